From an optimization exercise on the open Yosys and OpenROAD flow, aimed at small area, a short achievable clock period and few clock cycles per item; shortcuts taken in it are not production practice.
Where RTL was checked, it was by simulation tests only, not by an equivalence proof against the original.
Order is by start time. A run may have started before the one above it ended, and the first run may already hold edits.
Some runs may be left out. An edit can pass the tests and still lose a function that they never use.
Only the layout flow was run in runs 2 to 9, 12, 17, 22 and 23; the RTL was not checked for function there.

===== flow/run.sh =====
#!/bin/bash
# synth_recipe.tcl (not shown) runs the flow's synth.tcl, then flattens the netlist and writes it again
# the make line also repeats each setting of config.mk as NAME=value (left out here)
make -C /OpenROAD-flow-scripts/flow DESIGN_CONFIG=/design/flow/config.mk WORK_HOME=/design/flow/orfs CLKGATE_MAP_FILE= SYNTH_SCRIPT=/design/flow/synth_recipe.tcl finish

===== flow/config.mk =====
export PLATFORM = sky130hd
export DESIGN_NAME = quad_disc_root
export DESIGN_NICKNAME = quad_disc_root
export VERILOG_FILES = /design/flow/design.v
export SDC_FILE = /design/flow/constraint.sdc
export NUM_CORES = 4
export LEC_CHECK = 0
export CAP_MARGIN = 20
export CORE_MARGIN = 2
export CORE_UTILIZATION = 30
export SLEW_MARGIN = 20

===== flow/constraint.sdc =====
create_clock -name core_clock -period 13.5 [get_ports {CLK}]
set_input_delay 2.7000 -clock core_clock [delete_from_list [all_inputs] [get_ports {CLK}]]
set_output_delay 2.7000 -clock core_clock [all_outputs]
set_load 0.01 [all_outputs]

===== flow/design.v =====
package quad_pkg;
   localparam int W_IN_DEF   = 16;
   localparam int W_DISC_DEF = 2*W_IN_DEF + 2;
   localparam int W_ROOT_DEF = W_IN_DEF + 1;
   localparam logic [1:0] ST_NONE   = 2'd0;
   localparam logic [1:0] ST_DOUBLE = 2'd1;
   localparam logic [1:0] ST_TWO    = 2'd2;
   localparam logic [1:0] ST_DEGEN  = 2'd3;
   typedef enum logic [1:0] {
      S_IDLE,
      S_LOAD,
      S_ROOT,
      S_DONE
   } state_t;
endpackage
module quad_disc_root #(
   parameter int W_IN   = quad_pkg::W_IN_DEF,
   parameter int W_DISC = 2*W_IN + 2,
   parameter int W_ROOT = W_IN + 1
) (
   input  logic                     CLK,
   input  logic                     RST,
   input  logic                     START,
   input  logic signed [W_IN-1:0]   A,
   input  logic signed [W_IN-1:0]   B,
   input  logic signed [W_IN-1:0]   C,
   output logic                     BUSY,
   output logic                     DONE,
   output logic signed [W_DISC-1:0] DISC,
   output logic        [W_ROOT-1:0] SQRT,
   output logic                     EXACT,
   output logic        [1:0]        ST
);
   logic        v0;
   logic [15:0] a0, b0, c0;
   always_ff @(posedge CLK) begin
      v0 <= START & ~RST;
      a0 <= A;
      b0 <= B;
      c0 <= C;
   end
   wire css0, csc0;
   assign css0 = ~(a0[0] & c0[12]) ^ ~(a0[1] & c0[11]) ^ ~(a0[2] & c0[10]);
   assign csc0 = (~(a0[0] & c0[12]) & ~(a0[1] & c0[11])) | (~(a0[0] & c0[12]) & ~(a0[2] & c0[10])) | (~(a0[1] & c0[11]) & ~(a0[2] & c0[10]));
   wire cshs0, cshc0;
   assign cshs0 = ~(a0[3] & c0[9]) ^ ~(a0[4] & c0[8]);
   assign cshc0 = ~(a0[3] & c0[9]) & ~(a0[4] & c0[8]);
   wire css1, csc1;
   assign css1 = ~(a0[0] & c0[13]) ^ ~(a0[1] & c0[12]) ^ ~(a0[2] & c0[11]);
   assign csc1 = (~(a0[0] & c0[13]) & ~(a0[1] & c0[12])) | (~(a0[0] & c0[13]) & ~(a0[2] & c0[11])) | (~(a0[1] & c0[12]) & ~(a0[2] & c0[11]));
   wire css2, csc2;
   assign css2 = ~(a0[3] & c0[10]) ^ ~(a0[4] & c0[9]) ^ ~(a0[5] & c0[8]);
   assign csc2 = (~(a0[3] & c0[10]) & ~(a0[4] & c0[9])) | (~(a0[3] & c0[10]) & ~(a0[5] & c0[8])) | (~(a0[4] & c0[9]) & ~(a0[5] & c0[8]));
   wire cshs1, cshc1;
   assign cshs1 = ~(a0[6] & c0[7]) ^ ~(a0[7] & c0[6]);
   assign cshc1 = ~(a0[6] & c0[7]) & ~(a0[7] & c0[6]);
   wire css3, csc3;
   assign css3 = ~(a0[0] & c0[14]) ^ ~(a0[1] & c0[13]) ^ ~(a0[2] & c0[12]);
   assign csc3 = (~(a0[0] & c0[14]) & ~(a0[1] & c0[13])) | (~(a0[0] & c0[14]) & ~(a0[2] & c0[12])) | (~(a0[1] & c0[13]) & ~(a0[2] & c0[12]));
   wire css4, csc4;
   assign css4 = ~(a0[3] & c0[11]) ^ ~(a0[4] & c0[10]) ^ ~(a0[5] & c0[9]);
   assign csc4 = (~(a0[3] & c0[11]) & ~(a0[4] & c0[10])) | (~(a0[3] & c0[11]) & ~(a0[5] & c0[9])) | (~(a0[4] & c0[10]) & ~(a0[5] & c0[9]));
   wire css5, csc5;
   assign css5 = ~(a0[6] & c0[8]) ^ ~(a0[7] & c0[7]) ^ ~(a0[8] & c0[6]);
   assign csc5 = (~(a0[6] & c0[8]) & ~(a0[7] & c0[7])) | (~(a0[6] & c0[8]) & ~(a0[8] & c0[6])) | (~(a0[7] & c0[7]) & ~(a0[8] & c0[6]));
   wire css6, csc6;
   assign css6 = ~(a0[9] & c0[5]) ^ ~(a0[10] & c0[4]) ^ ~(a0[11] & c0[3]);
   assign csc6 = (~(a0[9] & c0[5]) & ~(a0[10] & c0[4])) | (~(a0[9] & c0[5]) & ~(a0[11] & c0[3])) | (~(a0[10] & c0[4]) & ~(a0[11] & c0[3]));
   wire css7, csc7;
   assign css7 = a0[0] & c0[15] ^ ~(a0[1] & c0[14]) ^ ~(a0[2] & c0[13]);
   assign csc7 = (a0[0] & c0[15] & ~(a0[1] & c0[14])) | (a0[0] & c0[15] & ~(a0[2] & c0[13])) | (~(a0[1] & c0[14]) & ~(a0[2] & c0[13]));
   wire css8, csc8;
   assign css8 = ~(a0[3] & c0[12]) ^ ~(a0[4] & c0[11]) ^ ~(a0[5] & c0[10]);
   assign csc8 = (~(a0[3] & c0[12]) & ~(a0[4] & c0[11])) | (~(a0[3] & c0[12]) & ~(a0[5] & c0[10])) | (~(a0[4] & c0[11]) & ~(a0[5] & c0[10]));
   wire css9, csc9;
   assign css9 = ~(a0[6] & c0[9]) ^ ~(a0[7] & c0[8]) ^ ~(a0[8] & c0[7]);
   assign csc9 = (~(a0[6] & c0[9]) & ~(a0[7] & c0[8])) | (~(a0[6] & c0[9]) & ~(a0[8] & c0[7])) | (~(a0[7] & c0[8]) & ~(a0[8] & c0[7]));
   wire css10, csc10;
   assign css10 = ~(a0[9] & c0[6]) ^ ~(a0[10] & c0[5]) ^ ~(a0[11] & c0[4]);
   assign csc10 = (~(a0[9] & c0[6]) & ~(a0[10] & c0[5])) | (~(a0[9] & c0[6]) & ~(a0[11] & c0[4])) | (~(a0[10] & c0[5]) & ~(a0[11] & c0[4]));
   wire css11, csc11;
   assign css11 = a0[1] & c0[15] ^ ~(a0[2] & c0[14]) ^ ~(a0[3] & c0[13]);
   assign csc11 = (a0[1] & c0[15] & ~(a0[2] & c0[14])) | (a0[1] & c0[15] & ~(a0[3] & c0[13])) | (~(a0[2] & c0[14]) & ~(a0[3] & c0[13]));
   wire css12, csc12;
   assign css12 = ~(a0[4] & c0[12]) ^ ~(a0[5] & c0[11]) ^ ~(a0[6] & c0[10]);
   assign csc12 = (~(a0[4] & c0[12]) & ~(a0[5] & c0[11])) | (~(a0[4] & c0[12]) & ~(a0[6] & c0[10])) | (~(a0[5] & c0[11]) & ~(a0[6] & c0[10]));
   wire css13, csc13;
   assign css13 = ~(a0[7] & c0[9]) ^ ~(a0[8] & c0[8]) ^ ~(a0[9] & c0[7]);
   assign csc13 = (~(a0[7] & c0[9]) & ~(a0[8] & c0[8])) | (~(a0[7] & c0[9]) & ~(a0[9] & c0[7])) | (~(a0[8] & c0[8]) & ~(a0[9] & c0[7]));
   wire css14, csc14;
   assign css14 = ~(a0[10] & c0[6]) ^ ~(a0[11] & c0[5]) ^ ~(a0[12] & c0[4]);
   assign csc14 = (~(a0[10] & c0[6]) & ~(a0[11] & c0[5])) | (~(a0[10] & c0[6]) & ~(a0[12] & c0[4])) | (~(a0[11] & c0[5]) & ~(a0[12] & c0[4]));
   wire cshs2, cshc2;
   assign cshs2 = ~(a0[13] & c0[3]) ^ ~(a0[14] & c0[2]);
   assign cshc2 = ~(a0[13] & c0[3]) & ~(a0[14] & c0[2]);
   wire css15, csc15;
   assign css15 = a0[2] & c0[15] ^ ~(a0[3] & c0[14]) ^ ~(a0[4] & c0[13]);
   assign csc15 = (a0[2] & c0[15] & ~(a0[3] & c0[14])) | (a0[2] & c0[15] & ~(a0[4] & c0[13])) | (~(a0[3] & c0[14]) & ~(a0[4] & c0[13]));
   wire css16, csc16;
   assign css16 = ~(a0[5] & c0[12]) ^ ~(a0[6] & c0[11]) ^ ~(a0[7] & c0[10]);
   assign csc16 = (~(a0[5] & c0[12]) & ~(a0[6] & c0[11])) | (~(a0[5] & c0[12]) & ~(a0[7] & c0[10])) | (~(a0[6] & c0[11]) & ~(a0[7] & c0[10]));
   wire css17, csc17;
   assign css17 = ~(a0[8] & c0[9]) ^ ~(a0[9] & c0[8]) ^ ~(a0[10] & c0[7]);
   assign csc17 = (~(a0[8] & c0[9]) & ~(a0[9] & c0[8])) | (~(a0[8] & c0[9]) & ~(a0[10] & c0[7])) | (~(a0[9] & c0[8]) & ~(a0[10] & c0[7]));
   wire css18, csc18;
   assign css18 = a0[3] & c0[15] ^ ~(a0[4] & c0[14]) ^ ~(a0[5] & c0[13]);
   assign csc18 = (a0[3] & c0[15] & ~(a0[4] & c0[14])) | (a0[3] & c0[15] & ~(a0[5] & c0[13])) | (~(a0[4] & c0[14]) & ~(a0[5] & c0[13]));
   wire css19, csc19;
   assign css19 = ~(a0[6] & c0[12]) ^ ~(a0[7] & c0[11]) ^ ~(a0[8] & c0[10]);
   assign csc19 = (~(a0[6] & c0[12]) & ~(a0[7] & c0[11])) | (~(a0[6] & c0[12]) & ~(a0[8] & c0[10])) | (~(a0[7] & c0[11]) & ~(a0[8] & c0[10]));
   wire css20, csc20;
   assign css20 = ~(a0[0] & c0[8]) ^ ~(a0[1] & c0[7]) ^ ~(a0[2] & c0[6]);
   assign csc20 = (~(a0[0] & c0[8]) & ~(a0[1] & c0[7])) | (~(a0[0] & c0[8]) & ~(a0[2] & c0[6])) | (~(a0[1] & c0[7]) & ~(a0[2] & c0[6]));
   wire cshs3, cshc3;
   assign cshs3 = ~(a0[3] & c0[5]) ^ ~(a0[4] & c0[4]);
   assign cshc3 = ~(a0[3] & c0[5]) & ~(a0[4] & c0[4]);
   wire css21, csc21;
   assign css21 = ~(a0[0] & c0[9]) ^ ~(a0[1] & c0[8]) ^ ~(a0[2] & c0[7]);
   assign csc21 = (~(a0[0] & c0[9]) & ~(a0[1] & c0[8])) | (~(a0[0] & c0[9]) & ~(a0[2] & c0[7])) | (~(a0[1] & c0[8]) & ~(a0[2] & c0[7]));
   wire css22, csc22;
   assign css22 = ~(a0[3] & c0[6]) ^ ~(a0[4] & c0[5]) ^ ~(a0[5] & c0[4]);
   assign csc22 = (~(a0[3] & c0[6]) & ~(a0[4] & c0[5])) | (~(a0[3] & c0[6]) & ~(a0[5] & c0[4])) | (~(a0[4] & c0[5]) & ~(a0[5] & c0[4]));
   wire cshs4, cshc4;
   assign cshs4 = ~(a0[6] & c0[3]) ^ ~(a0[7] & c0[2]);
   assign cshc4 = ~(a0[6] & c0[3]) & ~(a0[7] & c0[2]);
   wire css23, csc23;
   assign css23 = ~(a0[0] & c0[10]) ^ ~(a0[1] & c0[9]) ^ ~(a0[2] & c0[8]);
   assign csc23 = (~(a0[0] & c0[10]) & ~(a0[1] & c0[9])) | (~(a0[0] & c0[10]) & ~(a0[2] & c0[8])) | (~(a0[1] & c0[9]) & ~(a0[2] & c0[8]));
   wire css24, csc24;
   assign css24 = ~(a0[3] & c0[7]) ^ ~(a0[4] & c0[6]) ^ ~(a0[5] & c0[5]);
   assign csc24 = (~(a0[3] & c0[7]) & ~(a0[4] & c0[6])) | (~(a0[3] & c0[7]) & ~(a0[5] & c0[5])) | (~(a0[4] & c0[6]) & ~(a0[5] & c0[5]));
   wire css25, csc25;
   assign css25 = ~(a0[6] & c0[4]) ^ ~(a0[7] & c0[3]) ^ ~(a0[8] & c0[2]);
   assign csc25 = (~(a0[6] & c0[4]) & ~(a0[7] & c0[3])) | (~(a0[6] & c0[4]) & ~(a0[8] & c0[2])) | (~(a0[7] & c0[3]) & ~(a0[8] & c0[2]));
   wire css26, csc26;
   assign css26 = ~(a0[9] & c0[1]) ^ ~(a0[10] & c0[0]) ^ b0[0] & b0[11];
   assign csc26 = (~(a0[9] & c0[1]) & ~(a0[10] & c0[0])) | (~(a0[9] & c0[1]) & b0[0] & b0[11]) | (~(a0[10] & c0[0]) & b0[0] & b0[11]);
   wire cshs5, cshc5;
   assign cshs5 = b0[1] & b0[10] ^ b0[2] & b0[9];
   assign cshc5 = b0[1] & b0[10] & b0[2] & b0[9];
   wire css27, csc27;
   assign css27 = ~(a0[0] & c0[11]) ^ ~(a0[1] & c0[10]) ^ ~(a0[2] & c0[9]);
   assign csc27 = (~(a0[0] & c0[11]) & ~(a0[1] & c0[10])) | (~(a0[0] & c0[11]) & ~(a0[2] & c0[9])) | (~(a0[1] & c0[10]) & ~(a0[2] & c0[9]));
   wire css28, csc28;
   assign css28 = ~(a0[3] & c0[8]) ^ ~(a0[4] & c0[7]) ^ ~(a0[5] & c0[6]);
   assign csc28 = (~(a0[3] & c0[8]) & ~(a0[4] & c0[7])) | (~(a0[3] & c0[8]) & ~(a0[5] & c0[6])) | (~(a0[4] & c0[7]) & ~(a0[5] & c0[6]));
   wire css29, csc29;
   assign css29 = ~(a0[6] & c0[5]) ^ ~(a0[7] & c0[4]) ^ ~(a0[8] & c0[3]);
   assign csc29 = (~(a0[6] & c0[5]) & ~(a0[7] & c0[4])) | (~(a0[6] & c0[5]) & ~(a0[8] & c0[3])) | (~(a0[7] & c0[4]) & ~(a0[8] & c0[3]));
   wire css30, csc30;
   assign css30 = ~(a0[9] & c0[2]) ^ ~(a0[10] & c0[1]) ^ ~(a0[11] & c0[0]);
   assign csc30 = (~(a0[9] & c0[2]) & ~(a0[10] & c0[1])) | (~(a0[9] & c0[2]) & ~(a0[11] & c0[0])) | (~(a0[10] & c0[1]) & ~(a0[11] & c0[0]));
   wire css31, csc31;
   assign css31 = b0[0] & b0[12] ^ b0[1] & b0[11] ^ b0[2] & b0[10];
   assign csc31 = (b0[0] & b0[12] & b0[1] & b0[11]) | (b0[0] & b0[12] & b0[2] & b0[10]) | (b0[1] & b0[11] & b0[2] & b0[10]);
   wire cshs6, cshc6;
   assign cshs6 = b0[3] & b0[9] ^ b0[4] & b0[8];
   assign cshc6 = b0[3] & b0[9] & b0[4] & b0[8];
   wire css32, csc32;
   assign css32 = ~(a0[5] & c0[7]) ^ ~(a0[6] & c0[6]) ^ ~(a0[7] & c0[5]);
   assign csc32 = (~(a0[5] & c0[7]) & ~(a0[6] & c0[6])) | (~(a0[5] & c0[7]) & ~(a0[7] & c0[5])) | (~(a0[6] & c0[6]) & ~(a0[7] & c0[5]));
   wire css33, csc33;
   assign css33 = ~(a0[8] & c0[4]) ^ ~(a0[9] & c0[3]) ^ ~(a0[10] & c0[2]);
   assign csc33 = (~(a0[8] & c0[4]) & ~(a0[9] & c0[3])) | (~(a0[8] & c0[4]) & ~(a0[10] & c0[2])) | (~(a0[9] & c0[3]) & ~(a0[10] & c0[2]));
   wire css34, csc34;
   assign css34 = ~(a0[11] & c0[1]) ^ ~(a0[12] & c0[0]) ^ b0[0] & b0[13];
   assign csc34 = (~(a0[11] & c0[1]) & ~(a0[12] & c0[0])) | (~(a0[11] & c0[1]) & b0[0] & b0[13]) | (~(a0[12] & c0[0]) & b0[0] & b0[13]);
   wire css35, csc35;
   assign css35 = b0[1] & b0[12] ^ b0[2] & b0[11] ^ b0[3] & b0[10];
   assign csc35 = (b0[1] & b0[12] & b0[2] & b0[11]) | (b0[1] & b0[12] & b0[3] & b0[10]) | (b0[2] & b0[11] & b0[3] & b0[10]);
   wire css36, csc36;
   assign css36 = b0[4] & b0[9] ^ b0[5] & b0[8] ^ b0[6] & b0[7];
   assign csc36 = (b0[4] & b0[9] & b0[5] & b0[8]) | (b0[4] & b0[9] & b0[6] & b0[7]) | (b0[5] & b0[8] & b0[6] & b0[7]);
   wire css37, csc37;
   assign css37 = b0[7] ^ 1'b1 ^ css0;
   assign csc37 = (b0[7] & 1'b1) | (b0[7] & css0) | (1'b1 & css0);
   wire css38, csc38;
   assign css38 = ~(a0[8] & c0[5]) ^ ~(a0[9] & c0[4]) ^ ~(a0[10] & c0[3]);
   assign csc38 = (~(a0[8] & c0[5]) & ~(a0[9] & c0[4])) | (~(a0[8] & c0[5]) & ~(a0[10] & c0[3])) | (~(a0[9] & c0[4]) & ~(a0[10] & c0[3]));
   wire css39, csc39;
   assign css39 = ~(a0[11] & c0[2]) ^ ~(a0[12] & c0[1]) ^ ~(a0[13] & c0[0]);
   assign csc39 = (~(a0[11] & c0[2]) & ~(a0[12] & c0[1])) | (~(a0[11] & c0[2]) & ~(a0[13] & c0[0])) | (~(a0[12] & c0[1]) & ~(a0[13] & c0[0]));
   wire css40, csc40;
   assign css40 = b0[0] & b0[14] ^ b0[1] & b0[13] ^ b0[2] & b0[12];
   assign csc40 = (b0[0] & b0[14] & b0[1] & b0[13]) | (b0[0] & b0[14] & b0[2] & b0[12]) | (b0[1] & b0[13] & b0[2] & b0[12]);
   wire css41, csc41;
   assign css41 = b0[3] & b0[11] ^ b0[4] & b0[10] ^ b0[5] & b0[9];
   assign csc41 = (b0[3] & b0[11] & b0[4] & b0[10]) | (b0[3] & b0[11] & b0[5] & b0[9]) | (b0[4] & b0[10] & b0[5] & b0[9]);
   wire css42, csc42;
   assign css42 = b0[6] & b0[8] ^ 1'b1 ^ csc0;
   assign csc42 = (b0[6] & b0[8] & 1'b1) | (b0[6] & b0[8] & csc0) | (1'b1 & csc0);
   wire css43, csc43;
   assign css43 = cshc0 ^ css1 ^ css2;
   assign csc43 = (cshc0 & css1) | (cshc0 & css2) | (css1 & css2);
   wire css44, csc44;
   assign css44 = ~(a0[12] & c0[2]) ^ ~(a0[13] & c0[1]) ^ ~(a0[14] & c0[0]);
   assign csc44 = (~(a0[12] & c0[2]) & ~(a0[13] & c0[1])) | (~(a0[12] & c0[2]) & ~(a0[14] & c0[0])) | (~(a0[13] & c0[1]) & ~(a0[14] & c0[0]));
   wire css45, csc45;
   assign css45 = ~(b0[15] & b0[0]) ^ b0[1] & b0[14] ^ b0[2] & b0[13];
   assign csc45 = (~(b0[15] & b0[0]) & b0[1] & b0[14]) | (~(b0[15] & b0[0]) & b0[2] & b0[13]) | (b0[1] & b0[14] & b0[2] & b0[13]);
   wire css46, csc46;
   assign css46 = b0[3] & b0[12] ^ b0[4] & b0[11] ^ b0[5] & b0[10];
   assign csc46 = (b0[3] & b0[12] & b0[4] & b0[11]) | (b0[3] & b0[12] & b0[5] & b0[10]) | (b0[4] & b0[11] & b0[5] & b0[10]);
   wire css47, csc47;
   assign css47 = b0[6] & b0[9] ^ b0[7] & b0[8] ^ b0[8];
   assign csc47 = (b0[6] & b0[9] & b0[7] & b0[8]) | (b0[6] & b0[9] & b0[8]) | (b0[7] & b0[8] & b0[8]);
   wire css48, csc48;
   assign css48 = csc1 ^ csc2 ^ cshc1;
   assign csc48 = (csc1 & csc2) | (csc1 & cshc1) | (csc2 & cshc1);
   wire css49, csc49;
   assign css49 = css3 ^ css4 ^ css5;
   assign csc49 = (css3 & css4) | (css3 & css5) | (css4 & css5);
   wire css50, csc50;
   assign css50 = ~(a0[12] & c0[3]) ^ ~(a0[13] & c0[2]) ^ ~(a0[14] & c0[1]);
   assign csc50 = (~(a0[12] & c0[3]) & ~(a0[13] & c0[2])) | (~(a0[12] & c0[3]) & ~(a0[14] & c0[1])) | (~(a0[13] & c0[2]) & ~(a0[14] & c0[1]));
   wire css51, csc51;
   assign css51 = a0[15] & c0[0] ^ ~(b0[15] & b0[1]) ^ b0[2] & b0[14];
   assign csc51 = (a0[15] & c0[0] & ~(b0[15] & b0[1])) | (a0[15] & c0[0] & b0[2] & b0[14]) | (~(b0[15] & b0[1]) & b0[2] & b0[14]);
   wire css52, csc52;
   assign css52 = b0[3] & b0[13] ^ b0[4] & b0[12] ^ b0[5] & b0[11];
   assign csc52 = (b0[3] & b0[13] & b0[4] & b0[12]) | (b0[3] & b0[13] & b0[5] & b0[11]) | (b0[4] & b0[12] & b0[5] & b0[11]);
   wire css53, csc53;
   assign css53 = b0[6] & b0[10] ^ b0[7] & b0[9] ^ csc3;
   assign csc53 = (b0[6] & b0[10] & b0[7] & b0[9]) | (b0[6] & b0[10] & csc3) | (b0[7] & b0[9] & csc3);
   wire css54, csc54;
   assign css54 = csc4 ^ csc5 ^ csc6;
   assign csc54 = (csc4 & csc5) | (csc4 & csc6) | (csc5 & csc6);
   wire css55, csc55;
   assign css55 = css7 ^ css8 ^ css9;
   assign csc55 = (css7 & css8) | (css7 & css9) | (css8 & css9);
   wire css56, csc56;
   assign css56 = a0[15] & c0[1] ^ ~(b0[15] & b0[2]) ^ b0[3] & b0[14];
   assign csc56 = (a0[15] & c0[1] & ~(b0[15] & b0[2])) | (a0[15] & c0[1] & b0[3] & b0[14]) | (~(b0[15] & b0[2]) & b0[3] & b0[14]);
   wire css57, csc57;
   assign css57 = b0[4] & b0[13] ^ b0[5] & b0[12] ^ b0[6] & b0[11];
   assign csc57 = (b0[4] & b0[13] & b0[5] & b0[12]) | (b0[4] & b0[13] & b0[6] & b0[11]) | (b0[5] & b0[12] & b0[6] & b0[11]);
   wire css58, csc58;
   assign css58 = b0[7] & b0[10] ^ b0[8] & b0[9] ^ b0[9];
   assign csc58 = (b0[7] & b0[10] & b0[8] & b0[9]) | (b0[7] & b0[10] & b0[9]) | (b0[8] & b0[9] & b0[9]);
   wire css59, csc59;
   assign css59 = 1'b1 ^ csc7 ^ csc8;
   assign csc59 = (1'b1 & csc7) | (1'b1 & csc8) | (csc7 & csc8);
   wire css60, csc60;
   assign css60 = csc9 ^ csc10 ^ css11;
   assign csc60 = (csc9 & csc10) | (csc9 & css11) | (csc10 & css11);
   wire css61, csc61;
   assign css61 = css12 ^ css13 ^ css14;
   assign csc61 = (css12 & css13) | (css12 & css14) | (css13 & css14);
   wire css62, csc62;
   assign css62 = ~(a0[11] & c0[6]) ^ ~(a0[12] & c0[5]) ^ ~(a0[13] & c0[4]);
   assign csc62 = (~(a0[11] & c0[6]) & ~(a0[12] & c0[5])) | (~(a0[11] & c0[6]) & ~(a0[13] & c0[4])) | (~(a0[12] & c0[5]) & ~(a0[13] & c0[4]));
   wire css63, csc63;
   assign css63 = ~(a0[14] & c0[3]) ^ a0[15] & c0[2] ^ ~(b0[15] & b0[3]);
   assign csc63 = (~(a0[14] & c0[3]) & a0[15] & c0[2]) | (~(a0[14] & c0[3]) & ~(b0[15] & b0[3])) | (a0[15] & c0[2] & ~(b0[15] & b0[3]));
   wire css64, csc64;
   assign css64 = b0[4] & b0[14] ^ b0[5] & b0[13] ^ b0[6] & b0[12];
   assign csc64 = (b0[4] & b0[14] & b0[5] & b0[13]) | (b0[4] & b0[14] & b0[6] & b0[12]) | (b0[5] & b0[13] & b0[6] & b0[12]);
   wire css65, csc65;
   assign css65 = b0[7] & b0[11] ^ b0[8] & b0[10] ^ csc11;
   assign csc65 = (b0[7] & b0[11] & b0[8] & b0[10]) | (b0[7] & b0[11] & csc11) | (b0[8] & b0[10] & csc11);
   wire css66, csc66;
   assign css66 = csc12 ^ csc13 ^ csc14;
   assign csc66 = (csc12 & csc13) | (csc12 & csc14) | (csc13 & csc14);
   wire css67, csc67;
   assign css67 = cshc2 ^ css15 ^ css16;
   assign csc67 = (cshc2 & css15) | (cshc2 & css16) | (css15 & css16);
   wire css68, csc68;
   assign css68 = ~(a0[9] & c0[9]) ^ ~(a0[10] & c0[8]) ^ ~(a0[11] & c0[7]);
   assign csc68 = (~(a0[9] & c0[9]) & ~(a0[10] & c0[8])) | (~(a0[9] & c0[9]) & ~(a0[11] & c0[7])) | (~(a0[10] & c0[8]) & ~(a0[11] & c0[7]));
   wire css69, csc69;
   assign css69 = ~(a0[12] & c0[6]) ^ ~(a0[13] & c0[5]) ^ ~(a0[14] & c0[4]);
   assign csc69 = (~(a0[12] & c0[6]) & ~(a0[13] & c0[5])) | (~(a0[12] & c0[6]) & ~(a0[14] & c0[4])) | (~(a0[13] & c0[5]) & ~(a0[14] & c0[4]));
   wire css70, csc70;
   assign css70 = a0[15] & c0[3] ^ ~(b0[15] & b0[4]) ^ b0[5] & b0[14];
   assign csc70 = (a0[15] & c0[3] & ~(b0[15] & b0[4])) | (a0[15] & c0[3] & b0[5] & b0[14]) | (~(b0[15] & b0[4]) & b0[5] & b0[14]);
   wire css71, csc71;
   assign css71 = b0[6] & b0[13] ^ b0[7] & b0[12] ^ b0[8] & b0[11];
   assign csc71 = (b0[6] & b0[13] & b0[7] & b0[12]) | (b0[6] & b0[13] & b0[8] & b0[11]) | (b0[7] & b0[12] & b0[8] & b0[11]);
   wire css72, csc72;
   assign css72 = b0[9] & b0[10] ^ b0[10] ^ csc15;
   assign csc72 = (b0[9] & b0[10] & b0[10]) | (b0[9] & b0[10] & csc15) | (b0[10] & csc15);
   wire css73, csc73;
   assign css73 = csc16 ^ csc17 ^ css18;
   assign csc73 = (csc16 & csc17) | (csc16 & css18) | (csc17 & css18);
   wire css74, csc74;
   assign css74 = a0[4] & c0[15] ^ ~(a0[5] & c0[14]) ^ ~(a0[6] & c0[13]);
   assign csc74 = (a0[4] & c0[15] & ~(a0[5] & c0[14])) | (a0[4] & c0[15] & ~(a0[6] & c0[13])) | (~(a0[5] & c0[14]) & ~(a0[6] & c0[13]));
   wire css75, csc75;
   assign css75 = ~(a0[7] & c0[12]) ^ ~(a0[8] & c0[11]) ^ ~(a0[9] & c0[10]);
   assign csc75 = (~(a0[7] & c0[12]) & ~(a0[8] & c0[11])) | (~(a0[7] & c0[12]) & ~(a0[9] & c0[10])) | (~(a0[8] & c0[11]) & ~(a0[9] & c0[10]));
   wire css76, csc76;
   assign css76 = ~(a0[10] & c0[9]) ^ ~(a0[11] & c0[8]) ^ ~(a0[12] & c0[7]);
   assign csc76 = (~(a0[10] & c0[9]) & ~(a0[11] & c0[8])) | (~(a0[10] & c0[9]) & ~(a0[12] & c0[7])) | (~(a0[11] & c0[8]) & ~(a0[12] & c0[7]));
   wire css77, csc77;
   assign css77 = ~(a0[13] & c0[6]) ^ ~(a0[14] & c0[5]) ^ a0[15] & c0[4];
   assign csc77 = (~(a0[13] & c0[6]) & ~(a0[14] & c0[5])) | (~(a0[13] & c0[6]) & a0[15] & c0[4]) | (~(a0[14] & c0[5]) & a0[15] & c0[4]);
   wire css78, csc78;
   assign css78 = ~(b0[15] & b0[5]) ^ b0[6] & b0[14] ^ b0[7] & b0[13];
   assign csc78 = (~(b0[15] & b0[5]) & b0[6] & b0[14]) | (~(b0[15] & b0[5]) & b0[7] & b0[13]) | (b0[6] & b0[14] & b0[7] & b0[13]);
   wire css79, csc79;
   assign css79 = b0[8] & b0[12] ^ b0[9] & b0[11] ^ csc18;
   assign csc79 = (b0[8] & b0[12] & b0[9] & b0[11]) | (b0[8] & b0[12] & csc18) | (b0[9] & b0[11] & csc18);
   wire css80, csc80;
   assign css80 = a0[5] & c0[15] ^ ~(a0[6] & c0[14]) ^ ~(a0[7] & c0[13]);
   assign csc80 = (a0[5] & c0[15] & ~(a0[6] & c0[14])) | (a0[5] & c0[15] & ~(a0[7] & c0[13])) | (~(a0[6] & c0[14]) & ~(a0[7] & c0[13]));
   wire css81, csc81;
   assign css81 = ~(a0[8] & c0[12]) ^ ~(a0[9] & c0[11]) ^ ~(a0[10] & c0[10]);
   assign csc81 = (~(a0[8] & c0[12]) & ~(a0[9] & c0[11])) | (~(a0[8] & c0[12]) & ~(a0[10] & c0[10])) | (~(a0[9] & c0[11]) & ~(a0[10] & c0[10]));
   wire css82, csc82;
   assign css82 = ~(a0[11] & c0[9]) ^ ~(a0[12] & c0[8]) ^ ~(a0[13] & c0[7]);
   assign csc82 = (~(a0[11] & c0[9]) & ~(a0[12] & c0[8])) | (~(a0[11] & c0[9]) & ~(a0[13] & c0[7])) | (~(a0[12] & c0[8]) & ~(a0[13] & c0[7]));
   wire css83, csc83;
   assign css83 = ~(a0[14] & c0[6]) ^ a0[15] & c0[5] ^ ~(b0[15] & b0[6]);
   assign csc83 = (~(a0[14] & c0[6]) & a0[15] & c0[5]) | (~(a0[14] & c0[6]) & ~(b0[15] & b0[6])) | (a0[15] & c0[5] & ~(b0[15] & b0[6]));
   wire css84, csc84;
   assign css84 = b0[7] & b0[14] ^ b0[8] & b0[13] ^ b0[9] & b0[12];
   assign csc84 = (b0[7] & b0[14] & b0[8] & b0[13]) | (b0[7] & b0[14] & b0[9] & b0[12]) | (b0[8] & b0[13] & b0[9] & b0[12]);
   wire css85, csc85;
   assign css85 = a0[6] & c0[15] ^ ~(a0[7] & c0[14]) ^ ~(a0[8] & c0[13]);
   assign csc85 = (a0[6] & c0[15] & ~(a0[7] & c0[14])) | (a0[6] & c0[15] & ~(a0[8] & c0[13])) | (~(a0[7] & c0[14]) & ~(a0[8] & c0[13]));
   wire css86, csc86;
   assign css86 = ~(a0[9] & c0[12]) ^ ~(a0[10] & c0[11]) ^ ~(a0[11] & c0[10]);
   assign csc86 = (~(a0[9] & c0[12]) & ~(a0[10] & c0[11])) | (~(a0[9] & c0[12]) & ~(a0[11] & c0[10])) | (~(a0[10] & c0[11]) & ~(a0[11] & c0[10]));
   wire css87, csc87;
   assign css87 = ~(a0[12] & c0[9]) ^ ~(a0[13] & c0[8]) ^ ~(a0[14] & c0[7]);
   assign csc87 = (~(a0[12] & c0[9]) & ~(a0[13] & c0[8])) | (~(a0[12] & c0[9]) & ~(a0[14] & c0[7])) | (~(a0[13] & c0[8]) & ~(a0[14] & c0[7]));
   wire css88, csc88;
   assign css88 = a0[7] & c0[15] ^ ~(a0[8] & c0[14]) ^ ~(a0[9] & c0[13]);
   assign csc88 = (a0[7] & c0[15] & ~(a0[8] & c0[14])) | (a0[7] & c0[15] & ~(a0[9] & c0[13])) | (~(a0[8] & c0[14]) & ~(a0[9] & c0[13]));
   wire css89, csc89;
   assign css89 = ~(a0[10] & c0[12]) ^ ~(a0[11] & c0[11]) ^ ~(a0[12] & c0[10]);
   assign csc89 = (~(a0[10] & c0[12]) & ~(a0[11] & c0[11])) | (~(a0[10] & c0[12]) & ~(a0[12] & c0[10])) | (~(a0[11] & c0[11]) & ~(a0[12] & c0[10]));
   wire cshs7, cshc7;
   assign cshs7 = ~(a0[0] & c0[4]) ^ ~(a0[1] & c0[3]);
   assign cshc7 = ~(a0[0] & c0[4]) & ~(a0[1] & c0[3]);
   wire css90, csc90;
   assign css90 = ~(a0[0] & c0[5]) ^ ~(a0[1] & c0[4]) ^ ~(a0[2] & c0[3]);
   assign csc90 = (~(a0[0] & c0[5]) & ~(a0[1] & c0[4])) | (~(a0[0] & c0[5]) & ~(a0[2] & c0[3])) | (~(a0[1] & c0[4]) & ~(a0[2] & c0[3]));
   wire css91, csc91;
   assign css91 = ~(a0[0] & c0[6]) ^ ~(a0[1] & c0[5]) ^ ~(a0[2] & c0[4]);
   assign csc91 = (~(a0[0] & c0[6]) & ~(a0[1] & c0[5])) | (~(a0[0] & c0[6]) & ~(a0[2] & c0[4])) | (~(a0[1] & c0[5]) & ~(a0[2] & c0[4]));
   wire css92, csc92;
   assign css92 = ~(a0[3] & c0[3]) ^ ~(a0[4] & c0[2]) ^ ~(a0[5] & c0[1]);
   assign csc92 = (~(a0[3] & c0[3]) & ~(a0[4] & c0[2])) | (~(a0[3] & c0[3]) & ~(a0[5] & c0[1])) | (~(a0[4] & c0[2]) & ~(a0[5] & c0[1]));
   wire cshs8, cshc8;
   assign cshs8 = ~(a0[6] & c0[0]) ^ b0[0] & b0[7];
   assign cshc8 = ~(a0[6] & c0[0]) & b0[0] & b0[7];
   wire css93, csc93;
   assign css93 = ~(a0[0] & c0[7]) ^ ~(a0[1] & c0[6]) ^ ~(a0[2] & c0[5]);
   assign csc93 = (~(a0[0] & c0[7]) & ~(a0[1] & c0[6])) | (~(a0[0] & c0[7]) & ~(a0[2] & c0[5])) | (~(a0[1] & c0[6]) & ~(a0[2] & c0[5]));
   wire css94, csc94;
   assign css94 = ~(a0[3] & c0[4]) ^ ~(a0[4] & c0[3]) ^ ~(a0[5] & c0[2]);
   assign csc94 = (~(a0[3] & c0[4]) & ~(a0[4] & c0[3])) | (~(a0[3] & c0[4]) & ~(a0[5] & c0[2])) | (~(a0[4] & c0[3]) & ~(a0[5] & c0[2]));
   wire css95, csc95;
   assign css95 = ~(a0[6] & c0[1]) ^ ~(a0[7] & c0[0]) ^ b0[0] & b0[8];
   assign csc95 = (~(a0[6] & c0[1]) & ~(a0[7] & c0[0])) | (~(a0[6] & c0[1]) & b0[0] & b0[8]) | (~(a0[7] & c0[0]) & b0[0] & b0[8]);
   wire cshs9, cshc9;
   assign cshs9 = b0[1] & b0[7] ^ b0[2] & b0[6];
   assign cshc9 = b0[1] & b0[7] & b0[2] & b0[6];
   wire css96, csc96;
   assign css96 = ~(a0[5] & c0[3]) ^ ~(a0[6] & c0[2]) ^ ~(a0[7] & c0[1]);
   assign csc96 = (~(a0[5] & c0[3]) & ~(a0[6] & c0[2])) | (~(a0[5] & c0[3]) & ~(a0[7] & c0[1])) | (~(a0[6] & c0[2]) & ~(a0[7] & c0[1]));
   wire css97, csc97;
   assign css97 = ~(a0[8] & c0[0]) ^ b0[0] & b0[9] ^ b0[1] & b0[8];
   assign csc97 = (~(a0[8] & c0[0]) & b0[0] & b0[9]) | (~(a0[8] & c0[0]) & b0[1] & b0[8]) | (b0[0] & b0[9] & b0[1] & b0[8]);
   wire css98, csc98;
   assign css98 = b0[2] & b0[7] ^ b0[3] & b0[6] ^ b0[4] & b0[5];
   assign csc98 = (b0[2] & b0[7] & b0[3] & b0[6]) | (b0[2] & b0[7] & b0[4] & b0[5]) | (b0[3] & b0[6] & b0[4] & b0[5]);
   wire css99, csc99;
   assign css99 = b0[5] ^ 1'b1 ^ css20;
   assign csc99 = (b0[5] & 1'b1) | (b0[5] & css20) | (1'b1 & css20);
   wire css100, csc100;
   assign css100 = ~(a0[8] & c0[1]) ^ ~(a0[9] & c0[0]) ^ b0[0] & b0[10];
   assign csc100 = (~(a0[8] & c0[1]) & ~(a0[9] & c0[0])) | (~(a0[8] & c0[1]) & b0[0] & b0[10]) | (~(a0[9] & c0[0]) & b0[0] & b0[10]);
   wire css101, csc101;
   assign css101 = b0[1] & b0[9] ^ b0[2] & b0[8] ^ b0[3] & b0[7];
   assign csc101 = (b0[1] & b0[9] & b0[2] & b0[8]) | (b0[1] & b0[9] & b0[3] & b0[7]) | (b0[2] & b0[8] & b0[3] & b0[7]);
   wire css102, csc102;
   assign css102 = b0[4] & b0[6] ^ 1'b1 ^ csc20;
   assign csc102 = (b0[4] & b0[6] & 1'b1) | (b0[4] & b0[6] & csc20) | (1'b1 & csc20);
   wire css103, csc103;
   assign css103 = cshc3 ^ css21 ^ css22;
   assign csc103 = (cshc3 & css21) | (cshc3 & css22) | (css21 & css22);
   wire css104, csc104;
   assign css104 = b0[3] & b0[8] ^ b0[4] & b0[7] ^ b0[5] & b0[6];
   assign csc104 = (b0[3] & b0[8] & b0[4] & b0[7]) | (b0[3] & b0[8] & b0[5] & b0[6]) | (b0[4] & b0[7] & b0[5] & b0[6]);
   wire css105, csc105;
   assign css105 = b0[6] ^ 1'b1 ^ csc21;
   assign csc105 = (b0[6] & 1'b1) | (b0[6] & csc21) | (1'b1 & csc21);
   wire css106, csc106;
   assign css106 = csc22 ^ cshc4 ^ css23;
   assign csc106 = (csc22 & cshc4) | (csc22 & css23) | (cshc4 & css23);
   wire css107, csc107;
   assign css107 = css24 ^ css25 ^ css26;
   assign csc107 = (css24 & css25) | (css24 & css26) | (css25 & css26);
   wire css108, csc108;
   assign css108 = b0[5] & b0[7] ^ 1'b1 ^ csc23;
   assign csc108 = (b0[5] & b0[7] & 1'b1) | (b0[5] & b0[7] & csc23) | (1'b1 & csc23);
   wire css109, csc109;
   assign css109 = csc24 ^ csc25 ^ csc26;
   assign csc109 = (csc24 & csc25) | (csc24 & csc26) | (csc25 & csc26);
   wire css110, csc110;
   assign css110 = cshc5 ^ css27 ^ css28;
   assign csc110 = (cshc5 & css27) | (cshc5 & css28) | (css27 & css28);
   wire css111, csc111;
   assign css111 = css29 ^ css30 ^ css31;
   assign csc111 = (css29 & css30) | (css29 & css31) | (css30 & css31);
   wire css112, csc112;
   assign css112 = cshs0 ^ csc27 ^ csc28;
   assign csc112 = (cshs0 & csc27) | (cshs0 & csc28) | (csc27 & csc28);
   wire css113, csc113;
   assign css113 = csc29 ^ csc30 ^ csc31;
   assign csc113 = (csc29 & csc30) | (csc29 & csc31) | (csc30 & csc31);
   wire css114, csc114;
   assign css114 = cshc6 ^ css32 ^ css33;
   assign csc114 = (cshc6 & css32) | (cshc6 & css33) | (css32 & css33);
   wire css115, csc115;
   assign css115 = css34 ^ css35 ^ css36;
   assign csc115 = (css34 & css35) | (css34 & css36) | (css35 & css36);
   wire css116, csc116;
   assign css116 = cshs1 ^ csc32 ^ csc33;
   assign csc116 = (cshs1 & csc32) | (cshs1 & csc33) | (csc32 & csc33);
   wire css117, csc117;
   assign css117 = csc34 ^ csc35 ^ csc36;
   assign csc117 = (csc34 & csc35) | (csc34 & csc36) | (csc35 & csc36);
   wire css118, csc118;
   assign css118 = csc37 ^ css38 ^ css39;
   assign csc118 = (csc37 & css38) | (csc37 & css39) | (css38 & css39);
   wire css119, csc119;
   assign css119 = css40 ^ css41 ^ css42;
   assign csc119 = (css40 & css41) | (css40 & css42) | (css41 & css42);
   wire css120, csc120;
   assign css120 = css6 ^ csc38 ^ csc39;
   assign csc120 = (css6 & csc38) | (css6 & csc39) | (csc38 & csc39);
   wire css121, csc121;
   assign css121 = csc40 ^ csc41 ^ csc42;
   assign csc121 = (csc40 & csc41) | (csc40 & csc42) | (csc41 & csc42);
   wire css122, csc122;
   assign css122 = csc43 ^ css44 ^ css45;
   assign csc122 = (csc43 & css44) | (csc43 & css45) | (css44 & css45);
   wire css123, csc123;
   assign css123 = css46 ^ css47 ^ css48;
   assign csc123 = (css46 & css47) | (css46 & css48) | (css47 & css48);
   wire css124, csc124;
   assign css124 = css10 ^ csc44 ^ csc45;
   assign csc124 = (css10 & csc44) | (css10 & csc45) | (csc44 & csc45);
   wire css125, csc125;
   assign css125 = csc46 ^ csc47 ^ csc48;
   assign csc125 = (csc46 & csc47) | (csc46 & csc48) | (csc47 & csc48);
   wire css126, csc126;
   assign css126 = csc49 ^ css50 ^ css51;
   assign csc126 = (csc49 & css50) | (csc49 & css51) | (css50 & css51);
   wire css127, csc127;
   assign css127 = css52 ^ css53 ^ css54;
   assign csc127 = (css52 & css53) | (css52 & css54) | (css53 & css54);
   wire css128, csc128;
   assign css128 = cshs2 ^ csc50 ^ csc51;
   assign csc128 = (cshs2 & csc50) | (cshs2 & csc51) | (csc50 & csc51);
   wire css129, csc129;
   assign css129 = csc52 ^ csc53 ^ csc54;
   assign csc129 = (csc52 & csc53) | (csc52 & csc54) | (csc53 & csc54);
   wire css130, csc130;
   assign css130 = csc55 ^ css56 ^ css57;
   assign csc130 = (csc55 & css56) | (csc55 & css57) | (css56 & css57);
   wire css131, csc131;
   assign css131 = css58 ^ css59 ^ css60;
   assign csc131 = (css58 & css59) | (css58 & css60) | (css59 & css60);
   wire css132, csc132;
   assign css132 = css17 ^ csc56 ^ csc57;
   assign csc132 = (css17 & csc56) | (css17 & csc57) | (csc56 & csc57);
   wire css133, csc133;
   assign css133 = csc58 ^ csc59 ^ csc60;
   assign csc133 = (csc58 & csc59) | (csc58 & csc60) | (csc59 & csc60);
   wire css134, csc134;
   assign css134 = csc61 ^ css62 ^ css63;
   assign csc134 = (csc61 & css62) | (csc61 & css63) | (css62 & css63);
   wire css135, csc135;
   assign css135 = css64 ^ css65 ^ css66;
   assign csc135 = (css64 & css65) | (css64 & css66) | (css65 & css66);
   wire css136, csc136;
   assign css136 = css19 ^ csc62 ^ csc63;
   assign csc136 = (css19 & csc62) | (css19 & csc63) | (csc62 & csc63);
   wire css137, csc137;
   assign css137 = csc64 ^ csc65 ^ csc66;
   assign csc137 = (csc64 & csc65) | (csc64 & csc66) | (csc65 & csc66);
   wire css138, csc138;
   assign css138 = csc67 ^ css68 ^ css69;
   assign csc138 = (csc67 & css68) | (csc67 & css69) | (css68 & css69);
   wire css139, csc139;
   assign css139 = css70 ^ css71 ^ css72;
   assign csc139 = (css70 & css71) | (css70 & css72) | (css71 & css72);
   wire css140, csc140;
   assign css140 = csc19 ^ csc68 ^ csc69;
   assign csc140 = (csc19 & csc68) | (csc19 & csc69) | (csc68 & csc69);
   wire css141, csc141;
   assign css141 = csc70 ^ csc71 ^ csc72;
   assign csc141 = (csc70 & csc71) | (csc70 & csc72) | (csc71 & csc72);
   wire css142, csc142;
   assign css142 = csc73 ^ css74 ^ css75;
   assign csc142 = (csc73 & css74) | (csc73 & css75) | (css74 & css75);
   wire css143, csc143;
   assign css143 = css76 ^ css77 ^ css78;
   assign csc143 = (css76 & css77) | (css76 & css78) | (css77 & css78);
   wire css144, csc144;
   assign css144 = b0[10] & b0[11] ^ b0[11] ^ csc74;
   assign csc144 = (b0[10] & b0[11] & b0[11]) | (b0[10] & b0[11] & csc74) | (b0[11] & csc74);
   wire css145, csc145;
   assign css145 = csc75 ^ csc76 ^ csc77;
   assign csc145 = (csc75 & csc76) | (csc75 & csc77) | (csc76 & csc77);
   wire css146, csc146;
   assign css146 = csc78 ^ csc79 ^ css80;
   assign csc146 = (csc78 & csc79) | (csc78 & css80) | (csc79 & css80);
   wire css147, csc147;
   assign css147 = css81 ^ css82 ^ css83;
   assign csc147 = (css81 & css82) | (css81 & css83) | (css82 & css83);
   wire css148, csc148;
   assign css148 = a0[15] & c0[6] ^ ~(b0[15] & b0[7]) ^ b0[8] & b0[14];
   assign csc148 = (a0[15] & c0[6] & ~(b0[15] & b0[7])) | (a0[15] & c0[6] & b0[8] & b0[14]) | (~(b0[15] & b0[7]) & b0[8] & b0[14]);
   wire css149, csc149;
   assign css149 = b0[9] & b0[13] ^ b0[10] & b0[12] ^ csc80;
   assign csc149 = (b0[9] & b0[13] & b0[10] & b0[12]) | (b0[9] & b0[13] & csc80) | (b0[10] & b0[12] & csc80);
   wire css150, csc150;
   assign css150 = csc81 ^ csc82 ^ csc83;
   assign csc150 = (csc81 & csc82) | (csc81 & csc83) | (csc82 & csc83);
   wire css151, csc151;
   assign css151 = csc84 ^ css85 ^ css86;
   assign csc151 = (csc84 & css85) | (csc84 & css86) | (css85 & css86);
   wire css152, csc152;
   assign css152 = ~(a0[13] & c0[9]) ^ ~(a0[14] & c0[8]) ^ a0[15] & c0[7];
   assign csc152 = (~(a0[13] & c0[9]) & ~(a0[14] & c0[8])) | (~(a0[13] & c0[9]) & a0[15] & c0[7]) | (~(a0[14] & c0[8]) & a0[15] & c0[7]);
   wire css153, csc153;
   assign css153 = ~(b0[15] & b0[8]) ^ b0[9] & b0[14] ^ b0[10] & b0[13];
   assign csc153 = (~(b0[15] & b0[8]) & b0[9] & b0[14]) | (~(b0[15] & b0[8]) & b0[10] & b0[13]) | (b0[9] & b0[14] & b0[10] & b0[13]);
   wire css154, csc154;
   assign css154 = b0[11] & b0[12] ^ b0[12] ^ csc85;
   assign csc154 = (b0[11] & b0[12] & b0[12]) | (b0[11] & b0[12] & csc85) | (b0[12] & csc85);
   wire css155, csc155;
   assign css155 = csc86 ^ csc87 ^ css88;
   assign csc155 = (csc86 & csc87) | (csc86 & css88) | (csc87 & css88);
   wire css156, csc156;
   assign css156 = a0[8] & c0[15] ^ ~(a0[9] & c0[14]) ^ ~(a0[10] & c0[13]);
   assign csc156 = (a0[8] & c0[15] & ~(a0[9] & c0[14])) | (a0[8] & c0[15] & ~(a0[10] & c0[13])) | (~(a0[9] & c0[14]) & ~(a0[10] & c0[13]));
   wire css157, csc157;
   assign css157 = ~(a0[11] & c0[12]) ^ ~(a0[12] & c0[11]) ^ ~(a0[13] & c0[10]);
   assign csc157 = (~(a0[11] & c0[12]) & ~(a0[12] & c0[11])) | (~(a0[11] & c0[12]) & ~(a0[13] & c0[10])) | (~(a0[12] & c0[11]) & ~(a0[13] & c0[10]));
   wire css158, csc158;
   assign css158 = ~(a0[14] & c0[9]) ^ a0[15] & c0[8] ^ ~(b0[15] & b0[9]);
   assign csc158 = (~(a0[14] & c0[9]) & a0[15] & c0[8]) | (~(a0[14] & c0[9]) & ~(b0[15] & b0[9])) | (a0[15] & c0[8] & ~(b0[15] & b0[9]));
   wire css159, csc159;
   assign css159 = b0[10] & b0[14] ^ b0[11] & b0[13] ^ csc88;
   assign csc159 = (b0[10] & b0[14] & b0[11] & b0[13]) | (b0[10] & b0[14] & csc88) | (b0[11] & b0[13] & csc88);
   wire css160, csc160;
   assign css160 = a0[9] & c0[15] ^ ~(a0[10] & c0[14]) ^ ~(a0[11] & c0[13]);
   assign csc160 = (a0[9] & c0[15] & ~(a0[10] & c0[14])) | (a0[9] & c0[15] & ~(a0[11] & c0[13])) | (~(a0[10] & c0[14]) & ~(a0[11] & c0[13]));
   wire css161, csc161;
   assign css161 = ~(a0[12] & c0[12]) ^ ~(a0[13] & c0[11]) ^ ~(a0[14] & c0[10]);
   assign csc161 = (~(a0[12] & c0[12]) & ~(a0[13] & c0[11])) | (~(a0[12] & c0[12]) & ~(a0[14] & c0[10])) | (~(a0[13] & c0[11]) & ~(a0[14] & c0[10]));
   wire css162, csc162;
   assign css162 = a0[15] & c0[9] ^ ~(b0[15] & b0[10]) ^ b0[11] & b0[14];
   assign csc162 = (a0[15] & c0[9] & ~(b0[15] & b0[10])) | (a0[15] & c0[9] & b0[11] & b0[14]) | (~(b0[15] & b0[10]) & b0[11] & b0[14]);
   wire css163, csc163;
   assign css163 = a0[10] & c0[15] ^ ~(a0[11] & c0[14]) ^ ~(a0[12] & c0[13]);
   assign csc163 = (a0[10] & c0[15] & ~(a0[11] & c0[14])) | (a0[10] & c0[15] & ~(a0[12] & c0[13])) | (~(a0[11] & c0[14]) & ~(a0[12] & c0[13]));
   wire cshs10, cshc10;
   assign cshs10 = ~(a0[0] & c0[2]) ^ ~(a0[1] & c0[1]);
   assign cshc10 = ~(a0[0] & c0[2]) & ~(a0[1] & c0[1]);
   wire css164, csc164;
   assign css164 = ~(a0[0] & c0[3]) ^ ~(a0[1] & c0[2]) ^ ~(a0[2] & c0[1]);
   assign csc164 = (~(a0[0] & c0[3]) & ~(a0[1] & c0[2])) | (~(a0[0] & c0[3]) & ~(a0[2] & c0[1])) | (~(a0[1] & c0[2]) & ~(a0[2] & c0[1]));
   wire css165, csc165;
   assign css165 = ~(a0[2] & c0[2]) ^ ~(a0[3] & c0[1]) ^ ~(a0[4] & c0[0]);
   assign csc165 = (~(a0[2] & c0[2]) & ~(a0[3] & c0[1])) | (~(a0[2] & c0[2]) & ~(a0[4] & c0[0])) | (~(a0[3] & c0[1]) & ~(a0[4] & c0[0]));
   wire css166, csc166;
   assign css166 = b0[0] & b0[5] ^ b0[1] & b0[4] ^ b0[2] & b0[3];
   assign csc166 = (b0[0] & b0[5] & b0[1] & b0[4]) | (b0[0] & b0[5] & b0[2] & b0[3]) | (b0[1] & b0[4] & b0[2] & b0[3]);
   wire css167, csc167;
   assign css167 = ~(a0[3] & c0[2]) ^ ~(a0[4] & c0[1]) ^ ~(a0[5] & c0[0]);
   assign csc167 = (~(a0[3] & c0[2]) & ~(a0[4] & c0[1])) | (~(a0[3] & c0[2]) & ~(a0[5] & c0[0])) | (~(a0[4] & c0[1]) & ~(a0[5] & c0[0]));
   wire css168, csc168;
   assign css168 = b0[0] & b0[6] ^ b0[1] & b0[5] ^ b0[2] & b0[4];
   assign csc168 = (b0[0] & b0[6] & b0[1] & b0[5]) | (b0[0] & b0[6] & b0[2] & b0[4]) | (b0[1] & b0[5] & b0[2] & b0[4]);
   wire cshs11, cshc11;
   assign cshs11 = 1'b1 ^ cshc7;
   assign cshc11 = 1'b1 & cshc7;
   wire css169, csc169;
   assign css169 = b0[1] & b0[6] ^ b0[2] & b0[5] ^ b0[3] & b0[4];
   assign csc169 = (b0[1] & b0[6] & b0[2] & b0[5]) | (b0[1] & b0[6] & b0[3] & b0[4]) | (b0[2] & b0[5] & b0[3] & b0[4]);
   wire css170, csc170;
   assign css170 = b0[4] ^ 1'b1 ^ csc90;
   assign csc170 = (b0[4] & 1'b1) | (b0[4] & csc90) | (1'b1 & csc90);
   wire css171, csc171;
   assign css171 = css91 ^ css92 ^ cshs8;
   assign csc171 = (css91 & css92) | (css91 & cshs8) | (css92 & cshs8);
   wire css172, csc172;
   assign css172 = b0[3] & b0[5] ^ 1'b1 ^ csc91;
   assign csc172 = (b0[3] & b0[5] & 1'b1) | (b0[3] & b0[5] & csc91) | (1'b1 & csc91);
   wire css173, csc173;
   assign css173 = csc92 ^ cshc8 ^ css93;
   assign csc173 = (csc92 & cshc8) | (csc92 & css93) | (cshc8 & css93);
   wire css174, csc174;
   assign css174 = css94 ^ css95 ^ cshs9;
   assign csc174 = (css94 & css95) | (css94 & cshs9) | (css95 & cshs9);
   wire css175, csc175;
   assign css175 = cshs3 ^ csc93 ^ csc94;
   assign csc175 = (cshs3 & csc93) | (cshs3 & csc94) | (csc93 & csc94);
   wire css176, csc176;
   assign css176 = csc95 ^ cshc9 ^ css96;
   assign csc176 = (csc95 & cshc9) | (csc95 & css96) | (cshc9 & css96);
   wire css177, csc177;
   assign css177 = css97 ^ css98 ^ css99;
   assign csc177 = (css97 & css98) | (css97 & css99) | (css98 & css99);
   wire css178, csc178;
   assign css178 = cshs4 ^ csc96 ^ csc97;
   assign csc178 = (cshs4 & csc96) | (cshs4 & csc97) | (csc96 & csc97);
   wire css179, csc179;
   assign css179 = csc98 ^ csc99 ^ css100;
   assign csc179 = (csc98 & csc99) | (csc98 & css100) | (csc99 & css100);
   wire css180, csc180;
   assign css180 = css101 ^ css102 ^ css103;
   assign csc180 = (css101 & css102) | (css101 & css103) | (css102 & css103);
   wire css181, csc181;
   assign css181 = cshs5 ^ csc100 ^ csc101;
   assign csc181 = (cshs5 & csc100) | (cshs5 & csc101) | (csc100 & csc101);
   wire css182, csc182;
   assign css182 = csc102 ^ csc103 ^ css104;
   assign csc182 = (csc102 & csc103) | (csc102 & css104) | (csc103 & css104);
   wire css183, csc183;
   assign css183 = css105 ^ css106 ^ css107;
   assign csc183 = (css105 & css106) | (css105 & css107) | (css106 & css107);
   wire css184, csc184;
   assign css184 = cshs6 ^ csc104 ^ csc105;
   assign csc184 = (cshs6 & csc104) | (cshs6 & csc105) | (csc104 & csc105);
   wire css185, csc185;
   assign css185 = csc106 ^ csc107 ^ css108;
   assign csc185 = (csc106 & csc107) | (csc106 & css108) | (csc107 & css108);
   wire css186, csc186;
   assign css186 = css109 ^ css110 ^ css111;
   assign csc186 = (css109 & css110) | (css109 & css111) | (css110 & css111);
   wire css187, csc187;
   assign css187 = css37 ^ csc108 ^ csc109;
   assign csc187 = (css37 & csc108) | (css37 & csc109) | (csc108 & csc109);
   wire css188, csc188;
   assign css188 = csc110 ^ csc111 ^ css112;
   assign csc188 = (csc110 & csc111) | (csc110 & css112) | (csc111 & css112);
   wire css189, csc189;
   assign css189 = css113 ^ css114 ^ css115;
   assign csc189 = (css113 & css114) | (css113 & css115) | (css114 & css115);
   wire css190, csc190;
   assign css190 = css43 ^ csc112 ^ csc113;
   assign csc190 = (css43 & csc112) | (css43 & csc113) | (csc112 & csc113);
   wire css191, csc191;
   assign css191 = csc114 ^ csc115 ^ css116;
   assign csc191 = (csc114 & csc115) | (csc114 & css116) | (csc115 & css116);
   wire css192, csc192;
   assign css192 = css117 ^ css118 ^ css119;
   assign csc192 = (css117 & css118) | (css117 & css119) | (css118 & css119);
   wire css193, csc193;
   assign css193 = css49 ^ csc116 ^ csc117;
   assign csc193 = (css49 & csc116) | (css49 & csc117) | (csc116 & csc117);
   wire css194, csc194;
   assign css194 = csc118 ^ csc119 ^ css120;
   assign csc194 = (csc118 & csc119) | (csc118 & css120) | (csc119 & css120);
   wire css195, csc195;
   assign css195 = css121 ^ css122 ^ css123;
   assign csc195 = (css121 & css122) | (css121 & css123) | (css122 & css123);
   wire css196, csc196;
   assign css196 = css55 ^ csc120 ^ csc121;
   assign csc196 = (css55 & csc120) | (css55 & csc121) | (csc120 & csc121);
   wire css197, csc197;
   assign css197 = csc122 ^ csc123 ^ css124;
   assign csc197 = (csc122 & csc123) | (csc122 & css124) | (csc123 & css124);
   wire css198, csc198;
   assign css198 = css125 ^ css126 ^ css127;
   assign csc198 = (css125 & css126) | (css125 & css127) | (css126 & css127);
   wire css199, csc199;
   assign css199 = css61 ^ csc124 ^ csc125;
   assign csc199 = (css61 & csc124) | (css61 & csc125) | (csc124 & csc125);
   wire css200, csc200;
   assign css200 = csc126 ^ csc127 ^ css128;
   assign csc200 = (csc126 & csc127) | (csc126 & css128) | (csc127 & css128);
   wire css201, csc201;
   assign css201 = css129 ^ css130 ^ css131;
   assign csc201 = (css129 & css130) | (css129 & css131) | (css130 & css131);
   wire css202, csc202;
   assign css202 = css67 ^ csc128 ^ csc129;
   assign csc202 = (css67 & csc128) | (css67 & csc129) | (csc128 & csc129);
   wire css203, csc203;
   assign css203 = csc130 ^ csc131 ^ css132;
   assign csc203 = (csc130 & csc131) | (csc130 & css132) | (csc131 & css132);
   wire css204, csc204;
   assign css204 = css133 ^ css134 ^ css135;
   assign csc204 = (css133 & css134) | (css133 & css135) | (css134 & css135);
   wire css205, csc205;
   assign css205 = css73 ^ csc132 ^ csc133;
   assign csc205 = (css73 & csc132) | (css73 & csc133) | (csc132 & csc133);
   wire css206, csc206;
   assign css206 = csc134 ^ csc135 ^ css136;
   assign csc206 = (csc134 & csc135) | (csc134 & css136) | (csc135 & css136);
   wire css207, csc207;
   assign css207 = css137 ^ css138 ^ css139;
   assign csc207 = (css137 & css138) | (css137 & css139) | (css138 & css139);
   wire css208, csc208;
   assign css208 = css79 ^ csc136 ^ csc137;
   assign csc208 = (css79 & csc136) | (css79 & csc137) | (csc136 & csc137);
   wire css209, csc209;
   assign css209 = csc138 ^ csc139 ^ css140;
   assign csc209 = (csc138 & csc139) | (csc138 & css140) | (csc139 & css140);
   wire css210, csc210;
   assign css210 = css141 ^ css142 ^ css143;
   assign csc210 = (css141 & css142) | (css141 & css143) | (css142 & css143);
   wire css211, csc211;
   assign css211 = css84 ^ csc140 ^ csc141;
   assign csc211 = (css84 & csc140) | (css84 & csc141) | (csc140 & csc141);
   wire css212, csc212;
   assign css212 = csc142 ^ csc143 ^ css144;
   assign csc212 = (csc142 & csc143) | (csc142 & css144) | (csc143 & css144);
   wire css213, csc213;
   assign css213 = css145 ^ css146 ^ css147;
   assign csc213 = (css145 & css146) | (css145 & css147) | (css146 & css147);
   wire css214, csc214;
   assign css214 = css87 ^ csc144 ^ csc145;
   assign csc214 = (css87 & csc144) | (css87 & csc145) | (csc144 & csc145);
   wire css215, csc215;
   assign css215 = csc146 ^ csc147 ^ css148;
   assign csc215 = (csc146 & csc147) | (csc146 & css148) | (csc147 & css148);
   wire css216, csc216;
   assign css216 = css149 ^ css150 ^ css151;
   assign csc216 = (css149 & css150) | (css149 & css151) | (css150 & css151);
   wire css217, csc217;
   assign css217 = css89 ^ csc148 ^ csc149;
   assign csc217 = (css89 & csc148) | (css89 & csc149) | (csc148 & csc149);
   wire css218, csc218;
   assign css218 = csc150 ^ csc151 ^ css152;
   assign csc218 = (csc150 & csc151) | (csc150 & css152) | (csc151 & css152);
   wire css219, csc219;
   assign css219 = css153 ^ css154 ^ css155;
   assign csc219 = (css153 & css154) | (css153 & css155) | (css154 & css155);
   wire css220, csc220;
   assign css220 = csc89 ^ csc152 ^ csc153;
   assign csc220 = (csc89 & csc152) | (csc89 & csc153) | (csc152 & csc153);
   wire css221, csc221;
   assign css221 = csc154 ^ csc155 ^ css156;
   assign csc221 = (csc154 & csc155) | (csc154 & css156) | (csc155 & css156);
   wire css222, csc222;
   assign css222 = css157 ^ css158 ^ css159;
   assign csc222 = (css157 & css158) | (css157 & css159) | (css158 & css159);
   wire css223, csc223;
   assign css223 = b0[12] & b0[13] ^ b0[13] ^ csc156;
   assign csc223 = (b0[12] & b0[13] & b0[13]) | (b0[12] & b0[13] & csc156) | (b0[13] & csc156);
   wire css224, csc224;
   assign css224 = csc157 ^ csc158 ^ csc159;
   assign csc224 = (csc157 & csc158) | (csc157 & csc159) | (csc158 & csc159);
   wire css225, csc225;
   assign css225 = css160 ^ css161 ^ css162;
   assign csc225 = (css160 & css161) | (css160 & css162) | (css161 & css162);
   wire css226, csc226;
   assign css226 = ~(a0[13] & c0[12]) ^ ~(a0[14] & c0[11]) ^ a0[15] & c0[10];
   assign csc226 = (~(a0[13] & c0[12]) & ~(a0[14] & c0[11])) | (~(a0[13] & c0[12]) & a0[15] & c0[10]) | (~(a0[14] & c0[11]) & a0[15] & c0[10]);
   wire css227, csc227;
   assign css227 = ~(b0[15] & b0[11]) ^ b0[12] & b0[14] ^ csc160;
   assign csc227 = (~(b0[15] & b0[11]) & b0[12] & b0[14]) | (~(b0[15] & b0[11]) & csc160) | (b0[12] & b0[14] & csc160);
   wire css228, csc228;
   assign css228 = csc161 ^ csc162 ^ css163;
   assign csc228 = (csc161 & csc162) | (csc161 & css163) | (csc162 & css163);
   wire css229, csc229;
   assign css229 = a0[11] & c0[15] ^ ~(a0[12] & c0[14]) ^ ~(a0[13] & c0[13]);
   assign csc229 = (a0[11] & c0[15] & ~(a0[12] & c0[14])) | (a0[11] & c0[15] & ~(a0[13] & c0[13])) | (~(a0[12] & c0[14]) & ~(a0[13] & c0[13]));
   wire css230, csc230;
   assign css230 = ~(a0[14] & c0[12]) ^ a0[15] & c0[11] ^ ~(b0[15] & b0[12]);
   assign csc230 = (~(a0[14] & c0[12]) & a0[15] & c0[11]) | (~(a0[14] & c0[12]) & ~(b0[15] & b0[12])) | (a0[15] & c0[11] & ~(b0[15] & b0[12]));
   wire css231, csc231;
   assign css231 = b0[13] & b0[14] ^ b0[14] ^ csc163;
   assign csc231 = (b0[13] & b0[14] & b0[14]) | (b0[13] & b0[14] & csc163) | (b0[14] & csc163);
   wire css232, csc232;
   assign css232 = a0[12] & c0[15] ^ ~(a0[13] & c0[14]) ^ ~(a0[14] & c0[13]);
   assign csc232 = (a0[12] & c0[15] & ~(a0[13] & c0[14])) | (a0[12] & c0[15] & ~(a0[14] & c0[13])) | (~(a0[13] & c0[14]) & ~(a0[14] & c0[13]));
   wire css233, csc233;
   assign css233 = ~(a0[2] & c0[0]) ^ b0[0] & b0[3] ^ b0[1] & b0[2];
   assign csc233 = (~(a0[2] & c0[0]) & b0[0] & b0[3]) | (~(a0[2] & c0[0]) & b0[1] & b0[2]) | (b0[0] & b0[3] & b0[1] & b0[2]);
   wire css234, csc234;
   assign css234 = ~(a0[3] & c0[0]) ^ b0[0] & b0[4] ^ b0[1] & b0[3];
   assign csc234 = (~(a0[3] & c0[0]) & b0[0] & b0[4]) | (~(a0[3] & c0[0]) & b0[1] & b0[3]) | (b0[0] & b0[4] & b0[1] & b0[3]);
   wire cshs12, cshc12;
   assign cshs12 = 1'b1 ^ cshc10;
   assign cshc12 = 1'b1 & cshc10;
   wire css235, csc235;
   assign css235 = b0[3] ^ 1'b1 ^ cshs7;
   assign csc235 = (b0[3] & 1'b1) | (b0[3] & cshs7) | (1'b1 & cshs7);
   wire css236, csc236;
   assign css236 = csc164 ^ css165 ^ css166;
   assign csc236 = (csc164 & css165) | (csc164 & css166) | (css165 & css166);
   wire css237, csc237;
   assign css237 = css90 ^ csc165 ^ csc166;
   assign csc237 = (css90 & csc165) | (css90 & csc166) | (csc165 & csc166);
   wire css238, csc238;
   assign css238 = css167 ^ css168 ^ cshs11;
   assign csc238 = (css167 & css168) | (css167 & cshs11) | (css168 & cshs11);
   wire css239, csc239;
   assign css239 = csc167 ^ csc168 ^ cshc11;
   assign csc239 = (csc167 & csc168) | (csc167 & cshc11) | (csc168 & cshc11);
   wire css240, csc240;
   assign css240 = css169 ^ css170 ^ css171;
   assign csc240 = (css169 & css170) | (css169 & css171) | (css170 & css171);
   wire css241, csc241;
   assign css241 = csc169 ^ csc170 ^ csc171;
   assign csc241 = (csc169 & csc170) | (csc169 & csc171) | (csc170 & csc171);
   wire css242, csc242;
   assign css242 = css172 ^ css173 ^ css174;
   assign csc242 = (css172 & css173) | (css172 & css174) | (css173 & css174);
   wire css243, csc243;
   assign css243 = csc172 ^ csc173 ^ csc174;
   assign csc243 = (csc172 & csc173) | (csc172 & csc174) | (csc173 & csc174);
   wire css244, csc244;
   assign css244 = css175 ^ css176 ^ css177;
   assign csc244 = (css175 & css176) | (css175 & css177) | (css176 & css177);
   wire css245, csc245;
   assign css245 = csc175 ^ csc176 ^ csc177;
   assign csc245 = (csc175 & csc176) | (csc175 & csc177) | (csc176 & csc177);
   wire css246, csc246;
   assign css246 = css178 ^ css179 ^ css180;
   assign csc246 = (css178 & css179) | (css178 & css180) | (css179 & css180);
   wire css247, csc247;
   assign css247 = csc178 ^ csc179 ^ csc180;
   assign csc247 = (csc178 & csc179) | (csc178 & csc180) | (csc179 & csc180);
   wire css248, csc248;
   assign css248 = css181 ^ css182 ^ css183;
   assign csc248 = (css181 & css182) | (css181 & css183) | (css182 & css183);
   wire css249, csc249;
   assign css249 = csc181 ^ csc182 ^ csc183;
   assign csc249 = (csc181 & csc182) | (csc181 & csc183) | (csc182 & csc183);
   wire css250, csc250;
   assign css250 = css184 ^ css185 ^ css186;
   assign csc250 = (css184 & css185) | (css184 & css186) | (css185 & css186);
   wire css251, csc251;
   assign css251 = csc184 ^ csc185 ^ csc186;
   assign csc251 = (csc184 & csc185) | (csc184 & csc186) | (csc185 & csc186);
   wire css252, csc252;
   assign css252 = css187 ^ css188 ^ css189;
   assign csc252 = (css187 & css188) | (css187 & css189) | (css188 & css189);
   wire css253, csc253;
   assign css253 = csc187 ^ csc188 ^ csc189;
   assign csc253 = (csc187 & csc188) | (csc187 & csc189) | (csc188 & csc189);
   wire css254, csc254;
   assign css254 = css190 ^ css191 ^ css192;
   assign csc254 = (css190 & css191) | (css190 & css192) | (css191 & css192);
   wire css255, csc255;
   assign css255 = csc190 ^ csc191 ^ csc192;
   assign csc255 = (csc190 & csc191) | (csc190 & csc192) | (csc191 & csc192);
   wire css256, csc256;
   assign css256 = css193 ^ css194 ^ css195;
   assign csc256 = (css193 & css194) | (css193 & css195) | (css194 & css195);
   wire css257, csc257;
   assign css257 = csc193 ^ csc194 ^ csc195;
   assign csc257 = (csc193 & csc194) | (csc193 & csc195) | (csc194 & csc195);
   wire css258, csc258;
   assign css258 = css196 ^ css197 ^ css198;
   assign csc258 = (css196 & css197) | (css196 & css198) | (css197 & css198);
   wire css259, csc259;
   assign css259 = csc196 ^ csc197 ^ csc198;
   assign csc259 = (csc196 & csc197) | (csc196 & csc198) | (csc197 & csc198);
   wire css260, csc260;
   assign css260 = css199 ^ css200 ^ css201;
   assign csc260 = (css199 & css200) | (css199 & css201) | (css200 & css201);
   wire css261, csc261;
   assign css261 = csc199 ^ csc200 ^ csc201;
   assign csc261 = (csc199 & csc200) | (csc199 & csc201) | (csc200 & csc201);
   wire css262, csc262;
   assign css262 = css202 ^ css203 ^ css204;
   assign csc262 = (css202 & css203) | (css202 & css204) | (css203 & css204);
   wire css263, csc263;
   assign css263 = csc202 ^ csc203 ^ csc204;
   assign csc263 = (csc202 & csc203) | (csc202 & csc204) | (csc203 & csc204);
   wire css264, csc264;
   assign css264 = css205 ^ css206 ^ css207;
   assign csc264 = (css205 & css206) | (css205 & css207) | (css206 & css207);
   wire css265, csc265;
   assign css265 = csc205 ^ csc206 ^ csc207;
   assign csc265 = (csc205 & csc206) | (csc205 & csc207) | (csc206 & csc207);
   wire css266, csc266;
   assign css266 = css208 ^ css209 ^ css210;
   assign csc266 = (css208 & css209) | (css208 & css210) | (css209 & css210);
   wire css267, csc267;
   assign css267 = csc208 ^ csc209 ^ csc210;
   assign csc267 = (csc208 & csc209) | (csc208 & csc210) | (csc209 & csc210);
   wire css268, csc268;
   assign css268 = css211 ^ css212 ^ css213;
   assign csc268 = (css211 & css212) | (css211 & css213) | (css212 & css213);
   wire css269, csc269;
   assign css269 = csc211 ^ csc212 ^ csc213;
   assign csc269 = (csc211 & csc212) | (csc211 & csc213) | (csc212 & csc213);
   wire css270, csc270;
   assign css270 = css214 ^ css215 ^ css216;
   assign csc270 = (css214 & css215) | (css214 & css216) | (css215 & css216);
   wire css271, csc271;
   assign css271 = csc214 ^ csc215 ^ csc216;
   assign csc271 = (csc214 & csc215) | (csc214 & csc216) | (csc215 & csc216);
   wire css272, csc272;
   assign css272 = css217 ^ css218 ^ css219;
   assign csc272 = (css217 & css218) | (css217 & css219) | (css218 & css219);
   wire css273, csc273;
   assign css273 = csc217 ^ csc218 ^ csc219;
   assign csc273 = (csc217 & csc218) | (csc217 & csc219) | (csc218 & csc219);
   wire css274, csc274;
   assign css274 = css220 ^ css221 ^ css222;
   assign csc274 = (css220 & css221) | (css220 & css222) | (css221 & css222);
   wire css275, csc275;
   assign css275 = csc220 ^ csc221 ^ csc222;
   assign csc275 = (csc220 & csc221) | (csc220 & csc222) | (csc221 & csc222);
   wire css276, csc276;
   assign css276 = css223 ^ css224 ^ css225;
   assign csc276 = (css223 & css224) | (css223 & css225) | (css224 & css225);
   wire css277, csc277;
   assign css277 = csc223 ^ csc224 ^ csc225;
   assign csc277 = (csc223 & csc224) | (csc223 & csc225) | (csc224 & csc225);
   wire css278, csc278;
   assign css278 = css226 ^ css227 ^ css228;
   assign csc278 = (css226 & css227) | (css226 & css228) | (css227 & css228);
   wire css279, csc279;
   assign css279 = csc226 ^ csc227 ^ csc228;
   assign csc279 = (csc226 & csc227) | (csc226 & csc228) | (csc227 & csc228);
   wire css280, csc280;
   assign css280 = css229 ^ css230 ^ css231;
   assign csc280 = (css229 & css230) | (css229 & css231) | (css230 & css231);
   wire css281, csc281;
   assign css281 = a0[15] & c0[12] ^ ~(b0[15] & b0[13]) ^ csc229;
   assign csc281 = (a0[15] & c0[12] & ~(b0[15] & b0[13])) | (a0[15] & c0[12] & csc229) | (~(b0[15] & b0[13]) & csc229);
   wire css282, csc282;
   assign css282 = csc230 ^ csc231 ^ css232;
   assign csc282 = (csc230 & csc231) | (csc230 & css232) | (csc231 & css232);
   wire css283, csc283;
   assign css283 = a0[13] & c0[15] ^ ~(a0[14] & c0[14]) ^ a0[15] & c0[13];
   assign csc283 = (a0[13] & c0[15] & ~(a0[14] & c0[14])) | (a0[13] & c0[15] & a0[15] & c0[13]) | (~(a0[14] & c0[14]) & a0[15] & c0[13]);
   wire css284, csc284;
   assign css284 = ~(b0[15] & b0[14]) ^ b0[15] ^ csc232;
   assign csc284 = (~(b0[15] & b0[14]) & b0[15]) | (~(b0[15] & b0[14]) & csc232) | (b0[15] & csc232);
   wire cshs13, cshc13;
   assign cshs13 = a0[14] & c0[15] ^ a0[15] & c0[14];
   assign cshc13 = a0[14] & c0[15] & a0[15] & c0[14];
   wire cshs14, cshc14;
   assign cshs14 = ~(a0[0] & c0[0]) ^ b0[0] & b0[1];
   assign cshc14 = ~(a0[0] & c0[0]) & b0[0] & b0[1];
   wire css285, csc285;
   assign css285 = ~(a0[0] & c0[1]) ^ ~(a0[1] & c0[0]) ^ b0[0] & b0[2];
   assign csc285 = (~(a0[0] & c0[1]) & ~(a0[1] & c0[0])) | (~(a0[0] & c0[1]) & b0[0] & b0[2]) | (~(a0[1] & c0[0]) & b0[0] & b0[2]);
   wire css286, csc286;
   assign css286 = b0[2] ^ 1'b1 ^ cshs10;
   assign csc286 = (b0[2] & 1'b1) | (b0[2] & cshs10) | (1'b1 & cshs10);
   wire css287, csc287;
   assign css287 = css164 ^ csc233 ^ css234;
   assign csc287 = (css164 & csc233) | (css164 & css234) | (csc233 & css234);
   wire css288, csc288;
   assign css288 = csc234 ^ cshc12 ^ css235;
   assign csc288 = (csc234 & cshc12) | (csc234 & css235) | (cshc12 & css235);
   wire css289, csc289;
   assign css289 = csc235 ^ csc236 ^ css237;
   assign csc289 = (csc235 & csc236) | (csc235 & css237) | (csc236 & css237);
   wire css290, csc290;
   assign css290 = csc237 ^ csc238 ^ css239;
   assign csc290 = (csc237 & csc238) | (csc237 & css239) | (csc238 & css239);
   wire css291, csc291;
   assign css291 = csc239 ^ csc240 ^ css241;
   assign csc291 = (csc239 & csc240) | (csc239 & css241) | (csc240 & css241);
   wire css292, csc292;
   assign css292 = csc241 ^ csc242 ^ css243;
   assign csc292 = (csc241 & csc242) | (csc241 & css243) | (csc242 & css243);
   wire css293, csc293;
   assign css293 = csc243 ^ csc244 ^ css245;
   assign csc293 = (csc243 & csc244) | (csc243 & css245) | (csc244 & css245);
   wire css294, csc294;
   assign css294 = csc245 ^ csc246 ^ css247;
   assign csc294 = (csc245 & csc246) | (csc245 & css247) | (csc246 & css247);
   wire css295, csc295;
   assign css295 = csc247 ^ csc248 ^ css249;
   assign csc295 = (csc247 & csc248) | (csc247 & css249) | (csc248 & css249);
   wire css296, csc296;
   assign css296 = csc249 ^ csc250 ^ css251;
   assign csc296 = (csc249 & csc250) | (csc249 & css251) | (csc250 & css251);
   wire css297, csc297;
   assign css297 = csc251 ^ csc252 ^ css253;
   assign csc297 = (csc251 & csc252) | (csc251 & css253) | (csc252 & css253);
   wire css298, csc298;
   assign css298 = csc253 ^ csc254 ^ css255;
   assign csc298 = (csc253 & csc254) | (csc253 & css255) | (csc254 & css255);
   wire css299, csc299;
   assign css299 = csc255 ^ csc256 ^ css257;
   assign csc299 = (csc255 & csc256) | (csc255 & css257) | (csc256 & css257);
   wire css300, csc300;
   assign css300 = csc257 ^ csc258 ^ css259;
   assign csc300 = (csc257 & csc258) | (csc257 & css259) | (csc258 & css259);
   wire css301, csc301;
   assign css301 = csc259 ^ csc260 ^ css261;
   assign csc301 = (csc259 & csc260) | (csc259 & css261) | (csc260 & css261);
   wire css302, csc302;
   assign css302 = csc261 ^ csc262 ^ css263;
   assign csc302 = (csc261 & csc262) | (csc261 & css263) | (csc262 & css263);
   wire css303, csc303;
   assign css303 = csc263 ^ csc264 ^ css265;
   assign csc303 = (csc263 & csc264) | (csc263 & css265) | (csc264 & css265);
   wire css304, csc304;
   assign css304 = csc265 ^ csc266 ^ css267;
   assign csc304 = (csc265 & csc266) | (csc265 & css267) | (csc266 & css267);
   wire css305, csc305;
   assign css305 = csc267 ^ csc268 ^ css269;
   assign csc305 = (csc267 & csc268) | (csc267 & css269) | (csc268 & css269);
   wire css306, csc306;
   assign css306 = csc269 ^ csc270 ^ css271;
   assign csc306 = (csc269 & csc270) | (csc269 & css271) | (csc270 & css271);
   wire css307, csc307;
   assign css307 = csc271 ^ csc272 ^ css273;
   assign csc307 = (csc271 & csc272) | (csc271 & css273) | (csc272 & css273);
   wire css308, csc308;
   assign css308 = csc273 ^ csc274 ^ css275;
   assign csc308 = (csc273 & csc274) | (csc273 & css275) | (csc274 & css275);
   wire css309, csc309;
   assign css309 = csc275 ^ csc276 ^ css277;
   assign csc309 = (csc275 & csc276) | (csc275 & css277) | (csc276 & css277);
   wire css310, csc310;
   assign css310 = csc277 ^ csc278 ^ css279;
   assign csc310 = (csc277 & csc278) | (csc277 & css279) | (csc278 & css279);
   wire css311, csc311;
   assign css311 = csc279 ^ csc280 ^ css281;
   assign csc311 = (csc279 & csc280) | (csc279 & css281) | (csc280 & css281);
   wire css312, csc312;
   assign css312 = csc281 ^ csc282 ^ css283;
   assign csc312 = (csc281 & csc282) | (csc281 & css283) | (csc282 & css283);
   wire css313, csc313;
   assign css313 = 1'b1 ^ csc283 ^ csc284;
   assign csc313 = (1'b1 & csc283) | (1'b1 & csc284) | (csc283 & csc284);
   wire cshs15, cshc15;
   assign cshs15 = ~(a0[15] & c0[15]) ^ 1'b1;
   assign cshc15 = ~(a0[15] & c0[15]) & 1'b1;
   wire cshs16, cshc16;
   assign cshs16 = b0[1] ^ 1'b1;
   assign cshc16 = b0[1] & 1'b1;
   wire css314, csc314;
   assign css314 = 1'b1 ^ cshc14 ^ css285;
   assign csc314 = (1'b1 & cshc14) | (1'b1 & css285) | (cshc14 & css285);
   wire css315, csc315;
   assign css315 = css233 ^ csc285 ^ css286;
   assign csc315 = (css233 & csc285) | (css233 & css286) | (csc285 & css286);
   wire css316, csc316;
   assign css316 = cshs12 ^ csc286 ^ css287;
   assign csc316 = (cshs12 & csc286) | (cshs12 & css287) | (csc286 & css287);
   wire css317, csc317;
   assign css317 = css236 ^ csc287 ^ css288;
   assign csc317 = (css236 & csc287) | (css236 & css288) | (csc287 & css288);
   wire css318, csc318;
   assign css318 = css238 ^ csc288 ^ css289;
   assign csc318 = (css238 & csc288) | (css238 & css289) | (csc288 & css289);
   wire css319, csc319;
   assign css319 = css240 ^ csc289 ^ css290;
   assign csc319 = (css240 & csc289) | (css240 & css290) | (csc289 & css290);
   wire css320, csc320;
   assign css320 = css242 ^ csc290 ^ css291;
   assign csc320 = (css242 & csc290) | (css242 & css291) | (csc290 & css291);
   wire css321, csc321;
   assign css321 = css244 ^ csc291 ^ css292;
   assign csc321 = (css244 & csc291) | (css244 & css292) | (csc291 & css292);
   wire css322, csc322;
   assign css322 = css246 ^ csc292 ^ css293;
   assign csc322 = (css246 & csc292) | (css246 & css293) | (csc292 & css293);
   wire css323, csc323;
   assign css323 = css248 ^ csc293 ^ css294;
   assign csc323 = (css248 & csc293) | (css248 & css294) | (csc293 & css294);
   wire css324, csc324;
   assign css324 = css250 ^ csc294 ^ css295;
   assign csc324 = (css250 & csc294) | (css250 & css295) | (csc294 & css295);
   wire css325, csc325;
   assign css325 = css252 ^ csc295 ^ css296;
   assign csc325 = (css252 & csc295) | (css252 & css296) | (csc295 & css296);
   wire css326, csc326;
   assign css326 = css254 ^ csc296 ^ css297;
   assign csc326 = (css254 & csc296) | (css254 & css297) | (csc296 & css297);
   wire css327, csc327;
   assign css327 = css256 ^ csc297 ^ css298;
   assign csc327 = (css256 & csc297) | (css256 & css298) | (csc297 & css298);
   wire css328, csc328;
   assign css328 = css258 ^ csc298 ^ css299;
   assign csc328 = (css258 & csc298) | (css258 & css299) | (csc298 & css299);
   wire css329, csc329;
   assign css329 = css260 ^ csc299 ^ css300;
   assign csc329 = (css260 & csc299) | (css260 & css300) | (csc299 & css300);
   wire css330, csc330;
   assign css330 = css262 ^ csc300 ^ css301;
   assign csc330 = (css262 & csc300) | (css262 & css301) | (csc300 & css301);
   wire css331, csc331;
   assign css331 = css264 ^ csc301 ^ css302;
   assign csc331 = (css264 & csc301) | (css264 & css302) | (csc301 & css302);
   wire css332, csc332;
   assign css332 = css266 ^ csc302 ^ css303;
   assign csc332 = (css266 & csc302) | (css266 & css303) | (csc302 & css303);
   wire css333, csc333;
   assign css333 = css268 ^ csc303 ^ css304;
   assign csc333 = (css268 & csc303) | (css268 & css304) | (csc303 & css304);
   wire css334, csc334;
   assign css334 = css270 ^ csc304 ^ css305;
   assign csc334 = (css270 & csc304) | (css270 & css305) | (csc304 & css305);
   wire css335, csc335;
   assign css335 = css272 ^ csc305 ^ css306;
   assign csc335 = (css272 & csc305) | (css272 & css306) | (csc305 & css306);
   wire css336, csc336;
   assign css336 = css274 ^ csc306 ^ css307;
   assign csc336 = (css274 & csc306) | (css274 & css307) | (csc306 & css307);
   wire css337, csc337;
   assign css337 = css276 ^ csc307 ^ css308;
   assign csc337 = (css276 & csc307) | (css276 & css308) | (csc307 & css308);
   wire css338, csc338;
   assign css338 = css278 ^ csc308 ^ css309;
   assign csc338 = (css278 & csc308) | (css278 & css309) | (csc308 & css309);
   wire css339, csc339;
   assign css339 = css280 ^ csc309 ^ css310;
   assign csc339 = (css280 & csc309) | (css280 & css310) | (csc309 & css310);
   wire css340, csc340;
   assign css340 = css282 ^ csc310 ^ css311;
   assign csc340 = (css282 & csc310) | (css282 & css311) | (csc310 & css311);
   wire css341, csc341;
   assign css341 = css284 ^ csc311 ^ css312;
   assign csc341 = (css284 & csc311) | (css284 & css312) | (csc311 & css312);
   wire css342, csc342;
   assign css342 = cshs13 ^ csc312 ^ css313;
   assign csc342 = (cshs13 & csc312) | (cshs13 & css313) | (csc312 & css313);
   wire css343, csc343;
   assign css343 = cshc13 ^ csc313 ^ cshs15;
   assign csc343 = (cshc13 & csc313) | (cshc13 & cshs15) | (csc313 & cshs15);
   logic        v1, z1;
   logic [33:0] x1, y1;
   always_ff @(posedge CLK) begin
      v1 <= v0 & ~RST;
      z1 <= (a0 == 16'd0);
      x1 <= {cshc15, csc342, csc341, csc340, csc339, csc338, csc337, csc336, csc335, csc334, csc333, csc332, csc331, csc330, csc329, csc328, csc327, csc326, csc325, csc324, csc323, csc322, csc321, csc320, csc319, csc318, csc317, csc316, csc315, csc314, cshc16, cshs14, 1'b0, b0[0]};
      y1 <= {csc343, css343, css342, css341, css340, css339, css338, css337, css336, css335, css334, css333, css332, css331, css330, css329, css328, css327, css326, css325, css324, css323, css322, css321, css320, css319, css318, css317, css316, css315, css314, cshs16, 1'b0, 1'b0};
   end
   logic [33:0] d1;
   assign d1 = x1 + y1;
   logic [3:0] t2_0;
   logic [0:0] r2_0;
   logic [1:0] m2_0;
   assign t2_0 = 4'(d1[33:32]) - 4'(2'b01);
   assign r2_0 = ~t2_0[3];
   assign m2_0 = t2_0[3] ? 2'(d1[33:32]) : t2_0[1:0];
   logic        v2, z2;
   logic [33:0] d2;
   logic [0:0] r2;
   logic [1:0] m2;
   always_ff @(posedge CLK) begin
      v2 <= v1 & ~RST;
      z2 <= z1;
      d2 <= d1;
      r2 <= r2_0;
      m2 <= m2_0;
   end
   logic [4:0] t3_0;
   logic [1:0] r3_0;
   logic [2:0] m3_0;
   assign t3_0 = 5'({m2, d2[31:30]}) - 5'({r2, 2'b01});
   assign r3_0 = {r2, ~t3_0[4]};
   assign m3_0 = t3_0[4] ? 3'({m2, d2[31:30]}) : t3_0[2:0];
   logic [5:0] t3_1;
   logic [2:0] r3_1;
   logic [3:0] m3_1;
   assign t3_1 = 6'({m3_0, d2[29:28]}) - 6'({r3_0, 2'b01});
   assign r3_1 = {r3_0, ~t3_1[5]};
   assign m3_1 = t3_1[5] ? 4'({m3_0, d2[29:28]}) : t3_1[3:0];
   logic        v3, z3;
   logic [33:0] d3;
   logic [2:0] r3;
   logic [3:0] m3;
   always_ff @(posedge CLK) begin
      v3 <= v2 & ~RST;
      z3 <= z2;
      d3 <= d2;
      r3 <= r3_1;
      m3 <= m3_1;
   end
   logic [6:0] t4_0;
   logic [3:0] r4_0;
   logic [4:0] m4_0;
   assign t4_0 = 7'({m3, d3[27:26]}) - 7'({r3, 2'b01});
   assign r4_0 = {r3, ~t4_0[6]};
   assign m4_0 = t4_0[6] ? 5'({m3, d3[27:26]}) : t4_0[4:0];
   logic [7:0] t4_1;
   logic [4:0] r4_1;
   logic [5:0] m4_1;
   assign t4_1 = 8'({m4_0, d3[25:24]}) - 8'({r4_0, 2'b01});
   assign r4_1 = {r4_0, ~t4_1[7]};
   assign m4_1 = t4_1[7] ? 6'({m4_0, d3[25:24]}) : t4_1[5:0];
   logic        v4, z4;
   logic [33:0] d4;
   logic [4:0] r4;
   logic [5:0] m4;
   always_ff @(posedge CLK) begin
      v4 <= v3 & ~RST;
      z4 <= z3;
      d4 <= d3;
      r4 <= r4_1;
      m4 <= m4_1;
   end
   logic [8:0] t5_0;
   logic [5:0] r5_0;
   logic [6:0] m5_0;
   assign t5_0 = 9'({m4, d4[23:22]}) - 9'({r4, 2'b01});
   assign r5_0 = {r4, ~t5_0[8]};
   assign m5_0 = t5_0[8] ? 7'({m4, d4[23:22]}) : t5_0[6:0];
   logic [9:0] t5_1;
   logic [6:0] r5_1;
   logic [7:0] m5_1;
   assign t5_1 = 10'({m5_0, d4[21:20]}) - 10'({r5_0, 2'b01});
   assign r5_1 = {r5_0, ~t5_1[9]};
   assign m5_1 = t5_1[9] ? 8'({m5_0, d4[21:20]}) : t5_1[7:0];
   logic        v5, z5;
   logic [33:0] d5;
   logic [6:0] r5;
   logic [7:0] m5;
   always_ff @(posedge CLK) begin
      v5 <= v4 & ~RST;
      z5 <= z4;
      d5 <= d4;
      r5 <= r5_1;
      m5 <= m5_1;
   end
   logic [10:0] t6_0;
   logic [7:0] r6_0;
   logic [8:0] m6_0;
   assign t6_0 = 11'({m5, d5[19:18]}) - 11'({r5, 2'b01});
   assign r6_0 = {r5, ~t6_0[10]};
   assign m6_0 = t6_0[10] ? 9'({m5, d5[19:18]}) : t6_0[8:0];
   logic [11:0] t6_1;
   logic [8:0] r6_1;
   logic [9:0] m6_1;
   assign t6_1 = 12'({m6_0, d5[17:16]}) - 12'({r6_0, 2'b01});
   assign r6_1 = {r6_0, ~t6_1[11]};
   assign m6_1 = t6_1[11] ? 10'({m6_0, d5[17:16]}) : t6_1[9:0];
   logic        v6, z6;
   logic [33:0] d6;
   logic [8:0] r6;
   logic [9:0] m6;
   always_ff @(posedge CLK) begin
      v6 <= v5 & ~RST;
      z6 <= z5;
      d6 <= d5;
      r6 <= r6_1;
      m6 <= m6_1;
   end
   logic [12:0] t7_0;
   logic [9:0] r7_0;
   logic [10:0] m7_0;
   assign t7_0 = 13'({m6, d6[15:14]}) - 13'({r6, 2'b01});
   assign r7_0 = {r6, ~t7_0[12]};
   assign m7_0 = t7_0[12] ? 11'({m6, d6[15:14]}) : t7_0[10:0];
   logic [13:0] t7_1;
   logic [10:0] r7_1;
   logic [11:0] m7_1;
   assign t7_1 = 14'({m7_0, d6[13:12]}) - 14'({r7_0, 2'b01});
   assign r7_1 = {r7_0, ~t7_1[13]};
   assign m7_1 = t7_1[13] ? 12'({m7_0, d6[13:12]}) : t7_1[11:0];
   logic        v7, z7;
   logic [33:0] d7;
   logic [10:0] r7;
   logic [11:0] m7;
   always_ff @(posedge CLK) begin
      v7 <= v6 & ~RST;
      z7 <= z6;
      d7 <= d6;
      r7 <= r7_1;
      m7 <= m7_1;
   end
   logic [14:0] t8_0;
   logic [11:0] r8_0;
   logic [12:0] m8_0;
   assign t8_0 = 15'({m7, d7[11:10]}) - 15'({r7, 2'b01});
   assign r8_0 = {r7, ~t8_0[14]};
   assign m8_0 = t8_0[14] ? 13'({m7, d7[11:10]}) : t8_0[12:0];
   logic [15:0] t8_1;
   logic [12:0] r8_1;
   logic [13:0] m8_1;
   assign t8_1 = 16'({m8_0, d7[9:8]}) - 16'({r8_0, 2'b01});
   assign r8_1 = {r8_0, ~t8_1[15]};
   assign m8_1 = t8_1[15] ? 14'({m8_0, d7[9:8]}) : t8_1[13:0];
   logic        v8, z8;
   logic [33:0] d8;
   logic [12:0] r8;
   logic [13:0] m8;
   always_ff @(posedge CLK) begin
      v8 <= v7 & ~RST;
      z8 <= z7;
      d8 <= d7;
      r8 <= r8_1;
      m8 <= m8_1;
   end
   logic [16:0] t9_0;
   logic [13:0] r9_0;
   logic [14:0] m9_0;
   assign t9_0 = 17'({m8, d8[7:6]}) - 17'({r8, 2'b01});
   assign r9_0 = {r8, ~t9_0[16]};
   assign m9_0 = t9_0[16] ? 15'({m8, d8[7:6]}) : t9_0[14:0];
   logic [17:0] t9_1;
   logic [14:0] r9_1;
   logic [15:0] m9_1;
   assign t9_1 = 18'({m9_0, d8[5:4]}) - 18'({r9_0, 2'b01});
   assign r9_1 = {r9_0, ~t9_1[17]};
   assign m9_1 = t9_1[17] ? 16'({m9_0, d8[5:4]}) : t9_1[15:0];
   logic        v9, z9;
   logic [33:0] d9;
   logic [14:0] r9;
   logic [15:0] m9;
   always_ff @(posedge CLK) begin
      v9 <= v8 & ~RST;
      z9 <= z8;
      d9 <= d8;
      r9 <= r9_1;
      m9 <= m9_1;
   end
   logic [18:0] t10_0;
   logic [15:0] r10_0;
   logic [16:0] m10_0;
   assign t10_0 = 19'({m9, d9[3:2]}) - 19'({r9, 2'b01});
   assign r10_0 = {r9, ~t10_0[18]};
   assign m10_0 = t10_0[18] ? 17'({m9, d9[3:2]}) : t10_0[16:0];
   logic [19:0] t10_1;
   logic [16:0] r10_1;
   logic [17:0] m10_1;
   assign t10_1 = 20'({m10_0, d9[1:0]}) - 20'({r10_0, 2'b01});
   assign r10_1 = {r10_0, ~t10_1[19]};
   assign m10_1 = t10_1[19] ? 18'({m10_0, d9[1:0]}) : t10_1[17:0];
   logic        v10, z10;
   logic [33:0] d10;
   logic [16:0] r10;
   logic [17:0] m10;
   always_ff @(posedge CLK) begin
      v10 <= v9 & ~RST;
      z10 <= z9;
      d10 <= d9;
      r10 <= r10_1;
      m10 <= m10_1;
   end
   logic [1:0] st_n;
   always_comb begin
      if (z10)               st_n = quad_pkg::ST_DEGEN;
      else if (d10[33])      st_n = quad_pkg::ST_NONE;
      else if (d10 == 34'd0) st_n = quad_pkg::ST_DOUBLE;
      else                   st_n = quad_pkg::ST_TWO;
   end
   always_ff @(posedge CLK) begin
      if (RST) begin
         DONE  <= 1'b0;
         DISC  <= '0;
         SQRT  <= '0;
         EXACT <= 1'b0;
         ST    <= quad_pkg::ST_NONE;
      end else begin
         DONE <= v10;
         if (v10) begin
            DISC  <= d10;
            SQRT  <= (st_n == quad_pkg::ST_TWO) ? r10 : 17'd0;
            EXACT <= (st_n == quad_pkg::ST_DOUBLE) ||
                     (st_n == quad_pkg::ST_TWO && m10 == 18'd0);
            ST    <= st_n;
         end
      end
   end
   assign BUSY = 1'b0;
endmodule

==> qor.csv, run 1 <==
stage,metric,value,unit
outcome,run status,"complete, no violations",
setup_path,Worst Path Required,13.99,ns
routing,DRT antenna net count,0,
routing,# DRC,0,
cts,CTS tree,built,
synthesis,Yosys reg bits,656,
place,DP Wirelength,59700,µm
cts,"Clk pin slew, worst setup/hold paths",0.06,ns
cts,post_cts resized,0,
routing,vias after detailed routing,23600,
synthesis,Post-synth EDFFs,0,
routing,routed len/inst,15.8,µm
cts,Max clock buf depth,3,
synthesis,top cell type by total area after synthesis,dfxtp_1,
synthesis,Synth Flop Type,dfxtp_1,
sta,Slew @ Worst Pin,1.07,ns
finish,fillers,11500,
finish,Final Net Count,4080,
finish,area of the multi-input gates,19400,µm²
synthesis,largest cells by area after synthesis,"dfxtp_1 (38%), fa_1 (16%), ha_1 (7.9%)",
sta,RSZ-0062 raised after global routing,no,
synthesis,mean post-synth cell area,9.97,µm²
global_routing,grt ovf,0,
place,PortBufs,104,
routing,WL final,80600,µm
finish,share of cells above drive strength 1,0.0599,
global_routing,initial antenna violation count,0,
floorplan,Top Ports,107,
global_routing,global-route wire length before repair,128000,µm
synthesis,most frequent cell after synthesis,dfxtp_1,
setup_path,Worst Setup Path Type,reg2reg,
sta,minimum clock period,5.92,ns
routing,DR vias/cell,4.62,
finish,Syn-to-layout area delta,14.6,%
global_routing,largest net degree at the start of global routing,50,
floorplan,Starting Density,0.301,
cts,htree depth,3,
setup_path,crit-path max FO,26,
finish,register area,13100,µm²
cts,Num CTS Buffers,68,
synthesis,Synth top cells by count,"dfxtp_1 (656), inv_1 (367), nand2_1 (333)",
synthesis,"Seq/Total Area, Yosys",0.382,
setup_path,Worst EP arrival,6.41,ns
worst_hold_path,Min-Delay Path Class,reg2reg,
sta,final setup violation count,0,
global_routing,Total GRT Usage,0.139,
run,Max-cap violations,0,
floorplan,core area,114000,µm²
floorplan,Die Y,342,µm
cts,Worst-Skew Late Latency,0.62,ns
setup_path,Worst setup SP type,flop,
synthesis,Synth top area share,0.382,
sta,Slew Limit Fails,0,
sta,final hold viol count,0,
sta,clock skew,0.0245,ns
setup_path,crit end category,flop,
routing,Initial DRC Count,1436,
synthesis,"Cell Area, Synth",34400,µm²
floorplan,Die X,342,µm
cts,# Post-CTS Setup Buffers,0,
routing,Pre-Repair DR Iteration Count,5,
sta,f_max,169,MHz
sta,Setup TNS,0,ns
place,DP Worst Slack,7.65,ns
synthesis,Synth cell types,85,
place,Final GP Congestion,0.885,
cts,root buf cell,clkbuf_16,
cts,Hold Buf Count CTS,0,
cts,Clock Sink Count,656,
sta,period utilization,0.438,
finish,Final Util,0.345,
sta,setup slack after layout,7.58,ns
floorplan,row cnt,124,
sta,Slew HR,0.288,
floorplan,die area,117000,µm²
synthesis,Mapped Cells,3447,
global_routing,number of global-route vias before repair,24100,
synthesis,Synth async-reset ratio,0,
synthesis,count of warnings emitted by yosys,1,
[metrics by stage]
stage / area, µm² / instances / hold slack [ns]
2_1_floorplan: 34400 / 3448 / 0.310
3_3_place_gp: 37000 / 4979 / 0.310
3_5_place_dp: 37000 / 4979 / 0.312
4_1_cts: 39400 / 5102 / 0.317
5_1_grt: 39400 / 5102 / 0.321
6_report: 39400 / 5103 / 0.306
[layout make-up]
cell class | count | area share
flip-flops and latches | 656 | 0.333
clock buffers | 86 | 0.0470
repair buffers | 128 | 0.0309
diodes | 1 | 0.0000635
clock inverters | 37 | 0.0124
well taps | 1512 | 0.0480
multi-input cells | 2312 | 0.493
inverters | 371 | 0.0354
[layout by cell type (no fill, tap or decap), types with 36 or more instances in the layout]
cell	n
a21o_1	48
a21oi_1	155
and2_1	159
clkbuf_16	68
clkdlybuf4s50_1	103
dfxtp_1	655
fa_1	276
ha_1	216
inv_1	367
mux2i_1	42
nand2_1	333
nand3_1	36
nor2_1	198
nor2b_1	37
nor3_1	37
o21a_1	44
o21ai_0	110
xnor2_1	159
xor2_1	78
[path summary, 6_finish.rpt]
| kind | from | end | slack [ns] | depth (start not counted) |
|---|---|---|---|---|
| max | d9[2] | m10[5] | 7.58 | 20 |
| min | d8[15] | d9[15] | 0.31 | 0 |
| max reg2reg | d9[2] | m10[5] | 7.58 | 20 |
| min reg2reg | d8[15] | d9[15] | 0.31 | 0 |
[cell families (layout without fill, tap and decap cells)]
| logic type | after synthesis | count (layout) | synth area share |
|---|---|---|---|
| AND/OR/NAND/NOR | 929 | 929 | 0.129 |
| buffers and inverters | 480 | 622 | 0.0535 |
| flip-flops | 656 | 656 | 0.382 |
| AO/OA/AOI/OAI | 557 | 557 | 0.106 |
| multiplexers | 75 | 75 | 0.0233 |
| other | 1 | 3 | 0.000109 |
| adder cells (fa/ha/maj) | 511 | 511 | 0.245 |
| XOR/XNOR | 238 | 238 | 0.0609 |
[metal layers]
layer	vias to the layer above	GRT usage	part of all wire
li1	11500	-	-
met1	11300	0.181	0.45
met2	623	0.228	0.45
met3	189	0.0228	0.051
met4	0	0.0568	0.040
met5	-	0	0
[critical path: stages (launching register included)]
cell and delay, ns:
dfxtp_1 0.49, inv_1 0.13, ha_1 0.25, nor2b_1 0.17, o31a_1 0.24, o21a_1 0.24
o21ai_1 0.15, o21bai_1 0.15, buf_4 0.28, inv_1 0.27, o31ai_1 0.43, ha_1 0.37
and3_1 0.22, and3_1 0.22, and4_1 0.25, a221o_1 0.30, a31o_2 0.23, a31oi_1 0.27
o211a_1 0.67, inv_2 0.14, mux2_2 0.30
[flip-flops by register name, indices dropped and copies added (netlist names), 12 cells and up]
signal  cells
d9         33
DISC       33
x1         33
d4         33
m9         16
a0         16
d5         33
m10        18
d8         33
r8         13
m7         12
r9         15
d2         33
d10        33
c0         16
r10        17
SQRT       17
y1         32
m8         14
d7         33
d3         33
d6         33
b0         16
Testbench counts, summed over its fixed seeds: cycles 2,496, items 2,400.
Power of run 1 is left out: the tool's default activity adds up to more than one toggle a clock period on the data nets, which glitch-free logic cannot reach.
==> run 2, diff against run 1 <==
--- a/flow/design.v
+++ b/flow/design.v
@@ -1029,108 +1029,297 @@
    wire cshs15, cshc15;
    assign cshs15 = ~(a0[15] & c0[15]) ^ 1'b1;
    assign cshc15 = ~(a0[15] & c0[15]) & 1'b1;
-   wire cshs16, cshc16;
-   assign cshs16 = b0[1] ^ 1'b1;
-   assign cshc16 = b0[1] & 1'b1;
-   wire css314, csc314;
-   assign css314 = 1'b1 ^ cshc14 ^ css285;
-   assign csc314 = (1'b1 & cshc14) | (1'b1 & css285) | (cshc14 & css285);
-   wire css315, csc315;
-   assign css315 = css233 ^ csc285 ^ css286;
-   assign csc315 = (css233 & csc285) | (css233 & css286) | (csc285 & css286);
-   wire css316, csc316;
-   assign css316 = cshs12 ^ csc286 ^ css287;
-   assign csc316 = (cshs12 & csc286) | (cshs12 & css287) | (csc286 & css287);
-   wire css317, csc317;
-   assign css317 = css236 ^ csc287 ^ css288;
-   assign csc317 = (css236 & csc287) | (css236 & css288) | (csc287 & css288);
-   wire css318, csc318;
-   assign css318 = css238 ^ csc288 ^ css289;
-   assign csc318 = (css238 & csc288) | (css238 & css289) | (csc288 & css289);
-   wire css319, csc319;
-   assign css319 = css240 ^ csc289 ^ css290;
-   assign csc319 = (css240 & csc289) | (css240 & css290) | (csc289 & css290);
-   wire css320, csc320;
-   assign css320 = css242 ^ csc290 ^ css291;
-   assign csc320 = (css242 & csc290) | (css242 & css291) | (csc290 & css291);
-   wire css321, csc321;
-   assign css321 = css244 ^ csc291 ^ css292;
-   assign csc321 = (css244 & csc291) | (css244 & css292) | (csc291 & css292);
-   wire css322, csc322;
-   assign css322 = css246 ^ csc292 ^ css293;
-   assign csc322 = (css246 & csc292) | (css246 & css293) | (csc292 & css293);
-   wire css323, csc323;
-   assign css323 = css248 ^ csc293 ^ css294;
-   assign csc323 = (css248 & csc293) | (css248 & css294) | (csc293 & css294);
-   wire css324, csc324;
-   assign css324 = css250 ^ csc294 ^ css295;
-   assign csc324 = (css250 & csc294) | (css250 & css295) | (csc294 & css295);
-   wire css325, csc325;
-   assign css325 = css252 ^ csc295 ^ css296;
-   assign csc325 = (css252 & csc295) | (css252 & css296) | (csc295 & css296);
-   wire css326, csc326;
-   assign css326 = css254 ^ csc296 ^ css297;
-   assign csc326 = (css254 & csc296) | (css254 & css297) | (csc296 & css297);
-   wire css327, csc327;
-   assign css327 = css256 ^ csc297 ^ css298;
-   assign csc327 = (css256 & csc297) | (css256 & css298) | (csc297 & css298);
-   wire css328, csc328;
-   assign css328 = css258 ^ csc298 ^ css299;
-   assign csc328 = (css258 & csc298) | (css258 & css299) | (csc298 & css299);
-   wire css329, csc329;
-   assign css329 = css260 ^ csc299 ^ css300;
-   assign csc329 = (css260 & csc299) | (css260 & css300) | (csc299 & css300);
-   wire css330, csc330;
-   assign css330 = css262 ^ csc300 ^ css301;
-   assign csc330 = (css262 & csc300) | (css262 & css301) | (csc300 & css301);
-   wire css331, csc331;
-   assign css331 = css264 ^ csc301 ^ css302;
-   assign csc331 = (css264 & csc301) | (css264 & css302) | (csc301 & css302);
-   wire css332, csc332;
-   assign css332 = css266 ^ csc302 ^ css303;
-   assign csc332 = (css266 & csc302) | (css266 & css303) | (csc302 & css303);
-   wire css333, csc333;
-   assign css333 = css268 ^ csc303 ^ css304;
-   assign csc333 = (css268 & csc303) | (css268 & css304) | (csc303 & css304);
-   wire css334, csc334;
-   assign css334 = css270 ^ csc304 ^ css305;
-   assign csc334 = (css270 & csc304) | (css270 & css305) | (csc304 & css305);
-   wire css335, csc335;
-   assign css335 = css272 ^ csc305 ^ css306;
-   assign csc335 = (css272 & csc305) | (css272 & css306) | (csc305 & css306);
-   wire css336, csc336;
-   assign css336 = css274 ^ csc306 ^ css307;
-   assign csc336 = (css274 & csc306) | (css274 & css307) | (csc306 & css307);
-   wire css337, csc337;
-   assign css337 = css276 ^ csc307 ^ css308;
-   assign csc337 = (css276 & csc307) | (css276 & css308) | (csc307 & css308);
-   wire css338, csc338;
-   assign css338 = css278 ^ csc308 ^ css309;
-   assign csc338 = (css278 & csc308) | (css278 & css309) | (csc308 & css309);
-   wire css339, csc339;
-   assign css339 = css280 ^ csc309 ^ css310;
-   assign csc339 = (css280 & csc309) | (css280 & css310) | (csc309 & css310);
-   wire css340, csc340;
-   assign css340 = css282 ^ csc310 ^ css311;
-   assign csc340 = (css282 & csc310) | (css282 & css311) | (csc310 & css311);
-   wire css341, csc341;
-   assign css341 = css284 ^ csc311 ^ css312;
-   assign csc341 = (css284 & csc311) | (css284 & css312) | (csc311 & css312);
-   wire css342, csc342;
-   assign css342 = cshs13 ^ csc312 ^ css313;
-   assign csc342 = (cshs13 & csc312) | (cshs13 & css313) | (csc312 & css313);
-   wire css343, csc343;
-   assign css343 = cshc13 ^ csc313 ^ cshs15;
-   assign csc343 = (cshc13 & csc313) | (cshc13 & cshs15) | (csc313 & cshs15);
    logic        v1, z1;
-   logic [33:0] x1, y1;
+   logic q1_0_0;
+   logic q1_2_0;
+   logic q1_2_1;
+   logic q1_2_2;
+   logic q1_3_0;
+   logic q1_3_1;
+   logic q1_3_2;
+   logic q1_4_0;
+   logic q1_4_1;
+   logic q1_4_2;
+   logic q1_5_0;
+   logic q1_5_1;
+   logic q1_5_2;
+   logic q1_6_0;
+   logic q1_6_1;
+   logic q1_6_2;
+   logic q1_7_0;
+   logic q1_7_1;
+   logic q1_7_2;
+   logic q1_8_0;
+   logic q1_8_1;
+   logic q1_8_2;
+   logic q1_9_0;
+   logic q1_9_1;
+   logic q1_9_2;
+   logic q1_10_0;
+   logic q1_10_1;
+   logic q1_10_2;
+   logic q1_11_0;
+   logic q1_11_1;
+   logic q1_11_2;
+   logic q1_12_0;
+   logic q1_12_1;
+   logic q1_12_2;
+   logic q1_13_0;
+   logic q1_13_1;
+   logic q1_13_2;
+   logic q1_14_0;
+   logic q1_14_1;
+   logic q1_14_2;
+   logic q1_15_0;
+   logic q1_15_1;
+   logic q1_15_2;
+   logic q1_16_0;
+   logic q1_16_1;
+   logic q1_16_2;
+   logic q1_17_0;
+   logic q1_17_1;
+   logic q1_17_2;
+   logic q1_18_0;
+   logic q1_18_1;
+   logic q1_18_2;
+   logic q1_19_0;
+   logic q1_19_1;
+   logic q1_19_2;
+   logic q1_20_0;
+   logic q1_20_1;
+   logic q1_20_2;
+   logic q1_21_0;
+   logic q1_21_1;
+   logic q1_21_2;
+   logic q1_22_0;
+   logic q1_22_1;
+   logic q1_22_2;
+   logic q1_23_0;
+   logic q1_23_1;
+   logic q1_23_2;
+   logic q1_24_0;
+   logic q1_24_1;
+   logic q1_24_2;
+   logic q1_25_0;
+   logic q1_25_1;
+   logic q1_25_2;
+   logic q1_26_0;
+   logic q1_26_1;
+   logic q1_26_2;
+   logic q1_27_0;
+   logic q1_27_1;
+   logic q1_27_2;
+   logic q1_28_0;
+   logic q1_28_1;
+   logic q1_28_2;
+   logic q1_29_0;
+   logic q1_29_1;
+   logic q1_29_2;
+   logic q1_30_0;
+   logic q1_30_1;
+   logic q1_30_2;
+   logic q1_31_0;
+   logic q1_31_1;
+   logic q1_31_2;
+   logic q1_32_0;
+   logic q1_32_1;
+   logic q1_32_2;
+   logic q1_33_0;
    always_ff @(posedge CLK) begin
       v1 <= v0 & ~RST;
       z1 <= (a0 == 16'd0);
-      x1 <= {cshc15, csc342, csc341, csc340, csc339, csc338, csc337, csc336, csc335, csc334, csc333, csc332, csc331, csc330, csc329, csc328, csc327, csc326, csc325, csc324, csc323, csc322, csc321, csc320, csc319, csc318, csc317, csc316, csc315, csc314, cshc16, cshs14, 1'b0, b0[0]};
-      y1 <= {csc343, css343, css342, css341, css340, css339, css338, css337, css336, css335, css334, css333, css332, css331, css330, css329, css328, css327, css326, css325, css324, css323, css322, css321, css320, css319, css318, css317, css316, css315, css314, cshs16, 1'b0, 1'b0};
-   end
-   logic [33:0] d1;
+      q1_0_0 <= b0[0];
+      q1_2_0 <= b0[1];
+      q1_2_1 <= 1'b1;
+      q1_2_2 <= cshs14;
+      q1_3_0 <= 1'b1;
+      q1_3_1 <= cshc14;
+      q1_3_2 <= css285;
+      q1_4_0 <= css233;
+      q1_4_1 <= csc285;
+      q1_4_2 <= css286;
+      q1_5_0 <= cshs12;
+      q1_5_1 <= csc286;
+      q1_5_2 <= css287;
+      q1_6_0 <= css236;
+      q1_6_1 <= csc287;
+      q1_6_2 <= css288;
+      q1_7_0 <= css238;
+      q1_7_1 <= csc288;
+      q1_7_2 <= css289;
+      q1_8_0 <= css240;
+      q1_8_1 <= csc289;
+      q1_8_2 <= css290;
+      q1_9_0 <= css242;
+      q1_9_1 <= csc290;
+      q1_9_2 <= css291;
+      q1_10_0 <= css244;
+      q1_10_1 <= csc291;
+      q1_10_2 <= css292;
+      q1_11_0 <= css246;
+      q1_11_1 <= csc292;
+      q1_11_2 <= css293;
+      q1_12_0 <= css248;
+      q1_12_1 <= csc293;
+      q1_12_2 <= css294;
+      q1_13_0 <= css250;
+      q1_13_1 <= csc294;
+      q1_13_2 <= css295;
+      q1_14_0 <= css252;
+      q1_14_1 <= csc295;
+      q1_14_2 <= css296;
+      q1_15_0 <= css254;
+      q1_15_1 <= csc296;
+      q1_15_2 <= css297;
+      q1_16_0 <= css256;
+      q1_16_1 <= csc297;
+      q1_16_2 <= css298;
+      q1_17_0 <= css258;
+      q1_17_1 <= csc298;
+      q1_17_2 <= css299;
+      q1_18_0 <= css260;
+      q1_18_1 <= csc299;
+      q1_18_2 <= css300;
+      q1_19_0 <= css262;
+      q1_19_1 <= csc300;
+      q1_19_2 <= css301;
+      q1_20_0 <= css264;
+      q1_20_1 <= csc301;
+      q1_20_2 <= css302;
+      q1_21_0 <= css266;
+      q1_21_1 <= csc302;
+      q1_21_2 <= css303;
+      q1_22_0 <= css268;
+      q1_22_1 <= csc303;
+      q1_22_2 <= css304;
+      q1_23_0 <= css270;
+      q1_23_1 <= csc304;
+      q1_23_2 <= css305;
+      q1_24_0 <= css272;
+      q1_24_1 <= csc305;
+      q1_24_2 <= css306;
+      q1_25_0 <= css274;
+      q1_25_1 <= csc306;
+      q1_25_2 <= css307;
+      q1_26_0 <= css276;
+      q1_26_1 <= csc307;
+      q1_26_2 <= css308;
+      q1_27_0 <= css278;
+      q1_27_1 <= csc308;
+      q1_27_2 <= css309;
+      q1_28_0 <= css280;
+      q1_28_1 <= csc309;
+      q1_28_2 <= css310;
+      q1_29_0 <= css282;
+      q1_29_1 <= csc310;
+      q1_29_2 <= css311;
+      q1_30_0 <= css284;
+      q1_30_1 <= csc311;
+      q1_30_2 <= css312;
+      q1_31_0 <= cshs13;
+      q1_31_1 <= csc312;
+      q1_31_2 <= css313;
+      q1_32_0 <= cshc13;
+      q1_32_1 <= csc313;
+      q1_32_2 <= cshs15;
+      q1_33_0 <= cshc15;
+   end
+   wire cths0, cthc0;
+   assign cths0 = q1_2_0 ^ q1_2_1;
+   assign cthc0 = q1_2_0 & q1_2_1;
+   wire cts0, ctc0;
+   assign cts0 = q1_3_0 ^ q1_3_1 ^ q1_3_2;
+   assign ctc0 = (q1_3_0 & q1_3_1) | (q1_3_0 & q1_3_2) | (q1_3_1 & q1_3_2);
+   wire cts1, ctc1;
+   assign cts1 = q1_4_0 ^ q1_4_1 ^ q1_4_2;
+   assign ctc1 = (q1_4_0 & q1_4_1) | (q1_4_0 & q1_4_2) | (q1_4_1 & q1_4_2);
+   wire cts2, ctc2;
+   assign cts2 = q1_5_0 ^ q1_5_1 ^ q1_5_2;
+   assign ctc2 = (q1_5_0 & q1_5_1) | (q1_5_0 & q1_5_2) | (q1_5_1 & q1_5_2);
+   wire cts3, ctc3;
+   assign cts3 = q1_6_0 ^ q1_6_1 ^ q1_6_2;
+   assign ctc3 = (q1_6_0 & q1_6_1) | (q1_6_0 & q1_6_2) | (q1_6_1 & q1_6_2);
+   wire cts4, ctc4;
+   assign cts4 = q1_7_0 ^ q1_7_1 ^ q1_7_2;
+   assign ctc4 = (q1_7_0 & q1_7_1) | (q1_7_0 & q1_7_2) | (q1_7_1 & q1_7_2);
+   wire cts5, ctc5;
+   assign cts5 = q1_8_0 ^ q1_8_1 ^ q1_8_2;
+   assign ctc5 = (q1_8_0 & q1_8_1) | (q1_8_0 & q1_8_2) | (q1_8_1 & q1_8_2);
+   wire cts6, ctc6;
+   assign cts6 = q1_9_0 ^ q1_9_1 ^ q1_9_2;
+   assign ctc6 = (q1_9_0 & q1_9_1) | (q1_9_0 & q1_9_2) | (q1_9_1 & q1_9_2);
+   wire cts7, ctc7;
+   assign cts7 = q1_10_0 ^ q1_10_1 ^ q1_10_2;
+   assign ctc7 = (q1_10_0 & q1_10_1) | (q1_10_0 & q1_10_2) | (q1_10_1 & q1_10_2);
+   wire cts8, ctc8;
+   assign cts8 = q1_11_0 ^ q1_11_1 ^ q1_11_2;
+   assign ctc8 = (q1_11_0 & q1_11_1) | (q1_11_0 & q1_11_2) | (q1_11_1 & q1_11_2);
+   wire cts9, ctc9;
+   assign cts9 = q1_12_0 ^ q1_12_1 ^ q1_12_2;
+   assign ctc9 = (q1_12_0 & q1_12_1) | (q1_12_0 & q1_12_2) | (q1_12_1 & q1_12_2);
+   wire cts10, ctc10;
+   assign cts10 = q1_13_0 ^ q1_13_1 ^ q1_13_2;
+   assign ctc10 = (q1_13_0 & q1_13_1) | (q1_13_0 & q1_13_2) | (q1_13_1 & q1_13_2);
+   wire cts11, ctc11;
+   assign cts11 = q1_14_0 ^ q1_14_1 ^ q1_14_2;
+   assign ctc11 = (q1_14_0 & q1_14_1) | (q1_14_0 & q1_14_2) | (q1_14_1 & q1_14_2);
+   wire cts12, ctc12;
+   assign cts12 = q1_15_0 ^ q1_15_1 ^ q1_15_2;
+   assign ctc12 = (q1_15_0 & q1_15_1) | (q1_15_0 & q1_15_2) | (q1_15_1 & q1_15_2);
+   wire cts13, ctc13;
+   assign cts13 = q1_16_0 ^ q1_16_1 ^ q1_16_2;
+   assign ctc13 = (q1_16_0 & q1_16_1) | (q1_16_0 & q1_16_2) | (q1_16_1 & q1_16_2);
+   wire cts14, ctc14;
+   assign cts14 = q1_17_0 ^ q1_17_1 ^ q1_17_2;
+   assign ctc14 = (q1_17_0 & q1_17_1) | (q1_17_0 & q1_17_2) | (q1_17_1 & q1_17_2);
+   wire cts15, ctc15;
+   assign cts15 = q1_18_0 ^ q1_18_1 ^ q1_18_2;
+   assign ctc15 = (q1_18_0 & q1_18_1) | (q1_18_0 & q1_18_2) | (q1_18_1 & q1_18_2);
+   wire cts16, ctc16;
+   assign cts16 = q1_19_0 ^ q1_19_1 ^ q1_19_2;
+   assign ctc16 = (q1_19_0 & q1_19_1) | (q1_19_0 & q1_19_2) | (q1_19_1 & q1_19_2);
+   wire cts17, ctc17;
+   assign cts17 = q1_20_0 ^ q1_20_1 ^ q1_20_2;
+   assign ctc17 = (q1_20_0 & q1_20_1) | (q1_20_0 & q1_20_2) | (q1_20_1 & q1_20_2);
+   wire cts18, ctc18;
+   assign cts18 = q1_21_0 ^ q1_21_1 ^ q1_21_2;
+   assign ctc18 = (q1_21_0 & q1_21_1) | (q1_21_0 & q1_21_2) | (q1_21_1 & q1_21_2);
+   wire cts19, ctc19;
+   assign cts19 = q1_22_0 ^ q1_22_1 ^ q1_22_2;
+   assign ctc19 = (q1_22_0 & q1_22_1) | (q1_22_0 & q1_22_2) | (q1_22_1 & q1_22_2);
+   wire cts20, ctc20;
+   assign cts20 = q1_23_0 ^ q1_23_1 ^ q1_23_2;
+   assign ctc20 = (q1_23_0 & q1_23_1) | (q1_23_0 & q1_23_2) | (q1_23_1 & q1_23_2);
+   wire cts21, ctc21;
+   assign cts21 = q1_24_0 ^ q1_24_1 ^ q1_24_2;
+   assign ctc21 = (q1_24_0 & q1_24_1) | (q1_24_0 & q1_24_2) | (q1_24_1 & q1_24_2);
+   wire cts22, ctc22;
+   assign cts22 = q1_25_0 ^ q1_25_1 ^ q1_25_2;
+   assign ctc22 = (q1_25_0 & q1_25_1) | (q1_25_0 & q1_25_2) | (q1_25_1 & q1_25_2);
+   wire cts23, ctc23;
+   assign cts23 = q1_26_0 ^ q1_26_1 ^ q1_26_2;
+   assign ctc23 = (q1_26_0 & q1_26_1) | (q1_26_0 & q1_26_2) | (q1_26_1 & q1_26_2);
+   wire cts24, ctc24;
+   assign cts24 = q1_27_0 ^ q1_27_1 ^ q1_27_2;
+   assign ctc24 = (q1_27_0 & q1_27_1) | (q1_27_0 & q1_27_2) | (q1_27_1 & q1_27_2);
+   wire cts25, ctc25;
+   assign cts25 = q1_28_0 ^ q1_28_1 ^ q1_28_2;
+   assign ctc25 = (q1_28_0 & q1_28_1) | (q1_28_0 & q1_28_2) | (q1_28_1 & q1_28_2);
+   wire cts26, ctc26;
+   assign cts26 = q1_29_0 ^ q1_29_1 ^ q1_29_2;
+   assign ctc26 = (q1_29_0 & q1_29_1) | (q1_29_0 & q1_29_2) | (q1_29_1 & q1_29_2);
+   wire cts27, ctc27;
+   assign cts27 = q1_30_0 ^ q1_30_1 ^ q1_30_2;
+   assign ctc27 = (q1_30_0 & q1_30_1) | (q1_30_0 & q1_30_2) | (q1_30_1 & q1_30_2);
+   wire cts28, ctc28;
+   assign cts28 = q1_31_0 ^ q1_31_1 ^ q1_31_2;
+   assign ctc28 = (q1_31_0 & q1_31_1) | (q1_31_0 & q1_31_2) | (q1_31_1 & q1_31_2);
+   wire cts29, ctc29;
+   assign cts29 = q1_32_0 ^ q1_32_1 ^ q1_32_2;
+   assign ctc29 = (q1_32_0 & q1_32_1) | (q1_32_0 & q1_32_2) | (q1_32_1 & q1_32_2);
+   logic [33:0] x1, y1, d1;
+   assign x1 = {q1_33_0, ctc28, ctc27, ctc26, ctc25, ctc24, ctc23, ctc22, ctc21, ctc20, ctc19, ctc18, ctc17, ctc16, ctc15, ctc14, ctc13, ctc12, ctc11, ctc10, ctc9, ctc8, ctc7, ctc6, ctc5, ctc4, ctc3, ctc2, ctc1, ctc0, cthc0, q1_2_2, 1'b0, q1_0_0};
+   assign y1 = {ctc29, cts29, cts28, cts27, cts26, cts25, cts24, cts23, cts22, cts21, cts20, cts19, cts18, cts17, cts16, cts15, cts14, cts13, cts12, cts11, cts10, cts9, cts8, cts7, cts6, cts5, cts4, cts3, cts2, cts1, cts0, cths0, 1'b0, 1'b0};
    assign d1 = x1 + y1;
    logic [3:0] t2_0;
    logic [0:0] r2_0;
@@ -1201,143 +1390,209 @@
    assign t5_0 = 9'({m4, d4[23:22]}) - 9'({r4, 2'b01});
    assign r5_0 = {r4, ~t5_0[8]};
    assign m5_0 = t5_0[8] ? 7'({m4, d4[23:22]}) : t5_0[6:0];
-   logic [9:0] t5_1;
-   logic [6:0] r5_1;
-   logic [7:0] m5_1;
-   assign t5_1 = 10'({m5_0, d4[21:20]}) - 10'({r5_0, 2'b01});
-   assign r5_1 = {r5_0, ~t5_1[9]};
-   assign m5_1 = t5_1[9] ? 8'({m5_0, d4[21:20]}) : t5_1[7:0];
    logic        v5, z5;
    logic [33:0] d5;
-   logic [6:0] r5;
-   logic [7:0] m5;
+   logic [5:0] r5;
+   logic [6:0] m5;
    always_ff @(posedge CLK) begin
       v5 <= v4 & ~RST;
       z5 <= z4;
       d5 <= d4;
-      r5 <= r5_1;
-      m5 <= m5_1;
+      r5 <= r5_0;
+      m5 <= m5_0;
    end
-   logic [10:0] t6_0;
-   logic [7:0] r6_0;
-   logic [8:0] m6_0;
-   assign t6_0 = 11'({m5, d5[19:18]}) - 11'({r5, 2'b01});
-   assign r6_0 = {r5, ~t6_0[10]};
-   assign m6_0 = t6_0[10] ? 9'({m5, d5[19:18]}) : t6_0[8:0];
-   logic [11:0] t6_1;
-   logic [8:0] r6_1;
-   logic [9:0] m6_1;
-   assign t6_1 = 12'({m6_0, d5[17:16]}) - 12'({r6_0, 2'b01});
-   assign r6_1 = {r6_0, ~t6_1[11]};
-   assign m6_1 = t6_1[11] ? 10'({m6_0, d5[17:16]}) : t6_1[9:0];
+   logic [9:0] t6_0;
+   logic [6:0] r6_0;
+   logic [7:0] m6_0;
+   assign t6_0 = 10'({m5, d5[21:20]}) - 10'({r5, 2'b01});
+   assign r6_0 = {r5, ~t6_0[9]};
+   assign m6_0 = t6_0[9] ? 8'({m5, d5[21:20]}) : t6_0[7:0];
    logic        v6, z6;
    logic [33:0] d6;
-   logic [8:0] r6;
-   logic [9:0] m6;
+   logic [6:0] r6;
+   logic [7:0] m6;
    always_ff @(posedge CLK) begin
       v6 <= v5 & ~RST;
       z6 <= z5;
       d6 <= d5;
-      r6 <= r6_1;
-      m6 <= m6_1;
+      r6 <= r6_0;
+      m6 <= m6_0;
    end
-   logic [12:0] t7_0;
-   logic [9:0] r7_0;
-   logic [10:0] m7_0;
-   assign t7_0 = 13'({m6, d6[15:14]}) - 13'({r6, 2'b01});
-   assign r7_0 = {r6, ~t7_0[12]};
-   assign m7_0 = t7_0[12] ? 11'({m6, d6[15:14]}) : t7_0[10:0];
-   logic [13:0] t7_1;
-   logic [10:0] r7_1;
-   logic [11:0] m7_1;
-   assign t7_1 = 14'({m7_0, d6[13:12]}) - 14'({r7_0, 2'b01});
-   assign r7_1 = {r7_0, ~t7_1[13]};
-   assign m7_1 = t7_1[13] ? 12'({m7_0, d6[13:12]}) : t7_1[11:0];
+   logic [10:0] t7_0;
+   logic [7:0] r7_0;
+   logic [8:0] m7_0;
+   assign t7_0 = 11'({m6, d6[19:18]}) - 11'({r6, 2'b01});
+   assign r7_0 = {r6, ~t7_0[10]};
+   assign m7_0 = t7_0[10] ? 9'({m6, d6[19:18]}) : t7_0[8:0];
    logic        v7, z7;
    logic [33:0] d7;
-   logic [10:0] r7;
-   logic [11:0] m7;
+   logic [7:0] r7;
+   logic [8:0] m7;
    always_ff @(posedge CLK) begin
       v7 <= v6 & ~RST;
       z7 <= z6;
       d7 <= d6;
-      r7 <= r7_1;
-      m7 <= m7_1;
+      r7 <= r7_0;
+      m7 <= m7_0;
    end
-   logic [14:0] t8_0;
-   logic [11:0] r8_0;
-   logic [12:0] m8_0;
-   assign t8_0 = 15'({m7, d7[11:10]}) - 15'({r7, 2'b01});
-   assign r8_0 = {r7, ~t8_0[14]};
-   assign m8_0 = t8_0[14] ? 13'({m7, d7[11:10]}) : t8_0[12:0];
-   logic [15:0] t8_1;
-   logic [12:0] r8_1;
-   logic [13:0] m8_1;
-   assign t8_1 = 16'({m8_0, d7[9:8]}) - 16'({r8_0, 2'b01});
-   assign r8_1 = {r8_0, ~t8_1[15]};
-   assign m8_1 = t8_1[15] ? 14'({m8_0, d7[9:8]}) : t8_1[13:0];
+   logic [11:0] t8_0;
+   logic [8:0] r8_0;
+   logic [9:0] m8_0;
+   assign t8_0 = 12'({m7, d7[17:16]}) - 12'({r7, 2'b01});
+   assign r8_0 = {r7, ~t8_0[11]};
+   assign m8_0 = t8_0[11] ? 10'({m7, d7[17:16]}) : t8_0[9:0];
    logic        v8, z8;
    logic [33:0] d8;
-   logic [12:0] r8;
-   logic [13:0] m8;
+   logic [8:0] r8;
+   logic [9:0] m8;
    always_ff @(posedge CLK) begin
       v8 <= v7 & ~RST;
       z8 <= z7;
       d8 <= d7;
-      r8 <= r8_1;
-      m8 <= m8_1;
+      r8 <= r8_0;
+      m8 <= m8_0;
    end
-   logic [16:0] t9_0;
-   logic [13:0] r9_0;
-   logic [14:0] m9_0;
-   assign t9_0 = 17'({m8, d8[7:6]}) - 17'({r8, 2'b01});
-   assign r9_0 = {r8, ~t9_0[16]};
-   assign m9_0 = t9_0[16] ? 15'({m8, d8[7:6]}) : t9_0[14:0];
-   logic [17:0] t9_1;
-   logic [14:0] r9_1;
-   logic [15:0] m9_1;
-   assign t9_1 = 18'({m9_0, d8[5:4]}) - 18'({r9_0, 2'b01});
-   assign r9_1 = {r9_0, ~t9_1[17]};
-   assign m9_1 = t9_1[17] ? 16'({m9_0, d8[5:4]}) : t9_1[15:0];
+   logic [12:0] t9_0;
+   logic [9:0] r9_0;
+   logic [10:0] m9_0;
+   assign t9_0 = 13'({m8, d8[15:14]}) - 13'({r8, 2'b01});
+   assign r9_0 = {r8, ~t9_0[12]};
+   assign m9_0 = t9_0[12] ? 11'({m8, d8[15:14]}) : t9_0[10:0];
    logic        v9, z9;
    logic [33:0] d9;
-   logic [14:0] r9;
-   logic [15:0] m9;
+   logic [9:0] r9;
+   logic [10:0] m9;
    always_ff @(posedge CLK) begin
       v9 <= v8 & ~RST;
       z9 <= z8;
       d9 <= d8;
-      r9 <= r9_1;
-      m9 <= m9_1;
+      r9 <= r9_0;
+      m9 <= m9_0;
    end
-   logic [18:0] t10_0;
-   logic [15:0] r10_0;
-   logic [16:0] m10_0;
-   assign t10_0 = 19'({m9, d9[3:2]}) - 19'({r9, 2'b01});
-   assign r10_0 = {r9, ~t10_0[18]};
-   assign m10_0 = t10_0[18] ? 17'({m9, d9[3:2]}) : t10_0[16:0];
-   logic [19:0] t10_1;
-   logic [16:0] r10_1;
-   logic [17:0] m10_1;
-   assign t10_1 = 20'({m10_0, d9[1:0]}) - 20'({r10_0, 2'b01});
-   assign r10_1 = {r10_0, ~t10_1[19]};
-   assign m10_1 = t10_1[19] ? 18'({m10_0, d9[1:0]}) : t10_1[17:0];
+   logic [13:0] t10_0;
+   logic [10:0] r10_0;
+   logic [11:0] m10_0;
+   assign t10_0 = 14'({m9, d9[13:12]}) - 14'({r9, 2'b01});
+   assign r10_0 = {r9, ~t10_0[13]};
+   assign m10_0 = t10_0[13] ? 12'({m9, d9[13:12]}) : t10_0[11:0];
    logic        v10, z10;
    logic [33:0] d10;
-   logic [16:0] r10;
-   logic [17:0] m10;
+   logic [10:0] r10;
+   logic [11:0] m10;
    always_ff @(posedge CLK) begin
       v10 <= v9 & ~RST;
       z10 <= z9;
       d10 <= d9;
-      r10 <= r10_1;
-      m10 <= m10_1;
+      r10 <= r10_0;
+      m10 <= m10_0;
+   end
+   logic [14:0] t11_0;
+   logic [11:0] r11_0;
+   logic [12:0] m11_0;
+   assign t11_0 = 15'({m10, d10[11:10]}) - 15'({r10, 2'b01});
+   assign r11_0 = {r10, ~t11_0[14]};
+   assign m11_0 = t11_0[14] ? 13'({m10, d10[11:10]}) : t11_0[12:0];
+   logic        v11, z11;
+   logic [33:0] d11;
+   logic [11:0] r11;
+   logic [12:0] m11;
+   always_ff @(posedge CLK) begin
+      v11 <= v10 & ~RST;
+      z11 <= z10;
+      d11 <= d10;
+      r11 <= r11_0;
+      m11 <= m11_0;
+   end
+   logic [15:0] t12_0;
+   logic [12:0] r12_0;
+   logic [13:0] m12_0;
+   assign t12_0 = 16'({m11, d11[9:8]}) - 16'({r11, 2'b01});
+   assign r12_0 = {r11, ~t12_0[15]};
+   assign m12_0 = t12_0[15] ? 14'({m11, d11[9:8]}) : t12_0[13:0];
+   logic        v12, z12;
+   logic [33:0] d12;
+   logic [12:0] r12;
+   logic [13:0] m12;
+   always_ff @(posedge CLK) begin
+      v12 <= v11 & ~RST;
+      z12 <= z11;
+      d12 <= d11;
+      r12 <= r12_0;
+      m12 <= m12_0;
+   end
+   logic [16:0] t13_0;
+   logic [13:0] r13_0;
+   logic [14:0] m13_0;
+   assign t13_0 = 17'({m12, d12[7:6]}) - 17'({r12, 2'b01});
+   assign r13_0 = {r12, ~t13_0[16]};
+   assign m13_0 = t13_0[16] ? 15'({m12, d12[7:6]}) : t13_0[14:0];
+   logic        v13, z13;
+   logic [33:0] d13;
+   logic [13:0] r13;
+   logic [14:0] m13;
+   always_ff @(posedge CLK) begin
+      v13 <= v12 & ~RST;
+      z13 <= z12;
+      d13 <= d12;
+      r13 <= r13_0;
+      m13 <= m13_0;
+   end
+   logic [17:0] t14_0;
+   logic [14:0] r14_0;
+   logic [15:0] m14_0;
+   assign t14_0 = 18'({m13, d13[5:4]}) - 18'({r13, 2'b01});
+   assign r14_0 = {r13, ~t14_0[17]};
+   assign m14_0 = t14_0[17] ? 16'({m13, d13[5:4]}) : t14_0[15:0];
+   logic        v14, z14;
+   logic [33:0] d14;
+   logic [14:0] r14;
+   logic [15:0] m14;
+   always_ff @(posedge CLK) begin
+      v14 <= v13 & ~RST;
+      z14 <= z13;
+      d14 <= d13;
+      r14 <= r14_0;
+      m14 <= m14_0;
+   end
+   logic [18:0] t15_0;
+   logic [15:0] r15_0;
+   logic [16:0] m15_0;
+   assign t15_0 = 19'({m14, d14[3:2]}) - 19'({r14, 2'b01});
+   assign r15_0 = {r14, ~t15_0[18]};
+   assign m15_0 = t15_0[18] ? 17'({m14, d14[3:2]}) : t15_0[16:0];
+   logic        v15, z15;
+   logic [33:0] d15;
+   logic [15:0] r15;
+   logic [16:0] m15;
+   always_ff @(posedge CLK) begin
+      v15 <= v14 & ~RST;
+      z15 <= z14;
+      d15 <= d14;
+      r15 <= r15_0;
+      m15 <= m15_0;
+   end
+   logic [19:0] t16_0;
+   logic [16:0] r16_0;
+   logic [17:0] m16_0;
+   assign t16_0 = 20'({m15, d15[1:0]}) - 20'({r15, 2'b01});
+   assign r16_0 = {r15, ~t16_0[19]};
+   assign m16_0 = t16_0[19] ? 18'({m15, d15[1:0]}) : t16_0[17:0];
+   logic        v16, z16;
+   logic [33:0] d16;
+   logic [16:0] r16;
+   logic [17:0] m16;
+   always_ff @(posedge CLK) begin
+      v16 <= v15 & ~RST;
+      z16 <= z15;
+      d16 <= d15;
+      r16 <= r16_0;
+      m16 <= m16_0;
    end
    logic [1:0] st_n;
    always_comb begin
-      if (z10)               st_n = quad_pkg::ST_DEGEN;
-      else if (d10[33])      st_n = quad_pkg::ST_NONE;
-      else if (d10 == 34'd0) st_n = quad_pkg::ST_DOUBLE;
+      if (z16)               st_n = quad_pkg::ST_DEGEN;
+      else if (d16[33])      st_n = quad_pkg::ST_NONE;
+      else if (d16 == 34'd0) st_n = quad_pkg::ST_DOUBLE;
       else                   st_n = quad_pkg::ST_TWO;
    end
    always_ff @(posedge CLK) begin
@@ -1348,12 +1603,12 @@
          EXACT <= 1'b0;
          ST    <= quad_pkg::ST_NONE;
       end else begin
-         DONE <= v10;
-         if (v10) begin
-            DISC  <= d10;
-            SQRT  <= (st_n == quad_pkg::ST_TWO) ? r10 : 17'd0;
+         DONE <= v16;
+         if (v16) begin
+            DISC  <= d16;
+            SQRT  <= (st_n == quad_pkg::ST_TWO) ? r16 : 17'd0;
             EXACT <= (st_n == quad_pkg::ST_DOUBLE) ||
-                     (st_n == quad_pkg::ST_TWO && m10 == 18'd0);
+                     (st_n == quad_pkg::ST_TWO && m16 == 18'd0);
             ST    <= st_n;
          end
       end
==> run 2 against run 1 <==
- still clean on timing, DRC and antenna
- critical path depth decreased by 19
- area after synthesis rose by 22%
- via count increased by 4.9%
- critical endpoint is now DISC[26]
==> qor.csv, run 2 <==
stage,metric,value,unit,change
floorplan,row cnt,137,,was 124
synthesis,XOR/XNOR Fraction of Synth Area,0.0488,,was 0.0609
floorplan,Starting Density,0.301,,about the same
floorplan,Top Ports,107,,unchanged
sta,RSZ-0062 raised after global routing,no,,unchanged
routing,DRT antenna net count,0,,unchanged
place,PortBufs,104,,unchanged
setup_path,Worst Path Required,10.80,ns,was 13.99 ns
sta,final setup violation count,0,,unchanged
sta,Slew @ Worst Pin,1.05,ns,was 1.07 ns
synthesis,top cell type by total area after synthesis,dfxtp_1,,unchanged
routing,Initial DRC Count,1178,,was 1436
cts,htree depth,3,,unchanged
synthesis,most frequent cell after synthesis,dfxtp_1,,unchanged
routing,routed len/inst,13.5,µm,was 15.8 µm
finish,highest-count cells in the layout ignoring fill and taps,"dfxtp_1 (1030), inv_1 (439), nand2_1 (300)",,"was dfxtp_1 (655), inv_1 (367), nand2_1 (333)"
place,DP Wirelength,57400,µm,was 59700 µm
finish,diodes inserted,0,,was 1
sta,f_max,229,MHz,was 169 MHz
floorplan,Die Y,378,µm,was 342 µm
sta,period utilization,0.323,,was 0.438
setup_path,crit-path cells,clkdlybuf4s50_1,,was inv_1 -> ha_1 -> nor2b_1 -> o31a_1 -> o21a_1 -> o21ai_1 -> o21bai_1 -> buf_4 -> inv_1 -> o31ai_1 -> ha_1 -> and3_1 -> and3_1 -> and4_1 -> a221o_1 -> a31o_2 -> a31oi_1 -> o211a_1 -> inv_2 -> mux2_2
synthesis,Yosys reg bits,1032,,was 656
worst_hold_path,Hold Path Cell Cnt,0,,unchanged
synthesis,Synth Flop Type,dfxtp_1,,unchanged
synthesis,"Cell Area, Synth",42000,µm²,was 34400 µm²
sta,Slew HR,0.297,,was 0.288
setup_path,Worst Setup Path Type,reg2out,,was reg2reg
routing,vias after detailed routing,24700,,was 23600
synthesis,Post-synth EDFFs,0,,unchanged
synthesis,largest family of logic cells by synthesized area,adder cells,,unchanged
routing,WL final,79000,µm,was 80600 µm
finish,register area,20700,µm²,was 13100 µm²
setup_path,crit end category,output pin,,was flop
setup_path,Critical Path Max Stage Delay,0.56,ns,was 0.67 ns
synthesis,largest cells by area after synthesis,"dfxtp_1 (49%), fa_1 (13%), ha_1 (6.4%)",,"was dfxtp_1 (38%), fa_1 (16%), ha_1 (7.9%)"
synthesis,Synth top cells by count,"dfxtp_1 (1032), inv_1 (439), nand2_1 (300)",,"was dfxtp_1 (656), inv_1 (367), nand2_1 (333)"
worst_hold_path,Min-Delay Path Class,reg2reg,,unchanged
place,Final GP Congestion,0.848,,was 0.885
sta,clock skew,0.0581,ns,was 0.0245 ns
synthesis,"Seq/Total Area, Yosys",0.492,,was 0.382
cts,post_cts resized,0,,unchanged
floorplan,Die X,378,µm,was 342 µm
synthesis,adder-cell area share of the yosys netlist,0.202,,was 0.245
sta,final hold viol count,0,,unchanged
sta,Setup TNS,0,ns,unchanged
floorplan,die area,143000,µm²,was 117000 µm²
sta,Slew Limit Fails,0,,unchanged
global_routing,Total GRT Usage,0.113,,was 0.139
synthesis,count of warnings emitted by yosys,1,,unchanged
routing,# DRC,0,,unchanged
global_routing,largest net degree at the start of global routing,56,,was 50
run,Max-cap violations,0,,unchanged
global_routing,global-route wire length before repair,130000,µm,was 128000 µm
synthesis,mean post-synth cell area,11.1,µm²,was 9.97 µm²
setup_path,crit-path max FO,2,,was 26
routing,DR vias/cell,4.23,,was 4.62
cts,# Post-CTS Setup Buffers,0,,unchanged
synthesis,Synth async-reset ratio,0,,unchanged
cts,Hold Buf Count CTS,0,,unchanged
cts,CTS tree,built,,unchanged
cts,Max clock buf depth,3,,unchanged
floorplan,core area,139000,µm²,was 114000 µm²
finish,Final Net Count,4432,,was 4080
finish,Final Util,0.350,,was 0.345
sta,minimum clock period,4.36,ns,was 5.92 ns
finish,share of cells above drive strength 1,0.0803,,was 0.0599
global_routing,grt ovf,0,,unchanged
finish,area of the multi-input gates,19200,µm²,was 19400 µm²
cts,Worst-Skew Late Latency,0.72,ns,was 0.62 ns
synthesis,Synth cell types,82,,was 85
outcome,run status,"complete, no violations",,unchanged
setup_path,Crit path max-delay family,buffers and inverters,,was compound AO/OA/AOI/OAI gates
setup_path,Worst EP arrival,1.66,ns,was 6.41 ns
setup_path,Worst path depth,1,,was 20
synthesis,post-synthesis compound-gate area fraction,0.0738,,was 0.106
synthesis,Mapped Cells,3770,,was 3447
setup_path,critical path's slowest cell,clkdlybuf4s50_1,,was o211a_1
global_routing,initial antenna violation count,1,,was 0
cts,root buf cell,clkbuf_16,,unchanged
cts,Num CTS Buffers,100,,was 68
finish,Syn-to-layout area delta,16.1,%,was 14.6%
setup_path,Buf/Inv on CP,1,,was 4
cts,"Clk pin slew, worst setup/hold paths",0.06,ns,about the same
routing,Pre-Repair DR Iteration Count,5,,unchanged
global_routing,number of global-route vias before repair,25100,,was 24100
finish,fillers,13800,,was 11500
setup_path,reg2reg path depth,9,,was 20
finish,"most common cell after layout, fill and taps aside",dfxtp_1,,unchanged
synthesis,Synth top area share,0.492,,was 0.382
synthesis,simple-gate share of the synthesized area,0.0961,,was 0.129
synthesis,mux cell area share after synthesis,0.0371,,was 0.0233
setup_path,Worst setup SP type,flop,,unchanged
cts,Clock Sink Count,1032,,was 656
==> run 2: cell count changes after synthesis, moves of 16 or more <==
cell     delta
a21oi_1    -42
a31oi_1    -16
dfxtp_1   +376
inv_1      +72
mux2_2     +50
nand2_1    -33
nor2_1     -29
nor3_1     +19
o21ai_0    -18
xor2_1     -16
==> run 2: final cells by class <==
type | instances | area share
multi-input cells | 2194 | 0.394
well taps | 1876 | 0.0482
clock buffers | 125 | 0.0560
inverters | 439 | 0.0338
flip-flops and latches | 1032 | 0.424
repair buffers | 121 | 0.0239
clock inverters | 63 | 0.0197
==> run 2: worst paths after layout <==
kind	from	to	slack (ns)
min reg2reg	d8[4]	d9[4]	0.29
min	d8[4]	d9[4]	0.29
max reg2reg	c0[12]	q1_21_2	9.35
max	DISC[26]	DISC[26]	9.14
==> run 2: logic make-up after synthesis <==
| family | after synthesis |
|---|---|
| compound gates | 459 |
| xor+xnor | 234 |
| fa+ha+maj | 515 |
| buf+inv | 545 |
| flops | 1032 |
| mux | 139 |
| other cells | 1 |
| simple gates | 845 |
==> run 2: metal layers <==
metal / global-route usage / vias up / share of wire
li1: - / 12400 / -
met1: 0.148 / 11600 / 0.46
met2: 0.182 / 592 / 0.45
met3: 0.0236 / 169 / 0.057
met4: 0.0401 / 0 / 0.031
met5: 0 / - / 0
==> run 2: through the flow <==
stage                     cell area (µm²)  worst slack (ns)  hold WS [ns]  cells
after floorplan                     42000              9.49         0.310   3771
after global placement              45000              9.07         0.310   5662
after detailed placement            45000              9.00         0.312   5662
after CTS                           48700              9.03         0.285   5850
after global routing                48700              9.03         0.299   5850
final                               48700              9.14         0.291   5850
Power of run 2 is not shown: the default activity estimate is doubtful for this run.
==> run 3: too many edits to list; what changed since run 2 <==
flow/design.v: 1617 -> 1686 lines; modules unchanged: 0
  quad_disc_root: edited, 1602 -> 1671 lines, shown in part
==> module quad_disc_root, changes in run 3, first 36 of 876 lines <==
@@ -921,293 +921,258 @@
    wire cshs13, cshc13;
    assign cshs13 = a0[14] & c0[15] ^ a0[15] & c0[14];
    assign cshc13 = a0[14] & c0[15] & a0[15] & c0[14];
-   wire cshs14, cshc14;
-   assign cshs14 = ~(a0[0] & c0[0]) ^ b0[0] & b0[1];
-   assign cshc14 = ~(a0[0] & c0[0]) & b0[0] & b0[1];
-   wire css285, csc285;
-   assign css285 = ~(a0[0] & c0[1]) ^ ~(a0[1] & c0[0]) ^ b0[0] & b0[2];
-   assign csc285 = (~(a0[0] & c0[1]) & ~(a0[1] & c0[0])) | (~(a0[0] & c0[1]) & b0[0] & b0[2]) | (~(a0[1] & c0[0]) & b0[0] & b0[2]);
-   wire css286, csc286;
-   assign css286 = b0[2] ^ 1'b1 ^ cshs10;
-   assign csc286 = (b0[2] & 1'b1) | (b0[2] & cshs10) | (1'b1 & cshs10);
-   wire css287, csc287;
-   assign css287 = css164 ^ csc233 ^ css234;
-   assign csc287 = (css164 & csc233) | (css164 & css234) | (csc233 & css234);
-   wire css288, csc288;
-   assign css288 = csc234 ^ cshc12 ^ css235;
-   assign csc288 = (csc234 & cshc12) | (csc234 & css235) | (cshc12 & css235);
-   wire css289, csc289;
-   assign css289 = csc235 ^ csc236 ^ css237;
-   assign csc289 = (csc235 & csc236) | (csc235 & css237) | (csc236 & css237);
-   wire css290, csc290;
-   assign css290 = csc237 ^ csc238 ^ css239;
-   assign csc290 = (csc237 & csc238) | (csc237 & css239) | (csc238 & css239);
-   wire css291, csc291;
-   assign css291 = csc239 ^ csc240 ^ css241;
-   assign csc291 = (csc239 & csc240) | (csc239 & css241) | (csc240 & css241);
-   wire css292, csc292;
-   assign css292 = csc241 ^ csc242 ^ css243;
-   assign csc292 = (csc241 & csc242) | (csc241 & css243) | (csc242 & css243);
-   wire css293, csc293;
-   assign css293 = csc243 ^ csc244 ^ css245;
-   assign csc293 = (csc243 & csc244) | (csc243 & css245) | (csc244 & css245);
-   wire css294, csc294;
-   assign css294 = csc245 ^ csc246 ^ css247;
removed: flow/run.sh
==> flow/flow/run.sh (new file) <==
#!/bin/bash
# Layout: the standard flow (standard.sh: ORFS synthesis through finish)
# with one change: the buffers that ORFS puts on every input and output port
# are sky130_fd_sc_hd__buf_2 instead of the delay cell buffer_ports picks by
# default, so the ports' own buffers do not slow the input and output paths.
set -o pipefail
export BUFFER_PORTS_ARGS="-buffer_cell sky130_fd_sc_hd__buf_2"
bash standard.sh > standard.log 2>&1
==> flow/standard.sh (new file) <==
#!/bin/bash
# synth_recipe.tcl (not shown) runs the flow's synth.tcl, then flattens the netlist and writes it again
# the make line also repeats each setting of config.mk as NAME=value (left out here)
make -C /OpenROAD-flow-scripts/flow DESIGN_CONFIG=/design/flow/config.mk WORK_HOME=/design/flow/orfs CLKGATE_MAP_FILE= SYNTH_SCRIPT=/design/flow/synth_recipe.tcl "${@:-finish}"
==> run 3 against run 2 <==
- setup slack improved by 0.37 ns
- synthesized cell count increased by 5.0%
- cell area increased by 1.6%
- critical path type unchanged
- first-iteration DRC count increased by 17%
- hold slack improved by 0.011 ns
- via count increased by 6.1%
- die area increased by 2.9%
- register-to-register slack improved by 0.36 ns
==> qor.csv, run 3 <==
stage,metric,value,unit,change
outcome,run status,"complete, no violations",,unchanged
synthesis,top cell type by total area after synthesis,dfxtp_1,,unchanged
cts,CTS tree,built,,unchanged
setup_path,Critical Path Max Stage Delay,0.43,ns,was 0.56 ns
global_routing,grt met2 use,0.198,,was 0.182
sta,Slew HR,0.202,,was 0.297
global_routing,largest net degree at the start of global routing,57,,was 56
finish,diodes inserted,0,,unchanged
sta,RSZ-0062 raised after global routing,no,,unchanged
setup_path,Worst Path Required,10.80,ns,about the same
synthesis,largest cells by area after synthesis,"dfxtp_1 (50%), fa_1 (13%), ha_1 (6.2%)",,"was dfxtp_1 (49%), fa_1 (13%), ha_1 (6.4%)"
sta,final hold viol count,0,,unchanged
routing,Initial DRC Count,1383,,was 1178
finish,area of the multi-input gates,19400,µm²,was 19200 µm²
global_routing,Total GRT Usage,0.118,,was 0.113
setup_path,crit end category,output pin,,unchanged
floorplan,Die Y,383,µm,was 378 µm
setup_path,Crit path max-delay family,flip-flops,,was buffers and inverters
routing,vias after detailed routing,26300,,was 24700
cts,Max clock buf depth,3,,unchanged
setup_path,crit-path max FO,2,,unchanged
routing,DRT antenna net count,0,,unchanged
sta,Slew @ Worst Pin,1.20,ns,was 1.05 ns
sta,minimum clock period,4.00,ns,was 4.36 ns
synthesis,Mapped Cells,3957,,was 3770
cts,Hold Buf Count CTS,0,,unchanged
place,PortBufs,104,,unchanged
synthesis,"Seq/Total Area, Yosys",0.496,,was 0.492
global_routing,global-route wire length before repair,140000,µm,was 130000 µm
synthesis,Yosys reg bits,1069,,was 1032
place,DP Wirelength,61800,µm,was 57400 µm
cts,# Post-CTS Setup Buffers,0,,unchanged
setup_path,critical path's slowest cell,dfxtp_1,,was clkdlybuf4s50_1
sta,period utilization,0.296,,was 0.323
floorplan,Starting Density,0.301,,about the same
floorplan,Top Ports,107,,unchanged
cts,root buf cell,clkbuf_16,,unchanged
run,Max-cap violations,0,,unchanged
sta,final setup violation count,0,,unchanged
worst_hold_path,Min-Delay Path Class,reg2reg,,unchanged
finish,fillers,14200,,was 13800
synthesis,most frequent cell after synthesis,dfxtp_1,,unchanged
place,Final GP Congestion,0.867,,was 0.848
global_routing,met1 Usage GRT,0.149,,was 0.148
floorplan,Die X,383,µm,was 378 µm
synthesis,"Cell Area, Synth",43200,µm²,was 42000 µm²
cts,post_cts resized,0,,unchanged
sta,Setup TNS,0,ns,unchanged
floorplan,core area,143000,µm²,was 139000 µm²
cts,Num CTS Buffers,103,,was 100
global_routing,initial antenna violation count,1,,unchanged
global_routing,number of global-route vias before repair,26900,,was 25100
floorplan,die area,147000,µm²,was 143000 µm²
floorplan,row cnt,139,,was 137
synthesis,count of warnings emitted by yosys,1,,unchanged
sta,clock skew,0.0478,ns,was 0.0581 ns
finish,share of cells above drive strength 1,0.100,,was 0.0803
cts,Worst-Skew Late Latency,0.70,ns,was 0.72 ns
routing,WL final,86300,µm,was 79000 µm
synthesis,Synth Flop Type,dfxtp_1,,unchanged
global_routing,grt ovf,0,,unchanged
routing,# DRC,0,,unchanged
finish,Syn-to-layout area delta,14.7,%,was 16.1%
sta,f_max,250,MHz,was 229 MHz
finish,highest-count cells in the layout ignoring fill and taps,"dfxtp_1 (1068), inv_1 (528), nand2_1 (330)",,"was dfxtp_1 (1030), inv_1 (439), nand2_1 (300)"
cts,"Clk pin slew, worst setup/hold paths",0.06,ns,about the same
finish,"most common cell after layout, fill and taps aside",dfxtp_1,,unchanged
cts,Clock Sink Count,1069,,was 1032
setup_path,Worst setup SP type,flop,,unchanged
synthesis,mean post-synth cell area,10.9,µm²,was 11.1 µm²
setup_path,Worst EP arrival,1.30,ns,was 1.66 ns
global_routing,GRT Max-Usage Layer,met2,,unchanged
setup_path,crit-path cells,buf_2,,was clkdlybuf4s50_1
synthesis,Synth cell types,83,,was 82
finish,register area,21400,µm²,was 20700 µm²
global_routing,met3 usage in global routing,0.0238,,was 0.0236
synthesis,Synth async-reset ratio,0,,unchanged
setup_path,Worst Setup Path Type,reg2out,,unchanged
synthesis,Post-synth EDFFs,0,,unchanged
routing,routed len/inst,14.2,µm,was 13.5 µm
cts,htree depth,3,,unchanged
finish,Final Net Count,4626,,was 4432
synthesis,Synth top cells by count,"dfxtp_1 (1069), inv_1 (528), nand2_1 (330)",,"was dfxtp_1 (1032), inv_1 (439), nand2_1 (300)"
synthesis,Synth top area share,0.496,,was 0.492
setup_path,Buf/Inv on CP,1,,unchanged
routing,Pre-Repair DR Iteration Count,6,,was 5
routing,DR vias/cell,4.32,,was 4.23
sta,Slew Limit Fails,0,,unchanged
[run 3: cells by family (layout without fill, tap and decap cells)]
| group | count (synthesis) | in the layout | synth area share |
|---|---|---|---|
| adder cells (fa/ha/maj) | 511 | 511 | 0.196 |
| multiplexers | 139 | 139 | 0.0355 |
| AO/OA/AOI/OAI | 516 | 516 | 0.0790 |
| other | 1 | 2 | 0.0000869 |
| flip-flops | 1069 | 1069 | 0.496 |
| buffers and inverters | 632 | 843 | 0.0556 |
| AND/OR/NAND/NOR | 879 | 879 | 0.0960 |
| XOR/XNOR | 210 | 210 | 0.0426 |
[run 3: stage by stage]
step                utilization  setup slack [ns]  hold slack (ns)  area, µm²  cells
finish                    0.345              9.50            0.303      49500   6072
global placement          0.320              9.17            0.310      45800   5880
detailed placement        0.320              9.13            0.312      45800   5880
CTS                       0.345              9.43            0.294      49500   6072
floorplan                     -              9.69            0.310      43200   3958
global route              0.345              9.36            0.298      49500   6072
[run 3: area by class of cell]
| class | count | share of cell area |
|---|---|---|
| flip-flops and latches | 1069 | 0.432 |
| multi-input cells | 2257 | 0.392 |
| clock buffers | 146 | 0.0606 |
| well taps | 1903 | 0.0481 |
| inverters | 529 | 0.0401 |
| clock inverters | 46 | 0.0140 |
| repair buffers | 122 | 0.0132 |
[run 3: path summary, 6_finish.rpt]
check	from	to	slack (ns)	depth (start not counted)
max	DISC[13]	DISC[13]	9.50	1
min	d5[4]	d6[4]	0.30	0
max reg2reg	c0[12]	q1_19_3	9.71	8
min reg2reg	d5[4]	d6[4]	0.30	0
[run 3: layer usage]
| metal | share of wire | vias to the layer above |
|---|---|---|
| met3 | 0.057 | 232 |
| met1 | 0.44 | 12400 |
| li1 | - | 13000 |
| met2 | 0.47 | 655 |
| met5 | 0 | - |
| met4 | 0.034 | 0 |
Power of run 3 is not shown: the default activity estimate is doubtful for this run.
==> run 4, diff against run 3 <==
--- a/flow/design.v
+++ b/flow/design.v
@@ -1393,18 +1393,28 @@
    assign t3_0 = 4'(d2[33:32]) - 4'(2'b01);
    assign r3_0 = ~t3_0[3];
    assign m3_0 = t3_0[3] ? 2'(d2[33:32]) : t3_0[1:0];
-   logic [4:0] t3_1;
-   logic [1:0] r3_1;
-   logic [2:0] m3_1;
-   assign t3_1 = 5'({m3_0, d2[31:30]}) - 5'({r3_0, 2'b01});
-   assign r3_1 = {r3_0, ~t3_1[4]};
-   assign m3_1 = t3_1[4] ? 3'({m3_0, d2[31:30]}) : t3_1[2:0];
-   logic [5:0] t3_2;
-   logic [2:0] r3_2;
-   logic [3:0] m3_2;
-   assign t3_2 = 6'({m3_1, d2[29:28]}) - 6'({r3_1, 2'b01});
-   assign r3_2 = {r3_1, ~t3_2[5]};
-   assign m3_2 = t3_2[5] ? 4'({m3_1, d2[29:28]}) : t3_2[3:0];
+   logic [6:0] x3_1, u3_1, v3_1, y3_1;
+   logic [2:0] r3_1;
+   logic [3:0] m3_1;
+   assign x3_1 = 7'({m3_0, d2[31:28]});
+   assign u3_1 = x3_1 - 7'({r3_0, 3'b001});
+   assign v3_1 = x3_1 - 7'({r3_0, 4'b0100});
+   assign y3_1 = x3_1 - 7'({r3_0, 4'b0000}) - 7'({r3_0, 3'b000}) - 7'(9);
+   always_comb begin
+      if (!y3_1[6]) begin
+         r3_1 = {r3_0, 2'd3};
+         m3_1 = y3_1[3:0];
+      end else if (!v3_1[6]) begin
+         r3_1 = {r3_0, 2'd2};
+         m3_1 = v3_1[3:0];
+      end else if (!u3_1[6]) begin
+         r3_1 = {r3_0, 2'd1};
+         m3_1 = u3_1[3:0];
+      end else begin
+         r3_1 = {r3_0, 2'd0};
+         m3_1 = x3_1[3:0];
+      end
+   end
    logic [1:0] c3_n;
    always_comb begin
       if (z2)               c3_n = quad_pkg::ST_DEGEN;
@@ -1421,21 +1431,31 @@
       v3 <= v2 & ~RST;
       c3 <= c3_n;
       d3 <= d2;
-      r3 <= r3_2;
-      m3 <= m3_2;
+      r3 <= r3_1;
+      m3 <= m3_1;
+   end
+   logic [8:0] x4_0, u4_0, v4_0, y4_0;
+   logic [4:0] r4_0;
+   logic [5:0] m4_0;
+   assign x4_0 = 9'({m3, d3[27:24]});
+   assign u4_0 = x4_0 - 9'({r3, 3'b001});
+   assign v4_0 = x4_0 - 9'({r3, 4'b0100});
+   assign y4_0 = x4_0 - 9'({r3, 4'b0000}) - 9'({r3, 3'b000}) - 9'(9);
+   always_comb begin
+      if (!y4_0[8]) begin
+         r4_0 = {r3, 2'd3};
+         m4_0 = y4_0[5:0];
+      end else if (!v4_0[8]) begin
+         r4_0 = {r3, 2'd2};
+         m4_0 = v4_0[5:0];
+      end else if (!u4_0[8]) begin
+         r4_0 = {r3, 2'd1};
+         m4_0 = u4_0[5:0];
+      end else begin
+         r4_0 = {r3, 2'd0};
+         m4_0 = x4_0[5:0];
+      end
    end
-   logic [6:0] t4_0;
-   logic [3:0] r4_0;
-   logic [4:0] m4_0;
-   assign t4_0 = 7'({m3, d3[27:26]}) - 7'({r3, 2'b01});
-   assign r4_0 = {r3, ~t4_0[6]};
-   assign m4_0 = t4_0[6] ? 5'({m3, d3[27:26]}) : t4_0[4:0];
-   logic [7:0] t4_1;
-   logic [4:0] r4_1;
-   logic [5:0] m4_1;
-   assign t4_1 = 8'({m4_0, d3[25:24]}) - 8'({r4_0, 2'b01});
-   assign r4_1 = {r4_0, ~t4_1[7]};
-   assign m4_1 = t4_1[7] ? 6'({m4_0, d3[25:24]}) : t4_1[5:0];
    logic        v4;
    logic [1:0]  c4;
    logic [33:0] d4;
@@ -1445,20 +1465,36 @@
       v4 <= v3 & ~RST;
       c4 <= c3;
       d4 <= d3;
-      r4 <= r4_1;
-      m4 <= m4_1;
+      r4 <= r4_0;
+      m4 <= m4_0;
+   end
+   logic [10:0] x5_0, u5_0, v5_0, y5_0;
+   logic [6:0] r5_0;
+   logic [7:0] m5_0;
+   assign x5_0 = 11'({m4, d4[23:20]});
+   assign u5_0 = x5_0 - 11'({r4, 3'b001});
+   assign v5_0 = x5_0 - 11'({r4, 4'b0100});
+   assign y5_0 = x5_0 - 11'({r4, 4'b0000}) - 11'({r4, 3'b000}) - 11'(9);
+   always_comb begin
+      if (!y5_0[10]) begin
+         r5_0 = {r4, 2'd3};
+         m5_0 = y5_0[7:0];
+      end else if (!v5_0[10]) begin
+         r5_0 = {r4, 2'd2};
+         m5_0 = v5_0[7:0];
+      end else if (!u5_0[10]) begin
+         r5_0 = {r4, 2'd1};
+         m5_0 = u5_0[7:0];
+      end else begin
+         r5_0 = {r4, 2'd0};
+         m5_0 = x5_0[7:0];
+      end
    end
-   logic [8:0] t5_0;
-   logic [5:0] r5_0;
-   logic [6:0] m5_0;
-   assign t5_0 = 9'({m4, d4[23:22]}) - 9'({r4, 2'b01});
-   assign r5_0 = {r4, ~t5_0[8]};
-   assign m5_0 = t5_0[8] ? 7'({m4, d4[23:22]}) : t5_0[6:0];
    logic        v5;
    logic [1:0]  c5;
    logic [33:0] d5;
-   logic [5:0] r5;
-   logic [6:0] m5;
+   logic [6:0] r5;
+   logic [7:0] m5;
    always_ff @(posedge CLK) begin
       v5 <= v4 & ~RST;
       c5 <= c4;
@@ -1466,17 +1502,33 @@
       r5 <= r5_0;
       m5 <= m5_0;
    end
-   logic [9:0] t6_0;
-   logic [6:0] r6_0;
-   logic [7:0] m6_0;
-   assign t6_0 = 10'({m5, d5[21:20]}) - 10'({r5, 2'b01});
-   assign r6_0 = {r5, ~t6_0[9]};
-   assign m6_0 = t6_0[9] ? 8'({m5, d5[21:20]}) : t6_0[7:0];
+   logic [12:0] x6_0, u6_0, v6_0, y6_0;
+   logic [8:0] r6_0;
+   logic [9:0] m6_0;
+   assign x6_0 = 13'({m5, d5[19:16]});
+   assign u6_0 = x6_0 - 13'({r5, 3'b001});
+   assign v6_0 = x6_0 - 13'({r5, 4'b0100});
+   assign y6_0 = x6_0 - 13'({r5, 4'b0000}) - 13'({r5, 3'b000}) - 13'(9);
+   always_comb begin
+      if (!y6_0[12]) begin
+         r6_0 = {r5, 2'd3};
+         m6_0 = y6_0[9:0];
+      end else if (!v6_0[12]) begin
+         r6_0 = {r5, 2'd2};
+         m6_0 = v6_0[9:0];
+      end else if (!u6_0[12]) begin
+         r6_0 = {r5, 2'd1};
+         m6_0 = u6_0[9:0];
+      end else begin
+         r6_0 = {r5, 2'd0};
+         m6_0 = x6_0[9:0];
+      end
+   end
    logic        v6;
    logic [1:0]  c6;
    logic [33:0] d6;
-   logic [6:0] r6;
-   logic [7:0] m6;
+   logic [8:0] r6;
+   logic [9:0] m6;
    always_ff @(posedge CLK) begin
       v6 <= v5 & ~RST;
       c6 <= c5;
@@ -1484,17 +1536,33 @@
       r6 <= r6_0;
       m6 <= m6_0;
    end
-   logic [10:0] t7_0;
-   logic [7:0] r7_0;
-   logic [8:0] m7_0;
-   assign t7_0 = 11'({m6, d6[19:18]}) - 11'({r6, 2'b01});
-   assign r7_0 = {r6, ~t7_0[10]};
-   assign m7_0 = t7_0[10] ? 9'({m6, d6[19:18]}) : t7_0[8:0];
+   logic [14:0] x7_0, u7_0, v7_0, y7_0;
+   logic [10:0] r7_0;
+   logic [11:0] m7_0;
+   assign x7_0 = 15'({m6, d6[15:12]});
+   assign u7_0 = x7_0 - 15'({r6, 3'b001});
+   assign v7_0 = x7_0 - 15'({r6, 4'b0100});
+   assign y7_0 = x7_0 - 15'({r6, 4'b0000}) - 15'({r6, 3'b000}) - 15'(9);
+   always_comb begin
+      if (!y7_0[14]) begin
+         r7_0 = {r6, 2'd3};
+         m7_0 = y7_0[11:0];
+      end else if (!v7_0[14]) begin
+         r7_0 = {r6, 2'd2};
+         m7_0 = v7_0[11:0];
+      end else if (!u7_0[14]) begin
+         r7_0 = {r6, 2'd1};
+         m7_0 = u7_0[11:0];
+      end else begin
+         r7_0 = {r6, 2'd0};
+         m7_0 = x7_0[11:0];
+      end
+   end
    logic        v7;
    logic [1:0]  c7;
    logic [33:0] d7;
-   logic [7:0] r7;
-   logic [8:0] m7;
+   logic [10:0] r7;
+   logic [11:0] m7;
    always_ff @(posedge CLK) begin
       v7 <= v6 & ~RST;
       c7 <= c6;
@@ -1502,17 +1570,33 @@
       r7 <= r7_0;
       m7 <= m7_0;
    end
-   logic [11:0] t8_0;
-   logic [8:0] r8_0;
-   logic [9:0] m8_0;
-   assign t8_0 = 12'({m7, d7[17:16]}) - 12'({r7, 2'b01});
-   assign r8_0 = {r7, ~t8_0[11]};
-   assign m8_0 = t8_0[11] ? 10'({m7, d7[17:16]}) : t8_0[9:0];
+   logic [16:0] x8_0, u8_0, v8_0, y8_0;
+   logic [12:0] r8_0;
+   logic [13:0] m8_0;
+   assign x8_0 = 17'({m7, d7[11:8]});
+   assign u8_0 = x8_0 - 17'({r7, 3'b001});
+   assign v8_0 = x8_0 - 17'({r7, 4'b0100});
+   assign y8_0 = x8_0 - 17'({r7, 4'b0000}) - 17'({r7, 3'b000}) - 17'(9);
+   always_comb begin
+      if (!y8_0[16]) begin
+         r8_0 = {r7, 2'd3};
+         m8_0 = y8_0[13:0];
+      end else if (!v8_0[16]) begin
+         r8_0 = {r7, 2'd2};
+         m8_0 = v8_0[13:0];
+      end else if (!u8_0[16]) begin
+         r8_0 = {r7, 2'd1};
+         m8_0 = u8_0[13:0];
+      end else begin
+         r8_0 = {r7, 2'd0};
+         m8_0 = x8_0[13:0];
+      end
+   end
    logic        v8;
    logic [1:0]  c8;
    logic [33:0] d8;
-   logic [8:0] r8;
-   logic [9:0] m8;
+   logic [12:0] r8;
+   logic [13:0] m8;
    always_ff @(posedge CLK) begin
       v8 <= v7 & ~RST;
       c8 <= c7;
@@ -1520,17 +1604,33 @@
       r8 <= r8_0;
       m8 <= m8_0;
    end
-   logic [12:0] t9_0;
-   logic [9:0] r9_0;
-   logic [10:0] m9_0;
-   assign t9_0 = 13'({m8, d8[15:14]}) - 13'({r8, 2'b01});
-   assign r9_0 = {r8, ~t9_0[12]};
-   assign m9_0 = t9_0[12] ? 11'({m8, d8[15:14]}) : t9_0[10:0];
+   logic [18:0] x9_0, u9_0, v9_0, y9_0;
+   logic [14:0] r9_0;
+   logic [15:0] m9_0;
+   assign x9_0 = 19'({m8, d8[7:4]});
+   assign u9_0 = x9_0 - 19'({r8, 3'b001});
+   assign v9_0 = x9_0 - 19'({r8, 4'b0100});
+   assign y9_0 = x9_0 - 19'({r8, 4'b0000}) - 19'({r8, 3'b000}) - 19'(9);
+   always_comb begin
+      if (!y9_0[18]) begin
+         r9_0 = {r8, 2'd3};
+         m9_0 = y9_0[15:0];
+      end else if (!v9_0[18]) begin
+         r9_0 = {r8, 2'd2};
+         m9_0 = v9_0[15:0];
+      end else if (!u9_0[18]) begin
+         r9_0 = {r8, 2'd1};
+         m9_0 = u9_0[15:0];
+      end else begin
+         r9_0 = {r8, 2'd0};
+         m9_0 = x9_0[15:0];
+      end
+   end
    logic        v9;
    logic [1:0]  c9;
    logic [33:0] d9;
-   logic [9:0] r9;
-   logic [10:0] m9;
+   logic [14:0] r9;
+   logic [15:0] m9;
    always_ff @(posedge CLK) begin
       v9 <= v8 & ~RST;
       c9 <= c8;
@@ -1538,17 +1638,33 @@
       r9 <= r9_0;
       m9 <= m9_0;
    end
-   logic [13:0] t10_0;
-   logic [10:0] r10_0;
-   logic [11:0] m10_0;
-   assign t10_0 = 14'({m9, d9[13:12]}) - 14'({r9, 2'b01});
-   assign r10_0 = {r9, ~t10_0[13]};
-   assign m10_0 = t10_0[13] ? 12'({m9, d9[13:12]}) : t10_0[11:0];
+   logic [20:0] x10_0, u10_0, v10_0, y10_0;
+   logic [16:0] r10_0;
+   logic [17:0] m10_0;
+   assign x10_0 = 21'({m9, d9[3:0]});
+   assign u10_0 = x10_0 - 21'({r9, 3'b001});
+   assign v10_0 = x10_0 - 21'({r9, 4'b0100});
+   assign y10_0 = x10_0 - 21'({r9, 4'b0000}) - 21'({r9, 3'b000}) - 21'(9);
+   always_comb begin
+      if (!y10_0[20]) begin
+         r10_0 = {r9, 2'd3};
+         m10_0 = y10_0[17:0];
+      end else if (!v10_0[20]) begin
+         r10_0 = {r9, 2'd2};
+         m10_0 = v10_0[17:0];
+      end else if (!u10_0[20]) begin
+         r10_0 = {r9, 2'd1};
+         m10_0 = u10_0[17:0];
+      end else begin
+         r10_0 = {r9, 2'd0};
+         m10_0 = x10_0[17:0];
+      end
+   end
    logic        v10;
    logic [1:0]  c10;
    logic [33:0] d10;
-   logic [10:0] r10;
-   logic [11:0] m10;
+   logic [16:0] r10;
+   logic [17:0] m10;
    always_ff @(posedge CLK) begin
       v10 <= v9 & ~RST;
       c10 <= c9;
@@ -1556,114 +1672,6 @@
       r10 <= r10_0;
       m10 <= m10_0;
    end
-   logic [14:0] t11_0;
-   logic [11:0] r11_0;
-   logic [12:0] m11_0;
-   assign t11_0 = 15'({m10, d10[11:10]}) - 15'({r10, 2'b01});
-   assign r11_0 = {r10, ~t11_0[14]};
-   assign m11_0 = t11_0[14] ? 13'({m10, d10[11:10]}) : t11_0[12:0];
-   logic        v11;
-   logic [1:0]  c11;
-   logic [33:0] d11;
-   logic [11:0] r11;
-   logic [12:0] m11;
-   always_ff @(posedge CLK) begin
-      v11 <= v10 & ~RST;
-      c11 <= c10;
-      d11 <= d10;
-      r11 <= r11_0;
-      m11 <= m11_0;
-   end
-   logic [15:0] t12_0;
-   logic [12:0] r12_0;
-   logic [13:0] m12_0;
-   assign t12_0 = 16'({m11, d11[9:8]}) - 16'({r11, 2'b01});
-   assign r12_0 = {r11, ~t12_0[15]};
-   assign m12_0 = t12_0[15] ? 14'({m11, d11[9:8]}) : t12_0[13:0];
-   logic        v12;
-   logic [1:0]  c12;
-   logic [33:0] d12;
-   logic [12:0] r12;
-   logic [13:0] m12;
-   always_ff @(posedge CLK) begin
-      v12 <= v11 & ~RST;
-      c12 <= c11;
-      d12 <= d11;
-      r12 <= r12_0;
-      m12 <= m12_0;
-   end
-   logic [16:0] t13_0;
-   logic [13:0] r13_0;
-   logic [14:0] m13_0;
-   assign t13_0 = 17'({m12, d12[7:6]}) - 17'({r12, 2'b01});
-   assign r13_0 = {r12, ~t13_0[16]};
-   assign m13_0 = t13_0[16] ? 15'({m12, d12[7:6]}) : t13_0[14:0];
-   logic        v13;
-   logic [1:0]  c13;
-   logic [33:0] d13;
-   logic [13:0] r13;
-   logic [14:0] m13;
-   always_ff @(posedge CLK) begin
-      v13 <= v12 & ~RST;
-      c13 <= c12;
-      d13 <= d12;
-      r13 <= r13_0;
-      m13 <= m13_0;
-   end
-   logic [17:0] t14_0;
-   logic [14:0] r14_0;
-   logic [15:0] m14_0;
-   assign t14_0 = 18'({m13, d13[5:4]}) - 18'({r13, 2'b01});
-   assign r14_0 = {r13, ~t14_0[17]};
-   assign m14_0 = t14_0[17] ? 16'({m13, d13[5:4]}) : t14_0[15:0];
-   logic        v14;
-   logic [1:0]  c14;
-   logic [33:0] d14;
-   logic [14:0] r14;
-   logic [15:0] m14;
-   always_ff @(posedge CLK) begin
-      v14 <= v13 & ~RST;
-      c14 <= c13;
-      d14 <= d13;
-      r14 <= r14_0;
-      m14 <= m14_0;
-   end
-   logic [18:0] t15_0;
-   logic [15:0] r15_0;
-   logic [16:0] m15_0;
-   assign t15_0 = 19'({m14, d14[3:2]}) - 19'({r14, 2'b01});
-   assign r15_0 = {r14, ~t15_0[18]};
-   assign m15_0 = t15_0[18] ? 17'({m14, d14[3:2]}) : t15_0[16:0];
-   logic        v15;
-   logic [1:0]  c15;
-   logic [33:0] d15;
-   logic [15:0] r15;
-   logic [16:0] m15;
-   always_ff @(posedge CLK) begin
-      v15 <= v14 & ~RST;
-      c15 <= c14;
-      d15 <= d14;
-      r15 <= r15_0;
-      m15 <= m15_0;
-   end
-   logic [19:0] t16_0;
-   logic [16:0] r16_0;
-   logic [17:0] m16_0;
-   assign t16_0 = 20'({m15, d15[1:0]}) - 20'({r15, 2'b01});
-   assign r16_0 = {r15, ~t16_0[19]};
-   assign m16_0 = t16_0[19] ? 18'({m15, d15[1:0]}) : t16_0[17:0];
-   logic        v16;
-   logic [1:0]  c16;
-   logic [33:0] d16;
-   logic [16:0] r16;
-   logic [17:0] m16;
-   always_ff @(posedge CLK) begin
-      v16 <= v15 & ~RST;
-      c16 <= c15;
-      d16 <= d15;
-      r16 <= r16_0;
-      m16 <= m16_0;
-   end
    always_ff @(posedge CLK) begin
       if (RST) begin
          DONE  <= 1'b0;
@@ -1672,13 +1680,13 @@
          EXACT <= 1'b0;
          ST    <= quad_pkg::ST_NONE;
       end else begin
-         DONE <= v16;
-         if (v16) begin
-            DISC  <= d16;
-            SQRT  <= (c16 == quad_pkg::ST_TWO) ? r16 : 17'd0;
-            EXACT <= (c16 == quad_pkg::ST_DOUBLE) ||
-                     (c16 == quad_pkg::ST_TWO && m16 == 18'd0);
-            ST    <= c16;
+         DONE <= v10;
+         if (v10) begin
+            DISC  <= d10;
+            SQRT  <= (c10 == quad_pkg::ST_TWO) ? r10 : 17'd0;
+            EXACT <= (c10 == quad_pkg::ST_DOUBLE) ||
+                     (c10 == quad_pkg::ST_TWO && m10 == 18'd0);
+            ST    <= c10;
          end
       end
    end
==> run 4 against run 3 <==
- still clean on timing, DRC and antenna
- routed wire length is 13% higher
- count of clock-buffer cells in the layout is 52 lower
- clock skew decreased by 0.025 ns
- synthesized cell count increased by 9.4%
- flip-flop and latch count decreased by 354
- first-iteration DRC count up 6.9%
- global-route usage increased by 2.1 points
- critical path type is now reg2reg
- critical endpoint is now d2[32]
==> qor.csv, run 4 <==
stage,metric,value,unit,change
sta,minimum clock period,4.11,ns,was 4.00 ns
routing,# DRC,0,,unchanged
synthesis,largest family of logic cells by synthesized area,adder cells,,unchanged
routing,Initial DRC Count,1478,,was 1383
sta,Slew Limit Fails,0,,unchanged
outcome,run status,"complete, no violations",,unchanged
synthesis,Mapped Cells,4330,,was 3957
global_routing,initial antenna violation count,2,,was 1
routing,DRT met1 WL,43000,µm,was 38200 µm
floorplan,core area,139000,µm²,was 143000 µm²
floorplan,Die Y,378,µm,was 383 µm
sta,Setup TNS,0,ns,unchanged
sta,Slew HR,0.268,,was 0.202
run,Max-cap violations,0,,unchanged
routing,DR vias/cell,4.53,,was 4.32
synthesis,most frequent cell after synthesis,dfxtp_1,,unchanged
routing,routed len/inst,15.3,µm,was 14.2 µm
place,Final GP Congestion,0.855,,was 0.867
setup_path,Critical Path Max Stage Delay,0.51,ns,was 0.43 ns
global_routing,largest net degree at the start of global routing,51,,was 57
setup_path,reg2reg path depth,14,,was 8
synthesis,Yosys reg bits,715,,was 1069
cts,Hold Buf Count CTS,0,,unchanged
floorplan,row cnt,137,,was 139
finish,diodes inserted,0,,unchanged
setup_path,Worst Setup Path Type,reg2reg,,was reg2out
sta,clock skew,0.0225,ns,was 0.0478 ns
synthesis,Post-synth EDFFs,0,,unchanged
cts,post_cts resized,0,,unchanged
cts,htree depth,3,,unchanged
cts,CTS tree,built,,unchanged
worst_hold_path,Min-Delay Path Class,reg2reg,,unchanged
setup_path,crit-path cells,inv_1 -> fa_1 -> fa_1 -> inv_1 -> ha_1 -> a21o_1 -> a211oi_1 -> o311ai_1 -> o31a_1 -> o211ai_1 -> o21ai_1 -> a221o_1 -> a21oi_1 -> xnor2_1,,was buf_2
place,DP Wirelength,73500,µm,was 61800 µm
routing,Pre-Repair DR Iteration Count,5,,was 6
global_routing,number of global-route vias before repair,29800,,was 26900
synthesis,mux cell area share after synthesis,0.0178,,was 0.0355
finish,highest-count cells in the layout ignoring fill and taps,"dfxtp_1 (714), inv_1 (667), ha_1 (402)",,"was dfxtp_1 (1068), inv_1 (528), nand2_1 (330)"
setup_path,crit end category,flop,,was output pin
setup_path,crit-path max FO,4,,was 2
sta,f_max,244,MHz,was 250 MHz
sta,final setup violation count,0,,unchanged
floorplan,die area,143000,µm²,was 147000 µm²
synthesis,XOR/XNOR Fraction of Synth Area,0.0603,,was 0.0426
synthesis,"Cell Area, Synth",42000,µm²,was 43200 µm²
sta,RSZ-0062 raised after global routing,no,,unchanged
routing,metal2 WL,46500,µm,was 40200 µm
synthesis,adder-cell area share of the yosys netlist,0.287,,was 0.196
setup_path,Worst EP arrival,4.71,ns,was 1.30 ns
routing,metal3 WL,4650,µm,was 4920 µm
setup_path,Worst setup SP type,flop,,unchanged
place,PortBufs,104,,unchanged
floorplan,Starting Density,0.302,,was 0.301
sta,final hold viol count,0,,unchanged
synthesis,simple-gate share of the synthesized area,0.109,,was 0.0960
synthesis,Synth Flop Type,dfxtp_1,,unchanged
finish,Final Net Count,5216,,was 4626
synthesis,post-synthesis compound-gate area fraction,0.114,,was 0.0790
synthesis,Synth cell types,84,,was 83
finish,"most common cell after layout, fill and taps aside",dfxtp_1,,unchanged
finish,share of cells above drive strength 1,0.0709,,was 0.100
sta,period utilization,0.304,,was 0.296
routing,DRT antenna net count,0,,unchanged
setup_path,Worst Path Required,14.11,ns,was 10.80 ns
finish,Syn-to-layout area delta,13.0,%,was 14.7%
synthesis,Synth top cells by count,"dfxtp_1 (715), inv_1 (667), ha_1 (402)",,"was dfxtp_1 (1069), inv_1 (528), nand2_1 (330)"
setup_path,Buf/Inv on CP,2,,was 1
routing,vias after detailed routing,28800,,was 26300
synthesis,largest cells by area after synthesis,"dfxtp_1 (34%), fa_1 (16%), ha_1 (12%)",,"was dfxtp_1 (50%), fa_1 (13%), ha_1 (6.2%)"
finish,area of the multi-input gates,24700,µm²,was 19400 µm²
synthesis,Synth async-reset ratio,0,,unchanged
global_routing,Total GRT Usage,0.139,,was 0.118
setup_path,critical path's slowest cell,fa_1,,was dfxtp_1
setup_path,Crit path max-delay family,compound AO/OA/AOI/OAI gates,,was flip-flops
synthesis,Synth top area share,0.341,,was 0.496
cts,Worst-Skew Late Latency,0.69,ns,was 0.70 ns
global_routing,global-route wire length before repair,158000,µm,was 140000 µm
finish,fillers,14200,,about the same
synthesis,mean post-synth cell area,9.70,µm²,was 10.9 µm²
sta,Slew @ Worst Pin,1.10,ns,was 1.20 ns
cts,Clock Sink Count,715,,was 1069
cts,Num CTS Buffers,81,,was 103
worst_hold_path,Hold Path Cell Cnt,0,,unchanged
floorplan,Die X,378,µm,was 383 µm
global_routing,grt ovf,0,,unchanged
cts,"Clk pin slew, worst setup/hold paths",0.06,ns,about the same
finish,register area,14300,µm²,was 21400 µm²
routing,WL final,97200,µm,was 86300 µm
synthesis,count of warnings emitted by yosys,1,,unchanged
floorplan,Top Ports,107,,unchanged
synthesis,"Seq/Total Area, Yosys",0.341,,was 0.496
cts,Max clock buf depth,3,,unchanged
cts,root buf cell,clkbuf_16,,unchanged
routing,Max Used Layer,met5,,was met4
setup_path,Worst path depth,14,,was 1
cts,# Post-CTS Setup Buffers,0,,unchanged
synthesis,top cell type by total area after synthesis,dfxtp_1,,unchanged
[run 4: changes by cell type in the layout (fill, tap and decap cells not counted), sizes merged, moves of 39 or more]
| cell | previous run | this run |
|---|---|---|
| mux2 | 88 | 9 |
| inv | 536 | 677 |
| fa | 279 | 342 |
| a21oi | 125 | 205 |
| ha | 214 | 402 |
| clkbuf | 146 | 94 |
| nand2 | 330 | 392 |
| dfxtp | 1069 | 715 |
| o21ai | 101 | 140 |
| xnor2 | 150 | 204 |
[run 4: cell families (layout without fill, tap and decap cells)]
kind of cell	count (synthesis)	in the layout
compound gates	727	727
simple gates	972	972
mux	73	73
other cells	1	2
buf+inv	792	945
fa+ha+maj	761	761
flops	715	715
xor+xnor	289	289
[run 4: layout make-up]
type | instances | share of cell area
timing repair buffer | 132 | 0.0154
clock buffer | 94 | 0.0450
sequential | 715 | 0.302
multi-input combinational | 2824 | 0.521
tap | 1876 | 0.0495
clock inverter | 52 | 0.0153
inverter | 667 | 0.0527
[run 4: per-layer routing]
layer	global-route usage	vias to the layer above
li1	-	14200
met1	0.172	13800
met2	0.239	625
met3	0.0248	197
met4	0.0507	2
met5	0	-
[run 4: final timing paths]
path                from  endpoint  slack, ns
hold / removal     d7[2]     d8[2]       0.31
hold reg to reg    d7[2]     d8[2]       0.31
setup reg to reg  q1_3_0    d2[32]       9.39
setup / recovery  q1_3_0    d2[32]       9.39
[run 4: per-stage QoR]
step                instance area (µm²)  worst slack [ns]  hold slack (ns)  instances  utilization
global route                      47500              9.16            0.317       6360        0.341
detailed placement                44600              9.18            0.312       6214        0.320
finish                            47500              9.39            0.312       6360        0.341
floorplan                         42000              9.25            0.310       4331            -
global placement                  44600              9.18            0.310       6214        0.320
CTS                               47500              9.34            0.318       6360        0.341
[run 4: worst register-to-register path, cell delays in order, from the launching register on]
cell	delay (ns)
dfxtp_1	0.30
inv_1	0.05
fa_1	0.44
fa_1	0.51
inv_1	0.04
ha_1	0.34
a21o_1	0.21
a211oi_1	0.33
o311ai_1	0.26
o31a_1	0.36
o211ai_1	0.36
o21ai_1	0.18
a221o_1	0.35
a21oi_1	0.17
xnor2_1	0.13
Power of run 4 is left out: the tool's default activity adds up to more than one toggle a clock period on the data nets, which glitch-free logic cannot reach.
==> run 5, diff against run 4 <==
==> flow/design.v: back to that of run 3 <==
--- a/flow/config.mk
+++ b/flow/config.mk
@@ -8,4 +8,6 @@
 export CAP_MARGIN = 20
 export CORE_MARGIN = 2
 export CORE_UTILIZATION = 30
+export CTS_BUF_LIST = sky130_fd_sc_hd__clkbuf_8
+export CTS_CLUSTER_SIZE = 30
 export SLEW_MARGIN = 20
==> run 5 against run 4 <==
- cell area grew 4.0%
- count of clock-buffer cells in the layout grew 109
- flip-flop and latch count grew 354
- via count shrank 8.0%
- register-to-register slack gained 0.31 ns
- sequential share of layout area grew 13 points
- synthesized cell count shrank 8.6%
- critical endpoint is now DISC[13]
==> qor.csv, run 5 <==
stage,metric,value,unit,change
setup_path,Crit path max-delay family,flip-flops,,was compound AO/OA/AOI/OAI gates
cts,Num CTS Buffers,163,,was 81
sta,f_max,243,MHz,was 244 MHz
synthesis,largest cells by area after synthesis,"dfxtp_1 (50%), fa_1 (13%), ha_1 (6.2%)",,"was dfxtp_1 (34%), fa_1 (16%), ha_1 (12%)"
synthesis,count of warnings emitted by yosys,1,,unchanged
cts,Clock Sink Count,1069,,was 715
finish,Syn-to-layout area delta,14.3,%,was 13.0%
global_routing,largest net degree at the start of global routing,57,,was 51
place,Final GP Congestion,0.867,,was 0.855
routing,Pre-Repair DR Iteration Count,7,,was 5
setup_path,Worst setup SP type,flop,,unchanged
cts,Hold Buf Count CTS,0,,unchanged
floorplan,Die X,383,µm,was 378 µm
global_routing,Total GRT Usage,0.119,,was 0.139
setup_path,critical path's slowest cell,dfxtp_1,,was fa_1
sta,final setup violation count,0,,unchanged
setup_path,Worst Setup Path Type,reg2out,,was reg2reg
synthesis,mean post-synth cell area,10.9,µm²,was 9.70 µm²
sta,Slew Limit Fails,0,,unchanged
synthesis,Synth cell types,83,,was 84
cts,htree depth,4,,was 3
routing,# DRC,0,,unchanged
setup_path,crit-path cells,buf_2,,was inv_1 -> fa_1 -> fa_1 -> inv_1 -> ha_1 -> a21o_1 -> a211oi_1 -> o311ai_1 -> o31a_1 -> o211ai_1 -> o21ai_1 -> a221o_1 -> a21oi_1 -> xnor2_1
routing,vias after detailed routing,26500,,was 28800
synthesis,"Cell Area, Synth",43200,µm²,was 42000 µm²
sta,minimum clock period,4.12,ns,was 4.11 ns
sta,period utilization,0.305,,was 0.304
synthesis,Synth top cells by count,"dfxtp_1 (1069), inv_1 (528), nand2_1 (330)",,"was dfxtp_1 (715), inv_1 (667), ha_1 (402)"
setup_path,reg2reg path depth,12,,was 14
sta,Slew @ Worst Pin,1.23,ns,was 1.10 ns
finish,"most common cell after layout, fill and taps aside",dfxtp_1,,unchanged
synthesis,Synth async-reset ratio,0,,unchanged
cts,# Post-CTS Setup Buffers,0,,unchanged
worst_hold_path,Hold Path Cell Cnt,0,,unchanged
routing,routed len/inst,14.0,µm,was 15.3 µm
sta,final hold viol count,0,,unchanged
floorplan,Top Ports,107,,unchanged
cts,Max clock buf depth,3,,unchanged
sta,Setup TNS,0,ns,unchanged
floorplan,die area,147000,µm²,was 143000 µm²
cts,"Clk pin slew, worst setup/hold paths",0.07,ns,was 0.06 ns
synthesis,top cell type by total area after synthesis,dfxtp_1,,unchanged
synthesis,"Seq/Total Area, Yosys",0.496,,was 0.341
sta,RSZ-0062 raised after global routing,no,,unchanged
place,PortBufs,104,,unchanged
place,DP Wirelength,61800,µm,was 73500 µm
worst_hold_path,Hold Path Origin,d8[16],,was d7[2]
cts,CTS tree,built,,unchanged
synthesis,Synth top area share,0.496,,was 0.341
worst_hold_path,Worst Hold End,d9[16],,was d8[2]
global_routing,initial antenna violation count,3,,was 2
setup_path,Buf/Inv on CP,1,,was 2
global_routing,global-route wire length before repair,141000,µm,was 158000 µm
synthesis,Post-synth EDFFs,0,,unchanged
global_routing,number of global-route vias before repair,27500,,was 29800
synthesis,Mapped Cells,3957,,was 4330
finish,share of cells above drive strength 1,0.115,,was 0.0709
setup_path,Critical Path Max Stage Delay,0.43,ns,was 0.51 ns
cts,post_cts resized,0,,unchanged
outcome,run status,"complete, no violations",,unchanged
setup_path,crit end category,output pin,,was flop
synthesis,Yosys reg bits,1069,,was 715
finish,Final Net Count,4686,,was 5216
cts,Worst-Skew Late Latency,0.85,ns,was 0.69 ns
cts,root buf cell,clkbuf_8,,was clkbuf_16
setup_path,Worst EP arrival,1.42,ns,was 4.71 ns
setup_path,Worst Path Required,10.80,ns,was 14.11 ns
global_routing,grt ovf,0,,unchanged
floorplan,core area,143000,µm²,was 139000 µm²
routing,Initial DRC Count,1323,,was 1478
synthesis,most frequent cell after synthesis,dfxtp_1,,unchanged
setup_path,origin of the critical flop-to-flop path,q1_11_0,,was q1_3_0
finish,highest-count cells in the layout ignoring fill and taps,"dfxtp_1 (1068), inv_1 (572), nand2_1 (330)",,"was dfxtp_1 (714), inv_1 (667), ha_1 (402)"
finish,fillers,14300,,was 14200
worst_hold_path,Min-Delay Path Class,reg2reg,,unchanged
synthesis,Synth Flop Type,dfxtp_1,,unchanged
floorplan,row cnt,139,,was 137
floorplan,Die Y,383,µm,was 378 µm
run,Max-cap violations,0,,unchanged
setup_path,r2r endpoint,d2[28],,was d2[32]
setup_path,R2R Setup Slk,9.70,ns,was 9.39 ns
setup_path,crit-path max FO,2,,was 4
routing,WL final,86700,µm,was 97200 µm
routing,DRT antenna net count,0,,unchanged
sta,Slew HR,0.178,,was 0.268
routing,DR vias/cell,4.30,,was 4.53
sta,clock skew,0.0571,ns,was 0.0225 ns
floorplan,Starting Density,0.301,,was 0.302
run 5: through the flow:
step / instances / utilization / cell area, µm² / setup slack [ns] / hold slack [ns]
6_report: 6174 / 0.344 / 49400 / 9.38 / 0.306
5_1_grt: 6174 / 0.344 / 49400 / 9.27 / 0.292
4_1_cts: 6172 / 0.344 / 49300 / 9.25 / 0.293
3_5_place_dp: 5880 / 0.320 / 45800 / 9.13 / 0.312
3_3_place_gp: 5880 / 0.320 / 45800 / 9.17 / 0.310
2_1_floorplan: 3958 / - / 43200 / 9.69 / 0.310
run 5: worst max path at each step:
stage | start | to | depth (start not counted)
after floorplan | RST | EXACT | 4
after global placement | RST | SQRT[14] | 4
after detailed placement | RST | SQRT[12] | 4
after CTS | DISC[13] | DISC[13] | 1
after global routing | DISC[13] | DISC[13] | 1
final | DISC[13] | DISC[13] | 1
run 5: layout make-up:
class                      instances  area (µm²)  share of cell area
sequential                      1069       21400               0.434
multi-input combinational       2257       19400               0.393
clock buffer                     203        2790              0.0566
tap                             1903        2380              0.0482
inverter                         529        1990              0.0402
clock inverter                    89         747              0.0151
timing repair buffer             122         656              0.0133
antenna                            2        5.00            0.000101
run 5: cells by family after synthesis:
logic type                 Yosys count  synth area share
xor gates and xnor gates           210            0.0426
AOI/OAI and AO/OA                  516            0.0790
other                                1         0.0000869
and+or+nand+nor                    879            0.0960
buffers and inverters              632            0.0556
muxes                              139            0.0355
DFF                               1069             0.496
adders and majority gates          511             0.196
run 5: routing by layer:
metal,track usage,share of wire,vias up
met5,0,0,-
met4,0.0527,0.032,0
met3,0.0293,0.062,210
met2,0.197,0.46,733
met1,0.147,0.44,12500
li1,-,-,13100
Power of run 5 is not shown: the default activity estimate is doubtful for this run.
==> run 6, diff against run 5 <==
==> flow/design.v: back to that of run 4 <==
==> flow/flow/run.sh (replaced) <==
#!/bin/bash
# Layout: the standard flow (standard.sh: ORFS synthesis through finish)
# with two changes: the buffers that ORFS puts on every input and output port
# are sky130_fd_sc_hd__buf_2 instead of the delay cell buffer_ports picks by
# default, and the timing repair after clock-tree synthesis and global routing
# aims for a setup slack margin, so it sizes the critical paths.
set -o pipefail
export BUFFER_PORTS_ARGS="-buffer_cell sky130_fd_sc_hd__buf_2"
export SETUP_SLACK_MARGIN=9.8
bash standard.sh > standard.log 2>&1
--- a/flow/config.mk
+++ b/flow/config.mk
@@ -8,6 +8,4 @@
 export CAP_MARGIN = 20
 export CORE_MARGIN = 2
 export CORE_UTILIZATION = 30
-export CTS_BUF_LIST = sky130_fd_sc_hd__clkbuf_8
-export CTS_CLUSTER_SIZE = 30
 export SLEW_MARGIN = 20
==> run 6 against run 5 <==
- flip-flop and latch count decreased by 354
- die area decreased by 2.7%
- still clean on timing, DRC and antenna
- count of clock-buffer cells in the layout decreased by 103
- setup slack improved by 0.26 ns
- clock skew decreased by 0.030 ns
- first-iteration DRC count increased by 12%
- register-to-register slack improved by 0.11 ns
- utilization increased by 0.22 points
- synthesized cell count increased by 9.4%
==> qor.csv, run 6 <==
stage,metric,value,unit,change
outcome,run status,"complete, no violations",,unchanged
finish,highest-count cells in the layout ignoring fill and taps,"inv_1 (667), dfxtp_1 (642), nand2_1 (392)",,"was dfxtp_1 (1068), inv_1 (572), nand2_1 (330)"
synthesis,mean post-synth cell area,9.70,µm²,was 10.9 µm²
routing,WL final,99400,µm,was 86700 µm
global_routing,Total GRT Usage,0.140,,was 0.119
setup_path,Worst EP arrival,1.16,ns,was 1.42 ns
setup_path,Buf/Inv on CP,1,,unchanged
synthesis,"Cell Area, Synth",42000,µm²,was 43200 µm²
floorplan,Die Y,378,µm,was 383 µm
cts,Num CTS Buffers,78,,was 163
routing,# DRC,0,,unchanged
sta,final hold viol count,0,,unchanged
global_routing,GRT Max-Usage Layer,met2,,unchanged
synthesis,Synth cell types,84,,was 83
cts,htree depth,3,,was 4
synthesis,Mapped Cells,4330,,was 3957
floorplan,Top Ports,107,,unchanged
place,Final GP Congestion,0.856,,was 0.867
cts,Hold Buf Count CTS,0,,unchanged
floorplan,die area,143000,µm²,was 147000 µm²
sta,RSZ-0062 raised after global routing,yes,,was no
synthesis,Yosys reg bits,715,,was 1069
sta,Setup TNS,0,ns,unchanged
finish,"most common cell after layout, fill and taps aside",inv_1,,was dfxtp_1
sta,minimum clock period,3.86,ns,was 4.12 ns
synthesis,Synth top cells by count,"dfxtp_1 (715), inv_1 (667), ha_1 (402)",,"was dfxtp_1 (1069), inv_1 (528), nand2_1 (330)"
setup_path,Crit path max-delay family,flip-flops,,unchanged
synthesis,"Seq/Total Area, Yosys",0.341,,was 0.496
routing,DR vias/cell,4.57,,was 4.30
global_routing,global-route wire length before repair,160000,µm,was 141000 µm
sta,Slew Limit Fails,0,,unchanged
run,Max-cap violations,0,,unchanged
synthesis,Synth async-reset ratio,0,,unchanged
synthesis,Synth top area share,0.341,,was 0.496
floorplan,Die X,378,µm,was 383 µm
setup_path,critical path's slowest cell,dfxtp_4,,was dfxtp_1
setup_path,Worst Path Required,10.80,ns,about the same
synthesis,most frequent cell after synthesis,dfxtp_1,,unchanged
sta,f_max,259,MHz,was 243 MHz
finish,Syn-to-layout area delta,14.8,%,was 14.3%
sta,period utilization,0.286,,was 0.305
place,DP Wirelength,73700,µm,was 61800 µm
synthesis,count of warnings emitted by yosys,1,,unchanged
global_routing,grt ovf,0,,unchanged
global_routing,grt met2 use,0.241,,was 0.197
routing,vias after detailed routing,29200,,was 26500
synthesis,top cell type by total area after synthesis,dfxtp_1,,unchanged
setup_path,Worst setup SP type,flop,,unchanged
global_routing,met1 Usage GRT,0.177,,was 0.147
cts,Max clock buf depth,3,,unchanged
setup_path,crit-path cells,buf_6,,was buf_2
cts,root buf cell,clkbuf_16,,was clkbuf_8
global_routing,number of global-route vias before repair,30200,,was 27500
sta,Slew HR,0.291,,was 0.178
synthesis,Synth Flop Type,dfxtp_1,,unchanged
worst_hold_path,Min-Delay Path Class,reg2reg,,unchanged
global_routing,largest net degree at the start of global routing,51,,was 57
cts,CTS tree,built,,unchanged
cts,"Clk pin slew, worst setup/hold paths",0.06,ns,was 0.07 ns
sta,clock skew,0.0274,ns,was 0.0571 ns
routing,DRT antenna net count,0,,unchanged
setup_path,crit end category,output pin,,unchanged
floorplan,core area,139000,µm²,was 143000 µm²
synthesis,largest cells by area after synthesis,"dfxtp_1 (34%), fa_1 (16%), ha_1 (12%)",,"was dfxtp_1 (50%), fa_1 (13%), ha_1 (6.2%)"
floorplan,row cnt,137,,was 139
finish,Final Net Count,5245,,was 4686
setup_path,Critical Path Max Stage Delay,0.39,ns,was 0.43 ns
routing,Initial DRC Count,1479,,was 1323
cts,Worst-Skew Late Latency,0.68,ns,was 0.85 ns
finish,share of cells above drive strength 1,0.100,,was 0.115
global_routing,initial antenna violation count,2,,was 3
synthesis,Post-synth EDFFs,0,,unchanged
setup_path,Worst Setup Path Type,reg2out,,unchanged
sta,Slew @ Worst Pin,1.06,ns,was 1.23 ns
place,PortBufs,104,,unchanged
global_routing,met3 usage in global routing,0.0255,,was 0.0293
setup_path,crit-path max FO,2,,unchanged
cts,Clock Sink Count,715,,was 1069
routing,Pre-Repair DR Iteration Count,5,,was 7
sta,final setup violation count,0,,unchanged
finish,fillers,14100,,was 14300
floorplan,Starting Density,0.302,,was 0.301
routing,routed len/inst,15.6,µm,was 14.0 µm
[run 6: kinds of logic after synthesis]
group / count (synthesis) / share of synthesized area
other: 1 / 0.0000893
xor gates and xnor gates: 289 / 0.0603
muxes: 73 / 0.0178
DFF: 715 / 0.341
adders and majority gates: 761 / 0.287
buffers and inverters: 792 / 0.0717
and+or+nand+nor: 972 / 0.109
AOI/OAI and AO/OA: 727 / 0.114
[run 6: timing repair]
action	CTS	global route
setup buffers	19	10
resized for setup	145	57
endpoints found under the hold margin	0	0
setup endpoints to repair	108	107
pin swaps	5	14
cloned	1	2
[run 6: path summary, 6_finish.rpt]
path                                from       end  slack (ns)  cells past startpoint
worst max-delay path            DISC[15]  DISC[15]        9.64                      1
worst min-delay path               d6[4]     d7[4]        0.31                      0
worst max register to register    q1_3_2    d2[32]        9.81                     15
worst min register to register     d6[4]     d7[4]        0.31                      0
[run 6: layout make-up]
| cell class | instances | area, µm² | share of cell area |
|---|---|---|---|
| clock inverter | 40 | 424 | 0.00879 |
| timing repair buffer | 162 | 1340 | 0.0277 |
| clock buffer | 100 | 2160 | 0.0449 |
| antenna | 1 | 2.50 | 0.0000519 |
| tap | 1876 | 2350 | 0.0487 |
| multi-input combinational | 2826 | 25000 | 0.519 |
| sequential | 715 | 14400 | 0.299 |
| inverter | 667 | 2500 | 0.0519 |
[run 6: per-layer routing]
layer	share of wire	vias up
met5	0.00012	-
met4	0.027	2
met3	0.047	190
met2	0.48	649
met1	0.45	14000
li1	-	14300
[run 6: stage by stage]
step	utilization	instance area [µm²]	cells	setup WS [ns]	hold slack, ns
after CTS	0.344	47900	6374	9.56	0.309
after global routing	0.347	48200	6386	9.58	0.314
after floorplan	-	42000	4331	9.77	0.310
after detailed placement	0.321	44600	6214	8.81	0.312
after global placement	0.321	44600	6214	8.87	0.310
final	0.347	48200	6387	9.64	0.310
Power of run 6 is left out: the tool's default activity adds up to more than one toggle a clock period on the data nets, which glitch-free logic cannot reach.
==> run 7, diff against run 6 <==
--- a/flow/design.v
+++ b/flow/design.v
@@ -1391,27 +1391,27 @@
    logic [0:0] r3_0;
    logic [1:0] m3_0;
    assign t3_0 = 4'(d2[33:32]) - 4'(2'b01);
-   assign r3_0 = ~t3_0[3];
+   assign r3_0 = t3_0[3];
    assign m3_0 = t3_0[3] ? 2'(d2[33:32]) : t3_0[1:0];
    logic [6:0] x3_1, u3_1, v3_1, y3_1;
    logic [2:0] r3_1;
    logic [3:0] m3_1;
    assign x3_1 = 7'({m3_0, d2[31:28]});
-   assign u3_1 = x3_1 - 7'({r3_0, 3'b001});
-   assign v3_1 = x3_1 - 7'({r3_0, 4'b0100});
-   assign y3_1 = x3_1 - 7'({r3_0, 4'b0000}) - 7'({r3_0, 3'b000}) - 7'(9);
+   assign u3_1 = x3_1 + {3'b111, r3_0, 3'b111};
+   assign v3_1 = x3_1 + {2'b11, r3_0, 4'b1100};
+   assign y3_1 = x3_1 + {2'b11, r3_0, 4'b1111} + {3'b111, r3_0, 3'b111} - 7'(7);
    always_comb begin
       if (!y3_1[6]) begin
-         r3_1 = {r3_0, 2'd3};
+         r3_1 = {r3_0, 2'd0};
          m3_1 = y3_1[3:0];
       end else if (!v3_1[6]) begin
-         r3_1 = {r3_0, 2'd2};
+         r3_1 = {r3_0, 2'd1};
          m3_1 = v3_1[3:0];
       end else if (!u3_1[6]) begin
-         r3_1 = {r3_0, 2'd1};
+         r3_1 = {r3_0, 2'd2};
          m3_1 = u3_1[3:0];
       end else begin
-         r3_1 = {r3_0, 2'd0};
+         r3_1 = {r3_0, 2'd3};
          m3_1 = x3_1[3:0];
       end
    end
@@ -1438,21 +1438,21 @@
    logic [4:0] r4_0;
    logic [5:0] m4_0;
    assign x4_0 = 9'({m3, d3[27:24]});
-   assign u4_0 = x4_0 - 9'({r3, 3'b001});
-   assign v4_0 = x4_0 - 9'({r3, 4'b0100});
-   assign y4_0 = x4_0 - 9'({r3, 4'b0000}) - 9'({r3, 3'b000}) - 9'(9);
+   assign u4_0 = x4_0 + {3'b111, r3, 3'b111};
+   assign v4_0 = x4_0 + {2'b11, r3, 4'b1100};
+   assign y4_0 = x4_0 + {2'b11, r3, 4'b1111} + {3'b111, r3, 3'b111} - 9'(7);
    always_comb begin
       if (!y4_0[8]) begin
-         r4_0 = {r3, 2'd3};
+         r4_0 = {r3, 2'd0};
          m4_0 = y4_0[5:0];
       end else if (!v4_0[8]) begin
-         r4_0 = {r3, 2'd2};
+         r4_0 = {r3, 2'd1};
          m4_0 = v4_0[5:0];
       end else if (!u4_0[8]) begin
-         r4_0 = {r3, 2'd1};
+         r4_0 = {r3, 2'd2};
          m4_0 = u4_0[5:0];
       end else begin
-         r4_0 = {r3, 2'd0};
+         r4_0 = {r3, 2'd3};
          m4_0 = x4_0[5:0];
       end
    end
@@ -1472,21 +1472,21 @@
    logic [6:0] r5_0;
    logic [7:0] m5_0;
    assign x5_0 = 11'({m4, d4[23:20]});
-   assign u5_0 = x5_0 - 11'({r4, 3'b001});
-   assign v5_0 = x5_0 - 11'({r4, 4'b0100});
-   assign y5_0 = x5_0 - 11'({r4, 4'b0000}) - 11'({r4, 3'b000}) - 11'(9);
+   assign u5_0 = x5_0 + {3'b111, r4, 3'b111};
+   assign v5_0 = x5_0 + {2'b11, r4, 4'b1100};
+   assign y5_0 = x5_0 + {2'b11, r4, 4'b1111} + {3'b111, r4, 3'b111} - 11'(7);
    always_comb begin
       if (!y5_0[10]) begin
-         r5_0 = {r4, 2'd3};
+         r5_0 = {r4, 2'd0};
          m5_0 = y5_0[7:0];
       end else if (!v5_0[10]) begin
-         r5_0 = {r4, 2'd2};
+         r5_0 = {r4, 2'd1};
          m5_0 = v5_0[7:0];
       end else if (!u5_0[10]) begin
-         r5_0 = {r4, 2'd1};
+         r5_0 = {r4, 2'd2};
          m5_0 = u5_0[7:0];
       end else begin
-         r5_0 = {r4, 2'd0};
+         r5_0 = {r4, 2'd3};
          m5_0 = x5_0[7:0];
       end
    end
@@ -1506,21 +1506,21 @@
    logic [8:0] r6_0;
    logic [9:0] m6_0;
    assign x6_0 = 13'({m5, d5[19:16]});
-   assign u6_0 = x6_0 - 13'({r5, 3'b001});
-   assign v6_0 = x6_0 - 13'({r5, 4'b0100});
-   assign y6_0 = x6_0 - 13'({r5, 4'b0000}) - 13'({r5, 3'b000}) - 13'(9);
+   assign u6_0 = x6_0 + {3'b111, r5, 3'b111};
+   assign v6_0 = x6_0 + {2'b11, r5, 4'b1100};
+   assign y6_0 = x6_0 + {2'b11, r5, 4'b1111} + {3'b111, r5, 3'b111} - 13'(7);
    always_comb begin
       if (!y6_0[12]) begin
-         r6_0 = {r5, 2'd3};
+         r6_0 = {r5, 2'd0};
          m6_0 = y6_0[9:0];
       end else if (!v6_0[12]) begin
-         r6_0 = {r5, 2'd2};
+         r6_0 = {r5, 2'd1};
          m6_0 = v6_0[9:0];
       end else if (!u6_0[12]) begin
-         r6_0 = {r5, 2'd1};
+         r6_0 = {r5, 2'd2};
          m6_0 = u6_0[9:0];
       end else begin
-         r6_0 = {r5, 2'd0};
+         r6_0 = {r5, 2'd3};
          m6_0 = x6_0[9:0];
       end
    end
@@ -1540,21 +1540,21 @@
    logic [10:0] r7_0;
    logic [11:0] m7_0;
    assign x7_0 = 15'({m6, d6[15:12]});
-   assign u7_0 = x7_0 - 15'({r6, 3'b001});
-   assign v7_0 = x7_0 - 15'({r6, 4'b0100});
-   assign y7_0 = x7_0 - 15'({r6, 4'b0000}) - 15'({r6, 3'b000}) - 15'(9);
+   assign u7_0 = x7_0 + {3'b111, r6, 3'b111};
+   assign v7_0 = x7_0 + {2'b11, r6, 4'b1100};
+   assign y7_0 = x7_0 + {2'b11, r6, 4'b1111} + {3'b111, r6, 3'b111} - 15'(7);
    always_comb begin
       if (!y7_0[14]) begin
-         r7_0 = {r6, 2'd3};
+         r7_0 = {r6, 2'd0};
          m7_0 = y7_0[11:0];
       end else if (!v7_0[14]) begin
-         r7_0 = {r6, 2'd2};
+         r7_0 = {r6, 2'd1};
          m7_0 = v7_0[11:0];
       end else if (!u7_0[14]) begin
-         r7_0 = {r6, 2'd1};
+         r7_0 = {r6, 2'd2};
          m7_0 = u7_0[11:0];
       end else begin
-         r7_0 = {r6, 2'd0};
+         r7_0 = {r6, 2'd3};
          m7_0 = x7_0[11:0];
       end
    end
@@ -1574,21 +1574,21 @@
    logic [12:0] r8_0;
    logic [13:0] m8_0;
    assign x8_0 = 17'({m7, d7[11:8]});
-   assign u8_0 = x8_0 - 17'({r7, 3'b001});
-   assign v8_0 = x8_0 - 17'({r7, 4'b0100});
-   assign y8_0 = x8_0 - 17'({r7, 4'b0000}) - 17'({r7, 3'b000}) - 17'(9);
+   assign u8_0 = x8_0 + {3'b111, r7, 3'b111};
+   assign v8_0 = x8_0 + {2'b11, r7, 4'b1100};
+   assign y8_0 = x8_0 + {2'b11, r7, 4'b1111} + {3'b111, r7, 3'b111} - 17'(7);
    always_comb begin
       if (!y8_0[16]) begin
-         r8_0 = {r7, 2'd3};
+         r8_0 = {r7, 2'd0};
          m8_0 = y8_0[13:0];
       end else if (!v8_0[16]) begin
-         r8_0 = {r7, 2'd2};
+         r8_0 = {r7, 2'd1};
          m8_0 = v8_0[13:0];
       end else if (!u8_0[16]) begin
-         r8_0 = {r7, 2'd1};
+         r8_0 = {r7, 2'd2};
          m8_0 = u8_0[13:0];
       end else begin
-         r8_0 = {r7, 2'd0};
+         r8_0 = {r7, 2'd3};
          m8_0 = x8_0[13:0];
       end
    end
@@ -1608,21 +1608,21 @@
    logic [14:0] r9_0;
    logic [15:0] m9_0;
    assign x9_0 = 19'({m8, d8[7:4]});
-   assign u9_0 = x9_0 - 19'({r8, 3'b001});
-   assign v9_0 = x9_0 - 19'({r8, 4'b0100});
-   assign y9_0 = x9_0 - 19'({r8, 4'b0000}) - 19'({r8, 3'b000}) - 19'(9);
+   assign u9_0 = x9_0 + {3'b111, r8, 3'b111};
+   assign v9_0 = x9_0 + {2'b11, r8, 4'b1100};
+   assign y9_0 = x9_0 + {2'b11, r8, 4'b1111} + {3'b111, r8, 3'b111} - 19'(7);
    always_comb begin
       if (!y9_0[18]) begin
-         r9_0 = {r8, 2'd3};
+         r9_0 = {r8, 2'd0};
          m9_0 = y9_0[15:0];
       end else if (!v9_0[18]) begin
-         r9_0 = {r8, 2'd2};
+         r9_0 = {r8, 2'd1};
          m9_0 = v9_0[15:0];
       end else if (!u9_0[18]) begin
-         r9_0 = {r8, 2'd1};
+         r9_0 = {r8, 2'd2};
          m9_0 = u9_0[15:0];
       end else begin
-         r9_0 = {r8, 2'd0};
+         r9_0 = {r8, 2'd3};
          m9_0 = x9_0[15:0];
       end
    end
@@ -1642,21 +1642,21 @@
    logic [16:0] r10_0;
    logic [17:0] m10_0;
    assign x10_0 = 21'({m9, d9[3:0]});
-   assign u10_0 = x10_0 - 21'({r9, 3'b001});
-   assign v10_0 = x10_0 - 21'({r9, 4'b0100});
-   assign y10_0 = x10_0 - 21'({r9, 4'b0000}) - 21'({r9, 3'b000}) - 21'(9);
+   assign u10_0 = x10_0 + {3'b111, r9, 3'b111};
+   assign v10_0 = x10_0 + {2'b11, r9, 4'b1100};
+   assign y10_0 = x10_0 + {2'b11, r9, 4'b1111} + {3'b111, r9, 3'b111} - 21'(7);
    always_comb begin
       if (!y10_0[20]) begin
-         r10_0 = {r9, 2'd3};
+         r10_0 = {r9, 2'd0};
          m10_0 = y10_0[17:0];
       end else if (!v10_0[20]) begin
-         r10_0 = {r9, 2'd2};
+         r10_0 = {r9, 2'd1};
          m10_0 = v10_0[17:0];
       end else if (!u10_0[20]) begin
-         r10_0 = {r9, 2'd1};
+         r10_0 = {r9, 2'd2};
          m10_0 = u10_0[17:0];
       end else begin
-         r10_0 = {r9, 2'd0};
+         r10_0 = {r9, 2'd3};
          m10_0 = x10_0[17:0];
       end
    end
@@ -1683,7 +1683,7 @@
          DONE <= v10;
          if (v10) begin
             DISC  <= d10;
-            SQRT  <= (c10 == quad_pkg::ST_TWO) ? r10 : 17'd0;
+            SQRT  <= (c10 == quad_pkg::ST_TWO) ? ~r10 : 17'd0;
             EXACT <= (c10 == quad_pkg::ST_DOUBLE) ||
                      (c10 == quad_pkg::ST_TWO && m10 == 18'd0);
             ST    <= c10;
--- a/flow/config.mk
+++ b/flow/config.mk
@@ -7,5 +7,7 @@
 export LEC_CHECK = 0
 export CAP_MARGIN = 20
 export CORE_MARGIN = 2
-export CORE_UTILIZATION = 30
+export CORE_UTILIZATION = 60
+export CTS_CLUSTER_DIAMETER = 100
+export CTS_CLUSTER_SIZE = 25
 export SLEW_MARGIN = 20
==> run 7 against run 6 <==
- still clean
- register-to-register slack better by 0.12 ns
- critical path depth stayed put
- fmax is 1.9% higher
- sequential share of layout area is 2.3 points higher
- setup slack better by 0.073 ns
- hold slack better by 0.0089 ns
- global-route usage is 12 points higher
- first-iteration DRC count is 3.4% lower
- routed wire length is 7.5% lower
- critical path type unchanged
- highest routed layer is now met4
==> qor.csv, run 7 <==
stage,metric,value,unit,change
outcome,run status,"complete, no violations",,unchanged
synthesis,most frequent cell after synthesis,dfxtp_1,,unchanged
finish,highest-count cells in the layout ignoring fill and taps,"dfxtp_1 (650), inv_1 (496), nand2_1 (397)",,"was inv_1 (667), dfxtp_1 (642), nand2_1 (392)"
run,Max-cap violations,0,,unchanged
synthesis,"Seq/Total Area, Yosys",0.346,,was 0.341
routing,DRT antenna net count,0,,unchanged
setup_path,Worst EP arrival,1.09,ns,was 1.16 ns
finish,diodes inserted,0,,was 1
worst_hold_path,Hold Path Origin,d3[15],,was d6[4]
setup_path,origin of the critical flop-to-flop path,a0[2],,was q1_3_2
global_routing,largest net degree at the start of global routing,67,,was 51
cts,Num CTS Buffers,39,,was 78
sta,f_max,264,MHz,was 259 MHz
global_routing,initial antenna violation count,1,,was 2
synthesis,Synth top cells by count,"dfxtp_1 (715), inv_1 (496), nand2_1 (397)",,"was dfxtp_1 (715), inv_1 (667), ha_1 (402)"
cts,Clock Sink Count,715,,unchanged
finish,Final Net Count,5022,,was 5245
place,PortBufs,104,,unchanged
cts,"Clk pin slew, worst setup/hold paths",0.09,ns,was 0.06 ns
cts,htree depth,2,,was 3
floorplan,die area,71100,µm²,was 143000 µm²
floorplan,row cnt,96,,was 137
synthesis,largest cells by area after synthesis,"dfxtp_1 (35%), fa_1 (17%), ha_1 (10%)",,"was dfxtp_1 (34%), fa_1 (16%), ha_1 (12%)"
sta,minimum clock period,3.79,ns,was 3.86 ns
cts,Max clock buf depth,3,,unchanged
sta,final setup violation count,0,,unchanged
floorplan,Die Y,267,µm,was 378 µm
routing,vias after detailed routing,28400,,was 29200
global_routing,Total GRT Usage,0.263,,was 0.140
sta,final hold viol count,0,,unchanged
setup_path,Worst Path Required,10.80,ns,about the same
setup_path,critical path's slowest cell,dfxtp_2,,was dfxtp_4
synthesis,Yosys reg bits,715,,unchanged
synthesis,Synth async-reset ratio,0,,unchanged
routing,Initial DRC Count,1429,,was 1479
synthesis,Synth cell types,89,,was 84
global_routing,number of global-route vias before repair,28600,,was 30200
synthesis,Post-synth EDFFs,0,,unchanged
sta,RSZ-0062 raised after global routing,yes,,unchanged
cts,root buf cell,clkbuf_16,,unchanged
sta,Slew Limit Fails,0,,unchanged
synthesis,mux cell area share after synthesis,0.0256,,was 0.0178
setup_path,Critical Path Max Stage Delay,0.37,ns,was 0.39 ns
sta,Slew HR,0.274,,was 0.291
cts,Hold Buf Count CTS,0,,unchanged
routing,Pre-Repair DR Iteration Count,6,,was 5
synthesis,Mapped Cells,4215,,was 4330
synthesis,Synth Flop Type,dfxtp_1,,unchanged
sta,hold slack,0.319,ns,was 0.310 ns
cts,Worst-Skew Late Latency,0.60,ns,was 0.68 ns
sta,Slew @ Worst Pin,1.09,ns,was 1.06 ns
finish,"most common cell after layout, fill and taps aside",dfxtp_1,,was inv_1
setup_path,crit-path cells,buf_6,,unchanged
finish,Syn-to-layout area delta,8.11,%,was 14.8%
floorplan,Top Ports,107,,unchanged
synthesis,Synth top area share,0.346,,was 0.341
cts,CTS tree,built,,unchanged
synthesis,post-synthesis compound-gate area fraction,0.114,,about the same
sta,period utilization,0.280,,was 0.286
setup_path,crit-path max FO,2,,unchanged
place,Final GP Congestion,0.884,,was 0.856
floorplan,core area,68500,µm²,was 139000 µm²
routing,routed len/inst,17.7,µm,was 15.6 µm
synthesis,XOR/XNOR Fraction of Synth Area,0.0570,,was 0.0603
worst_hold_path,Min-Delay Path Class,reg2reg,,unchanged
finish,share of cells above drive strength 1,0.0878,,was 0.100
global_routing,global-route wire length before repair,149000,µm,was 160000 µm
synthesis,"Cell Area, Synth",41400,µm²,was 42000 µm²
setup_path,Buf/Inv on CP,1,,unchanged
setup_path,crit end category,output pin,,unchanged
setup_path,Worst Setup Path Type,reg2out,,unchanged
floorplan,Die X,267,µm,was 378 µm
routing,DR vias/cell,5.47,,was 4.57
global_routing,grt ovf,0,,unchanged
synthesis,adder-cell area share of the yosys netlist,0.274,,was 0.287
routing,# DRC,0,,unchanged
synthesis,mean post-synth cell area,9.81,µm²,was 9.70 µm²
floorplan,Starting Density,0.604,,was 0.302
synthesis,count of warnings emitted by yosys,1,,unchanged
sta,clock skew,0.0227,ns,was 0.0274 ns
synthesis,largest family of logic cells by synthesized area,adder cells,,unchanged
sta,Setup TNS,0,ns,unchanged
setup_path,CP Launch Point,DISC[12],,was DISC[15]
setup_path,Worst setup SP type,flop,,unchanged
setup_path,Crit path max-delay family,flip-flops,,unchanged
place,DP Wirelength,69300,µm,was 73700 µm
routing,WL final,91900,µm,was 99400 µm
synthesis,top cell type by total area after synthesis,dfxtp_1,,unchanged
synthesis,simple-gate share of the synthesized area,0.127,,was 0.109
[run 7: cell count changes after synthesis, moves of 14 or more]
cell,before,now
inv_1,667,496
nor2_1,189,259
ha_1,402,333
xnor2_1,204,176
o211ai_1,42,18
o21ai_1,27,4
mux2_2,7,29
a21o_1,64,44
a21oi_1,204,184
o21ai_0,113,132
nor2b_1,39,53
[run 7: logic make-up after synthesis]
| logic type | after synthesis |
|---|---|
| other | 1 |
| buffers and inverters | 620 |
| AOI/OAI and AO/OA | 700 |
| DFF | 715 |
| xor gates and xnor gates | 269 |
| adders and majority gates | 700 |
| and+or+nand+nor | 1108 |
| muxes | 102 |
[run 7: per-stage QoR]
step	instances	worst slack [ns]	cell area (µm²)	util
5_1_grt	5186	9.68	44700	0.653
6_report	5186	9.71	44700	0.653
3_5_place_dp	5099	9.38	42700	0.623
2_1_floorplan	4216	10.04	41400	-
3_3_place_gp	5099	9.52	42700	0.623
4_1_cts	5169	9.67	44400	0.649
[run 7: path summary, 6_finish.rpt]
kind,cells after the start,endpoint,slack (ns)
hold reg to reg,0,d4[15],0.32
hold / removal,0,d4[15],0.32
setup / recovery,1,DISC[12],9.71
setup reg to reg,7,q1_19_3,9.93
[run 7: layout make-up]
cell class                 count  area, µm²
clock buffer                  40        990
clock inverter                16        209
fill                        5694      23700
inverter                     496       1860
multi-input combinational   2882      24900
sequential                   715      14400
tap                          882       1100
timing repair buffer         155       1300
[run 7: metal layers]
metal | wire length, µm | vias to the layer above | track usage | part of all wire
li1 | - | 14000 | - | -
met1 | 41500 | 13600 | 0.346 | 0.45
met2 | 43300 | 624 | 0.448 | 0.47
met3 | 3960 | 182 | 0.0316 | 0.043
met4 | 3150 | 0 | 0.0934 | 0.034
met5 | 0 | - | 0 | 0
[run 7: what timing repair did]
item                       4_1_cts  5_1_grt
setup endpoints to repair       89      115
setup buffers                   13       17
gates cloned                     1        0
pin swaps                        4        7
resized for setup              122       29
Power of run 7 is left out for the same reason.
==> run 8, diff against run 7 <==
--- a/flow/config.mk
+++ b/flow/config.mk
@@ -8,6 +8,4 @@
 export CAP_MARGIN = 20
 export CORE_MARGIN = 2
 export CORE_UTILIZATION = 60
-export CTS_CLUSTER_DIAMETER = 100
-export CTS_CLUSTER_SIZE = 25
 export SLEW_MARGIN = 20
==> run 8 against run 7 <==
- die area unchanged
- flip-flop and latch count unchanged
- clock skew increased by 0.016 ns
- critical path type unchanged
- hold slack got worse by 0.0038 ns
- sequential share of layout area decreased by 1.1 points
- highest routed layer unchanged
- via count increased by 1.3%
- final cell count increased by 1.6%
- cell area increased by 3.6%
==> qor.csv, run 8 <==
stage,metric,value,unit,change
cts,CTS tree,built,,unchanged
sta,Slew HR,0.252,,was 0.274
place,DP Wirelength,69300,µm,unchanged
synthesis,mean post-synth cell area,9.81,µm²,unchanged
worst_hold_path,Hold Path Origin,d3[20],,was d3[15]
sta,Setup TNS,0,ns,unchanged
synthesis,Mapped Cells,4215,,unchanged
routing,vias after detailed routing,28800,,was 28400
setup_path,Worst setup SP type,flop,,unchanged
global_routing,global-route wire length before repair,151000,µm,was 149000 µm
finish,Final Net Count,5058,,was 5022
worst_hold_path,Min-Delay Path Class,reg2reg,,unchanged
setup_path,Buf/Inv on CP,1,,unchanged
global_routing,Total GRT Usage,0.267,,was 0.263
routing,# DRC,0,,unchanged
finish,highest-count cells in the layout ignoring fill and taps,"dfxtp_1 (650), inv_1 (496), nand2_1 (397)",,unchanged
setup_path,origin of the critical flop-to-flop path,q1_5_0,,was a0[2]
synthesis,top cell type by total area after synthesis,dfxtp_1,,unchanged
run,Max-cap violations,0,,unchanged
finish,Syn-to-layout area delta,12.0,%,was 8.11%
place,DP Worst Slack,9.38,ns,unchanged
place,PortBufs,104,,unchanged
synthesis,Yosys reg bits,715,,unchanged
finish,share of cells above drive strength 1,0.103,,was 0.0878
synthesis,largest cells by area after synthesis,"dfxtp_1 (35%), fa_1 (17%), ha_1 (10%)",,unchanged
sta,RSZ-0062 raised after global routing,yes,,unchanged
synthesis,"Seq/Total Area, Yosys",0.346,,unchanged
cts,htree depth,3,,was 2
global_routing,largest net degree at the start of global routing,67,,unchanged
cts,"Clk pin slew, worst setup/hold paths",0.06,ns,was 0.09 ns
routing,DR vias/cell,5.46,,was 5.47
synthesis,Synth async-reset ratio,0,,unchanged
setup_path,crit-path max FO,2,,unchanged
global_routing,initial antenna violation count,1,,unchanged
global_routing,grt ovf,0,,unchanged
setup_path,Worst EP arrival,1.10,ns,was 1.09 ns
sta,period utilization,0.281,,was 0.280
routing,routed len/inst,17.7,µm,about the same
cts,Num CTS Buffers,78,,was 39
synthesis,count of warnings emitted by yosys,1,,unchanged
setup_path,critical path's slowest cell,dfxtp_2,,unchanged
sta,clock skew,0.0392,ns,was 0.0227 ns
setup_path,CP Launch Point,DISC[15],,was DISC[12]
synthesis,Post-synth EDFFs,0,,unchanged
synthesis,Synth cell types,89,,unchanged
routing,Pre-Repair DR Iteration Count,5,,was 6
setup_path,Crit path max-delay family,flip-flops,,unchanged
floorplan,row cnt,96,,unchanged
sta,setup slack after layout,9.70,ns,was 9.71 ns
sta,final hold viol count,0,,unchanged
floorplan,Starting Density,0.604,,unchanged
finish,"most common cell after layout, fill and taps aside",dfxtp_1,,unchanged
setup_path,Worst Path Required,10.80,ns,about the same
synthesis,Synth Flop Type,dfxtp_1,,unchanged
finish,diodes inserted,0,,unchanged
routing,Initial DRC Count,1500,,was 1429
setup_path,Worst Setup Path Type,reg2out,,unchanged
floorplan,Top Ports,107,,unchanged
cts,Max clock buf depth,3,,unchanged
floorplan,Die Y,267,µm,unchanged
cts,Hold Buf Count CTS,0,,unchanged
routing,WL final,93100,µm,was 91900 µm
synthesis,"Cell Area, Synth",41400,µm²,unchanged
place,Final GP Congestion,0.884,,unchanged
sta,final setup violation count,0,,unchanged
synthesis,most frequent cell after synthesis,dfxtp_1,,unchanged
routing,DRT antenna net count,0,,unchanged
sta,f_max,263,MHz,was 264 MHz
sta,Slew @ Worst Pin,1.12,ns,was 1.09 ns
setup_path,crit end category,output pin,,unchanged
floorplan,die area,71100,µm²,unchanged
sta,Slew Limit Fails,0,,unchanged
cts,Worst-Skew Late Latency,0.64,ns,was 0.60 ns
cts,root buf cell,clkbuf_16,,unchanged
floorplan,core area,68500,µm²,unchanged
global_routing,number of global-route vias before repair,29100,,was 28600
synthesis,Synth top cells by count,"dfxtp_1 (715), inv_1 (496), nand2_1 (397)",,unchanged
floorplan,Die X,267,µm,unchanged
cts,Clock Sink Count,715,,unchanged
setup_path,Critical Path Max Stage Delay,0.35,ns,was 0.37 ns
sta,minimum clock period,3.80,ns,was 3.79 ns
synthesis,Synth top area share,0.346,,unchanged
outcome,run status,"complete, no violations",,unchanged
setup_path,crit-path cells,buf_6,,unchanged
[run 8: worst paths after layout]
| check | slack [ns] | end | cells after the start |
|---|---|---|---|
| worst max register to register | 9.86 | d2[33] | 13 |
| worst min-delay path | 0.32 | d4[20] | 0 |
| worst max-delay path | 9.70 | DISC[15] | 1 |
| worst min register to register | 0.32 | d4[20] | 0 |
[run 8: cell families after synthesis]
group,synth area share
adders and majority gates,0.274
buffers and inverters,0.0571
muxes,0.0256
DFF,0.346
other,0.0000907
and+or+nand+nor,0.127
xor gates and xnor gates,0.0570
AOI/OAI and AO/OA,0.114
[run 8: metrics by stage]
step	std cells	instance area [µm²]	util	hold slack [ns]
2_1_floorplan	4216	41400	-	0.310
3_3_place_gp	5099	42700	0.623	0.310
3_5_place_dp	5099	42700	0.623	0.312
4_1_cts	5253	46000	0.672	0.303
5_1_grt	5270	46300	0.676	0.308
6_report	5270	46300	0.676	0.315
[run 8: cell type report]
cell class	count	area [µm²]
Fill cell	5501	22200
Clock buffer	99	2150
Clock inverter	44	647
Multi-Input combinational cell	2882	24900
Tap cell	882	1100
Inverter	496	1860
Sequential cell	715	14400
Timing Repair Buffer	152	1270
[run 8: repair_timing]
| item | in CTS | in global routing |
|---|---|---|
| cloned | 1 | 0 |
| setup endpoints to repair | 90 | 109 |
| pin swaps | 5 | 9 |
| resized for setup | 122 | 31 |
| setup buffers | 10 | 17 |
[run 8: routing by layer]
metal  vias up  routed length [µm]  global-route usage
met5         -                   0                   0
met4         0                2940              0.0957
met3       194                4940              0.0409
met2       724               44200               0.454
met1     13700               41000               0.345
li1      14100                   -                   -
Power of run 8 is left out for the same reason.
--- run 9: outline of the changes from run 8 ---
flow/design.v: 1694 -> 1346 lines; modules unchanged: 0
  quad_disc_root: edited, 1679 -> 1331 lines, shown in part
==> module quad_disc_root, changes in run 9, first 32 of 1889 lines <==
@@ -17,910 +17,584 @@
    output logic        [1:0]        ST
 );
    logic        v0;
-   logic [15:0] a0, b0, c0;
+   logic [15:0] a0, b0;
+   logic [7:0]  one0, two0, neg0;
+   logic [16:0] cx;
+   assign cx = {C, 1'b0};
    always_ff @(posedge CLK) begin
       v0 <= START & ~RST;
       a0 <= A;
       b0 <= B;
-      c0 <= C;
+      for (int k = 0; k < 8; k++) begin
+         one0[k] <= cx[2*k+1] ^ cx[2*k];
+         two0[k] <= (cx[2*k+2] & ~cx[2*k+1] & ~cx[2*k]) | (~cx[2*k+2] & cx[2*k+1] & cx[2*k]);
+         neg0[k] <= ~cx[2*k+2] & (cx[2*k+1] | cx[2*k]);
+      end
    end
-   wire css0, csc0;
-   assign css0 = ~(a0[0] & c0[12]) ^ ~(a0[1] & c0[11]) ^ ~(a0[2] & c0[10]);
-   assign csc0 = (~(a0[0] & c0[12]) & ~(a0[1] & c0[11])) | (~(a0[0] & c0[12]) & ~(a0[2] & c0[10])) | (~(a0[1] & c0[11]) & ~(a0[2] & c0[10]));
    wire cshs0, cshc0;
-   assign cshs0 = ~(a0[3] & c0[9]) ^ ~(a0[4] & c0[8]);
-   assign cshc0 = ~(a0[3] & c0[9]) & ~(a0[4] & c0[8]);
+   assign cshs0 = (((one0[0] & a0[10]) | (two0[0] & a0[9])) ^ neg0[0]) ^ (((one0[1] & a0[8]) | (two0[1] & a0[7])) ^ neg0[1]);
+   assign cshc0 = (((one0[0] & a0[10]) | (two0[0] & a0[9])) ^ neg0[0]) & (((one0[1] & a0[8]) | (two0[1] & a0[7])) ^ neg0[1]);
+   wire css0, csc0;
+   assign css0 = (((one0[0] & a0[12]) | (two0[0] & a0[11])) ^ neg0[0]) ^ (((one0[1] & a0[10]) | (two0[1] & a0[9])) ^ neg0[1]) ^ (((one0[2] & a0[8]) | (two0[2] & a0[7])) ^ neg0[2]);
+   assign csc0 = ((((one0[0] & a0[12]) | (two0[0] & a0[11])) ^ neg0[0]) & (((one0[1] & a0[10]) | (two0[1] & a0[9])) ^ neg0[1])) | ((((one0[0] & a0[12]) | (two0[0] & a0[11])) ^ neg0[0]) & (((one0[2] & a0[8]) | (two0[2] & a0[7])) ^ neg0[2])) | ((((one0[1] & a0[10]) | (two0[1] & a0[9])) ^ neg0[1]) & (((one0[2] & a0[8]) | (two0[2] & a0[7])) ^ neg0[2]));
+   wire cshs1, cshc1;
--- a/flow/config.mk
+++ b/flow/config.mk
@@ -8,4 +8,6 @@
 export CAP_MARGIN = 20
 export CORE_MARGIN = 2
 export CORE_UTILIZATION = 60
+export CTS_CLUSTER_DIAMETER = 100
+export CTS_CLUSTER_SIZE = 25
 export SLEW_MARGIN = 20
==> run 9 against run 8 <==
- global-route usage down 0.75 points
- fmax up 1.3%
- utilization down 2.8 points
- setup slack better by 0.047 ns
- count of clock-buffer cells in the layout down 62
- hold slack better by 0.0066 ns
==> qor.csv, run 9 <==
stage,metric,value,unit,change
outcome,run status,"complete, no violations",,unchanged
synthesis,Synth cell types,96,,was 89
cts,Num CTS Buffers,35,,was 78
floorplan,die area,68200,µm²,was 71100 µm²
global_routing,initial antenna violation count,0,,was 1
sta,final hold viol count,0,,unchanged
finish,Final Net Count,4696,,was 5058
synthesis,"Cell Area, Synth",39700,µm²,was 41400 µm²
synthesis,Synth async-reset ratio,0,,unchanged
sta,Slew HR,0.241,,was 0.252
sta,RSZ-0062 raised after global routing,yes,,unchanged
finish,share of cells above drive strength 1,0.0820,,was 0.103
synthesis,count of warnings emitted by yosys,1,,unchanged
global_routing,met3 usage in global routing,0.0274,,was 0.0409
routing,WL final,86900,µm,was 93100 µm
floorplan,core area,65600,µm²,was 68500 µm²
synthesis,Yosys reg bits,722,,was 715
global_routing,number of global-route vias before repair,26900,,was 29100
routing,Initial DRC Count,1664,,was 1500
cts,"Clk pin slew, worst setup/hold paths",0.10,ns,was 0.06 ns
routing,DRT antenna net count,0,,unchanged
cts,Worst-Skew Late Latency,0.60,ns,was 0.64 ns
synthesis,"Seq/Total Area, Yosys",0.364,,was 0.346
routing,# DRC,0,,unchanged
sta,clock skew,0.0413,ns,was 0.0392 ns
sta,period utilization,0.278,,was 0.281
place,Final GP Congestion,0.902,,was 0.884
place,PortBufs,104,,unchanged
global_routing,grt ovf,0,,unchanged
finish,highest-count cells in the layout ignoring fill and taps,"dfxtp_1 (658), inv_1 (402), ha_1 (326)",,"was dfxtp_1 (650), inv_1 (496), nand2_1 (397)"
global_routing,GRT Max-Usage Layer,met2,,unchanged
finish,area of the multi-input gates,23300,µm²,was 24900 µm²
synthesis,Mapped Cells,4042,,was 4215
cts,Hold Buf Count CTS,0,,unchanged
global_routing,Total GRT Usage,0.259,,was 0.267
setup_path,Worst EP arrival,1.05,ns,was 1.10 ns
synthesis,Synth Flop Type,dfxtp_1,,unchanged
floorplan,row cnt,94,,was 96
sta,Setup TNS,0,ns,unchanged
cts,Clock Sink Count,722,,was 715
cts,Max clock buf depth,3,,unchanged
floorplan,Top Ports,107,,unchanged
synthesis,Synth top cells by count,"dfxtp_1 (722), inv_1 (402), ha_1 (329)",,"was dfxtp_1 (715), inv_1 (496), nand2_1 (397)"
floorplan,Die X,261,µm,was 267 µm
global_routing,met1 Usage GRT,0.329,,was 0.345
setup_path,Worst setup SP type,flop,,unchanged
finish,"most common cell after layout, fill and taps aside",dfxtp_1,,unchanged
cts,root buf cell,clkbuf_16,,unchanged
synthesis,mean post-synth cell area,9.82,µm²,was 9.81 µm²
setup_path,Critical Path Max Stage Delay,0.34,ns,was 0.35 ns
sta,Slew Limit Fails,0,,unchanged
routing,vias after detailed routing,27300,,was 28800
synthesis,largest cells by area after synthesis,"dfxtp_1 (36%), fa_1 (13%), ha_1 (10%)",,"was dfxtp_1 (35%), fa_1 (17%), ha_1 (10%)"
sta,minimum clock period,3.75,ns,was 3.80 ns
setup_path,crit-path cells,buf_6,,unchanged
setup_path,Buf/Inv on CP,1,,unchanged
finish,Syn-to-layout area delta,7.18,%,was 12.0%
cts,htree depth,2,,was 3
setup_path,Worst Path Required,10.80,ns,about the same
floorplan,Die Y,261,µm,was 267 µm
synthesis,most frequent cell after synthesis,dfxtp_1,,unchanged
setup_path,Crit path max-delay family,flip-flops,,unchanged
sta,Slew @ Worst Pin,1.14,ns,was 1.12 ns
floorplan,Starting Density,0.605,,was 0.604
place,DP Wirelength,67600,µm,was 69300 µm
finish,register area,14500,µm²,was 14400 µm²
synthesis,Post-synth EDFFs,0,,unchanged
routing,routed len/inst,17.6,µm,was 17.7 µm
cts,CTS tree,built,,unchanged
setup_path,critical path's slowest cell,dfxtp_2,,unchanged
setup_path,Worst Setup Path Type,reg2out,,unchanged
sta,f_max,267,MHz,was 263 MHz
finish,fillers,5492,,was 5501
worst_hold_path,Min-Delay Path Class,reg2reg,,unchanged
setup_path,crit end category,output pin,,unchanged
routing,Pre-Repair DR Iteration Count,6,,was 5
routing,DR vias/cell,5.52,,was 5.46
synthesis,top cell type by total area after synthesis,dfxtp_1,,unchanged
run,Max-cap violations,0,,unchanged
global_routing,largest net degree at the start of global routing,66,,was 67
global_routing,grt met2 use,0.460,,was 0.454
global_routing,global-route wire length before repair,142000,µm,was 151000 µm
synthesis,Synth top area share,0.364,,was 0.346
setup_path,crit-path max FO,2,,unchanged
sta,final setup violation count,0,,unchanged
-- run 9: cell count changes after synthesis, moves of 16 or more --
cell      before  now
xor2_1        93  120
clkbuf_1      96  126
fa_1         349  249
nand2_1      397  251
a22oi_1        8  124
maj3_1        18    2
xnor2_1      176  263
and2_1       126   31
inv_1        496  402
a21oi_1      184  209
o21ai_0      132  153
-- run 9: metal layers --
metal | part of all wire | vias to the layer above
met5 | 0 | -
met4 | 0.035 | 0
met3 | 0.032 | 122
met2 | 0.50 | 462
met1 | 0.44 | 13000
li1 | - | 13700
-- run 9: through the flow --
stage               cells  instance area (µm²)  setup slack (ns)  hold WS, ns   util
floorplan            4043                39700             10.06        0.310      -
global placement     4886                40900              9.41        0.310  0.623
detailed placement   4886                40900              9.40        0.312  0.623
CTS                  4936                42500              9.67        0.319  0.647
global route         4937                42600              9.69        0.326  0.648
finish               4938                42600              9.75        0.322  0.648
-- run 9: final timing paths --
| path | from | slack, ns | endpoint | cells past startpoint |
|---|---|---|---|---|
| max | DISC[27] | 9.75 | DISC[27] | 1 |
| min | d4[27] | 0.32 | d5[27] | 0 |
| max reg2reg | r8[4] | 9.87 | m9[0] | 9 |
| min reg2reg | d4[27] | 0.32 | d5[27] | 0 |
-- run 9: layout make-up --
| type | instances | area share |
|---|---|---|
| antenna | 1 | 0.0000588 |
| clock buffer | 37 | 0.0212 |
| clock inverter | 6 | 0.00265 |
| inverter | 405 | 0.0358 |
| multi-input combinational | 2762 | 0.547 |
| sequential | 722 | 0.342 |
| tap | 864 | 0.0254 |
| timing repair buffer | 141 | 0.0266 |
-- run 9: worst reg2reg max path, delay by kind of cell, from the launching register on --
family,cells,cell delay [ns]
xor+xnor,1,0.45
simple gates,1,0.54
fa+ha+maj,2,0.68
compound gates,4,1.13
flops,1,0.46
buf+inv,1,0.26
-- run 9: repair_timing --
item / in CTS / in global routing
endpoints found under the setup margin: 68 / 94
setup buffers: 7 / 1
pin swaps: 4 / 6
resized for setup: 124 / 26
-- run 9: cell families after synthesis --
group,count (synthesis),synth area share
adders and majority gates,580,0.230
and+or+nand+nor,846,0.100
buffers and inverters,559,0.0542
other,1,0.0000944
muxes,85,0.0221
AOI/OAI and AO/OA,866,0.145
DFF,722,0.364
xor gates and xnor gates,383,0.0845
Power of run 9 is left out for the same reason.
==> run 10, diff against run 9 <==
--- a/flow/design.v
+++ b/flow/design.v
@@ -610,426 +610,374 @@
    wire css169, csc169;
    assign css169 = ~((((one0[6] & a0[15]) | (two0[6] & a0[15])) ^ neg0[6])) ^ (((one0[7] & a0[14]) | (two0[7] & a0[13])) ^ neg0[7]) ^ ~(b0[15] & b0[14]);
    assign csc169 = (~((((one0[6] & a0[15]) | (two0[6] & a0[15])) ^ neg0[6])) & (((one0[7] & a0[14]) | (two0[7] & a0[13])) ^ neg0[7])) | (~((((one0[6] & a0[15]) | (two0[6] & a0[15])) ^ neg0[6])) & ~(b0[15] & b0[14])) | ((((one0[7] & a0[14]) | (two0[7] & a0[13])) ^ neg0[7]) & ~(b0[15] & b0[14]));
+   wire cshs18, cshc18;
+   assign cshs18 = ((one0[0] & a0[0]) ^ neg0[0]) ^ neg0[0];
+   assign cshc18 = ((one0[0] & a0[0]) ^ neg0[0]) & neg0[0];
+   wire cshs19, cshc19;
+   assign cshs19 = b0[0] & b0[3] ^ b0[1] & b0[2];
+   assign cshc19 = b0[0] & b0[3] & b0[1] & b0[2];
+   wire css170, csc170;
+   assign css170 = b0[0] & b0[4] ^ b0[1] & b0[3] ^ csc122;
+   assign csc170 = (b0[0] & b0[4] & b0[1] & b0[3]) | (b0[0] & b0[4] & csc122) | (b0[1] & b0[3] & csc122);
+   wire css171, csc171;
+   assign css171 = css64 ^ cshc15 ^ css123;
+   assign csc171 = (css64 & cshc15) | (css64 & css123) | (cshc15 & css123);
+   wire css172, csc172;
+   assign css172 = csc123 ^ cshc16 ^ css124;
+   assign csc172 = (csc123 & cshc16) | (csc123 & css124) | (cshc16 & css124);
+   wire css173, csc173;
+   assign css173 = csc124 ^ csc125 ^ css126;
+   assign csc173 = (csc124 & csc125) | (csc124 & css126) | (csc125 & css126);
+   wire css174, csc174;
+   assign css174 = csc126 ^ csc127 ^ css128;
+   assign csc174 = (csc126 & csc127) | (csc126 & css128) | (csc127 & css128);
+   wire css175, csc175;
+   assign css175 = csc128 ^ csc129 ^ css130;
+   assign csc175 = (csc128 & csc129) | (csc128 & css130) | (csc129 & css130);
+   wire css176, csc176;
+   assign css176 = csc130 ^ csc131 ^ css132;
+   assign csc176 = (csc130 & csc131) | (csc130 & css132) | (csc131 & css132);
+   wire css177, csc177;
+   assign css177 = csc132 ^ csc133 ^ css134;
+   assign csc177 = (csc132 & csc133) | (csc132 & css134) | (csc133 & css134);
+   wire css178, csc178;
+   assign css178 = csc134 ^ csc135 ^ css136;
+   assign csc178 = (csc134 & csc135) | (csc134 & css136) | (csc135 & css136);
+   wire css179, csc179;
+   assign css179 = csc136 ^ csc137 ^ css138;
+   assign csc179 = (csc136 & csc137) | (csc136 & css138) | (csc137 & css138);
+   wire css180, csc180;
+   assign css180 = csc138 ^ csc139 ^ css140;
+   assign csc180 = (csc138 & csc139) | (csc138 & css140) | (csc139 & css140);
+   wire css181, csc181;
+   assign css181 = csc140 ^ csc141 ^ css142;
+   assign csc181 = (csc140 & csc141) | (csc140 & css142) | (csc141 & css142);
+   wire css182, csc182;
+   assign css182 = csc142 ^ csc143 ^ css144;
+   assign csc182 = (csc142 & csc143) | (csc142 & css144) | (csc143 & css144);
+   wire css183, csc183;
+   assign css183 = csc144 ^ csc145 ^ css146;
+   assign csc183 = (csc144 & csc145) | (csc144 & css146) | (csc145 & css146);
+   wire css184, csc184;
+   assign css184 = csc146 ^ csc147 ^ css148;
+   assign csc184 = (csc146 & csc147) | (csc146 & css148) | (csc147 & css148);
+   wire css185, csc185;
+   assign css185 = csc148 ^ csc149 ^ css150;
+   assign csc185 = (csc148 & csc149) | (csc148 & css150) | (csc149 & css150);
+   wire css186, csc186;
+   assign css186 = csc150 ^ csc151 ^ css152;
+   assign csc186 = (csc150 & csc151) | (csc150 & css152) | (csc151 & css152);
+   wire css187, csc187;
+   assign css187 = csc152 ^ csc153 ^ css154;
+   assign csc187 = (csc152 & csc153) | (csc152 & css154) | (csc153 & css154);
+   wire css188, csc188;
+   assign css188 = csc154 ^ csc155 ^ css156;
+   assign csc188 = (csc154 & csc155) | (csc154 & css156) | (csc155 & css156);
+   wire css189, csc189;
+   assign css189 = csc156 ^ csc157 ^ css158;
+   assign csc189 = (csc156 & csc157) | (csc156 & css158) | (csc157 & css158);
+   wire css190, csc190;
+   assign css190 = csc158 ^ csc159 ^ css160;
+   assign csc190 = (csc158 & csc159) | (csc158 & css160) | (csc159 & css160);
+   wire css191, csc191;
+   assign css191 = csc160 ^ csc161 ^ css162;
+   assign csc191 = (csc160 & csc161) | (csc160 & css162) | (csc161 & css162);
+   wire css192, csc192;
+   assign css192 = csc162 ^ csc163 ^ css164;
+   assign csc192 = (csc162 & csc163) | (csc162 & css164) | (csc163 & css164);
+   wire css193, csc193;
+   assign css193 = csc164 ^ csc165 ^ css166;
+   assign csc193 = (csc164 & csc165) | (csc164 & css166) | (csc165 & css166);
+   wire css194, csc194;
+   assign css194 = csc166 ^ csc167 ^ css168;
+   assign csc194 = (csc166 & csc167) | (csc166 & css168) | (csc167 & css168);
+   wire css195, csc195;
+   assign css195 = b0[15] ^ csc168 ^ cshc17;
+   assign csc195 = (b0[15] & csc168) | (b0[15] & cshc17) | (csc168 & cshc17);
    logic        v1, z1;
    logic q1_0_0;
    logic q1_2_0;
    logic q1_2_1;
    logic q1_2_2;
-   logic q1_2_3;
    logic q1_3_0;
    logic q1_3_1;
+   logic q1_3_2;
    logic q1_4_0;
    logic q1_4_1;
    logic q1_4_2;
-   logic q1_4_3;
    logic q1_5_0;
    logic q1_5_1;
    logic q1_5_2;
-   logic q1_5_3;
    logic q1_6_0;
    logic q1_6_1;
    logic q1_6_2;
-   logic q1_6_3;
    logic q1_7_0;
    logic q1_7_1;
    logic q1_7_2;
-   logic q1_7_3;
    logic q1_8_0;
    logic q1_8_1;
    logic q1_8_2;
-   logic q1_8_3;
    logic q1_9_0;
    logic q1_9_1;
    logic q1_9_2;
-   logic q1_9_3;
    logic q1_10_0;
    logic q1_10_1;
    logic q1_10_2;
-   logic q1_10_3;
    logic q1_11_0;
    logic q1_11_1;
    logic q1_11_2;
-   logic q1_11_3;
    logic q1_12_0;
    logic q1_12_1;
    logic q1_12_2;
-   logic q1_12_3;
    logic q1_13_0;
    logic q1_13_1;
    logic q1_13_2;
-   logic q1_13_3;
    logic q1_14_0;
    logic q1_14_1;
    logic q1_14_2;
-   logic q1_14_3;
    logic q1_15_0;
    logic q1_15_1;
    logic q1_15_2;
-   logic q1_15_3;
    logic q1_16_0;
    logic q1_16_1;
    logic q1_16_2;
-   logic q1_16_3;
    logic q1_17_0;
    logic q1_17_1;
    logic q1_17_2;
-   logic q1_17_3;
    logic q1_18_0;
    logic q1_18_1;
    logic q1_18_2;
-   logic q1_18_3;
    logic q1_19_0;
    logic q1_19_1;
    logic q1_19_2;
-   logic q1_19_3;
    logic q1_20_0;
    logic q1_20_1;
    logic q1_20_2;
-   logic q1_20_3;
    logic q1_21_0;
    logic q1_21_1;
    logic q1_21_2;
-   logic q1_21_3;
    logic q1_22_0;
    logic q1_22_1;
    logic q1_22_2;
-   logic q1_22_3;
    logic q1_23_0;
    logic q1_23_1;
    logic q1_23_2;
-   logic q1_23_3;
    logic q1_24_0;
    logic q1_24_1;
    logic q1_24_2;
-   logic q1_24_3;
    logic q1_25_0;
    logic q1_25_1;
    logic q1_25_2;
-   logic q1_25_3;
    logic q1_26_0;
    logic q1_26_1;
    logic q1_26_2;
-   logic q1_26_3;
    logic q1_27_0;
    logic q1_27_1;
    logic q1_27_2;
-   logic q1_27_3;
    logic q1_28_0;
    logic q1_28_1;
    logic q1_28_2;
-   logic q1_28_3;
    logic q1_29_0;
    logic q1_29_1;
    logic q1_29_2;
-   logic q1_29_3;
    logic q1_30_0;
    logic q1_30_1;
    logic q1_30_2;
-   logic q1_30_3;
    logic q1_31_0;
    logic q1_31_1;
+   logic q1_31_2;
    logic q1_32_0;
    logic q1_33_0;
    always_ff @(posedge CLK) begin
       v1 <= v0 & ~RST;
       z1 <= (a0 == 16'd0);
       q1_0_0 <= b0[0];
-      q1_2_0 <= ((one0[0] & a0[0]) ^ neg0[0]);
-      q1_2_1 <= neg0[0];
-      q1_2_2 <= b0[0] & b0[1];
-      q1_2_3 <= b0[1];
+      q1_2_0 <= b0[0] & b0[1];
+      q1_2_1 <= b0[1];
+      q1_2_2 <= cshs18;
       q1_3_0 <= (((one0[0] & a0[1]) | (two0[0] & a0[0])) ^ neg0[0]);
       q1_3_1 <= b0[0] & b0[2];
-      q1_4_0 <= b0[0] & b0[3];
-      q1_4_1 <= b0[1] & b0[2];
-      q1_4_2 <= b0[2];
-      q1_4_3 <= css122;
-      q1_5_0 <= b0[0] & b0[4];
-      q1_5_1 <= b0[1] & b0[3];
-      q1_5_2 <= csc122;
-      q1_5_3 <= cshs15;
-      q1_6_0 <= css64;
-      q1_6_1 <= cshc15;
-      q1_6_2 <= css123;
-      q1_6_3 <= cshs16;
-      q1_7_0 <= csc123;
-      q1_7_1 <= cshc16;
-      q1_7_2 <= css124;
-      q1_7_3 <= css125;
-      q1_8_0 <= csc124;
-      q1_8_1 <= csc125;
-      q1_8_2 <= css126;
-      q1_8_3 <= css127;
-      q1_9_0 <= csc126;
-      q1_9_1 <= csc127;
-      q1_9_2 <= css128;
-      q1_9_3 <= css129;
-      q1_10_0 <= csc128;
-      q1_10_1 <= csc129;
-      q1_10_2 <= css130;
-      q1_10_3 <= css131;
-      q1_11_0 <= csc130;
-      q1_11_1 <= csc131;
-      q1_11_2 <= css132;
-      q1_11_3 <= css133;
-      q1_12_0 <= csc132;
-      q1_12_1 <= csc133;
-      q1_12_2 <= css134;
-      q1_12_3 <= css135;
-      q1_13_0 <= csc134;
-      q1_13_1 <= csc135;
-      q1_13_2 <= css136;
-      q1_13_3 <= css137;
-      q1_14_0 <= csc136;
-      q1_14_1 <= csc137;
-      q1_14_2 <= css138;
-      q1_14_3 <= css139;
-      q1_15_0 <= csc138;
-      q1_15_1 <= csc139;
-      q1_15_2 <= css140;
-      q1_15_3 <= css141;
-      q1_16_0 <= csc140;
-      q1_16_1 <= csc141;
-      q1_16_2 <= css142;
-      q1_16_3 <= css143;
-      q1_17_0 <= csc142;
-      q1_17_1 <= csc143;
-      q1_17_2 <= css144;
-      q1_17_3 <= css145;
-      q1_18_0 <= csc144;
-      q1_18_1 <= csc145;
-      q1_18_2 <= css146;
-      q1_18_3 <= css147;
-      q1_19_0 <= csc146;
-      q1_19_1 <= csc147;
-      q1_19_2 <= css148;
-      q1_19_3 <= css149;
-      q1_20_0 <= csc148;
-      q1_20_1 <= csc149;
-      q1_20_2 <= css150;
-      q1_20_3 <= css151;
-      q1_21_0 <= csc150;
-      q1_21_1 <= csc151;
-      q1_21_2 <= css152;
-      q1_21_3 <= css153;
-      q1_22_0 <= csc152;
-      q1_22_1 <= csc153;
-      q1_22_2 <= css154;
-      q1_22_3 <= css155;
-      q1_23_0 <= csc154;
-      q1_23_1 <= csc155;
-      q1_23_2 <= css156;
-      q1_23_3 <= css157;
-      q1_24_0 <= csc156;
-      q1_24_1 <= csc157;
-      q1_24_2 <= css158;
-      q1_24_3 <= css159;
-      q1_25_0 <= csc158;
-      q1_25_1 <= csc159;
-      q1_25_2 <= css160;
-      q1_25_3 <= css161;
-      q1_26_0 <= csc160;
-      q1_26_1 <= csc161;
-      q1_26_2 <= css162;
-      q1_26_3 <= css163;
-      q1_27_0 <= csc162;
-      q1_27_1 <= csc163;
-      q1_27_2 <= css164;
-      q1_27_3 <= css165;
-      q1_28_0 <= csc164;
-      q1_28_1 <= csc165;
-      q1_28_2 <= css166;
-      q1_28_3 <= css167;
-      q1_29_0 <= csc166;
-      q1_29_1 <= csc167;
-      q1_29_2 <= css168;
-      q1_29_3 <= cshs17;
-      q1_30_0 <= b0[15];
-      q1_30_1 <= csc168;
-      q1_30_2 <= cshc17;
-      q1_30_3 <= css169;
+      q1_3_2 <= cshc18;
+      q1_4_0 <= b0[2];
+      q1_4_1 <= css122;
+      q1_4_2 <= cshs19;
+      q1_5_0 <= cshs15;
+      q1_5_1 <= cshc19;
+      q1_5_2 <= css170;
+      q1_6_0 <= cshs16;
+      q1_6_1 <= csc170;
+      q1_6_2 <= css171;
+      q1_7_0 <= css125;
+      q1_7_1 <= csc171;
+      q1_7_2 <= css172;
+      q1_8_0 <= css127;
+      q1_8_1 <= csc172;
+      q1_8_2 <= css173;
+      q1_9_0 <= css129;
+      q1_9_1 <= csc173;
+      q1_9_2 <= css174;
+      q1_10_0 <= css131;
+      q1_10_1 <= csc174;
+      q1_10_2 <= css175;
+      q1_11_0 <= css133;
+      q1_11_1 <= csc175;
+      q1_11_2 <= css176;
+      q1_12_0 <= css135;
+      q1_12_1 <= csc176;
+      q1_12_2 <= css177;
+      q1_13_0 <= css137;
+      q1_13_1 <= csc177;
+      q1_13_2 <= css178;
+      q1_14_0 <= css139;
+      q1_14_1 <= csc178;
+      q1_14_2 <= css179;
+      q1_15_0 <= css141;
+      q1_15_1 <= csc179;
+      q1_15_2 <= css180;
+      q1_16_0 <= css143;
+      q1_16_1 <= csc180;
+      q1_16_2 <= css181;
+      q1_17_0 <= css145;
+      q1_17_1 <= csc181;
+      q1_17_2 <= css182;
+      q1_18_0 <= css147;
+      q1_18_1 <= csc182;
+      q1_18_2 <= css183;
+      q1_19_0 <= css149;
+      q1_19_1 <= csc183;
+      q1_19_2 <= css184;
+      q1_20_0 <= css151;
+      q1_20_1 <= csc184;
+      q1_20_2 <= css185;
+      q1_21_0 <= css153;
+      q1_21_1 <= csc185;
+      q1_21_2 <= css186;
+      q1_22_0 <= css155;
+      q1_22_1 <= csc186;
+      q1_22_2 <= css187;
+      q1_23_0 <= css157;
+      q1_23_1 <= csc187;
+      q1_23_2 <= css188;
+      q1_24_0 <= css159;
+      q1_24_1 <= csc188;
+      q1_24_2 <= css189;
+      q1_25_0 <= css161;
+      q1_25_1 <= csc189;
+      q1_25_2 <= css190;
+      q1_26_0 <= css163;
+      q1_26_1 <= csc190;
+      q1_26_2 <= css191;
+      q1_27_0 <= css165;
+      q1_27_1 <= csc191;
+      q1_27_2 <= css192;
+      q1_28_0 <= css167;
+      q1_28_1 <= csc192;
+      q1_28_2 <= css193;
+      q1_29_0 <= cshs17;
+      q1_29_1 <= csc193;
+      q1_29_2 <= css194;
+      q1_30_0 <= css169;
+      q1_30_1 <= csc194;
+      q1_30_2 <= css195;
       q1_31_0 <= (((one0[7] & a0[15]) | (two0[7] & a0[14])) ^ neg0[7]);
       q1_31_1 <= csc169;
+      q1_31_2 <= csc195;
       q1_32_0 <= ~((((one0[7] & a0[15]) | (two0[7] & a0[15])) ^ neg0[7]));
       q1_33_0 <= 1'b1;
    end
    wire cths0, cthc0;
    assign cths0 = q1_2_0 ^ q1_2_1;
    assign cthc0 = q1_2_0 & q1_2_1;
-   wire cths1, cthc1;
-   assign cths1 = q1_4_0 ^ q1_4_1;
-   assign cthc1 = q1_4_0 & q1_4_1;
    wire cts0, ctc0;
-   assign cts0 = q1_5_0 ^ q1_5_1 ^ q1_5_2;
-   assign ctc0 = (q1_5_0 & q1_5_1) | (q1_5_0 & q1_5_2) | (q1_5_1 & q1_5_2);
+   assign cts0 = q1_3_0 ^ q1_3_1 ^ q1_3_2;
+   assign ctc0 = (q1_3_0 & q1_3_1) | (q1_3_0 & q1_3_2) | (q1_3_1 & q1_3_2);
    wire cts1, ctc1;
-   assign cts1 = q1_6_0 ^ q1_6_1 ^ q1_6_2;
-   assign ctc1 = (q1_6_0 & q1_6_1) | (q1_6_0 & q1_6_2) | (q1_6_1 & q1_6_2);
+   assign cts1 = q1_4_0 ^ q1_4_1 ^ q1_4_2;
+   assign ctc1 = (q1_4_0 & q1_4_1) | (q1_4_0 & q1_4_2) | (q1_4_1 & q1_4_2);
    wire cts2, ctc2;
-   assign cts2 = q1_7_0 ^ q1_7_1 ^ q1_7_2;
-   assign ctc2 = (q1_7_0 & q1_7_1) | (q1_7_0 & q1_7_2) | (q1_7_1 & q1_7_2);
+   assign cts2 = q1_5_0 ^ q1_5_1 ^ q1_5_2;
+   assign ctc2 = (q1_5_0 & q1_5_1) | (q1_5_0 & q1_5_2) | (q1_5_1 & q1_5_2);
    wire cts3, ctc3;
-   assign cts3 = q1_8_0 ^ q1_8_1 ^ q1_8_2;
-   assign ctc3 = (q1_8_0 & q1_8_1) | (q1_8_0 & q1_8_2) | (q1_8_1 & q1_8_2);
+   assign cts3 = q1_6_0 ^ q1_6_1 ^ q1_6_2;
+   assign ctc3 = (q1_6_0 & q1_6_1) | (q1_6_0 & q1_6_2) | (q1_6_1 & q1_6_2);
    wire cts4, ctc4;
-   assign cts4 = q1_9_0 ^ q1_9_1 ^ q1_9_2;
-   assign ctc4 = (q1_9_0 & q1_9_1) | (q1_9_0 & q1_9_2) | (q1_9_1 & q1_9_2);
+   assign cts4 = q1_7_0 ^ q1_7_1 ^ q1_7_2;
+   assign ctc4 = (q1_7_0 & q1_7_1) | (q1_7_0 & q1_7_2) | (q1_7_1 & q1_7_2);
    wire cts5, ctc5;
-   assign cts5 = q1_10_0 ^ q1_10_1 ^ q1_10_2;
-   assign ctc5 = (q1_10_0 & q1_10_1) | (q1_10_0 & q1_10_2) | (q1_10_1 & q1_10_2);
+   assign cts5 = q1_8_0 ^ q1_8_1 ^ q1_8_2;
+   assign ctc5 = (q1_8_0 & q1_8_1) | (q1_8_0 & q1_8_2) | (q1_8_1 & q1_8_2);
    wire cts6, ctc6;
-   assign cts6 = q1_11_0 ^ q1_11_1 ^ q1_11_2;
-   assign ctc6 = (q1_11_0 & q1_11_1) | (q1_11_0 & q1_11_2) | (q1_11_1 & q1_11_2);
+   assign cts6 = q1_9_0 ^ q1_9_1 ^ q1_9_2;
+   assign ctc6 = (q1_9_0 & q1_9_1) | (q1_9_0 & q1_9_2) | (q1_9_1 & q1_9_2);
    wire cts7, ctc7;
-   assign cts7 = q1_12_0 ^ q1_12_1 ^ q1_12_2;
-   assign ctc7 = (q1_12_0 & q1_12_1) | (q1_12_0 & q1_12_2) | (q1_12_1 & q1_12_2);
+   assign cts7 = q1_10_0 ^ q1_10_1 ^ q1_10_2;
+   assign ctc7 = (q1_10_0 & q1_10_1) | (q1_10_0 & q1_10_2) | (q1_10_1 & q1_10_2);
    wire cts8, ctc8;
-   assign cts8 = q1_13_0 ^ q1_13_1 ^ q1_13_2;
-   assign ctc8 = (q1_13_0 & q1_13_1) | (q1_13_0 & q1_13_2) | (q1_13_1 & q1_13_2);
+   assign cts8 = q1_11_0 ^ q1_11_1 ^ q1_11_2;
+   assign ctc8 = (q1_11_0 & q1_11_1) | (q1_11_0 & q1_11_2) | (q1_11_1 & q1_11_2);
    wire cts9, ctc9;
-   assign cts9 = q1_14_0 ^ q1_14_1 ^ q1_14_2;
-   assign ctc9 = (q1_14_0 & q1_14_1) | (q1_14_0 & q1_14_2) | (q1_14_1 & q1_14_2);
+   assign cts9 = q1_12_0 ^ q1_12_1 ^ q1_12_2;
+   assign ctc9 = (q1_12_0 & q1_12_1) | (q1_12_0 & q1_12_2) | (q1_12_1 & q1_12_2);
    wire cts10, ctc10;
-   assign cts10 = q1_15_0 ^ q1_15_1 ^ q1_15_2;
-   assign ctc10 = (q1_15_0 & q1_15_1) | (q1_15_0 & q1_15_2) | (q1_15_1 & q1_15_2);
+   assign cts10 = q1_13_0 ^ q1_13_1 ^ q1_13_2;
+   assign ctc10 = (q1_13_0 & q1_13_1) | (q1_13_0 & q1_13_2) | (q1_13_1 & q1_13_2);
    wire cts11, ctc11;
-   assign cts11 = q1_16_0 ^ q1_16_1 ^ q1_16_2;
-   assign ctc11 = (q1_16_0 & q1_16_1) | (q1_16_0 & q1_16_2) | (q1_16_1 & q1_16_2);
+   assign cts11 = q1_14_0 ^ q1_14_1 ^ q1_14_2;
+   assign ctc11 = (q1_14_0 & q1_14_1) | (q1_14_0 & q1_14_2) | (q1_14_1 & q1_14_2);
    wire cts12, ctc12;
-   assign cts12 = q1_17_0 ^ q1_17_1 ^ q1_17_2;
-   assign ctc12 = (q1_17_0 & q1_17_1) | (q1_17_0 & q1_17_2) | (q1_17_1 & q1_17_2);
+   assign cts12 = q1_15_0 ^ q1_15_1 ^ q1_15_2;
+   assign ctc12 = (q1_15_0 & q1_15_1) | (q1_15_0 & q1_15_2) | (q1_15_1 & q1_15_2);
    wire cts13, ctc13;
-   assign cts13 = q1_18_0 ^ q1_18_1 ^ q1_18_2;
-   assign ctc13 = (q1_18_0 & q1_18_1) | (q1_18_0 & q1_18_2) | (q1_18_1 & q1_18_2);
+   assign cts13 = q1_16_0 ^ q1_16_1 ^ q1_16_2;
+   assign ctc13 = (q1_16_0 & q1_16_1) | (q1_16_0 & q1_16_2) | (q1_16_1 & q1_16_2);
    wire cts14, ctc14;
-   assign cts14 = q1_19_0 ^ q1_19_1 ^ q1_19_2;
-   assign ctc14 = (q1_19_0 & q1_19_1) | (q1_19_0 & q1_19_2) | (q1_19_1 & q1_19_2);
+   assign cts14 = q1_17_0 ^ q1_17_1 ^ q1_17_2;
+   assign ctc14 = (q1_17_0 & q1_17_1) | (q1_17_0 & q1_17_2) | (q1_17_1 & q1_17_2);
    wire cts15, ctc15;
-   assign cts15 = q1_20_0 ^ q1_20_1 ^ q1_20_2;
-   assign ctc15 = (q1_20_0 & q1_20_1) | (q1_20_0 & q1_20_2) | (q1_20_1 & q1_20_2);
+   assign cts15 = q1_18_0 ^ q1_18_1 ^ q1_18_2;
+   assign ctc15 = (q1_18_0 & q1_18_1) | (q1_18_0 & q1_18_2) | (q1_18_1 & q1_18_2);
    wire cts16, ctc16;
-   assign cts16 = q1_21_0 ^ q1_21_1 ^ q1_21_2;
-   assign ctc16 = (q1_21_0 & q1_21_1) | (q1_21_0 & q1_21_2) | (q1_21_1 & q1_21_2);
+   assign cts16 = q1_19_0 ^ q1_19_1 ^ q1_19_2;
+   assign ctc16 = (q1_19_0 & q1_19_1) | (q1_19_0 & q1_19_2) | (q1_19_1 & q1_19_2);
    wire cts17, ctc17;
-   assign cts17 = q1_22_0 ^ q1_22_1 ^ q1_22_2;
-   assign ctc17 = (q1_22_0 & q1_22_1) | (q1_22_0 & q1_22_2) | (q1_22_1 & q1_22_2);
+   assign cts17 = q1_20_0 ^ q1_20_1 ^ q1_20_2;
+   assign ctc17 = (q1_20_0 & q1_20_1) | (q1_20_0 & q1_20_2) | (q1_20_1 & q1_20_2);
    wire cts18, ctc18;
-   assign cts18 = q1_23_0 ^ q1_23_1 ^ q1_23_2;
-   assign ctc18 = (q1_23_0 & q1_23_1) | (q1_23_0 & q1_23_2) | (q1_23_1 & q1_23_2);
+   assign cts18 = q1_21_0 ^ q1_21_1 ^ q1_21_2;
+   assign ctc18 = (q1_21_0 & q1_21_1) | (q1_21_0 & q1_21_2) | (q1_21_1 & q1_21_2);
    wire cts19, ctc19;
-   assign cts19 = q1_24_0 ^ q1_24_1 ^ q1_24_2;
-   assign ctc19 = (q1_24_0 & q1_24_1) | (q1_24_0 & q1_24_2) | (q1_24_1 & q1_24_2);
+   assign cts19 = q1_22_0 ^ q1_22_1 ^ q1_22_2;
+   assign ctc19 = (q1_22_0 & q1_22_1) | (q1_22_0 & q1_22_2) | (q1_22_1 & q1_22_2);
    wire cts20, ctc20;
-   assign cts20 = q1_25_0 ^ q1_25_1 ^ q1_25_2;
-   assign ctc20 = (q1_25_0 & q1_25_1) | (q1_25_0 & q1_25_2) | (q1_25_1 & q1_25_2);
+   assign cts20 = q1_23_0 ^ q1_23_1 ^ q1_23_2;
+   assign ctc20 = (q1_23_0 & q1_23_1) | (q1_23_0 & q1_23_2) | (q1_23_1 & q1_23_2);
    wire cts21, ctc21;
-   assign cts21 = q1_26_0 ^ q1_26_1 ^ q1_26_2;
-   assign ctc21 = (q1_26_0 & q1_26_1) | (q1_26_0 & q1_26_2) | (q1_26_1 & q1_26_2);
+   assign cts21 = q1_24_0 ^ q1_24_1 ^ q1_24_2;
+   assign ctc21 = (q1_24_0 & q1_24_1) | (q1_24_0 & q1_24_2) | (q1_24_1 & q1_24_2);
    wire cts22, ctc22;
-   assign cts22 = q1_27_0 ^ q1_27_1 ^ q1_27_2;
-   assign ctc22 = (q1_27_0 & q1_27_1) | (q1_27_0 & q1_27_2) | (q1_27_1 & q1_27_2);
+   assign cts22 = q1_25_0 ^ q1_25_1 ^ q1_25_2;
+   assign ctc22 = (q1_25_0 & q1_25_1) | (q1_25_0 & q1_25_2) | (q1_25_1 & q1_25_2);
    wire cts23, ctc23;
-   assign cts23 = q1_28_0 ^ q1_28_1 ^ q1_28_2;
-   assign ctc23 = (q1_28_0 & q1_28_1) | (q1_28_0 & q1_28_2) | (q1_28_1 & q1_28_2);
+   assign cts23 = q1_26_0 ^ q1_26_1 ^ q1_26_2;
+   assign ctc23 = (q1_26_0 & q1_26_1) | (q1_26_0 & q1_26_2) | (q1_26_1 & q1_26_2);
    wire cts24, ctc24;
-   assign cts24 = q1_29_0 ^ q1_29_1 ^ q1_29_2;
-   assign ctc24 = (q1_29_0 & q1_29_1) | (q1_29_0 & q1_29_2) | (q1_29_1 & q1_29_2);
+   assign cts24 = q1_27_0 ^ q1_27_1 ^ q1_27_2;
+   assign ctc24 = (q1_27_0 & q1_27_1) | (q1_27_0 & q1_27_2) | (q1_27_1 & q1_27_2);
    wire cts25, ctc25;
-   assign cts25 = q1_30_0 ^ q1_30_1 ^ q1_30_2;
-   assign ctc25 = (q1_30_0 & q1_30_1) | (q1_30_0 & q1_30_2) | (q1_30_1 & q1_30_2);
-   wire cths2, cthc2;
-   assign cths2 = q1_2_2 ^ q1_2_3;
-   assign cthc2 = q1_2_2 & q1_2_3;
+   assign cts25 = q1_28_0 ^ q1_28_1 ^ q1_28_2;
+   assign ctc25 = (q1_28_0 & q1_28_1) | (q1_28_0 & q1_28_2) | (q1_28_1 & q1_28_2);
    wire cts26, ctc26;
-   assign cts26 = q1_3_0 ^ q1_3_1 ^ cthc0;
-   assign ctc26 = (q1_3_0 & q1_3_1) | (q1_3_0 & cthc0) | (q1_3_1 & cthc0);
+   assign cts26 = q1_29_0 ^ q1_29_1 ^ q1_29_2;
+   assign ctc26 = (q1_29_0 & q1_29_1) | (q1_29_0 & q1_29_2) | (q1_29_1 & q1_29_2);
    wire cts27, ctc27;
-   assign cts27 = q1_4_2 ^ q1_4_3 ^ cths1;
-   assign ctc27 = (q1_4_2 & q1_4_3) | (q1_4_2 & cths1) | (q1_4_3 & cths1);
+   assign cts27 = q1_30_0 ^ q1_30_1 ^ q1_30_2;
+   assign ctc27 = (q1_30_0 & q1_30_1) | (q1_30_0 & q1_30_2) | (q1_30_1 & q1_30_2);
    wire cts28, ctc28;
-   assign cts28 = q1_5_3 ^ cthc1 ^ cts0;
-   assign ctc28 = (q1_5_3 & cthc1) | (q1_5_3 & cts0) | (cthc1 & cts0);
-   wire cts29, ctc29;
-   assign cts29 = q1_6_3 ^ ctc0 ^ cts1;
-   assign ctc29 = (q1_6_3 & ctc0) | (q1_6_3 & cts1) | (ctc0 & cts1);
-   wire cts30, ctc30;
-   assign cts30 = q1_7_3 ^ ctc1 ^ cts2;
-   assign ctc30 = (q1_7_3 & ctc1) | (q1_7_3 & cts2) | (ctc1 & cts2);
-   wire cts31, ctc31;
-   assign cts31 = q1_8_3 ^ ctc2 ^ cts3;
-   assign ctc31 = (q1_8_3 & ctc2) | (q1_8_3 & cts3) | (ctc2 & cts3);
-   wire cts32, ctc32;
-   assign cts32 = q1_9_3 ^ ctc3 ^ cts4;
-   assign ctc32 = (q1_9_3 & ctc3) | (q1_9_3 & cts4) | (ctc3 & cts4);
-   wire cts33, ctc33;
-   assign cts33 = q1_10_3 ^ ctc4 ^ cts5;
-   assign ctc33 = (q1_10_3 & ctc4) | (q1_10_3 & cts5) | (ctc4 & cts5);
-   wire cts34, ctc34;
-   assign cts34 = q1_11_3 ^ ctc5 ^ cts6;
-   assign ctc34 = (q1_11_3 & ctc5) | (q1_11_3 & cts6) | (ctc5 & cts6);
-   wire cts35, ctc35;
-   assign cts35 = q1_12_3 ^ ctc6 ^ cts7;
-   assign ctc35 = (q1_12_3 & ctc6) | (q1_12_3 & cts7) | (ctc6 & cts7);
-   wire cts36, ctc36;
-   assign cts36 = q1_13_3 ^ ctc7 ^ cts8;
-   assign ctc36 = (q1_13_3 & ctc7) | (q1_13_3 & cts8) | (ctc7 & cts8);
-   wire cts37, ctc37;
-   assign cts37 = q1_14_3 ^ ctc8 ^ cts9;
-   assign ctc37 = (q1_14_3 & ctc8) | (q1_14_3 & cts9) | (ctc8 & cts9);
-   wire cts38, ctc38;
-   assign cts38 = q1_15_3 ^ ctc9 ^ cts10;
-   assign ctc38 = (q1_15_3 & ctc9) | (q1_15_3 & cts10) | (ctc9 & cts10);
-   wire cts39, ctc39;
-   assign cts39 = q1_16_3 ^ ctc10 ^ cts11;
-   assign ctc39 = (q1_16_3 & ctc10) | (q1_16_3 & cts11) | (ctc10 & cts11);
-   wire cts40, ctc40;
-   assign cts40 = q1_17_3 ^ ctc11 ^ cts12;
-   assign ctc40 = (q1_17_3 & ctc11) | (q1_17_3 & cts12) | (ctc11 & cts12);
-   wire cts41, ctc41;
-   assign cts41 = q1_18_3 ^ ctc12 ^ cts13;
-   assign ctc41 = (q1_18_3 & ctc12) | (q1_18_3 & cts13) | (ctc12 & cts13);
-   wire cts42, ctc42;
-   assign cts42 = q1_19_3 ^ ctc13 ^ cts14;
-   assign ctc42 = (q1_19_3 & ctc13) | (q1_19_3 & cts14) | (ctc13 & cts14);
-   wire cts43, ctc43;
-   assign cts43 = q1_20_3 ^ ctc14 ^ cts15;
-   assign ctc43 = (q1_20_3 & ctc14) | (q1_20_3 & cts15) | (ctc14 & cts15);
-   wire cts44, ctc44;
-   assign cts44 = q1_21_3 ^ ctc15 ^ cts16;
-   assign ctc44 = (q1_21_3 & ctc15) | (q1_21_3 & cts16) | (ctc15 & cts16);
-   wire cts45, ctc45;
-   assign cts45 = q1_22_3 ^ ctc16 ^ cts17;
-   assign ctc45 = (q1_22_3 & ctc16) | (q1_22_3 & cts17) | (ctc16 & cts17);
-   wire cts46, ctc46;
-   assign cts46 = q1_23_3 ^ ctc17 ^ cts18;
-   assign ctc46 = (q1_23_3 & ctc17) | (q1_23_3 & cts18) | (ctc17 & cts18);
-   wire cts47, ctc47;
-   assign cts47 = q1_24_3 ^ ctc18 ^ cts19;
-   assign ctc47 = (q1_24_3 & ctc18) | (q1_24_3 & cts19) | (ctc18 & cts19);
-   wire cts48, ctc48;
-   assign cts48 = q1_25_3 ^ ctc19 ^ cts20;
-   assign ctc48 = (q1_25_3 & ctc19) | (q1_25_3 & cts20) | (ctc19 & cts20);
-   wire cts49, ctc49;
-   assign cts49 = q1_26_3 ^ ctc20 ^ cts21;
-   assign ctc49 = (q1_26_3 & ctc20) | (q1_26_3 & cts21) | (ctc20 & cts21);
-   wire cts50, ctc50;
-   assign cts50 = q1_27_3 ^ ctc21 ^ cts22;
-   assign ctc50 = (q1_27_3 & ctc21) | (q1_27_3 & cts22) | (ctc21 & cts22);
-   wire cts51, ctc51;
-   assign cts51 = q1_28_3 ^ ctc22 ^ cts23;
-   assign ctc51 = (q1_28_3 & ctc22) | (q1_28_3 & cts23) | (ctc22 & cts23);
-   wire cts52, ctc52;
-   assign cts52 = q1_29_3 ^ ctc23 ^ cts24;
-   assign ctc52 = (q1_29_3 & ctc23) | (q1_29_3 & cts24) | (ctc23 & cts24);
-   wire cts53, ctc53;
-   assign cts53 = q1_30_3 ^ ctc24 ^ cts25;
-   assign ctc53 = (q1_30_3 & ctc24) | (q1_30_3 & cts25) | (ctc24 & cts25);
-   wire cts54, ctc54;
-   assign cts54 = q1_31_0 ^ q1_31_1 ^ ctc25;
-   assign ctc54 = (q1_31_0 & q1_31_1) | (q1_31_0 & ctc25) | (q1_31_1 & ctc25);
+   assign cts28 = q1_31_0 ^ q1_31_1 ^ q1_31_2;
+   assign ctc28 = (q1_31_0 & q1_31_1) | (q1_31_0 & q1_31_2) | (q1_31_1 & q1_31_2);
    logic [33:0] x1, y1, d1;
-   assign x1 = {q1_33_0, q1_32_0, ctc53, ctc52, ctc51, ctc50, ctc49, ctc48, ctc47, ctc46, ctc45, ctc44, ctc43, ctc42, ctc41, ctc40, ctc39, ctc38, ctc37, ctc36, ctc35, ctc34, ctc33, ctc32, ctc31, ctc30, ctc29, ctc28, ctc27, ctc26, cthc2, cths0, 1'b0, q1_0_0};
-   assign y1 = {1'b0, ctc54, cts54, cts53, cts52, cts51, cts50, cts49, cts48, cts47, cts46, cts45, cts44, cts43, cts42, cts41, cts40, cts39, cts38, cts37, cts36, cts35, cts34, cts33, cts32, cts31, cts30, cts29, cts28, cts27, cts26, cths2, 1'b0, 1'b0};
+   assign x1 = {q1_33_0, q1_32_0, ctc27, ctc26, ctc25, ctc24, ctc23, ctc22, ctc21, ctc20, ctc19, ctc18, ctc17, ctc16, ctc15, ctc14, ctc13, ctc12, ctc11, ctc10, ctc9, ctc8, ctc7, ctc6, ctc5, ctc4, ctc3, ctc2, ctc1, ctc0, cthc0, q1_2_2, 1'b0, q1_0_0};
+   assign y1 = {1'b0, ctc28, cts28, cts27, cts26, cts25, cts24, cts23, cts22, cts21, cts20, cts19, cts18, cts17, cts16, cts15, cts14, cts13, cts12, cts11, cts10, cts9, cts8, cts7, cts6, cts5, cts4, cts3, cts2, cts1, cts0, cths0, 1'b0, 1'b0};
    assign d1 = x1 + y1;
    logic        v2;
    logic        z2;
==> run 10 against run 9 <==
- clock skew fell by 0.011 ns
- utilization fell by 0.19 points
- sequential share of layout area decreased by 0.26 points
- critical path type unchanged
- count of clock-buffer cells in the layout stayed put
- highest routed layer unchanged
- non-clock buffer count is 18 lower
- via count hardly changed
- critical path depth unchanged
- still clean on timing, DRC and antenna
- die area down 2.4%
- cell area is 2.6% lower
- global-route usage grew 1.5 points
- register-to-register slack barely moved
- routed wire length is 4.2% higher
==> qor.csv, run 10 <==
stage,metric,value,unit,change
floorplan,Die X,258,µm,was 261 µm
sta,Slew @ Worst Pin,1.03,ns,was 1.14 ns
cts,Max clock buf depth,3,,unchanged
setup_path,R2R Setup Slk,9.87,ns,about the same
synthesis,Mapped Cells,3882,,was 4042
synthesis,"Seq/Total Area, Yosys",0.360,,was 0.364
cts,Clock Sink Count,696,,was 722
global_routing,global-route wire length before repair,147000,µm,was 142000 µm
sta,Slew HR,0.310,,was 0.241
sta,period utilization,0.278,,about the same
sta,RSZ-0062 raised after global routing,yes,,unchanged
cts,Num CTS Buffers,36,,was 35
routing,routed len/inst,19.0,µm,was 17.6 µm
finish,Final Net Count,4522,,was 4696
synthesis,count of warnings emitted by yosys,1,,unchanged
routing,vias after detailed routing,27300,,about the same
sta,minimum clock period,3.76,ns,was 3.75 ns
routing,Pre-Repair DR Iteration Count,5,,was 6
routing,WL final,90500,µm,was 86900 µm
finish,Syn-to-layout area delta,6.97,%,was 7.18%
place,dpl cell area,39800,µm²,was 40900 µm²
synthesis,largest cells by area after synthesis,"dfxtp_1 (36%), fa_1 (13%), ha_1 (11%)",,"was dfxtp_1 (36%), fa_1 (13%), ha_1 (10%)"
setup_path,crit end category,output pin,,unchanged
setup_path,Worst Path Required,10.80,ns,about the same
place,Final GP Congestion,0.988,,was 0.902
sta,Slew Limit Fails,0,,unchanged
synthesis,Post-synth EDFFs,0,,unchanged
synthesis,mean post-synth cell area,9.98,µm²,was 9.82 µm²
cts,root buf cell,clkbuf_16,,unchanged
synthesis,"Cell Area, Synth",38800,µm²,was 39700 µm²
synthesis,Synth top area share,0.360,,was 0.364
synthesis,Synth Flop Type,dfxtp_1,,unchanged
floorplan,die area,66600,µm²,was 68200 µm²
synthesis,Synth top cells by count,"dfxtp_1 (696), ha_1 (327), inv_1 (307)",,"was dfxtp_1 (722), inv_1 (402), ha_1 (329)"
worst_hold_path,Min-Delay Path Class,reg2reg,,unchanged
cts,Worst-Skew Late Latency,0.60,ns,about the same
setup_path,Buf/Inv on CP,1,,unchanged
cts,htree depth,2,,unchanged
routing,DRT antenna net count,0,,unchanged
floorplan,Top Ports,107,,unchanged
global_routing,Total GRT Usage,0.274,,was 0.259
floorplan,row cnt,93,,was 94
sta,hold slack,0.324,ns,was 0.322 ns
sta,f_max,266,MHz,was 267 MHz
place,PortBufs,104,,unchanged
setup_path,crit-path max FO,2,,unchanged
sta,final setup violation count,0,,unchanged
floorplan,Die Y,258,µm,was 261 µm
run,Max-cap violations,0,,unchanged
cts,Hold Buf Count CTS,0,,unchanged
place,DP Wirelength,71000,µm,was 67600 µm
setup_path,Crit path max-delay family,flip-flops,,unchanged
outcome,run status,"complete, no violations",,unchanged
setup_path,critical path's slowest cell,dfxtp_2,,unchanged
global_routing,largest net degree at the start of global routing,66,,unchanged
synthesis,most frequent cell after synthesis,dfxtp_1,,unchanged
worst_hold_path,Hold Path Origin,d3[31],,was d4[27]
finish,highest-count cells in the layout ignoring fill and taps,"dfxtp_1 (605), ha_1 (327), inv_1 (307)",,"was dfxtp_1 (658), inv_1 (402), ha_1 (326)"
setup_path,reg2reg path depth,10,,was 9
cts,CTS tree,built,,unchanged
global_routing,initial antenna violation count,0,,unchanged
sta,clock skew,0.0303,ns,was 0.0413 ns
finish,fin area,41500,µm²,was 42600 µm²
routing,DR vias/cell,5.73,,was 5.52
setup_path,Worst setup SP type,flop,,unchanged
global_routing,number of global-route vias before repair,28000,,was 26900
floorplan,core area,64100,µm²,was 65600 µm²
setup_path,origin of the critical flop-to-flop path,two0[6],,was r8[4]
synthesis,Synth async-reset ratio,0,,unchanged
cts,"Clk pin slew, worst setup/hold paths",0.10,ns,about the same
synthesis,top cell type by total area after synthesis,dfxtp_1,,unchanged
routing,# DRC,0,,unchanged
sta,Setup TNS,0,ns,unchanged
sta,final hold viol count,0,,unchanged
synthesis,Yosys reg bits,696,,was 722
worst_hold_path,Worst Hold End,d4[31],,was d5[27]
finish,share of cells above drive strength 1,0.0883,,was 0.0820
global_routing,grt ovf,0,,unchanged
worst_hold_path,Hold Path Cell Cnt,0,,unchanged
setup_path,Worst Setup Path Type,reg2out,,unchanged
setup_path,Worst EP arrival,1.06,ns,was 1.05 ns
floorplan,Starting Density,0.604,,was 0.605
setup_path,crit-path cells,buf_6,,unchanged
finish,"most common cell after layout, fill and taps aside",dfxtp_1,,unchanged
synthesis,Synth cell types,92,,was 96
routing,Initial DRC Count,1541,,was 1664
setup_path,Critical Path Max Stage Delay,0.36,ns,was 0.34 ns
setup_path,r2r endpoint,q1_19_2,,was m9[0]
## run 10: cell count changes after synthesis, moves of 14 or more
cell | previous run | this run
dfxtp_1 | 722 | 696
nand2_1 | 251 | 237
maj3_1 | 2 | 17
inv_1 | 402 | 307
a21oi_1 | 209 | 181
nor2_1 | 258 | 241
## run 10: per-stage QoR
stage / utilization / instances / setup WS (ns)
finish: 0.647 / 4761 / 9.74
global route: 0.647 / 4760 / 9.68
CTS: 0.645 / 4757 / 9.70
detailed placement: 0.621 / 4705 / 9.53
global placement: 0.621 / 4705 / 9.64
floorplan: - / 3883 / 9.81
## run 10: final cells by class
cell class | count | area [µm²]
multi-input combinational | 2728 | 23100
sequential | 696 | 14000
antenna | 1 | 2.50
timing repair buffer | 123 | 995
tap | 855 | 1070
inverter | 311 | 1170
clock buffer | 37 | 915
fill | 5159 | 22700
clock inverter | 10 | 143
## run 10: layer usage
| layer | routed length [µm] | up-vias | track usage |
|---|---|---|---|
| met4 | 4550 | 0 | 0.129 |
| li1 | - | 13200 | - |
| met5 | 0 | - | 0 |
| met2 | 45600 | 599 | 0.496 |
| met3 | 2810 | 202 | 0.0277 |
| met1 | 37600 | 13300 | 0.326 |
## run 10: worst max-delay path by stage
stage	startpoint	endpoint	slack, ns	depth (start not counted)
final	ST[0]	ST[0]	9.74	1
after floorplan	neg0[7]	q1_19_2	9.81	9
after global routing	SQRT[7]	SQRT[7]	9.68	1
after global placement	neg0[2]	q1_21_2	9.64	7
after CTS	SQRT[7]	SQRT[7]	9.70	1
after detailed placement	neg0[2]	q1_19_2	9.53	10
## run 10: timing repair
item,4_1_cts,5_1_grt
pin swaps,0,1
gates resized for setup,128,24
endpoints found under the setup margin,70,86
setup buffers,5,3
## run 10: cells by family after synthesis
logic type,count (synthesis),share of synthesized area
compound gates,829,0.142
xor+xnor,383,0.0866
fa+ha+maj,592,0.238
buf+inv,459,0.0457
flops,696,0.360
mux,109,0.0291
other cells,1,0.0000968
simple gates,813,0.0985
Testbench counts for the RTL of run 10, summed over its fixed seeds: cycles 2,496, items 2,400.
Power of run 10 is left out for the same reason.
==> run 11, diff against run 10 <==
--- a/flow/config.mk
+++ b/flow/config.mk
@@ -7,7 +7,7 @@
 export LEC_CHECK = 0
 export CAP_MARGIN = 20
 export CORE_MARGIN = 2
-export CORE_UTILIZATION = 60
+export CORE_UTILIZATION = 75
 export CTS_CLUSTER_DIAMETER = 100
 export CTS_CLUSTER_SIZE = 25
 export SLEW_MARGIN = 20
==> run 11 against run 10 <==
- still clean on timing, DRC and antenna
- first-iteration DRC count rose by 35%
- die area fell by 20%
- non-clock buffer count rose by 19
==> qor.csv, run 11 <==
stage,metric,value,unit,change
sta,period utilization,0.279,,was 0.278
sta,clock skew,0.0299,ns,was 0.0303 ns
synthesis,Synth Flop Type,dfxtp_1,,unchanged
setup_path,Worst Setup Path Type,reg2out,,unchanged
setup_path,Worst setup SP type,flop,,unchanged
sta,Slew Limit Fails,0,,unchanged
setup_path,Worst EP arrival,1.07,ns,was 1.06 ns
cts,"Clk pin slew, worst setup/hold paths",0.09,ns,was 0.10 ns
sta,Slew @ Worst Pin,1.00,ns,was 1.03 ns
routing,Pre-Repair DR Iteration Count,6,,was 5
global_routing,Total GRT Usage,0.359,,was 0.274
synthesis,Synth top cells by count,"dfxtp_1 (696), ha_1 (327), inv_1 (307)",,unchanged
finish,Syn-to-layout area delta,6.47,%,was 6.97%
synthesis,count of warnings emitted by yosys,1,,unchanged
setup_path,Critical Path Max Stage Delay,0.36,ns,about the same
sta,Slew HR,0.330,,was 0.310
cts,Worst-Skew Late Latency,0.60,ns,about the same
cts,CTS tree,built,,unchanged
routing,DRT antenna net count,0,,unchanged
synthesis,mean post-synth cell area,9.98,µm²,unchanged
routing,DR vias/cell,6.24,,was 5.73
cts,Clock Sink Count,696,,unchanged
floorplan,die area,53500,µm²,was 66600 µm²
cts,Num CTS Buffers,34,,was 36
finish,diodes inserted,0,,was 1
synthesis,most frequent cell after synthesis,dfxtp_1,,unchanged
synthesis,Synth cell types,92,,unchanged
sta,final setup violation count,0,,unchanged
routing,# DRC,0,,unchanged
synthesis,top cell type by total area after synthesis,dfxtp_1,,unchanged
cts,htree depth,2,,unchanged
setup_path,Crit path max-delay family,flip-flops,,unchanged
synthesis,Yosys reg bits,696,,unchanged
synthesis,Synth async-reset ratio,0,,unchanged
sta,minimum clock period,3.77,ns,was 3.76 ns
floorplan,Starting Density,0.757,,was 0.604
cts,root buf cell,clkbuf_16,,unchanged
worst_hold_path,Min-Delay Path Class,reg2reg,,unchanged
global_routing,grt ovf,0,,unchanged
sta,RSZ-0062 raised after global routing,yes,,unchanged
global_routing,number of global-route vias before repair,30100,,was 28000
setup_path,crit-path cells,buf_6,,unchanged
routing,vias after detailed routing,28700,,was 27300
setup_path,crit-path max FO,2,,unchanged
setup_path,Buf/Inv on CP,1,,unchanged
place,DP Wirelength,71100,µm,was 71000 µm
synthesis,Post-synth EDFFs,0,,unchanged
synthesis,Mapped Cells,3882,,unchanged
run,Max-cap violations,0,,unchanged
floorplan,Die Y,231,µm,was 258 µm
finish,"most common cell after layout, fill and taps aside",dfxtp_1,,unchanged
finish,fillers,3063,,was 5159
sta,final hold viol count,0,,unchanged
finish,highest-count cells in the layout ignoring fill and taps,"dfxtp_1 (605), ha_1 (327), inv_1 (307)",,unchanged
sta,f_max,265,MHz,was 266 MHz
finish,share of cells above drive strength 1,0.0914,,was 0.0883
synthesis,"Seq/Total Area, Yosys",0.360,,unchanged
place,PortBufs,104,,unchanged
routing,WL final,94500,µm,was 90500 µm
global_routing,global-route wire length before repair,153000,µm,was 147000 µm
floorplan,core area,51200,µm²,was 64100 µm²
outcome,run status,"complete, no violations",,unchanged
synthesis,Synth top area share,0.360,,unchanged
synthesis,"Cell Area, Synth",38800,µm²,unchanged
cts,Max clock buf depth,3,,unchanged
global_routing,initial antenna violation count,2,,was 0
floorplan,Top Ports,107,,unchanged
setup_path,Worst Path Required,10.80,ns,about the same
synthesis,largest cells by area after synthesis,"dfxtp_1 (36%), fa_1 (13%), ha_1 (11%)",,unchanged
routing,Initial DRC Count,2084,,was 1541
place,Final GP Congestion,1.00,,was 0.988
global_routing,largest net degree at the start of global routing,66,,unchanged
setup_path,critical path's slowest cell,dfxtp_2,,unchanged
routing,routed len/inst,20.5,µm,was 19.0 µm
finish,Final Net Count,4539,,was 4522
floorplan,Die X,231,µm,was 258 µm
setup_path,crit end category,output pin,,unchanged
sta,Setup TNS,0,ns,unchanged
floorplan,row cnt,83,,was 93
[run 11: kinds of logic after synthesis]
group                      share of synthesized area
AOI/OAI and AO/OA                              0.142
and+or+nand+nor                               0.0985
DFF                                            0.360
adders and majority gates                      0.238
buffers and inverters                         0.0457
xor gates and xnor gates                      0.0866
muxes                                         0.0291
other                                      0.0000968
[run 11: cell type report]
cell class                      instances  area (µm²)  area share
Tap cell                              680         851      0.0206
Sequential cell                       696       14000       0.340
Clock inverter                          5        65.1     0.00158
Multi-Input combinational cell       2728       23100       0.560
Timing Repair Buffer                  142        1140      0.0276
Inverter                              311        1170      0.0283
Clock buffer                           36         880      0.0213
[run 11: layer usage]
metal	vias up	GRT usage	wire [µm]
met5	-	0	13
met1	13900	0.403	35300
li1	13300	-	-
met3	419	0.0484	4840
met4	2	0.231	6520
met2	1153	0.639	47800
[run 11: metrics by stage]
step | util | instance area, µm² | hold WS (ns) | setup slack, ns | cells
finish | 0.806 | 41300 | 0.325 | 9.73 | 4598
global route | 0.806 | 41300 | 0.324 | 9.69 | 4598
CTS | 0.803 | 41100 | 0.317 | 9.72 | 4587
detailed placement | 0.774 | 39600 | 0.312 | 9.60 | 4532
global placement | 0.774 | 39600 | 0.310 | 9.62 | 4532
floorplan | - | 38800 | 0.310 | 9.81 | 3883
[run 11: final timing paths]
| path | start | end | slack, ns | cells past startpoint |
|---|---|---|---|---|
| worst min register to register | d9[15] | d10[15] | 0.32 | 0 |
| worst max register to register | d9[2] | m10[3] | 9.91 | 10 |
| worst max-delay path | DISC[3] | DISC[3] | 9.73 | 1 |
| worst min-delay path | d9[15] | d10[15] | 0.32 | 0 |
[run 11: timing repair]
item | 4_1_cts | 5_1_grt
resized for setup | 119 | 36
hold endpoints to repair | 0 | 0
setup buffers | 14 | 11
pin swaps | 0 | 1
hold buffers | 0 | 0
setup endpoints to repair | 68 | 94
Power of run 11 is left out for the same reason.
==> run 12, diff against run 11 <==
--- a/flow/design.v
+++ b/flow/design.v
@@ -1260,18 +1260,6 @@
          m10_0 = x10_0[17:0];
       end
    end
-   logic        v10;
-   logic [1:0]  c10;
-   logic [33:0] d10;
-   logic [16:0] r10;
-   logic [17:0] m10;
-   always_ff @(posedge CLK) begin
-      v10 <= v9 & ~RST;
-      c10 <= c9;
-      d10 <= d9;
-      r10 <= r10_0;
-      m10 <= m10_0;
-   end
    always_ff @(posedge CLK) begin
       if (RST) begin
          DONE  <= 1'b0;
@@ -1280,13 +1268,13 @@
          EXACT <= 1'b0;
          ST    <= quad_pkg::ST_NONE;
       end else begin
-         DONE <= v10;
-         if (v10) begin
-            DISC  <= d10;
-            SQRT  <= (c10 == quad_pkg::ST_TWO) ? ~r10 : 17'd0;
-            EXACT <= (c10 == quad_pkg::ST_DOUBLE) ||
-                     (c10 == quad_pkg::ST_TWO && m10 == 18'd0);
-            ST    <= c10;
+         DONE <= v9;
+         if (v9) begin
+            DISC  <= d9;
+            SQRT  <= (c9 == quad_pkg::ST_TWO) ? ~r10_0 : 17'd0;
+            EXACT <= (c9 == quad_pkg::ST_DOUBLE) ||
+                     (c9 == quad_pkg::ST_TWO && m10_0 == 18'd0);
+            ST    <= c9;
          end
       end
    end
--- a/flow/config.mk
+++ b/flow/config.mk
@@ -7,7 +7,7 @@
 export LEC_CHECK = 0
 export CAP_MARGIN = 20
 export CORE_MARGIN = 2
-export CORE_UTILIZATION = 75
+export CORE_UTILIZATION = 60
 export CTS_CLUSTER_DIAMETER = 100
 export CTS_CLUSTER_SIZE = 25
 export SLEW_MARGIN = 20
==> run 12 against run 11 <==
- still clean on timing, DRC and antenna
- die area rose by 19%
- via count down 7.7%
- first-iteration DRC count decreased by 24%
- synthesized cell count down 3.6%
- critical endpoint is now EXACT
==> qor.csv, run 12 <==
stage,metric,value,unit,change
finish,highest-count cells in the layout ignoring fill and taps,"dfxtp_1 (526), ha_1 (327), inv_1 (298)",,"was dfxtp_1 (605), ha_1 (327), inv_1 (307)"
setup_path,reg2reg path depth,12,,was 10
routing,DR vias/cell,5.81,,was 6.24
floorplan,Starting Density,0.610,,was 0.757
worst_hold_path,Hold Path Cell Cnt,0,,unchanged
finish,diodes inserted,0,,unchanged
setup_path,crit-path max FO,66,,was 2
setup_path,R2R Setup Slk,9.91,ns,about the same
routing,vias after detailed routing,26500,,was 28700
floorplan,Die X,252,µm,was 231 µm
finish,Syn-to-layout area delta,7.20,%,was 6.47%
setup_path,Worst Path Required,14.04,ns,was 10.80 ns
synthesis,Synth async-reset ratio,0,,unchanged
routing,routed len/inst,18.9,µm,was 20.5 µm
floorplan,row cnt,90,,was 83
routing,DRT antenna net count,0,,unchanged
synthesis,adder-cell area share of the yosys netlist,0.250,,was 0.238
setup_path,critical path's slowest cell,a2111oi_2,,was dfxtp_2
synthesis,Synth top area share,0.339,,was 0.360
synthesis,Post-synth EDFFs,0,,unchanged
sta,clock skew,0.0232,ns,was 0.0299 ns
synthesis,mean post-synth cell area,9.87,µm²,was 9.98 µm²
synthesis,post-synthesis compound-gate area fraction,0.151,,was 0.142
cts,CTS tree,built,,unchanged
setup_path,crit end category,flop,,was output pin
setup_path,CP Launch Point,RST,,was DISC[3]
synthesis,Synth top cells by count,"dfxtp_1 (625), ha_1 (327), inv_1 (299)",,"was dfxtp_1 (696), ha_1 (327), inv_1 (307)"
global_routing,largest net degree at the start of global routing,67,,was 66
finish,fillers,4805,,was 3063
synthesis,Synth Flop Type,dfxtp_1,,unchanged
worst_hold_path,Min-Delay Path Class,reg2reg,,unchanged
global_routing,global-route wire length before repair,141000,µm,was 153000 µm
synthesis,largest family of logic cells by synthesized area,adder cells,,unchanged
sta,RSZ-0062 raised after global routing,yes,,unchanged
synthesis,"Cell Area, Synth",36900,µm²,was 38800 µm²
cts,htree depth,1,,was 2
routing,WL final,86200,µm,was 94500 µm
sta,Slew Limit Fails,0,,unchanged
setup_path,r2r endpoint,m9[11],,was m10[3]
floorplan,core area,60600,µm²,was 51200 µm²
routing,Pre-Repair DR Iteration Count,8,,was 6
setup_path,Worst EP arrival,4.35,ns,was 1.07 ns
floorplan,die area,63500,µm²,was 53500 µm²
sta,Slew HR,0.364,,was 0.330
outcome,run status,"complete, no violations",,unchanged
cts,Max clock buf depth,3,,unchanged
synthesis,simple-gate share of the synthesized area,0.104,,was 0.0985
floorplan,Die Y,252,µm,was 231 µm
setup_path,"most used cell, CP",a2111oi_2,,
cts,Num CTS Buffers,31,,was 34
place,PortBufs,104,,unchanged
place,Final GP Congestion,0.923,,was 1.00
setup_path,Worst setup SP type,input port,,was flop
sta,final setup violation count,0,,unchanged
sta,Setup TNS,0,ns,unchanged
global_routing,Total GRT Usage,0.275,,was 0.359
place,DP Wirelength,68000,µm,was 71100 µm
cts,root buf cell,clkbuf_16,,unchanged
synthesis,"Seq/Total Area, Yosys",0.339,,was 0.360
finish,"most common cell after layout, fill and taps aside",dfxtp_1,,unchanged
sta,minimum clock period,3.81,ns,was 3.77 ns
setup_path,crit-path cells,buf_2 -> buf_12 -> nor2_4 -> o2111ai_1 -> a2111oi_2 -> nand3_1 -> a2111oi_2 -> a41o_1 -> a31oi_1 -> o21ai_1,,was buf_6
run,Max-cap violations,0,,unchanged
synthesis,mux cell area share after synthesis,0.0228,,was 0.0291
synthesis,most frequent cell after synthesis,dfxtp_1,,unchanged
synthesis,XOR/XNOR Fraction of Synth Area,0.0887,,was 0.0866
sta,final hold viol count,0,,unchanged
cts,Hold Buf Count CTS,0,,unchanged
routing,Initial DRC Count,1588,,was 2084
synthesis,largest cells by area after synthesis,"dfxtp_1 (34%), fa_1 (13%), ha_1 (11%)",,"was dfxtp_1 (36%), fa_1 (13%), ha_1 (11%)"
synthesis,Mapped Cells,3741,,was 3882
setup_path,Worst Setup Path Type,in2reg,,was reg2out
sta,Slew @ Worst Pin,0.952,ns,was 1.00 ns
setup_path,Critical Path Max Stage Delay,0.34,ns,was 0.36 ns
cts,Worst-Skew Late Latency,0.62,ns,was 0.60 ns
floorplan,Top Ports,107,,unchanged
setup_path,origin of the critical flop-to-flop path,r8[1],,was d9[2]
synthesis,Yosys reg bits,625,,was 696
finish,share of cells above drive strength 1,0.0884,,was 0.0914
routing,# DRC,0,,unchanged
setup_path,Setup crit end,EXACT,,was DISC[3]
finish,Final Net Count,4397,,was 4539
cts,Clock Sink Count,625,,was 696
synthesis,Synth cell types,100,,was 92
global_routing,initial antenna violation count,0,,was 2
synthesis,count of warnings emitted by yosys,1,,unchanged
global_routing,grt ovf,0,,unchanged
global_routing,number of global-route vias before repair,27300,,was 30100
synthesis,top cell type by total area after synthesis,dfxtp_1,,unchanged
cts,"Clk pin slew, worst setup/hold paths",0.09,ns,about the same
sta,period utilization,0.282,,was 0.279
sta,f_max,263,MHz,was 265 MHz
==> run 12: changes by cell type after synthesis, moves of 8 or more <==
cell / previous run / this run
a21oi_1: 181 / 193
nand3_1: 56 / 47
a211o_1: 6 / 15
xnor2_1: 256 / 240
mux2_2: 30 / 8
inv_1: 307 / 299
a31oi_1: 33 / 22
nand3b_1: 2 / 10
dfxtp_1: 696 / 625
a21o_1: 55 / 67
o21a_1: 65 / 52
o21ai_0: 151 / 129
==> run 12: worst max-delay path, delay by kind of cell <==
family | cells | cell delay [ns]
simple gates | 2 | 0.28
compound gates | 6 | 1.05
buf+inv | 2 | 0.30
==> run 12: layout make-up <==
type	instances	area, µm²	area share
clock buffer	32	790	0.0199
timing repair buffer	137	1120	0.0283
multi-input combinational	2676	22800	0.576
tap	782	978	0.0247
clock inverter	9	125	0.00316
inverter	300	1130	0.0285
sequential	625	12600	0.319
==> run 12: timing repair <==
item | CTS | global route
pin swaps | 0 | 2
cloned | 0 | 0
endpoints found under the setup margin | 69 | 89
endpoints found under the hold margin | 0 | 0
setup buffers | 10 | 12
resized for setup | 130 | 41
==> run 12: cell families after synthesis <==
kind of cell / after synthesis
XOR/XNOR: 374
multiplexers: 83
AND/OR/NAND/NOR: 807
AO/OA/AOI/OAI: 819
adder cells (fa/ha/maj): 591
other: 1
flip-flops: 625
buffers and inverters: 441
==> run 12: metrics by stage <==
stage | hold WS [ns] | cells | utilization | cell area, µm² | worst slack, ns
after floorplan | 0.310 | 3742 | - | 37000 | 9.59
after global placement | 0.309 | 4498 | 0.627 | 38000 | 8.89
after detailed placement | 0.312 | 4498 | 0.627 | 38000 | 8.81
after CTS | 0.326 | 4549 | 0.650 | 39400 | 9.65
after global routing | 0.331 | 4561 | 0.653 | 39600 | 9.59
final | 0.327 | 4561 | 0.653 | 39600 | 9.69
==> run 12: how the worst min path moves through the flow <==
stage / from / end / slack [ns]
after global routing: d7[7] / d8[7] / 0.33
after CTS: d5[10] / d6[10] / 0.33
after global placement: d5[25] / d6[25] / 0.31
after detailed placement: d3[0] / d4[0] / 0.31
final: d7[7] / d8[7] / 0.33
after floorplan: c3[0] / c4[0] / 0.31
==> run 12: layer usage <==
| layer | GRT usage | share of wire |
|---|---|---|
| met5 | 0 | 0 |
| met2 | 0.494 | 0.50 |
| met4 | 0.136 | 0.055 |
| met1 | 0.330 | 0.41 |
| met3 | 0.0230 | 0.034 |
Power of run 12 is left out for the same reason.
==> run 13, diff against run 12 <==
--- a/flow/design.v
+++ b/flow/design.v
@@ -979,40 +979,50 @@
    assign x1 = {q1_33_0, q1_32_0, ctc27, ctc26, ctc25, ctc24, ctc23, ctc22, ctc21, ctc20, ctc19, ctc18, ctc17, ctc16, ctc15, ctc14, ctc13, ctc12, ctc11, ctc10, ctc9, ctc8, ctc7, ctc6, ctc5, ctc4, ctc3, ctc2, ctc1, ctc0, cthc0, q1_2_2, 1'b0, q1_0_0};
    assign y1 = {1'b0, ctc28, cts28, cts27, cts26, cts25, cts24, cts23, cts22, cts21, cts20, cts19, cts18, cts17, cts16, cts15, cts14, cts13, cts12, cts11, cts10, cts9, cts8, cts7, cts6, cts5, cts4, cts3, cts2, cts1, cts0, cths0, 1'b0, 1'b0};
    assign d1 = x1 + y1;
+   logic [3:0] t2_0;
+   logic [0:0] r2_0;
+   logic [1:0] m2_0;
+   assign t2_0 = 4'(d1[33:32]) - 4'(2'b01);
+   assign r2_0 = t2_0[3];
+   assign m2_0 = t2_0[3] ? 2'(d1[33:32]) : t2_0[1:0];
    logic        v2;
    logic        z2;
    logic [33:0] d2;
+   logic [0:0] r2;
+   logic [1:0] m2;
    always_ff @(posedge CLK) begin
       v2 <= v1 & ~RST;
       z2 <= z1;
       d2 <= d1;
+      r2 <= r2_0;
+      m2 <= m2_0;
    end
-   logic [3:0] t3_0;
-   logic [0:0] r3_0;
-   logic [1:0] m3_0;
-   assign t3_0 = 4'(d2[33:32]) - 4'(2'b01);
-   assign r3_0 = t3_0[3];
-   assign m3_0 = t3_0[3] ? 2'(d2[33:32]) : t3_0[1:0];
-   logic [6:0] x3_1, u3_1, v3_1, y3_1;
-   logic [2:0] r3_1;
-   logic [3:0] m3_1;
-   assign x3_1 = 7'({m3_0, d2[31:28]});
+   logic [4:0] t3_0;
+   logic [1:0] r3_0;
+   logic [2:0] m3_0;
+   assign t3_0 = 5'({m2, d2[31:30]}) + {2'b11, r2, 2'b11};
+   assign r3_0 = {r2, t3_0[4]};
+   assign m3_0 = t3_0[4] ? 3'({m2, d2[31:30]}) : t3_0[2:0];
+   logic [7:0] x3_1, u3_1, v3_1, y3_1;
+   logic [3:0] r3_1;
+   logic [4:0] m3_1;
+   assign x3_1 = 8'({m3_0, d2[29:26]});
    assign u3_1 = x3_1 + {3'b111, r3_0, 3'b111};
    assign v3_1 = x3_1 + {2'b11, r3_0, 4'b1100};
-   assign y3_1 = x3_1 + {2'b11, r3_0, 4'b1111} + {3'b111, r3_0, 3'b111} - 7'(7);
+   assign y3_1 = x3_1 + {2'b11, r3_0, 4'b1111} + {3'b111, r3_0, 3'b111} - 8'(7);
    always_comb begin
-      if (!y3_1[6]) begin
+      if (!y3_1[7]) begin
          r3_1 = {r3_0, 2'd0};
-         m3_1 = y3_1[3:0];
-      end else if (!v3_1[6]) begin
+         m3_1 = y3_1[4:0];
+      end else if (!v3_1[7]) begin
          r3_1 = {r3_0, 2'd1};
-         m3_1 = v3_1[3:0];
-      end else if (!u3_1[6]) begin
+         m3_1 = v3_1[4:0];
+      end else if (!u3_1[7]) begin
          r3_1 = {r3_0, 2'd2};
-         m3_1 = u3_1[3:0];
+         m3_1 = u3_1[4:0];
       end else begin
          r3_1 = {r3_0, 2'd3};
-         m3_1 = x3_1[3:0];
+         m3_1 = x3_1[4:0];
       end
    end
    logic [1:0] c3_n;
@@ -1025,8 +1035,8 @@
    logic        v3;
    logic [1:0]  c3;
    logic [33:0] d3;
-   logic [2:0] r3;
-   logic [3:0] m3;
+   logic [3:0] r3;
+   logic [4:0] m3;
    always_ff @(posedge CLK) begin
       v3 <= v2 & ~RST;
       c3 <= c3_n;
@@ -1034,33 +1044,33 @@
       r3 <= r3_1;
       m3 <= m3_1;
    end
-   logic [8:0] x4_0, u4_0, v4_0, y4_0;
-   logic [4:0] r4_0;
-   logic [5:0] m4_0;
-   assign x4_0 = 9'({m3, d3[27:24]});
+   logic [9:0] x4_0, u4_0, v4_0, y4_0;
+   logic [5:0] r4_0;
+   logic [6:0] m4_0;
+   assign x4_0 = 10'({m3, d3[25:22]});
    assign u4_0 = x4_0 + {3'b111, r3, 3'b111};
    assign v4_0 = x4_0 + {2'b11, r3, 4'b1100};
-   assign y4_0 = x4_0 + {2'b11, r3, 4'b1111} + {3'b111, r3, 3'b111} - 9'(7);
+   assign y4_0 = x4_0 + {2'b11, r3, 4'b1111} + {3'b111, r3, 3'b111} - 10'(7);
    always_comb begin
-      if (!y4_0[8]) begin
+      if (!y4_0[9]) begin
          r4_0 = {r3, 2'd0};
-         m4_0 = y4_0[5:0];
-      end else if (!v4_0[8]) begin
+         m4_0 = y4_0[6:0];
+      end else if (!v4_0[9]) begin
          r4_0 = {r3, 2'd1};
-         m4_0 = v4_0[5:0];
-      end else if (!u4_0[8]) begin
+         m4_0 = v4_0[6:0];
+      end else if (!u4_0[9]) begin
          r4_0 = {r3, 2'd2};
-         m4_0 = u4_0[5:0];
+         m4_0 = u4_0[6:0];
       end else begin
          r4_0 = {r3, 2'd3};
-         m4_0 = x4_0[5:0];
+         m4_0 = x4_0[6:0];
       end
    end
    logic        v4;
    logic [1:0]  c4;
    logic [33:0] d4;
-   logic [4:0] r4;
-   logic [5:0] m4;
+   logic [5:0] r4;
+   logic [6:0] m4;
    always_ff @(posedge CLK) begin
       v4 <= v3 & ~RST;
       c4 <= c3;
@@ -1068,33 +1078,33 @@
       r4 <= r4_0;
       m4 <= m4_0;
    end
-   logic [10:0] x5_0, u5_0, v5_0, y5_0;
-   logic [6:0] r5_0;
-   logic [7:0] m5_0;
-   assign x5_0 = 11'({m4, d4[23:20]});
+   logic [11:0] x5_0, u5_0, v5_0, y5_0;
+   logic [7:0] r5_0;
+   logic [8:0] m5_0;
+   assign x5_0 = 12'({m4, d4[21:18]});
    assign u5_0 = x5_0 + {3'b111, r4, 3'b111};
    assign v5_0 = x5_0 + {2'b11, r4, 4'b1100};
-   assign y5_0 = x5_0 + {2'b11, r4, 4'b1111} + {3'b111, r4, 3'b111} - 11'(7);
+   assign y5_0 = x5_0 + {2'b11, r4, 4'b1111} + {3'b111, r4, 3'b111} - 12'(7);
    always_comb begin
-      if (!y5_0[10]) begin
+      if (!y5_0[11]) begin
          r5_0 = {r4, 2'd0};
-         m5_0 = y5_0[7:0];
-      end else if (!v5_0[10]) begin
+         m5_0 = y5_0[8:0];
+      end else if (!v5_0[11]) begin
          r5_0 = {r4, 2'd1};
-         m5_0 = v5_0[7:0];
-      end else if (!u5_0[10]) begin
+         m5_0 = v5_0[8:0];
+      end else if (!u5_0[11]) begin
          r5_0 = {r4, 2'd2};
-         m5_0 = u5_0[7:0];
+         m5_0 = u5_0[8:0];
       end else begin
          r5_0 = {r4, 2'd3};
-         m5_0 = x5_0[7:0];
+         m5_0 = x5_0[8:0];
       end
    end
    logic        v5;
    logic [1:0]  c5;
    logic [33:0] d5;
-   logic [6:0] r5;
-   logic [7:0] m5;
+   logic [7:0] r5;
+   logic [8:0] m5;
    always_ff @(posedge CLK) begin
       v5 <= v4 & ~RST;
       c5 <= c4;
@@ -1102,33 +1112,33 @@
       r5 <= r5_0;
       m5 <= m5_0;
    end
-   logic [12:0] x6_0, u6_0, v6_0, y6_0;
-   logic [8:0] r6_0;
-   logic [9:0] m6_0;
-   assign x6_0 = 13'({m5, d5[19:16]});
+   logic [13:0] x6_0, u6_0, v6_0, y6_0;
+   logic [9:0] r6_0;
+   logic [10:0] m6_0;
+   assign x6_0 = 14'({m5, d5[17:14]});
    assign u6_0 = x6_0 + {3'b111, r5, 3'b111};
    assign v6_0 = x6_0 + {2'b11, r5, 4'b1100};
-   assign y6_0 = x6_0 + {2'b11, r5, 4'b1111} + {3'b111, r5, 3'b111} - 13'(7);
+   assign y6_0 = x6_0 + {2'b11, r5, 4'b1111} + {3'b111, r5, 3'b111} - 14'(7);
    always_comb begin
-      if (!y6_0[12]) begin
+      if (!y6_0[13]) begin
          r6_0 = {r5, 2'd0};
-         m6_0 = y6_0[9:0];
-      end else if (!v6_0[12]) begin
+         m6_0 = y6_0[10:0];
+      end else if (!v6_0[13]) begin
          r6_0 = {r5, 2'd1};
-         m6_0 = v6_0[9:0];
-      end else if (!u6_0[12]) begin
+         m6_0 = v6_0[10:0];
+      end else if (!u6_0[13]) begin
          r6_0 = {r5, 2'd2};
-         m6_0 = u6_0[9:0];
+         m6_0 = u6_0[10:0];
       end else begin
          r6_0 = {r5, 2'd3};
-         m6_0 = x6_0[9:0];
+         m6_0 = x6_0[10:0];
       end
    end
    logic        v6;
    logic [1:0]  c6;
    logic [33:0] d6;
-   logic [8:0] r6;
-   logic [9:0] m6;
+   logic [9:0] r6;
+   logic [10:0] m6;
    always_ff @(posedge CLK) begin
       v6 <= v5 & ~RST;
       c6 <= c5;
@@ -1136,33 +1146,33 @@
       r6 <= r6_0;
       m6 <= m6_0;
    end
-   logic [14:0] x7_0, u7_0, v7_0, y7_0;
-   logic [10:0] r7_0;
-   logic [11:0] m7_0;
-   assign x7_0 = 15'({m6, d6[15:12]});
+   logic [15:0] x7_0, u7_0, v7_0, y7_0;
+   logic [11:0] r7_0;
+   logic [12:0] m7_0;
+   assign x7_0 = 16'({m6, d6[13:10]});
    assign u7_0 = x7_0 + {3'b111, r6, 3'b111};
    assign v7_0 = x7_0 + {2'b11, r6, 4'b1100};
-   assign y7_0 = x7_0 + {2'b11, r6, 4'b1111} + {3'b111, r6, 3'b111} - 15'(7);
+   assign y7_0 = x7_0 + {2'b11, r6, 4'b1111} + {3'b111, r6, 3'b111} - 16'(7);
    always_comb begin
-      if (!y7_0[14]) begin
+      if (!y7_0[15]) begin
          r7_0 = {r6, 2'd0};
-         m7_0 = y7_0[11:0];
-      end else if (!v7_0[14]) begin
+         m7_0 = y7_0[12:0];
+      end else if (!v7_0[15]) begin
          r7_0 = {r6, 2'd1};
-         m7_0 = v7_0[11:0];
-      end else if (!u7_0[14]) begin
+         m7_0 = v7_0[12:0];
+      end else if (!u7_0[15]) begin
          r7_0 = {r6, 2'd2};
-         m7_0 = u7_0[11:0];
+         m7_0 = u7_0[12:0];
       end else begin
          r7_0 = {r6, 2'd3};
-         m7_0 = x7_0[11:0];
+         m7_0 = x7_0[12:0];
       end
    end
    logic        v7;
    logic [1:0]  c7;
    logic [33:0] d7;
-   logic [10:0] r7;
-   logic [11:0] m7;
+   logic [11:0] r7;
+   logic [12:0] m7;
    always_ff @(posedge CLK) begin
       v7 <= v6 & ~RST;
       c7 <= c6;
@@ -1170,33 +1180,33 @@
       r7 <= r7_0;
       m7 <= m7_0;
    end
-   logic [16:0] x8_0, u8_0, v8_0, y8_0;
-   logic [12:0] r8_0;
-   logic [13:0] m8_0;
-   assign x8_0 = 17'({m7, d7[11:8]});
+   logic [17:0] x8_0, u8_0, v8_0, y8_0;
+   logic [13:0] r8_0;
+   logic [14:0] m8_0;
+   assign x8_0 = 18'({m7, d7[9:6]});
    assign u8_0 = x8_0 + {3'b111, r7, 3'b111};
    assign v8_0 = x8_0 + {2'b11, r7, 4'b1100};
-   assign y8_0 = x8_0 + {2'b11, r7, 4'b1111} + {3'b111, r7, 3'b111} - 17'(7);
+   assign y8_0 = x8_0 + {2'b11, r7, 4'b1111} + {3'b111, r7, 3'b111} - 18'(7);
    always_comb begin
-      if (!y8_0[16]) begin
+      if (!y8_0[17]) begin
          r8_0 = {r7, 2'd0};
-         m8_0 = y8_0[13:0];
-      end else if (!v8_0[16]) begin
+         m8_0 = y8_0[14:0];
+      end else if (!v8_0[17]) begin
          r8_0 = {r7, 2'd1};
-         m8_0 = v8_0[13:0];
-      end else if (!u8_0[16]) begin
+         m8_0 = v8_0[14:0];
+      end else if (!u8_0[17]) begin
          r8_0 = {r7, 2'd2};
-         m8_0 = u8_0[13:0];
+         m8_0 = u8_0[14:0];
       end else begin
          r8_0 = {r7, 2'd3};
-         m8_0 = x8_0[13:0];
+         m8_0 = x8_0[14:0];
       end
    end
    logic        v8;
    logic [1:0]  c8;
    logic [33:0] d8;
-   logic [12:0] r8;
-   logic [13:0] m8;
+   logic [13:0] r8;
+   logic [14:0] m8;
    always_ff @(posedge CLK) begin
       v8 <= v7 & ~RST;
       c8 <= c7;
@@ -1204,33 +1214,33 @@
       r8 <= r8_0;
       m8 <= m8_0;
    end
-   logic [18:0] x9_0, u9_0, v9_0, y9_0;
-   logic [14:0] r9_0;
-   logic [15:0] m9_0;
-   assign x9_0 = 19'({m8, d8[7:4]});
+   logic [19:0] x9_0, u9_0, v9_0, y9_0;
+   logic [15:0] r9_0;
+   logic [16:0] m9_0;
+   assign x9_0 = 20'({m8, d8[5:2]});
    assign u9_0 = x9_0 + {3'b111, r8, 3'b111};
    assign v9_0 = x9_0 + {2'b11, r8, 4'b1100};
-   assign y9_0 = x9_0 + {2'b11, r8, 4'b1111} + {3'b111, r8, 3'b111} - 19'(7);
+   assign y9_0 = x9_0 + {2'b11, r8, 4'b1111} + {3'b111, r8, 3'b111} - 20'(7);
    always_comb begin
-      if (!y9_0[18]) begin
+      if (!y9_0[19]) begin
          r9_0 = {r8, 2'd0};
-         m9_0 = y9_0[15:0];
-      end else if (!v9_0[18]) begin
+         m9_0 = y9_0[16:0];
+      end else if (!v9_0[19]) begin
          r9_0 = {r8, 2'd1};
-         m9_0 = v9_0[15:0];
-      end else if (!u9_0[18]) begin
+         m9_0 = v9_0[16:0];
+      end else if (!u9_0[19]) begin
          r9_0 = {r8, 2'd2};
-         m9_0 = u9_0[15:0];
+         m9_0 = u9_0[16:0];
       end else begin
          r9_0 = {r8, 2'd3};
-         m9_0 = x9_0[15:0];
+         m9_0 = x9_0[16:0];
       end
    end
    logic        v9;
    logic [1:0]  c9;
    logic [33:0] d9;
-   logic [14:0] r9;
-   logic [15:0] m9;
+   logic [15:0] r9;
+   logic [16:0] m9;
    always_ff @(posedge CLK) begin
       v9 <= v8 & ~RST;
       c9 <= c8;
@@ -1238,28 +1248,17 @@
       r9 <= r9_0;
       m9 <= m9_0;
    end
-   logic [20:0] x10_0, u10_0, v10_0, y10_0;
+   logic e10_0;
+   logic [15:0] q10_0;
+   assign q10_0 = ~r9;
+   assign e10_0 = ((m9 == {1'b0, q10_0}) && (d9[1:0] == 2'b01)) ||
+                  ((m9 == 17'd0) && (d9[1:0] == 2'b00));
+   logic [19:0] t10_0;
    logic [16:0] r10_0;
    logic [17:0] m10_0;
-   assign x10_0 = 21'({m9, d9[3:0]});
-   assign u10_0 = x10_0 + {3'b111, r9, 3'b111};
-   assign v10_0 = x10_0 + {2'b11, r9, 4'b1100};
-   assign y10_0 = x10_0 + {2'b11, r9, 4'b1111} + {3'b111, r9, 3'b111} - 21'(7);
-   always_comb begin
-      if (!y10_0[20]) begin
-         r10_0 = {r9, 2'd0};
-         m10_0 = y10_0[17:0];
-      end else if (!v10_0[20]) begin
-         r10_0 = {r9, 2'd1};
-         m10_0 = v10_0[17:0];
-      end else if (!u10_0[20]) begin
-         r10_0 = {r9, 2'd2};
-         m10_0 = u10_0[17:0];
-      end else begin
-         r10_0 = {r9, 2'd3};
-         m10_0 = x10_0[17:0];
-      end
-   end
+   assign t10_0 = 20'({m9, d9[1:0]}) + {2'b11, r9, 2'b11};
+   assign r10_0 = {r9, t10_0[19]};
+   assign m10_0 = t10_0[19] ? 18'({m9, d9[1:0]}) : t10_0[17:0];
    always_ff @(posedge CLK) begin
       if (RST) begin
          DONE  <= 1'b0;
@@ -1273,7 +1272,7 @@
             DISC  <= d9;
             SQRT  <= (c9 == quad_pkg::ST_TWO) ? ~r10_0 : 17'd0;
             EXACT <= (c9 == quad_pkg::ST_DOUBLE) ||
-                     (c9 == quad_pkg::ST_TWO && m10_0 == 18'd0);
+                     (c9 == quad_pkg::ST_TWO && e10_0);
             ST    <= c9;
          end
       end
==> run 13 against run 12 <==
- still clean
- hold slack worse by 0.0085 ns
- critical path depth down 9
- synthesized cell count down 3.8%
- highest routed layer is now met5
- critical path type is now reg2out
- setup slack better by 0.059 ns
- fmax up 1.6%
- register-to-register slack about the same
- final cell count down 3.2%
==> qor.csv, run 13 <==
stage,metric,value,unit,change
cts,Worst-Skew Late Latency,0.59,ns,was 0.62 ns
global_routing,initial antenna violation count,1,,was 0
synthesis,Synth Flop Type,dfxtp_1,,unchanged
synthesis,most frequent cell after synthesis,dfxtp_1,,unchanged
cts,Max clock buf depth,3,,unchanged
worst_hold_path,Hold Path Cell Cnt,0,,unchanged
synthesis,Post-synth EDFFs,0,,unchanged
routing,DRT antenna net count,0,,unchanged
sta,Setup TNS,0,ns,unchanged
finish,post-route insts no fill,4416,,was 4561
synthesis,Synth top area share,0.356,,was 0.339
setup_path,Worst EP arrival,1.05,ns,was 4.35 ns
sta,Slew HR,0.410,,was 0.364
synthesis,Synth cell types,87,,was 100
sta,final setup violation count,0,,unchanged
setup_path,reg2reg path depth,9,,was 12
synthesis,Synth async-reset ratio,0,,unchanged
finish,fillers,4758,,was 4805
floorplan,Top Ports,107,,unchanged
setup_path,Buf/Inv on CP,1,,was 2
routing,vias after detailed routing,25300,,was 26500
global_routing,global-route wire length before repair,135000,µm,was 141000 µm
synthesis,mean post-synth cell area,10.0,µm²,was 9.87 µm²
routing,# DRC,0,,unchanged
run,Max-cap violations,0,,unchanged
sta,Slew @ Worst Pin,0.884,ns,was 0.952 ns
floorplan,Starting Density,0.609,,was 0.610
routing,Initial DRC Count,1449,,was 1588
worst_hold_path,Min-Delay Path Class,reg2reg,,unchanged
floorplan,row cnt,89,,was 90
sta,period utilization,0.278,,was 0.282
finish,highest-count cells in the layout ignoring fill and taps,"dfxtp_1 (540), ha_1 (312), inv_1 (290)",,"was dfxtp_1 (526), ha_1 (327), inv_1 (298)"
floorplan,core area,59200,µm²,was 60600 µm²
routing,Pre-Repair DR Iteration Count,6,,was 8
floorplan,Die Y,249,µm,was 252 µm
cts,Clock Sink Count,642,,was 625
setup_path,crit-path cells,buf_6,,was buf_2 -> buf_12 -> nor2_4 -> o2111ai_1 -> a2111oi_2 -> nand3_1 -> a2111oi_2 -> a41o_1 -> a31oi_1 -> o21ai_1
setup_path,Worst Setup Path Type,reg2out,,was in2reg
setup_path,Worst setup SP type,flop,,was input port
setup_path,Critical Path Max Stage Delay,0.37,ns,was 0.34 ns
synthesis,count of warnings emitted by yosys,1,,unchanged
synthesis,"Cell Area, Synth",36100,µm²,was 36900 µm²
floorplan,die area,62100,µm²,was 63500 µm²
place,DP Wirelength,63200,µm,was 68000 µm
cts,htree depth,2,,was 1
cts,CTS tree,built,,unchanged
sta,final hold viol count,0,,unchanged
finish,share of cells above drive strength 1,0.0953,,was 0.0884
synthesis,"Seq/Total Area, Yosys",0.356,,was 0.339
sta,Slew Limit Fails,0,,unchanged
sta,minimum clock period,3.75,ns,was 3.81 ns
setup_path,Crit path max-delay family,flip-flops,,was compound AO/OA/AOI/OAI gates
global_routing,largest net degree at the start of global routing,65,,was 67
global_routing,Total GRT Usage,0.267,,was 0.275
outcome,run status,"complete, no violations",,unchanged
cts,Num CTS Buffers,34,,was 31
global_routing,number of global-route vias before repair,26100,,was 27300
cts,Hold Buf Count CTS,0,,unchanged
cts,"Clk pin slew, worst setup/hold paths",0.10,ns,was 0.09 ns
routing,routed len/inst,18.6,µm,was 18.9 µm
finish,Final Net Count,4236,,was 4397
setup_path,Worst path depth,1,,was 10
place,PortBufs,104,,unchanged
place,DP Cell Count,4345,,was 4498
sta,f_max,267,MHz,was 263 MHz
synthesis,top cell type by total area after synthesis,dfxtp_1,,unchanged
finish,Syn-to-layout area delta,7.65,%,was 7.20%
setup_path,critical path's slowest cell,dfxtp_2,,was a2111oi_2
finish,diodes inserted,0,,unchanged
synthesis,Yosys reg bits,642,,was 625
setup_path,crit end category,output pin,,was flop
synthesis,Mapped Cells,3598,,was 3741
setup_path,Worst Path Required,10.80,ns,was 14.04 ns
finish,"most common cell after layout, fill and taps aside",dfxtp_1,,unchanged
setup_path,crit-path max FO,2,,was 66
cts,root buf cell,clkbuf_16,,unchanged
sta,RSZ-0062 raised after global routing,yes,,unchanged
place,Final GP Congestion,0.884,,was 0.923
synthesis,largest cells by area after synthesis,"dfxtp_1 (36%), fa_1 (13%), ha_1 (11%)",,"was dfxtp_1 (34%), fa_1 (13%), ha_1 (11%)"
floorplan,Die X,249,µm,was 252 µm
synthesis,Synth top cells by count,"dfxtp_1 (642), ha_1 (312), inv_1 (290)",,"was dfxtp_1 (625), ha_1 (327), inv_1 (299)"
routing,DR vias/cell,5.72,,was 5.81
routing,WL final,82200,µm,was 86200 µm
sta,clock skew,0.0243,ns,was 0.0232 ns
global_routing,grt ovf,0,,unchanged
## run 13: changes by cell type after synthesis, moves of 11 or more
cell,change
nor2_1,-30
xnor2_1,+23
dfxtp_1,+17
nor3_1,-17
ha_1,-15
a21oi_1,-14
o211ai_1,-13
o21a_1,-13
xor2_1,-13
nand2_1,-12
a211o_1,-11
a21boi_0,-11
## run 13: final cells by class
type	instances	area [µm²]	share of cell area
flip-flops and latches	642	13000	0.335
inverters	292	1100	0.0282
well taps	773	967	0.0249
clock buffers	37	883	0.0228
clock inverters	8	100	0.00258
multi-input cells	2518	21600	0.557
repair buffers	146	1170	0.0301
## run 13: path summary, 6_finish.rpt
check / start / to / slack, ns
min: d8[12] / d9[12] / 0.32
min reg2reg: d8[12] / d9[12] / 0.32
max reg2reg: a0[13] / q1_16_2 / 9.90
max: DISC[10] / DISC[10] / 9.75
## run 13: kinds of logic after synthesis
logic type | synth area share
AOI/OAI and AO/OA | 0.141
xor gates and xnor gates | 0.0933
adders and majority gates | 0.246
buffers and inverters | 0.0468
DFF | 0.356
muxes | 0.0218
other | 0.000104
and+or+nand+nor | 0.0949
## run 13: layer usage
layer	wire (µm)	track usage
met1	33600	0.317
met5	13	0
met2	43100	0.504
met3	2750	0.0252
met4	2700	0.0902
## run 13: timing repair
| item | in CTS | in global routing |
|---|---|---|
| cloned | 0 | 2 |
| setup buffers | 17 | 7 |
| gates resized for setup | 143 | 32 |
| setup endpoints to repair | 89 | 124 |
| hold endpoints to repair | 0 | 0 |
| pin swaps | 0 | 4 |
## run 13: per-stage QoR
step / cell area [µm²] / hold slack (ns) / util / setup slack, ns
after global routing: 38800 / 0.326 / 0.655 / 9.71
final: 38800 / 0.319 / 0.655 / 9.75
after floorplan: 36100 / 0.310 / - / 9.81
after detailed placement: 37100 / 0.312 / 0.626 / 9.54
after CTS: 38700 / 0.322 / 0.653 / 9.71
after global placement: 37100 / 0.309 / 0.626 / 9.58
Testbench counts for the RTL of run 13, summed over its fixed seeds: cycles 2,488, items 2,400.
Power of run 13 is left out for the same reason.
==> run 14, diff against run 13 <==
--- a/flow/flow/run.sh
+++ b/flow/flow/run.sh
@@ -6,5 +6,5 @@
 # aims for a setup slack margin, so it sizes the critical paths.
 set -o pipefail
 export BUFFER_PORTS_ARGS="-buffer_cell sky130_fd_sc_hd__buf_2"
-export SETUP_SLACK_MARGIN=9.8
+export SETUP_SLACK_MARGIN=9.7
 bash standard.sh > standard.log 2>&1
==> run 14 against run 13 <==
- still clean on timing, DRC and antenna
- die area unchanged
- final cell count is 0.57% lower
- hold slack worse by 0.0030 ns
- utilization fell by 0.49 points
- global-route usage shrank 0.43 points
- critical path depth is the same
- critical endpoint is now DISC[32]
==> qor.csv, run 14 <==
stage,metric,value,unit,change
synthesis,"Cell Area, Synth",36100,µm²,unchanged
place,DP Worst Slack,9.46,ns,was 9.54 ns
global_routing,grt ovf,0,,unchanged
finish,Final Net Count,4214,,was 4236
setup_path,Crit path max-delay family,flip-flops,,unchanged
synthesis,Mapped Cells,3598,,unchanged
sta,Slew HR,0.318,,was 0.410
floorplan,core area,59200,µm²,unchanged
setup_path,crit-path max FO,2,,unchanged
cts,Num CTS Buffers,31,,was 34
run,Max-cap violations,0,,unchanged
setup_path,crit end category,output pin,,unchanged
outcome,run status,"complete, no violations",,unchanged
finish,fin area,38500,µm²,was 38800 µm²
setup_path,CP Launch Point,DISC[32],,was DISC[10]
synthesis,mux cell area share after synthesis,0.0218,,unchanged
floorplan,Starting Density,0.609,,unchanged
synthesis,Synth top cells by count,"dfxtp_1 (642), ha_1 (312), inv_1 (290)",,unchanged
sta,f_max,262,MHz,was 267 MHz
floorplan,row cnt,89,,unchanged
setup_path,Critical Path Max Stage Delay,0.37,ns,about the same
routing,vias after detailed routing,25000,,was 25300
cts,Hold Buf Count CTS,0,,unchanged
floorplan,die area,62100,µm²,unchanged
routing,WL final,81700,µm,was 82200 µm
routing,Initial DRC Count,1436,,was 1449
global_routing,global-route wire length before repair,132000,µm,was 135000 µm
synthesis,Synth async-reset ratio,0,,unchanged
synthesis,count of warnings emitted by yosys,1,,unchanged
setup_path,Worst setup SP type,flop,,unchanged
worst_hold_path,Min-Delay Path Class,reg2reg,,unchanged
cts,htree depth,1,,was 2
setup_path,crit-path cells,buf_6,,unchanged
global_routing,initial antenna violation count,1,,unchanged
routing,DR vias/cell,5.70,,was 5.72
synthesis,largest family of logic cells by synthesized area,adder cells,,unchanged
sta,clock skew,0.0318,ns,was 0.0243 ns
synthesis,Yosys reg bits,642,,unchanged
cts,"Clk pin slew, worst setup/hold paths",0.09,ns,was 0.10 ns
sta,period utilization,0.282,,was 0.278
setup_path,Worst Setup Path Type,reg2out,,unchanged
setup_path,origin of the critical flop-to-flop path,neg0[4],,was a0[13]
synthesis,largest cells by area after synthesis,"dfxtp_1 (36%), fa_1 (13%), ha_1 (11%)",,unchanged
sta,RSZ-0062 raised after global routing,yes,,unchanged
cts,Clock Sink Count,642,,unchanged
setup_path,Worst EP arrival,1.11,ns,was 1.05 ns
cts,Max clock buf depth,3,,unchanged
synthesis,"Seq/Total Area, Yosys",0.356,,unchanged
setup_path,Worst Path Required,10.80,ns,about the same
synthesis,simple-gate share of the synthesized area,0.0949,,unchanged
floorplan,Top Ports,107,,unchanged
cts,Worst-Skew Late Latency,0.64,ns,was 0.59 ns
finish,diodes inserted,0,,unchanged
finish,share of cells above drive strength 1,0.0871,,was 0.0953
sta,final setup violation count,0,,unchanged
synthesis,post-synthesis compound-gate area fraction,0.141,,unchanged
synthesis,Post-synth EDFFs,0,,unchanged
worst_hold_path,Hold Path Origin,d4[10],,was d8[12]
place,DP Wirelength,63600,µm,was 63200 µm
routing,DRT antenna net count,0,,unchanged
finish,highest-count cells in the layout ignoring fill and taps,"dfxtp_1 (543), ha_1 (312), inv_1 (290)",,"was dfxtp_1 (540), ha_1 (312), inv_1 (290)"
place,PortBufs,104,,unchanged
cts,root buf cell,clkbuf_16,,unchanged
routing,Pre-Repair DR Iteration Count,5,,was 6
global_routing,largest net degree at the start of global routing,65,,unchanged
routing,# DRC,0,,unchanged
sta,Slew @ Worst Pin,1.02,ns,was 0.884 ns
synthesis,XOR/XNOR Fraction of Synth Area,0.0933,,unchanged
setup_path,Buf/Inv on CP,1,,unchanged
floorplan,Die Y,249,µm,unchanged
routing,routed len/inst,18.6,µm,about the same
place,dpl cell area,37100,µm²,about the same
finish,Final Util,0.650,,was 0.655
synthesis,adder-cell area share of the yosys netlist,0.246,,unchanged
cts,CTS tree,built,,unchanged
synthesis,top cell type by total area after synthesis,dfxtp_1,,unchanged
sta,minimum clock period,3.81,ns,was 3.75 ns
sta,setup slack after layout,9.69,ns,was 9.75 ns
setup_path,critical path's slowest cell,dfxtp_2,,unchanged
sta,Slew Limit Fails,0,,unchanged
sta,Setup TNS,0,ns,unchanged
synthesis,Synth Flop Type,dfxtp_1,,unchanged
finish,"most common cell after layout, fill and taps aside",dfxtp_1,,unchanged
global_routing,Total GRT Usage,0.263,,was 0.267
finish,Syn-to-layout area delta,6.85,%,was 7.65%
synthesis,mean post-synth cell area,10.0,µm²,unchanged
global_routing,number of global-route vias before repair,25800,,was 26100
synthesis,most frequent cell after synthesis,dfxtp_1,,unchanged
floorplan,Die X,249,µm,unchanged
sta,final hold viol count,0,,unchanged
synthesis,Synth cell types,87,,unchanged
place,Final GP Congestion,0.893,,was 0.884
synthesis,Synth top area share,0.356,,unchanged
finish,fillers,4831,,was 4758
## run 14: cell counts after synthesis
Identical to the previous run, type by type.
## run 14: routing by layer
metal,routed length (µm),vias up,GRT usage,share of wire
li1,-,12200,-,-
met1,33000,12100,0.314,0.40
met2,41800,537,0.480,0.51
met3,3090,211,0.0273,0.038
met4,3850,2,0.113,0.047
met5,13,-,0,0.00016
## run 14: what timing repair did
action / in CTS / in global routing
setup buffers: 6 / 3
pin swaps: 0 / 1
endpoints found under the setup margin: 78 / 109
resized for setup: 116 / 47
## run 14: kinds of logic (layout without fill, tap and decap cells)
logic type,after synthesis,count (layout)
DFF,642,642
other,1,2
xor gates and xnor gates,384,384
and+or+nand+nor,728,728
muxes,77,77
adders and majority gates,568,568
AOI/OAI and AO/OA,758,758
buffers and inverters,440,459
## run 14: stage by stage
step | instances | hold WS (ns)
after floorplan | 3599 | 0.310
after global placement | 4343 | 0.310
after detailed placement | 4343 | 0.312
after CTS | 4388 | 0.318
after global routing | 4391 | 0.323
final | 4391 | 0.316
## run 14: final cells by class
type | instances | area [µm²] | area share
clock buffer | 34 | 807 | 0.0209
clock inverter | 5 | 73.8 | 0.00192
inverter | 292 | 1100 | 0.0284
multi-input combinational | 2517 | 21600 | 0.560
sequential | 642 | 13000 | 0.337
tap | 773 | 967 | 0.0251
timing repair buffer | 128 | 1030 | 0.0267
## run 14: worst paths after layout
kind,endpoint,slack (ns),cells after the start
hold / removal,d5[10],0.32,0
setup / recovery,DISC[32],9.69,1
hold reg to reg,d5[10],0.32,0
setup reg to reg,q1_17_2,9.90,8
Power of run 14 is left out for the same reason.
==> run 15, diff against run 14 <==
--- a/flow/flow/run.sh
+++ b/flow/flow/run.sh
@@ -6,5 +6,5 @@
 # aims for a setup slack margin, so it sizes the critical paths.
 set -o pipefail
 export BUFFER_PORTS_ARGS="-buffer_cell sky130_fd_sc_hd__buf_2"
-export SETUP_SLACK_MARGIN=9.7
+export SETUP_SLACK_MARGIN=9.9
 bash standard.sh > standard.log 2>&1
==> run 15 against run 14 <==
- still clean
- flip-flop and latch count unchanged
- final cell count up 0.27%
- die area stayed put
- synthesized cell count is the same
- count of clock-buffer cells in the layout shrank 2
- routed wire length down 0.25%
- setup slack better by 0.010 ns
- global-route usage down 0.091 points
- area after synthesis did not move
- hold slack gained 0.0087 ns
- first-iteration DRC count rose by 1.3%
==> qor.csv, run 15 <==
stage,metric,value,unit,change
synthesis,mean post-synth cell area,10.0,µm²,unchanged
cts,root buf cell,clkbuf_16,,unchanged
sta,Setup TNS,0,ns,unchanged
routing,WL final,81500,µm,was 81700 µm
setup_path,Critical Path Max Stage Delay,0.37,ns,about the same
finish,"most common cell after layout, fill and taps aside",dfxtp_1,,unchanged
routing,routed len/inst,18.5,µm,was 18.6 µm
synthesis,Synth top cells by count,"dfxtp_1 (642), ha_1 (312), inv_1 (290)",,unchanged
setup_path,Worst setup SP type,flop,,unchanged
routing,# DRC,0,,unchanged
sta,RSZ-0062 raised after global routing,yes,,unchanged
routing,DR vias/cell,5.70,,about the same
synthesis,Yosys reg bits,642,,unchanged
setup_path,Buf/Inv on CP,1,,unchanged
setup_path,Crit path max-delay family,flip-flops,,unchanged
synthesis,largest cells by area after synthesis,"dfxtp_1 (36%), fa_1 (13%), ha_1 (11%)",,unchanged
place,PortBufs,104,,unchanged
cts,Num CTS Buffers,31,,unchanged
outcome,run status,"complete, no violations",,unchanged
sta,Slew HR,0.409,,was 0.318
synthesis,"Seq/Total Area, Yosys",0.356,,unchanged
place,DP Cell Count,4344,,was 4343
setup_path,Worst Setup Path Type,reg2out,,unchanged
setup_path,crit-path max FO,2,,unchanged
floorplan,Die X,249,µm,unchanged
floorplan,die area,62100,µm²,unchanged
synthesis,Synth cell types,87,,unchanged
sta,clock skew,0.0213,ns,was 0.0318 ns
finish,diodes inserted,0,,unchanged
place,Final GP Congestion,0.883,,was 0.893
sta,minimum clock period,3.80,ns,was 3.81 ns
routing,Initial DRC Count,1454,,was 1436
global_routing,grt ovf,0,,unchanged
finish,share of cells above drive strength 1,0.0983,,was 0.0871
finish,Final Util,0.655,,was 0.650
worst_hold_path,Min-Delay Path Class,reg2reg,,unchanged
global_routing,initial antenna violation count,1,,unchanged
routing,DRT antenna net count,0,,unchanged
sta,f_max,263,MHz,was 262 MHz
setup_path,crit end category,output pin,,unchanged
cts,CTS tree,built,,unchanged
place,DP Wirelength,63000,µm,was 63600 µm
cts,"Clk pin slew, worst setup/hold paths",0.09,ns,about the same
sta,final hold viol count,0,,unchanged
synthesis,most frequent cell after synthesis,dfxtp_1,,unchanged
setup_path,critical path's slowest cell,dfxtp_4,,was dfxtp_2
floorplan,Die Y,249,µm,unchanged
floorplan,row cnt,89,,unchanged
routing,vias after detailed routing,25100,,was 25000
setup_path,Worst EP arrival,1.10,ns,was 1.11 ns
run,Max-cap violations,0,,unchanged
routing,Pre-Repair DR Iteration Count,5,,unchanged
synthesis,Mapped Cells,3598,,unchanged
global_routing,Total GRT Usage,0.262,,was 0.263
sta,Slew @ Worst Pin,0.885,ns,was 1.02 ns
finish,post-route insts no fill,4403,,was 4391
finish,highest-count cells in the layout ignoring fill and taps,"dfxtp_1 (530), ha_1 (311), inv_1 (289)",,"was dfxtp_1 (543), ha_1 (312), inv_1 (290)"
synthesis,count of warnings emitted by yosys,1,,unchanged
synthesis,Post-synth EDFFs,0,,unchanged
cts,Worst-Skew Late Latency,0.63,ns,was 0.64 ns
sta,period utilization,0.282,,about the same
cts,Max clock buf depth,3,,unchanged
floorplan,Starting Density,0.609,,unchanged
cts,Clock Sink Count,642,,unchanged
synthesis,top cell type by total area after synthesis,dfxtp_1,,unchanged
global_routing,global-route wire length before repair,133000,µm,was 132000 µm
setup_path,Worst Path Required,10.80,ns,about the same
global_routing,number of global-route vias before repair,26100,,was 25800
floorplan,Top Ports,107,,unchanged
floorplan,core area,59200,µm²,unchanged
finish,Syn-to-layout area delta,7.66,%,was 6.85%
synthesis,Synth Flop Type,dfxtp_1,,unchanged
sta,Slew Limit Fails,0,,unchanged
finish,fillers,4744,,was 4831
synthesis,Synth top area share,0.356,,unchanged
setup_path,crit-path cells,buf_6,,unchanged
synthesis,"Cell Area, Synth",36100,µm²,unchanged
synthesis,Synth async-reset ratio,0,,unchanged
sta,final setup violation count,0,,unchanged
global_routing,largest net degree at the start of global routing,65,,unchanged
finish,Final Net Count,4226,,was 4214
cts,htree depth,1,,unchanged
-- run 15: final cells by class --
cell class,count,area (µm²),share of cell area
inverters,292,1100,0.0282
well taps,773,967,0.0249
multi-input cells,2518,21700,0.559
clock buffers,32,779,0.0201
repair buffers,139,1120,0.0289
clock inverters,7,105,0.00271
flip-flops and latches,642,13100,0.336
-- run 15: what timing repair did --
| item | CTS | global route |
|---|---|---|
| hold endpoints to repair | 0 | 0 |
| hold buffers | 0 | 0 |
| pin swaps | 0 | 12 |
| gates resized for setup | 160 | 69 |
| cloned | 0 | 2 |
| setup endpoints to repair | 101 | 133 |
| setup buffers | 7 | 11 |
-- run 15: path summary, 6_finish.rpt --
path                  from  endpoint  slack, ns  cells after the start
setup / recovery  DISC[32]  DISC[32]       9.70                      1
hold / removal      d5[28]    d6[28]       0.32                      0
setup reg to reg    b0[14]   q1_18_2      10.01                      7
hold reg to reg     d5[28]    d6[28]       0.32                      0
-- run 15: metal layers --
| layer | track usage | part of all wire | up-vias | routed length [µm] |
|---|---|---|---|---|
| met5 | 0 | 0.00016 | - | 13 |
| met4 | 0.0995 | 0.041 | 2 | 3340 |
| met3 | 0.0251 | 0.035 | 197 | 2830 |
| met2 | 0.484 | 0.51 | 528 | 41600 |
| met1 | 0.315 | 0.41 | 12100 | 33700 |
| li1 | - | - | 12200 | - |
-- run 15: metrics by stage --
stage	area, µm²	hold WS [ns]	worst slack [ns]
floorplan	36100	0.310	9.90
global placement	37100	0.309	9.58
detailed placement	37100	0.312	9.43
CTS	38500	0.325	9.67
global route	38800	0.327	9.64
finish	38800	0.324	9.70
-- run 15: cells by family (layout without fill, tap and decap cells) --
logic type                 Yosys count  in the layout  share of synthesized area
AOI/OAI and AO/OA                  758            758                      0.141
and+or+nand+nor                    728            729                     0.0949
DFF                                642            642                      0.356
adders and majority gates          568            568                      0.246
buffers and inverters              440            470                     0.0468
xor gates and xnor gates           384            384                     0.0933
muxes                               77             77                     0.0218
other                                1              2                   0.000104
Power of run 15 is left out for the same reason.
==> run 16, diff against run 15 <==
--- a/flow/flow/run.sh
+++ b/flow/flow/run.sh
@@ -6,5 +6,5 @@
 # aims for a setup slack margin, so it sizes the critical paths.
 set -o pipefail
 export BUFFER_PORTS_ARGS="-buffer_cell sky130_fd_sc_hd__buf_2"
-export SETUP_SLACK_MARGIN=9.9
+export SETUP_SLACK_MARGIN=9.8
 bash standard.sh > standard.log 2>&1
--- a/flow/config.mk
+++ b/flow/config.mk
@@ -9,5 +9,5 @@
 export CORE_MARGIN = 2
 export CORE_UTILIZATION = 60
 export CTS_CLUSTER_DIAMETER = 100
-export CTS_CLUSTER_SIZE = 25
+export CTS_CLUSTER_SIZE = 20
 export SLEW_MARGIN = 20
==> run 16 against run 15 <==
- still clean
- die area stayed put
- utilization is 0.20 points higher
- count of clock-buffer cells in the layout is 8 higher
- critical path type unchanged
==> qor.csv, run 16 <==
stage,metric,value,unit,change
finish,diodes inserted,0,,unchanged
global_routing,number of global-route vias before repair,26200,,was 26100
global_routing,Total GRT Usage,0.267,,was 0.262
sta,minimum clock period,3.76,ns,was 3.80 ns
cts,Clock Sink Count,642,,unchanged
place,Final GP Congestion,0.884,,was 0.883
synthesis,top cell type by total area after synthesis,dfxtp_1,,unchanged
setup_path,critical path's slowest cell,dfxtp_2,,was dfxtp_4
setup_path,Worst setup SP type,flop,,unchanged
synthesis,Synth top cells by count,"dfxtp_1 (642), ha_1 (312), inv_1 (290)",,unchanged
global_routing,grt ovf,0,,unchanged
sta,Slew HR,0.431,,was 0.409
routing,vias after detailed routing,25300,,was 25100
sta,f_max,266,MHz,was 263 MHz
setup_path,crit-path max FO,2,,unchanged
floorplan,Die X,249,µm,unchanged
sta,Slew Limit Fails,0,,unchanged
finish,Syn-to-layout area delta,7.98,%,was 7.66%
routing,# DRC,0,,unchanged
routing,Initial DRC Count,1511,,was 1454
synthesis,Post-synth EDFFs,0,,unchanged
cts,Worst-Skew Late Latency,0.59,ns,was 0.63 ns
cts,Num CTS Buffers,39,,was 31
synthesis,Synth async-reset ratio,0,,unchanged
synthesis,Synth cell types,87,,unchanged
floorplan,Die Y,249,µm,unchanged
routing,routed len/inst,18.6,µm,was 18.5 µm
synthesis,"Seq/Total Area, Yosys",0.356,,unchanged
setup_path,Worst Path Required,10.80,ns,about the same
routing,Pre-Repair DR Iteration Count,5,,unchanged
synthesis,Synth Flop Type,dfxtp_1,,unchanged
run,Max-cap violations,0,,unchanged
floorplan,core area,59200,µm²,unchanged
floorplan,Starting Density,0.609,,unchanged
synthesis,largest cells by area after synthesis,"dfxtp_1 (36%), fa_1 (13%), ha_1 (11%)",,unchanged
sta,final setup violation count,0,,unchanged
synthesis,Synth top area share,0.356,,unchanged
setup_path,Worst EP arrival,1.06,ns,was 1.10 ns
finish,"most common cell after layout, fill and taps aside",dfxtp_1,,unchanged
cts,Max clock buf depth,3,,unchanged
cts,CTS tree,built,,unchanged
synthesis,Mapped Cells,3598,,unchanged
global_routing,initial antenna violation count,1,,unchanged
finish,fillers,4733,,was 4744
outcome,run status,"complete, no violations",,unchanged
cts,root buf cell,clkbuf_16,,unchanged
synthesis,mean post-synth cell area,10.0,µm²,unchanged
floorplan,row cnt,89,,unchanged
finish,Final Net Count,4241,,was 4226
setup_path,crit-path cells,buf_6,,unchanged
global_routing,largest net degree at the start of global routing,65,,unchanged
place,PortBufs,104,,unchanged
setup_path,crit end category,output pin,,unchanged
synthesis,count of warnings emitted by yosys,1,,unchanged
cts,"Clk pin slew, worst setup/hold paths",0.09,ns,about the same
place,DP Wirelength,63200,µm,was 63000 µm
sta,Slew @ Worst Pin,0.852,ns,was 0.885 ns
synthesis,"Cell Area, Synth",36100,µm²,unchanged
sta,period utilization,0.278,,was 0.282
setup_path,Crit path max-delay family,flip-flops,,unchanged
finish,highest-count cells in the layout ignoring fill and taps,"dfxtp_1 (540), ha_1 (312), inv_1 (290)",,"was dfxtp_1 (530), ha_1 (311), inv_1 (289)"
routing,DR vias/cell,5.73,,was 5.70
cts,Hold Buf Count CTS,0,,unchanged
synthesis,most frequent cell after synthesis,dfxtp_1,,unchanged
worst_hold_path,Min-Delay Path Class,reg2reg,,unchanged
routing,WL final,82100,µm,was 81500 µm
finish,share of cells above drive strength 1,0.0968,,was 0.0983
synthesis,Yosys reg bits,642,,unchanged
floorplan,die area,62100,µm²,unchanged
sta,final hold viol count,0,,unchanged
routing,DRT antenna net count,0,,unchanged
setup_path,Buf/Inv on CP,1,,unchanged
sta,clock skew,0.0205,ns,was 0.0213 ns
setup_path,Critical Path Max Stage Delay,0.37,ns,about the same
floorplan,Top Ports,107,,unchanged
global_routing,global-route wire length before repair,135000,µm,was 133000 µm
sta,Setup TNS,0,ns,unchanged
cts,htree depth,2,,was 1
setup_path,Worst Setup Path Type,reg2out,,unchanged
sta,RSZ-0062 raised after global routing,yes,,unchanged
## run 16: worst paths after layout
check | from | endpoint | slack [ns] | cells past startpoint
max | DISC[10] | DISC[10] | 9.74 | 1
min | d6[6] | d7[6] | 0.32 | 0
max reg2reg | a0[13] | q1_16_2 | 9.92 | 9
min reg2reg | d6[6] | d7[6] | 0.32 | 0
## run 16: timing repair
item,CTS,global route
gates resized for setup,142,34
setup buffers,17,7
gates cloned,0,2
endpoints found under the setup margin,90,128
pin swaps,0,4
## run 16: kinds of logic after synthesis
kind of cell / count (synthesis) / synth area share
compound gates: 758 / 0.141
xor+xnor: 384 / 0.0933
fa+ha+maj: 568 / 0.246
buf+inv: 440 / 0.0468
flops: 642 / 0.356
mux: 77 / 0.0218
other cells: 1 / 0.000104
simple gates: 728 / 0.0949
## run 16: stage by stage
stage,setup slack (ns),std cells,hold slack [ns],instance area (µm²),util
floorplan,9.81,3599,0.310,36100,-
global placement,9.58,4345,0.309,37100,0.626
detailed placement,9.54,4345,0.312,37100,0.626
CTS,9.69,4411,0.323,38800,0.655
global route,9.70,4420,0.317,38900,0.657
finish,9.74,4420,0.321,38900,0.657
## run 16: area by class of cell
cell class,count,area [µm²],share of cell area
inverters,292,1100,0.0281
well taps,773,967,0.0248
multi-input cells,2518,21600,0.555
clock inverters,9,101,0.00260
clock buffers,40,1000,0.0257
repair buffers,146,1170,0.0300
flip-flops and latches,642,13000,0.334
## run 16: metal layers
| layer | part of all wire | global-route usage | vias up |
|---|---|---|---|
| li1 | - | - | 12300 |
| met2 | 0.52 | 0.500 | 539 |
| met4 | 0.034 | 0.0947 | 2 |
| met3 | 0.035 | 0.0263 | 155 |
| met1 | 0.41 | 0.317 | 12400 |
| met5 | 0.00016 | 0 | - |
Power of run 16 is left out for the same reason.
==> run 17, diff against run 16 <==
--- a/flow/design.v
+++ b/flow/design.v
@@ -694,290 +694,232 @@
    wire css195, csc195;
    assign css195 = b0[15] ^ csc168 ^ cshc17;
    assign csc195 = (b0[15] & csc168) | (b0[15] & cshc17) | (csc168 & cshc17);
+   wire cshs20, cshc20;
+   assign cshs20 = b0[0] & b0[1] ^ b0[1];
+   assign cshc20 = b0[0] & b0[1] & b0[1];
+   wire css196, csc196;
+   assign css196 = (((one0[0] & a0[1]) | (two0[0] & a0[0])) ^ neg0[0]) ^ b0[0] & b0[2] ^ cshc18;
+   assign csc196 = ((((one0[0] & a0[1]) | (two0[0] & a0[0])) ^ neg0[0]) & b0[0] & b0[2]) | ((((one0[0] & a0[1]) | (two0[0] & a0[0])) ^ neg0[0]) & cshc18) | (b0[0] & b0[2] & cshc18);
+   wire css197, csc197;
+   assign css197 = b0[2] ^ css122 ^ cshs19;
+   assign csc197 = (b0[2] & css122) | (b0[2] & cshs19) | (css122 & cshs19);
+   wire css198, csc198;
+   assign css198 = cshs15 ^ cshc19 ^ css170;
+   assign csc198 = (cshs15 & cshc19) | (cshs15 & css170) | (cshc19 & css170);
+   wire css199, csc199;
+   assign css199 = cshs16 ^ csc170 ^ css171;
+   assign csc199 = (cshs16 & csc170) | (cshs16 & css171) | (csc170 & css171);
+   wire css200, csc200;
+   assign css200 = css125 ^ csc171 ^ css172;
+   assign csc200 = (css125 & csc171) | (css125 & css172) | (csc171 & css172);
+   wire css201, csc201;
+   assign css201 = css127 ^ csc172 ^ css173;
+   assign csc201 = (css127 & csc172) | (css127 & css173) | (csc172 & css173);
+   wire css202, csc202;
+   assign css202 = css129 ^ csc173 ^ css174;
+   assign csc202 = (css129 & csc173) | (css129 & css174) | (csc173 & css174);
+   wire css203, csc203;
+   assign css203 = css131 ^ csc174 ^ css175;
+   assign csc203 = (css131 & csc174) | (css131 & css175) | (csc174 & css175);
+   wire css204, csc204;
+   assign css204 = css133 ^ csc175 ^ css176;
+   assign csc204 = (css133 & csc175) | (css133 & css176) | (csc175 & css176);
+   wire css205, csc205;
+   assign css205 = css135 ^ csc176 ^ css177;
+   assign csc205 = (css135 & csc176) | (css135 & css177) | (csc176 & css177);
+   wire css206, csc206;
+   assign css206 = css137 ^ csc177 ^ css178;
+   assign csc206 = (css137 & csc177) | (css137 & css178) | (csc177 & css178);
+   wire css207, csc207;
+   assign css207 = css139 ^ csc178 ^ css179;
+   assign csc207 = (css139 & csc178) | (css139 & css179) | (csc178 & css179);
+   wire css208, csc208;
+   assign css208 = css141 ^ csc179 ^ css180;
+   assign csc208 = (css141 & csc179) | (css141 & css180) | (csc179 & css180);
+   wire css209, csc209;
+   assign css209 = css143 ^ csc180 ^ css181;
+   assign csc209 = (css143 & csc180) | (css143 & css181) | (csc180 & css181);
+   wire css210, csc210;
+   assign css210 = css145 ^ csc181 ^ css182;
+   assign csc210 = (css145 & csc181) | (css145 & css182) | (csc181 & css182);
+   wire css211, csc211;
+   assign css211 = css147 ^ csc182 ^ css183;
+   assign csc211 = (css147 & csc182) | (css147 & css183) | (csc182 & css183);
+   wire css212, csc212;
+   assign css212 = css149 ^ csc183 ^ css184;
+   assign csc212 = (css149 & csc183) | (css149 & css184) | (csc183 & css184);
+   wire css213, csc213;
+   assign css213 = css151 ^ csc184 ^ css185;
+   assign csc213 = (css151 & csc184) | (css151 & css185) | (csc184 & css185);
+   wire css214, csc214;
+   assign css214 = css153 ^ csc185 ^ css186;
+   assign csc214 = (css153 & csc185) | (css153 & css186) | (csc185 & css186);
+   wire css215, csc215;
+   assign css215 = css155 ^ csc186 ^ css187;
+   assign csc215 = (css155 & csc186) | (css155 & css187) | (csc186 & css187);
+   wire css216, csc216;
+   assign css216 = css157 ^ csc187 ^ css188;
+   assign csc216 = (css157 & csc187) | (css157 & css188) | (csc187 & css188);
+   wire css217, csc217;
+   assign css217 = css159 ^ csc188 ^ css189;
+   assign csc217 = (css159 & csc188) | (css159 & css189) | (csc188 & css189);
+   wire css218, csc218;
+   assign css218 = css161 ^ csc189 ^ css190;
+   assign csc218 = (css161 & csc189) | (css161 & css190) | (csc189 & css190);
+   wire css219, csc219;
+   assign css219 = css163 ^ csc190 ^ css191;
+   assign csc219 = (css163 & csc190) | (css163 & css191) | (csc190 & css191);
+   wire css220, csc220;
+   assign css220 = css165 ^ csc191 ^ css192;
+   assign csc220 = (css165 & csc191) | (css165 & css192) | (csc191 & css192);
+   wire css221, csc221;
+   assign css221 = css167 ^ csc192 ^ css193;
+   assign csc221 = (css167 & csc192) | (css167 & css193) | (csc192 & css193);
+   wire css222, csc222;
+   assign css222 = cshs17 ^ csc193 ^ css194;
+   assign csc222 = (cshs17 & csc193) | (cshs17 & css194) | (csc193 & css194);
+   wire css223, csc223;
+   assign css223 = css169 ^ csc194 ^ css195;
+   assign csc223 = (css169 & csc194) | (css169 & css195) | (csc194 & css195);
+   wire css224, csc224;
+   assign css224 = (((one0[7] & a0[15]) | (two0[7] & a0[14])) ^ neg0[7]) ^ csc169 ^ csc195;
+   assign csc224 = ((((one0[7] & a0[15]) | (two0[7] & a0[14])) ^ neg0[7]) & csc169) | ((((one0[7] & a0[15]) | (two0[7] & a0[14])) ^ neg0[7]) & csc195) | (csc169 & csc195);
    logic        v1, z1;
    logic q1_0_0;
    logic q1_2_0;
    logic q1_2_1;
-   logic q1_2_2;
    logic q1_3_0;
    logic q1_3_1;
-   logic q1_3_2;
    logic q1_4_0;
    logic q1_4_1;
-   logic q1_4_2;
    logic q1_5_0;
    logic q1_5_1;
-   logic q1_5_2;
    logic q1_6_0;
    logic q1_6_1;
-   logic q1_6_2;
    logic q1_7_0;
    logic q1_7_1;
-   logic q1_7_2;
    logic q1_8_0;
    logic q1_8_1;
-   logic q1_8_2;
    logic q1_9_0;
    logic q1_9_1;
-   logic q1_9_2;
    logic q1_10_0;
    logic q1_10_1;
-   logic q1_10_2;
    logic q1_11_0;
    logic q1_11_1;
-   logic q1_11_2;
    logic q1_12_0;
    logic q1_12_1;
-   logic q1_12_2;
    logic q1_13_0;
    logic q1_13_1;
-   logic q1_13_2;
    logic q1_14_0;
    logic q1_14_1;
-   logic q1_14_2;
    logic q1_15_0;
    logic q1_15_1;
-   logic q1_15_2;
    logic q1_16_0;
    logic q1_16_1;
-   logic q1_16_2;
    logic q1_17_0;
    logic q1_17_1;
-   logic q1_17_2;
    logic q1_18_0;
    logic q1_18_1;
-   logic q1_18_2;
    logic q1_19_0;
    logic q1_19_1;
-   logic q1_19_2;
    logic q1_20_0;
    logic q1_20_1;
-   logic q1_20_2;
    logic q1_21_0;
    logic q1_21_1;
-   logic q1_21_2;
    logic q1_22_0;
    logic q1_22_1;
-   logic q1_22_2;
    logic q1_23_0;
    logic q1_23_1;
-   logic q1_23_2;
    logic q1_24_0;
    logic q1_24_1;
-   logic q1_24_2;
    logic q1_25_0;
    logic q1_25_1;
-   logic q1_25_2;
    logic q1_26_0;
    logic q1_26_1;
-   logic q1_26_2;
    logic q1_27_0;
    logic q1_27_1;
-   logic q1_27_2;
    logic q1_28_0;
    logic q1_28_1;
-   logic q1_28_2;
    logic q1_29_0;
    logic q1_29_1;
-   logic q1_29_2;
    logic q1_30_0;
    logic q1_30_1;
-   logic q1_30_2;
    logic q1_31_0;
    logic q1_31_1;
-   logic q1_31_2;
    logic q1_32_0;
+   logic q1_32_1;
    logic q1_33_0;
    always_ff @(posedge CLK) begin
       v1 <= v0 & ~RST;
       z1 <= (a0 == 16'd0);
       q1_0_0 <= b0[0];
-      q1_2_0 <= b0[0] & b0[1];
-      q1_2_1 <= b0[1];
-      q1_2_2 <= cshs18;
-      q1_3_0 <= (((one0[0] & a0[1]) | (two0[0] & a0[0])) ^ neg0[0]);
-      q1_3_1 <= b0[0] & b0[2];
-      q1_3_2 <= cshc18;
-      q1_4_0 <= b0[2];
-      q1_4_1 <= css122;
-      q1_4_2 <= cshs19;
-      q1_5_0 <= cshs15;
-      q1_5_1 <= cshc19;
-      q1_5_2 <= css170;
-      q1_6_0 <= cshs16;
-      q1_6_1 <= csc170;
-      q1_6_2 <= css171;
-      q1_7_0 <= css125;
-      q1_7_1 <= csc171;
-      q1_7_2 <= css172;
-      q1_8_0 <= css127;
-      q1_8_1 <= csc172;
-      q1_8_2 <= css173;
-      q1_9_0 <= css129;
-      q1_9_1 <= csc173;
-      q1_9_2 <= css174;
-      q1_10_0 <= css131;
-      q1_10_1 <= csc174;
-      q1_10_2 <= css175;
-      q1_11_0 <= css133;
-      q1_11_1 <= csc175;
-      q1_11_2 <= css176;
-      q1_12_0 <= css135;
-      q1_12_1 <= csc176;
-      q1_12_2 <= css177;
-      q1_13_0 <= css137;
-      q1_13_1 <= csc177;
-      q1_13_2 <= css178;
-      q1_14_0 <= css139;
-      q1_14_1 <= csc178;
-      q1_14_2 <= css179;
-      q1_15_0 <= css141;
-      q1_15_1 <= csc179;
-      q1_15_2 <= css180;
-      q1_16_0 <= css143;
-      q1_16_1 <= csc180;
-      q1_16_2 <= css181;
-      q1_17_0 <= css145;
-      q1_17_1 <= csc181;
-      q1_17_2 <= css182;
-      q1_18_0 <= css147;
-      q1_18_1 <= csc182;
-      q1_18_2 <= css183;
-      q1_19_0 <= css149;
-      q1_19_1 <= csc183;
-      q1_19_2 <= css184;
-      q1_20_0 <= css151;
-      q1_20_1 <= csc184;
-      q1_20_2 <= css185;
-      q1_21_0 <= css153;
-      q1_21_1 <= csc185;
-      q1_21_2 <= css186;
-      q1_22_0 <= css155;
-      q1_22_1 <= csc186;
-      q1_22_2 <= css187;
-      q1_23_0 <= css157;
-      q1_23_1 <= csc187;
-      q1_23_2 <= css188;
-      q1_24_0 <= css159;
-      q1_24_1 <= csc188;
-      q1_24_2 <= css189;
-      q1_25_0 <= css161;
-      q1_25_1 <= csc189;
-      q1_25_2 <= css190;
-      q1_26_0 <= css163;
-      q1_26_1 <= csc190;
-      q1_26_2 <= css191;
-      q1_27_0 <= css165;
-      q1_27_1 <= csc191;
-      q1_27_2 <= css192;
-      q1_28_0 <= css167;
-      q1_28_1 <= csc192;
-      q1_28_2 <= css193;
-      q1_29_0 <= cshs17;
-      q1_29_1 <= csc193;
-      q1_29_2 <= css194;
-      q1_30_0 <= css169;
-      q1_30_1 <= csc194;
-      q1_30_2 <= css195;
-      q1_31_0 <= (((one0[7] & a0[15]) | (two0[7] & a0[14])) ^ neg0[7]);
-      q1_31_1 <= csc169;
-      q1_31_2 <= csc195;
+      q1_2_0 <= cshs18;
+      q1_2_1 <= cshs20;
+      q1_3_0 <= cshc20;
+      q1_3_1 <= css196;
+      q1_4_0 <= csc196;
+      q1_4_1 <= css197;
+      q1_5_0 <= csc197;
+      q1_5_1 <= css198;
+      q1_6_0 <= csc198;
+      q1_6_1 <= css199;
+      q1_7_0 <= csc199;
+      q1_7_1 <= css200;
+      q1_8_0 <= csc200;
+      q1_8_1 <= css201;
+      q1_9_0 <= csc201;
+      q1_9_1 <= css202;
+      q1_10_0 <= csc202;
+      q1_10_1 <= css203;
+      q1_11_0 <= csc203;
+      q1_11_1 <= css204;
+      q1_12_0 <= csc204;
+      q1_12_1 <= css205;
+      q1_13_0 <= csc205;
+      q1_13_1 <= css206;
+      q1_14_0 <= csc206;
+      q1_14_1 <= css207;
+      q1_15_0 <= csc207;
+      q1_15_1 <= css208;
+      q1_16_0 <= csc208;
+      q1_16_1 <= css209;
+      q1_17_0 <= csc209;
+      q1_17_1 <= css210;
+      q1_18_0 <= csc210;
+      q1_18_1 <= css211;
+      q1_19_0 <= csc211;
+      q1_19_1 <= css212;
+      q1_20_0 <= csc212;
+      q1_20_1 <= css213;
+      q1_21_0 <= csc213;
+      q1_21_1 <= css214;
+      q1_22_0 <= csc214;
+      q1_22_1 <= css215;
+      q1_23_0 <= csc215;
+      q1_23_1 <= css216;
+      q1_24_0 <= csc216;
+      q1_24_1 <= css217;
+      q1_25_0 <= csc217;
+      q1_25_1 <= css218;
+      q1_26_0 <= csc218;
+      q1_26_1 <= css219;
+      q1_27_0 <= csc219;
+      q1_27_1 <= css220;
+      q1_28_0 <= csc220;
+      q1_28_1 <= css221;
+      q1_29_0 <= csc221;
+      q1_29_1 <= css222;
+      q1_30_0 <= csc222;
+      q1_30_1 <= css223;
+      q1_31_0 <= csc223;
+      q1_31_1 <= css224;
       q1_32_0 <= ~((((one0[7] & a0[15]) | (two0[7] & a0[15])) ^ neg0[7]));
+      q1_32_1 <= csc224;
       q1_33_0 <= 1'b1;
    end
-   wire cths0, cthc0;
-   assign cths0 = q1_2_0 ^ q1_2_1;
-   assign cthc0 = q1_2_0 & q1_2_1;
-   wire cts0, ctc0;
-   assign cts0 = q1_3_0 ^ q1_3_1 ^ q1_3_2;
-   assign ctc0 = (q1_3_0 & q1_3_1) | (q1_3_0 & q1_3_2) | (q1_3_1 & q1_3_2);
-   wire cts1, ctc1;
-   assign cts1 = q1_4_0 ^ q1_4_1 ^ q1_4_2;
-   assign ctc1 = (q1_4_0 & q1_4_1) | (q1_4_0 & q1_4_2) | (q1_4_1 & q1_4_2);
-   wire cts2, ctc2;
-   assign cts2 = q1_5_0 ^ q1_5_1 ^ q1_5_2;
-   assign ctc2 = (q1_5_0 & q1_5_1) | (q1_5_0 & q1_5_2) | (q1_5_1 & q1_5_2);
-   wire cts3, ctc3;
-   assign cts3 = q1_6_0 ^ q1_6_1 ^ q1_6_2;
-   assign ctc3 = (q1_6_0 & q1_6_1) | (q1_6_0 & q1_6_2) | (q1_6_1 & q1_6_2);
-   wire cts4, ctc4;
-   assign cts4 = q1_7_0 ^ q1_7_1 ^ q1_7_2;
-   assign ctc4 = (q1_7_0 & q1_7_1) | (q1_7_0 & q1_7_2) | (q1_7_1 & q1_7_2);
-   wire cts5, ctc5;
-   assign cts5 = q1_8_0 ^ q1_8_1 ^ q1_8_2;
-   assign ctc5 = (q1_8_0 & q1_8_1) | (q1_8_0 & q1_8_2) | (q1_8_1 & q1_8_2);
-   wire cts6, ctc6;
-   assign cts6 = q1_9_0 ^ q1_9_1 ^ q1_9_2;
-   assign ctc6 = (q1_9_0 & q1_9_1) | (q1_9_0 & q1_9_2) | (q1_9_1 & q1_9_2);
-   wire cts7, ctc7;
-   assign cts7 = q1_10_0 ^ q1_10_1 ^ q1_10_2;
-   assign ctc7 = (q1_10_0 & q1_10_1) | (q1_10_0 & q1_10_2) | (q1_10_1 & q1_10_2);
-   wire cts8, ctc8;
-   assign cts8 = q1_11_0 ^ q1_11_1 ^ q1_11_2;
-   assign ctc8 = (q1_11_0 & q1_11_1) | (q1_11_0 & q1_11_2) | (q1_11_1 & q1_11_2);
-   wire cts9, ctc9;
-   assign cts9 = q1_12_0 ^ q1_12_1 ^ q1_12_2;
-   assign ctc9 = (q1_12_0 & q1_12_1) | (q1_12_0 & q1_12_2) | (q1_12_1 & q1_12_2);
-   wire cts10, ctc10;
-   assign cts10 = q1_13_0 ^ q1_13_1 ^ q1_13_2;
-   assign ctc10 = (q1_13_0 & q1_13_1) | (q1_13_0 & q1_13_2) | (q1_13_1 & q1_13_2);
-   wire cts11, ctc11;
-   assign cts11 = q1_14_0 ^ q1_14_1 ^ q1_14_2;
-   assign ctc11 = (q1_14_0 & q1_14_1) | (q1_14_0 & q1_14_2) | (q1_14_1 & q1_14_2);
-   wire cts12, ctc12;
-   assign cts12 = q1_15_0 ^ q1_15_1 ^ q1_15_2;
-   assign ctc12 = (q1_15_0 & q1_15_1) | (q1_15_0 & q1_15_2) | (q1_15_1 & q1_15_2);
-   wire cts13, ctc13;
-   assign cts13 = q1_16_0 ^ q1_16_1 ^ q1_16_2;
-   assign ctc13 = (q1_16_0 & q1_16_1) | (q1_16_0 & q1_16_2) | (q1_16_1 & q1_16_2);
-   wire cts14, ctc14;
-   assign cts14 = q1_17_0 ^ q1_17_1 ^ q1_17_2;
-   assign ctc14 = (q1_17_0 & q1_17_1) | (q1_17_0 & q1_17_2) | (q1_17_1 & q1_17_2);
-   wire cts15, ctc15;
-   assign cts15 = q1_18_0 ^ q1_18_1 ^ q1_18_2;
-   assign ctc15 = (q1_18_0 & q1_18_1) | (q1_18_0 & q1_18_2) | (q1_18_1 & q1_18_2);
-   wire cts16, ctc16;
-   assign cts16 = q1_19_0 ^ q1_19_1 ^ q1_19_2;
-   assign ctc16 = (q1_19_0 & q1_19_1) | (q1_19_0 & q1_19_2) | (q1_19_1 & q1_19_2);
-   wire cts17, ctc17;
-   assign cts17 = q1_20_0 ^ q1_20_1 ^ q1_20_2;
-   assign ctc17 = (q1_20_0 & q1_20_1) | (q1_20_0 & q1_20_2) | (q1_20_1 & q1_20_2);
-   wire cts18, ctc18;
-   assign cts18 = q1_21_0 ^ q1_21_1 ^ q1_21_2;
-   assign ctc18 = (q1_21_0 & q1_21_1) | (q1_21_0 & q1_21_2) | (q1_21_1 & q1_21_2);
-   wire cts19, ctc19;
-   assign cts19 = q1_22_0 ^ q1_22_1 ^ q1_22_2;
-   assign ctc19 = (q1_22_0 & q1_22_1) | (q1_22_0 & q1_22_2) | (q1_22_1 & q1_22_2);
-   wire cts20, ctc20;
-   assign cts20 = q1_23_0 ^ q1_23_1 ^ q1_23_2;
-   assign ctc20 = (q1_23_0 & q1_23_1) | (q1_23_0 & q1_23_2) | (q1_23_1 & q1_23_2);
-   wire cts21, ctc21;
-   assign cts21 = q1_24_0 ^ q1_24_1 ^ q1_24_2;
-   assign ctc21 = (q1_24_0 & q1_24_1) | (q1_24_0 & q1_24_2) | (q1_24_1 & q1_24_2);
-   wire cts22, ctc22;
-   assign cts22 = q1_25_0 ^ q1_25_1 ^ q1_25_2;
-   assign ctc22 = (q1_25_0 & q1_25_1) | (q1_25_0 & q1_25_2) | (q1_25_1 & q1_25_2);
-   wire cts23, ctc23;
-   assign cts23 = q1_26_0 ^ q1_26_1 ^ q1_26_2;
-   assign ctc23 = (q1_26_0 & q1_26_1) | (q1_26_0 & q1_26_2) | (q1_26_1 & q1_26_2);
-   wire cts24, ctc24;
-   assign cts24 = q1_27_0 ^ q1_27_1 ^ q1_27_2;
-   assign ctc24 = (q1_27_0 & q1_27_1) | (q1_27_0 & q1_27_2) | (q1_27_1 & q1_27_2);
-   wire cts25, ctc25;
-   assign cts25 = q1_28_0 ^ q1_28_1 ^ q1_28_2;
-   assign ctc25 = (q1_28_0 & q1_28_1) | (q1_28_0 & q1_28_2) | (q1_28_1 & q1_28_2);
-   wire cts26, ctc26;
-   assign cts26 = q1_29_0 ^ q1_29_1 ^ q1_29_2;
-   assign ctc26 = (q1_29_0 & q1_29_1) | (q1_29_0 & q1_29_2) | (q1_29_1 & q1_29_2);
-   wire cts27, ctc27;
-   assign cts27 = q1_30_0 ^ q1_30_1 ^ q1_30_2;
-   assign ctc27 = (q1_30_0 & q1_30_1) | (q1_30_0 & q1_30_2) | (q1_30_1 & q1_30_2);
-   wire cts28, ctc28;
-   assign cts28 = q1_31_0 ^ q1_31_1 ^ q1_31_2;
-   assign ctc28 = (q1_31_0 & q1_31_1) | (q1_31_0 & q1_31_2) | (q1_31_1 & q1_31_2);
    logic [33:0] x1, y1, d1;
-   assign x1 = {q1_33_0, q1_32_0, ctc27, ctc26, ctc25, ctc24, ctc23, ctc22, ctc21, ctc20, ctc19, ctc18, ctc17, ctc16, ctc15, ctc14, ctc13, ctc12, ctc11, ctc10, ctc9, ctc8, ctc7, ctc6, ctc5, ctc4, ctc3, ctc2, ctc1, ctc0, cthc0, q1_2_2, 1'b0, q1_0_0};
-   assign y1 = {1'b0, ctc28, cts28, cts27, cts26, cts25, cts24, cts23, cts22, cts21, cts20, cts19, cts18, cts17, cts16, cts15, cts14, cts13, cts12, cts11, cts10, cts9, cts8, cts7, cts6, cts5, cts4, cts3, cts2, cts1, cts0, cths0, 1'b0, 1'b0};
+   assign x1 = {q1_33_0, q1_32_0, q1_31_0, q1_30_0, q1_29_0, q1_28_0, q1_27_0, q1_26_0, q1_25_0, q1_24_0, q1_23_0, q1_22_0, q1_21_0, q1_20_0, q1_19_0, q1_18_0, q1_17_0, q1_16_0, q1_15_0, q1_14_0, q1_13_0, q1_12_0, q1_11_0, q1_10_0, q1_9_0, q1_8_0, q1_7_0, q1_6_0, q1_5_0, q1_4_0, q1_3_0, q1_2_0, 1'b0, q1_0_0};
+   assign y1 = {1'b0, q1_32_1, q1_31_1, q1_30_1, q1_29_1, q1_28_1, q1_27_1, q1_26_1, q1_25_1, q1_24_1, q1_23_1, q1_22_1, q1_21_1, q1_20_1, q1_19_1, q1_18_1, q1_17_1, q1_16_1, q1_15_1, q1_14_1, q1_13_1, q1_12_1, q1_11_1, q1_10_1, q1_9_1, q1_8_1, q1_7_1, q1_6_1, q1_5_1, q1_4_1, q1_3_1, q1_2_1, 1'b0, 1'b0};
    assign d1 = x1 + y1;
    logic [3:0] t2_0;
    logic [0:0] r2_0;
--- a/flow/config.mk
+++ b/flow/config.mk
@@ -9,5 +9,5 @@
 export CORE_MARGIN = 2
 export CORE_UTILIZATION = 60
 export CTS_CLUSTER_DIAMETER = 100
-export CTS_CLUSTER_SIZE = 20
+export CTS_CLUSTER_SIZE = 25
 export SLEW_MARGIN = 20
==> run 17 against run 16 <==
- via count increased by 3.5%
- flip-flop and latch count decreased by 29
- die area decreased by 0.21%
- fmax decreased by 3.2%
- cell area increased by 2.0%
- routed wire length increased by 6.1%
- critical path depth increased by 11
- count of clock-buffer cells in the layout decreased by 3
- setup slack got worse by 0.12 ns
- sequential share of layout area decreased by 1.9 points
- first-iteration DRC count decreased by 9.2%
- critical path type is now reg2reg
- critical endpoint is now q1_17_1
==> qor.csv, run 17 <==
stage,metric,value,unit,change
cts,Max clock buf depth,3,,unchanged
floorplan,row cnt,89,,unchanged
setup_path,Buf/Inv on CP,4,,was 1
finish,"most common cell after layout, fill and taps aside",dfxtp_1,,unchanged
synthesis,count of warnings emitted by yosys,1,,unchanged
worst_hold_path,Min-Delay Path Class,reg2reg,,unchanged
synthesis,top cell type by total area after synthesis,dfxtp_1,,unchanged
routing,DRT met1 WL,35000,µm,was 33600 µm
synthesis,Synth top cells by count,"dfxtp_1 (613), ha_1 (311), inv_1 (309)",,"was dfxtp_1 (642), ha_1 (312), inv_1 (290)"
routing,DR vias/cell,5.76,,was 5.73
global_routing,grt ovf,0,,unchanged
setup_path,Worst setup SP type,flop,,unchanged
cts,Num CTS Buffers,34,,was 39
setup_path,critical path's slowest cell,fa_1,,was dfxtp_2
sta,minimum clock period,3.88,ns,was 3.76 ns
sta,Slew HR,0.402,,was 0.431
synthesis,Yosys reg bits,613,,was 642
finish,Syn-to-layout area delta,10.4,%,was 7.98%
routing,Pre-Repair DR Iteration Count,5,,unchanged
place,PortBufs,104,,unchanged
setup_path,Crit path max-delay family,adder cells,,was flip-flops
floorplan,die area,61900,µm²,was 62100 µm²
sta,final setup violation count,0,,unchanged
synthesis,Synth cell types,105,,was 87
synthesis,"Cell Area, Synth",36000,µm²,was 36100 µm²
floorplan,core area,59100,µm²,was 59200 µm²
floorplan,Die Y,249,µm,about the same
routing,metal2 WL,44600,µm,was 42800 µm
sta,clock skew,0.0249,ns,was 0.0205 ns
place,Final GP Congestion,0.907,,was 0.884
synthesis,"Seq/Total Area, Yosys",0.341,,was 0.356
cts,CTS tree,built,,unchanged
run,Max-cap violations,0,,unchanged
place,DP Wirelength,66800,µm,was 63200 µm
routing,DRT antenna net count,0,,unchanged
routing,# DRC,0,,unchanged
synthesis,Synth Flop Type,dfxtp_1,,unchanged
global_routing,global-route wire length before repair,140000,µm,was 135000 µm
cts,Clock Sink Count,613,,was 642
synthesis,mean post-synth cell area,9.80,µm²,was 10.0 µm²
floorplan,Starting Density,0.609,,about the same
sta,final hold viol count,0,,unchanged
sta,period utilization,0.288,,was 0.278
cts,root buf cell,clkbuf_16,,unchanged
floorplan,Top Ports,107,,unchanged
sta,f_max,258,MHz,was 266 MHz
setup_path,crit end category,flop,,was output pin
sta,hold slack,0.324,ns,was 0.321 ns
finish,fillers,4657,,was 4733
setup_path,Worst Path Required,13.97,ns,was 10.80 ns
routing,metal3 WL,3050,µm,was 2890 µm
finish,diodes inserted,0,,unchanged
setup_path,crit-path cells,a22oi_2 -> xnor2_2 -> fa_1 -> inv_2 -> fa_1 -> fa_2 -> inv_2 -> fa_2 -> inv_2 -> fa_1 -> inv_1 -> fa_2,,was buf_6
routing,vias after detailed routing,26200,,was 25300
finish,Final Net Count,4361,,was 4241
cts,htree depth,2,,unchanged
synthesis,Post-synth EDFFs,0,,unchanged
synthesis,Synth top area share,0.341,,was 0.356
synthesis,Mapped Cells,3672,,was 3598
floorplan,Die X,249,µm,about the same
routing,routed len/inst,19.2,µm,was 18.6 µm
routing,Initial DRC Count,1372,,was 1511
global_routing,Total GRT Usage,0.280,,was 0.267
place,dpl cell area,37100,µm²,about the same
synthesis,most frequent cell after synthesis,dfxtp_1,,unchanged
sta,Setup TNS,0,ns,unchanged
outcome,run status,"complete, no violations",,unchanged
sta,RSZ-0062 raised after global routing,yes,,unchanged
synthesis,Synth async-reset ratio,0,,unchanged
setup_path,Critical Path Max Stage Delay,0.57,ns,was 0.37 ns
cts,Worst-Skew Late Latency,0.60,ns,was 0.59 ns
cts,"Clk pin slew, worst setup/hold paths",0.09,ns,about the same
finish,Final Util,0.672,,was 0.657
routing,WL final,87100,µm,was 82100 µm
routing,Max Used Layer,met4,,was met5
global_routing,largest net degree at the start of global routing,65,,unchanged
global_routing,initial antenna violation count,0,,was 1
synthesis,largest cells by area after synthesis,"dfxtp_1 (34%), fa_1 (13%), ha_1 (11%)",,"was dfxtp_1 (36%), fa_1 (13%), ha_1 (11%)"
setup_path,Worst Setup Path Type,reg2reg,,was reg2out
finish,fin area,39700,µm²,was 38900 µm²
global_routing,number of global-route vias before repair,27300,,was 26200
sta,Slew @ Worst Pin,0.884,ns,was 0.852 ns
setup_path,crit-path max FO,6,,was 2
setup_path,Worst EP arrival,4.35,ns,was 1.06 ns
finish,share of cells above drive strength 1,0.140,,was 0.0968
sta,Slew Limit Fails,0,,unchanged
finish,highest-count cells in the layout ignoring fill and taps,"dfxtp_1 (510), ha_1 (311), inv_1 (288)",,"was dfxtp_1 (540), ha_1 (312), inv_1 (290)"
run 17: cell types whose count changed in the layout (fill, tap and decap cells not counted), moves of 30 or more:
| cell | before | now |
|---|---|---|
| a22oi_1 | 123 | 78 |
| buf_4 | 40 | 87 |
| dfxtp_4 | 5 | 40 |
| fa_1 | 239 | 203 |
| fa_2 | 0 | 35 |
| dfxtp_1 | 540 | 510 |
| a22oi_2 | 0 | 43 |
| dfxtp_2 | 97 | 63 |
run 17: worst paths after layout:
path / slack [ns] / endpoint / from / depth (start not counted)
max: 9.62 / q1_17_1 / one0[0] / 12
min: 0.32 / c9[1] / c8[1] / 0
max reg2reg: 9.62 / q1_17_1 / one0[0] / 12
min reg2reg: 0.32 / c9[1] / c8[1] / 0
run 17: cell families (layout without fill, tap and decap cells):
group | Yosys count | count (layout) | synth area share
AOI/OAI and AO/OA | 786 | 786 | 0.148
buffers and inverters | 463 | 563 | 0.0489
DFF | 613 | 613 | 0.341
muxes | 79 | 79 | 0.0224
adders and majority gates | 562 | 562 | 0.244
xor gates and xnor gates | 367 | 367 | 0.0893
and+or+nand+nor | 801 | 801 | 0.106
other | 1 | 2 | 0.000104
run 17: stage by stage:
stage	setup WS [ns]	std cells
finish	9.62	4546
global route	9.46	4546
CTS	9.66	4533
detailed placement	9.11	4420
global placement	9.15	4420
floorplan	9.65	3673
run 17: final cells by class:
| class | count | area (µm²) | area share |
|---|---|---|---|
| clock buffer | 37 | 883 | 0.0222 |
| clock inverter | 11 | 188 | 0.00472 |
| inverter | 315 | 1190 | 0.0299 |
| multi-input combinational | 2597 | 22400 | 0.564 |
| sequential | 613 | 12500 | 0.315 |
| tap | 773 | 967 | 0.0243 |
| timing repair buffer | 200 | 1600 | 0.0404 |
run 17: repair_timing:
action,4_1_cts,5_1_grt
setup buffers,65,13
gates resized for setup,217,97
pin swaps,27,40
endpoints found under the setup margin,94,94
hold buffers,0,0
run 17: per-layer routing:
metal / GRT usage / up-vias
met5: 0 / -
met2: 0.520 / 577
met3: 0.0295 / 234
met4: 0.131 / 0
met1: 0.323 / 12700
li1: - / 12700
Power of run 17 is left out for the same reason.
==> run 18, diff against run 17 <==
==> flow/design.v: back to that of run 13 <==
--- a/flow/config.mk
+++ b/flow/config.mk
@@ -8,6 +8,6 @@
 export CAP_MARGIN = 20
 export CORE_MARGIN = 2
 export CORE_UTILIZATION = 60
-export CTS_CLUSTER_DIAMETER = 100
-export CTS_CLUSTER_SIZE = 25
+export CTS_CLUSTER_DIAMETER = 50
+export CTS_CLUSTER_SIZE = 45
 export SLEW_MARGIN = 20
==> run 18 against run 17 <==
- final cell count down 1.3%
- largest cell class unchanged
- non-clock buffer count shrank 52
- fmax rose by 1.8%
- still clean
- critical endpoint is now DISC[16]
- utilization rose by 0.65 points
- critical path type is now reg2out
- setup slack improved by 0.069 ns
- cell area grew 1.2%
- via count decreased by 2.3%
==> qor.csv, run 18 <==
stage,metric,value,unit,change
outcome,run status,"complete, no violations",,unchanged
synthesis,mean post-synth cell area,10.0,µm²,was 9.80 µm²
setup_path,Worst EP arrival,1.11,ns,was 4.35 ns
synthesis,"Seq/Total Area, Yosys",0.356,,was 0.341
setup_path,Worst Path Required,10.80,ns,was 13.97 ns
synthesis,Synth top area share,0.356,,was 0.341
synthesis,most frequent cell after synthesis,dfxtp_1,,unchanged
worst_hold_path,Hold Path Cell Cnt,0,,unchanged
run,Max-cap violations,0,,unchanged
place,Final GP Congestion,0.884,,was 0.907
cts,htree depth,2,,unchanged
global_routing,largest net degree at the start of global routing,65,,unchanged
setup_path,Worst Setup Path Type,reg2out,,was reg2reg
global_routing,global-route wire length before repair,136000,µm,was 140000 µm
synthesis,Post-synth EDFFs,0,,unchanged
routing,# DRC,0,,unchanged
synthesis,Synth cell types,87,,was 105
sta,RSZ-0062 raised after global routing,yes,,unchanged
global_routing,number of global-route vias before repair,26500,,was 27300
synthesis,top cell type by total area after synthesis,dfxtp_1,,unchanged
synthesis,"Cell Area, Synth",36100,µm²,was 36000 µm²
synthesis,Yosys reg bits,642,,was 613
setup_path,critical path's slowest cell,dfxtp_2,,was fa_1
routing,vias after detailed routing,25600,,was 26200
global_routing,initial antenna violation count,1,,was 0
synthesis,count of warnings emitted by yosys,1,,unchanged
sta,Slew Limit Fails,0,,unchanged
routing,DR vias/cell,5.71,,was 5.76
sta,final hold viol count,0,,unchanged
setup_path,crit-path max FO,2,,was 6
finish,diodes inserted,0,,unchanged
routing,Pre-Repair DR Iteration Count,6,,was 5
routing,routed len/inst,18.5,µm,was 19.2 µm
sta,f_max,262,MHz,was 258 MHz
sta,Slew HR,0.411,,was 0.402
synthesis,largest cells by area after synthesis,"dfxtp_1 (36%), fa_1 (13%), ha_1 (11%)",,"was dfxtp_1 (34%), fa_1 (13%), ha_1 (11%)"
setup_path,crit end category,output pin,,was flop
setup_path,crit-path cells,buf_6,,was a22oi_2 -> xnor2_2 -> fa_1 -> inv_2 -> fa_1 -> fa_2 -> inv_2 -> fa_2 -> inv_2 -> fa_1 -> inv_1 -> fa_2
floorplan,Starting Density,0.609,,about the same
sta,setup slack after layout,9.69,ns,was 9.62 ns
global_routing,Total GRT Usage,0.269,,was 0.280
synthesis,Synth async-reset ratio,0,,unchanged
finish,share of cells above drive strength 1,0.112,,was 0.140
synthesis,Synth top cells by count,"dfxtp_1 (642), ha_1 (312), inv_1 (290)",,"was dfxtp_1 (613), ha_1 (311), inv_1 (309)"
setup_path,origin of the critical flop-to-flop path,a0[9],,was one0[0]
cts,Max clock buf depth,3,,unchanged
place,DP Wirelength,63200,µm,was 66800 µm
setup_path,R2R Setup Slk,9.92,ns,was 9.62 ns
finish,"most common cell after layout, fill and taps aside",dfxtp_1,,unchanged
finish,Syn-to-layout area delta,11.5,%,was 10.4%
worst_hold_path,Hold Path Origin,d7[15],,was c8[1]
setup_path,Buf/Inv on CP,1,,was 4
cts,Num CTS Buffers,59,,was 34
place,PortBufs,104,,unchanged
worst_hold_path,Min-Delay Path Class,reg2reg,,unchanged
sta,clock skew,0.0321,ns,was 0.0249 ns
finish,Final Net Count,4263,,was 4361
cts,"Clk pin slew, worst setup/hold paths",0.09,ns,about the same
floorplan,Die Y,249,µm,about the same
cts,CTS tree,built,,unchanged
cts,root buf cell,clkbuf_16,,unchanged
setup_path,CP Launch Point,DISC[16],,was one0[0]
sta,minimum clock period,3.81,ns,was 3.88 ns
synthesis,Synth Flop Type,dfxtp_1,,unchanged
place,DP Worst Slack,9.54,ns,was 9.11 ns
routing,DRT antenna net count,0,,unchanged
routing,Initial DRC Count,1583,,was 1372
floorplan,die area,62100,µm²,was 61900 µm²
cts,Hold Buf Count CTS,0,,unchanged
cts,Clock Sink Count,642,,was 613
sta,period utilization,0.283,,was 0.288
setup_path,Worst setup SP type,flop,,unchanged
floorplan,Die X,249,µm,about the same
floorplan,row cnt,89,,unchanged
setup_path,reg2reg path depth,9,,was 12
cts,Worst-Skew Late Latency,0.65,ns,was 0.60 ns
setup_path,Critical Path Max Stage Delay,0.36,ns,was 0.57 ns
sta,final setup violation count,0,,unchanged
synthesis,Mapped Cells,3598,,was 3672
sta,Slew @ Worst Pin,0.883,ns,was 0.884 ns
floorplan,core area,59200,µm²,was 59100 µm²
setup_path,Worst path depth,1,,was 12
routing,WL final,83100,µm,was 87100 µm
floorplan,Top Ports,107,,unchanged
finish,highest-count cells in the layout ignoring fill and taps,"dfxtp_1 (540), ha_1 (312), inv_1 (290)",,"was dfxtp_1 (510), ha_1 (311), inv_1 (288)"
global_routing,grt ovf,0,,unchanged
sta,Setup TNS,0,ns,unchanged
setup_path,Crit path max-delay family,flip-flops,,was adder cells
## run 18: area by class of cell
cell class              count  area (µm²)
clock buffers              61        1500
multi-input cells        2518       21600
repair buffers            148        1180
fillers                  4620       19000
flip-flops and latches    642       13000
inverters                 292        1100
clock inverters            51         838
well taps                 773         967
## run 18: cell families after synthesis
group	share of synthesized area
multiplexers	0.0218
XOR/XNOR	0.0933
AO/OA/AOI/OAI	0.141
buffers and inverters	0.0468
AND/OR/NAND/NOR	0.0949
flip-flops	0.356
other	0.000104
adder cells (fa/ha/maj)	0.246
## run 18: stage by stage
step                hold slack [ns]   util  area (µm²)  std cells
global placement              0.309  0.626       37100       4345
floorplan                     0.310      -       36100       3599
CTS                           0.326  0.675       40000       4473
detailed placement            0.312  0.626       37100       4345
finish                        0.321  0.678       40200       4485
global route                  0.326  0.678       40200       4485
## run 18: path summary, 6_finish.rpt
path / to
setup / recovery: DISC[16]
hold / removal: d8[15]
setup reg to reg: q1_16_2
hold reg to reg: d8[15]
## run 18: timing repair
action,4_1_cts,5_1_grt
gates resized for setup,142,36
setup endpoints to repair,87,123
pin swaps,0,5
setup buffers,16,9
hold endpoints to repair,0,0
gates cloned,0,2
## run 18: metal layers
layer  up-vias  part of all wire  track usage  wire length [µm]
li1      12400                 -            -                 -
met1     12500              0.40        0.318             33700
met2       579              0.52        0.506             43500
met3       187             0.039       0.0282              3230
met4         2             0.033       0.0945              2750
met5         -           0.00016            0                13
Testbench counts for the RTL of run 18, summed over its fixed seeds: cycles 2,488, items 2,400.
Power of run 18 is left out for the same reason.
==> run 19, diff against run 18 <==
==> flow/flow/run.sh (replaced) <==
#!/bin/bash
# Layout: the standard flow (standard.sh: ORFS synthesis through finish)
# with one change: the buffers that ORFS puts on every input and output port
# are sky130_fd_sc_hd__buf_2 instead of the delay cell buffer_ports picks by
# default, so the ports' own buffers do not slow the input and output paths.
set -o pipefail
export BUFFER_PORTS_ARGS="-buffer_cell sky130_fd_sc_hd__buf_2"
bash standard.sh > standard.log 2>&1
--- a/flow/config.mk
+++ b/flow/config.mk
@@ -8,6 +8,6 @@
 export CAP_MARGIN = 20
 export CORE_MARGIN = 2
 export CORE_UTILIZATION = 60
-export CTS_CLUSTER_DIAMETER = 50
-export CTS_CLUSTER_SIZE = 45
+export CTS_CLUSTER_DIAMETER = 100
+export CTS_CLUSTER_SIZE = 25
 export SLEW_MARGIN = 20
==> run 19 against run 18 <==
- first-iteration DRC count decreased by 11%
- flip-flop and latch count is the same
- die area unchanged
- fmax shrank 2.5%
- hold slack got worse by 0.0022 ns
- clock skew decreased by 0.0093 ns
- critical endpoint is now q1_16_2
- area after synthesis unchanged
- sequential share of layout area grew 1.5 points
- critical path type is now reg2reg
- utilization down 3.8 points
==> qor.csv, run 19 <==
stage,metric,value,unit,change
cts,Max clock buf depth,3,,unchanged
global_routing,Total GRT Usage,0.262,,was 0.269
routing,vias after detailed routing,25100,,was 25600
worst_hold_path,Hold Path Cell Cnt,0,,unchanged
routing,routed len/inst,18.5,µm,about the same
floorplan,Top Ports,107,,unchanged
synthesis,Yosys reg bits,642,,unchanged
finish,highest-count cells in the layout ignoring fill and taps,"dfxtp_1 (640), ha_1 (312), inv_1 (290)",,"was dfxtp_1 (540), ha_1 (312), inv_1 (290)"
sta,Slew @ Worst Pin,1.14,ns,was 0.883 ns
setup_path,Worst EP arrival,4.43,ns,was 1.11 ns
finish,Final Net Count,4205,,was 4263
sta,clock skew,0.0228,ns,was 0.0321 ns
cts,post_cts resized,0,,was 142
floorplan,Starting Density,0.609,,unchanged
sta,final hold viol count,0,,unchanged
synthesis,largest cells by area after synthesis,"dfxtp_1 (36%), fa_1 (13%), ha_1 (11%)",,unchanged
synthesis,"Cell Area, Synth",36100,µm²,unchanged
setup_path,critical path's slowest cell,dfxtp_1,,was dfxtp_2
global_routing,global-route wire length before repair,133000,µm,was 136000 µm
setup_path,Crit path max-delay family,adder cells,,was flip-flops
setup_path,Critical Path Max Stage Delay,1.08,ns,was 0.36 ns
finish,Syn-to-layout area delta,5.27,%,was 11.5%
synthesis,Synth top area share,0.356,,unchanged
routing,Pre-Repair DR Iteration Count,7,,was 6
sta,RSZ-0062 raised after global routing,no,,was yes
setup_path,CP Launch Point,neg0[2],,was DISC[16]
routing,DRT antenna net count,0,,unchanged
routing,Initial DRC Count,1415,,was 1583
setup_path,origin of the critical flop-to-flop path,neg0[2],,was a0[9]
finish,diodes inserted,0,,unchanged
floorplan,Die X,249,µm,unchanged
synthesis,Post-synth EDFFs,0,,unchanged
finish,share of cells above drive strength 1,0.0565,,was 0.112
synthesis,count of warnings emitted by yosys,1,,unchanged
finish,fillers,4823,,was 4620
floorplan,core area,59200,µm²,unchanged
setup_path,Worst setup SP type,flop,,unchanged
setup_path,crit end category,flop,,was output pin
finish,"most common cell after layout, fill and taps aside",dfxtp_1,,unchanged
synthesis,Synth top cells by count,"dfxtp_1 (642), ha_1 (312), inv_1 (290)",,unchanged
sta,Slew Limit Fails,0,,unchanged
synthesis,Synth cell types,87,,unchanged
run,Max-cap violations,0,,unchanged
setup_path,Worst path depth,8,,was 1
global_routing,number of global-route vias before repair,25600,,was 26500
floorplan,row cnt,89,,unchanged
setup_path,reg2reg path depth,8,,was 9
worst_hold_path,Hold Path Origin,d8[0],,was d7[15]
place,PortBufs,104,,unchanged
synthesis,"Seq/Total Area, Yosys",0.356,,unchanged
place,Final GP Congestion,0.877,,was 0.884
sta,f_max,256,MHz,was 262 MHz
sta,Setup TNS,0,ns,unchanged
floorplan,Die Y,249,µm,unchanged
cts,Clock Sink Count,642,,unchanged
setup_path,Worst Path Required,14.01,ns,was 10.80 ns
sta,Slew HR,0.241,,was 0.411
floorplan,die area,62100,µm²,unchanged
setup_path,crit-path max FO,20,,was 2
global_routing,largest net degree at the start of global routing,65,,unchanged
cts,"Clk pin slew, worst setup/hold paths",0.10,ns,was 0.09 ns
synthesis,Synth Flop Type,dfxtp_1,,unchanged
cts,Hold Buf Count CTS,0,,unchanged
synthesis,most frequent cell after synthesis,dfxtp_1,,unchanged
setup_path,Buf/Inv on CP,2,,was 1
global_routing,grt ovf,0,,unchanged
cts,root buf cell,clkbuf_16,,unchanged
synthesis,top cell type by total area after synthesis,dfxtp_1,,unchanged
global_routing,initial antenna violation count,1,,unchanged
routing,DR vias/cell,5.73,,was 5.71
synthesis,Synth async-reset ratio,0,,unchanged
sta,final setup violation count,0,,unchanged
outcome,run status,"complete, no violations",,unchanged
cts,htree depth,1,,was 2
sta,period utilization,0.290,,was 0.283
setup_path,"most used cell, CP",fa_1,,
sta,minimum clock period,3.91,ns,was 3.81 ns
cts,CTS tree,built,,unchanged
cts,# Post-CTS Setup Buffers,0,,was 16
cts,Worst-Skew Late Latency,0.63,ns,was 0.65 ns
setup_path,Worst Setup Path Type,reg2reg,,was reg2out
place,DP Wirelength,63300,µm,was 63200 µm
cts,Num CTS Buffers,31,,was 59
synthesis,mean post-synth cell area,10.0,µm²,unchanged
routing,# DRC,0,,unchanged
worst_hold_path,Min-Delay Path Class,reg2reg,,unchanged
routing,WL final,81100,µm,was 83100 µm
synthesis,Mapped Cells,3598,,unchanged
setup_path,crit-path cells,xnor2_1 -> fa_1 -> inv_1 -> fa_1 -> fa_1 -> inv_1 -> fa_1 -> fa_1,,was buf_6
## run 19: cell types whose count changed in the layout (fill, tap and decap cells not counted), moves of 27 or more
| cell | previous run | this run |
|---|---|---|
| clkbuf_16 | 59 | 31 |
| buf_2 | 52 | 104 |
| buf_4 | 42 | 15 |
| dfxtp_2 | 94 | 2 |
| dfxtp_1 | 540 | 640 |
| buf_6 | 54 | 0 |
## run 19: per-stage QoR
| step | cell area [µm²] | utilization | hold slack [ns] | cells | worst slack [ns] |
|---|---|---|---|---|---|
| after floorplan | 36100 | - | 0.310 | 3599 | 9.66 |
| after detailed placement | 37100 | 0.626 | 0.312 | 4343 | 9.45 |
| final | 38000 | 0.641 | 0.319 | 4381 | 9.59 |
| after global routing | 38000 | 0.641 | 0.327 | 4381 | 9.24 |
| after global placement | 37100 | 0.626 | 0.310 | 4343 | 9.62 |
| after CTS | 38000 | 0.641 | 0.323 | 4381 | 9.41 |
## run 19: final cells by class
class	count	area, µm²	area share
flip-flops and latches	642	12900	0.339
clock inverters	7	87.6	0.00231
multi-input cells	2517	21500	0.568
repair buffers	119	633	0.0167
inverters	292	1100	0.0289
clock buffers	31	776	0.0204
well taps	773	967	0.0255
## run 19: worst reg2reg max path, delay by kind of cell (launching register included)
family	cells	cell delay, ns
DFF	1	1.08
buffers and inverters	2	0.11
xor gates and xnor gates	1	0.23
adders and majority gates	5	2.40
## run 19: metal layers
metal	vias up	share of wire	GRT usage
li1	12200	-	-
met1	12200	0.41	0.317
met2	531	0.52	0.491
met3	155	0.032	0.0232
met4	2	0.033	0.0816
met5	-	0.00016	0
## run 19: worst paths after layout
path	slack (ns)	endpoint
setup / recovery	9.59	q1_16_2
setup reg to reg	9.59	q1_16_2
hold reg to reg	0.32	d9[0]
hold / removal	0.32	d9[0]
## run 19: cells by family after synthesis
logic type | Yosys count | synth area share
AND/OR/NAND/NOR | 728 | 0.0949
other | 1 | 0.000104
flip-flops | 642 | 0.356
adder cells (fa/ha/maj) | 568 | 0.246
buffers and inverters | 440 | 0.0468
AO/OA/AOI/OAI | 758 | 0.141
XOR/XNOR | 384 | 0.0933
multiplexers | 77 | 0.0218
Power of run 19 is left out for the same reason.
==> run 20, diff against run 19 <==
==> flow/run.sh (new file) <==
#!/bin/bash
# synth_recipe.tcl (not shown) runs the flow's synth.tcl, then flattens the netlist and writes it again
# the make line also repeats each setting of config.mk as NAME=value (left out here)
make -C /OpenROAD-flow-scripts/flow DESIGN_CONFIG=/design/flow/config.mk WORK_HOME=/design/flow/orfs CLKGATE_MAP_FILE= SYNTH_SCRIPT=/design/flow/synth_recipe.tcl finish
removed: flow/flow/run.sh
removed: flow/standard.sh
==> run 20 against run 19 <==
- die area unchanged
- first-iteration DRC count increased by 11%
- via count decreased by 0.41%
- highest routed layer unchanged
==> qor.csv, run 20 <==
stage,metric,value,unit,change
outcome,run status,"complete, no violations",,unchanged
global_routing,global-route wire length before repair,132000,µm,was 133000 µm
cts,post_cts resized,0,,unchanged
global_routing,grt ovf,0,,unchanged
floorplan,die area,62100,µm²,unchanged
routing,WL final,80000,µm,was 81100 µm
sta,Slew Limit Fails,0,,unchanged
sta,period utilization,0.311,,was 0.290
worst_hold_path,Hold Path Cell Cnt,0,,unchanged
floorplan,Die X,249,µm,unchanged
sta,Slew HR,0.273,,was 0.241
finish,share of cells above drive strength 1,0.0301,,was 0.0565
finish,"most common cell after layout, fill and taps aside",dfxtp_1,,unchanged
worst_hold_path,Min-Delay Path Class,reg2reg,,unchanged
setup_path,Crit path max-delay family,buffers and inverters,,was adder cells
sta,Slew @ Worst Pin,1.09,ns,was 1.14 ns
synthesis,Mapped Cells,3598,,unchanged
routing,# DRC,0,,unchanged
sta,clock skew,0.0364,ns,was 0.0228 ns
synthesis,"Seq/Total Area, Yosys",0.356,,unchanged
setup_path,R2R Setup Slk,9.61,ns,was 9.59 ns
synthesis,count of warnings emitted by yosys,1,,unchanged
setup_path,Worst Path Required,10.80,ns,was 14.01 ns
global_routing,largest net degree at the start of global routing,65,,unchanged
synthesis,Yosys reg bits,642,,unchanged
cts,htree depth,2,,was 1
synthesis,Synth cell types,87,,unchanged
synthesis,Synth top cells by count,"dfxtp_1 (642), ha_1 (312), inv_1 (290)",,unchanged
cts,"Clk pin slew, worst setup/hold paths",0.09,ns,was 0.10 ns
cts,CTS tree,built,,unchanged
setup_path,crit-path max FO,2,,was 20
place,DP Wirelength,62600,µm,was 63300 µm
routing,DR vias/cell,5.69,,was 5.73
finish,highest-count cells in the layout ignoring fill and taps,"dfxtp_1 (641), ha_1 (312), inv_1 (290)",,"was dfxtp_1 (640), ha_1 (312), inv_1 (290)"
setup_path,Critical Path Max Stage Delay,0.55,ns,was 1.08 ns
synthesis,Post-synth EDFFs,0,,unchanged
place,PortBufs,104,,unchanged
sta,RSZ-0062 raised after global routing,no,,unchanged
sta,final setup violation count,0,,unchanged
synthesis,largest cells by area after synthesis,"dfxtp_1 (36%), fa_1 (13%), ha_1 (11%)",,unchanged
synthesis,Synth Flop Type,dfxtp_1,,unchanged
finish,fillers,4793,,was 4823
synthesis,mean post-synth cell area,10.0,µm²,unchanged
worst_hold_path,Hold Path Origin,d6[5],,was d8[0]
setup_path,reg2reg path depth,9,,was 8
floorplan,Die Y,249,µm,unchanged
sta,minimum clock period,4.19,ns,was 3.91 ns
synthesis,most frequent cell after synthesis,dfxtp_1,,unchanged
routing,DRT antenna net count,0,,unchanged
setup_path,Worst setup SP type,flop,,unchanged
floorplan,Starting Density,0.609,,unchanged
cts,Hold Buf Count CTS,0,,unchanged
synthesis,Synth top area share,0.356,,unchanged
routing,Initial DRC Count,1577,,was 1415
sta,final hold viol count,0,,unchanged
cts,Num CTS Buffers,34,,was 31
run,Max-cap violations,0,,unchanged
cts,Worst-Skew Late Latency,0.58,ns,was 0.63 ns
setup_path,origin of the critical flop-to-flop path,a0[14],,was neg0[2]
floorplan,row cnt,89,,unchanged
setup_path,critical path's slowest cell,clkdlybuf4s50_1,,was dfxtp_1
routing,vias after detailed routing,25000,,was 25100
setup_path,crit end category,output pin,,was flop
setup_path,Worst EP arrival,1.49,ns,was 4.43 ns
synthesis,top cell type by total area after synthesis,dfxtp_1,,unchanged
setup_path,crit-path cells,clkdlybuf4s50_1,,was xnor2_1 -> fa_1 -> inv_1 -> fa_1 -> fa_1 -> inv_1 -> fa_1 -> fa_1
worst_hold_path,Worst Hold End,d7[5],,was d9[0]
setup_path,Buf/Inv on CP,1,,was 2
cts,root buf cell,clkbuf_16,,unchanged
place,Final GP Congestion,0.907,,was 0.877
finish,diodes inserted,0,,unchanged
synthesis,"Cell Area, Synth",36100,µm²,unchanged
routing,routed len/inst,18.2,µm,was 18.5 µm
sta,Setup TNS,0,ns,unchanged
global_routing,initial antenna violation count,1,,unchanged
cts,Clock Sink Count,642,,unchanged
global_routing,number of global-route vias before repair,26000,,was 25600
finish,Syn-to-layout area delta,7.20,%,was 5.27%
finish,register area,12900,µm²,about the same
floorplan,core area,59200,µm²,unchanged
finish,area of the multi-input gates,21500,µm²,unchanged
cts,# Post-CTS Setup Buffers,0,,unchanged
synthesis,Synth async-reset ratio,0,,unchanged
cts,Max clock buf depth,3,,unchanged
finish,Final Net Count,4211,,was 4205
routing,Pre-Repair DR Iteration Count,6,,was 7
floorplan,Top Ports,107,,unchanged
global_routing,Total GRT Usage,0.261,,was 0.262
setup_path,Worst Setup Path Type,reg2out,,was reg2reg
sta,f_max,238,MHz,was 256 MHz
setup_path,r2r endpoint,q1_17_2,,was q1_16_2
run 20: cell types whose count changed in the layout (fill, tap and decap cells not counted), sizes merged:
| cell | before | now |
|---|---|---|
| buf | 119 | 19 |
| clkinv | 6 | 3 |
| clkdlybuf4s50 | 0 | 103 |
| inv | 293 | 295 |
| clkinvlp | 0 | 1 |
| clkbuf | 31 | 36 |
| bufinv | 0 | 1 |
run 20: final cells by class:
type,instances,area share
Clock buffer,36,0.0230
Clock inverter,8,0.00346
Inverter,292,0.0284
Multi-Input combinational cell,2517,0.557
Sequential cell,642,0.333
Tap cell,773,0.0250
Timing Repair Buffer,122,0.0303
run 20: worst max path at each step:
stage,start,end,slack [ns],cells after the start
3_5_place_dp,d6[12],m7[2],9.45,10
6_report,DISC[32],DISC[32],9.31,1
4_1_cts,DISC[13],DISC[13],9.25,1
3_3_place_gp,d6[11],m7[4],9.59,11
2_1_floorplan,neg0[2],q1_19_2,9.66,10
5_1_grt,DISC[32],DISC[32],9.24,1
run 20: cells by family after synthesis:
family	after synthesis	synth area share
AOI/OAI and AO/OA	758	0.141
and+or+nand+nor	728	0.0949
DFF	642	0.356
adders and majority gates	568	0.246
buffers and inverters	440	0.0468
xor gates and xnor gates	384	0.0933
muxes	77	0.0218
other	1	0.000104
run 20: routing by layer:
metal  up-vias  global-route usage  part of all wire
li1      12200                   -                 -
met1     12100               0.312              0.41
met2       509               0.483              0.51
met3       171              0.0279             0.037
met4         2              0.0947             0.036
met5         -                   0           0.00016
run 20: metrics by stage:
step | cell area, µm² | hold slack, ns | worst slack, ns | cells | utilization
floorplan | 36100 | 0.310 | 9.66 | 3599 | -
global placement | 37600 | 0.310 | 9.59 | 4346 | 0.635
detailed placement | 37600 | 0.312 | 9.45 | 4346 | 0.635
CTS | 38600 | 0.331 | 9.25 | 4390 | 0.652
global route | 38700 | 0.336 | 9.24 | 4390 | 0.653
finish | 38700 | 0.326 | 9.31 | 4390 | 0.653
Power of run 20 is left out for the same reason.
==> run 21, diff against run 20 <==
--- a/flow/design.v
+++ b/flow/design.v
@@ -981,15 +981,15 @@
    assign d1 = x1 + y1;
    logic [3:0] t2_0;
    logic [0:0] r2_0;
-   logic [1:0] m2_0;
-   assign t2_0 = 4'(d1[33:32]) - 4'(2'b01);
-   assign r2_0 = t2_0[3];
-   assign m2_0 = t2_0[3] ? 2'(d1[33:32]) : t2_0[1:0];
+   logic [2:0] m2_0;
+   assign t2_0 = {2'b00, d1[33:32]} - 4'd1;
+   assign r2_0 = ~t2_0[3];
+   assign m2_0 = t2_0[2:0];
    logic        v2;
    logic        z2;
    logic [33:0] d2;
    logic [0:0] r2;
-   logic [1:0] m2;
+   logic [2:0] m2;
    always_ff @(posedge CLK) begin
       v2 <= v1 & ~RST;
       z2 <= z1;
@@ -999,32 +999,28 @@
    end
    logic [4:0] t3_0;
    logic [1:0] r3_0;
-   logic [2:0] m3_0;
-   assign t3_0 = 5'({m2, d2[31:30]}) + {2'b11, r2, 2'b11};
-   assign r3_0 = {r2, t3_0[4]};
-   assign m3_0 = t3_0[4] ? 3'({m2, d2[31:30]}) : t3_0[2:0];
-   logic [7:0] x3_1, u3_1, v3_1, y3_1;
-   logic [3:0] r3_1;
+   logic [3:0] m3_0;
+   logic s3_0;
+   assign s3_0 = ~m2[2];
+   assign t3_0 = {m2, d2[31:30]} + {{2{s3_0}}, r2 ^ {1{s3_0}}, 2'b11};
+   assign r3_0 = {r2, ~t3_0[4]};
+   assign m3_0 = t3_0[3:0];
+   logic [5:0] t3_1;
+   logic [2:0] r3_1;
    logic [4:0] m3_1;
-   assign x3_1 = 8'({m3_0, d2[29:26]});
-   assign u3_1 = x3_1 + {3'b111, r3_0, 3'b111};
-   assign v3_1 = x3_1 + {2'b11, r3_0, 4'b1100};
-   assign y3_1 = x3_1 + {2'b11, r3_0, 4'b1111} + {3'b111, r3_0, 3'b111} - 8'(7);
-   always_comb begin
-      if (!y3_1[7]) begin
-         r3_1 = {r3_0, 2'd0};
-         m3_1 = y3_1[4:0];
-      end else if (!v3_1[7]) begin
-         r3_1 = {r3_0, 2'd1};
-         m3_1 = v3_1[4:0];
-      end else if (!u3_1[7]) begin
-         r3_1 = {r3_0, 2'd2};
-         m3_1 = u3_1[4:0];
-      end else begin
-         r3_1 = {r3_0, 2'd3};
-         m3_1 = x3_1[4:0];
-      end
-   end
+   logic s3_1;
+   assign s3_1 = ~m3_0[3];
+   assign t3_1 = {m3_0, d2[29:28]} + {{2{s3_1}}, r3_0 ^ {2{s3_1}}, 2'b11};
+   assign r3_1 = {r3_0, ~t3_1[5]};
+   assign m3_1 = t3_1[4:0];
+   logic [6:0] t3_2;
+   logic [3:0] r3_2;
+   logic [5:0] m3_2;
+   logic s3_2;
+   assign s3_2 = ~m3_1[4];
+   assign t3_2 = {m3_1, d2[27:26]} + {{2{s3_2}}, r3_1 ^ {3{s3_2}}, 2'b11};
+   assign r3_2 = {r3_1, ~t3_2[6]};
+   assign m3_2 = t3_2[5:0];
    logic [1:0] c3_n;
    always_comb begin
       if (z2)               c3_n = quad_pkg::ST_DEGEN;
@@ -1036,229 +1032,195 @@
    logic [1:0]  c3;
    logic [33:0] d3;
    logic [3:0] r3;
-   logic [4:0] m3;
+   logic [5:0] m3;
    always_ff @(posedge CLK) begin
       v3 <= v2 & ~RST;
       c3 <= c3_n;
       d3 <= d2;
-      r3 <= r3_1;
-      m3 <= m3_1;
+      r3 <= r3_2;
+      m3 <= m3_2;
    end
-   logic [9:0] x4_0, u4_0, v4_0, y4_0;
-   logic [5:0] r4_0;
+   logic [7:0] t4_0;
+   logic [4:0] r4_0;
    logic [6:0] m4_0;
-   assign x4_0 = 10'({m3, d3[25:22]});
-   assign u4_0 = x4_0 + {3'b111, r3, 3'b111};
-   assign v4_0 = x4_0 + {2'b11, r3, 4'b1100};
-   assign y4_0 = x4_0 + {2'b11, r3, 4'b1111} + {3'b111, r3, 3'b111} - 10'(7);
-   always_comb begin
-      if (!y4_0[9]) begin
-         r4_0 = {r3, 2'd0};
-         m4_0 = y4_0[6:0];
-      end else if (!v4_0[9]) begin
-         r4_0 = {r3, 2'd1};
-         m4_0 = v4_0[6:0];
-      end else if (!u4_0[9]) begin
-         r4_0 = {r3, 2'd2};
-         m4_0 = u4_0[6:0];
-      end else begin
-         r4_0 = {r3, 2'd3};
-         m4_0 = x4_0[6:0];
-      end
-   end
+   logic s4_0;
+   assign s4_0 = ~m3[5];
+   assign t4_0 = {m3, d3[25:24]} + {{2{s4_0}}, r3 ^ {4{s4_0}}, 2'b11};
+   assign r4_0 = {r3, ~t4_0[7]};
+   assign m4_0 = t4_0[6:0];
+   logic [8:0] t4_1;
+   logic [5:0] r4_1;
+   logic [7:0] m4_1;
+   logic s4_1;
+   assign s4_1 = ~m4_0[6];
+   assign t4_1 = {m4_0, d3[23:22]} + {{2{s4_1}}, r4_0 ^ {5{s4_1}}, 2'b11};
+   assign r4_1 = {r4_0, ~t4_1[8]};
+   assign m4_1 = t4_1[7:0];
    logic        v4;
    logic [1:0]  c4;
    logic [33:0] d4;
    logic [5:0] r4;
-   logic [6:0] m4;
+   logic [7:0] m4;
    always_ff @(posedge CLK) begin
       v4 <= v3 & ~RST;
       c4 <= c3;
       d4 <= d3;
-      r4 <= r4_0;
-      m4 <= m4_0;
+      r4 <= r4_1;
+      m4 <= m4_1;
    end
-   logic [11:0] x5_0, u5_0, v5_0, y5_0;
-   logic [7:0] r5_0;
+   logic [9:0] t5_0;
+   logic [6:0] r5_0;
    logic [8:0] m5_0;
-   assign x5_0 = 12'({m4, d4[21:18]});
-   assign u5_0 = x5_0 + {3'b111, r4, 3'b111};
-   assign v5_0 = x5_0 + {2'b11, r4, 4'b1100};
-   assign y5_0 = x5_0 + {2'b11, r4, 4'b1111} + {3'b111, r4, 3'b111} - 12'(7);
-   always_comb begin
-      if (!y5_0[11]) begin
-         r5_0 = {r4, 2'd0};
-         m5_0 = y5_0[8:0];
-      end else if (!v5_0[11]) begin
-         r5_0 = {r4, 2'd1};
-         m5_0 = v5_0[8:0];
-      end else if (!u5_0[11]) begin
-         r5_0 = {r4, 2'd2};
-         m5_0 = u5_0[8:0];
-      end else begin
-         r5_0 = {r4, 2'd3};
-         m5_0 = x5_0[8:0];
-      end
-   end
+   logic s5_0;
+   assign s5_0 = ~m4[7];
+   assign t5_0 = {m4, d4[21:20]} + {{2{s5_0}}, r4 ^ {6{s5_0}}, 2'b11};
+   assign r5_0 = {r4, ~t5_0[9]};
+   assign m5_0 = t5_0[8:0];
+   logic [10:0] t5_1;
+   logic [7:0] r5_1;
+   logic [9:0] m5_1;
+   logic s5_1;
+   assign s5_1 = ~m5_0[8];
+   assign t5_1 = {m5_0, d4[19:18]} + {{2{s5_1}}, r5_0 ^ {7{s5_1}}, 2'b11};
+   assign r5_1 = {r5_0, ~t5_1[10]};
+   assign m5_1 = t5_1[9:0];
    logic        v5;
    logic [1:0]  c5;
    logic [33:0] d5;
    logic [7:0] r5;
-   logic [8:0] m5;
+   logic [9:0] m5;
    always_ff @(posedge CLK) begin
       v5 <= v4 & ~RST;
       c5 <= c4;
       d5 <= d4;
-      r5 <= r5_0;
-      m5 <= m5_0;
+      r5 <= r5_1;
+      m5 <= m5_1;
    end
-   logic [13:0] x6_0, u6_0, v6_0, y6_0;
-   logic [9:0] r6_0;
+   logic [11:0] t6_0;
+   logic [8:0] r6_0;
    logic [10:0] m6_0;
-   assign x6_0 = 14'({m5, d5[17:14]});
-   assign u6_0 = x6_0 + {3'b111, r5, 3'b111};
-   assign v6_0 = x6_0 + {2'b11, r5, 4'b1100};
-   assign y6_0 = x6_0 + {2'b11, r5, 4'b1111} + {3'b111, r5, 3'b111} - 14'(7);
-   always_comb begin
-      if (!y6_0[13]) begin
-         r6_0 = {r5, 2'd0};
-         m6_0 = y6_0[10:0];
-      end else if (!v6_0[13]) begin
-         r6_0 = {r5, 2'd1};
-         m6_0 = v6_0[10:0];
-      end else if (!u6_0[13]) begin
-         r6_0 = {r5, 2'd2};
-         m6_0 = u6_0[10:0];
-      end else begin
-         r6_0 = {r5, 2'd3};
-         m6_0 = x6_0[10:0];
-      end
-   end
+   logic s6_0;
+   assign s6_0 = ~m5[9];
+   assign t6_0 = {m5, d5[17:16]} + {{2{s6_0}}, r5 ^ {8{s6_0}}, 2'b11};
+   assign r6_0 = {r5, ~t6_0[11]};
+   assign m6_0 = t6_0[10:0];
+   logic [12:0] t6_1;
+   logic [9:0] r6_1;
+   logic [11:0] m6_1;
+   logic s6_1;
+   assign s6_1 = ~m6_0[10];
+   assign t6_1 = {m6_0, d5[15:14]} + {{2{s6_1}}, r6_0 ^ {9{s6_1}}, 2'b11};
+   assign r6_1 = {r6_0, ~t6_1[12]};
+   assign m6_1 = t6_1[11:0];
    logic        v6;
    logic [1:0]  c6;
    logic [33:0] d6;
    logic [9:0] r6;
-   logic [10:0] m6;
+   logic [11:0] m6;
    always_ff @(posedge CLK) begin
       v6 <= v5 & ~RST;
       c6 <= c5;
       d6 <= d5;
-      r6 <= r6_0;
-      m6 <= m6_0;
+      r6 <= r6_1;
+      m6 <= m6_1;
    end
-   logic [15:0] x7_0, u7_0, v7_0, y7_0;
-   logic [11:0] r7_0;
+   logic [13:0] t7_0;
+   logic [10:0] r7_0;
    logic [12:0] m7_0;
-   assign x7_0 = 16'({m6, d6[13:10]});
-   assign u7_0 = x7_0 + {3'b111, r6, 3'b111};
-   assign v7_0 = x7_0 + {2'b11, r6, 4'b1100};
-   assign y7_0 = x7_0 + {2'b11, r6, 4'b1111} + {3'b111, r6, 3'b111} - 16'(7);
-   always_comb begin
-      if (!y7_0[15]) begin
-         r7_0 = {r6, 2'd0};
-         m7_0 = y7_0[12:0];
-      end else if (!v7_0[15]) begin
-         r7_0 = {r6, 2'd1};
-         m7_0 = v7_0[12:0];
-      end else if (!u7_0[15]) begin
-         r7_0 = {r6, 2'd2};
-         m7_0 = u7_0[12:0];
-      end else begin
-         r7_0 = {r6, 2'd3};
-         m7_0 = x7_0[12:0];
-      end
-   end
+   logic s7_0;
+   assign s7_0 = ~m6[11];
+   assign t7_0 = {m6, d6[13:12]} + {{2{s7_0}}, r6 ^ {10{s7_0}}, 2'b11};
+   assign r7_0 = {r6, ~t7_0[13]};
+   assign m7_0 = t7_0[12:0];
+   logic [14:0] t7_1;
+   logic [11:0] r7_1;
+   logic [13:0] m7_1;
+   logic s7_1;
+   assign s7_1 = ~m7_0[12];
+   assign t7_1 = {m7_0, d6[11:10]} + {{2{s7_1}}, r7_0 ^ {11{s7_1}}, 2'b11};
+   assign r7_1 = {r7_0, ~t7_1[14]};
+   assign m7_1 = t7_1[13:0];
    logic        v7;
    logic [1:0]  c7;
    logic [33:0] d7;
    logic [11:0] r7;
-   logic [12:0] m7;
+   logic [13:0] m7;
    always_ff @(posedge CLK) begin
       v7 <= v6 & ~RST;
       c7 <= c6;
       d7 <= d6;
-      r7 <= r7_0;
-      m7 <= m7_0;
+      r7 <= r7_1;
+      m7 <= m7_1;
    end
-   logic [17:0] x8_0, u8_0, v8_0, y8_0;
-   logic [13:0] r8_0;
+   logic [15:0] t8_0;
+   logic [12:0] r8_0;
    logic [14:0] m8_0;
-   assign x8_0 = 18'({m7, d7[9:6]});
-   assign u8_0 = x8_0 + {3'b111, r7, 3'b111};
-   assign v8_0 = x8_0 + {2'b11, r7, 4'b1100};
-   assign y8_0 = x8_0 + {2'b11, r7, 4'b1111} + {3'b111, r7, 3'b111} - 18'(7);
-   always_comb begin
-      if (!y8_0[17]) begin
-         r8_0 = {r7, 2'd0};
-         m8_0 = y8_0[14:0];
-      end else if (!v8_0[17]) begin
-         r8_0 = {r7, 2'd1};
-         m8_0 = v8_0[14:0];
-      end else if (!u8_0[17]) begin
-         r8_0 = {r7, 2'd2};
-         m8_0 = u8_0[14:0];
-      end else begin
-         r8_0 = {r7, 2'd3};
-         m8_0 = x8_0[14:0];
-      end
-   end
+   logic s8_0;
+   assign s8_0 = ~m7[13];
+   assign t8_0 = {m7, d7[9:8]} + {{2{s8_0}}, r7 ^ {12{s8_0}}, 2'b11};
+   assign r8_0 = {r7, ~t8_0[15]};
+   assign m8_0 = t8_0[14:0];
+   logic [16:0] t8_1;
+   logic [13:0] r8_1;
+   logic [15:0] m8_1;
+   logic s8_1;
+   assign s8_1 = ~m8_0[14];
+   assign t8_1 = {m8_0, d7[7:6]} + {{2{s8_1}}, r8_0 ^ {13{s8_1}}, 2'b11};
+   assign r8_1 = {r8_0, ~t8_1[16]};
+   assign m8_1 = t8_1[15:0];
    logic        v8;
    logic [1:0]  c8;
    logic [33:0] d8;
    logic [13:0] r8;
-   logic [14:0] m8;
+   logic [15:0] m8;
    always_ff @(posedge CLK) begin
       v8 <= v7 & ~RST;
       c8 <= c7;
       d8 <= d7;
-      r8 <= r8_0;
-      m8 <= m8_0;
+      r8 <= r8_1;
+      m8 <= m8_1;
    end
-   logic [19:0] x9_0, u9_0, v9_0, y9_0;
-   logic [15:0] r9_0;
+   logic [17:0] t9_0;
+   logic [14:0] r9_0;
    logic [16:0] m9_0;
-   assign x9_0 = 20'({m8, d8[5:2]});
-   assign u9_0 = x9_0 + {3'b111, r8, 3'b111};
-   assign v9_0 = x9_0 + {2'b11, r8, 4'b1100};
-   assign y9_0 = x9_0 + {2'b11, r8, 4'b1111} + {3'b111, r8, 3'b111} - 20'(7);
-   always_comb begin
-      if (!y9_0[19]) begin
-         r9_0 = {r8, 2'd0};
-         m9_0 = y9_0[16:0];
-      end else if (!v9_0[19]) begin
-         r9_0 = {r8, 2'd1};
-         m9_0 = v9_0[16:0];
-      end else if (!u9_0[19]) begin
-         r9_0 = {r8, 2'd2};
-         m9_0 = u9_0[16:0];
-      end else begin
-         r9_0 = {r8, 2'd3};
-         m9_0 = x9_0[16:0];
-      end
-   end
+   logic s9_0;
+   assign s9_0 = ~m8[15];
+   assign t9_0 = {m8, d8[5:4]} + {{2{s9_0}}, r8 ^ {14{s9_0}}, 2'b11};
+   assign r9_0 = {r8, ~t9_0[17]};
+   assign m9_0 = t9_0[16:0];
+   logic [18:0] t9_1;
+   logic [15:0] r9_1;
+   logic [17:0] m9_1;
+   logic s9_1;
+   assign s9_1 = ~m9_0[16];
+   assign t9_1 = {m9_0, d8[3:2]} + {{2{s9_1}}, r9_0 ^ {15{s9_1}}, 2'b11};
+   assign r9_1 = {r9_0, ~t9_1[18]};
+   assign m9_1 = t9_1[17:0];
    logic        v9;
    logic [1:0]  c9;
    logic [33:0] d9;
    logic [15:0] r9;
-   logic [16:0] m9;
+   logic [17:0] m9;
    always_ff @(posedge CLK) begin
       v9 <= v8 & ~RST;
       c9 <= c8;
       d9 <= d8;
-      r9 <= r9_0;
-      m9 <= m9_0;
+      r9 <= r9_1;
+      m9 <= m9_1;
    end
-   logic e10_0;
-   logic [15:0] q10_0;
-   assign q10_0 = ~r9;
-   assign e10_0 = ((m9 == {1'b0, q10_0}) && (d9[1:0] == 2'b01)) ||
-                  ((m9 == 17'd0) && (d9[1:0] == 2'b00));
    logic [19:0] t10_0;
    logic [16:0] r10_0;
-   logic [17:0] m10_0;
-   assign t10_0 = 20'({m9, d9[1:0]}) + {2'b11, r9, 2'b11};
-   assign r10_0 = {r9, t10_0[19]};
-   assign m10_0 = t10_0[19] ? 18'({m9, d9[1:0]}) : t10_0[17:0];
+   logic [18:0] m10_0;
+   logic s10_0;
+   assign s10_0 = ~m9[17];
+   logic e10_0;
+   logic [19:0] xe10_0;
+   assign xe10_0 = {m9, d9[1:0]};
+   assign e10_0 = s10_0 ? ((xe10_0 == {2'b00, r9, 2'b01}) || (xe10_0 == 20'd0))
+                        : ((xe10_0 == ({2'b11, ~r9, 2'b01})) || (xe10_0 == ({1'b1, ~r9, 3'b100})));
+   assign t10_0 = {m9, d9[1:0]} + {{2{s10_0}}, r9 ^ {16{s10_0}}, 2'b11};
+   assign r10_0 = {r9, ~t10_0[19]};
+   assign m10_0 = t10_0[18:0];
    always_ff @(posedge CLK) begin
       if (RST) begin
          DONE  <= 1'b0;
@@ -1270,7 +1232,7 @@
          DONE <= v9;
          if (v9) begin
             DISC  <= d9;
-            SQRT  <= (c9 == quad_pkg::ST_TWO) ? ~r10_0 : 17'd0;
+            SQRT  <= (c9 == quad_pkg::ST_TWO) ? r10_0 : 17'd0;
             EXACT <= (c9 == quad_pkg::ST_DOUBLE) ||
                      (c9 == quad_pkg::ST_TWO && e10_0);
             ST    <= c9;
==> flow/flow/run.sh (new file) <==
#!/bin/bash
# Layout: the standard flow (standard.sh: ORFS synthesis through finish)
# with two changes: the buffers that ORFS puts on every input and output port
# are sky130_fd_sc_hd__buf_2 instead of the delay cell buffer_ports picks by
# default, and the timing repair after clock-tree synthesis and global routing
# aims for a setup slack margin, so it sizes the critical paths.
set -o pipefail
export BUFFER_PORTS_ARGS="-buffer_cell sky130_fd_sc_hd__buf_2"
export SETUP_SLACK_MARGIN=9.8
bash standard.sh > standard.log 2>&1
==> flow/standard.sh (new file) <==
#!/bin/bash
# synth_recipe.tcl (not shown) runs the flow's synth.tcl, then flattens the netlist and writes it again
# the make line also repeats each setting of config.mk as NAME=value (left out here)
make -C /OpenROAD-flow-scripts/flow DESIGN_CONFIG=/design/flow/config.mk WORK_HOME=/design/flow/orfs CLKGATE_MAP_FILE= SYNTH_SCRIPT=/design/flow/synth_recipe.tcl "${@:-finish}"
--- a/flow/config.mk
+++ b/flow/config.mk
@@ -5,6 +5,7 @@
 export SDC_FILE = /design/flow/constraint.sdc
 export NUM_CORES = 4
 export LEC_CHECK = 0
+export ABC_AREA = 1
 export CAP_MARGIN = 20
 export CORE_MARGIN = 2
 export CORE_UTILIZATION = 60
removed: flow/run.sh
==> run 21 against run 20 <==
- non-clock buffer count grew 70
- area after synthesis shrank 5.8%
- die area shrank 5.7%
- clock skew shrank 0.014 ns
- synthesized cell count grew 8.4%
- count of clock-buffer cells in the layout shrank 1
- global-route usage grew 2.9 points
- fmax grew 12%
- first-iteration DRC count grew 18%
- via count grew 3.9%
- hold slack lost 0.0016 ns
- cell area shrank 2.7%
- highest routed layer is now met4
==> qor.csv, run 21 <==
stage,metric,value,unit,change
outcome,run status,"complete, no violations",,unchanged
setup_path,Worst setup SP type,flop,,unchanged
setup_path,Crit path max-delay family,flip-flops,,was buffers and inverters
setup_path,crit end category,output pin,,unchanged
sta,Slew @ Worst Pin,1.01,ns,was 1.09 ns
cts,Worst-Skew Late Latency,0.58,ns,about the same
sta,period utilization,0.278,,was 0.311
sta,Slew Limit Fails,0,,unchanged
finish,highest-count cells in the layout ignoring fill and taps,"nand2_1 (643), dfxtp_1 (560), inv_1 (531)",,"was dfxtp_1 (641), ha_1 (312), inv_1 (290)"
cts,root buf cell,clkbuf_16,,unchanged
cts,htree depth,2,,unchanged
finish,Syn-to-layout area delta,10.7,%,was 7.20%
setup_path,Worst Path Required,10.80,ns,about the same
routing,routed len/inst,18.0,µm,was 18.2 µm
cts,"Clk pin slew, worst setup/hold paths",0.09,ns,about the same
floorplan,Top Ports,107,,unchanged
synthesis,Synth cell types,55,,was 87
floorplan,row cnt,87,,was 89
floorplan,die area,58500,µm²,was 62100 µm²
synthesis,top cell type by total area after synthesis,dfxtp_1,,unchanged
setup_path,Buf/Inv on CP,1,,unchanged
routing,DR vias/cell,5.40,,was 5.69
routing,Initial DRC Count,1868,,was 1577
synthesis,largest cells by area after synthesis,"dfxtp_1 (38%), fa_1 (10%), ha_1 (8.4%)",,"was dfxtp_1 (36%), fa_1 (13%), ha_1 (11%)"
cts,Max clock buf depth,3,,unchanged
setup_path,crit-path cells,buf_6,,was clkdlybuf4s50_1
synthesis,Synth Flop Type,dfxtp_1,,unchanged
finish,diodes inserted,0,,unchanged
place,Final GP Congestion,0.947,,was 0.907
finish,"most common cell after layout, fill and taps aside",nand2_1,,was dfxtp_1
synthesis,Synth top cells by count,"dfxtp_1 (650), nand2_1 (645), inv_1 (549)",,"was dfxtp_1 (642), ha_1 (312), inv_1 (290)"
cts,CTS tree,built,,unchanged
floorplan,core area,56200,µm²,was 59200 µm²
global_routing,initial antenna violation count,0,,was 1
sta,Slew HR,0.318,,was 0.273
synthesis,Synth async-reset ratio,0,,unchanged
routing,DRT antenna net count,0,,unchanged
sta,final setup violation count,0,,unchanged
synthesis,count of warnings emitted by yosys,1,,unchanged
floorplan,Starting Density,0.605,,was 0.609
synthesis,most frequent cell after synthesis,dfxtp_1,,unchanged
synthesis,Synth top area share,0.383,,was 0.356
setup_path,crit-path max FO,2,,unchanged
sta,clock skew,0.0227,ns,was 0.0364 ns
cts,Num CTS Buffers,34,,unchanged
global_routing,Total GRT Usage,0.290,,was 0.261
synthesis,Mapped Cells,3902,,was 3598
setup_path,Worst EP arrival,1.06,ns,was 1.49 ns
worst_hold_path,Min-Delay Path Class,reg2reg,,unchanged
synthesis,"Cell Area, Synth",34000,µm²,was 36100 µm²
sta,RSZ-0062 raised after global routing,yes,,was no
place,PortBufs,104,,unchanged
setup_path,critical path's slowest cell,dfxtp_4,,was clkdlybuf4s50_1
finish,Final Net Count,4495,,was 4211
place,DP Wirelength,66700,µm,was 62600 µm
floorplan,Die Y,242,µm,was 249 µm
run,Max-cap violations,0,,unchanged
setup_path,Critical Path Max Stage Delay,0.37,ns,was 0.55 ns
sta,final hold viol count,0,,unchanged
synthesis,mean post-synth cell area,8.70,µm²,was 10.0 µm²
global_routing,largest net degree at the start of global routing,40,,was 65
routing,vias after detailed routing,26000,,was 25000
setup_path,Worst Setup Path Type,reg2out,,unchanged
sta,f_max,266,MHz,was 238 MHz
sta,minimum clock period,3.76,ns,was 4.19 ns
synthesis,Post-synth EDFFs,0,,unchanged
sta,Setup TNS,0,ns,unchanged
synthesis,"Seq/Total Area, Yosys",0.383,,was 0.356
synthesis,Yosys reg bits,650,,was 642
global_routing,grt ovf,0,,unchanged
routing,Pre-Repair DR Iteration Count,6,,unchanged
global_routing,number of global-route vias before repair,26100,,was 26000
global_routing,global-route wire length before repair,135000,µm,was 132000 µm
floorplan,Die X,242,µm,was 249 µm
finish,share of cells above drive strength 1,0.111,,was 0.0301
routing,# DRC,0,,unchanged
routing,WL final,86400,µm,was 80000 µm
cts,Clock Sink Count,650,,was 642
## run 21: worst paths after layout
kind                                end     from  slack (ns)  cells after the start
worst max-delay path            DISC[6]  DISC[6]        9.74                      1
worst min-delay path             d7[22]   d6[22]        0.32                      0
worst max register to register  q1_17_2  one0[0]        9.89                     10
worst min register to register   d7[22]   d6[22]        0.32                      0
## run 21: per-stage QoR
step	hold WS (ns)	std cells	setup WS [ns]	util	instance area, µm²
6_report	0.324	4805	9.74	0.669	37600
4_1_cts	0.318	4736	9.71	0.654	36700
5_1_grt	0.325	4805	9.67	0.669	37600
3_5_place_dp	0.312	4672	9.24	0.624	35000
2_1_floorplan	0.310	3903	9.90	-	34000
3_3_place_gp	0.310	4672	9.40	0.624	35000
## run 21: area by class of cell
class | count | area, µm²
repair inverters | 3 | 20.0
fillers | 4608 | 18600
well taps | 756 | 946
multi-input cells | 2584 | 18700
repair buffers | 192 | 1540
clock inverters | 10 | 130
flip-flops and latches | 650 | 13200
clock buffers | 35 | 876
inverters | 575 | 2260
## run 21: timing repair
action	4_1_cts	5_1_grt
resized for setup	157	120
cloned	0	5
pin swaps	0	19
setup buffers	19	64
hold buffers	0	0
setup endpoints to repair	108	144
## run 21: cell families after synthesis
logic type      synth area share
fa+ha+maj                  0.188
buf+inv                   0.0758
xor+xnor                   0.113
other cells             0.000110
simple gates               0.141
compound gates            0.0988
mux                     0.000332
flops                      0.383
## run 21: per-layer routing
metal	track usage	wire (µm)	up-vias
li1	-	-	12700
met1	0.335	33300	12200
met2	0.532	43800	849
met3	0.0301	4280	274
met4	0.150	5020	0
met5	0	0	-
Testbench counts for the RTL of run 21, summed over its fixed seeds: cycles 2,488, items 2,400.
Power of run 21 is left out for the same reason.
==> run 22, diff against run 21 <==
--- a/flow/design.v
+++ b/flow/design.v
@@ -985,42 +985,42 @@
    assign t2_0 = {2'b00, d1[33:32]} - 4'd1;
    assign r2_0 = ~t2_0[3];
    assign m2_0 = t2_0[2:0];
+   logic [4:0] t2_1;
+   logic [1:0] r2_1;
+   logic [3:0] m2_1;
+   logic s2_1;
+   assign s2_1 = ~m2_0[2];
+   assign t2_1 = {m2_0, d1[31:30]} + {{2{s2_1}}, r2_0 ^ {1{s2_1}}, 2'b11};
+   assign r2_1 = {r2_0, ~t2_1[4]};
+   assign m2_1 = t2_1[3:0];
    logic        v2;
    logic        z2;
    logic [33:0] d2;
-   logic [0:0] r2;
-   logic [2:0] m2;
+   logic [1:0] r2;
+   logic [3:0] m2;
    always_ff @(posedge CLK) begin
       v2 <= v1 & ~RST;
       z2 <= z1;
       d2 <= d1;
-      r2 <= r2_0;
-      m2 <= m2_0;
+      r2 <= r2_1;
+      m2 <= m2_1;
    end
-   logic [4:0] t3_0;
-   logic [1:0] r3_0;
-   logic [3:0] m3_0;
+   logic [5:0] t3_0;
+   logic [2:0] r3_0;
+   logic [4:0] m3_0;
    logic s3_0;
-   assign s3_0 = ~m2[2];
-   assign t3_0 = {m2, d2[31:30]} + {{2{s3_0}}, r2 ^ {1{s3_0}}, 2'b11};
-   assign r3_0 = {r2, ~t3_0[4]};
-   assign m3_0 = t3_0[3:0];
-   logic [5:0] t3_1;
-   logic [2:0] r3_1;
-   logic [4:0] m3_1;
+   assign s3_0 = ~m2[3];
+   assign t3_0 = {m2, d2[29:28]} + {{2{s3_0}}, r2 ^ {2{s3_0}}, 2'b11};
+   assign r3_0 = {r2, ~t3_0[5]};
+   assign m3_0 = t3_0[4:0];
+   logic [6:0] t3_1;
+   logic [3:0] r3_1;
+   logic [5:0] m3_1;
    logic s3_1;
-   assign s3_1 = ~m3_0[3];
-   assign t3_1 = {m3_0, d2[29:28]} + {{2{s3_1}}, r3_0 ^ {2{s3_1}}, 2'b11};
-   assign r3_1 = {r3_0, ~t3_1[5]};
-   assign m3_1 = t3_1[4:0];
-   logic [6:0] t3_2;
-   logic [3:0] r3_2;
-   logic [5:0] m3_2;
-   logic s3_2;
-   assign s3_2 = ~m3_1[4];
-   assign t3_2 = {m3_1, d2[27:26]} + {{2{s3_2}}, r3_1 ^ {3{s3_2}}, 2'b11};
-   assign r3_2 = {r3_1, ~t3_2[6]};
-   assign m3_2 = t3_2[5:0];
+   assign s3_1 = ~m3_0[4];
+   assign t3_1 = {m3_0, d2[27:26]} + {{2{s3_1}}, r3_0 ^ {3{s3_1}}, 2'b11};
+   assign r3_1 = {r3_0, ~t3_1[6]};
+   assign m3_1 = t3_1[5:0];
    logic [1:0] c3_n;
    always_comb begin
       if (z2)               c3_n = quad_pkg::ST_DEGEN;
@@ -1037,8 +1037,8 @@
       v3 <= v2 & ~RST;
       c3 <= c3_n;
       d3 <= d2;
-      r3 <= r3_2;
-      m3 <= m3_2;
+      r3 <= r3_1;
+      m3 <= m3_1;
    end
    logic [7:0] t4_0;
    logic [4:0] r4_0;
==> run 22 against run 21 <==
- still clean
- via count up 0.49%
- synthesized cell count fell by 1.3%
- first-iteration DRC count is 6.5% higher
- critical path type unchanged
- largest cell class unchanged
- highest routed layer unchanged
==> qor.csv, run 22 <==
stage,metric,value,unit,change
setup_path,Buf/Inv on CP,1,,unchanged
floorplan,die area,58000,µm²,was 58500 µm²
synthesis,most frequent cell after synthesis,nand2_1,,was dfxtp_1
routing,Pre-Repair DR Iteration Count,6,,unchanged
setup_path,crit end category,output pin,,unchanged
floorplan,core area,55300,µm²,was 56200 µm²
global_routing,initial antenna violation count,0,,unchanged
finish,diodes inserted,0,,unchanged
sta,Slew HR,0.184,,was 0.318
synthesis,Mapped Cells,3851,,was 3902
run,Max-cap violations,0,,unchanged
global_routing,largest net degree at the start of global routing,54,,was 40
setup_path,critical path's slowest cell,dfxtp_2,,was dfxtp_4
cts,root buf cell,clkbuf_16,,unchanged
finish,Syn-to-layout area delta,11.9,%,was 10.7%
finish,fillers,4522,,was 4608
setup_path,crit-path max FO,2,,unchanged
routing,WL final,89000,µm,was 86400 µm
floorplan,row cnt,86,,was 87
finish,post-route insts no fill,4783,,was 4805
floorplan,Top Ports,107,,unchanged
synthesis,Synth top cells by count,"nand2_1 (669), dfxtp_1 (652), inv_1 (559)",,"was dfxtp_1 (650), nand2_1 (645), inv_1 (549)"
routing,Initial DRC Count,1990,,was 1868
place,DP Wirelength,68400,µm,was 66700 µm
synthesis,Synth cell types,55,,unchanged
setup_path,Worst setup SP type,flop,,unchanged
setup_path,r2r endpoint,q1_17_2,,unchanged
setup_path,Worst Setup Path Type,reg2out,,unchanged
synthesis,"Cell Area, Synth",33700,µm²,was 34000 µm²
finish,"most common cell after layout, fill and taps aside",nand2_1,,unchanged
cts,Clock Sink Count,652,,was 650
synthesis,Synth async-reset ratio,0,,unchanged
cts,"Clk pin slew, worst setup/hold paths",0.09,ns,about the same
routing,DRT antenna net count,0,,unchanged
routing,DR vias/cell,5.45,,was 5.40
synthesis,largest cells by area after synthesis,"dfxtp_1 (39%), fa_1 (11%), ha_1 (8.3%)",,"was dfxtp_1 (38%), fa_1 (10%), ha_1 (8.4%)"
sta,f_max,267,MHz,was 266 MHz
finish,highest-count cells in the layout ignoring fill and taps,"nand2_1 (665), dfxtp_1 (566), inv_1 (541)",,"was nand2_1 (643), dfxtp_1 (560), inv_1 (531)"
cts,Num CTS Buffers,35,,was 34
routing,# DRC,0,,unchanged
worst_hold_path,Hold Path Origin,d4[2],,was d6[22]
floorplan,Starting Density,0.609,,was 0.605
synthesis,Post-synth EDFFs,0,,unchanged
worst_hold_path,Min-Delay Path Class,reg2reg,,unchanged
finish,Final Util,0.681,,was 0.669
global_routing,global-route wire length before repair,134000,µm,was 135000 µm
finish,Final Net Count,4476,,was 4495
place,Final GP Congestion,1.05,,was 0.947
cts,Max clock buf depth,3,,unchanged
setup_path,Crit path max-delay family,flip-flops,,unchanged
sta,RSZ-0062 raised after global routing,yes,,unchanged
sta,final hold viol count,0,,unchanged
setup_path,Critical Path Max Stage Delay,0.37,ns,about the same
setup_path,reg2reg path depth,10,,unchanged
synthesis,Yosys reg bits,652,,was 650
sta,clock skew,0.0253,ns,was 0.0227 ns
synthesis,Synth Flop Type,dfxtp_1,,unchanged
global_routing,number of global-route vias before repair,25100,,was 26100
sta,minimum clock period,3.74,ns,was 3.76 ns
setup_path,origin of the critical flop-to-flop path,one0[0],,unchanged
finish,share of cells above drive strength 1,0.124,,was 0.111
outcome,run status,"complete, no violations",,unchanged
synthesis,top cell type by total area after synthesis,dfxtp_1,,unchanged
worst_hold_path,Worst Hold End,d5[2],,was d7[22]
sta,Setup TNS,0,ns,unchanged
place,DP Cell Count,4617,,was 4672
worst_hold_path,Hold Path Cell Cnt,0,,unchanged
sta,Slew @ Worst Pin,1.21,ns,was 1.01 ns
setup_path,crit-path cells,buf_6,,unchanged
sta,Slew Limit Fails,0,,unchanged
global_routing,Total GRT Usage,0.297,,was 0.290
routing,vias after detailed routing,26100,,was 26000
cts,htree depth,2,,unchanged
place,PortBufs,104,,unchanged
routing,routed len/inst,18.6,µm,was 18.0 µm
setup_path,R2R Setup Slk,9.86,ns,was 9.89 ns
sta,final setup violation count,0,,unchanged
setup_path,Worst EP arrival,1.04,ns,was 1.06 ns
synthesis,Synth top area share,0.388,,was 0.383
setup_path,Worst Path Required,10.80,ns,about the same
cts,Worst-Skew Late Latency,0.58,ns,about the same
synthesis,mean post-synth cell area,8.74,µm²,was 8.70 µm²
global_routing,grt ovf,0,,unchanged
floorplan,Die Y,241,µm,was 242 µm
cts,CTS tree,built,,unchanged
floorplan,Die X,241,µm,was 242 µm
sta,period utilization,0.277,,was 0.278
synthesis,"Seq/Total Area, Yosys",0.388,,was 0.383
synthesis,count of warnings emitted by yosys,1,,unchanged
==> run 22: cell type report <==
cell class / instances / area, µm² / share of cell area
timing repair inverter: 7 / 37.5 / 0.000996
clock buffer: 37 / 905 / 0.0240
sequential: 652 / 13200 / 0.350
tap: 748 / 936 / 0.0248
inverter: 587 / 2310 / 0.0612
timing repair buffer: 223 / 1770 / 0.0470
multi-input combinational: 2518 / 18400 / 0.489
clock inverter: 11 / 140 / 0.00372
==> run 22: repair_timing <==
action,in CTS,in global routing
resized for setup,153,152
pin swaps,0,37
setup buffers,6,104
cloned,0,8
setup endpoints to repair,109,103
hold buffers,0,0
==> run 22: routing by layer <==
layer  vias up  track usage  wire length, µm
met5         -            0                0
met1     12300        0.346            34200
met3       310       0.0371             4530
li1      12500            -                -
met2       982        0.527            44200
met4         0        0.176             6090
==> run 22: per-stage QoR <==
step / setup WS [ns] / instance area (µm²) / hold slack [ns]
final: 9.76 / 37700 / 0.326
after global routing: 9.65 / 37700 / 0.325
after CTS: 9.73 / 36400 / 0.327
after detailed placement: 9.18 / 34800 / 0.312
after global placement: 9.43 / 34800 / 0.310
after floorplan: 9.88 / 33700 / 0.310
==> run 22: worst max path at each step <==
| stage | startpoint | to | slack (ns) | depth (start not counted) |
|---|---|---|---|---|
| global placement | m6[11] | m7[11] | 9.43 | 18 |
| global route | m7[13] | m8[13] | 9.65 | 21 |
| CTS | SQRT[16] | SQRT[16] | 9.73 | 1 |
| finish | SQRT[16] | SQRT[16] | 9.76 | 1 |
| detailed placement | m6[11] | m7[11] | 9.18 | 18 |
| floorplan | m8[15] | m9[16] | 9.88 | 22 |
==> run 22: cell families (layout without fill, tap and decap cells) <==
family	count (synthesis)	after routing	synth area share
compound gates	570	570	0.0966
xor+xnor	444	444	0.117
fa+ha+maj	401	401	0.188
buf+inv	683	865	0.0778
flops	652	652	0.388
mux	1	1	0.000334
other cells	1	2	0.000111
simple gates	1099	1100	0.132
Power of run 22 is left out for the same reason.
==> run 23, diff against run 22 <==
--- a/flow/design.v
+++ b/flow/design.v
@@ -993,34 +993,42 @@
    assign t2_1 = {m2_0, d1[31:30]} + {{2{s2_1}}, r2_0 ^ {1{s2_1}}, 2'b11};
    assign r2_1 = {r2_0, ~t2_1[4]};
    assign m2_1 = t2_1[3:0];
+   logic [5:0] t2_2;
+   logic [2:0] r2_2;
+   logic [4:0] m2_2;
+   logic s2_2;
+   assign s2_2 = ~m2_1[3];
+   assign t2_2 = {m2_1, d1[29:28]} + {{2{s2_2}}, r2_1 ^ {2{s2_2}}, 2'b11};
+   assign r2_2 = {r2_1, ~t2_2[5]};
+   assign m2_2 = t2_2[4:0];
    logic        v2;
    logic        z2;
    logic [33:0] d2;
-   logic [1:0] r2;
-   logic [3:0] m2;
+   logic [2:0] r2;
+   logic [4:0] m2;
    always_ff @(posedge CLK) begin
       v2 <= v1 & ~RST;
       z2 <= z1;
       d2 <= d1;
-      r2 <= r2_1;
-      m2 <= m2_1;
+      r2 <= r2_2;
+      m2 <= m2_2;
    end
-   logic [5:0] t3_0;
-   logic [2:0] r3_0;
-   logic [4:0] m3_0;
+   logic [6:0] t3_0;
+   logic [3:0] r3_0;
+   logic [5:0] m3_0;
    logic s3_0;
-   assign s3_0 = ~m2[3];
-   assign t3_0 = {m2, d2[29:28]} + {{2{s3_0}}, r2 ^ {2{s3_0}}, 2'b11};
-   assign r3_0 = {r2, ~t3_0[5]};
-   assign m3_0 = t3_0[4:0];
-   logic [6:0] t3_1;
-   logic [3:0] r3_1;
-   logic [5:0] m3_1;
+   assign s3_0 = ~m2[4];
+   assign t3_0 = {m2, d2[27:26]} + {{2{s3_0}}, r2 ^ {3{s3_0}}, 2'b11};
+   assign r3_0 = {r2, ~t3_0[6]};
+   assign m3_0 = t3_0[5:0];
+   logic [7:0] t3_1;
+   logic [4:0] r3_1;
+   logic [6:0] m3_1;
    logic s3_1;
-   assign s3_1 = ~m3_0[4];
-   assign t3_1 = {m3_0, d2[27:26]} + {{2{s3_1}}, r3_0 ^ {3{s3_1}}, 2'b11};
-   assign r3_1 = {r3_0, ~t3_1[6]};
-   assign m3_1 = t3_1[5:0];
+   assign s3_1 = ~m3_0[5];
+   assign t3_1 = {m3_0, d2[25:24]} + {{2{s3_1}}, r3_0 ^ {4{s3_1}}, 2'b11};
+   assign r3_1 = {r3_0, ~t3_1[7]};
+   assign m3_1 = t3_1[6:0];
    logic [1:0] c3_n;
    always_comb begin
       if (z2)               c3_n = quad_pkg::ST_DEGEN;
@@ -1031,8 +1039,8 @@
    logic        v3;
    logic [1:0]  c3;
    logic [33:0] d3;
-   logic [3:0] r3;
-   logic [5:0] m3;
+   logic [4:0] r3;
+   logic [6:0] m3;
    always_ff @(posedge CLK) begin
       v3 <= v2 & ~RST;
       c3 <= c3_n;
@@ -1040,27 +1048,27 @@
       r3 <= r3_1;
       m3 <= m3_1;
    end
-   logic [7:0] t4_0;
-   logic [4:0] r4_0;
-   logic [6:0] m4_0;
+   logic [8:0] t4_0;
+   logic [5:0] r4_0;
+   logic [7:0] m4_0;
    logic s4_0;
-   assign s4_0 = ~m3[5];
-   assign t4_0 = {m3, d3[25:24]} + {{2{s4_0}}, r3 ^ {4{s4_0}}, 2'b11};
-   assign r4_0 = {r3, ~t4_0[7]};
-   assign m4_0 = t4_0[6:0];
-   logic [8:0] t4_1;
-   logic [5:0] r4_1;
-   logic [7:0] m4_1;
+   assign s4_0 = ~m3[6];
+   assign t4_0 = {m3, d3[23:22]} + {{2{s4_0}}, r3 ^ {5{s4_0}}, 2'b11};
+   assign r4_0 = {r3, ~t4_0[8]};
+   assign m4_0 = t4_0[7:0];
+   logic [9:0] t4_1;
+   logic [6:0] r4_1;
+   logic [8:0] m4_1;
    logic s4_1;
-   assign s4_1 = ~m4_0[6];
-   assign t4_1 = {m4_0, d3[23:22]} + {{2{s4_1}}, r4_0 ^ {5{s4_1}}, 2'b11};
-   assign r4_1 = {r4_0, ~t4_1[8]};
-   assign m4_1 = t4_1[7:0];
+   assign s4_1 = ~m4_0[7];
+   assign t4_1 = {m4_0, d3[21:20]} + {{2{s4_1}}, r4_0 ^ {6{s4_1}}, 2'b11};
+   assign r4_1 = {r4_0, ~t4_1[9]};
+   assign m4_1 = t4_1[8:0];
    logic        v4;
    logic [1:0]  c4;
    logic [33:0] d4;
-   logic [5:0] r4;
-   logic [7:0] m4;
+   logic [6:0] r4;
+   logic [8:0] m4;
    always_ff @(posedge CLK) begin
       v4 <= v3 & ~RST;
       c4 <= c3;
@@ -1068,27 +1076,27 @@
       r4 <= r4_1;
       m4 <= m4_1;
    end
-   logic [9:0] t5_0;
-   logic [6:0] r5_0;
-   logic [8:0] m5_0;
+   logic [10:0] t5_0;
+   logic [7:0] r5_0;
+   logic [9:0] m5_0;
    logic s5_0;
-   assign s5_0 = ~m4[7];
-   assign t5_0 = {m4, d4[21:20]} + {{2{s5_0}}, r4 ^ {6{s5_0}}, 2'b11};
-   assign r5_0 = {r4, ~t5_0[9]};
-   assign m5_0 = t5_0[8:0];
-   logic [10:0] t5_1;
-   logic [7:0] r5_1;
-   logic [9:0] m5_1;
+   assign s5_0 = ~m4[8];
+   assign t5_0 = {m4, d4[19:18]} + {{2{s5_0}}, r4 ^ {7{s5_0}}, 2'b11};
+   assign r5_0 = {r4, ~t5_0[10]};
+   assign m5_0 = t5_0[9:0];
+   logic [11:0] t5_1;
+   logic [8:0] r5_1;
+   logic [10:0] m5_1;
    logic s5_1;
-   assign s5_1 = ~m5_0[8];
-   assign t5_1 = {m5_0, d4[19:18]} + {{2{s5_1}}, r5_0 ^ {7{s5_1}}, 2'b11};
-   assign r5_1 = {r5_0, ~t5_1[10]};
-   assign m5_1 = t5_1[9:0];
+   assign s5_1 = ~m5_0[9];
+   assign t5_1 = {m5_0, d4[17:16]} + {{2{s5_1}}, r5_0 ^ {8{s5_1}}, 2'b11};
+   assign r5_1 = {r5_0, ~t5_1[11]};
+   assign m5_1 = t5_1[10:0];
    logic        v5;
    logic [1:0]  c5;
    logic [33:0] d5;
-   logic [7:0] r5;
-   logic [9:0] m5;
+   logic [8:0] r5;
+   logic [10:0] m5;
    always_ff @(posedge CLK) begin
       v5 <= v4 & ~RST;
       c5 <= c4;
@@ -1096,27 +1104,27 @@
       r5 <= r5_1;
       m5 <= m5_1;
    end
-   logic [11:0] t6_0;
-   logic [8:0] r6_0;
-   logic [10:0] m6_0;
+   logic [12:0] t6_0;
+   logic [9:0] r6_0;
+   logic [11:0] m6_0;
    logic s6_0;
-   assign s6_0 = ~m5[9];
-   assign t6_0 = {m5, d5[17:16]} + {{2{s6_0}}, r5 ^ {8{s6_0}}, 2'b11};
-   assign r6_0 = {r5, ~t6_0[11]};
-   assign m6_0 = t6_0[10:0];
-   logic [12:0] t6_1;
-   logic [9:0] r6_1;
-   logic [11:0] m6_1;
+   assign s6_0 = ~m5[10];
+   assign t6_0 = {m5, d5[15:14]} + {{2{s6_0}}, r5 ^ {9{s6_0}}, 2'b11};
+   assign r6_0 = {r5, ~t6_0[12]};
+   assign m6_0 = t6_0[11:0];
+   logic [13:0] t6_1;
+   logic [10:0] r6_1;
+   logic [12:0] m6_1;
    logic s6_1;
-   assign s6_1 = ~m6_0[10];
-   assign t6_1 = {m6_0, d5[15:14]} + {{2{s6_1}}, r6_0 ^ {9{s6_1}}, 2'b11};
-   assign r6_1 = {r6_0, ~t6_1[12]};
-   assign m6_1 = t6_1[11:0];
+   assign s6_1 = ~m6_0[11];
+   assign t6_1 = {m6_0, d5[13:12]} + {{2{s6_1}}, r6_0 ^ {10{s6_1}}, 2'b11};
+   assign r6_1 = {r6_0, ~t6_1[13]};
+   assign m6_1 = t6_1[12:0];
    logic        v6;
    logic [1:0]  c6;
    logic [33:0] d6;
-   logic [9:0] r6;
-   logic [11:0] m6;
+   logic [10:0] r6;
+   logic [12:0] m6;
    always_ff @(posedge CLK) begin
       v6 <= v5 & ~RST;
       c6 <= c5;
@@ -1124,27 +1132,27 @@
       r6 <= r6_1;
       m6 <= m6_1;
    end
-   logic [13:0] t7_0;
-   logic [10:0] r7_0;
-   logic [12:0] m7_0;
+   logic [14:0] t7_0;
+   logic [11:0] r7_0;
+   logic [13:0] m7_0;
    logic s7_0;
-   assign s7_0 = ~m6[11];
-   assign t7_0 = {m6, d6[13:12]} + {{2{s7_0}}, r6 ^ {10{s7_0}}, 2'b11};
-   assign r7_0 = {r6, ~t7_0[13]};
-   assign m7_0 = t7_0[12:0];
-   logic [14:0] t7_1;
-   logic [11:0] r7_1;
-   logic [13:0] m7_1;
+   assign s7_0 = ~m6[12];
+   assign t7_0 = {m6, d6[11:10]} + {{2{s7_0}}, r6 ^ {11{s7_0}}, 2'b11};
+   assign r7_0 = {r6, ~t7_0[14]};
+   assign m7_0 = t7_0[13:0];
+   logic [15:0] t7_1;
+   logic [12:0] r7_1;
+   logic [14:0] m7_1;
    logic s7_1;
-   assign s7_1 = ~m7_0[12];
-   assign t7_1 = {m7_0, d6[11:10]} + {{2{s7_1}}, r7_0 ^ {11{s7_1}}, 2'b11};
-   assign r7_1 = {r7_0, ~t7_1[14]};
-   assign m7_1 = t7_1[13:0];
+   assign s7_1 = ~m7_0[13];
+   assign t7_1 = {m7_0, d6[9:8]} + {{2{s7_1}}, r7_0 ^ {12{s7_1}}, 2'b11};
+   assign r7_1 = {r7_0, ~t7_1[15]};
+   assign m7_1 = t7_1[14:0];
    logic        v7;
    logic [1:0]  c7;
    logic [33:0] d7;
-   logic [11:0] r7;
-   logic [13:0] m7;
+   logic [12:0] r7;
+   logic [14:0] m7;
    always_ff @(posedge CLK) begin
       v7 <= v6 & ~RST;
       c7 <= c6;
@@ -1152,27 +1160,27 @@
       r7 <= r7_1;
       m7 <= m7_1;
    end
-   logic [15:0] t8_0;
-   logic [12:0] r8_0;
-   logic [14:0] m8_0;
+   logic [16:0] t8_0;
+   logic [13:0] r8_0;
+   logic [15:0] m8_0;
    logic s8_0;
-   assign s8_0 = ~m7[13];
-   assign t8_0 = {m7, d7[9:8]} + {{2{s8_0}}, r7 ^ {12{s8_0}}, 2'b11};
-   assign r8_0 = {r7, ~t8_0[15]};
-   assign m8_0 = t8_0[14:0];
-   logic [16:0] t8_1;
-   logic [13:0] r8_1;
-   logic [15:0] m8_1;
+   assign s8_0 = ~m7[14];
+   assign t8_0 = {m7, d7[7:6]} + {{2{s8_0}}, r7 ^ {13{s8_0}}, 2'b11};
+   assign r8_0 = {r7, ~t8_0[16]};
+   assign m8_0 = t8_0[15:0];
+   logic [17:0] t8_1;
+   logic [14:0] r8_1;
+   logic [16:0] m8_1;
    logic s8_1;
-   assign s8_1 = ~m8_0[14];
-   assign t8_1 = {m8_0, d7[7:6]} + {{2{s8_1}}, r8_0 ^ {13{s8_1}}, 2'b11};
-   assign r8_1 = {r8_0, ~t8_1[16]};
-   assign m8_1 = t8_1[15:0];
+   assign s8_1 = ~m8_0[15];
+   assign t8_1 = {m8_0, d7[5:4]} + {{2{s8_1}}, r8_0 ^ {14{s8_1}}, 2'b11};
+   assign r8_1 = {r8_0, ~t8_1[17]};
+   assign m8_1 = t8_1[16:0];
    logic        v8;
    logic [1:0]  c8;
    logic [33:0] d8;
-   logic [13:0] r8;
-   logic [15:0] m8;
+   logic [14:0] r8;
+   logic [16:0] m8;
    always_ff @(posedge CLK) begin
       v8 <= v7 & ~RST;
       c8 <= c7;
@@ -1180,47 +1188,27 @@
       r8 <= r8_1;
       m8 <= m8_1;
    end
-   logic [17:0] t9_0;
-   logic [14:0] r9_0;
-   logic [16:0] m9_0;
+   logic [18:0] t9_0;
+   logic [15:0] r9_0;
+   logic [17:0] m9_0;
    logic s9_0;
-   assign s9_0 = ~m8[15];
-   assign t9_0 = {m8, d8[5:4]} + {{2{s9_0}}, r8 ^ {14{s9_0}}, 2'b11};
-   assign r9_0 = {r8, ~t9_0[17]};
-   assign m9_0 = t9_0[16:0];
-   logic [18:0] t9_1;
-   logic [15:0] r9_1;
-   logic [17:0] m9_1;
+   assign s9_0 = ~m8[16];
+   assign t9_0 = {m8, d8[3:2]} + {{2{s9_0}}, r8 ^ {15{s9_0}}, 2'b11};
+   assign r9_0 = {r8, ~t9_0[18]};
+   assign m9_0 = t9_0[17:0];
+   logic [19:0] t9_1;
+   logic [16:0] r9_1;
+   logic [18:0] m9_1;
    logic s9_1;
-   assign s9_1 = ~m9_0[16];
-   assign t9_1 = {m9_0, d8[3:2]} + {{2{s9_1}}, r9_0 ^ {15{s9_1}}, 2'b11};
-   assign r9_1 = {r9_0, ~t9_1[18]};
-   assign m9_1 = t9_1[17:0];
-   logic        v9;
-   logic [1:0]  c9;
-   logic [33:0] d9;
-   logic [15:0] r9;
-   logic [17:0] m9;
-   always_ff @(posedge CLK) begin
-      v9 <= v8 & ~RST;
-      c9 <= c8;
-      d9 <= d8;
-      r9 <= r9_1;
-      m9 <= m9_1;
-   end
-   logic [19:0] t10_0;
-   logic [16:0] r10_0;
-   logic [18:0] m10_0;
-   logic s10_0;
-   assign s10_0 = ~m9[17];
-   logic e10_0;
-   logic [19:0] xe10_0;
-   assign xe10_0 = {m9, d9[1:0]};
-   assign e10_0 = s10_0 ? ((xe10_0 == {2'b00, r9, 2'b01}) || (xe10_0 == 20'd0))
-                        : ((xe10_0 == ({2'b11, ~r9, 2'b01})) || (xe10_0 == ({1'b1, ~r9, 3'b100})));
-   assign t10_0 = {m9, d9[1:0]} + {{2{s10_0}}, r9 ^ {16{s10_0}}, 2'b11};
-   assign r10_0 = {r9, ~t10_0[19]};
-   assign m10_0 = t10_0[18:0];
+   assign s9_1 = ~m9_0[17];
+   logic e9_1;
+   logic [19:0] xe9_1;
+   assign xe9_1 = {m9_0, d8[1:0]};
+   assign e9_1 = s9_1 ? ((xe9_1 == {2'b00, r9_0, 2'b01}) || (xe9_1 == 20'd0))
+                        : ((xe9_1 == ({2'b11, ~r9_0, 2'b01})) || (xe9_1 == ({1'b1, ~r9_0, 3'b100})));
+   assign t9_1 = {m9_0, d8[1:0]} + {{2{s9_1}}, r9_0 ^ {16{s9_1}}, 2'b11};
+   assign r9_1 = {r9_0, ~t9_1[19]};
+   assign m9_1 = t9_1[18:0];
    always_ff @(posedge CLK) begin
       if (RST) begin
          DONE  <= 1'b0;
@@ -1229,13 +1217,13 @@
          EXACT <= 1'b0;
          ST    <= quad_pkg::ST_NONE;
       end else begin
-         DONE <= v9;
-         if (v9) begin
-            DISC  <= d9;
-            SQRT  <= (c9 == quad_pkg::ST_TWO) ? r10_0 : 17'd0;
-            EXACT <= (c9 == quad_pkg::ST_DOUBLE) ||
-                     (c9 == quad_pkg::ST_TWO && e10_0);
-            ST    <= c9;
+         DONE <= v8;
+         if (v8) begin
+            DISC  <= d8;
+            SQRT  <= (c8 == quad_pkg::ST_TWO) ? r9_1 : 17'd0;
+            EXACT <= (c8 == quad_pkg::ST_DOUBLE) ||
+                     (c8 == quad_pkg::ST_TWO && e9_1);
+            ST    <= c8;
          end
       end
    end
==> run 23 against run 22 <==
- first-iteration DRC count shrank 11%
- via count decreased by 3.3%
- flip-flop and latch count down 56
- still clean on timing, DRC and antenna
- cell area fell by 0.52%
- highest routed layer unchanged
- utilization grew 1.5 points
- critical path type unchanged
==> qor.csv, run 23 <==
stage,metric,value,unit,change
finish,Syn-to-layout area delta,15.0,%,was 11.9%
global_routing,initial antenna violation count,0,,unchanged
worst_hold_path,Hold Path Cell Cnt,0,,unchanged
finish,Final Util,0.697,,was 0.681
cts,Max clock buf depth,3,,unchanged
cts,htree depth,1,,was 2
setup_path,Worst EP arrival,1.10,ns,was 1.04 ns
cts,Worst-Skew Late Latency,0.63,ns,was 0.58 ns
routing,DRT antenna net count,0,,unchanged
outcome,run status,"complete, no violations",,unchanged
synthesis,Yosys reg bits,596,,was 652
place,PortBufs,104,,unchanged
floorplan,die area,56200,µm²,was 58000 µm²
floorplan,Die X,237,µm,was 241 µm
sta,period utilization,0.281,,was 0.277
sta,minimum clock period,3.80,ns,was 3.74 ns
synthesis,Synth Flop Type,dfxtp_1,,unchanged
global_routing,GRT Max-Usage Layer,met2,,unchanged
setup_path,Crit path max-delay family,flip-flops,,unchanged
sta,RSZ-0062 raised after global routing,yes,,unchanged
synthesis,mean post-synth cell area,8.72,µm²,was 8.74 µm²
setup_path,Worst Setup Path Type,reg2out,,unchanged
setup_path,Worst Path Required,10.80,ns,about the same
setup_path,critical path's slowest cell,dfxtp_2,,unchanged
sta,Slew HR,0.291,,was 0.184
finish,area of the multi-input gates,19000,µm²,was 18400 µm²
cts,"Clk pin slew, worst setup/hold paths",0.10,ns,was 0.09 ns
finish,"most common cell after layout, fill and taps aside",inv_1,,was nand2_1
global_routing,global-route wire length before repair,129000,µm,was 134000 µm
sta,Setup TNS,0,ns,unchanged
cts,Hold Buf Count CTS,0,,unchanged
sta,Slew Limit Fails,0,,unchanged
routing,Pre-Repair DR Iteration Count,9,,was 6
synthesis,Post-synth EDFFs,0,,unchanged
synthesis,most frequent cell after synthesis,inv_1,,was nand2_1
setup_path,crit-path max FO,2,,unchanged
finish,register area,12100,µm²,was 13200 µm²
floorplan,core area,53800,µm²,was 55300 µm²
place,Final GP Congestion,0.943,,was 1.05
cts,root buf cell,clkbuf_16,,unchanged
synthesis,"Seq/Total Area, Yosys",0.366,,was 0.388
setup_path,Worst setup SP type,flop,,unchanged
floorplan,Starting Density,0.606,,was 0.609
sta,final hold viol count,0,,unchanged
global_routing,met1 Usage GRT,0.358,,was 0.346
worst_hold_path,Min-Delay Path Class,reg2reg,,unchanged
run,Max-cap violations,0,,unchanged
setup_path,Worst path depth,1,,unchanged
sta,Slew @ Worst Pin,1.06,ns,was 1.21 ns
routing,# DRC,0,,unchanged
setup_path,Critical Path Max Stage Delay,0.37,ns,about the same
routing,Initial DRC Count,1766,,was 1990
synthesis,top cell type by total area after synthesis,dfxtp_1,,unchanged
place,DP Wirelength,62300,µm,was 68400 µm
global_routing,met3 usage in global routing,0.0274,,was 0.0371
synthesis,Synth async-reset ratio,0,,unchanged
setup_path,reg2reg path depth,22,,was 10
finish,diodes inserted,0,,unchanged
cts,Num CTS Buffers,30,,was 35
sta,f_max,263,MHz,was 267 MHz
finish,highest-count cells in the layout ignoring fill and taps,"inv_1 (579), nand2_1 (501), dfxtp_1 (497)",,"was nand2_1 (665), dfxtp_1 (566), inv_1 (541)"
floorplan,Top Ports,107,,unchanged
synthesis,Synth top area share,0.366,,was 0.388
synthesis,count of warnings emitted by yosys,1,,unchanged
sta,final setup violation count,0,,unchanged
synthesis,Mapped Cells,3739,,was 3851
setup_path,r2r endpoint,m8[13],,was q1_17_2
synthesis,"Cell Area, Synth",32600,µm²,was 33700 µm²
sta,clock skew,0.0229,ns,was 0.0253 ns
finish,share of cells above drive strength 1,0.178,,was 0.124
synthesis,largest cells by area after synthesis,"dfxtp_1 (37%), fa_1 (11%), ha_1 (8.6%)",,"was dfxtp_1 (39%), fa_1 (11%), ha_1 (8.3%)"
setup_path,CP Launch Point,DISC[0],,was SQRT[16]
setup_path,R2R Setup Slk,9.83,ns,was 9.86 ns
global_routing,grt ovf,0,,unchanged
floorplan,row cnt,85,,was 86
setup_path,Setup crit end,DISC[0],,was SQRT[16]
setup_path,origin of the critical flop-to-flop path,m7[14],,was one0[0]
floorplan,Die Y,237,µm,was 241 µm
setup_path,Buf/Inv on CP,1,,unchanged
synthesis,Synth top cells by count,"inv_1 (600), dfxtp_1 (596), nand2_1 (520)",,"was nand2_1 (669), dfxtp_1 (652), inv_1 (559)"
setup_path,crit-path cells,buf_6,,unchanged
cts,Clock Sink Count,596,,was 652
synthesis,Synth cell types,55,,unchanged
routing,WL final,83200,µm,was 89000 µm
finish,fillers,4282,,was 4522
setup_path,crit end category,output pin,,unchanged
cts,CTS tree,built,,unchanged
global_routing,grt met2 use,0.517,,was 0.527
global_routing,number of global-route vias before repair,25200,,was 25100
finish,Final Net Count,4397,,was 4476
routing,vias after detailed routing,25200,,was 26100
routing,DR vias/cell,5.43,,was 5.45
routing,routed len/inst,17.9,µm,was 18.6 µm
global_routing,Total GRT Usage,0.288,,was 0.297
global_routing,largest net degree at the start of global routing,51,,was 54
run 23: cell count changes after synthesis, sizes merged, moves of 6 or more:
| cell | delta |
|---|---|
| o21a | -6 |
| o21ai | +7 |
| or2 | -6 |
| a211oi | +6 |
| buf | -8 |
| nand2 | -122 |
| inv | +43 |
| dfxtp | -56 |
| xor2 | +20 |
| nand3 | +57 |
| clkbuf | +9 |
| xnor2 | -15 |
| nor2 | -41 |
run 23: metrics by stage:
stage                     hold slack [ns]  instances  setup slack, ns  cell area, µm²
after global placement              0.310       4452             8.94           33700
after floorplan                     0.310       3741             9.69           32600
final                               0.330       4647             9.70           37500
after global routing                0.333       4647             9.62           37500
after CTS                           0.330       4537             9.68           35600
after detailed placement            0.312       4452             8.88           33700
run 23: logic make-up (layout without fill, tap and decap cells):
| kind of cell | count (synthesis) | in the layout | synth area share |
|---|---|---|---|
| other cells | 1 | 3 | 0.000115 |
| xor+xnor | 449 | 449 | 0.123 |
| compound gates | 573 | 573 | 0.101 |
| flops | 596 | 596 | 0.366 |
| mux | 2 | 2 | 0.000691 |
| buf+inv | 726 | 935 | 0.0847 |
| simple gates | 992 | 993 | 0.131 |
| fa+ha+maj | 400 | 400 | 0.194 |
run 23: final cells by class:
class                      instances  area share
clock buffer                      32      0.0211
inverter                         629      0.0658
multi-input combinational       2420       0.506
clock inverter                     5     0.00234
tap                              696      0.0232
timing repair buffer             269      0.0588
sequential                       596       0.322
run 23: worst min path at each step:
stage	slack (ns)	startpoint	to
after floorplan	0.31	c3[0]	c4[0]
after global placement	0.31	d3[6]	d4[6]
after detailed placement	0.31	d3[8]	d4[8]
after CTS	0.33	d5[8]	d6[8]
after global routing	0.33	d4[23]	d5[23]
final	0.33	d5[8]	d6[8]
run 23: layer usage:
layer | up-vias | part of all wire
met3 | 213 | 0.050
met2 | 771 | 0.50
met5 | - | 0
li1 | 12200 | -
met1 | 12000 | 0.41
met4 | 0 | 0.043
run 23: repair_timing:
| item | 4_1_cts | 5_1_grt |
|---|---|---|
| setup endpoints to repair | 113 | 99 |
| gates resized for setup | 199 | 258 |
| pin swaps | 13 | 115 |
| setup buffers | 48 | 109 |
| gates cloned | 0 | 1 |
Power of run 23 is left out for the same reason.
==> run 24, diff against run 23 <==
==> flow/design.v: back to that of run 21 <==
--- a/flow/config.mk
+++ b/flow/config.mk
@@ -9,6 +9,6 @@
 export CAP_MARGIN = 20
 export CORE_MARGIN = 2
 export CORE_UTILIZATION = 60
-export CTS_CLUSTER_DIAMETER = 100
-export CTS_CLUSTER_SIZE = 25
+export CTS_CLUSTER_DIAMETER = 120
+export CTS_CLUSTER_SIZE = 30
 export SLEW_MARGIN = 20
==> run 24 against run 23 <==
- fmax fell by 0.60%
- setup slack got worse by 0.023 ns
- flip-flop and latch count rose by 54
- routed wire length up 4.0%
- cell area rose by 0.26%
- utilization decreased by 2.7 points
- first-iteration DRC count rose by 18%
- global-route usage fell by 0.068 points
- critical endpoint is now DISC[6]
==> qor.csv, run 24 <==
stage,metric,value,unit,change
cts,"Clk pin slew, worst setup/hold paths",0.11,ns,was 0.10 ns
floorplan,Top Ports,107,,unchanged
cts,Num CTS Buffers,26,,was 30
place,Final GP Congestion,0.947,,was 0.943
synthesis,Synth async-reset ratio,0,,unchanged
finish,fillers,4644,,was 4282
finish,highest-count cells in the layout ignoring fill and taps,"nand2_1 (643), dfxtp_1 (560), inv_1 (530)",,"was inv_1 (579), nand2_1 (501), dfxtp_1 (497)"
synthesis,Synth top area share,0.383,,was 0.366
floorplan,row cnt,87,,was 85
routing,Initial DRC Count,2080,,was 1766
cts,Clock Sink Count,650,,was 596
synthesis,Post-synth EDFFs,0,,unchanged
synthesis,top cell type by total area after synthesis,dfxtp_1,,unchanged
synthesis,Synth Flop Type,dfxtp_1,,unchanged
synthesis,Mapped Cells,3902,,was 3739
worst_hold_path,Min-Delay Path Class,reg2reg,,unchanged
sta,Setup TNS,0,ns,unchanged
sta,f_max,262,MHz,was 263 MHz
sta,final hold viol count,0,,unchanged
cts,root buf cell,clkbuf_16,,unchanged
global_routing,initial antenna violation count,0,,unchanged
routing,vias after detailed routing,26000,,was 25200
setup_path,R2R Setup Slk,9.88,ns,was 9.83 ns
routing,WL final,86500,µm,was 83200 µm
synthesis,count of warnings emitted by yosys,1,,unchanged
cts,htree depth,1,,unchanged
cts,Max clock buf depth,3,,unchanged
routing,DR vias/cell,5.41,,was 5.43
finish,"most common cell after layout, fill and taps aside",nand2_1,,was inv_1
finish,share of cells above drive strength 1,0.117,,was 0.178
synthesis,largest cells by area after synthesis,"dfxtp_1 (38%), fa_1 (10%), ha_1 (8.4%)",,"was dfxtp_1 (37%), fa_1 (11%), ha_1 (8.6%)"
sta,Slew HR,0.238,,was 0.291
synthesis,mean post-synth cell area,8.70,µm²,was 8.72 µm²
sta,period utilization,0.283,,was 0.281
run,Max-cap violations,0,,unchanged
sta,Slew @ Worst Pin,1.13,ns,was 1.06 ns
cts,CTS tree,built,,unchanged
setup_path,Buf/Inv on CP,1,,unchanged
setup_path,Worst EP arrival,1.12,ns,was 1.10 ns
cts,Worst-Skew Late Latency,0.63,ns,about the same
global_routing,grt ovf,0,,unchanged
finish,Syn-to-layout area delta,10.7,%,was 15.0%
floorplan,Die X,242,µm,was 237 µm
setup_path,Critical Path Max Stage Delay,0.38,ns,was 0.37 ns
global_routing,Total GRT Usage,0.287,,was 0.288
global_routing,largest net degree at the start of global routing,40,,was 51
sta,Slew Limit Fails,0,,unchanged
floorplan,core area,56200,µm²,was 53800 µm²
sta,RSZ-0062 raised after global routing,yes,,unchanged
routing,# DRC,0,,unchanged
place,DP Wirelength,66700,µm,was 62300 µm
sta,clock skew,0.0403,ns,was 0.0229 ns
sta,hold slack,0.313,ns,was 0.330 ns
place,PortBufs,104,,unchanged
synthesis,"Seq/Total Area, Yosys",0.383,,was 0.366
synthesis,Yosys reg bits,650,,was 596
setup_path,Crit path max-delay family,flip-flops,,unchanged
finish,Final Net Count,4509,,was 4397
routing,routed len/inst,18.0,µm,was 17.9 µm
global_routing,number of global-route vias before repair,25900,,was 25200
floorplan,Die Y,242,µm,was 237 µm
floorplan,Starting Density,0.605,,was 0.606
sta,final setup violation count,0,,unchanged
synthesis,Synth cell types,55,,unchanged
outcome,run status,"complete, no violations",,unchanged
setup_path,crit-path max FO,2,,unchanged
global_routing,global-route wire length before repair,134000,µm,was 129000 µm
setup_path,crit end category,output pin,,unchanged
setup_path,crit-path cells,buf_6,,unchanged
finish,Final Util,0.669,,was 0.697
sta,minimum clock period,3.82,ns,was 3.80 ns
setup_path,Worst setup SP type,flop,,unchanged
synthesis,Synth top cells by count,"dfxtp_1 (650), nand2_1 (645), inv_1 (549)",,"was inv_1 (600), dfxtp_1 (596), nand2_1 (520)"
floorplan,die area,58500,µm²,was 56200 µm²
setup_path,critical path's slowest cell,dfxtp_4,,was dfxtp_2
finish,diodes inserted,0,,unchanged
synthesis,most frequent cell after synthesis,dfxtp_1,,was inv_1
setup_path,Worst Path Required,10.80,ns,about the same
synthesis,"Cell Area, Synth",34000,µm²,was 32600 µm²
routing,Pre-Repair DR Iteration Count,6,,was 9
routing,DRT antenna net count,0,,unchanged
setup_path,Worst Setup Path Type,reg2out,,unchanged
-- run 24: cell count changes after synthesis, sizes merged, moves of 12 or more --
cell,change
nand3,-17
buf,+12
nand2,+106
inv,-54
xnor2,-12
a21oi,+20
dfxtp,+54
nor2,+54
clkbuf,-13
-- run 24: path summary, 6_finish.rpt --
kind,from,endpoint,depth (start not counted)
max,DISC[6],DISC[6],1
min reg2reg,d4[10],d5[10],0
max reg2reg,one0[2],q1_16_2,12
min,d4[10],d5[10],0
-- run 24: cell type report --
class / count / area, µm² / area share
Tap cell: 756 / 946 / 0.0252
Inverter: 575 / 2260 / 0.0601
Clock buffer: 26 / 651 / 0.0173
Timing Repair inverter: 5 / 32.5 / 0.000865
Clock inverter: 4 / 63.8 / 0.00170
Sequential cell: 650 / 13200 / 0.350
Multi-Input combinational cell: 2584 / 18800 / 0.500
Timing Repair Buffer: 212 / 1680 / 0.0447
-- run 24: kinds of logic (layout without fill, tap and decap cells) --
family                     count (synthesis)  in the layout  share of synthesized area
other                                      1              2                   0.000110
adders and majority gates                404            404                      0.188
xor gates and xnor gates                 432            432                      0.113
AOI/OAI and AO/OA                        595            595                     0.0988
and+or+nand+nor                         1148           1150                      0.141
buffers and inverters                    671            822                     0.0758
DFF                                      650            650                      0.383
muxes                                      1              1                   0.000332
-- run 24: metrics by stage --
step | std cells | setup WS, ns | instance area, µm²
after global routing | 4812 | 9.65 | 37600
after CTS | 4716 | 9.66 | 36400
after global placement | 4672 | 9.40 | 35000
after floorplan | 3903 | 9.90 | 34000
after detailed placement | 4672 | 9.24 | 35000
final | 4812 | 9.68 | 37600
-- run 24: repair_timing --
action	CTS	global route
resized for setup	155	147
hold buffers	0	0
gates cloned	0	7
setup buffers	14	89
pin swaps	0	31
setup endpoints to repair	108	145
-- run 24: metal layers --
| layer | global-route usage | vias to the layer above | routed length (µm) |
|---|---|---|---|
| met4 | 0.136 | 0 | 4820 |
| met3 | 0.0267 | 264 | 4490 |
| met2 | 0.529 | 877 | 44000 |
| met1 | 0.335 | 12200 | 33200 |
| met5 | 0 | - | 0 |
| li1 | - | 12700 | - |
Testbench counts for the RTL of run 24, summed over its fixed seeds: cycles 2,488, items 2,400.
Power of run 24 is left out for the same reason.
==> run 25, diff against run 24 <==
==> flow/flow/run.sh (replaced) <==
#!/bin/bash
# Layout: the standard flow (standard.sh: ORFS synthesis through finish)
# with one change: the buffers that ORFS puts on every input and output port
# are sky130_fd_sc_hd__buf_2 instead of the delay cell buffer_ports picks by
# default, so the ports' own buffers do not slow the input and output paths.
set -o pipefail
export BUFFER_PORTS_ARGS="-buffer_cell sky130_fd_sc_hd__buf_2"
bash standard.sh > standard.log 2>&1
--- a/flow/config.mk
+++ b/flow/config.mk
@@ -9,6 +9,6 @@
 export CAP_MARGIN = 20
 export CORE_MARGIN = 2
 export CORE_UTILIZATION = 60
-export CTS_CLUSTER_DIAMETER = 120
-export CTS_CLUSTER_SIZE = 30
+export CTS_CLUSTER_DIAMETER = 100
+export CTS_CLUSTER_SIZE = 25
 export SLEW_MARGIN = 20
==> run 25 against run 24 <==
- die area unchanged
- synthesized cell count is the same
- via count is 2.2% lower
- first-iteration DRC count fell by 13%
- critical path depth rose by 20
- utilization fell by 2.7 points
- critical path type is now reg2reg
- hold slack gained 0.010 ns
- highest routed layer unchanged
- area after synthesis did not move
- setup slack lost 0.49 ns
==> qor.csv, run 25 <==
stage,metric,value,unit,change
floorplan,die area,58500,µm²,unchanged
finish,share of cells above drive strength 1,0.0490,,was 0.117
cts,Num CTS Buffers,34,,was 26
outcome,run status,"complete, no violations",,unchanged
sta,Slew HR,0.294,,was 0.238
setup_path,reg2reg path depth,21,,was 12
setup_path,r2r endpoint,m9[12],,was q1_16_2
cts,Max clock buf depth,3,,unchanged
global_routing,grt ovf,0,,unchanged
synthesis,most frequent cell after synthesis,dfxtp_1,,unchanged
setup_path,Worst setup SP type,flop,,unchanged
synthesis,Post-synth EDFFs,0,,unchanged
synthesis,mean post-synth cell area,8.70,µm²,unchanged
global_routing,global-route wire length before repair,134000,µm,about the same
routing,Pre-Repair DR Iteration Count,6,,unchanged
floorplan,Top Ports,107,,unchanged
routing,WL final,83900,µm,was 86500 µm
sta,Setup TNS,0,ns,unchanged
setup_path,Worst EP arrival,4.77,ns,was 1.12 ns
cts,Worst-Skew Late Latency,0.59,ns,was 0.63 ns
cts,# Post-CTS Setup Buffers,0,,was 14
synthesis,Synth cell types,55,,unchanged
global_routing,largest net degree at the start of global routing,40,,unchanged
setup_path,Buf/Inv on CP,1,,unchanged
global_routing,number of global-route vias before repair,25800,,was 25900
routing,routed len/inst,17.8,µm,was 18.0 µm
sta,Slew Limit Fails,0,,unchanged
cts,htree depth,2,,was 1
cts,post_cts resized,0,,was 155
global_routing,Total GRT Usage,0.288,,was 0.287
cts,CTS tree,built,,unchanged
sta,f_max,232,MHz,was 262 MHz
sta,minimum clock period,4.31,ns,was 3.82 ns
setup_path,origin of the critical flop-to-flop path,m8[15],,was one0[2]
synthesis,Mapped Cells,3902,,unchanged
setup_path,Worst Path Required,13.96,ns,was 10.80 ns
sta,final setup violation count,0,,unchanged
cts,"Clk pin slew, worst setup/hold paths",0.09,ns,was 0.11 ns
sta,setup slack after layout,9.19,ns,was 9.68 ns
run,Max-cap violations,0,,unchanged
synthesis,"Seq/Total Area, Yosys",0.383,,unchanged
routing,vias after detailed routing,25400,,was 26000
worst_hold_path,Min-Delay Path Class,reg2reg,,unchanged
worst_hold_path,Hold Path Origin,d3[15],,was d4[10]
synthesis,Synth top cells by count,"dfxtp_1 (650), nand2_1 (645), inv_1 (549)",,unchanged
setup_path,R2R Setup Slk,9.19,ns,was 9.88 ns
floorplan,Starting Density,0.605,,unchanged
setup_path,CP Launch Point,m8[15],,was DISC[6]
sta,RSZ-0062 raised after global routing,no,,was yes
synthesis,count of warnings emitted by yosys,1,,unchanged
synthesis,Synth top area share,0.383,,unchanged
routing,Initial DRC Count,1802,,was 2080
cts,root buf cell,clkbuf_16,,unchanged
cts,Hold Buf Count CTS,0,,unchanged
floorplan,Die Y,242,µm,unchanged
setup_path,Setup crit end,m9[12],,was DISC[6]
setup_path,"most used cell, CP",nand2_1,,
place,DP Worst Slack,9.24,ns,unchanged
setup_path,Crit path max-delay family,simple AND/OR/NAND/NOR gates,,was flip-flops
routing,# DRC,0,,unchanged
global_routing,initial antenna violation count,0,,unchanged
floorplan,Die X,242,µm,unchanged
setup_path,critical path's slowest cell,dfxtp_1,,was dfxtp_4
place,Final GP Congestion,0.947,,unchanged
synthesis,Yosys reg bits,650,,unchanged
synthesis,top cell type by total area after synthesis,dfxtp_1,,unchanged
setup_path,crit-path cells,xnor2_1 -> ha_1 -> a21oi_1 -> o21ai_1 -> nand2_1 -> nand2_1 -> nor2_4 -> nand3_2 -> nand2_4 -> nand2_2 -> nand2_1 -> inv_1 -> ha_1 -> nand2_1 -> o21ai_1 -> nor2_1 -> o21ai_1 -> and2_1 -> nor2_1 -> nand2_1 -> nand2_1,,was buf_6
routing,DR vias/cell,5.39,,was 5.41
floorplan,core area,56200,µm²,unchanged
setup_path,Worst path depth,21,,was 1
routing,DRT antenna net count,0,,unchanged
synthesis,Synth async-reset ratio,0,,unchanged
setup_path,crit-path max FO,15,,was 2
floorplan,row cnt,87,,unchanged
sta,period utilization,0.319,,was 0.283
synthesis,largest cells by area after synthesis,"dfxtp_1 (38%), fa_1 (10%), ha_1 (8.4%)",,unchanged
sta,final hold viol count,0,,unchanged
finish,"most common cell after layout, fill and taps aside",dfxtp_1,,was nand2_1
sta,Slew @ Worst Pin,1.06,ns,was 1.13 ns
place,DP Wirelength,66700,µm,unchanged
place,PortBufs,104,,unchanged
setup_path,crit end category,flop,,was output pin
setup_path,Worst Setup Path Type,reg2reg,,was reg2out
setup_path,Critical Path Max Stage Delay,0.85,ns,was 0.38 ns
finish,Syn-to-layout area delta,6.18,%,was 10.7%
finish,diodes inserted,0,,unchanged
finish,fillers,4830,,was 4644
cts,Clock Sink Count,650,,unchanged
finish,Final Net Count,4407,,was 4509
synthesis,"Cell Area, Synth",34000,µm²,unchanged
finish,highest-count cells in the layout ignoring fill and taps,"dfxtp_1 (650), nand2_1 (645), inv_1 (549)",,"was nand2_1 (643), dfxtp_1 (560), inv_1 (530)"
sta,clock skew,0.0224,ns,was 0.0403 ns
synthesis,Synth Flop Type,dfxtp_1,,unchanged
finish,Final Util,0.642,,was 0.669
==> run 25: final cells by class <==
| class | count | area (µm²) | area share |
|---|---|---|---|
| multi-input cells | 2582 | 18400 | 0.510 |
| flip-flops and latches | 650 | 13000 | 0.361 |
| inverters | 575 | 2160 | 0.0599 |
| well taps | 756 | 946 | 0.0262 |
| clock buffers | 35 | 876 | 0.0243 |
| repair buffers | 109 | 558 | 0.0155 |
| clock inverters | 10 | 130 | 0.00361 |
==> run 25: worst min path at each step <==
stage	cells after the start	to	slack [ns]
global placement	0	d7[26]	0.31
detailed placement	0	c6[0]	0.31
floorplan	0	c4[0]	0.31
global route	0	d5[0]	0.32
finish	0	d4[15]	0.32
CTS	0	d4[15]	0.32
==> run 25: routing by layer <==
metal / GRT usage / vias up / part of all wire
li1: - / 12500 / -
met4: 0.146 / 0 / 0.056
met1: 0.332 / 11900 / 0.39
met5: 0 / - / 0
met3: 0.0306 / 237 / 0.047
met2: 0.529 / 769 / 0.51
==> run 25: worst reg2reg max path, delay by kind of cell (launching register included) <==
family | cells | cell delay, ns
and+or+nand+nor | 13 | 1.59
DFF | 1 | 0.85
AOI/OAI and AO/OA | 4 | 0.82
adders and majority gates | 2 | 0.72
xor gates and xnor gates | 1 | 0.16
buffers and inverters | 1 | 0.04
==> run 25: cells by family after synthesis <==
| logic type | Yosys count | share of synthesized area |
|---|---|---|
| AND/OR/NAND/NOR | 1148 | 0.141 |
| buffers and inverters | 671 | 0.0758 |
| AO/OA/AOI/OAI | 595 | 0.0988 |
| adder cells (fa/ha/maj) | 404 | 0.188 |
| multiplexers | 1 | 0.000332 |
| other | 1 | 0.000110 |
| XOR/XNOR | 432 | 0.113 |
| flip-flops | 650 | 0.383 |
==> run 25: per-stage QoR <==
stage	instances	cell area, µm²	hold slack (ns)
detailed placement	4672	35000	0.312
global placement	4672	35000	0.310
CTS	4717	36100	0.318
floorplan	3903	34000	0.310
global route	4717	36100	0.324
finish	4717	36100	0.323
Power of run 25 is left out for the same reason.
==> run 26, diff against run 25 <==
==> flow/run.sh (new file) <==
#!/bin/bash
# synth_recipe.tcl (not shown) runs the flow's synth.tcl, then flattens the netlist and writes it again
# the make line also repeats each setting of config.mk as NAME=value (left out here)
make -C /OpenROAD-flow-scripts/flow DESIGN_CONFIG=/design/flow/config.mk WORK_HOME=/design/flow/orfs CLKGATE_MAP_FILE= SYNTH_SCRIPT=/design/flow/synth_recipe.tcl finish
removed: flow/flow/run.sh
removed: flow/standard.sh
==> run 26 against run 25 <==
- still clean
- non-clock buffer count is 1 higher
- hold slack worse by 0.0079 ns
- critical path depth is 17 lower
- register-to-register slack worse by 0.04 ns
- sequential share of layout area is 0.55 points lower
- area after synthesis stayed put
- die area stayed put
- critical endpoint is now DISC[17]
- largest cell class unchanged
- highest routed layer unchanged
==> qor.csv, run 26 <==
stage,metric,value,unit,change
global_routing,largest net degree at the start of global routing,40,,unchanged
finish,Final Net Count,4408,,was 4407
floorplan,core area,56200,µm²,unchanged
global_routing,grt ovf,0,,unchanged
cts,Hold Buf Count CTS,0,,unchanged
setup_path,Critical Path Max Stage Delay,0.98,ns,was 0.85 ns
setup_path,R2R Setup Slk,9.15,ns,was 9.19 ns
cts,Num CTS Buffers,34,,unchanged
cts,"Clk pin slew, worst setup/hold paths",0.09,ns,about the same
cts,htree depth,2,,unchanged
cts,Clock Sink Count,650,,unchanged
setup_path,crit-path max FO,34,,was 15
place,Final GP Congestion,0.910,,was 0.947
global_routing,met3 usage in global routing,0.0370,,was 0.0306
floorplan,Die X,242,µm,unchanged
sta,RSZ-0062 raised after global routing,no,,unchanged
setup_path,origin of the critical flop-to-flop path,m8[15],,unchanged
global_routing,grt met2 use,0.530,,was 0.529
routing,routed len/inst,17.7,µm,was 17.8 µm
place,PortBufs,104,,unchanged
synthesis,"Seq/Total Area, Yosys",0.383,,unchanged
cts,Worst-Skew Late Latency,0.59,ns,about the same
synthesis,mean post-synth cell area,8.70,µm²,unchanged
place,DP Wirelength,66000,µm,was 66700 µm
global_routing,number of global-route vias before repair,26300,,was 25800
synthesis,Mapped Cells,3902,,unchanged
setup_path,Worst EP arrival,5.01,ns,was 4.77 ns
routing,# DRC,0,,unchanged
routing,WL final,83600,µm,was 83900 µm
synthesis,Synth top area share,0.383,,unchanged
setup_path,reg2reg path depth,19,,was 21
finish,Syn-to-layout area delta,7.81,%,was 6.18%
routing,DRT antenna net count,0,,unchanged
floorplan,die area,58500,µm²,unchanged
global_routing,Total GRT Usage,0.288,,about the same
global_routing,global-route wire length before repair,135000,µm,was 134000 µm
setup_path,crit end category,flop,,unchanged
routing,Initial DRC Count,1922,,was 1802
setup_path,crit-path cells,clkdlybuf4s50_1 -> inv_1 -> o21ai_0 -> nor2_1,,was xnor2_1 -> ha_1 -> a21oi_1 -> o21ai_1 -> nand2_1 -> nand2_1 -> nor2_4 -> nand3_2 -> nand2_4 -> nand2_2 -> nand2_1 -> inv_1 -> ha_1 -> nand2_1 -> o21ai_1 -> nor2_1 -> o21ai_1 -> and2_1 -> nor2_1 -> nand2_1 -> nand2_1
synthesis,most frequent cell after synthesis,dfxtp_1,,unchanged
sta,final hold viol count,0,,unchanged
setup_path,Crit path max-delay family,buffers and inverters,,was simple AND/OR/NAND/NOR gates
outcome,run status,"complete, no violations",,unchanged
sta,Slew HR,0.278,,was 0.294
sta,Slew Limit Fails,0,,unchanged
synthesis,count of warnings emitted by yosys,1,,unchanged
synthesis,Synth async-reset ratio,0,,unchanged
synthesis,Synth Flop Type,dfxtp_1,,unchanged
cts,# Post-CTS Setup Buffers,0,,unchanged
cts,post_cts resized,0,,unchanged
floorplan,Die Y,242,µm,unchanged
sta,clock skew,0.0292,ns,was 0.0224 ns
global_routing,initial antenna violation count,0,,unchanged
setup_path,Buf/Inv on CP,2,,was 1
synthesis,Yosys reg bits,650,,unchanged
setup_path,Worst Path Required,13.99,ns,was 13.96 ns
finish,highest-count cells in the layout ignoring fill and taps,"dfxtp_1 (650), nand2_1 (645), inv_1 (549)",,unchanged
run,Max-cap violations,0,,unchanged
sta,final setup violation count,0,,unchanged
setup_path,critical path's slowest cell,inv_1,,was dfxtp_1
cts,CTS tree,built,,unchanged
worst_hold_path,Hold Path Origin,d3[18],,was d3[15]
synthesis,"Cell Area, Synth",34000,µm²,unchanged
synthesis,top cell type by total area after synthesis,dfxtp_1,,unchanged
floorplan,Starting Density,0.605,,unchanged
synthesis,Post-synth EDFFs,0,,unchanged
sta,Setup TNS,0,ns,unchanged
setup_path,Worst Setup Path Type,in2reg,,was reg2reg
setup_path,CP Launch Point,RST,,was m8[15]
routing,Pre-Repair DR Iteration Count,6,,unchanged
routing,DR vias/cell,5.45,,was 5.39
finish,"most common cell after layout, fill and taps aside",dfxtp_1,,unchanged
finish,diodes inserted,0,,unchanged
synthesis,largest cells by area after synthesis,"dfxtp_1 (38%), fa_1 (10%), ha_1 (8.4%)",,unchanged
global_routing,GRT Max-Usage Layer,met2,,unchanged
setup_path,Worst path depth,4,,was 21
worst_hold_path,Hold Path Cell Cnt,0,,unchanged
sta,minimum clock period,4.52,ns,was 4.31 ns
setup_path,r2r endpoint,m9[11],,was m9[12]
sta,Slew @ Worst Pin,1.08,ns,was 1.06 ns
synthesis,Synth cell types,55,,unchanged
worst_hold_path,Min-Delay Path Class,reg2reg,,unchanged
global_routing,met1 Usage GRT,0.325,,was 0.332
floorplan,Top Ports,107,,unchanged
sta,f_max,221,MHz,was 232 MHz
sta,hold slack,0.315,ns,was 0.323 ns
synthesis,Synth top cells by count,"dfxtp_1 (650), nand2_1 (645), inv_1 (549)",,unchanged
worst_hold_path,Worst Hold End,d4[18],,was d4[15]
floorplan,row cnt,87,,unchanged
cts,Max clock buf depth,3,,unchanged
setup_path,Worst setup SP type,input port,,was flop
finish,share of cells above drive strength 1,0.0232,,was 0.0490
cts,root buf cell,clkbuf_16,,unchanged
routing,vias after detailed routing,25700,,was 25400
sta,period utilization,0.335,,was 0.319
-- run 26: worst register-to-register path, cell delays in order, from the launching register on --
cell and delay, ns:
dfxtp_1 0.87, xnor2_1 0.17, ha_1 0.38, a21oi_1 0.24
o21ai_1 0.11, nand2_1 0.07, nand2_1 0.08, nor2_4 0.16
nand3_2 0.30, nand2_4 0.31, nand2_2 0.06, nand2_1 0.07
inv_1 0.05, ha_1 0.36, nand2_1 0.06, o21ai_0 0.25
nor2_1 0.13, o21bai_1 0.30, a21oi_1 0.14, xnor2_1 0.14
-- run 26: worst max path at each step --
stage               end  slack, ns
2_1_floorplan   q1_16_2       9.90
3_3_place_gp   DISC[28]       8.55
3_5_place_dp    DISC[5]       8.44
4_1_cts        DISC[17]       9.01
5_1_grt          m9[12]       8.65
6_report       DISC[17]       8.98
-- run 26: cell type report --
type / count / area, µm²
clock inverters: 9 / 148
fillers: 4740 / 19600
clock buffers: 36 / 878
well taps: 756 / 946
multi-input cells: 2582 / 18400
inverters: 575 / 2160
repair buffers: 110 / 1090
flip-flops and latches: 650 / 13000
-- run 26: layer usage --
layer	part of all wire	wire length, µm
met5	0	0
met1	0.38	32100
met3	0.051	4290
met2	0.51	42400
met4	0.058	4830
-- run 26: cells by family (layout without fill, tap and decap cells) --
kind of cell / Yosys count / count (layout) / share of synthesized area
adders and majority gates: 404 / 404 / 0.188
buffers and inverters: 671 / 730 / 0.0758
AOI/OAI and AO/OA: 595 / 595 / 0.0988
DFF: 650 / 650 / 0.383
muxes: 1 / 1 / 0.000332
and+or+nand+nor: 1148 / 1148 / 0.141
other: 1 / 2 / 0.000110
xor gates and xnor gates: 432 / 432 / 0.113
-- run 26: per-stage QoR --
step,util,cell area (µm²),cells,setup WS (ns)
floorplan,-,34000,3903,9.90
global placement,0.633,35600,4673,8.55
detailed placement,0.633,35600,4673,8.44
CTS,0.652,36600,4718,9.01
global route,0.652,36600,4718,8.65
finish,0.652,36600,4718,8.98
Power of run 26 is left out for the same reason.

## what the ideal ports hide
Ports are ideal in the flow. The routed layouts listed here were re-timed in OpenROAD.
Step 1: set_driving_cell puts a clkbuf_16 on CLK and a buf_2 on each other input, an assumption about the parent block.
Step 2 adds t to the input delays and takes it off the output delays; t is the mean of the earliest and latest rising clock arrival at the registers after step 1. Input paths then give back, and output paths get back, about the clock's delay inside the block.
Three values: no drivers, after step 1, after step 2; two values: the first two.
run	t (ns)	setup WS [ns]	worst slew at a driven data input, ns	pins driven straight from the clock port
run 1	0.675	7.581 / 7.581 / 7.581	0.08	1
run 2	0.758	9.138 / 9.071 / 9.169	0.03	1
run 3	0.742	9.504 / 9.439 / 9.491	0.04	1
run 4	0.747	9.394 / 9.350 / 9.195	0.03	1
run 5	0.883	9.377 / 9.313 / 9.502	0.04	1
run 6	0.738	9.642 / 9.569 / 9.487	0.05	1
run 7	0.665	9.715 / 9.646 / 9.622	0.04	1
run 8	0.690	9.702 / 9.636 / 9.613	0.04	1
run 9	0.643	9.749 / 9.682 / 9.795	0.03	1
run 10	0.649	9.741 / 9.675 / 9.796	0.04	1
run 11	0.647	9.729 / 9.666 / 9.739	0.03	1
run 12	0.674	9.691 / 9.637 / 9.058	0.03	1
run 13	0.636	9.750 / 9.690 / 9.800	0.11	1
run 14	0.679	9.688 / 9.628 / 9.801	0.10	1
run 15	0.673	9.698 / 9.640 / 9.771	0.11	1
run 16	0.639	9.741 / 9.681 / 9.771	0.10	1
run 17	0.647	9.617 / 9.617 / 9.617	0.04	1
run 18	0.695	9.686 / 9.625 / 9.791	0.11	1
run 19	0.678	9.586 / 9.577 / 9.586	0.11	1
run 20	0.628	9.305 / 9.244 / 9.613	0.11	1
run 21	0.633	9.741 / 9.678 / 9.300	0.05	1
run 22	0.633	9.756 / 9.692 / 9.394	0.04	1
run 23	0.673	9.702 / 9.640 / 9.582	0.08	1
run 24	0.671	9.679 / 9.619 / 9.283	0.04	1
run 25	0.633	9.191 / 9.191 / 9.191	0.04	1
run 26	0.631	8.982 / 9.017 / 8.386	0.04	1
After both steps setup and hold are still met in every run listed. For run 12, which loses most, drivers alone change the setup slack by -0.054 ns; drivers and shift together by -0.633 ns.
